Background: an optimization exercise with open tools, aiming at small area and a short achievable clock period. Do not read the settings as production practice.
RTL that was checked went through simulation tests only; none was proved equivalent to the original.
Order is by start time. A run may have started before the one above it ended, and the first run may already hold edits.
Not every run is shown, and edits may drop behaviour that the tests do not exercise.
For runs 2 to 10, 12 to 14, 20 to 28, 30, 33, 39, 40, 42, 45 to 47, 54 and 55, only the layout was checked, not whether the RTL still works.
Power and IR drop assume default switching activity.

[constraint.sdc]
create_clock -name core_clock -period 5.5 [get_ports {i_clk}]
set_input_delay 1.1000 -clock core_clock [delete_from_list [all_inputs] [get_ports {i_clk}]]
set_output_delay 1.1000 -clock core_clock [all_outputs]
set_load 0.01 [all_outputs]
[design.v]
package aes_gf_pkg;
	typedef logic [8-1:0] gf_byte_t;
	typedef logic [3:0] gf_nibble_t;
	typedef logic [1:0] gf_pair_t;
	typedef logic [(16/4)*8-1:0] aes_column_t;
	typedef logic [16*8-1:0] aes_state_t;
	typedef struct packed {
		gf_nibble_t val;
		gf_pair_t sum;
		logic hi;
		logic lo;
		logic all;
	} gf_nibble_sf_t;
	function automatic gf_pair_t gf2_sq(gf_pair_t a);
		gf2_sq = {a[0], a[1]};
	endfunction
	function automatic gf_pair_t gf2_muls(gf_pair_t a, logic ab, gf_pair_t b, logic cd);
		logic abcd;
		abcd = ~(ab & cd);
		gf2_muls = {~(a[1] & b[1]) ^ abcd, ~(a[0] & b[0]) ^ abcd};
	endfunction
	function automatic gf_pair_t gf2_muls_scl(gf_pair_t a, logic ab, gf_pair_t b, logic cd);
		logic t;
		t = ~(a[0] & b[0]);
		gf2_muls_scl = {~(ab & cd) ^ t, ~(a[1] & b[1]) ^ t};
	endfunction
	function automatic gf_nibble_sf_t gf4_factors(gf_nibble_t x);
		gf_nibble_sf_t f;
		f.val = x;
		f.sum = x[3:2] ^ x[1:0];
		f.hi = x[3] ^ x[2];
		f.lo = x[1] ^ x[0];
		f.all = f.sum[1] ^ f.sum[0];
		gf4_factors = f;
	endfunction
	function automatic gf_nibble_t gf4_muls(gf_nibble_sf_t x, gf_nibble_sf_t y);
		gf_pair_t ph;
		gf_pair_t pl;
		gf_pair_t p;
		ph = gf2_muls(x.val[3:2], x.hi, y.val[3:2], y.hi);
		pl = gf2_muls(x.val[1:0], x.lo, y.val[1:0], y.lo);
		p = gf2_muls_scl(x.sum, x.all, y.sum, y.all);
		gf4_muls = {ph ^ p, pl ^ p};
	endfunction
	function automatic gf_nibble_t gf4_inv(gf_nibble_t x);
		gf_pair_t a;
		gf_pair_t b;
		gf_pair_t c;
		gf_pair_t d;
		logic sa;
		logic sb;
		logic sd;
		a = x[3:2];
		b = x[1:0];
		sa = a[1] ^ a[0];
		sb = b[1] ^ b[0];
		c = {~(a[1] | b[1]) ^ ~(sa & sb), ~(sa | sb) ^ ~(a[0] & b[0])};
		d = gf2_sq(c);
		sd = d[1] ^ d[0];
		gf4_inv = {gf2_muls(d, sd, b, sb), gf2_muls(d, sd, a, sa)};
	endfunction
	function automatic gf_byte_t gf_select_not(gf_byte_t a, gf_byte_t b, logic s);
		gf_select_not = ~(s ? a : b);
	endfunction
	function automatic gf_byte_t xtime(gf_byte_t b);
		xtime = {b[8-2:0], 1'b0} ^ (8'h1b & {8{b[8-1]}});
	endfunction
endpackage
package aes_round_pkg;
	typedef struct packed {
		logic valid;
		logic decrypt;
		logic skip_mix;
	} round_ctrl_t;
	typedef struct packed {
		round_ctrl_t ctrl;
		logic [16*8-1:0] state;
	} round_stage_t;
endpackage
module aes_row_shifter (
	input logic i_clk,
	input logic i_rst,
	input logic i_valid,
	input logic i_decrypt,
	input logic i_skip_mix,
	input aes_gf_pkg::aes_state_t i_state,
	output aes_round_pkg::round_stage_t o_stage
);
	localparam int ROWS = 16 / 4;
	localparam int COLS = 4;
	localparam int BW = 8;
	aes_gf_pkg::aes_state_t shifted;
	always_comb
	begin
		for (int c = 0; c < COLS; c++)
		begin
			for (int r = 0; r < ROWS; r++)
			begin
				if (i_decrypt)
					shifted[(16-1-(c*ROWS+r))*BW +: BW] =
						i_state[(16-1-(((c+COLS-r)%COLS)*ROWS+r))*BW +: BW];
				else
					shifted[(16-1-(c*ROWS+r))*BW +: BW] =
						i_state[(16-1-(((c+r)%COLS)*ROWS+r))*BW +: BW];
			end
		end
	end
	always_ff @(posedge i_clk)
	begin
		o_stage.state <= shifted;
		o_stage.ctrl.decrypt <= i_decrypt;
		o_stage.ctrl.skip_mix <= i_skip_mix;
		if (i_rst)
			o_stage.ctrl.valid <= 1'b0;
		else
			o_stage.ctrl.valid <= i_valid;
	end
endmodule
module aes_gf256_inverter (
	input logic i_clk,
	input aes_gf_pkg::gf_byte_t i_elem,
	output aes_gf_pkg::gf_byte_t o_inv
);
	aes_gf_pkg::gf_nibble_sf_t a;
	aes_gf_pkg::gf_nibble_sf_t b;
	aes_gf_pkg::gf_nibble_t c;
	logic c1;
	logic c2;
	logic c3;
	aes_gf_pkg::gf_nibble_t d;
	aes_gf_pkg::gf_nibble_sf_t a_q;
	aes_gf_pkg::gf_nibble_sf_t b_q;
	aes_gf_pkg::gf_nibble_t d_q;
	aes_gf_pkg::gf_nibble_sf_t d_sf;
	aes_gf_pkg::gf_nibble_t p;
	aes_gf_pkg::gf_nibble_t q;
	assign a = aes_gf_pkg::gf4_factors(i_elem[7:4]);
	assign b = aes_gf_pkg::gf4_factors(i_elem[3:0]);
	assign c1 = ~(a.hi & b.hi);
	assign c2 = ~(a.sum[0] & b.sum[0]);
	assign c3 = ~(a.all & b.all);
	assign c[3] = ~(a.sum[0] | b.sum[0]) ^ ~(a.val[3] & b.val[3]) ^ c1 ^ c3;
	assign c[2] = ~(a.sum[1] | b.sum[1]) ^ ~(a.val[2] & b.val[2]) ^ c1 ^ c2;
	assign c[1] = ~(a.lo | b.lo) ^ ~(a.val[1] & b.val[1]) ^ c2 ^ c3;
	assign c[0] = ~(a.val[0] | b.val[0]) ^ ~(a.lo & b.lo) ^ ~(a.sum[1] & b.sum[1]) ^ c2;
	assign d = aes_gf_pkg::gf4_inv(c);
	always_ff @(posedge i_clk)
	begin
		a_q <= a;
		b_q <= b;
		d_q <= d;
	end
	assign d_sf = aes_gf_pkg::gf4_factors(d_q);
	assign p = aes_gf_pkg::gf4_muls(d_sf, b_q);
	assign q = aes_gf_pkg::gf4_muls(d_sf, a_q);
	assign o_inv = {p, q};
endmodule
module aes_sbox_lane (
	input logic i_clk,
	input logic i_decrypt,
	input aes_gf_pkg::gf_byte_t i_byte,
	output aes_gf_pkg::gf_byte_t o_byte
);
	logic [9:1] r;
	logic [10:1] t;
	aes_gf_pkg::gf_byte_t in_enc;
	aes_gf_pkg::gf_byte_t in_dec;
	aes_gf_pkg::gf_byte_t in_sel;
	aes_gf_pkg::gf_byte_t inv;
	aes_gf_pkg::gf_byte_t out_enc;
	aes_gf_pkg::gf_byte_t out_dec;
	logic decrypt_q;
	assign r[1] = i_byte[7] ^ i_byte[5];
	assign r[2] = i_byte[7] ~^ i_byte[4];
	assign r[3] = i_byte[6] ^ i_byte[0];
	assign r[4] = i_byte[5] ~^ r[3];
	assign r[5] = i_byte[4] ^ r[4];
	assign r[6] = i_byte[3] ^ i_byte[0];
	assign r[7] = i_byte[2] ^ r[1];
	assign r[8] = i_byte[1] ^ r[3];
	assign r[9] = i_byte[3] ^ r[8];
	assign in_enc = {r[7] ~^ r[8], r[5], i_byte[1] ^ r[4], r[1] ~^ r[3],
		i_byte[1] ^ r[2] ^ r[6], ~i_byte[0], r[4], i_byte[2] ~^ r[9]};
	assign in_dec = {r[2], i_byte[4] ^ r[8], i_byte[6] ^ i_byte[4], r[9],
		i_byte[6] ~^ r[2], r[7], i_byte[4] ^ r[6], i_byte[1] ^ r[5]};
	assign in_sel = aes_gf_pkg::gf_select_not(in_enc, in_dec, ~i_decrypt);
	aes_gf256_inverter u_inverter (
		.i_clk(i_clk),
		.i_elem(in_sel),
		.o_inv(inv)
	);
	always_ff @(posedge i_clk)
		decrypt_q <= i_decrypt;
	assign t[1] = inv[7] ^ inv[3];
	assign t[2] = inv[6] ^ inv[4];
	assign t[3] = inv[6] ^ inv[0];
	assign t[4] = inv[5] ~^ inv[3];
	assign t[5] = inv[5] ~^ t[1];
	assign t[6] = inv[5] ~^ inv[1];
	assign t[7] = inv[4] ~^ t[6];
	assign t[8] = inv[2] ^ t[4];
	assign t[9] = inv[1] ^ t[2];
	assign t[10] = t[3] ^ t[5];
	assign out_enc = {t[4], t[1], t[3], t[5], t[2] ^ t[5], t[3] ^ t[8], t[7], t[9]};
	assign out_dec = {inv[4] ~^ inv[1], inv[1] ^ t[10], inv[2] ^ t[10], inv[6] ~^ inv[1],
		t[8] ^ t[9], inv[7] ~^ t[7], t[6], ~inv[2]};
	assign o_byte = aes_gf_pkg::gf_select_not(out_enc, out_dec, ~decrypt_q);
endmodule
module aes_column_mixer (
	input logic i_clk,
	input logic i_rst,
	input aes_round_pkg::round_ctrl_t i_ctrl,
	input aes_gf_pkg::aes_state_t i_bytes,
	output logic o_valid,
	output aes_gf_pkg::aes_state_t o_state
);
	localparam int ROWS = 16 / 4;
	localparam int BW = 8;
	localparam int COL_W = ROWS * BW;
	aes_round_pkg::round_ctrl_t ctrl_q;
	aes_gf_pkg::aes_state_t mixed;
	always_ff @(posedge i_clk)
	begin
		if (i_rst)
			ctrl_q <= '0;
		else
			ctrl_q <= i_ctrl;
	end
	always_comb
	begin
		aes_gf_pkg::aes_column_t col;
		aes_gf_pkg::aes_column_t col_out;
		aes_gf_pkg::gf_byte_t s [ROWS];
		aes_gf_pkg::gf_byte_t x2 [ROWS];
		aes_gf_pkg::gf_byte_t x4 [ROWS];
		aes_gf_pkg::gf_byte_t x8 [ROWS];
		aes_gf_pkg::gf_byte_t fwd;
		aes_gf_pkg::gf_byte_t inv;
		int r1;
		int r2;
		int r3;
		for (int c = 0; c < 4; c++)
		begin
			col = i_bytes[(4-1-c)*COL_W +: COL_W];
			for (int r = 0; r < ROWS; r++)
			begin
				s[r] = col[(ROWS-1-r)*BW +: BW];
				x2[r] = aes_gf_pkg::xtime(s[r]);
				x4[r] = aes_gf_pkg::xtime(x2[r]);
				x8[r] = aes_gf_pkg::xtime(x4[r]);
			end
			for (int r = 0; r < ROWS; r++)
			begin
				r1 = (r + 1) % ROWS;
				r2 = (r + 2) % ROWS;
				r3 = (r + 3) % ROWS;
				fwd = x2[r] ^ x2[r1] ^ s[r1] ^ s[r2] ^ s[r3];
				inv = (x8[r] ^ x4[r] ^ x2[r]) ^ (x8[r1] ^ x2[r1] ^ s[r1])
					^ (x8[r2] ^ x4[r2] ^ s[r2]) ^ (x8[r3] ^ s[r3]);
				if (ctrl_q.skip_mix)
					col_out[(ROWS-1-r)*BW +: BW] = s[r];
				else if (ctrl_q.decrypt)
					col_out[(ROWS-1-r)*BW +: BW] = inv;
				else
					col_out[(ROWS-1-r)*BW +: BW] = fwd;
			end
			mixed[(4-1-c)*COL_W +: COL_W] = col_out;
		end
	end
	always_ff @(posedge i_clk)
	begin
		o_state <= mixed;
		if (i_rst)
			o_valid <= 1'b0;
		else
			o_valid <= ctrl_q.valid;
	end
endmodule
module aes_round_core (
	input logic i_clk,
	input logic i_rst,
	input logic i_valid,
	input logic i_decrypt,
	input logic i_skip_mix,
	input aes_gf_pkg::aes_state_t i_state,
	output logic o_valid,
	output aes_gf_pkg::aes_state_t o_state
);
	localparam int BW = 8;
	aes_round_pkg::round_stage_t stage1;
	aes_gf_pkg::aes_state_t lane_bytes;
	aes_row_shifter u_shifter (
		.i_clk(i_clk),
		.i_rst(i_rst),
		.i_valid(i_valid),
		.i_decrypt(i_decrypt),
		.i_skip_mix(i_skip_mix),
		.i_state(i_state),
		.o_stage(stage1)
	);
	for (genvar k = 0; k < 16; k++)
	begin : g_lane
		aes_sbox_lane u_lane (
			.i_clk(i_clk),
			.i_decrypt(stage1.ctrl.decrypt),
			.i_byte(stage1.state[(16-1-k)*BW +: BW]),
			.o_byte(lane_bytes[(16-1-k)*BW +: BW])
		);
	end
	aes_column_mixer u_mixer (
		.i_clk(i_clk),
		.i_rst(i_rst),
		.i_ctrl(stage1.ctrl),
		.i_bytes(lane_bytes),
		.o_valid(o_valid),
		.o_state(o_state)
	);
endmodule
[config.mk]
export PLATFORM = sky130hd
export DESIGN_NAME = aes_round_core
export DESIGN_NICKNAME = aes_round_core
export VERILOG_FILES = /design/flow/design.v
export SDC_FILE = /design/flow/constraint.sdc
export NUM_CORES = 4
export LEC_CHECK = 0
export CAP_MARGIN = 20
export CORE_MARGIN = 2
export CORE_UTILIZATION = 40
export SLEW_MARGIN = 20
[run.sh]
#!/bin/bash
# synth_recipe.tcl (not shown) runs the flow's synth.tcl, then flattens the netlist and writes it again
# the make line also repeats each setting of config.mk as NAME=value (left out here)
make -C /OpenROAD-flow-scripts/flow DESIGN_CONFIG=/design/flow/config.mk WORK_HOME=/design/flow/orfs CLKGATE_MAP_FILE= SYNTH_SCRIPT=/design/flow/synth_recipe.tcl finish
==> results of run 1 <==
-- Yosys cell counts (all sizes together) (95+ instances only) --
| master | instances | area, um^2 |
|---|---|---|
| a21oi | 347 | 1748 |
| inv | 159 | 596.8 |
| xor2 | 704 | 6346 |
| mux2i | 191 | 1976 |
| xnor2 | 1298 | 11720 |
| nand2 | 512 | 1922 |
| buf | 96 | 483.0 |
| o22ai | 99 | 664.4 |
| clkbuf | 236 | 925.9 |
| nor2 | 401 | 1505 |
| o21ai | 344 | 1725 |
| dfxtp | 616 | 12330 |
| mux2 | 163 | 1836 |
| nor2b | 95 | 596.8 |
-- metal layers --
layer  up-vias  wire (um)  part of all wire, %
li1      20770          -                    -
met3       172       8480                  6.2
met5         -          0                    0
met2       956      60710                   44
met4         0       3446                  2.5
met1     19230      64310                   47
-- metrics by stage --
step                      area [um^2]  util, %
after floorplan                 51640        -
after global placement          56260    44.00
after detailed placement        56260    44.00
after CTS                       59060    46.19
after global routing            59080    46.21
final                           59080    46.21
-- sequential cells by signal, summed over array words and instances, names as in the netlist --
name	flops
g_lane.u_lane.u_inverter.d_q	64
g_lane.u_lane.decrypt_q	1
u_mixer.ctrl_q	3
u_shifter.o_stage	131
u_mixer.o_state	128
u_mixer.o_valid	1
g_lane.u_lane.u_inverter.b_q	144
g_lane.u_lane.u_inverter.a_q	144
-- layout make-up --
type | count | area share [%]
clock buffers | 105 | 3.840
clock inverters | 40 | 0.8980
inverters | 163 | 1.042
multi-input cells | 4954 | 63.13
flip-flops and latches | 616 | 20.90
well taps | 1662 | 3.520
repair buffers | 433 | 6.667
-- layout by cell type (no fill, tap or decap), types with 12 or more instances in the layout --
| cell type | count |
|---|---|
| sky130_fd_sc_hd__mux2_2 | 163 |
| sky130_fd_sc_hd__clkbuf_8 | 13 |
| sky130_fd_sc_hd__xor3_1 | 15 |
| sky130_fd_sc_hd__nor3_1 | 67 |
| sky130_fd_sc_hd__clkbuf_16 | 82 |
| sky130_fd_sc_hd__o32ai_1 | 12 |
| sky130_fd_sc_hd__a21oi_1 | 344 |
| sky130_fd_sc_hd__buf_4 | 170 |
| sky130_fd_sc_hd__xnor2_1 | 1255 |
| sky130_fd_sc_hd__and3_1 | 15 |
| sky130_fd_sc_hd__nand2_1 | 512 |
| sky130_fd_sc_hd__nand2b_1 | 86 |
| sky130_fd_sc_hd__o21ai_0 | 326 |
| sky130_fd_sc_hd__xnor2_2 | 40 |
| sky130_fd_sc_hd__xor2_1 | 680 |
| sky130_fd_sc_hd__a32o_1 | 14 |
| sky130_fd_sc_hd__dfxtp_1 | 612 |
| sky130_fd_sc_hd__xnor3_1 | 55 |
| sky130_fd_sc_hd__mux4_2 | 14 |
| sky130_fd_sc_hd__o21ai_1 | 17 |
| sky130_fd_sc_hd__a41oi_1 | 14 |
| sky130_fd_sc_hd__nand3_1 | 37 |
| sky130_fd_sc_hd__a22o_1 | 82 |
| sky130_fd_sc_hd__nor2b_1 | 94 |
| sky130_fd_sc_hd__xor2_2 | 22 |
| sky130_fd_sc_hd__a21o_1 | 46 |
| sky130_fd_sc_hd__mux2i_1 | 181 |
| sky130_fd_sc_hd__o221ai_1 | 19 |
| sky130_fd_sc_hd__or3_1 | 14 |
| sky130_fd_sc_hd__o22ai_1 | 93 |
| sky130_fd_sc_hd__clkdlybuf4s50_1 | 260 |
| sky130_fd_sc_hd__inv_1 | 155 |
| sky130_fd_sc_hd__a31oi_1 | 57 |
| sky130_fd_sc_hd__a211oi_1 | 28 |
| sky130_fd_sc_hd__a2bb2oi_1 | 14 |
| sky130_fd_sc_hd__nor2_1 | 401 |
| sky130_fd_sc_hd__a22oi_1 | 90 |
-- how the worst max path moves through the flow --
| stage | from | to | slack (ns) | cells after the start |
|---|---|---|---|---|
| finish | g_lane[11].u_lane.u_inverter.d_q[2] | u_mixer.o_state[52] | 0.63 | 14 |
| global route | g_lane[11].u_lane.u_inverter.d_q[2] | u_mixer.o_state[52] | 0.21 | 14 |
| CTS | g_lane[12].u_lane.u_inverter.d_q[3] | u_mixer.o_state[17] | 0.67 | 13 |
| detailed placement | g_lane[12].u_lane.u_inverter.d_q[3] | u_mixer.o_state[17] | 0.68 | 13 |
| global placement | g_lane[12].u_lane.u_inverter.d_q[3] | u_mixer.o_state[17] | 0.73 | 13 |
| floorplan | g_lane[14].u_lane.u_inverter.d_q[2] | u_mixer.o_state[3] | 1.18 | 15 |
-- kinds of logic (layout without fill, tap and decap cells) --
family,count (synthesis),count (layout),share of synthesized area (%)
compound gates,1220,1220,14.70
xor+xnor,2077,2077,38.32
fa+ha+maj,1,1,0.01938
buf+inv,496,741,3.932
flops,616,616,23.88
mux,368,368,7.991
simple gates,1288,1288,11.16
==> results.txt, run 1 <==
Run status:
- The run finished with no timing, DRC or antenna violations.

Finish:
- The filler cell count in the final layout is ~12000.
- The area growth from synthesis to layout is 14.41%.
- The non-filler instance count after layout is about 8000.
- Cells with a size suffix above 1 make up 9.571% of the layout.
- The number of antenna diodes in the final layout is 0.
- The multi-input gate area in the final layout is around 37000 um^2.
- The number of nets in the finished design is approximately 6400.
- Registers take ~12000 um^2.

Setup path:
- The signal on the critical path passes through xor2_2 > mux2i_1 > o22ai_1 > xnor2_1 > xor2_1 > xnor3_1 > nand2_1 > xnor2_1 > xnor2_2 > xnor3_1 > xor2_1 > nand2_1 > xnor2_1 > mux2i_1.
- Broken down by cell family, the worst path's largest delay share belongs to XOR/XNOR gates.
- STA puts the critical path data arrival time at between 5 and 6 ns.
- The category of the most critical setup path is reg -> reg.
- The path depth of the worst reg2reg path is 14.
- The slowest stage of the critical path belongs to the cell sky130_fd_sc_hd__xnor2_1.
- The worst setup slack for register-to-register paths is between 0.6 and 0.7 ns.
- The category of the worst setup path capture point is a flop.
- The required arrival time at the worst endpoint is about 6.0 ns.
- Counting stages on the worst path, the most repeated cell is sky130_fd_sc_hd__xnor2_1.
- The sort of element at the start of the critical path is a flop.
- The top fanout value on the critical path is 10.
- The worst reg2reg path startpoint is g_lane[11].u_lane.u_inverter.d_q[2].
- For this run, the slowest stage of the critical path takes around 0.70 ns.
- The critical path contains buffers and inverters numbering 0 combined.
- The capture point of the worst reg-to-reg path is u_mixer.o_state[52].

Placed design:
- At the end of routability-driven placement, the weighted congestion stood at around 0.94.
- The half-perimeter wire length of the detailed placement result is 106200 um.
- The number of instances in the placed design is about 8000.
- The minimum setup slack after placement is 0.6830 ns.
- In this run the tool buffered the top-level ports with around 260 buffer cells.

CTS:
- The number of post-CTS setup repair buffers is 0.
- The clock passes through at most 3 buffers.
- The clock latency at the later pin of the worst-skew pair is between 0.6 and 0.7 ns.
- After clock tree synthesis, the clock-pin slew on the worst setup and hold paths is roughly 0.06 ns.
- The root buffer cell is sky130_fd_sc_hd__clkbuf_16.
- For this design, the CTS-stage hold fixing added 0 buffers.
- Once the clock tree was built, the resizer swapped 0 gates to a different size.
- The clock tree from TritonCTS is built.
- The clock sink count is about 620.
- The H-tree was split into 3 levels.
- The number of CTS-inserted buffers is 80.

STA:
- The transition time at the pin with the least slew margin is ~1.1 ns.
- The worst hold-check slack is around 0.44 ns.
- The maximum frequency from static timing analysis is about 210 MHz.
- The count of endpoints failing hold in the final timing report is 0.
- Setup violations remaining at the end of the flow were counted as 0.
- In the post-route analysis, the smallest setup slack over all paths is around 0.63 ns.
- Summed over all failing endpoints, the final setup total negative slack is 0 ns.
- For the final database, setup skew stands at between 0.03 and 0.04 ns.
- The final count of pins violating max slew came to 0.
- Setup repair after global routing left no endpoint under its margin.
- The worst path uses between 80% and 90% of the clock period.
- Headroom to the max-slew limit came out at approximately a quarter.
- The post-route minimum period is 4.865 ns.

Route:
- The number of antenna-violating nets in the routed design is 0.
- The detailed router placed 41120 vias in this run.
- The initial DRC count is 2686.
- The final layout contains routed wiring with a total length of 136900 um.
- Dividing the detail-routed wire length by the instance count gives around 17 um.
- The first detailed-routing pass ran for 6 iterations.
- The total DRC errors in the routed layout is 0.
- The routed via count divided by cell count is between 5 and 6.

GRT:
- Global routing used 20.18% of the available tracks across all layers.
- The pin count of the biggest net entering global routing is 83.
- The met1 layer usage reported by global route is 27.67%.
- The layer flagged by global routing as most heavily used is met2.
- The initial antenna violation count is 7.
- The fraction of met2 tracks used by global routing is 32.11%.
- The number of global-route vias before repair is 38440.
- The global routing usage on met3 is 3.573%.
- After global routing the overflow that remains totals 0.
- The wire length of the first global-routing pass is 214100 um.

Worst hold path:
- Counting instances, the worst hold path has a depth of 1.
- In this run the most critical hold path is launched from u_mixer.ctrl_q[2].
- The end of the worst hold path is u_mixer.o_valid.
- The min-delay analysis places its worst path in the category reg -> reg.

Yosys:
- The distinct cell type count of the synthesized netlist is 90.
- The average instance area after synthesis is approximately 8.5 um^2.
- Synthesis handed over a netlist of 6066 instances.
- The most used flip-flop cell after synthesis is sky130_fd_sc_hd__dfxtp_1.
- After synthesis, the share of flip-flops with an asynchronous set or reset is 0%.
- Of the synthesized area, sequential elements account for between 20% and 30%.
- Yosys mapped a number of flops with a built-in enable equal to 0.
- Synthesis inferred between 600 and 700 register bits.
- The cell area that synthesis handed to floorplanning was approximately 52000 um^2.
- The net count of the mapped netlist is ~6200.
- The total of warnings raised by yosys is 8.

Floorplanning:
- In this run the count of I/O pins placed on the die edge is approximately 260.
- The die is 363.3 um tall.
- The placeable core region is 127800 um^2.
- Once the floorplan was initialized, standard cells occupied 40.39% of the core.
- The width of the chip is ~360 um.
- The area enclosed by the die boundary is ~130000 um^2.
- In this run the core area contains ~130 standard-cell rows.

Job:
- The number of violations of the max-capacitance limit is 0.
Power of run 1 is left out: the tool's default activity adds up to more than one toggle a clock period on the data nets, which glitch-free logic cannot reach.
==> run 2: changes to the inputs <==
==> design.v (replaced) <==
package aes_gf_pkg;
	typedef logic [8-1:0] gf_byte_t;
	typedef logic [3:0] gf_nibble_t;
	typedef logic [1:0] gf_pair_t;
	typedef logic [(16/4)*8-1:0] aes_column_t;
	typedef logic [16*8-1:0] aes_state_t;
	function automatic gf_pair_t gf2_sq(gf_pair_t a);
		gf2_sq = {a[0], a[1]};
	endfunction
	function automatic gf_pair_t gf2_muls(gf_pair_t a, logic ab, gf_pair_t b, logic cd);
		logic abcd;
		abcd = ~(ab & cd);
		gf2_muls = {~(a[1] & b[1]) ^ abcd, ~(a[0] & b[0]) ^ abcd};
	endfunction
	function automatic gf_pair_t gf2_muls_scl(gf_pair_t a, logic ab, gf_pair_t b, logic cd);
		logic t;
		t = ~(a[0] & b[0]);
		gf2_muls_scl = {~(ab & cd) ^ t, ~(a[1] & b[1]) ^ t};
	endfunction
	function automatic gf_nibble_t gf4_mul(gf_nibble_t x, gf_nibble_t y);
		gf_pair_t ph;
		gf_pair_t pl;
		gf_pair_t p;
		gf_pair_t xs;
		gf_pair_t ys;
		xs = x[3:2] ^ x[1:0];
		ys = y[3:2] ^ y[1:0];
		ph = gf2_muls(x[3:2], x[3] ^ x[2], y[3:2], y[3] ^ y[2]);
		pl = gf2_muls(x[1:0], x[1] ^ x[0], y[1:0], y[1] ^ y[0]);
		p = gf2_muls_scl(xs, xs[1] ^ xs[0], ys, ys[1] ^ ys[0]);
		gf4_mul = {ph ^ p, pl ^ p};
	endfunction
	function automatic gf_nibble_t gf4_sqsc_mul(gf_nibble_t a, gf_nibble_t b);
		gf_pair_t as;
		gf_pair_t bs;
		logic ahi, alo, aall, bhi, blo, ball;
		logic c1, c2, c3;
		gf_nibble_t c;
		as = a[3:2] ^ a[1:0];
		bs = b[3:2] ^ b[1:0];
		ahi = a[3] ^ a[2];
		alo = a[1] ^ a[0];
		aall = as[1] ^ as[0];
		bhi = b[3] ^ b[2];
		blo = b[1] ^ b[0];
		ball = bs[1] ^ bs[0];
		c1 = ~(ahi & bhi);
		c2 = ~(as[0] & bs[0]);
		c3 = ~(aall & ball);
		c[3] = ~(as[0] | bs[0]) ^ ~(a[3] & b[3]) ^ c1 ^ c3;
		c[2] = ~(as[1] | bs[1]) ^ ~(a[2] & b[2]) ^ c1 ^ c2;
		c[1] = ~(alo | blo) ^ ~(a[1] & b[1]) ^ c2 ^ c3;
		c[0] = ~(a[0] | b[0]) ^ ~(alo & blo) ^ ~(as[1] & bs[1]) ^ c2;
		gf4_sqsc_mul = c;
	endfunction
	function automatic gf_nibble_t gf4_inv(gf_nibble_t x);
		gf_pair_t a;
		gf_pair_t b;
		gf_pair_t c;
		gf_pair_t d;
		logic sa;
		logic sb;
		logic sd;
		a = x[3:2];
		b = x[1:0];
		sa = a[1] ^ a[0];
		sb = b[1] ^ b[0];
		c = {~(a[1] | b[1]) ^ ~(sa & sb), ~(sa | sb) ^ ~(a[0] & b[0])};
		d = gf2_sq(c);
		sd = d[1] ^ d[0];
		gf4_inv = {gf2_muls(d, sd, b, sb), gf2_muls(d, sd, a, sa)};
	endfunction
	function automatic gf_byte_t xtime(gf_byte_t b);
		xtime = {b[8-2:0], 1'b0} ^ (8'h1b & {8{b[8-1]}});
	endfunction
	function automatic gf_byte_t mul4(gf_byte_t b);
		mul4 = xtime(xtime(b));
	endfunction
	function automatic gf_byte_t mul8(gf_byte_t b);
		mul8 = xtime(xtime(xtime(b)));
	endfunction
endpackage
package aes_round_pkg;
	typedef struct packed {
		logic valid;
		logic decrypt;
		logic skip_mix;
	} round_ctrl_t;
endpackage
module aes_row_shifter (
	input aes_gf_pkg::aes_state_t i_state,
	output aes_gf_pkg::aes_state_t o_fwd,
	output aes_gf_pkg::aes_state_t o_inv
);
	localparam int ROWS = 16 / 4;
	localparam int COLS = 4;
	localparam int BW = 8;
	always_comb
	begin
		for (int c = 0; c < COLS; c++)
		begin
			for (int r = 0; r < ROWS; r++)
			begin
				o_inv[(16-1-(c*ROWS+r))*BW +: BW] =
					i_state[(16-1-(((c+COLS-r)%COLS)*ROWS+r))*BW +: BW];
				o_fwd[(16-1-(c*ROWS+r))*BW +: BW] =
					i_state[(16-1-(((c+r)%COLS)*ROWS+r))*BW +: BW];
			end
		end
	end
endmodule
module aes_sbox_lane #(
	parameter bit CUT_IN = 1'b0,
	parameter bit CUT_MID = 1'b0,
	parameter bit CUT_INV = 1'b0,
	parameter bit CUT_OUT = 1'b0
) (
	input logic i_clk,
	input logic i_decrypt,
	input aes_gf_pkg::gf_byte_t i_byte_enc,
	input aes_gf_pkg::gf_byte_t i_byte_dec,
	output aes_gf_pkg::gf_byte_t o_byte
);
	logic [9:1] r;
	logic [9:1] s;
	aes_gf_pkg::gf_byte_t e;
	aes_gf_pkg::gf_byte_t x;
	aes_gf_pkg::gf_byte_t in_enc;
	aes_gf_pkg::gf_byte_t in_dec;
	aes_gf_pkg::gf_byte_t in_sel;
	aes_gf_pkg::gf_byte_t in_q;
	logic dec_1;
	aes_gf_pkg::gf_nibble_t a, b, c;
	aes_gf_pkg::gf_nibble_t a_q, b_q, c_q;
	logic dec_2;
	aes_gf_pkg::gf_nibble_t d;
	aes_gf_pkg::gf_byte_t inv;
	aes_gf_pkg::gf_byte_t inv_q;
	logic dec_3;
	logic [10:1] t;
	aes_gf_pkg::gf_byte_t out_enc;
	aes_gf_pkg::gf_byte_t out_dec;
	aes_gf_pkg::gf_byte_t out_sel;
	assign e = i_byte_enc;
	assign x = i_byte_dec;
	assign r[1] = e[7] ^ e[5];
	assign r[3] = e[6] ^ e[0];
	assign r[4] = e[5] ~^ r[3];
	assign r[5] = e[4] ^ r[4];
	assign r[6] = e[3] ^ e[0];
	assign r[2] = e[7] ~^ e[4];
	assign r[7] = e[2] ^ r[1];
	assign r[8] = e[1] ^ r[3];
	assign r[9] = e[3] ^ r[8];
	assign in_enc = {r[7] ~^ r[8], r[5], e[1] ^ r[4], r[1] ~^ r[3],
		e[1] ^ r[2] ^ r[6], ~e[0], r[4], e[2] ~^ r[9]};
	assign s[1] = x[7] ^ x[5];
	assign s[2] = x[7] ~^ x[4];
	assign s[3] = x[6] ^ x[0];
	assign s[4] = x[5] ~^ s[3];
	assign s[5] = x[4] ^ s[4];
	assign s[6] = x[3] ^ x[0];
	assign s[7] = x[2] ^ s[1];
	assign s[8] = x[1] ^ s[3];
	assign s[9] = x[3] ^ s[8];
	assign in_dec = {s[2], x[4] ^ s[8], x[6] ^ x[4], s[9],
		x[6] ~^ s[2], s[7], x[4] ^ s[6], x[1] ^ s[5]};
	assign in_sel = i_decrypt ? ~in_dec : ~in_enc;
	generate
		if (CUT_IN) begin : g_cut_in
			always_ff @(posedge i_clk) begin
				in_q <= in_sel;
				dec_1 <= i_decrypt;
			end
		end else begin : g_pass_in
			assign in_q = in_sel;
			assign dec_1 = i_decrypt;
		end
	endgenerate
	assign a = in_q[7:4];
	assign b = in_q[3:0];
	assign c = aes_gf_pkg::gf4_sqsc_mul(a, b);
	generate
		if (CUT_MID) begin : g_cut_mid
			always_ff @(posedge i_clk) begin
				a_q <= a;
				b_q <= b;
				c_q <= c;
				dec_2 <= dec_1;
			end
		end else begin : g_pass_mid
			assign a_q = a;
			assign b_q = b;
			assign c_q = c;
			assign dec_2 = dec_1;
		end
	endgenerate
	assign d = aes_gf_pkg::gf4_inv(c_q);
	assign inv = {aes_gf_pkg::gf4_mul(d, b_q), aes_gf_pkg::gf4_mul(d, a_q)};
	generate
		if (CUT_INV) begin : g_cut_inv
			always_ff @(posedge i_clk) begin
				inv_q <= inv;
				dec_3 <= dec_2;
			end
		end else begin : g_pass_inv
			assign inv_q = inv;
			assign dec_3 = dec_2;
		end
	endgenerate
	assign t[1] = inv_q[7] ^ inv_q[3];
	assign t[2] = inv_q[6] ^ inv_q[4];
	assign t[3] = inv_q[6] ^ inv_q[0];
	assign t[4] = inv_q[5] ~^ inv_q[3];
	assign t[5] = inv_q[5] ~^ t[1];
	assign t[6] = inv_q[5] ~^ inv_q[1];
	assign t[7] = inv_q[4] ~^ t[6];
	assign t[8] = inv_q[2] ^ t[4];
	assign t[9] = inv_q[1] ^ t[2];
	assign t[10] = t[3] ^ t[5];
	assign out_enc = {t[4], t[1], t[3], t[5], t[2] ^ t[5], t[3] ^ t[8], t[7], t[9]};
	assign out_dec = {inv_q[4] ~^ inv_q[1], inv_q[1] ^ t[10], inv_q[2] ^ t[10], inv_q[6] ~^ inv_q[1],
		t[8] ^ t[9], inv_q[7] ~^ t[7], t[6], ~inv_q[2]};
	assign out_sel = dec_3 ? ~out_dec : ~out_enc;
	generate
		if (CUT_OUT) begin : g_cut_out
			always_ff @(posedge i_clk)
				o_byte <= out_sel;
		end else begin : g_pass_out
			assign o_byte = out_sel;
		end
	endgenerate
endmodule
module aes_column_mixer (
	input logic i_decrypt,
	input logic i_skip_mix,
	input aes_gf_pkg::aes_state_t i_bytes,
	output aes_gf_pkg::aes_state_t o_state
);
	localparam int ROWS = 16 / 4;
	localparam int BW = 8;
	always_comb
	begin
		aes_gf_pkg::gf_byte_t s [ROWS];
		aes_gf_pkg::gf_byte_t p [ROWS];
		aes_gf_pkg::gf_byte_t w [2];
		aes_gf_pkg::gf_byte_t t;
		aes_gf_pkg::gf_byte_t t8;
		aes_gf_pkg::gf_byte_t g;
		for (int c = 0; c < 4; c++)
		begin
			for (int r = 0; r < ROWS; r++)
				s[r] = i_bytes[(16-1-(c*ROWS+r))*BW +: BW];
			for (int r = 0; r < ROWS; r++)
				p[r] = s[r] ^ s[(r + 1) % ROWS];
			t = p[0] ^ p[2];
			t8 = aes_gf_pkg::mul8(t);
			w[0] = aes_gf_pkg::mul4(s[0] ^ s[2]) ^ t8;
			w[1] = aes_gf_pkg::mul4(s[1] ^ s[3]) ^ t8;
			for (int r = 0; r < ROWS; r++)
			begin
				g = t ^ aes_gf_pkg::xtime(p[r]) ^ ({BW{i_decrypt}} & w[r % 2]);
				o_state[(16-1-(c*ROWS+r))*BW +: BW] = s[r] ^ ({BW{~i_skip_mix}} & g);
			end
		end
	end
endmodule
module aes_round_core (
	input logic i_clk,
	input logic i_rst,
	input logic i_valid,
	input logic i_decrypt,
	input logic i_skip_mix,
	input aes_gf_pkg::aes_state_t i_state,
	output logic o_valid,
	output aes_gf_pkg::aes_state_t o_state
);
	localparam int BW = 8;
	localparam bit CUT_IN0 = 1'b0;
	localparam bit CUT_IN = 1'b1;
	localparam bit CUT_MID = 1'b0;
	localparam bit CUT_INV = 1'b1;
	localparam bit CUT_OUT = 1'b0;
	localparam int N_SB = int'(CUT_IN) + int'(CUT_MID) + int'(CUT_INV) + int'(CUT_OUT);
	aes_gf_pkg::aes_state_t state_0;
	aes_round_pkg::round_ctrl_t ctrl_0;
	generate
		if (CUT_IN0) begin : g_cut_in0
			always_ff @(posedge i_clk) begin
				state_0 <= i_state;
				ctrl_0.decrypt <= i_decrypt;
				ctrl_0.skip_mix <= i_skip_mix;
				if (i_rst)
					ctrl_0.valid <= 1'b0;
				else
					ctrl_0.valid <= i_valid;
			end
		end else begin : g_pass_in0
			assign state_0 = i_state;
			assign ctrl_0.decrypt = i_decrypt;
			assign ctrl_0.skip_mix = i_skip_mix;
			assign ctrl_0.valid = i_valid & ~i_rst;
		end
	endgenerate
	aes_gf_pkg::aes_state_t src_fwd;
	aes_gf_pkg::aes_state_t src_inv;
	aes_gf_pkg::aes_state_t lane_bytes;
	aes_row_shifter u_shifter (
		.i_state(state_0),
		.o_fwd(src_fwd),
		.o_inv(src_inv)
	);
	for (genvar k = 0; k < 16; k++)
	begin : g_lane
		aes_sbox_lane #(
			.CUT_IN(CUT_IN),
			.CUT_MID(CUT_MID),
			.CUT_INV(CUT_INV),
			.CUT_OUT(CUT_OUT)
		) u_lane (
			.i_clk(i_clk),
			.i_decrypt(ctrl_0.decrypt),
			.i_byte_enc(src_fwd[(16-1-k)*BW +: BW]),
			.i_byte_dec(src_inv[(16-1-k)*BW +: BW]),
			.o_byte(lane_bytes[(16-1-k)*BW +: BW])
		);
	end
	aes_round_pkg::round_ctrl_t ctrl_d [N_SB+1];
	assign ctrl_d[0] = ctrl_0;
	for (genvar i = 0; i < N_SB; i++)
	begin : g_ctrl
		always_ff @(posedge i_clk) begin
			ctrl_d[i+1].decrypt <= ctrl_d[i].decrypt;
			ctrl_d[i+1].skip_mix <= ctrl_d[i].skip_mix;
			if (i_rst)
				ctrl_d[i+1].valid <= 1'b0;
			else
				ctrl_d[i+1].valid <= ctrl_d[i].valid;
		end
	end
	aes_gf_pkg::aes_state_t mixed;
	aes_column_mixer u_mixer (
		.i_decrypt(ctrl_d[N_SB].decrypt),
		.i_skip_mix(ctrl_d[N_SB].skip_mix),
		.i_bytes(lane_bytes),
		.o_state(mixed)
	);
	always_ff @(posedge i_clk)
	begin
		o_state <= mixed;
		if (i_rst)
			o_valid <= 1'b0;
		else
			o_valid <= ctrl_d[N_SB].valid;
	end
endmodule
==> run 2 against run 1 <==
  * Still clean on timing, DRC and antenna
  * Maximum frequency up 21%
  * Synthesized cell count down 27%
  * Sequential share of layout area down 0.88 points
  * Clock-buffer cell count down 44
  * Worst hold slack worse by 0.12 ns
  * Critical path type unchanged
  * Critical endpoint is now g_lane[12].u_lane.inv_q[1]
  * Largest cell class unchanged
  * Highest routed layer is now met5
==> results.txt, run 2 <==
CTS:
- The clock tree synthesis step divided the H-tree into 2 levels.
- The number of buffers added to fix hold violations after cts is 0.
- At the later pin of the worst-skew pair, clock insertion delay measures about 0.60 ns.
- Buffers added to address setup during post-CTS repair amount to 0.
- The number of gates resized after CTS is 0.
- The clock drives between 300 and 400 sinks.
- The clock-pin slew of the registers on the worst-case setup and hold paths is approximately 0.06 ns.

STA:
- The final count of pins violating max slew is 0.
- Setup repair after global routing left no endpoint under its margin.
- The remaining max-slew budget at the tightest pin is between 40% and 50%.
- The worst hold-check slack is around 0.32 ns.
- The worst path meets setup with 1.470 ns of slack.
- The worst clock skew on the final layout is roughly 0.027 ns.
- For the pin with the worst max-slew slack, the measured transition is about 0.84 ns.

Finish:
- The share of final-layout standard cells stronger than drive strength 1 is about 5.3%.
- At the end of the flow the core is filled with cells to between 40% and 50%.
- The finished cells cover a little under 40000 um^2.
- The relative area change from synthesis to final layout is 12.09%.
- Leaving out fill and tap cells, the most frequent cell in the layout is sky130_fd_sc_hd__xnor2_1.
- The library cells used most frequently in the layout, excluding fill and tap cells, are 661 x sky130_fd_sc_hd__xnor2_1, 418 x sky130_fd_sc_hd__nand2_1, 393 x sky130_fd_sc_hd__xor2_1, 385 x sky130_fd_sc_hd__dfxtp_1, 317 x sky130_fd_sc_hd__nor2_1.

Yosys:
- The net count of the mapped netlist is approximately 4600.
- Yosys attributes the largest share of cell area to sky130_fd_sc_hd__dfxtp_1 22%, sky130_fd_sc_hd__xnor2_1 17%, sky130_fd_sc_hd__xor2_1 10%.
- The proportion of netlist area held by the largest area contributor is between 20 and 25%.
- The share of synthesized flip-flops with an asynchronous set or reset is 0%.
- The register bit total from synthesis is between 300 and 400.
- The total of warnings raised by yosys is 27.
- The proportion of synthesized chip area in sequential cells is between 20 and 25%.

Setup path:
- The worst register-to-register path begins at g_lane[12].u_lane.in_q[1].
- Counting cells, the worst reg-to-reg path comes to 9.
- Of all nets on the critical path, the largest fanout is 16.
- STA classifies the critical path endpoint as a flop.
- The signal on the critical path passes through xor2_1 > and2_1 > nor4_1 > o31ai_1 > and2_1 > a21oi_1 > a21oi_1 > a2111oi_2 > xor2_1.
- The cell with the largest stage delay on the worst path is sky130_fd_sc_hd__dfxtp_1.
- The critical path in this run is classified as reg -> reg.
- For flop-to-flop paths, the worst setup slack is 1.47 ns.
- STA classifies the critical path startpoint as a flop.
- For the worst setup path, the data required time is 6.00 ns.

Floorplanning:
- Once the floorplan was initialized, standard cells occupied 40.41% of the core.

GRT:
- The total overflow left after global routing is 0.
- For this run, the total global-route usage over all layers was measured as roughly a fifth.
- The number of global-route vias before repair is 27830.
- The wire length of the first global-routing pass is between 100000 and 150000 um.
- The pin count of the biggest net entering global routing is ~210.

Worst hold path:
- The hold path startpoint is g_lane[15].u_lane.dec_1.
- The classification of the worst-slack hold path is reg -> reg.

Run status:
- The flow ran to the end and the layout has no timing, DRC or antenna violations.

Route:
- Once detail routing completed, the nets flagged for antenna violations numbered 0.
- The total DRC errors in the routed layout is 0.
- After detailed routing, the average wire length per cell comes to approximately 15 um.
-- run 2: cell count changes after synthesis, sizes merged, moves of 66 or more --
cell   delta
nor2     -84
nor4     +66
dfxtp   -230
xor2    -307
mux2i   -154
nand2    -94
xnor2   -635
inv     -106
mux2    -130
a22oi    -80
a22o     -78
-- run 2: kinds of logic (layout without fill, tap and decap cells) --
group / Yosys count / count (layout) / synth area share [%]
AOI/OAI and AO/OA: 1210 / 1210 / 24.06
xor gates and xnor gates: 1069 / 1069 / 27.64
buffers and inverters: 407 / 406 / 5.152
DFF: 386 / 386 / 22.42
muxes: 70 / 70 / 2.226
other: 1 / 7 / 0.01088
and+or+nand+nor: 1290 / 1290 / 18.49
-- run 2: worst max-delay path by stage --
stage | endpoint | cells past startpoint | from
floorplan | g_lane[13].u_lane.inv_q[3] | 13 | g_lane[13].u_lane.in_q[5]
global placement | g_lane[15].u_lane.inv_q[3] | 8 | g_lane[15].u_lane.in_q[6]
detailed placement | g_lane[15].u_lane.inv_q[3] | 8 | g_lane[15].u_lane.in_q[6]
CTS | g_lane[15].u_lane.inv_q[3] | 8 | g_lane[15].u_lane.in_q[6]
global route | g_lane[12].u_lane.inv_q[1] | 9 | g_lane[12].u_lane.in_q[1]
finish | g_lane[12].u_lane.inv_q[1] | 9 | g_lane[12].u_lane.in_q[1]
-- run 2: per-layer routing --
| layer | share of wire [%] | GRT usage [%] | vias up |
|---|---|---|---|
| met5 | 0.021 | 0 | - |
| met4 | 2.1 | 5.195 | 4 |
| met3 | 3.9 | 2.491 | 115 |
| met2 | 47 | 31.52 | 604 |
| met1 | 47 | 24.61 | 13990 |
| li1 | - | - | 15520 |
-- run 2: cell type report --
type	instances	area, um^2	share of cell area [%]
Inverter	53	198.9	0.5150
Clock inverter	25	292.8	0.7580
Timing Repair Buffer	267	2674	6.922
Tap cell	1144	1431	3.706
Clock buffer	61	1320	3.417
Sequential cell	386	7731	20.01
Antenna cell	6	15.01	0.03887
Multi-Input combinational cell	3640	24960	64.63
-- run 2: worst max-delay path: cells and delay by family, from the launching register on --
| kind | cells | cell delay, ns |
|---|---|---|
| flip-flops | 1 | 0.73 |
| XOR/XNOR | 2 | 0.51 |
| AND/OR/NAND/NOR | 3 | 1.39 |
| AO/OA/AOI/OAI | 4 | 1.30 |
Power of run 2 is not shown: the default activity estimate is doubtful for this run.
==> run 3: changes to the inputs <==
--- a/config.mk
+++ b/config.mk
@@ -8,4 +8,5 @@
 export CAP_MARGIN = 20
 export CORE_MARGIN = 2
 export CORE_UTILIZATION = 40
+export SETUP_SLACK_MARGIN = 1.5
 export SLEW_MARGIN = 20
==> run 3 against run 2 <==
  * Highest routed layer unchanged
  * Core utilization is 0.16 points higher
  * Wire length is 0.28% higher
  * Register-to-register slack better by 0.22 ns
  * Still clean
  * Clock-buffer cell count stayed put
  * Area after synthesis stayed put
==> results.txt, run 3 <==
Yosys:
- The area share of fa/ha/maj cells after synthesis is 0%.
- During synthesis, Yosys emitted a total of 27 warnings.
- The average instance area after synthesis is slightly below 8 um^2.
- By area the synthesized netlist is led by sky130_fd_sc_hd__dfxtp_1 22%, sky130_fd_sc_hd__xnor2_1 17%, sky130_fd_sc_hd__xor2_1 10%.
- The proportion of synthesized chip area in sequential cells is 22.42%.
- The share of synthesized flip-flops with an asynchronous set or reset is 0%.
- By area, the combinational part of the netlist is dominated by XOR/XNOR gates.
- Counting distinct cell types in the post-synthesis netlist gives 78.
- The register bit total from synthesis is around 390.
- The synthesized netlist devotes 24.06% of its cell area to compound gates.
- Counting every instance in the synthesized netlist gives approximately 4400.
- The largest total area in the synthesized netlist belongs to sky130_fd_sc_hd__dfxtp_1.
- The most common flop cell mapped by yosys is sky130_fd_sc_hd__dfxtp_1.
- Counting flops with a built-in enable in the synthesized netlist gives 0.
- After synthesis, the most frequently instantiated cells are 662 x sky130_fd_sc_hd__xnor2_1, 418 x sky130_fd_sc_hd__nand2_1, 393 x sky130_fd_sc_hd__xor2_1.
- The basic-gate share of the synthesized area counting and, or, nand and nor cells is between 10% and 20%.
- The synthesized area is 34460 um^2.

CTS:
- After clock tree synthesis, the clock-pin slew on the worst setup and hold paths is approximately 0.060 ns.
- The number of post-CTS setup repair buffers is 0.
- The number of CTS-inserted buffers is 47.
- The clock tree from TritonCTS is built.
- The root buffer cell chosen for the clock tree is sky130_fd_sc_hd__clkbuf_16.

STA:
- The worst path needs around 3.8 ns of the cycle, external delays included.
- Setup repair after global routing left no endpoint under its margin.
- Setup violations remaining at the end of the flow were counted as 0.
- The worst pin sits at a relative slew slack of between 40 and 50%.
- The final count of pins violating max slew was 0.

Placed design:
- In this run the cell area measured after placement is approximately 37000 um^2.
- The weighted congestion reported at the end of routability-driven placement is just under 0.9.
- The wire-length estimate of the detail-placed layout is 63170 um.
- The number of instances in the placed design is around 5500.

Setup path:
- Walking the worst path, the cells encountered are mux2_2 > a221oi_1 > xnor2_2 > xnor3_1 > mux2i_1 > o21a_1 > a2111oi_0 > xnor2_1.
- The category of the most critical setup path is reg -> reg.
- For this run, the slowest stage of the critical path takes about 0.72 ns.
- The sort of element at the start of the critical path is a flop.
- Among cell families on the critical path, the largest total delay comes from compound AO/OA/AOI/OAI gates.
- The cell with the largest stage delay on the worst path is sky130_fd_sc_hd__a2111oi_0.
- The capture point of the worst reg-to-reg path is g_lane[15].u_lane.inv_q[6].
- For flop-to-flop paths, the worst setup slack is between 1.5 and 2 ns.
- STA puts the critical path data arrival time at about 4.3 ns.
- STA puts the critical path data required time at 6.02 ns.
- The category of the worst setup path capture point is a flop.

Route:
- The final route contains 30150 vias.
- After detailed routing, the average wire length per cell comes to 15.41 um.
- The total DRC errors in the routed layout is 0.
- In this run, the number of DRC markers left after iteration 0 of detailed routing was 1700.

Finish:
- The non-filler instance count after layout is 5583.
- The relative area change from synthesis to final layout is 12.49%.
- Summing all non-filler instances in the final layout gives an area of between 30000 and 40000 um^2.
- The most common library cell in the layout ignoring fill and taps is sky130_fd_sc_hd__xnor2_1.
- In the layout the commonest cells are 660 x sky130_fd_sc_hd__xnor2_1, 418 x sky130_fd_sc_hd__nand2_1, 385 x sky130_fd_sc_hd__xor2_1, 365 x sky130_fd_sc_hd__dfxtp_1, 317 x sky130_fd_sc_hd__nor2_1.
- The final layout contains 4528 nets.
- The layout has ~8400 filler cells.
- The largest registers in the layout are g_lane.u_lane.in_q (128), g_lane.u_lane.inv_q (128), o_state (128).

GRT:
- The initial antenna violation count is 8.
- The total track usage is 18.60%.
- The pin count of the biggest net entering global routing is roughly 210.
- Global routing finished with a remaining overflow of 0.
- The number of global-route vias before repair was 27830.

Floorplanning:
- The floorplan has 107 rows.
- The number of primary I/O pins is roughly 260.
- The area enclosed by the die boundary is a little under 90000 um^2.
- Measured along the y axis, the die boundary spans 297.5 um.
- The placeable core region is around 85000 um^2.
- From left edge to right edge, the die measures ~300 um.

Job:
- The number of violations of the max-capacitance limit is 0.

Worst hold path:
- For hold timing, the worst endpoint is g_lane[14].u_lane.dec_3.
- The worst hold path passes through 0 cells.
- The classification of the worst-slack hold path is reg -> reg.
- The hold path startpoint is g_lane[15].u_lane.dec_1.

Run status:
- The run finished with no timing, DRC or antenna violations.
run 3: cell counts after synthesis:
No cell type changed its count.
run 3: repair_timing:
| action | 4_1_cts | 5_1_grt |
|---|---|---|
| hold buffers | 0 | 0 |
| resized for setup | 1 | 37 |
| setup endpoints to repair | 4 | 90 |
run 3: through the flow:
step	setup WS (ns)	hold WS, ns	util, %
final	1.689	0.3233	45.45
after global routing	1.487	0.3287	45.45
after CTS	1.562	0.3262	45.28
after detailed placement	1.456	0.3146	43.38
after global placement	1.594	0.3109	43.38
after floorplan	2.414	0.3096	-
run 3: how the worst max path moves through the flow:
stage / from / to / slack (ns) / depth (start not counted)
final: g_lane[15].u_lane.in_q[4] / g_lane[15].u_lane.inv_q[6] / 1.69 / 8
after global routing: g_lane[12].u_lane.in_q[4] / g_lane[12].u_lane.inv_q[1] / 1.49 / 9
after CTS: g_lane[12].u_lane.in_q[1] / g_lane[12].u_lane.inv_q[2] / 1.56 / 9
after detailed placement: g_lane[15].u_lane.in_q[6] / g_lane[15].u_lane.inv_q[3] / 1.46 / 8
after global placement: g_lane[15].u_lane.in_q[6] / g_lane[15].u_lane.inv_q[3] / 1.59 / 8
after floorplan: g_lane[13].u_lane.in_q[5] / g_lane[13].u_lane.inv_q[3] / 2.41 / 13
run 3: kinds of logic after synthesis:
logic type / Yosys count
compound gates: 1210
xor+xnor: 1069
buf+inv: 407
flops: 386
mux: 70
other cells: 1
simple gates: 1290
run 3: layout make-up:
cell class	instances	area, um^2	area share (%)
antenna	7	17.52	0.04519
inverter	53	198.9	0.5132
clock buffer	61	1320	3.405
multi-input combinational	3640	25070	64.68
timing repair buffer	267	2674	6.898
sequential	386	7756	20.01
clock inverter	25	292.8	0.7553
tap	1144	1431	3.693
run 3: layer usage:
| layer | global-route usage [%] | wire length [um] |
|---|---|---|
| met1 | 24.61 | 40170 |
| met2 | 31.52 | 40700 |
| met3 | 2.491 | 3373 |
| met4 | 5.195 | 1782 |
| met5 | 0 | 18 |
Power of run 3 is not shown: the default activity estimate is doubtful for this run.
==> run 4: changes to the inputs <==
--- a/config.mk
+++ b/config.mk
@@ -8,5 +8,5 @@
 export CAP_MARGIN = 20
 export CORE_MARGIN = 2
 export CORE_UTILIZATION = 40
-export SETUP_SLACK_MARGIN = 1.5
+export SETUP_SLACK_MARGIN = 2.5
 export SLEW_MARGIN = 20
==> run 4 against run 3 <==
  * Wire length rose by 13%
  * Worst hold slack barely moved
  * Via count rose by 5.8%
  * Non-clock buffer count rose by 250
  * Still clean on timing, DRC and antenna
  * Maximum frequency rose by 28%
  * First-iteration DRC count rose by 15%
  * Clock-buffer cell count rose by 6
  * Global-route usage rose by 1.3 points
==> results.txt, run 4 <==
Finish:
- The relative area change from synthesis to final layout is 30.33%.
- The clock buffers instantiated in the layout total 67.
- The layout has 53 inverters outside the clock class.
- Of all the cell area in the finished design, the clock network holds 3.449%.
- The largest registers in the layout are g_lane.u_lane.in_q (128), g_lane.u_lane.inv_q (128), o_state (128).
- Among all cell classes, the greatest summed area belongs to multi-input combinational cells.
- The multi-input gate area in the final layout is about 29000 um^2.
- Leaving out fill and tap cells, the most frequent cells in the layout are 610 x sky130_fd_sc_hd__xnor2_1, 411 x sky130_fd_sc_hd__nand2_1, 302 x sky130_fd_sc_hd__nor2_1, 298 x sky130_fd_sc_hd__xor2_1, 266 x sky130_fd_sc_hd__a21oi_1.
- The share of final-layout standard cells stronger than drive strength 1 is 21.94%.
- The non-clock buffer count in the final layout is about 520.

Route:
- Detailed routing placed a total of roughly 5000 um of wire on met3.
- The routed length on met1 is approximately 43000 um.
- In this run the top signal layer used is met5.
- In this run, the number of DRC markers left after iteration 0 of detailed routing was slightly below 2000.
- The mean routed wirelength per cell is between 15 and 20 um.
- The number of antenna-violating nets in the routed design is 0.
- The met2 layer wire length in the routed design is about 46000 um.
- Dividing the detail-routed via count by the number of cells gives ~5.5.
- The total DRC errors in the routed layout is 0.

GRT:
- Global routing used between 15 and 20% of the available tracks.
- The initial antenna violation count came to 9.
- The total overflow reported by the global router is 0.
- Entering global routing, the biggest net connects about 140 pins.
- The number of global-route vias before repair is 29230.

Setup path:
- The category of the most critical setup path is reg -> reg.
- STA classifies the critical path endpoint as a flop.
- Data on the critical path is required at its endpoint by just under 6 ns.
- Along the worst path, the maximum fanout reaches 16.
- The worst reg2reg path startpoint is g_lane[11].u_lane.in_q[4].
- The path depth of the worst reg2reg path is 9.
- For flop-to-flop paths, the worst setup slack is 2.51 ns.
- The sort of element at the start of the critical path is a flop.

STA:
- The transition time at the pin with the least slew margin is between 1 and 1.5 ns.
- The final count of negative-setup-slack endpoints is 0.
- For this run, the top clock speed supported by timing is between 300 and 400 MHz.
- The final count of pins violating max slew is 0.
- The count of endpoints failing hold in the final timing report is 0.
- The post-route fraction of the period consumed by the critical path is a little over half.
- In this run the tightest slew margin relative to its limit is 31.65%.
- The tightest hold path in the finished design has a slack of 0.3233 ns.

Floorplanning:
- The number of placement rows is between 100 and 150.
- The die covers between 80000 and 90000 um^2.
- For this design the top-level I/O count stands at 262.
- For this configuration, the core starts out at a cell density of 40.41%.
- Across the placement rows, the number of tap cells is approximately 1100.
- The core region is 85280 um^2.
- The width of the chip is slightly below 300 um.

Placed design:
- The placed instances occupy a cell area of approximately 37000 um^2.

Yosys:
- Of the post-synthesis cell area, the part taken by muxes is about 2.2%.
- By count the netlist is led by 662 x sky130_fd_sc_hd__xnor2_1, 418 x sky130_fd_sc_hd__nand2_1, 393 x sky130_fd_sc_hd__xor2_1.
- The synthesized design devotes to its leading area cell type ~22% of total area.
- The proportion of synthesized chip area in sequential cells is between 20 and 25%.
- After synthesis, the cell types taking the most area are sky130_fd_sc_hd__dfxtp_1 22%, sky130_fd_sc_hd__xnor2_1 17%, sky130_fd_sc_hd__xor2_1 10%.
- The combinational family with the most area after synthesis is XOR/XNOR gates.
- The area share of fa/ha/maj cells after synthesis is 0%.
- The synthesized design contains just under 400 register bits.
- Summing the areas of all compound-gate instances in the mapped netlist gives between 20 and 25% of the synthesized area.
- The net count of the mapped netlist is 4566.
- The total of warnings raised by yosys is 27.
- The share of synthesized flip-flops with an asynchronous set or reset is 0%.
- After synthesis the cells add up to 34460 um^2.
- The synthesized design contains 0 enable-type register cells.
- After Yosys synthesis, XOR and XNOR cells account for 27.64% of the synthesized area.

CTS:
- The clock tree from TritonCTS is built.
- The root buffer cell chosen for the clock tree is sky130_fd_sc_hd__clkbuf_16.
- The H-tree depth reported by CTS is 2.
- The clock sink count is 386.

Run status:
- The flow ran to the end and the layout has no timing, DRC or antenna violations.

Worst hold path:
- The startpoint identified for the worst hold timing path is g_lane[15].u_lane.dec_1.
- The classification of the worst-slack hold path is reg -> reg.

Job:
- The tool flagged a number of max-cap violations equal to 0.
[run 4: timing repair]
item / CTS / global route
setup buffers: 35 / 213
hold buffers: 0 / 0
setup endpoints to repair: 128 / 128
resized for setup: 532 / 347
cloned: 0 / 1
pin swaps: 24 / 92
[run 4: per-stage QoR]
| stage | instances | utilization, % | worst slack (ns) |
|---|---|---|---|
| 2_1_floorplan | 4433 | - | 2.501 |
| 3_3_place_gp | 5491 | 43.47 | 1.565 |
| 3_5_place_dp | 5491 | 43.47 | 1.564 |
| 4_1_cts | 5610 | 48.16 | 2.478 |
| 5_1_grt | 5827 | 52.65 | 2.362 |
| 6_report | 5829 | 52.66 | 2.512 |
[run 4: layer usage]
metal / vias to the layer above / GRT usage, %
li1: 15950 / -
met1: 15080 / 26.61
met2: 726 / 33.09
met3: 150 / 3.221
met4: 6 / 5.544
met5: - / 0
[run 4: worst max-delay path by stage]
stage                                    startpoint                          to  slack [ns]  depth (start not counted)
after global routing      g_lane[11].u_lane.in_q[4]  g_lane[11].u_lane.inv_q[6]        2.36                          9
after global placement    g_lane[15].u_lane.in_q[5]  g_lane[15].u_lane.inv_q[6]        1.57                          8
final                     g_lane[11].u_lane.in_q[4]  g_lane[11].u_lane.inv_q[6]        2.51                          9
after floorplan            g_lane[8].u_lane.in_q[2]   g_lane[8].u_lane.inv_q[3]        2.50                         13
after detailed placement  g_lane[15].u_lane.in_q[5]  g_lane[15].u_lane.inv_q[6]        1.56                          8
after CTS                  g_lane[5].u_lane.in_q[2]   g_lane[5].u_lane.inv_q[2]        2.48                          9
[run 4: critical path: stages (launching register included)]
cell and delay (ns):
sky130_fd_sc_hd__dfxtp_4 0.48, sky130_fd_sc_hd__xor2_4 0.27, sky130_fd_sc_hd__and2_2 0.28, sky130_fd_sc_hd__xor2_2 0.32, sky130_fd_sc_hd__xnor2_2 0.22, sky130_fd_sc_hd__o21a_1 0.20
sky130_fd_sc_hd__a2111o_1 0.48, sky130_fd_sc_hd__nor4b_1 0.34, sky130_fd_sc_hd__nor3_1 0.13, sky130_fd_sc_hd__xnor2_1 0.13
[run 4: cells by family after synthesis]
family,count (synthesis)
simple gates,1290
buf+inv,407
xor+xnor,1069
compound gates,1210
other cells,1
mux,70
flops,386
Power of run 4 is not shown: the default activity estimate is doubtful for this run.
==> run 5: changes to the inputs <==
--- a/design.v
+++ b/design.v
@@ -277,8 +277,8 @@
 );
 	localparam int BW = 8;
 	localparam bit CUT_IN0 = 1'b0;
-	localparam bit CUT_IN = 1'b1;
-	localparam bit CUT_MID = 1'b0;
+	localparam bit CUT_IN = 1'b0;
+	localparam bit CUT_MID = 1'b1;
 	localparam bit CUT_INV = 1'b1;
 	localparam bit CUT_OUT = 1'b0;
 	localparam int N_SB = int'(CUT_IN) + int'(CUT_MID) + int'(CUT_INV) + int'(CUT_OUT);
==> run 5 against run 4 <==
  * Still clean on timing, DRC and antenna
  * Via count rose by 11%
  * Worst hold slack got worse by 0.00056 ns
  * Core utilization decreased by 6.3 points
  * Wire length rose by 4.2%
  * Non-clock buffer count is 162 lower
  * Global-route usage fell by 1.6 points
  * Area after synthesis rose by 19%
  * Worst setup slack better by 0.045 ns
  * Critical path type is now in -> reg
==> results.txt, run 5 <==
Run status:
- The flow ran to the end and the layout has no timing, DRC or antenna violations.

STA:
- The transition time at the pin with the least slew margin is roughly 0.98 ns.
- The post-route minimum period is around 2.9 ns.
- The remaining max-slew budget at the tightest pin is between 30% and 40%.
- After routing, the total negative slack on setup checks comes to 0 ns.
- The maximum frequency from static timing analysis is between 300 and 400 MHz.
- The count of endpoints failing hold in the final timing report was 0.
- The final count of pins violating max slew is 0.
- Setup repair after global routing could not meet its margin everywhere.
- The post-route fraction of the period consumed by the critical path is ~54%.

Placed design:
- The number of buffers inserted by port buffering is approximately 260.
- Routability-driven placement finished with a final weighted congestion of about 0.84.
- The HPWL after detailed placement is ~71000 um.

Setup path:
- The number of buffers and inverters on the critical path is 1.
- For this design, the slowest cell found on the critical path is sky130_fd_sc_hd__clkdlybuf4s50_1.
- Counting cells, the worst reg-to-reg path comes to 8.
- The cell type group with the largest total delay on the critical path is multiplexers.
- Following the worst setup path forward leads to its endpoint at g_lane[1].u_lane.c_q[2].
- The capture point of the worst reg-to-reg path is g_lane[15].u_lane.inv_q[3].
- At the worst endpoint, the arrival time is 3.48 ns.
- Traced cell by cell, the critical path runs through clkdlybuf4s50_1 > xor3_1 > mux2_4 > mux2i_1 > mux2_2 > nor3_2 > o21ai_1 > xnor2_1.
- Of all nets on the critical path, the largest fanout is 6.
- The worst setup path is launched from a primary input.
- The worst setup slack for register-to-register paths is around 2.9 ns.

Yosys:
- The share of synthesized area in the top cell type comes to 22.04%.
- The most common flop cell mapped by yosys is sky130_fd_sc_hd__dfxtp_1.
- After synthesis the netlist holds a flip-flop and latch count of 450.
- The average instance area after synthesis is 7.808 um^2.
- Counting flops with a built-in enable in the synthesized netlist gives 0.
- Synthesis produced a netlist with a net count of 5369.
- Among all cell types in the netlist, the one instantiated most often is sky130_fd_sc_hd__xnor2_1.
- After synthesis the cells add up to roughly 40000 um^2.
- After technology mapping, the gate count stands at about 5200.
- The commonest cells after synthesis are 584 x sky130_fd_sc_hd__xnor2_1, 479 x sky130_fd_sc_hd__nand2_1, 452 x sky130_fd_sc_hd__xor2_1.
- The most area-hungry cell type in the Yosys netlist is sky130_fd_sc_hd__dfxtp_1.
- The total of warnings raised by yosys is 27.

CTS:
- The clock-pin slew of the registers on the worst-case setup and hold paths is 0.06 ns.
- The number of gates resized after CTS is around 180.
- The buffer levels on the longest clock path is 3.
- Clock tree synthesis found a total of between 400 and 500 sinks.
- The root buffer cell is sky130_fd_sc_hd__clkbuf_16.
- The clock latency at the later pin of the worst-skew pair is ~0.65 ns.
- After clock tree synthesis, the setup repair step added 29 buffers.

GRT:
- The routing layer with the top usage in global route is met2.
- The total overflow reported by the global router is 0.
- The global routing usage on met3 is roughly 3.6%.
- Entering global routing, the biggest net connects around 120 pins.
- The initial antenna violation count was 19.
- The first global-routing pass estimated between 150000 and 200000 um of wire.
- In the global route stage, met2 resource usage came out at ~30%.

Finish:
- After filler insertion, the fill cell instance count of the layout stands at between 9000 and 10000.
- The number of nets in the finished design is about 5300.
- Leaving out fill and tap cells, the most frequent cell in the layout is sky130_fd_sc_hd__xnor2_1.
- The share of final-layout standard cells stronger than drive strength 1 is approximately a tenth.
- The largest registers in the layout are g_lane.u_lane.inv_q (128), o_state (128).

Worst hold path:
- The classification of the worst-slack hold path is reg -> reg.
- The hold-critical path depth is 0.

Floorplanning:
- For this design the top-level I/O count stands at roughly 260.
- For this configuration, the core starts out at a cell density of between 40% and 50%.
- The overall die height is ~320 um.

Route:
- The mean routed wirelength per cell is roughly 15 um.
- The initial DRC count is 2639.
- In the routed design, unresolved DRC markers number 0.
- Wires add up to 101100 um.
- After detailed routing, the wire length on met1 is between 40000 and 50000 um.
- The vias after detailed routing is ~36000.
- Wire segments on met2 add up to approximately 47000 um in the final route.
- After detailed routing, the number of vias per cell comes to 5.395.
- The highest metal layer used by the detailed router is met5.
- The sum of met3 wire segment lengths after detailed routing is 5061 um.

Job:
- The number of violations of the max-capacitance limit is 0.
-- run 5: cell types whose count changed after synthesis, sizes merged, moves of 64 or more --
cell,change
inv,+80
o21ai,+154
clkbuf,+113
mux2i,+145
dfxtp,+64
a21oi,+79
o32ai,+130
-- run 5: how the worst min path moves through the flow --
stage,startpoint,endpoint,slack [ns]
after floorplan,g_lane[15].u_lane.dec_2,g_lane[15].u_lane.dec_3,0.31
after global placement,g_lane[15].u_lane.dec_2,g_lane[15].u_lane.dec_3,0.31
after detailed placement,g_lane[15].u_lane.dec_2,g_lane[15].u_lane.dec_3,0.31
after CTS,g_lane[15].u_lane.dec_2,g_lane[15].u_lane.dec_3,0.32
after global routing,g_lane[15].u_lane.dec_2,g_lane[15].u_lane.dec_3,0.34
final,g_lane[15].u_lane.dec_2,g_lane[15].u_lane.dec_3,0.32
-- run 5: cell families (layout without fill, tap and decap cells) --
group | after synthesis | in the layout | synth area share [%]
AO/OA/AOI/OAI | 1559 | 1559 | 24.27
AND/OR/NAND/NOR | 1230 | 1230 | 13.40
XOR/XNOR | 1158 | 1158 | 28.64
buffers and inverters | 628 | 595 | 6.289
flip-flops | 450 | 450 | 22.04
multiplexers | 210 | 210 | 5.356
other | 1 | 13 | 0.009173
-- run 5: metrics by stage --
step	total power, uW	utilization (%)	cell area (um^2)	cells
global route	32020	46.33	47070	6577
global placement	25170	43.33	44030	6405
detailed placement	25410	43.33	44030	6405
floorplan	21570	-	41790	5236
finish	29230	46.35	47090	6583
CTS	29310	45.78	46510	6534
-- run 5: layout make-up --
type / instances / area, um^2 / share of cell area (%)
multi-input cells: 4158 / 30700 / 65.20
flip-flops and latches: 450 / 9014 / 19.14
repair buffers: 355 / 3254 / 6.911
well taps: 1368 / 1712 / 3.635
clock buffers: 72 / 1488 / 3.159
inverters: 140 / 566.8 / 1.204
clock inverters: 27 / 309.0 / 0.6563
diodes: 12 / 30.03 / 0.06377
repair inverters: 1 / 11.26 / 0.02392
-- run 5: power by group --
part | total [uW] | leakage (uW) | internal, uW | switching (uW)
combinational | 17800 | 0.0142 | 8770 | 9020
sequential | 7830 | 0.00380 | 5040 | 2790
clock | 3610 | 0.000877 | 2140 | 1470
==> run 6: changes to the inputs <==
--- a/design.v
+++ b/design.v
@@ -277,7 +277,7 @@
 );
 	localparam int BW = 8;
 	localparam bit CUT_IN0 = 1'b0;
-	localparam bit CUT_IN = 1'b0;
+	localparam bit CUT_IN = 1'b1;
 	localparam bit CUT_MID = 1'b1;
 	localparam bit CUT_INV = 1'b1;
 	localparam bit CUT_OUT = 1'b0;
--- a/config.mk
+++ b/config.mk
@@ -8,5 +8,5 @@
 export CAP_MARGIN = 20
 export CORE_MARGIN = 2
 export CORE_UTILIZATION = 40
-export SETUP_SLACK_MARGIN = 2.5
+export SETUP_SLACK_MARGIN = 3.0
 export SLEW_MARGIN = 20
==> run 6 against run 5 <==
  * Combinational power down 7%
  * Wire length down 7.8%
  * Via count down 5.4%
  * First-iteration DRC count decreased by 15%
  * Core utilization down 1.6 points
  * Maximum frequency grew 22%
  * Sequential share of layout area rose by 6.8 points
  * Non-clock buffer count is 83 lower
  * Global-route usage decreased by 0.86 points
==> results.txt, run 6 <==
Route:
- The number of antenna-violating nets in the routed design is 0.
- For this block, wires on met1 add up to around 43000 um.
- Wire segments on met3 add up to slightly above 4000 um in the final route.
- The total wirelength of the detailed-routed design is just over 90000 um.
- The highest metal layer used by the detailed router is met4.
- After detailed routing, the number of vias per cell comes to between 5 and 6.

CTS:
- The number of CTS-inserted buffers is 70.
- The number of post-CTS setup repair buffers is 0.
- The number of buffers added to fix hold violations after cts is 0.
- The clock-pin slew of the registers on the worst-case setup and hold paths is 0.06 ns.
- TritonCTS built the clock tree.
- The buffer levels on the longest clock path is 3.
- The number of gates resized after CTS is about 130.
- The root buffer cell is sky130_fd_sc_hd__clkbuf_16.
- The clock sink count is between 500 and 600.

Finish:
- The post-route netlist has under 10% of its cells at a drive strength greater than 1.
- The largest registers in the layout are g_lane.u_lane.in_q (128), g_lane.u_lane.inv_q (128), o_state (128).
- In the final design database the tool counted 5141 nets.
- Compared with the post-synthesis result, the final layout area differs by 10.81%.
- 0 antenna diodes ended up in the layout.
- The library cell used most frequently in the layout, excluding fill and tap cells, is sky130_fd_sc_hd__xnor2_1.
- The filler cell count in the final layout is roughly 10000.
- The area of all placed cells without fillers is 44850 um^2.

STA:
- The count of endpoints failing hold in the final timing report is 0.
- The final count of negative-setup-slack endpoints is 0.
- Setup total negative slack on the finished layout was measured at 0 ns.
- Subtracting the final worst setup slack from the clock period gives 2.421 ns.
- The final count of pins violating max slew was 0.
- Setup repair after global routing left no endpoint under its margin.
- The clock arrives with around 0.021 ns of skew.
- Timing would allow up to a little over 400 MHz.

Yosys:
- Summing the areas of all fa, ha and maj instances in the mapped netlist gives 0% of the synthesized area.
- Yosys mapped the design onto 54 distinct sky130hd cell types.
- The proportion of synthesized chip area in sequential cells is between 20% and 30%.
- The post-synthesis cell count is 5191.
- Among all cell types in the netlist, the one instantiated most often is sky130_fd_sc_hd__xnor2_1.
- The register bit total from synthesis is around 580.
- The share of synthesized area spent on multiplexers is a little over 3%.
- After synthesis, the largest family of logic cells by area is XOR/XNOR gates.
- When the netlist entered floorplanning its net count stood at ~5300.
- The synthesized design spends more area on one cell type than any other, namely sky130_fd_sc_hd__dfxtp_1.
- The number of enable-type register cells in the synthesized netlist is 0.
- The synthesized area is ~40000 um^2.
- The most common flop cell mapped by yosys is sky130_fd_sc_hd__dfxtp_1.
- The total of warnings raised by yosys is 34.

GRT:
- Global routing used 29.68% of the available met2 tracks.
- The total overflow left after global routing is 0.
- The initial antenna violation count came to 2.
- The total track usage is around 17%.
- After global routing, the most crowded layer is met2.

Power:
- The share of total power dissipated in the clock network is 15.3%.
- The analysis attributes to net switching a power of between 10000 and 15000 uW.
- The sequential share of power is 31.1%.
- The combinational share of power is between 50% and 60%.

Placed design:
- The weighted congestion reported at the end of routability-driven placement is 0.8607.
- The count of buffers added on input and output ports is between 200 and 300.
- After legalization and detailed placement, the total HPWL measured approximately 65000 um.
- The instance area after placement is between 40000 and 50000 um^2.

Setup path:
- The required arrival time at the worst endpoint is roughly 4.4 ns.
- On the worst path, the slowest cell contributes a delay of ~0.4 ns.
- The slowest stage of the critical path belongs to the cell sky130_fd_sc_hd__dlygate4sd2_1.
- In this design, the largest share of critical-path delay is due to buffers and inverters.
- The path depth of the worst reg2reg path is 5.

Floorplanning:
- The width of the chip is between 300 and 400 um.
- The placeable core region is approximately 100000 um^2.
- In this run the core area contains approximately 120 standard-cell rows.
- The number of primary I/O pins is between 200 and 300.
- The effective utilization at floorplan is roughly two fifths.

Worst hold path:
- The classification of the worst-slack hold path is reg -> reg.

Job:
- The number of violations of the max-capacitance limit is 0.

Run status:
- The run finished with no timing, DRC or antenna violations.
run 6: cell types whose count changed in the layout (fill, tap and decap cells not counted), moves of 59 or more:
cell	previous run	this run
sky130_fd_sc_hd__dlygate4sd2_1	39	127
sky130_fd_sc_hd__xnor3_1	59	0
sky130_fd_sc_hd__xnor2_2	64	0
sky130_fd_sc_hd__buf_4	92	12
sky130_fd_sc_hd__nor3_1	31	105
sky130_fd_sc_hd__dfxtp_1	448	537
sky130_fd_sc_hd__xnor2_1	521	727
run 6: kinds of logic after synthesis:
group,after synthesis
AOI/OAI and AO/OA,1354
xor gates and xnor gates,1186
buffers and inverters,627
other,1
and+or+nand+nor,1321
muxes,123
DFF,579
run 6: layout make-up:
cell class / instances / area [um^2] / area share (%)
clock buffers: 104 / 2125 / 4.737
flip-flops and latches: 579 / 11650 / 25.97
repair buffers: 272 / 2565 / 5.719
well taps: 1298 / 1624 / 3.621
inverters: 100 / 375.4 / 0.8369
clock inverters: 18 / 232.7 / 0.5189
multi-input cells: 3985 / 26280 / 58.60
run 6: path summary, 6_finish.rpt:
| check | end | from | slack (ns) |
|---|---|---|---|
| worst max-delay path | o_state[100] | o_state[100] | 3.08 |
| worst min-delay path | g_lane[14].u_lane.dec_3 | g_lane[15].u_lane.dec_2 | 0.32 |
| worst max register to register | g_lane[10].u_lane.inv_q[3] | g_lane[10].u_lane.c_q[2] | 3.16 |
| worst min register to register | g_lane[14].u_lane.dec_3 | g_lane[15].u_lane.dec_2 | 0.32 |
run 6: stage by stage:
stage | hold WS (ns) | cells | power [uW] | utilization [%] | worst slack [ns]
after floorplan | 0.3096 | 5191 | 22870 | - | 3.097
after global placement | 0.3117 | 6233 | 26340 | 42.51 | 2.484
after detailed placement | 0.3121 | 6233 | 26590 | 42.51 | 2.439
after CTS | 0.3262 | 6355 | 31130 | 44.71 | 2.982
after global routing | 0.3360 | 6356 | 33560 | 44.79 | 3.000
final | 0.3242 | 6356 | 30790 | 44.79 | 3.079
run 6: power by group through the flow:
stage	Clock (uW)	Combinational (uW)	Sequential, uW
4_1_cts	4890	16700	9530
3_3_place_gp	0	16800	9590
2_1_floorplan	0	15600	7270
3_5_place_dp	0	17000	9620
5_1_grt	5040	18500	10000
6_report	4720	16500	9570
==> run 7: changes to the inputs <==
--- a/config.mk
+++ b/config.mk
@@ -8,5 +8,5 @@
 export CAP_MARGIN = 20
 export CORE_MARGIN = 2
 export CORE_UTILIZATION = 40
-export SETUP_SLACK_MARGIN = 3.0
+export SETUP_SLACK_MARGIN = 3.8
 export SLEW_MARGIN = 20
==> run 7 against run 6 <==
  * Critical endpoint is now o_state[70]
  * Highest routed layer is now met5
  * Via count up 6.1%
  * Flip-flop and latch count unchanged
  * Largest power group unchanged
  * First-iteration DRC count down 8.8%
  * Still clean on timing, DRC and antenna
==> results.txt, run 7 <==
Floorplanning:
- The overall die height is 322.1 um.
- In this run the horizontal extent of the chip is ~320 um.
- The die covers approximately 100000 um^2.
- The floorplan step defined a core boundary enclosing roughly 100000 um^2.
- For this configuration, the core starts out at a cell density of 40.42%.
- The number of primary I/O pins is 262.
- The initialized floorplan defines approximately 120 standard-cell rows.

Yosys:
- The proportion of netlist area held by the largest area contributor is between 20 and 30%.
- In the post-synthesis netlist, the cell with the most instances is sky130_fd_sc_hd__xnor2_1.
- The commonest cells after synthesis are 727 x sky130_fd_sc_hd__xnor2_1, 579 x sky130_fd_sc_hd__dfxtp_1, 451 x sky130_fd_sc_hd__xor2_1.
- The number of enable-type register cells in the synthesized netlist is 0.
- The synthesized netlist contains 54 unique library cells.
- The most used flip-flop cell after synthesis is sky130_fd_sc_hd__dfxtp_1.
- When the netlist entered floorplanning its net count stood at ~5300.
- The share of synthesized flip-flops with an asynchronous set or reset is 0%.
- Counting every instance in the synthesized netlist gives roughly 5200.
- The average instance area after synthesis is 7.797 um^2.
- By area the synthesized netlist is led by sky130_fd_sc_hd__dfxtp_1 29%, sky130_fd_sc_hd__xnor2_1 16%, sky130_fd_sc_hd__xor2_1 9.8%.

Worst hold path:
- The hold path startpoint is g_lane[15].u_lane.dec_2.
- The classification of the worst-slack hold path is reg -> reg.

Placed design:
- The half-perimeter wire length of the detailed placement result is between 60000 and 70000 um.
- The weighted congestion reported at the end of routability-driven placement is 0.8221.

STA:
- Setup repair after global routing could not meet its margin everywhere.
- Timing would allow up to roughly 450 MHz.
- Setup violations remaining at the end of the flow were counted as 0.
- Adding up every negative setup slack in the final design gives 0 ns.
- The post-route minimum period is ~2.2 ns.
- The worst clock skew on the final layout is roughly 0.021 ns.
- In the finished design, the share of the clock period the worst path needs comes to 39.98%.
- The count of endpoints failing hold in the final timing report is 0.
- The final count of pins violating max slew was 0.

Setup path:
- Among cell families on the critical path, the largest total delay comes from flip-flops.
- For the worst setup path, the data required time is roughly 4.4 ns.
- Together, buffers and inverters on the worst path number 1.
- The critical path is of the reg -> out type.
- In this run the critical register-to-register path is launched from g_lane[13].u_lane.c_q[3].
- Data on the critical path arrives at its endpoint at ~1.1 ns.
- The worst setup path is captured at an output port.
- The worst setup path startpoint is o_state[70].
- In this design, the stage delay of the slowest critical-path cell is approximately 0.36 ns.
- In this run the worst path has a maximum fanout of 1.
- STA classifies the critical path startpoint as a flop.
- Traced cell by cell, the critical path runs through buf_6.

Route:
- The vias after detailed routing is ~36000.
- The count of nets left with antenna violations once routing finished came out at 0.
- The first detailed-routing pass took 5 iterations.
- The detailed router finished its first iteration with 2057 violations.
- Summed over all layers, the routed wires come to roughly 110000 um.
- The routed via count divided by cell count is 5.365.

Power:
- The share of total power consumed by net switching is 42.73%.
- The combinational share of power is a little over 60%.
- Of the total power, the clock network draws approximately 14%.
- The sequential share of power is approximately 26%.
- The cell-internal power is 20000 uW.

CTS:
- In this run the number of H-tree levels came out at 3.
- The buffer levels on the longest clock path is 3.
- Buffers inserted to repair hold after CTS numbered 0.
- The clock reaches the later pin of the worst-skew pair after 0.63 ns.
- TritonCTS built the clock tree.
- The root buffer cell is sky130_fd_sc_hd__clkbuf_16.

GRT:
- The total overflow left after global routing is 0.
- Entering global routing, the biggest net connects approximately 130 pins.

Finish:
- The largest registers in the layout are g_lane.u_lane.in_q (128), g_lane.u_lane.inv_q (128), o_state (128).
- The area of all placed cells without fillers is 50280 um^2.
- The relative area change from synthesis to final layout is 24.23%.
- The most common library cell in the layout ignoring fill and taps is sky130_fd_sc_hd__xnor2_1.
- Cells with a size suffix above 1 make up a little over a fifth of the layout.
- Leaving out fill and tap cells, the most frequent cells in the layout are 666 x sky130_fd_sc_hd__xnor2_1, 420 x sky130_fd_sc_hd__nand2_1, 405 x sky130_fd_sc_hd__dfxtp_1, 402 x sky130_fd_sc_hd__xor2_1, 317 x sky130_fd_sc_hd__o21ai_0.
- The net count of the finished layout is between 5000 and 6000.
- The layout has 9387 filler cells.

Run status:
- The flow ran to the end and the layout has no timing, DRC or antenna violations.
-- run 7: area by class of cell --
class                   count  area, um^2  area share [%]
inverters                 100       375.4          0.7465
diodes                      9       22.52         0.04479
flip-flops and latches    579       11960           23.78
repair buffers            546        5279           10.50
clock buffers              91        2006           3.989
clock inverters            34       412.9          0.8211
well taps                1298        1624           3.230
multi-input cells        3985       28600           56.89
-- run 7: power groups by stage --
stage                     Combinational (uW)  Clock [uW]  Sequential (uW)
after detailed placement               17000           0             9510
after CTS                              19900        5000             8980
after global placement                 16800           0             9490
after global routing                   23200        5170             9310
after floorplan                        15700           0             7270
final                                  21100        4840             9010
-- run 7: cell families (layout without fill, tap and decap cells) --
group	after synthesis	in the layout	synth area share, %
AO/OA/AOI/OAI	1354	1354	20.79
AND/OR/NAND/NOR	1321	1321	15.24
XOR/XNOR	1186	1186	25.81
buffers and inverters	627	771	6.451
flip-flops	579	579	28.64
multiplexers	123	123	3.060
other	1	10	0.009265
-- run 7: final timing paths --
| path | to | slack [ns] | depth (start not counted) |
|---|---|---|---|
| max reg2reg | g_lane[13].u_lane.inv_q[7] | 3.68 | 7 |
| max | o_state[70] | 3.30 | 1 |
| min | g_lane[14].u_lane.dec_3 | 0.32 | 0 |
| min reg2reg | g_lane[14].u_lane.dec_3 | 0.32 | 0 |
-- run 7: per-layer routing --
layer	global-route usage [%]	up-vias	share of wire, %
met5	0	-	0.032
met3	3.050	141	4.8
met1	25.15	16740	44
li1	-	18010	-
met2	33.43	741	48
met4	6.345	6	2.3
-- run 7: timing repair --
action                                  in CTS  in global routing
gates resized for setup                   1139                338
cloned                                      18                  4
endpoints found under the setup margin     460                369
setup buffers                              180                 68
pin swaps                                  149                126
-- run 7: stage by stage --
step / hold slack [ns] / cells / setup slack, ns / power, uW / util [%]
after floorplan: 0.3096 / 5191 / 3.379 / 23020 / -
after global placement: 0.3103 / 6238 / 2.521 / 26300 / 43.60
after detailed placement: 0.3140 / 6238 / 2.512 / 26520 / 43.60
after CTS: 0.3258 / 6561 / 3.242 / 33870 / 48.77
after global routing: 0.3344 / 6637 / 3.248 / 37680 / 50.20
final: 0.3244 / 6642 / 3.301 / 34920 / 50.21
==> run 8: changes to the inputs <==
--- a/config.mk
+++ b/config.mk
@@ -8,5 +8,5 @@
 export CAP_MARGIN = 20
 export CORE_MARGIN = 2
 export CORE_UTILIZATION = 40
-export SETUP_SLACK_MARGIN = 3.8
+export SETUP_SLACK_MARGIN = 3.4
 export SLEW_MARGIN = 20
==> run 8 against run 7 <==
  * Still clean on timing, DRC and antenna
  * Clock skew increased by 0.0017 ns
  * Cell count decreased by 3.7%
  * Sequential power increased by 7.2%
  * Die area unchanged
  * Clock-buffer cell count decreased by 3
  * Worst setup slack got worse by 0.021 ns
  * Non-clock buffer count decreased by 238
  * Global-route usage decreased by 2.1 points
  * Register-to-register slack got worse by 0.17 ns
  * Cell area decreased by 8.7%
  * Critical path type unchanged
==> results.txt, run 8 <==
Run status:
- The flow ran to the end and the layout has no timing, DRC or antenna violations.

Worst hold path:
- The end of the worst hold path is g_lane[14].u_lane.dec_3.
- The worst hold path begins at g_lane[15].u_lane.dec_2.
- The classification of the worst-slack hold path is reg -> reg.
- The hold-critical path depth is 0.

Yosys:
- Synthesis produced a netlist with a net count of approximately 5300.
- Ranked by instance count, the synthesized netlist is headed by 727 x sky130_fd_sc_hd__xnor2_1, 579 x sky130_fd_sc_hd__dfxtp_1, 451 x sky130_fd_sc_hd__xor2_1.
- The top cell type by area accounts for 28.64% of the synthesized area.
- The most area-hungry cell type in the Yosys netlist is sky130_fd_sc_hd__dfxtp_1.
- The dominant cell by count in the synthesized netlist is sky130_fd_sc_hd__xnor2_1.
- The proportion of synthesized chip area in sequential cells is between 20% and 30%.
- The most common flop cell mapped by yosys is sky130_fd_sc_hd__dfxtp_1.
- The distinct cell type count of the synthesized netlist is 54.
- The average instance in the mapped netlist occupies around 7.8 um^2.
- The synthesized netlist occupies a cell area of between 40000 and 50000 um^2.
- By area the synthesized netlist is led by sky130_fd_sc_hd__dfxtp_1 29%, sky130_fd_sc_hd__xnor2_1 16%, sky130_fd_sc_hd__xor2_1 9.8%.
- Synthesis inferred between 500 and 600 register bits.
- Counting flops with a built-in enable in the synthesized netlist gives 0.

Setup path:
- Together, buffers and inverters on the worst path number 1.
- In this run the worst path has a maximum fanout of 1.
- The critical path's largest stage delay is approximately 0.39 ns.
- The required arrival time at the worst endpoint is ~4.4 ns.
- The worst reg2reg path startpoint is g_lane[5].u_lane.c_q[1].
- The arrival time of the worst setup path is around 1.1 ns.
- The cell with the largest stage delay on the worst path is sky130_fd_sc_hd__dfxtp_4.
- The worst setup path startpoint is o_state[68].
- The sort of element at the start of the critical path is a flop.

Route:
- For this run, the detailed router's first-pass iteration total came to 5.
- Across all layers, the routed design uses ~34000 vias.
- The total wirelength of the detailed-routed design is roughly 95000 um.
- The routed via count divided by cell count is around 5.3.
- The total DRC errors in the routed layout is 0.
- In this run, the number of DRC markers left after iteration 0 of detailed routing was approximately 2200.

Finish:
- The sequential cells in the finished layout cover a total of around 12000 um^2.
- The most common library cell in the layout ignoring fill and taps is sky130_fd_sc_hd__xnor2_1.
- The end-of-flow core utilization is around 46%.
- The area growth from synthesis to layout is 13.40%.
- The finished cells cover 45900 um^2.
- In the final layout, the registers with the most flip-flops are g_lane.u_lane.in_q (128), g_lane.u_lane.inv_q (128), o_state (128).
- The multi-input gate area in the final layout is roughly 27000 um^2.

CTS:
- The clock latency at the later pin of the worst-skew pair is a little over 0.6 ns.
- TritonCTS built the clock tree.
- The number of CTS-inserted buffers is 70.
- CTS placed an instance of sky130_fd_sc_hd__clkbuf_16 at the clock tree root.
- In this run, post-CTS hold repair placed 0 buffers.
- The longest clock path from root to sink contains 3 buffers.
- For this design, the sink count on the clock tree is slightly below 600.
- The H-tree depth reported by CTS is 3.

STA:
- The smallest clock period supported by the final layout is computed as 2.220 ns.
- Hold timing on the final database bottoms out at a slack of roughly 0.32 ns.
- The maximum frequency from static timing analysis is ~450 MHz.
- The worst clock skew on the final layout is about 0.023 ns.
- The count of endpoints failing hold in the final timing report came to 0.
- Setup repair after global routing could not meet its margin everywhere.
- Setup total negative slack on the finished layout was measured at 0 ns.
- After layout, the worst path uses between 40% and 50% of the clock period.
- The final critical-path setup slack is around 3.3 ns.
- The final count of negative-setup-slack endpoints is 0.

GRT:
- The total overflow reported by the global router is 0.
- The number of global-route vias before repair is between 20000 and 30000.
- Entering global routing, the biggest net connects approximately 110 pins.

Placed design:
- In this run the tool buffered the top-level ports with between 200 and 300 buffer cells.
- The half-perimeter wire length of the detailed placement result is about 65000 um.
- Summing all placed instances gives a cell area of approximately 43000 um^2.

Floorplanning:
- The floorplan has about 120 rows.
- The effective utilization at floorplan is around 40%.
- The placeable core region is 100100 um^2.
- The area enclosed by the die boundary is about 100000 um^2.
- The die is ~320 um wide.
- The floorplan step set the die height to approximately 320 um.

Job:
- Across the run, the number of max-cap violations was 0.
-- run 8: cell count changes in the layout (fill, tap and decap cells not counted), moves of 43 or more --
cell / change
sky130_fd_sc_hd__nor2_1: +43
sky130_fd_sc_hd__o21ai_0: +101
sky130_fd_sc_hd__clkdlybuf4s50_1: +95
sky130_fd_sc_hd__buf_4: -200
sky130_fd_sc_hd__o21ai_1: -72
-- run 8: kinds of logic after synthesis --
logic type / count (synthesis) / share of synthesized area [%]
XOR/XNOR: 1186 / 25.81
AO/OA/AOI/OAI: 1354 / 20.79
buffers and inverters: 627 / 6.451
AND/OR/NAND/NOR: 1321 / 15.24
multiplexers: 123 / 3.060
other: 1 / 0.009265
flip-flops: 579 / 28.64
-- run 8: worst max path at each step --
stage | cells after the start | end
after global placement | 6 | g_lane[13].u_lane.in_q[0]
after global routing | 1 | o_state[69]
after CTS | 1 | o_state[70]
final | 1 | o_state[68]
after floorplan | 5 | g_lane[13].u_lane.in_q[0]
after detailed placement | 6 | g_lane[5].u_lane.in_q[0]
-- run 8: metrics by stage --
stage / total power [uW] / std cells
2_1_floorplan: 22890 / 5191
3_3_place_gp: 26390 / 6237
3_5_place_dp: 26630 / 6237
4_1_cts: 31420 / 6368
5_1_grt: 34290 / 6393
6_report: 31480 / 6396
-- run 8: layout make-up --
cell class | instances | area share, %
multi-input cells | 3985 | 58.20
flip-flops and latches | 579 | 25.93
repair buffers | 308 | 6.488
clock buffers | 88 | 4.122
well taps | 1298 | 3.538
clock inverters | 34 | 0.8832
inverters | 100 | 0.8178
diodes | 4 | 0.02181
-- run 8: what timing repair did --
| item | 4_1_cts | 5_1_grt |
|---|---|---|
| resized for setup | 767 | 118 |
| setup buffers | 9 | 24 |
| gates cloned | 0 | 0 |
| endpoints found under the setup margin | 321 | 261 |
| pin swaps | 7 | 21 |
-- run 8: layer usage --
metal	share of wire, %	vias to the layer above	global-route usage [%]
met3	4.5	112	3.106
met4	2.0	8	4.538
met2	45	583	27.47
met5	0.055	-	0
met1	49	15430	24.53
li1	-	17560	-
-- run 8: power breakdown --
| group | internal, uW | leakage [uW] | switching, uW |
|---|---|---|---|
| logic | 8610 | 0.0114 | 8600 |
| clock network | 2820 | 0.00114 | 1790 |
| registers | 6380 | 0.00490 | 3290 |
==> run 9: changes to the inputs <==
--- a/design.v
+++ b/design.v
@@ -277,7 +277,7 @@
 );
 	localparam int BW = 8;
 	localparam bit CUT_IN0 = 1'b0;
-	localparam bit CUT_IN = 1'b1;
+	localparam bit CUT_IN = 1'b0;
 	localparam bit CUT_MID = 1'b1;
 	localparam bit CUT_INV = 1'b1;
 	localparam bit CUT_OUT = 1'b0;
--- a/config.mk
+++ b/config.mk
@@ -8,5 +8,5 @@
 export CAP_MARGIN = 20
 export CORE_MARGIN = 2
 export CORE_UTILIZATION = 40
-export SETUP_SLACK_MARGIN = 3.4
+export SETUP_SLACK_MARGIN = 3.2
 export SLEW_MARGIN = 20
==> run 9 against run 8 <==
  * Still clean on timing, DRC and antenna
  * Area after synthesis up 1.0%
  * Die area up 0.99%
  * Core utilization up 7.1 points
  * Power down 1.4%
  * Flip-flop and latch count down 129
  * Cell count up 9.1%
  * Sequential share of layout area down 9.0 points
  * Non-clock buffer count up 440
  * Clock skew down 0.0036 ns
  * Worst hold slack better by 0.021 ns
  * First-iteration DRC count up 15%
  * Cell area up 17%
  * Critical path type is now in -> reg
  * Highest routed layer unchanged
==> results.txt, run 9 <==
Yosys:
- The distinct cell type count of the synthesized netlist is 86.
- Counting flops with an async set or reset pin after synthesis yields a share of 0%.
- The most used flip-flop cell after synthesis is sky130_fd_sc_hd__dfxtp_1.
- The synthesized area is approximately 41000 um^2.
- By area the synthesized netlist is led by sky130_fd_sc_hd__dfxtp_1 22%, sky130_fd_sc_hd__xnor2_1 13%, sky130_fd_sc_hd__xor2_1 9.7%.
- The most common cell in the synthesized netlist is sky130_fd_sc_hd__xnor2_1.
- The total of warnings raised by yosys is 27.
- Summing the sequential cell areas from Yosys gives between 20% and 30% of the chip area.
- The post-synthesis cell count is 5236.
- The average instance area after synthesis is around 7.8 um^2.
- The proportion of netlist area held by the largest area contributor is between 20 and 25%.

Placed design:
- In this run the cell area measured after placement is 44950 um^2.
- The half-perimeter wire length of the detailed placement result is roughly 70000 um.
- The number of buffers inserted by port buffering is roughly 260.

Setup path:
- The top fanout value on the critical path is 5.
- The arrival time of the worst setup path is about 3.2 ns.
- The worst setup slack for register-to-register paths is approximately 3.4 ns.
- STA classifies the critical path endpoint as a flop.
- The required arrival time at the worst endpoint is roughly 6 ns.
- The critical path is of the in -> reg type.
- The sort of element at the start of the critical path is a primary input.

CTS:
- The H-tree was split into 2 levels.
- After clock tree synthesis, the clock-pin slew on the worst setup and hold paths is about 0.06 ns.
- The clock reaches the later pin of the worst-skew pair after 0.65 ns.
- The clock sink count is 450.
- The clock passes through at most 3 buffers.

STA:
- The worst pin sits at a relative slew slack of around 34%.
- For the pin with the worst max-slew slack, the measured transition is between 0.9 and 1 ns.
- Setup repair after global routing could not meet its margin everywhere.
- The final count of pins violating max slew is 0.
- The post-route minimum period is approximately 2.7 ns.
- In the finished design, the share of the clock period the worst path needs comes to between 40% and 50%.

Floorplanning:
- The region available for standard cell placement spans 101600 um^2.
- The number of placement rows is between 100 and 150.
- The overall die height is between 300 and 400 um.
- From left edge to right edge, the die measures 323.7 um.
- The initial utilization of the core area, before any placement, comes to between 40% and 50%.

Route:
- In the detailed route, the total length drawn on met3 is 4871 um.
- In the detailed route, the total length drawn on met2 is about 55000 um.
- In the routed design, unresolved DRC markers number 0.
- The routed via count divided by cell count is ~5.4.
- The detailed-router iteration count before antenna repair is 5.
- The highest metal layer used by the detailed router is met5.
- After detailed routing, the average wire length per cell comes to ~16 um.
- The first routing iteration left approximately 2500 violations.

Power:
- Net switching is a little under half of the power.
- The sequential share of power is about a quarter.
- Per report_power, the Sequential row totals between 7000 and 8000 uW.
- The cell-internal power is 16920 uW.
- The total chip power is a little over 30000 uW.

Run status:
- The flow ran to the end and the layout has no timing, DRC or antenna violations.

GRT:
- The layer flagged by global routing as most heavily used is met2.
- The total track usage is just over 20%.
- The fraction of met2 tracks used by global routing is approximately 34%.
- The first global-routing pass estimated roughly 180000 um of wire.
- The met1 layer usage reported by global route is a little over a quarter.
- The pin count of the biggest net entering global routing is between 100 and 150.
- Global routing used between 2 and 3% of the available met3 tracks.
- The number of global-route vias before repair was 33680.
- The total overflow reported by the global router is 0.

Finish:
- In the final layout, the registers with the most flip-flops are g_lane.u_lane.inv_q (128), o_state (128).
- The number of nets in the finished design is ~5700.
- Compared with the post-synthesis result, the final layout area differs by 31.61%.
- The post-route netlist has between 20% and 30% of its cells at a drive strength greater than 1.
- The area of all placed cells without fillers is between 50000 and 60000 um^2.
- Excluding fillers, the count of instances in the completed layout stands at between 6000 and 7000.
- The most common library cell in the layout ignoring fill and taps is sky130_fd_sc_hd__nand2_1.
- The top cell types in the final layout, fill and taps aside, are 468 x sky130_fd_sc_hd__nand2_1, 457 x sky130_fd_sc_hd__xnor2_1, 407 x sky130_fd_sc_hd__xor2_1, 401 x sky130_fd_sc_hd__buf_4, 396 x sky130_fd_sc_hd__o21ai_0.

Job:
- Max-cap violations in this run came to 0.

Worst hold path:
- The worst hold path begins at g_lane[15].u_lane.dec_2.
- The min-delay analysis places its worst path in the category reg -> reg.
[run 9: changes by cell type after synthesis, moves of 40 or more]
cell | previous run | this run
sky130_fd_sc_hd__o32ai_1 | 88 | 132
sky130_fd_sc_hd__buf_2 | 139 | 89
sky130_fd_sc_hd__xnor2_1 | 727 | 584
sky130_fd_sc_hd__nor3_1 | 105 | 32
sky130_fd_sc_hd__xnor3_1 | 0 | 70
sky130_fd_sc_hd__mux2i_1 | 117 | 175
sky130_fd_sc_hd__dfxtp_1 | 579 | 450
sky130_fd_sc_hd__a22oi_1 | 11 | 51
[run 9: worst paths after layout]
check / cells past startpoint / end
setup / recovery: 9 / g_lane[13].u_lane.c_q[2]
hold / removal: 0 / g_lane[15].u_lane.dec_3
hold reg to reg: 0 / g_lane[15].u_lane.dec_3
setup reg to reg: 5 / g_lane[10].u_lane.inv_q[3]
[run 9: critical path, stage by stage]
cell,delay (ns)
sky130_fd_sc_hd__buf_12,0.12
sky130_fd_sc_hd__xnor3_2,0.50
sky130_fd_sc_hd__xnor3_1,0.30
sky130_fd_sc_hd__o21ai_4,0.20
sky130_fd_sc_hd__mux2i_2,0.31
sky130_fd_sc_hd__nor2_1,0.09
sky130_fd_sc_hd__a2111oi_2,0.35
sky130_fd_sc_hd__a21oi_1,0.09
sky130_fd_sc_hd__xor2_1,0.15
[run 9: final cells by class]
type,count,area [um^2],area share (%)
Inverter,140,633.1,1.177
Timing Repair Buffer,748,6678,12.41
Antenna cell,3,7.507,0.01395
Clock buffer,74,1569,2.916
Clock inverter,27,366.6,0.6813
Multi-Input combinational cell,4164,33610,62.46
Tap cell,1368,1712,3.181
Sequential cell,450,9114,16.94
Timing Repair inverter,5,118.9,0.2209
[run 9: cells by family (layout without fill, tap and decap cells)]
| group | Yosys count | after routing | synth area share, % |
|---|---|---|---|
| flops | 450 | 450 | 22.04 |
| simple gates | 1230 | 1230 | 13.40 |
| compound gates | 1559 | 1560 | 24.27 |
| other cells | 1 | 4 | 0.009173 |
| xor+xnor | 1158 | 1161 | 28.64 |
| buf+inv | 628 | 994 | 6.289 |
| mux | 210 | 212 | 5.356 |
[run 9: repair_timing]
action / CTS / global route
endpoints found under the setup margin: 361 / 157
setup buffers: 314 / 134
cloned: 19 / 2
pin swaps: 244 / 252
gates resized for setup: 1628 / 418
==> run 10: changes to the inputs <==
--- a/config.mk
+++ b/config.mk
@@ -8,5 +8,5 @@
 export CAP_MARGIN = 20
 export CORE_MARGIN = 2
 export CORE_UTILIZATION = 40
-export SETUP_SLACK_MARGIN = 3.2
+export SETUP_SLACK_MARGIN = 3.6
 export SLEW_MARGIN = 20
==> run 10 against run 9 <==
  * Clock skew is 0.018 ns higher
  * First-iteration DRC count rose by 13%
  * Maximum frequency up 1.9%
  * Largest cell class unchanged
  * Largest power group unchanged
==> results.txt, run 10 <==
Job:
- Across the run, the number of max-cap violations was 0.

Run status:
- The flow ran to the end and the layout has no timing, DRC or antenna violations.

Setup path:
- The category of the most critical setup path is in -> reg.
- The cell type group with the largest total delay on the critical path is XOR/XNOR gates.
- The number of buffers and inverters on the critical path is 1.
- The sort of element at the start of the critical path is a primary input.
- STA classifies the critical path endpoint as a flop.
- STA puts the critical path data required time at 6.00 ns.
- The worst setup slack for register-to-register paths is 3.61 ns.
- The top fanout value on the critical path is 5.

CTS:
- The clock passes through at most 3 buffers.
- The number of post-CTS setup repair buffers is 355.
- The tree built by TritonCTS fans out to 450 sinks.
- CTS built an H-tree with a depth of 2.
- The number of gates resized after CTS is between 1500 and 2000.
- Hold repair after CTS inserted 0 buffers.

Yosys:
- For this run, asynchronously set or reset flops after synthesis account for 0%.
- The distinct cell type count of the synthesized netlist is 86.
- During synthesis, Yosys emitted a total of 27 warnings.
- The share of synthesized area in the top cell type comes to 22.04%.
- By count the netlist is led by 584 x sky130_fd_sc_hd__xnor2_1, 479 x sky130_fd_sc_hd__nand2_1, 452 x sky130_fd_sc_hd__xor2_1.
- The dominant cell by count in the synthesized netlist is sky130_fd_sc_hd__xnor2_1.
- Of all cell types, the one taking the most synthesized area is sky130_fd_sc_hd__dfxtp_1.
- After synthesis, the cell types taking the most area are sky130_fd_sc_hd__dfxtp_1 22%, sky130_fd_sc_hd__xnor2_1 13%, sky130_fd_sc_hd__xor2_1 9.7%.
- In this run the cell area of the synthesized design comes to 40880 um^2.
- In this run the mean area of a mapped cell was 7.808 um^2.
- The post-synthesis cell count is 5236.
- The proportion of synthesized chip area in sequential cells is between 20% and 30%.

STA:
- The setup TNS after final layout is 0 ns.
- The post-route fraction of the period consumed by the critical path is approximately half.
- Static timing analysis puts the maximum clock frequency at around 380 MHz.
- Setup violations remaining at the end of the flow were counted as 0.
- The post-route minimum period is approximately 2.7 ns.
- The count of endpoints failing hold in the final timing report is 0.
- Between clock sinks in the finished design, the worst skew comes to between 0.03 and 0.04 ns.

Finish:
- The net count of the finished layout is 5773.
- The library cell used most frequently in the layout, excluding fill and tap cells, is sky130_fd_sc_hd__nand2_1.
- The area of all placed cells without fillers is ~57000 um^2.
- In the final layout, the registers with the most flip-flops are g_lane.u_lane.inv_q (128), o_state (128).
- In the final layout, the share of cells above drive strength 1 is between 30% and 40%.
- At the end of the flow the core is filled with cells to between 50% and 60%.

GRT:
- The routing layer with the top usage in global route is met2.
- The first global-routing pass estimated 181700 um of wire.
- The number of global-route vias before repair is approximately 34000.
- Summed over all layers, the global routing overflow is 0.
- The fraction of met2 tracks used by global routing is 34.99%.
- The global routing usage on met3 is between 3 and 4%.

Route:
- Summed over all layers, the routed wires come to between 100000 and 150000 um.
- The routed design uses just over 6000 um of met3 wire.
- The first detailed-routing pass ran for 5 iterations.
- The number of antenna-violating nets in the routed design is 0.
- For this run, design rule violations remaining after detail routing come to 0.
- The routed length on met1 is approximately 54000 um.
- In this run, the number of DRC markers left after iteration 0 of detailed routing was 2786.
- The routed layout has 38550 vias.
- The highest metal layer used by the detailed router is met5.
- After detailed routing, the met2 layer carries between 50000 and 60000 um of wire.

Floorplanning:
- In this run the core area contains roughly 120 standard-cell rows.
- The width of the chip is 323.7 um.
- The die covers approximately 100000 um^2.
- After floorplanning, the core was sized to cover 101600 um^2.

Placed design:
- The wire-length estimate of the detail-placed layout is about 73000 um.
- Once placement finished, the instance area stood at 45790 um^2.
- At the end of routability-driven placement, the weighted congestion stood at approximately 0.83.

Power:
- The clock network accounts for around an eighth of the total power.
- The reported sequential group power is between 7000 and 8000 uW.
- The biggest slice of the total power is consumed by combinational logic.
- Cell internal power was estimated by the tool at approximately 18000 uW.
- In this run, power in the clock network comes to roughly 4000 uW.

Worst hold path:
- The worst hold path was traced through 0 stages.
- The classification of the worst-slack hold path is reg -> reg.
-- run 10: cell count changes in the layout (fill, tap and decap cells not counted), moves of 25 or more --
cell,previous run,this run
sky130_fd_sc_hd__a22oi_1,39,11
sky130_fd_sc_hd__o21ai_1,20,45
sky130_fd_sc_hd__buf_2,151,74
sky130_fd_sc_hd__buf_6,84,196
sky130_fd_sc_hd__o21ai_0,396,360
sky130_fd_sc_hd__dfxtp_1,386,320
sky130_fd_sc_hd__a22oi_2,12,40
sky130_fd_sc_hd__dfxtp_4,10,53
-- run 10: kinds of logic after synthesis --
family	synth area share [%]
DFF	22.04
muxes	5.356
other	0.009173
AOI/OAI and AO/OA	24.27
xor gates and xnor gates	28.64
buffers and inverters	6.289
and+or+nand+nor	13.40
-- run 10: worst min-delay path by stage --
stage	from	endpoint	slack, ns
after floorplan	g_lane[15].u_lane.dec_2	g_lane[15].u_lane.dec_3	0.31
after global placement	g_lane[15].u_lane.dec_2	g_lane[15].u_lane.dec_3	0.31
after detailed placement	g_lane[15].u_lane.dec_2	g_lane[15].u_lane.dec_3	0.31
after CTS	g_lane[15].u_lane.dec_2	g_lane[15].u_lane.dec_3	0.33
after global routing	g_lane[15].u_lane.dec_2	g_lane[15].u_lane.dec_3	0.34
final	g_lane[15].u_lane.dec_2	g_lane[15].u_lane.dec_3	0.32
-- run 10: final cells by class --
class | count | area (um^2) | area share (%)
clock inverter | 28 | 446.7 | 0.7900
sequential | 450 | 9304 | 16.46
timing repair inverter | 6 | 127.6 | 0.2257
clock buffer | 70 | 1510 | 2.671
multi-input combinational | 4163 | 34450 | 60.93
antenna | 3 | 7.507 | 0.01328
inverter | 140 | 651.9 | 1.153
tap | 1368 | 1712 | 3.027
timing repair buffer | 826 | 8330 | 14.73
-- run 10: through the flow --
stage | hold WS, ns | instances | power, uW | setup WS (ns)
final | 0.3206 | 7054 | 33290 | 2.838
after global routing | 0.3378 | 7051 | 36120 | 2.764
after CTS | 0.3252 | 6883 | 31450 | 2.832
after detailed placement | 0.3125 | 6412 | 26060 | 1.242
after global placement | 0.3106 | 6412 | 25780 | 1.283
after floorplan | 0.3096 | 5236 | 22080 | 2.326
==> run 11: changes to the inputs <==
--- a/design.v
+++ b/design.v
@@ -112,6 +112,7 @@
 module aes_sbox_lane #(
 	parameter bit CUT_IN = 1'b0,
 	parameter bit CUT_MID = 1'b0,
+	parameter bit CUT_D = 1'b0,
 	parameter bit CUT_INV = 1'b0,
 	parameter bit CUT_OUT = 1'b0
 ) (
@@ -134,6 +135,8 @@
 	aes_gf_pkg::gf_nibble_t a_q, b_q, c_q;
 	logic dec_2;
 	aes_gf_pkg::gf_nibble_t d;
+	aes_gf_pkg::gf_nibble_t a_r, b_r, d_r;
+	logic dec_2r;
 	aes_gf_pkg::gf_byte_t inv;
 	aes_gf_pkg::gf_byte_t inv_q;
 	logic dec_3;
@@ -196,16 +199,31 @@
 		end
 	endgenerate
 	assign d = aes_gf_pkg::gf4_inv(c_q);
-	assign inv = {aes_gf_pkg::gf4_mul(d, b_q), aes_gf_pkg::gf4_mul(d, a_q)};
+	generate
+		if (CUT_D) begin : g_cut_d
+			always_ff @(posedge i_clk) begin
+				a_r <= a_q;
+				b_r <= b_q;
+				d_r <= d;
+				dec_2r <= dec_2;
+			end
+		end else begin : g_pass_d
+			assign a_r = a_q;
+			assign b_r = b_q;
+			assign d_r = d;
+			assign dec_2r = dec_2;
+		end
+	endgenerate
+	assign inv = {aes_gf_pkg::gf4_mul(d_r, b_r), aes_gf_pkg::gf4_mul(d_r, a_r)};
 	generate
 		if (CUT_INV) begin : g_cut_inv
 			always_ff @(posedge i_clk) begin
 				inv_q <= inv;
-				dec_3 <= dec_2;
+				dec_3 <= dec_2r;
 			end
 		end else begin : g_pass_inv
 			assign inv_q = inv;
-			assign dec_3 = dec_2;
+			assign dec_3 = dec_2r;
 		end
 	endgenerate
 	assign t[1] = inv_q[7] ^ inv_q[3];
@@ -277,11 +295,12 @@
 );
 	localparam int BW = 8;
 	localparam bit CUT_IN0 = 1'b0;
-	localparam bit CUT_IN = 1'b0;
+	localparam bit CUT_IN = 1'b1;
 	localparam bit CUT_MID = 1'b1;
+	localparam bit CUT_D = 1'b0;
 	localparam bit CUT_INV = 1'b1;
 	localparam bit CUT_OUT = 1'b0;
-	localparam int N_SB = int'(CUT_IN) + int'(CUT_MID) + int'(CUT_INV) + int'(CUT_OUT);
+	localparam int N_SB = int'(CUT_IN) + int'(CUT_MID) + int'(CUT_D) + int'(CUT_INV) + int'(CUT_OUT);
 	aes_gf_pkg::aes_state_t state_0;
 	aes_round_pkg::round_ctrl_t ctrl_0;
 	generate
@@ -315,6 +334,7 @@
 		aes_sbox_lane #(
 			.CUT_IN(CUT_IN),
 			.CUT_MID(CUT_MID),
+			.CUT_D(CUT_D),
 			.CUT_INV(CUT_INV),
 			.CUT_OUT(CUT_OUT)
 		) u_lane (
@@ -325,23 +345,27 @@
 			.o_byte(lane_bytes[(16-1-k)*BW +: BW])
 		);
 	end
-	aes_round_pkg::round_ctrl_t ctrl_d [N_SB+1];
-	assign ctrl_d[0] = ctrl_0;
+	logic [N_SB:0] valid_d;
+	logic [N_SB:0] dec_d;
+	logic [N_SB:0] skip_d;
+	assign valid_d[0] = ctrl_0.valid;
+	assign dec_d[0] = ctrl_0.decrypt;
+	assign skip_d[0] = ctrl_0.skip_mix;
 	for (genvar i = 0; i < N_SB; i++)
 	begin : g_ctrl
 		always_ff @(posedge i_clk) begin
-			ctrl_d[i+1].decrypt <= ctrl_d[i].decrypt;
-			ctrl_d[i+1].skip_mix <= ctrl_d[i].skip_mix;
+			dec_d[i+1] <= dec_d[i];
+			skip_d[i+1] <= skip_d[i];
 			if (i_rst)
-				ctrl_d[i+1].valid <= 1'b0;
+				valid_d[i+1] <= 1'b0;
 			else
-				ctrl_d[i+1].valid <= ctrl_d[i].valid;
+				valid_d[i+1] <= valid_d[i];
 		end
 	end
 	aes_gf_pkg::aes_state_t mixed;
 	aes_column_mixer u_mixer (
-		.i_decrypt(ctrl_d[N_SB].decrypt),
-		.i_skip_mix(ctrl_d[N_SB].skip_mix),
+		.i_decrypt(dec_d[N_SB]),
+		.i_skip_mix(skip_d[N_SB]),
 		.i_bytes(lane_bytes),
 		.o_state(mixed)
 	);
@@ -351,6 +375,6 @@
 		if (i_rst)
 			o_valid <= 1'b0;
 		else
-			o_valid <= ctrl_d[N_SB].valid;
+			o_valid <= valid_d[N_SB];
 	end
 endmodule
--- a/config.mk
+++ b/config.mk
@@ -8,5 +8,5 @@
 export CAP_MARGIN = 20
 export CORE_MARGIN = 2
 export CORE_UTILIZATION = 40
-export SETUP_SLACK_MARGIN = 3.6
+export SETUP_SLACK_MARGIN = 3.4
 export SLEW_MARGIN = 20
==> run 11 against run 10 <==
  * Still clean on timing, DRC and antenna
  * Non-clock buffer count is 138 lower
  * Global-route usage about the same
  * First-iteration DRC count up 4.8%
  * Sequential share of layout area increased by 2.4 points
  * Clock skew down 0.014 ns
  * Flip-flop and latch count increased by 136
  * Cell area increased by 15%
  * Wire length is 21% higher
  * Area after synthesis up 20%
  * Highest routed layer unchanged
==> results.txt, run 11 <==
CTS:
- The clock-pin slew of the registers on the worst-case setup and hold paths is around 0.060 ns.
- The clock sink count is roughly 590.
- The clock tree from TritonCTS is built.
- Clock tree synthesis inserted a total of 73 buffers.
- The buffer levels on the longest clock path is 3.
- The clock reaches the later pin of the worst-skew pair after about 0.65 ns.
- CTS built an H-tree with a depth of 3.
- Clock tree synthesis selected as its root buffer the cell sky130_fd_sc_hd__clkbuf_16.

Floorplanning:
- The number of primary I/O pins is between 200 and 300.
- The die is ~350 um tall.
- Once the floorplan was initialized, standard cells occupied a little over 40% of the core.
- The area enclosed by the die boundary is 125900 um^2.
- The width of the chip is between 300 and 400 um.
- The floorplan has around 130 rows.

Yosys:
- The largest total area in the synthesized netlist belongs to sky130_fd_sc_hd__dfxtp_1.
- The dominant cell by count in the synthesized netlist is sky130_fd_sc_hd__xnor2_1.
- Sorting the synthesized cells by how often they occur yields 999 x sky130_fd_sc_hd__xnor2_1, 662 x sky130_fd_sc_hd__xor2_1, 586 x sky130_fd_sc_hd__dfxtp_1.
- Summing the sequential cell areas from Yosys gives between 20% and 30% of the chip area.
- The net count of the mapped netlist is slightly above 6000.
- The post-synthesis cell count is about 6000.
- In this run the biggest area consumer among cell types represents a little under a quarter of the synthesized area.
- Each instance of the synthesized netlist takes up on average just over 8 um^2.
- Counting flops and latches in the post-synthesis netlist gives about 590.
- The most common flop cell mapped by yosys is sky130_fd_sc_hd__dfxtp_1.
- After synthesis the cells add up to around 49000 um^2.
- By area the synthesized netlist is led by sky130_fd_sc_hd__dfxtp_1 24%, sky130_fd_sc_hd__xnor2_1 18%, sky130_fd_sc_hd__xor2_1 12%.

Route:
- After detailed routing, the average wire length per cell comes to around 18 um.
- The detail route stage leaves a number of antenna-violating nets equal to 0.
- The initial DRC count is 2921.
- The pre-antenna-repair detailed-routing pass consisted of 6 iterations.
- The vias after detailed routing is approximately 42000.
- The total DRC errors in the routed layout is 0.
- The routed via count divided by cell count is about 5.3.

STA:
- The clock arrives with around 0.023 ns of skew.
- The post-route fraction of the period consumed by the critical path is a little under three fifths.
- The final count of pins violating max slew was 0.
- The maximum frequency from static timing analysis is ~320 MHz.
- The final count of negative-setup-slack endpoints is 0.
- The count of endpoints failing hold in the final timing report came to 0.
- After layout, the minimum clock period comes to approximately 3.2 ns.
- The setup TNS after final layout is 0 ns.

Placed design:
- The instance area after placement is 54490 um^2.
- The weighted congestion reported at the end of routability-driven placement is roughly 0.9.
- Detailed placement ended at an HPWL of 95270 um.

Setup path:
- The required arrival time at the worst endpoint is 6.00 ns.
- Together, buffers and inverters on the worst path number 0.
- The sort of element at the start of the critical path is a flop.
- The cell type group with the largest total delay on the critical path is XOR/XNOR gates.
- The largest single stage delay on the critical path is between 0.4 and 0.5 ns.
- The category of the most critical setup path is reg -> reg.
- The cell with the most instances on the worst path is sky130_fd_sc_hd__xnor2_1.
- In this run the worst path has a maximum fanout of 4.
- The arrival time of the worst setup path is 3.66 ns.
- The category of the worst setup path capture point is a flop.

GRT:
- Across every metal layer, demand over resource in global routing totals 20.87%.
- The wire length of the first global-routing pass is between 200000 and 250000 um.
- The initial antenna violation count is 9.
- The number of global-route vias before repair is around 38000.
- After global routing the overflow that remains totals 0.

Run status:
- The flow ran to the end and the layout has no timing, DRC or antenna violations.

Finish:
- Leaving out fill and tap cells, the most frequent cell in the layout is sky130_fd_sc_hd__xnor2_1.
- The post-route netlist has between 20% and 30% of its cells at a drive strength greater than 1.
- After the last flow step, the layout net total stands at around 6400.
- The library cells used most frequently in the layout, excluding fill and tap cells, are 771 x sky130_fd_sc_hd__xnor2_1, 547 x sky130_fd_sc_hd__xor2_1, 407 x sky130_fd_sc_hd__o21ai_0, 401 x sky130_fd_sc_hd__nor2_1, 399 x sky130_fd_sc_hd__nand2_1.
- The relative area change from synthesis to final layout is 32.10%.
- Counting the fill cells in the layout gives between 10000 and 15000.
- In the final layout, the registers with the most flip-flops are g_lane.u_lane.in_q (128), g_lane.u_lane.inv_q (128), o_state (128).
- 0 antenna diodes ended up in the layout.
- The area of all placed cells without fillers is between 60000 and 70000 um^2.

Worst hold path:
- The min-delay analysis places its worst path in the category reg -> reg.

Job:
- The number of violations of the max-capacitance limit is 0.
-- run 11: what timing repair did --
action / CTS / global route
cloned: 12 / 5
pin swaps: 184 / 284
resized for setup: 1190 / 459
setup endpoints to repair: 413 / 370
setup buffers: 240 / 152
-- run 11: cell type report --
type,instances,share of cell area (%)
clock inverter,40,0.7755
clock buffer,94,3.165
inverter,113,0.6773
timing repair buffer,688,10.39
timing repair inverter,3,0.07889
multi-input combinational,4774,62.88
sequential,586,18.90
tap,1625,3.127
-- run 11: final timing paths --
path,start,end,slack [ns],cells past startpoint
min reg2reg,g_lane[15].u_lane.dec_2,g_lane[14].u_lane.dec_3,0.32,0
max,g_lane[3].u_lane.inv_q[5],o_state[98],2.34,10
min,g_lane[15].u_lane.dec_2,g_lane[14].u_lane.dec_3,0.32,0
max reg2reg,g_lane[3].u_lane.inv_q[5],o_state[98],2.34,10
-- run 11: layer usage --
metal / GRT usage [%] / share of wire, % / vias to the layer above
met5: 0 / 0.0090 / -
met4: 6.712 / 3.1 / 2
met3: 4.046 / 6.4 / 258
met2: 33.58 / 47 / 1192
met1: 28.09 / 43 / 19970
li1: - / - / 20860
-- run 11: cells by family (layout without fill, tap and decap cells) --
kind of cell / Yosys count / in the layout / synth area share (%)
buffers and inverters: 653 / 938 / 5.267
muxes: 145 / 145 / 3.261
and+or+nand+nor: 1285 / 1285 / 11.54
xor gates and xnor gates: 1862 / 1862 / 37.60
AOI/OAI and AO/OA: 1482 / 1482 / 18.50
DFF: 586 / 586 / 23.83
-- run 11: through the flow --
stage	worst slack (ns)	util (%)	std cells	hold slack, ns
6_report	2.337	53.35	7923	0.3205
5_1_grt	2.204	53.35	7923	0.3275
4_1_cts	2.422	50.41	7766	0.3227
3_5_place_dp	1.916	44.71	7380	0.3125
3_3_place_gp	1.998	44.71	7380	0.3132
2_1_floorplan	2.524	-	6013	0.3089
Power of run 11 is left out: the tool's default activity adds up to more than one toggle a clock period on the data nets, which glitch-free logic cannot reach.
==> run 12: changes to the inputs <==
--- a/design.v
+++ b/design.v
@@ -296,9 +296,9 @@
 	localparam int BW = 8;
 	localparam bit CUT_IN0 = 1'b0;
 	localparam bit CUT_IN = 1'b1;
-	localparam bit CUT_MID = 1'b1;
-	localparam bit CUT_D = 1'b0;
-	localparam bit CUT_INV = 1'b1;
+	localparam bit CUT_MID = 1'b0;
+	localparam bit CUT_D = 1'b1;
+	localparam bit CUT_INV = 1'b0;
 	localparam bit CUT_OUT = 1'b0;
 	localparam int N_SB = int'(CUT_IN) + int'(CUT_MID) + int'(CUT_D) + int'(CUT_INV) + int'(CUT_OUT);
 	aes_gf_pkg::aes_state_t state_0;
--- a/config.mk
+++ b/config.mk
@@ -8,5 +8,5 @@
 export CAP_MARGIN = 20
 export CORE_MARGIN = 2
 export CORE_UTILIZATION = 40
-export SETUP_SLACK_MARGIN = 3.4
+export SETUP_SLACK_MARGIN = 3.3
 export SLEW_MARGIN = 20
==> run 12 against run 11 <==
  * Cell area fell by 2.9%
  * Sequential share of layout area decreased by 3.4 points
  * Still clean
  * Die area shrank 12%
  * Clock-buffer cell count fell by 25
  * Critical endpoint is now o_state[20]
==> results.txt, run 12 <==
Worst hold path:
- The worst hold path begins at g_lane[15].u_lane.dec_1.
- The path class of the tightest hold or removal check is reg -> reg.

STA:
- The final count of negative-setup-slack endpoints is 0.
- Setup repair after global routing could not meet its margin everywhere.
- After layout, the worst path uses roughly 74% of the clock period.
- On the final layout, the worst hold slack is between 0.3 and 0.4 ns.
- At the pin with the least slew margin, the transition time is 0.9203 ns.
- Across all setup checks in the final design, the least slack found is between 1 and 1.5 ns.
- Based on the critical path, the design can be clocked at up to 244.2 MHz.
- Adding up every negative setup slack in the final design gives 0 ns.
- The worst clock skew on the final layout is approximately 0.034 ns.
- The final count of pins violating max slew came to 0.

Floorplanning:
- The placeable core region is around 110000 um^2.
- The overall die height is around 330 um.
- The area enclosed by the die boundary is around 110000 um^2.
- The effective utilization at floorplan is 40.33%.

Finish:
- The share of final-layout standard cells stronger than drive strength 1 is between 40% and 50%.
- After filler insertion, the fill cell instance count of the layout stands at just under 9000.
- In the layout the commonest cells are 729 x sky130_fd_sc_hd__xnor2_1, 482 x sky130_fd_sc_hd__buf_4, 421 x sky130_fd_sc_hd__xor2_1, 343 x sky130_fd_sc_hd__nor2_1, 307 x sky130_fd_sc_hd__xnor2_2.
- Summing all flip-flop and latch instances after layout gives between 9000 and 10000 um^2.
- Once layout is complete, the utilization of the core stands at 58.89%.
- The multi-input combinational cells in the finished layout cover a total of between 40000 and 50000 um^2.
- Leaving out fill and tap cells, the most frequent cell in the layout is sky130_fd_sc_hd__xnor2_1.

Setup path:
- The critical path's largest stage delay is 0.45 ns.
- The worst setup slack for register-to-register paths is approximately 1.4 ns.
- The path depth of the worst reg2reg path is 18.
- The arrival time of the worst setup path is 4.68 ns.
- The category of the worst setup path capture point is a flop.
- The worst register-to-register path begins at g_lane[13].u_lane.d_r[0].
- For the worst setup path, the data required time is 6.09 ns.
- The cell that appears most often on the critical path is sky130_fd_sc_hd__buf_6.
- The worst register-to-register path ends at o_state[20].
- For this design, the slowest cell found on the critical path is sky130_fd_sc_hd__dfxtp_4.
- Walking the worst path, the cells encountered are xor2_4 > buf_6 > nor4_4 > nor3_2 > buf_6 > xor2_4 > xor2_2 > mux2i_2 > xor2_2 > buf_6 > xnor2_4 > buf_6 > xnor2_4 > xnor3_2 > mux2_4 > xnor2_2 > nor2_1 > xnor2_1.
- The category of the most critical setup path is reg -> reg.
- The most critical setup path has its endpoint at o_state[20].

GRT:
- The initial antenna violation count came to 6.
- Global routing finished with a remaining overflow of 0.
- The pin count of the biggest net entering global routing is 128.

Yosys:
- In this run, synthesis produced a sequential element count of approximately 460.
- Counting instances in the post-synthesis netlist gives the leading cell types as 1103 x sky130_fd_sc_hd__xnor2_1, 610 x sky130_fd_sc_hd__xor2_1, 455 x sky130_fd_sc_hd__dfxtp_1.
- The distinct cell type count of the synthesized netlist is 86.
- The synthesized design contains 0 enable-type register cells.
- After synthesis, the cell types taking the most area are sky130_fd_sc_hd__xnor2_1 22%, sky130_fd_sc_hd__dfxtp_1 21%, sky130_fd_sc_hd__xor2_1 12%.
- Summed over its instances, the top area cell type makes up ~22% of the synthesized netlist area.
- Counting every net in the synthesized netlist gives slightly above 5000.
- The proportion of synthesized chip area in sequential cells is around a fifth.
- Averaged over all synthesized cells, the footprint is just under 9 um^2.
- The Yosys step of the flow raised 7 warnings.
- Synthesis handed over a netlist of between 4000 and 5000 instances.

Placed design:
- Routability-driven placement finished with a final weighted congestion of 0.8418.
- The half-perimeter wire length of the detailed placement result is approximately 83000 um.
- The instance area after placement is between 40000 and 50000 um^2.
- The minimum setup slack after placement is between 0.8 and 0.9 ns.

CTS:
- Counting the buffers created by CTS gives 56.
- The buffer levels on the longest clock path is 3.
- For this design, the CTS-stage hold fixing added 0 buffers.
- The clock tree from TritonCTS is built.
- The root buffer cell is sky130_fd_sc_hd__clkbuf_16.
- The number of post-CTS setup repair buffers is just under 400.
- The clock-pin slew of the registers on the worst-case setup and hold paths is about 0.070 ns.
- The H-tree generated during clock tree synthesis spans 2 levels.

Run status:
- The flow ran to the end and the layout has no timing, DRC or antenna violations.

Route:
- The total DRC errors in the routed layout is 0.
- The first TritonRoute pass finished after 6 iterations.
- The count of nets left with antenna violations once routing finished came out at 0.
- For this block, the routed nets add up to around 120000 um of wire.
- Dividing the detail-routed wire length by the instance count gives approximately 17 um.
- The routed layout has 35780 vias.
- The routed via count divided by cell count is ~5.1.

Job:
- The number of violations of the max-capacitance limit is 0.
[run 12: changes by cell type after synthesis, moves of 95 or more]
cell | previous run | this run
sky130_fd_sc_hd__mux2_2 | 18 | 123
sky130_fd_sc_hd__clkbuf_1 | 458 | 179
sky130_fd_sc_hd__nand2_1 | 433 | 338
sky130_fd_sc_hd__dfxtp_1 | 586 | 455
sky130_fd_sc_hd__o32ai_1 | 138 | 20
sky130_fd_sc_hd__o21ai_0 | 421 | 286
sky130_fd_sc_hd__a21oi_1 | 423 | 241
sky130_fd_sc_hd__xnor2_1 | 999 | 1103
[run 12: layer usage]
layer | global-route usage [%] | vias to the layer above | share of wire [%]
met5 | 0 | - | 0.020
met4 | 5.748 | 4 | 2.7
met3 | 2.851 | 173 | 4.0
met2 | 34.11 | 650 | 48
met1 | 28.25 | 17130 | 45
li1 | - | 17830 | -
[run 12: worst min path at each step]
stage                                    end  slack (ns)  cells past startpoint
floorplan           g_lane[15].u_lane.dec_2r        0.31                      0
global placement    g_lane[15].u_lane.dec_2r        0.31                      0
detailed placement  g_lane[15].u_lane.dec_2r        0.31                      0
CTS                 g_lane[15].u_lane.dec_2r        0.34                      0
global route        g_lane[15].u_lane.dec_2r        0.34                      0
finish              g_lane[15].u_lane.dec_2r        0.33                      0
[run 12: cells by family after synthesis]
| kind of cell | synth area share, % |
|---|---|
| buffers and inverters | 3.536 |
| AO/OA/AOI/OAI | 12.82 |
| multiplexers | 5.938 |
| flip-flops | 21.07 |
| AND/OR/NAND/NOR | 12.67 |
| XOR/XNOR | 43.96 |
[run 12: cell type report]
class | count | area share (%)
Multi-Input combinational cell | 4159 | 65.52
Sequential cell | 455 | 15.48
Timing Repair Buffer | 869 | 12.52
Tap cell | 1403 | 2.780
Clock buffer | 69 | 2.424
Clock inverter | 35 | 0.7610
Inverter | 83 | 0.5014
Antenna cell | 3 | 0.01189
[run 12: critical path: cells and delay by family (launching register included)]
kind	cells	cell delay, ns
xor+xnor	9	1.98
buf+inv	4	0.62
flops	1	0.45
mux	2	0.64
simple gates	3	0.32
Power of run 12 is left out for the same reason.
==> run 13: changes to the inputs <==
--- a/design.v
+++ b/design.v
@@ -295,11 +295,11 @@
 );
 	localparam int BW = 8;
 	localparam bit CUT_IN0 = 1'b0;
-	localparam bit CUT_IN = 1'b1;
-	localparam bit CUT_MID = 1'b0;
-	localparam bit CUT_D = 1'b1;
-	localparam bit CUT_INV = 1'b0;
-	localparam bit CUT_OUT = 1'b0;
+	localparam bit CUT_IN = 1'b0;
+	localparam bit CUT_MID = 1'b1;
+	localparam bit CUT_D = 1'b0;
+	localparam bit CUT_INV = 1'b1;
+	localparam bit CUT_OUT = 1'b1;
 	localparam int N_SB = int'(CUT_IN) + int'(CUT_MID) + int'(CUT_D) + int'(CUT_INV) + int'(CUT_OUT);
 	aes_gf_pkg::aes_state_t state_0;
 	aes_round_pkg::round_ctrl_t ctrl_0;
--- a/config.mk
+++ b/config.mk
@@ -8,5 +8,5 @@
 export CAP_MARGIN = 20
 export CORE_MARGIN = 2
 export CORE_UTILIZATION = 40
-export SETUP_SLACK_MARGIN = 3.3
+export SETUP_SLACK_MARGIN = 3.2
 export SLEW_MARGIN = 20
==> run 13 against run 12 <==
  * Core utilization shrank 5.8 points
  * Clock-buffer cell count increased by 12
  * Non-clock buffer count fell by 72
  * Die area grew 16%
  * Critical path type is now in -> reg
  * Largest cell class unchanged
==> results.txt, run 13 <==
Route:
- The detailed-router iteration count before antenna repair is 8.
- Once detail routing completed, the nets flagged for antenna violations numbered 0.
- After detailed routing, no signal wire sits above met5.
- The routed via count divided by cell count is around 5.3.
- For this block, wires on met1 add up to around 69000 um.
- After detailed routing, the average wire length per cell comes to about 18 um.
- After the first detailed-routing iteration, the DRC count stood at 3546.

CTS:
- The clock-pin slew of the registers on the worst-case setup and hold paths is around 0.060 ns.
- The clock sink count is 586.
- In this run the deepest clock path goes through 3 buffers.
- The clock tree from TritonCTS is built.
- Buffers inserted during clock tree synthesis total between 60 and 70.
- The clock latency at the later pin of the worst-skew pair is 0.63 ns.
- The number of buffers added to fix hold violations after cts is 0.

Yosys:
- The combinational family with the most area after synthesis is XOR/XNOR gates.
- The distinct cell type count of the synthesized netlist is 87.
- The share of the synthesized netlist area taken by xor and xnor gates is between 30% and 40%.
- The compound-gate portion of the synthesized area is approximately a fifth.
- The dominant cell by count in the synthesized netlist is sky130_fd_sc_hd__xnor2_1.
- By count the netlist is led by 981 x sky130_fd_sc_hd__xnor2_1, 746 x sky130_fd_sc_hd__xor2_1, 586 x sky130_fd_sc_hd__dfxtp_1.
- Yosys attributes the largest share of cell area to sky130_fd_sc_hd__dfxtp_1 23%, sky130_fd_sc_hd__xnor2_1 17%, sky130_fd_sc_hd__xor2_1 13%.
- The register bit total from synthesis is 586.
- The net count of the mapped netlist is 6406.
- The share of the Yosys chip area taken by registers is about a quarter.
- The number of enable-type register cells in the synthesized netlist is 0.
- Of the post-synthesis cell area, the dominant cell type holds a little under a quarter.
- Synthesis produced roughly 6300 cells.
- The area share of fa/ha/maj cells after synthesis is 0%.

Finish:
- Cells with a size suffix above 1 make up 26.31% of the layout.
- Fill cells in the final layout number 11050.
- The repair_antennas step left the layout with diodes totalling 0.
- The area of all placed cells without fillers is 65760 um^2.
- In the final layout, the registers with the most flip-flops are g_lane.u_lane.inv_q (128), g_lane.u_lane.o_byte (128), o_state (128).
- The library cell used most frequently in the layout, excluding fill and tap cells, is sky130_fd_sc_hd__xnor2_1.
- Relative to the synthesized area, the layout overhead comes to 31.17%.

Setup path:
- Data on the critical path is required at its endpoint by between 6 and 7 ns.
- The cell with the largest stage delay on the worst path is sky130_fd_sc_hd__xnor3_2.
- Traced cell by cell, the critical path runs through buf_12 > xnor3_2 > buf_6 > buf_6 > buf_6 > xnor2_4 > mux2i_4 > buf_12 > buf_8 > nor3_4 > a21oi_1 > o21ai_1 > xor2_1 > xnor2_1.
- For the worst setup path, the data arrival time is around 3.3 ns.
- Counting stages on the worst path, the most repeated cell is sky130_fd_sc_hd__buf_6.
- The endpoint identified for the worst register-to-register timing path is o_state[94].
- Grouping stages by cell kind, the critical path spends the most delay in XOR/XNOR gates.
- On the worst path, the slowest cell contributes a delay of 0.46 ns.
- The logic depth of the worst setup path including buffers is 14.
- The top fanout value on the critical path is 8.
- Across all register-to-register paths, the minimum setup slack is between 3 and 4 ns.
- Following the worst setup path forward leads to its endpoint at g_lane[11].u_lane.c_q[1].
- The critical path contains buffers and inverters numbering 6 combined.
- The worst reg2reg path startpoint is g_lane[7].u_lane.o_byte[3].

STA:
- The count of endpoints failing hold in the final timing report is 0.
- The setup TNS after final layout is 0 ns.
- Setup repair after global routing could not meet its margin everywhere.
- For the pin with the worst max-slew slack, the measured transition is roughly 0.74 ns.
- The final count of negative-setup-slack endpoints is 0.
- For this run, the top clock speed supported by timing is roughly 370 MHz.
- The final count of pins violating max slew was 0.

GRT:
- The pin count of the biggest net entering global routing is 80.
- The total overflow reported by the global router is 0.
- Across every metal layer, demand over resource in global routing totals 21.38%.
- The wire length of the first global-routing pass is about 220000 um.
- The number of global-route vias before repair came to between 40000 and 50000.
- The initial antenna violation count was 5.
- The layer flagged by global routing as most heavily used is met2.

Floorplanning:
- The number of primary I/O pins is ~260.
- The overall die height is around 360 um.
- The width of the chip is about 360 um.
- The area enclosed by the die boundary is 128200 um^2.

Job:
- The number of violations of the max-capacitance limit is 0.

Placed design:
- The half-perimeter wire length of the detailed placement result is 98970 um.
- In this run the cell area measured after placement is 54620 um^2.

Run status:
- The flow ran to the end and the layout has no timing, DRC or antenna violations.
-- run 13: changes by cell type in the layout (fill, tap and decap cells not counted), moves of 96 or more --
cell	before	now
sky130_fd_sc_hd__a21oi_1	221	320
sky130_fd_sc_hd__xnor2_2	307	131
sky130_fd_sc_hd__nor2_1	343	483
sky130_fd_sc_hd__o32ai_1	20	123
sky130_fd_sc_hd__nand2_1	297	504
sky130_fd_sc_hd__clkdlybuf4s50_1	115	3
sky130_fd_sc_hd__nand3_1	22	124
sky130_fd_sc_hd__dfxtp_2	203	79
sky130_fd_sc_hd__dfxtp_1	142	468
sky130_fd_sc_hd__xor2_1	421	666
sky130_fd_sc_hd__buf_6	194	98
sky130_fd_sc_hd__o21ai_0	265	397
-- run 13: stage by stage --
step / instances / util (%) / hold WS (ns) / worst slack, ns
4_1_cts: 8175 / 50.40 / 0.3300 / 2.934
5_1_grt: 8337 / 53.05 / 0.3317 / 2.737
3_5_place_dp: 7702 / 44.06 / 0.3121 / 1.105
3_3_place_gp: 7702 / 44.06 / 0.3151 / 1.230
6_report: 8337 / 53.05 / 0.3290 / 2.794
2_1_floorplan: 6273 / - / 0.3096 / 2.348
-- run 13: worst min path at each step --
stage | startpoint | endpoint | slack (ns) | cells past startpoint
after floorplan | g_lane[15].u_lane.dec_2 | g_lane[15].u_lane.dec_3 | 0.31 | 0
after global placement | skip_d[2] | skip_d[3] | 0.32 | 0
after detailed placement | skip_d[1] | skip_d[2] | 0.31 | 0
after CTS | skip_d[2] | skip_d[3] | 0.33 | 0
after global routing | skip_d[2] | skip_d[3] | 0.33 | 0
final | skip_d[2] | skip_d[3] | 0.33 | 0
-- run 13: timing repair --
| item | CTS | global route |
|---|---|---|
| gates cloned | 18 | 3 |
| gates resized for setup | 1764 | 455 |
| setup buffers | 331 | 159 |
| pin swaps | 338 | 257 |
| setup endpoints to repair | 472 | 247 |
-- run 13: cell type report --
class / instances / area (um^2) / share of cell area [%]
clock buffer: 81 / 1832 / 2.786
clock inverter: 43 / 589.3 / 0.8962
inverter: 139 / 659.4 / 1.003
multi-input combinational: 5051 / 41210 / 62.67
sequential: 586 / 11980 / 18.21
tap: 1637 / 2048 / 3.115
timing repair buffer: 797 / 7370 / 11.21
timing repair inverter: 3 / 70.07 / 0.1066
Power of run 13 is left out for the same reason.
==> run 14: changes to the inputs <==
--- a/design.v
+++ b/design.v
@@ -295,7 +295,7 @@
 );
 	localparam int BW = 8;
 	localparam bit CUT_IN0 = 1'b0;
-	localparam bit CUT_IN = 1'b0;
+	localparam bit CUT_IN = 1'b1;
 	localparam bit CUT_MID = 1'b1;
 	localparam bit CUT_D = 1'b0;
 	localparam bit CUT_INV = 1'b1;
==> run 14 against run 13 <==
  * Still clean on timing, DRC and antenna
  * Sequential share of layout area is 7.7 points higher
  * Register-to-register slack better by 0.05 ns
  * Cell area is 14% lower
  * Worst hold slack worse by 0.0086 ns
  * Flip-flop and latch count is 131 higher
  * Highest routed layer is now met4
==> results.txt, run 14 <==
Finish:
- The non-filler instance count after layout is approximately 7600.
- The net count of the finished layout is 6061.
- The library cells used most frequently in the layout, excluding fill and tap cells, are 1010 x sky130_fd_sc_hd__xnor2_1, 647 x sky130_fd_sc_hd__xor2_1, 581 x sky130_fd_sc_hd__dfxtp_1, 472 x sky130_fd_sc_hd__nor2_1, 452 x sky130_fd_sc_hd__nand2_1.
- The most common library cell in the layout ignoring fill and taps is sky130_fd_sc_hd__xnor2_1.
- For this run, the share of the core covered by cells in the final layout is approximately 46%.
- The relative area change from synthesis to final layout is 14.14%.

GRT:
- The total overflow reported by the global router is 0.
- The initial antenna violation count is 4.
- The wire length of the first global-routing pass is between 150000 and 200000 um.
- Entering global routing, the biggest net connects 210 pins.
- The total track usage is a little under a fifth.
- The number of global-route vias before repair is about 35000.

Route:
- The vias after detailed routing is between 30000 and 40000.
- The total DRC errors in the routed layout is 0.
- The detailed-router iteration count before antenna repair is 6.
- Dividing the detail-routed via count by the number of cells gives a little over 5.

Yosys:
- The synthesized netlist contains 45 unique library cells.
- The net count of the mapped netlist is between 6000 and 7000.
- The synthesized netlist occupies a cell area of between 40000 and 50000 um^2.
- The average instance area after synthesis is 8.180 um^2.
- Of all flip-flops after synthesis, the portion carrying an async set or reset was 0%.
- Of the synthesized area, sequential elements account for roughly 29%.
- Yosys printed 7 warnings.
- Counting flops and latches in the post-synthesis netlist gives between 700 and 800.
- The share of synthesized area in the top cell type comes to 29.09%.
- The number of enable-type register cells in the synthesized netlist is 0.
- Synthesis handed over a netlist of between 6000 and 7000 instances.
- The commonest cells after synthesis are 1078 x sky130_fd_sc_hd__xnor2_1, 717 x sky130_fd_sc_hd__dfxtp_1, 675 x sky130_fd_sc_hd__xor2_1.
- Ranked by total cell area, the synthesized netlist is headed by sky130_fd_sc_hd__dfxtp_1 29%, sky130_fd_sc_hd__xnor2_1 19%, sky130_fd_sc_hd__xor2_1 12%.
- The most common flop cell mapped by yosys is sky130_fd_sc_hd__dfxtp_1.

Placed design:
- The minimum setup slack after placement is 2.575 ns.
- In this run the tool buffered the top-level ports with 261 buffer cells.
- The half-perimeter wire length of the detailed placement result is roughly 90000 um.
- The number of instances in the placed design is between 7000 and 8000.

Floorplanning:
- The floorplan has 128 rows.
- The overall die height is 355.2 um.
- The placeable core region is ~120000 um^2.
- Once the floorplan was initialized, standard cells occupied between 40 and 50% of the core.

CTS:
- The clock tree synthesis step divided the H-tree into 3 levels.
- TritonCTS built the clock tree.
- The number of buffers added to fix hold violations after cts is 0.
- At the later pin of the worst-skew pair, clock insertion delay measures about 0.7 ns.
- In this run, CTS created clock tree buffers numbering between 80 and 90.
- After clock tree synthesis, the clock-pin slew on the worst setup and hold paths is approximately 0.060 ns.
- The tree built by TritonCTS fans out to between 700 and 800 sinks.
- The buffer levels on the longest clock path is 3.

Setup path:
- STA classifies the critical path startpoint as a flop.
- In this run the critical register-to-register path is launched from g_lane[4].u_lane.o_byte[7].
- The critical path goes through buf_2.
- For this run, the slowest stage of the critical path takes between 0.3 and 0.4 ns.
- In this run the critical register-to-register path is captured at o_state[90].
- The top fanout value on the critical path is 1.
- The category of the worst setup path capture point is an output port.
- The required arrival time at the worst endpoint is about 4.4 ns.
- Measured in cells, the most critical reg-to-reg path has a length of 8.
- The worst setup slack for register-to-register paths is 3.25 ns.
- The number of buffer and inverter stages on the critical path is 1.
- Grouping stages by cell kind, the critical path spends the most delay in flip-flops.
- Data on the critical path arrives at its endpoint at between 1 and 1.5 ns.
- The category of the most critical setup path is reg -> out.

STA:
- The count of endpoints failing hold in the final timing report was 0.
- The transition time at the pin with the least slew margin is ~1.0 ns.
- Setup repair after global routing could not meet its margin everywhere.
- Summed over all failing endpoints, the final setup total negative slack is 0 ns.
- The worst clock skew on the final layout is roughly 0.024 ns.
- Static timing analysis puts the maximum clock frequency at 442.0 MHz.
- The final count of pins violating max slew is 0.
- The final count of negative-setup-slack endpoints is 0.

Worst hold path:
- The hold path startpoint is skip_d[2].
- The path with the worst hold slack has its endpoint at skip_d[3].

Run status:
- The run finished with no timing, DRC or antenna violations.
## run 14: worst max path at each step
stage                                           start  slack [ns]  cells after the start                         end
after floorplan           g_lane[13].u_lane.o_byte[6]        3.20                      7                  o_state[4]
after global placement                    i_state[86]        2.63                      7    g_lane[1].u_lane.in_q[0]
after detailed placement                  i_state[86]        2.58                      6    g_lane[9].u_lane.in_q[0]
after CTS                                 o_state[33]        3.07                      1                 o_state[33]
after global routing         g_lane[14].u_lane.c_q[2]        3.12                      6  g_lane[14].u_lane.inv_q[7]
final                                     o_state[33]        3.24                      1                 o_state[33]
## run 14: per-layer routing
metal  track usage, %  wire [um]  part of all wire (%)  vias up
met5                0          0                     0        -
met2            27.74      51940                    43      757
li1                 -          -                     -    20140
met3            2.651       5396                   4.5      126
met1            26.89      60200                    50    17980
met4            4.788       2283                   1.9        0
## run 14: cell type report
class                      count  area (um^2)
clock inverter                45        676.9
fill                       11800        65710
multi-input combinational   4671        33710
antenna                        1        2.502
inverter                     126        473.0
timing repair buffer         329         2549
sequential                   717        14600
tap                         1625         2033
clock buffer                 108         2291
## run 14: cells by family (layout without fill, tap and decap cells)
kind of cell | count (synthesis) | in the layout | synth area share (%)
xor+xnor | 1833 | 1833 | 34.74
compound gates | 1426 | 1426 | 17.62
simple gates | 1325 | 1325 | 11.76
flops | 717 | 717 | 29.09
buf+inv | 645 | 608 | 4.992
mux | 87 | 87 | 1.798
other cells | 0 | 1 | 0
## run 14: through the flow
stage / hold slack (ns) / area, um^2
3_3_place_gp: 0.3107 / 52210
6_report: 0.3205 / 56330
4_1_cts: 0.3277 / 55290
5_1_grt: 0.3423 / 56330
3_5_place_dp: 0.3132 / 52210
2_1_floorplan: 0.3096 / 49420
## run 14: repair_timing
action,CTS,global route
pin swaps,23,39
endpoints found under the setup margin,324,195
resized for setup,673,171
setup buffers,29,25
cloned,0,0
Power of run 14 is left out for the same reason.
==> run 15: too many edits to list; what changed since run 14 <==
design.v: 380 -> 920 lines; modules unchanged: 0
  aes_g_xor2: new, 3 lines
  aes_g_xnor2: new, 3 lines, not shown
  aes_g_nand2: new, 3 lines, not shown
  aes_g_nor2: new, 3 lines, not shown
  aes_g_and2: new, 3 lines, not shown
  aes_g_or2: new, 3 lines
  aes_g_inv: new, 3 lines
  aes_g_mux2: new, 3 lines, not shown
  aes_g_mux2i: new, 3 lines, not shown
  aes_sbox_lane: edited, 140 -> 224 lines, not shown
  aes_sbox_lane_s: new, 213 lines, not shown
  aes_mix_column: new, 267 lines, shown in part
  aes_column_mixer: edited, 34 -> 16 lines, not shown
  aes_round_core: edited, 95 -> 166 lines, not shown
  removed: aes_row_shifter
  code outside the modules changed too, not shown
==> module aes_g_xor2 as of run 15 <==
module aes_g_xor2 (input logic a, input logic b, output logic y);
	assign y = a ^ b;
endmodule
==> module aes_g_or2 as of run 15 <==
module aes_g_or2 (input logic a, input logic b, output logic y);
	assign y = a | b;
endmodule
==> module aes_g_inv as of run 15 <==
module aes_g_inv (input logic a, output logic y);
	assign y = ~a;
endmodule
==> module aes_mix_column as of run 15, first 6 of 267 lines <==
module aes_mix_column (
	input logic i_dec,
	input logic i_en,
	input logic [31:0] i_col,
	output logic [31:0] o_col
);
--- a/config.mk
+++ b/config.mk
@@ -8,5 +8,6 @@
 export CAP_MARGIN = 20
 export CORE_MARGIN = 2
 export CORE_UTILIZATION = 40
-export SETUP_SLACK_MARGIN = 3.2
+export SETUP_SLACK_MARGIN = 3.0
 export SLEW_MARGIN = 20
+export SYNTH_HIERARCHICAL = 1
==> run 15 against run 14 <==
  * Sequential share of layout area fell by 3.3 points
  * Global-route usage fell by 0.72 points
  * Non-clock buffer count rose by 336
  * Core utilization rose by 8.6 points
  * Register-to-register slack got worse by 0.44 ns
  * First-iteration DRC count fell by 62%
  * Worst hold slack improved by 0.0049 ns
  * Area after synthesis fell by 17%
  * Critical path type is now reg -> reg
==> results.txt, run 15 <==
Run status:
- The run finished with no timing, DRC or antenna violations.

Finish:
- The relative area change from synthesis to final layout is 35.97%.
- The share of final-layout standard cells stronger than drive strength 1 is 25.92%.
- The largest register by flop count is o_state.
- The filler cells instantiated in the layout total between 8000 and 9000.
- The library cell used most frequently in the layout, excluding fill and tap cells, is sky130_fd_sc_hd__xor2_1.
- The register with the most flip-flops in the layout has ~130 of them.

CTS:
- The buffer levels on the longest clock path is 3.
- In this run, CTS created clock tree buffers numbering 69.
- Clock latency on the worst-skew pair, taken at its later pin, is 0.63 ns.
- Clock tree synthesis selected as its root buffer the cell sky130_fd_sc_hd__clkbuf_16.
- The number of buffers added to fix hold violations after cts is 0.
- CTS built an H-tree with a depth of 3.
- The clock tree from TritonCTS is built.

Floorplanning:
- During I/O placement, the number of pins put on the boundary was 262.
- The overall die height is around 320 um.
- The floorplan step defined a die boundary enclosing approximately 100000 um^2.
- The die is 323.5 um wide.
- The number of placement rows is 117.
- The effective utilization at floorplan is slightly above 40%.

STA:
- The post-route fraction of the period consumed by the critical path is around half.
- The remaining max-slew budget at the tightest pin is between 20 and 30%.
- After routing, the total negative slack on setup checks comes to 0 ns.
- The worst clock skew on the final layout is ~0.021 ns.
- Based on the critical path, the design can be clocked at up to approximately 370 MHz.
- The final count of negative-setup-slack endpoints is 0.
- The count of endpoints failing hold in the final timing report is 0.
- The transition time at the pin with the least slew margin is about 1.1 ns.

GRT:
- The wire length of the first global-routing pass is ~150000 um.
- The fraction of met2 tracks used by global routing is between 20 and 30%.
- The initial antenna violation count is 4.
- The total overflow reported by the global router is 0.
- The routing layer with the top usage in global route is met2.
- Global routing consumed, over all layers together, between 10% and 20% of the routing resources.
- The number of global-route vias before repair came to about 29000.
- The met1 layer usage reported by global route is 23.44%.
- The global routing usage on met3 is between 2 and 2.5%.

Yosys:
- The proportion of netlist area held by the largest area contributor is approximately 44%.
- Counting flops and latches in the post-synthesis netlist gives around 600.
- The distinct cell type count of the synthesized netlist is 10.
- By instance count, the leading cell after synthesis is sky130_fd_sc_hd__xor2_1.
- The most area-hungry cell type in the Yosys netlist is sky130_fd_sc_hd__xor2_1.
- The most common flop cell mapped by yosys is sky130_fd_sc_hd__dfxtp_1.
- The total of warnings raised by yosys is 9.
- After synthesis, the cell types taking the most area are sky130_fd_sc_hd__xor2_1 44%, sky130_fd_sc_hd__dfxtp_1 29%, sky130_fd_sc_hd__xnor2_1 10%.
- The share of synthesized flip-flops with an asynchronous set or reset is 0%.
- The net count of the mapped netlist is ~4500.
- The synthesized design contains 0 enable-type register cells.

Worst hold path:
- The end of the worst hold path is dec_d[2].
- Along the worst hold path, the cell count comes to 0.
- The startpoint identified for the worst hold timing path is dec_d[1].

Setup path:
- The startpoint identified for the worst register-to-register timing path is u_lane0.in_q[3].
- The worst setup path is launched from a flop.
- The endpoint identified for the worst register-to-register timing path is u_lane0.d_r[0].
- The worst setup path is of the reg -> reg kind.
- At the worst endpoint, the required time is 6.00 ns.
- By instance count, the cell type seen most on the critical path is sky130_fd_sc_hd__xor2_1.
- The top fanout value on the critical path is 4.
- The worst setup slack for register-to-register paths is around 2.8 ns.
- The largest single stage delay on the critical path is 0.39 ns.

Route:
- In the final routing, the length of wire on met1 measures 44570 um.
- The mean routed wirelength per cell is between 15 and 20 um.
- In the routed design, unresolved DRC markers number 0.
- The detailed-router iteration count before antenna repair is 5.
- Detailed routing placed a total of between 3000 and 4000 um of wire on met3.
- Dividing the detail-routed via count by the number of cells gives between 4 and 5.
- The detailed router used layers up to and including met4.

Job:
- The number of violations of the max-capacitance limit is 0.

Placed design:
- The number of buffers inserted by port buffering is between 200 and 300.
- Once detailed placement completed, the half-perimeter wirelength came to ~70000 um.
- The weighted congestion reported at the end of routability-driven placement is about 0.86.
[run 15: cell type report]
| type | count | area [um^2] | area share [%] |
|---|---|---|---|
| Sequential cell | 586 | 12530 | 22.57 |
| Tap cell | 1368 | 1712 | 3.083 |
| Timing Repair inverter | 1 | 5.005 | 0.009014 |
| Multi-Input combinational cell | 3640 | 33180 | 59.76 |
| Timing Repair Buffer | 665 | 5562 | 10.02 |
| Inverter | 33 | 127.6 | 0.2299 |
| Clock buffer | 98 | 2041 | 3.676 |
| Clock inverter | 27 | 365.4 | 0.6581 |
| Antenna cell | 1 | 2.502 | 0.004507 |
[run 15: cell families after synthesis]
logic type	count (synthesis)	share of synthesized area, %
xor+xnor	2544	54.57
simple gates	840	7.771
flops	586	28.73
mux	256	6.275
buf+inv	161	2.657
[run 15: per-stage QoR]
step                      utilization [%]  setup WS, ns  instance area [um^2]  std cells  hold slack [ns]
after floorplan                         -         3.008                 40880       4387           0.3089
after global placement              43.70         2.545                 44340       5898           0.3149
after detailed placement            43.71         2.494                 44340       5898           0.3121
after CTS                           50.37         2.958                 51100       6261           0.3260
after global routing                54.72         2.623                 55520       6418           0.3398
final                               54.73         2.813                 55520       6419           0.3253
[run 15: how the worst max path moves through the flow]
stage                     slack, ns               to  cells after the start              from
after floorplan                3.01       o_state[0]                      5         skip_d[3]
after global placement         2.54  u_lane14.o_q[6]                     10   u_lane14.d_r[0]
after detailed placement       2.49  u_lane4.in_q[0]                      6       i_state[88]
after CTS                      2.96   u_lane6.o_q[6]                     10    u_lane6.d_r[1]
after global routing           2.62  u_lane10.d_r[2]                     11  u_lane10.in_q[0]
final                          2.81   u_lane0.d_r[0]                     12   u_lane0.in_q[3]
[run 15: what timing repair did]
action | CTS | global route
gates resized for setup | 699 | 534
pin swaps | 185 | 320
endpoints found under the setup margin | 358 | 199
setup buffers | 237 | 157
cloned | 1 | 0
[run 15: per-module statistics from Yosys, one instance, submodules excluded, a selection]
| module | area, um^2 | copies in the design |
|---|---|---|
| aes_round_core | 2791 | 1 |
| aes_sbox_lane | 560.5 | 8 |
| aes_sbox_lane_s | 560.5 | 8 |
| aes_mix_column | 520.5 | 4 |
| aes_g_xor2 | 8.758 | 2064 |
| aes_g_nor2 | 3.754 | 96 |
| aes_g_inv | 3.754 | 32 |
Power of run 15 is left out for the same reason.
==> run 16: changes to the inputs <==
--- a/config.mk
+++ b/config.mk
@@ -8,6 +8,6 @@
 export CAP_MARGIN = 20
 export CORE_MARGIN = 2
 export CORE_UTILIZATION = 40
-export SETUP_SLACK_MARGIN = 3.0
+export SETUP_SLACK_MARGIN = 3.4
 export SLEW_MARGIN = 20
 export SYNTH_HIERARCHICAL = 1
==> run 16 against run 15 <==
  * Sequential share of layout area shrank 2.0 points
  * Worst hold slack gained 0.014 ns
  * Still clean on timing, DRC and antenna
  * Clock-buffer cell count shrank 2
  * Via count grew 4.3%
  * Largest cell class unchanged
  * Core utilization grew 7.0 points
  * Wire length grew 7.3%
  * Critical path type unchanged
  * Flip-flop and latch count is the same
==> results.txt, run 16 <==
Finish:
- o_state holds more flip-flops than any other register.
- The relative area change from synthesis to final layout is 53.39%.
- The filler cell count in the final layout is between 7000 and 8000.
- The non-filler instance count after layout is about 6700.
- The most common library cell in the layout ignoring fill and taps is sky130_fd_sc_hd__xor2_1.

Route:
- The highest metal layer used by the detailed router is met4.
- After detailed routing, the average wire length per cell comes to 15.64 um.
- The first detailed-routing pass took 5 iterations.
- Detailed routing placed a total of between 50000 and 60000 um of wire on met2.
- The detailed router put a total of 46120 um of wire on met1.
- The number of antenna-violating nets in the routed design is 0.

GRT:
- The fraction of met2 tracks used by global routing is 32.56%.
- The wire length of the first global-routing pass is 157800 um.
- The number of global-route vias before repair was roughly 30000.
- The initial antenna violation count was 5.
- The routing layer with the top usage in global route is met2.
- The global routing usage on met3 is 3.140%.
- The total track usage is a little under a fifth.
- Entering global routing, the biggest net connects a little under 80 pins.

Yosys:
- The synthesized netlist devotes under 10% of its cell area to simple gates.
- The share of synthesized area spent on multiplexers is roughly 6.3%.
- Ranked by total cell area, the synthesized netlist is headed by sky130_fd_sc_hd__xor2_1 44%, sky130_fd_sc_hd__dfxtp_1 29%, sky130_fd_sc_hd__xnor2_1 10%.
- The synthesized netlist contains 10 unique library cells.
- The dominant cell by count in the synthesized netlist is sky130_fd_sc_hd__xor2_1.
- Of the post-synthesis cell area, the dominant cell type holds about 44%.
- After Yosys synthesis, XOR and XNOR cells account for between 50% and 60% of the synthesized area.
- The synthesized area is ~40000 um^2.
- The commonest cells after synthesis are 2064 x sky130_fd_sc_hd__xor2_1, 736 x sky130_fd_sc_hd__nand2_1, 586 x sky130_fd_sc_hd__dfxtp_1.
- In the synthesized netlist the dominant register cell turns out to be sky130_fd_sc_hd__dfxtp_1.
- The register bit total from synthesis is just under 600.
- Counting flops with a built-in enable in the synthesized netlist gives 0.
- After synthesis, the share of flip-flops with an asynchronous set or reset is 0%.
- The post-synthesis cell count is 4387.

Floorplanning:
- The die covers about 100000 um^2.
- The die is 323.5 um wide.
- In this run the count of I/O pins placed on the die edge is 262.
- In this run the core area contains around 120 standard-cell rows.

Worst hold path:
- The worst hold path was traced through 0 stages.
- The path with the worst hold slack has its endpoint at skip_d[2].
- In this run the worst hold path is classified as reg -> reg.
- The hold path startpoint is skip_d[1].

STA:
- The worst clock skew on the final layout is 0.02203 ns.
- The worst hold-check slack is around 0.34 ns.
- After layout, the minimum clock period comes to 2.692 ns.
- The final count of pins violating max slew is 0.
- For the pin with the worst max-slew slack, the measured transition is 0.8067 ns.
- The post-route fraction of the period consumed by the critical path is ~50%.
- The maximum frequency from static timing analysis is between 300 and 400 MHz.
- In this run the tightest slew margin relative to its limit is roughly 46%.
- Setup violations remaining at the end of the flow were counted as 0.

Placed design:
- Port buffering added around 260 buffers.
- The instance area after placement is ~47000 um^2.
- In this run, placement finished with an instance count of 5897.

Setup path:
- The worst reg2reg path startpoint is u_lane14.in_q[2].
- The sort of element at the start of the critical path is a flop.
- Following the worst setup path forward leads to its endpoint at u_lane14.d_r[2].
- The worst setup path startpoint is u_lane14.in_q[2].
- The number of cells on the worst reg-to-reg path is 11.
- STA classifies the critical path endpoint as a flop.
- The capture point of the worst reg-to-reg path is u_lane14.d_r[2].
- The critical path in this run is classified as reg -> reg.
- The worst setup slack for register-to-register paths is 2.81 ns.
- The arrival time of the worst setup path is around 3.2 ns.
- In this run the worst path has a maximum fanout of 3.

Run status:
- The run finished with no timing, DRC or antenna violations.

CTS:
- The clock-pin slew of the registers on the worst-case setup and hold paths is 0.05 ns.
- The root buffer cell is sky130_fd_sc_hd__clkbuf_16.
- CTS built an H-tree with a depth of 3.
- The later pin in the worst-skew pair is clocked with a latency of between 0.6 and 0.7 ns.
- The clock passes through at most 3 buffers.

Job:
- The tool flagged a number of max-cap violations equal to 0.
[run 16: cell count changes in the layout (fill, tap and decap cells not counted), moves of 90 or more]
| cell | before | now |
|---|---|---|
| sky130_fd_sc_hd__buf_4 | 389 | 604 |
| sky130_fd_sc_hd__buf_6 | 13 | 151 |
| sky130_fd_sc_hd__dfxtp_1 | 295 | 121 |
| sky130_fd_sc_hd__dfxtp_2 | 118 | 227 |
| sky130_fd_sc_hd__dlygate4sd2_1 | 129 | 30 |
| sky130_fd_sc_hd__nand2_1 | 719 | 629 |
| sky130_fd_sc_hd__xor2_1 | 1627 | 1408 |
| sky130_fd_sc_hd__xor2_2 | 309 | 438 |
| sky130_fd_sc_hd__xor2_4 | 128 | 218 |
[run 16: modules after synthesis (local to each module, per instance), excerpt]
module	flip-flops and latches	area, um^2	times used
aes_g_mux2i	0	10.01	256
aes_g_xnor2	0	8.758	352
aes_sbox_lane	28	560.5	8
aes_g_xor2	0	8.758	2064
aes_round_core	138	2791	1
aes_sbox_lane_s	28	560.5	8
aes_mix_column	0	520.5	4
aes_g_and2	0	6.256	4
aes_g_inv	0	3.754	32
aes_g_nand2	0	3.754	736
aes_g_nor2	0	3.754	96
[run 16: critical path: stages (launching register included)]
cell and delay [ns]:
sky130_fd_sc_hd__dfxtp_4 0.36, sky130_fd_sc_hd__xor2_4 0.20, sky130_fd_sc_hd__xor2_1 0.20, sky130_fd_sc_hd__nand2_1 0.13, sky130_fd_sc_hd__xor2_1 0.21, sky130_fd_sc_hd__xor2_1 0.26
sky130_fd_sc_hd__xor2_1 0.33, sky130_fd_sc_hd__nor2_1 0.10, sky130_fd_sc_hd__xor2_1 0.28, sky130_fd_sc_hd__xor2_2 0.26, sky130_fd_sc_hd__nand2_2 0.10, sky130_fd_sc_hd__xor2_1 0.15
[run 16: area by class of cell]
class                   instances  area [um^2]  share of cell area, %
repair inverters                1        5.005               0.007991
diodes                          1        2.502               0.003995
flip-flops and latches        586        12910                  20.61
clock buffers                  96         2024                  3.232
multi-input cells            3640        37230                  59.43
clock inverters                32        491.7                 0.7851
well taps                    1368         1712                  2.733
inverters                      33        127.6                 0.2038
repair buffers                957         8137                  12.99
Power of run 16 is left out for the same reason.
==> run 17: changes to the inputs <==
--- a/config.mk
+++ b/config.mk
@@ -8,6 +8,6 @@
 export CAP_MARGIN = 20
 export CORE_MARGIN = 2
 export CORE_UTILIZATION = 40
-export SETUP_SLACK_MARGIN = 3.4
+export SETUP_SLACK_MARGIN = 2.2
 export SLEW_MARGIN = 20
 export SYNTH_HIERARCHICAL = 1
==> run 17 against run 16 <==
  * Highest routed layer unchanged
  * Clock skew decreased by 0.0073 ns
  * Worst hold slack got worse by 0.010 ns
  * Global-route usage shrank 2.5 points
  * Core utilization fell by 16 points
  * Via count down 10%
  * Critical path depth down 4
  * Area after synthesis unchanged
  * Cell count shrank 10%
  * Synthesized cell count unchanged
  * Worst setup slack got worse by 0.42 ns
  * Non-clock buffer count is 686 lower
  * Still clean on timing, DRC and antenna
  * Die area stayed put
==> results.txt, run 17 <==
Yosys:
- The basic-gate share of the synthesized area counting and, or, nand and nor cells is between 7 and 8%.
- The number of enable-type register cells in the synthesized netlist is 0.
- Counting every net in the synthesized netlist gives 4520.
- The dominant cell by count in the synthesized netlist is sky130_fd_sc_hd__xor2_1.
- Summing the areas of all compound-gate instances in the mapped netlist gives 0% of the synthesized area.
- The share of the synthesized netlist area taken by xor and xnor gates is between 50% and 60%.
- Summing the areas of all fa, ha and maj instances in the mapped netlist gives 0% of the synthesized area.
- The largest total area in the synthesized netlist belongs to sky130_fd_sc_hd__xor2_1.
- The combinational family with the most area after synthesis is XOR/XNOR gates.
- The most common flop cell mapped by yosys is sky130_fd_sc_hd__dfxtp_1.
- Yosys attributes the largest share of cell area to sky130_fd_sc_hd__xor2_1 44%, sky130_fd_sc_hd__dfxtp_1 29%, sky130_fd_sc_hd__xnor2_1 10%.
- The average instance area after synthesis is around 9.3 um^2.
- The share of synthesized flip-flops with an asynchronous set or reset is 0%.
- Summing the sequential cell areas from Yosys gives approximately 29% of the chip area.
- Yosys printed 9 warnings.
- The share of synthesized area spent on multiplexers is 6.275%.

Setup path:
- For this design, the slowest cell found on the critical path is sky130_fd_sc_hd__xor2_1.
- In this design, the critical path's most frequently occurring cell is sky130_fd_sc_hd__xor2_1.
- The worst setup path is captured at a flop.
- The number of buffer and inverter stages on the critical path is 0.
- The critical path's largest stage delay is 0.69 ns.
- Data on the critical path is required at its endpoint by roughly 6 ns.
- Traced cell by cell, the critical path runs through xor2_1 > xor2_1 > xor2_1 > xor2_1 > xor2_1 > nand2_1 > xnor2_1.
- The top fanout value on the critical path is 7.

STA:
- The maximum frequency from static timing analysis is 321.8 MHz.
- The worst clock skew on the final layout is 0.01469 ns.
- At the pin with the least slew margin, the transition time is around 1.1 ns.
- Setup repair after global routing left no endpoint under its margin.
- The final count of pins violating max slew came to 0.
- The post-route fraction of the period consumed by the critical path is roughly 57%.
- Adding up every negative setup slack in the final design gives 0 ns.
- The final critical-path setup slack is around 2.4 ns.
- The worst hold-check slack is 0.3289 ns.

Floorplanning:
- The effective utilization at floorplan is 40.25%.
- The number of placement rows is around 120.
- The width of the chip is between 300 and 400 um.
- In this run the vertical extent of the chip is approximately 320 um.
- The placeable core region is slightly above 100000 um^2.
- Pin placement for this block handled 262 I/O pins.

Route:
- Before antenna repair, the detailed router went through 4 iterations.
- The total DRC errors in the routed layout is 0.
- Detailed routing placed a total of between 2000 and 3000 um of wire on met3.
- For this block, the routed nets add up to around 87000 um of wire.
- Across all layers, the routed design uses 26280 vias.
- In this run the top signal layer used is met4.
- The number of antenna-violating nets in the routed design is 0.
- Detailed routing placed a total of 37250 um of wire on met2.
- After the first detailed-routing iteration, the DRC count stood at 965.

Finish:
- In the layout the commonest cells are 2063 x sky130_fd_sc_hd__xor2_1, 736 x sky130_fd_sc_hd__nand2_1, 585 x sky130_fd_sc_hd__dfxtp_1, 480 x sky130_fd_sc_hd__xnor2_1, 260 x sky130_fd_sc_hd__clkdlybuf4s50_1.
- Cells with a size suffix above 1 make up under 10% of the layout.
- The repair_antennas step left the layout with diodes totalling 0.
- Summing all multi-input logic gate instances after layout gives 28020 um^2.
- Fill cells in the final layout number roughly 9800.
- Excluding fillers, the count of instances in the completed layout stands at 6024.
- The number of flip-flops in the largest register is 128.
- For this run, the share of the core covered by cells in the final layout is ~46%.
- From synthesis to final layout, the design area changed by 14.71%.

Placed design:
- The half-perimeter wire length of the detailed placement result is about 70000 um.
- Input and output buffers added on the ports amount to approximately 260.
- Summing all placed instances gives a cell area of 44280 um^2.
- The congestion estimate from routability-driven global placement came to roughly 0.87.

CTS:
- The buffer levels on the longest clock path is 3.
- The number of CTS-inserted buffers is 70.
- The clock sink count is slightly below 600.

GRT:
- The initial antenna violation count is 4.
- The total track usage is 16.41%.
- The first global-routing pass estimated 138400 um of wire.
- The total overflow reported by the global router is 0.
- The pin count of the biggest net entering global routing is 67.

Run status:
- The run finished with no timing, DRC or antenna violations.

Worst hold path:
- The min-delay analysis places its worst path in the category reg -> reg.
==> run 17: cell types whose count changed in the layout (fill, tap and decap cells not counted), moves of 112 or more <==
cell                              delta
sky130_fd_sc_hd__clkdlybuf4s50_1   +164
sky130_fd_sc_hd__xor2_4            -218
sky130_fd_sc_hd__xor2_1            +655
sky130_fd_sc_hd__buf_6             -150
sky130_fd_sc_hd__buf_4             -596
sky130_fd_sc_hd__dfxtp_4           -237
sky130_fd_sc_hd__dfxtp_1           +464
sky130_fd_sc_hd__xnor2_1           +112
sky130_fd_sc_hd__xor2_2            -437
sky130_fd_sc_hd__dfxtp_2           -227
==> run 17: per-module statistics from Yosys, one instance, submodules excluded, excerpt <==
| module | cells | times used | flops+latches | cell area, um^2 |
|---|---|---|---|---|
| aes_round_core | 143 | 1 | 138 | 2791 |
| aes_sbox_lane | 28 | 8 | 28 | 560.5 |
| aes_sbox_lane_s | 28 | 8 | 28 | 560.5 |
| aes_mix_column | 64 | 4 | 0 | 520.5 |
| aes_g_mux2i | 1 | 256 | 0 | 10.01 |
| aes_g_xnor2 | 1 | 352 | 0 | 8.758 |
| aes_g_xor2 | 1 | 2064 | 0 | 8.758 |
| aes_g_and2 | 1 | 4 | 0 | 6.256 |
| aes_g_inv | 1 | 32 | 0 | 3.754 |
| aes_g_nand2 | 1 | 736 | 0 | 3.754 |
| aes_g_nor2 | 1 | 96 | 0 | 3.754 |
==> run 17: final cells by class <==
cell class                 count  area share [%]
clock buffer                  91           4.260
clock inverter                35           1.173
inverter                      33          0.2698
multi-input combinational   3640           59.83
sequential                   586           25.05
tap                         1368           3.654
timing repair buffer         271           5.762
==> run 17: per-layer routing <==
metal,vias to the layer above,track usage (%)
met5,-,0
met4,0,4.868
met3,97,2.416
met2,334,25.26
met1,12000,23.57
li1,13850,-
==> run 17: worst paths after layout <==
check | start | slack [ns] | depth (start not counted) | endpoint
setup / recovery | u_lane0.o_q[7] | 2.39 | 7 | o_state[125]
hold / removal | skip_d[2] | 0.33 | 0 | skip_d[3]
setup reg to reg | u_lane0.o_q[7] | 2.39 | 7 | o_state[125]
hold reg to reg | skip_d[2] | 0.33 | 0 | skip_d[3]
Power of run 17 is left out for the same reason.
==> run 18: changes to the inputs <==
--- a/config.mk
+++ b/config.mk
@@ -8,6 +8,6 @@
 export CAP_MARGIN = 20
 export CORE_MARGIN = 2
 export CORE_UTILIZATION = 40
-export SETUP_SLACK_MARGIN = 2.2
+export SETUP_SLACK_MARGIN = 2.6
 export SLEW_MARGIN = 20
 export SYNTH_HIERARCHICAL = 1
==> run 18 against run 17 <==
  * Global-route usage hardly changed
  * Critical path depth is 4 higher
  * Cell area is 2.9% higher
  * Wire length is 2.1% higher
  * Die area stayed put
  * Worst hold slack worse by 0.0058 ns
  * First-iteration DRC count is 3.1% lower
  * Critical endpoint is now u_lane10.d_r[1]
  * Cell count is 0.58% higher
  * Non-clock buffer count is 37 higher
==> results.txt, run 18 <==
Placed design:
- Routability-driven placement finished with a final weighted congestion of roughly 0.86.
- The HPWL after detailed placement is approximately 70000 um.
- The number of buffers inserted by port buffering is ~260.

Yosys:
- Among all flip-flop cells after synthesis, the most frequent one is sky130_fd_sc_hd__dfxtp_1.
- The top cell type by area accounts for between 40% and 50% of the synthesized area.
- The share of synthesized flip-flops with an asynchronous set or reset is 0%.
- The number of nets handed over by synthesis was between 4000 and 5000.
- The distinct cell type count of the synthesized netlist is 10.
- The synthesized area is 40830 um^2.
- The average instance in the mapped netlist occupies slightly above 9 um^2.
- For this run, the number of Yosys warnings is 9.
- The dominant cell by count in the synthesized netlist is sky130_fd_sc_hd__xor2_1.
- The commonest cells after synthesis are 2064 x sky130_fd_sc_hd__xor2_1, 736 x sky130_fd_sc_hd__nand2_1, 586 x sky130_fd_sc_hd__dfxtp_1.
- The number of enable-type register cells in the synthesized netlist is 0.
- In this run, synthesis produced a sequential element count of 586.

Finish:
- The post-route netlist has ~8.1% of its cells at a drive strength greater than 1.
- Leaving out fill and tap cells, the most frequent cell in the layout is sky130_fd_sc_hd__xor2_1.
- The relative area change from synthesis to final layout is 18.05%.
- After the last flow step, the layout net total stands at 4770.
- Ranked by flip-flop count, first place goes to o_state.
- In the layout the commonest cells are 1907 x sky130_fd_sc_hd__xor2_1, 736 x sky130_fd_sc_hd__nand2_1, 542 x sky130_fd_sc_hd__dfxtp_1, 466 x sky130_fd_sc_hd__xnor2_1, 260 x sky130_fd_sc_hd__clkdlybuf4s50_1.

STA:
- For the final routed database, the setup TNS stands at 0 ns.
- The remaining max-slew budget at the tightest pin is about 30%.
- The transition time at the pin with the least slew margin is between 1 and 1.5 ns.
- For this run, the top clock speed supported by timing is about 360 MHz.
- The post-route minimum period is 2.798 ns.
- Setup repair after global routing could not meet its margin everywhere.
- The count of endpoints failing hold in the final timing report came to 0.
- The final count of negative-setup-slack endpoints is 0.
- After layout, the worst path uses roughly half of the clock period.

Floorplanning:
- The floorplan step defined a die boundary enclosing around 100000 um^2.
- In this run the count of I/O pins placed on the die edge is between 200 and 300.
- The core region is 101400 um^2.
- The number of placement rows is approximately 120.
- Once the floorplan was initialized, standard cells occupied 40.25% of the core.

Route:
- For this run, design rule violations remaining after detail routing come to 0.
- Signal routing reaches up to met4.
- The number of antenna-violating nets in the routed design is 0.
- The detailed-router iteration count before antenna repair is 5.
- After the first detailed-routing iteration, the DRC count stood at 935.
- The vias after detailed routing is 26400.
- After detailed routing, the wire length on met1 is 44970 um.
- The met2 layer wire length in the routed design is roughly 39000 um.
- After detailed routing, the number of vias per cell comes to between 4 and 5.

Setup path:
- The critical path's largest stage delay is approximately 0.44 ns.
- At the worst endpoint, the required time is ~6.0 ns.
- For this design, the slowest cell found on the critical path is sky130_fd_sc_hd__dfxtp_1.
- In this design, the largest share of critical-path delay is due to XOR/XNOR gates.
- The cell with the most instances on the worst path is sky130_fd_sc_hd__xor2_1.
- The critical path goes through xor2_2 > xor2_1 > nand2_1 > xor2_1 > xor2_1 > xor2_1 > nand2_1 > xor2_2 > xor2_1 > nand2_1 > xor2_1.
- The sort of element at the start of the critical path is a flop.
- The number of buffer and inverter stages on the critical path is 0.
- At the worst endpoint, the arrival time is around 3.3 ns.
- The top fanout value on the critical path is 4.
- The category of the worst setup path capture point is a flop.

CTS:
- Clock latency on the worst-skew pair, taken at its later pin, is roughly 0.62 ns.
- The buffer levels on the longest clock path is 3.
- The clock tree synthesis step divided the H-tree into 3 levels.
- The number of gates resized after CTS is 2.
- Buffers inserted during clock tree synthesis total a little under 70.
- The number of buffers added to fix hold violations after cts is 0.
- Post-CTS timing repair inserted 0 buffers for setup.

GRT:
- The initial antenna violation count is 3.
- In the global route stage, met2 resource usage came out at 25.54%.
- The pin count of the biggest net entering global routing is slightly above 70.
- The total track usage is 16.44%.
- In the global route stage, met1 resource usage came out at between 20% and 30%.
- For this run, global-route usage on met3 was measured as about 2.4%.
- met2 is the most crowded layer.

Job:
- The number of violations of the max-capacitance limit is 0.

Run status:
- The run finished with no timing, DRC or antenna violations.
[run 18: path summary, 6_finish.rpt]
kind                    startpoint         endpoint  slack, ns  cells after the start
setup / recovery  u_lane10.in_q[3]  u_lane10.d_r[1]       2.70                     11
hold / removal            dec_d[1]         dec_d[2]       0.32                      0
setup reg to reg  u_lane10.in_q[3]  u_lane10.d_r[1]       2.70                     11
hold reg to reg           dec_d[1]         dec_d[2]       0.32                      0
[run 18: stage by stage]
| stage | setup slack [ns] | area [um^2] | util, % | instances | hold WS (ns) |
|---|---|---|---|---|---|
| 4_1_cts | 2.601 | 46550 | 45.89 | 6017 | 0.3241 |
| 5_1_grt | 2.514 | 48200 | 47.51 | 6058 | 0.3379 |
| 3_5_place_dp | 2.494 | 44270 | 43.63 | 5894 | 0.3118 |
| 2_1_floorplan | 2.678 | 40840 | - | 4387 | 0.3095 |
| 6_report | 2.702 | 48200 | 47.52 | 6059 | 0.3231 |
| 3_3_place_gp | 2.545 | 44270 | 43.63 | 5894 | 0.3097 |
[run 18: per-module statistics from Yosys (local to each module, per instance), excerpt]
module           times used  area [um^2]  cells inside  flops+latches
aes_g_xnor2             352        8.758             1              0
aes_g_nand2             736        3.754             1              0
aes_sbox_lane             8        560.5            28             28
aes_g_inv                32        3.754             1              0
aes_round_core            1         2791           143            138
aes_g_and2                4        6.256             1              0
aes_g_mux2i             256        10.01             1              0
aes_sbox_lane_s           8        560.5            28             28
aes_mix_column            4        520.5            64              0
aes_g_nor2               96        3.754             1              0
aes_g_xor2             2064        8.758             1              0
[run 18: area by class of cell]
| type | count | area [um^2] |
|---|---|---|
| clock inverters | 32 | 294.0 |
| fillers | 9648 | 53240 |
| well taps | 1368 | 1712 |
| flip-flops and latches | 586 | 11790 |
| diodes | 1 | 2.502 |
| repair buffers | 308 | 2994 |
| multi-input cells | 3640 | 29300 |
| clock buffers | 91 | 1981 |
| inverters | 33 | 127.6 |
[run 18: kinds of logic (layout without fill, tap and decap cells)]
logic type / count (synthesis) / count (layout) / synth area share, %
buffers and inverters: 161 / 464 / 2.657
AND/OR/NAND/NOR: 840 / 840 / 7.771
multiplexers: 256 / 256 / 6.275
flip-flops: 586 / 586 / 28.73
other: 0 / 1 / 0
XOR/XNOR: 2544 / 2544 / 54.57
Power of run 18 is left out for the same reason.
==> run 19: changes to the inputs <==
--- a/config.mk
+++ b/config.mk
@@ -7,7 +7,8 @@
 export LEC_CHECK = 0
 export CAP_MARGIN = 20
 export CORE_MARGIN = 2
-export CORE_UTILIZATION = 40
+export CORE_UTILIZATION = 60
+export PLACE_DENSITY = 0.72
 export SETUP_SLACK_MARGIN = 2.6
 export SLEW_MARGIN = 20
 export SYNTH_HIERARCHICAL = 1
==> run 19 against run 18 <==
  * Critical path depth fell by 1
  * Via count grew 0.39%
  * Highest routed layer is now met5
  * Critical endpoint is now u_lane0.o_q[6]
  * Register-to-register slack got worse by 0.02 ns
  * Area after synthesis unchanged
  * Wire length decreased by 6.0%
  * Core utilization grew 23 points
  * First-iteration DRC count grew 16%
  * Still clean on timing, DRC and antenna
  * Worst hold slack worse by 0.0041 ns
  * Sequential share of layout area is 0.42 points higher
==> results.txt, run 19 <==
Run status:
- The run finished with no timing, DRC or antenna violations.

Route:
- The total DRC errors in the routed layout is 0.
- For this run, the detailed router's first-pass iteration total came to 7.
- In the routed layout, each cell is associated on average with a via count of 4.770.
- The number of antenna-violating nets in the routed design is 0.
- The total wirelength of the detailed-routed design is between 80000 and 90000 um.
- For this block, the via count after detailed routing is 26510.
- The first routing iteration left 1086 violations.

Setup path:
- The arrival time of the worst setup path is 3.25 ns.
- STA classifies the critical path startpoint as a flop.
- The category of the worst setup path capture point is a flop.
- Of all nets on the critical path, the largest fanout is 4.
- The signal on the critical path passes through xor2_1 > xor2_1 > nand2_1 > xor2_1 > xor2_1 > xor2_1 > xnor2_2 > xor2_2 > xor2_1 > mux2i_1.
- The critical path contains buffers and inverters numbering 0 combined.
- The cell with the most instances on the worst path is sky130_fd_sc_hd__xor2_1.
- The critical path's largest stage delay is slightly above 0.4 ns.
- The category of the most critical setup path is reg -> reg.
- Among cell families on the critical path, the largest total delay comes from XOR/XNOR gates.
- The slowest stage of the critical path belongs to the cell sky130_fd_sc_hd__dfxtp_1.

Yosys:
- In the post-synthesis netlist, the cell with the most instances is sky130_fd_sc_hd__xor2_1.
- The distinct cell type count of the synthesized netlist is 10.
- After synthesis, the cell types taking the most area are sky130_fd_sc_hd__xor2_1 44%, sky130_fd_sc_hd__dfxtp_1 29%, sky130_fd_sc_hd__xnor2_1 10%.
- For this run, the number of Yosys warnings is 9.
- The synthesized area is 40830 um^2.
- Counting every net in the synthesized netlist gives between 4000 and 5000.
- Sequential cells were found to cover 28.73% of the synthesized design area.
- Among all flip-flop cells after synthesis, the most frequent one is sky130_fd_sc_hd__dfxtp_1.
- In this run the biggest area consumer among cell types represents ~44% of the synthesized area.
- Synthesis inferred 586 register bits.
- sky130_fd_sc_hd__xor2_1 takes more of the synthesized area than any other cell.
- Counting every instance in the synthesized netlist gives around 4400.

Finish:
- The number of flip-flops in the largest register is between 100 and 150.
- The number of nets in the finished design is between 4000 and 5000.
- The finished layout holds roughly 5600 standard cells, fillers aside.
- After routing the design area is approximately 47000 um^2.
- The library cells used most frequently in the layout, excluding fill and tap cells, are 1919 x sky130_fd_sc_hd__xor2_1, 736 x sky130_fd_sc_hd__nand2_1, 540 x sky130_fd_sc_hd__dfxtp_1, 469 x sky130_fd_sc_hd__xnor2_1, 260 x sky130_fd_sc_hd__clkdlybuf4s50_1.
- The register with the most flip-flops in the final layout is o_state.

STA:
- In this run the tightest slew margin relative to its limit is roughly a third.
- Derived from the worst setup path, the maximum achievable clock frequency is between 300 and 400 MHz.
- After layout, the worst path uses a little over 50% of the clock period.
- After routing, the total negative slack on setup checks comes to 0 ns.
- Clock skew on the completed layout was measured at around 0.017 ns.
- The count of endpoints failing hold in the final timing report was 0.
- The final count of pins violating max slew is 0.
- The final count of negative-setup-slack endpoints is 0.

GRT:
- Entering global routing, the biggest net connects 81 pins.
- Summed over all layers, the global routing overflow is 0.
- The initial antenna violation count is 4.
- The first global-routing pass estimated around 130000 um of wire.
- Across every metal layer, demand over resource in global routing totals between 20% and 30%.
- The number of global-route vias before repair is between 20000 and 30000.

Floorplanning:
- During I/O placement, the number of pins put on the boundary was 262.
- The placeable core region is between 60000 and 70000 um^2.
- From left edge to right edge, the die measures 264.9 um.
- The number of placement rows is 95.
- The floorplan step set the die height to 264.9 um.

CTS:
- The tree is rooted in a sky130_fd_sc_hd__clkbuf_16.
- Clock-pin slew was measured on the worst setup and hold paths at roughly 0.06 ns.
- The H-tree was split into 3 levels.
- The number of buffers added to fix hold violations after cts is 0.
- No sink is reached through more buffers than the 3 on the longest clock path.
- The clock latency at the later pin of the worst-skew pair is 0.59 ns.
- The clock tree from TritonCTS is built.
- Once the clock tree was built, the setup fixing pass inserted 0 buffers.
- In this run, post-CTS repair resized a total of 2 instances.
- For this design, the sink count on the clock tree is 586.

Placed design:
- In this run, placement finished with an instance count of 5400.
- Once placement finished, the instance area stood at around 44000 um^2.
- The congestion estimate from routability-driven global placement came to ~0.92.
- Buffers placed on the I/O ports in this run total 261.

Worst hold path:
- The classification of the worst-slack hold path is reg -> reg.
==> run 19: logic make-up after synthesis <==
family                    count (synthesis)  share of synthesized area (%)
xor gates and xnor gates               2544                          54.57
and+or+nand+nor                         840                          7.771
DFF                                     586                          28.73
muxes                                   256                          6.275
buffers and inverters                   161                          2.657
==> run 19: per-stage QoR <==
step | util, % | setup WS (ns) | hold WS (ns)
after CTS | 68.22 | 2.607 | 0.3194
after global routing | 70.46 | 2.459 | 0.3250
after detailed placement | 64.90 | 2.491 | 0.3126
after global placement | 64.90 | 2.558 | 0.3114
after floorplan | - | 2.678 | 0.3095
final | 70.46 | 2.683 | 0.3190
==> run 19: modules after synthesis, one instance, submodules excluded, a selection <==
| module | flops+latches | cell area, um^2 |
|---|---|---|
| aes_g_xnor2 | 0 | 8.758 |
| aes_g_and2 | 0 | 6.256 |
| aes_g_inv | 0 | 3.754 |
| aes_g_mux2i | 0 | 10.01 |
| aes_g_nand2 | 0 | 3.754 |
| aes_mix_column | 0 | 520.5 |
| aes_sbox_lane_s | 28 | 560.5 |
| aes_sbox_lane | 28 | 560.5 |
| aes_g_nor2 | 0 | 3.754 |
| aes_g_xor2 | 0 | 8.758 |
==> run 19: layer usage <==
layer | track usage [%] | up-vias | wire length, um
met4 | 6.566 | 4 | 1806
li1 | - | 13750 | -
met5 | 0 | - | 30
met1 | 30.96 | 12260 | 39360
met3 | 3.149 | 107 | 2930
met2 | 38.14 | 382 | 39030
==> run 19: path summary, 6_finish.rpt <==
kind / from / to / slack (ns) / cells after the start
worst min-delay path: dec_d[1] / dec_d[2] / 0.32 / 0
worst max register to register: u_lane0.d_r[3] / u_lane0.o_q[6] / 2.68 / 10
worst max-delay path: u_lane0.d_r[3] / u_lane0.o_q[6] / 2.68 / 10
worst min register to register: dec_d[1] / dec_d[2] / 0.32 / 0
==> run 19: area by class of cell <==
| cell class | instances | area, um^2 |
|---|---|---|
| Inverter | 33 | 127.6 |
| Multi-Input combinational cell | 3640 | 29190 |
| Antenna cell | 2 | 5.005 |
| Tap cell | 873 | 1092 |
| Clock buffer | 98 | 2028 |
| Sequential cell | 586 | 11790 |
| Fill cell | 5292 | 19870 |
| Timing Repair Buffer | 307 | 2984 |
| Clock inverter | 18 | 187.7 |
Power of run 19 is left out for the same reason.
--- run 20: outline of the changes from run 19 ---
design.v: 920 -> 927 lines; modules unchanged: 12
  aes_gf4_inv: new, 22 lines, not shown
  aes_sbox_lane: edited, 224 -> 214 lines, shown in part
  aes_sbox_lane_s: edited, 213 -> 208 lines, not shown
==> module aes_sbox_lane as of run 20, first 18 of 214 lines <==
module aes_sbox_lane (
	input logic i_clk,
	input logic i_dec_in,
	input logic i_dec_out,
	input aes_gf_pkg::gf_byte_t i_byte_enc,
	input aes_gf_pkg::gf_byte_t i_byte_dec,
	output aes_gf_pkg::gf_byte_t o_byte
);
	logic e0, e1, e2, e3, e4, e5, e6, e7, x0, x1, x2, x3, x4, x5, x6, x7, dec_in, dec_out;
	assign {e7, e6, e5, e4, e3, e2, e1, e0} = i_byte_enc;
	assign {x7, x6, x5, x4, x3, x2, x1, x0} = i_byte_dec;
	assign dec_in = i_dec_in;
	assign dec_out = i_dec_out;
	logic [7:0] in_q;
	logic [3:0] a_r;
	logic [3:0] b_r;
	logic [3:0] d_r;
	logic [7:0] o_q;
--- a/config.mk
+++ b/config.mk
@@ -7,8 +7,7 @@
 export LEC_CHECK = 0
 export CAP_MARGIN = 20
 export CORE_MARGIN = 2
-export CORE_UTILIZATION = 60
-export PLACE_DENSITY = 0.72
+export CORE_UTILIZATION = 40
 export SETUP_SLACK_MARGIN = 2.6
 export SLEW_MARGIN = 20
 export SYNTH_HIERARCHICAL = 1
==> run 20 against run 19 <==
  * Still clean
  * Clock skew rose by 0.0077 ns
  * Critical path depth fell by 9
  * Sequential share of layout area fell by 1.2 points
==> results.txt, run 20 <==
Run status:
- The flow ran to the end and the layout has no timing, DRC or antenna violations.

STA:
- The remaining max-slew budget at the tightest pin is around two fifths.
- The count of endpoints failing hold in the final timing report is 0.
- In the finished design, the share of the clock period the worst path needs comes to between 50% and 60%.
- The maximum frequency from static timing analysis is ~360 MHz.
- The final count of negative-setup-slack endpoints is 0.
- The transition time at the pin with the least slew margin is 0.8742 ns.
- The final critical-path setup slack is between 2 and 3 ns.
- The final count of pins violating max slew is 0.
- Setup repair after global routing could not meet its margin everywhere.
- On the final layout, the worst clock skew is ~0.024 ns.

Setup path:
- The arrival time of the worst setup path is 1.69 ns.
- The setup path with the least slack is of type reg -> out.
- Of all nets on the critical path, the largest fanout is 1.
- The largest individual stage delay along the critical path comes from the cell sky130_fd_sc_hd__clkdlybuf4s50_1.
- The critical path's largest stage delay is roughly 0.6 ns.
- The number of buffer and inverter stages on the critical path is 1.
- STA puts the critical path data required time at about 4.4 ns.

Yosys:
- The proportion of synthesized chip area in sequential cells is 27.41%.
- The distinct cell type count of the synthesized netlist is 15.
- The proportion of netlist area held by the largest area contributor is 40.76%.
- By area the synthesized netlist is led by sky130_fd_sc_hd__xor2_1 41%, sky130_fd_sc_hd__dfxtp_1 27%, sky130_fd_sc_hd__xnor2_1 12%.
- The number of enable-type register cells in the synthesized netlist is 0.
- The most used flip-flop cell after synthesis is sky130_fd_sc_hd__dfxtp_1.
- The most area-hungry cell type in the Yosys netlist is sky130_fd_sc_hd__xor2_1.
- The dominant cell by count in the synthesized netlist is sky130_fd_sc_hd__xor2_1.
- The basic-gate share of the synthesized area counting and, or, nand and nor cells is 6.711%.
- The total of warnings raised by yosys is 10.
- The cell count after synthesis came out at about 4500.
- The number of nets handed over by synthesis was around 4700.
- The compound-gate portion of the synthesized area is 0.5612%.
- The commonest cells after synthesis are 1992 x sky130_fd_sc_hd__xor2_1, 624 x sky130_fd_sc_hd__nand2_1, 586 x sky130_fd_sc_hd__dfxtp_1.
- The area share of fa/ha/maj cells after synthesis is 1.871%.
- In this run the cell area of the synthesized design comes to 42800 um^2.
- Multiplexer cells account for 7.951% of the synthesized area.
- The combinational family with the most area after synthesis is XOR/XNOR gates.
- The register bit total from synthesis is 586.
- After Yosys synthesis, XOR and XNOR cells account for a little over half of the synthesized area.
- Of all flip-flops after synthesis, the portion carrying an async set or reset was 0%.

Finish:
- After routing the design area is around 50000 um^2.
- In the final layout, the share of cells above drive strength 1 is under 10%.
- The non-filler instance count after layout is 6188.
- The register with the most flip-flops in the layout has 128 of them.
- Leaving out fill and tap cells, the most frequent cell in the layout is sky130_fd_sc_hd__xor2_1.
- Relative to the synthesized area, the layout overhead comes to 16.06%.
- For this run, the post-layout net count is around 4900.
- The largest register by flop count is o_state.

Route:
- The mean routed wirelength per cell is approximately 15 um.
- The final route contains between 20000 and 30000 vias.
- The routed via count divided by cell count is around 4.4.
- The first detailed-routing pass took 5 iterations.
- The total wirelength of the detailed-routed design is a little over 90000 um.

GRT:
- The wire length of the first global-routing pass is ~150000 um.
- The pin count of the biggest net entering global routing is 73.
- The total track usage is about 17%.
- The number of global-route vias before repair is around 28000.

CTS:
- The clock sink count is between 500 and 600.
- TritonCTS built the clock tree.
- The clock latency at the later pin of the worst-skew pair is between 0.6 and 0.7 ns.
- The H-tree depth reported by CTS is 3.
- TritonCTS created 71 clock buffers.
- The clock-pin slew of the registers on the worst-case setup and hold paths is approximately 0.050 ns.
- The number of buffers added to fix hold violations after cts is 0.
- The longest clock path from root to sink contains 3 buffers.

Floorplanning:
- The width of the chip is 331.1 um.
- The number of primary I/O pins is about 260.
- The effective utilization at floorplan is approximately two fifths.
- The area enclosed by the die boundary is 109600 um^2.
- The overall die height is around 330 um.

Placed design:
- Detailed placement finished with a half-perimeter wire length of around 73000 um.
- The weighted congestion reported at the end of routability-driven placement is a little under 0.9.
==> run 20: cell count changes after synthesis <==
cell and delta:
sky130_fd_sc_hd__a21oi_1 +16, sky130_fd_sc_hd__ha_1 +64, sky130_fd_sc_hd__inv_1 +48, sky130_fd_sc_hd__mux4_1 +32, sky130_fd_sc_hd__nand2_1 -112, sky130_fd_sc_hd__nor2_1 -16, sky130_fd_sc_hd__nor2b_1 +16, sky130_fd_sc_hd__nor3_1 +16
sky130_fd_sc_hd__o22a_2 +16, sky130_fd_sc_hd__xnor2_1 +96, sky130_fd_sc_hd__xor2_1 -72
==> run 20: what timing repair did <==
item | 4_1_cts | 5_1_grt
gates resized for setup | 18 | 86
cloned | 0 | 0
pin swaps | 0 | 12
endpoints found under the setup margin | 43 | 94
setup buffers | 0 | 22
==> run 20: layout make-up <==
class | instances | area [um^2] | share of cell area (%)
multi-input cells | 3696 | 30580 | 61.56
flip-flops and latches | 586 | 11740 | 23.63
repair buffers | 294 | 2877 | 5.790
clock buffers | 94 | 2036 | 4.098
well taps | 1403 | 1755 | 3.534
clock inverters | 33 | 380.4 | 0.7657
inverters | 81 | 307.8 | 0.6196
diodes | 1 | 2.502 | 0.005037
==> run 20: per-layer routing <==
layer,vias up,global-route usage (%),part of all wire (%)
li1,14290,-,-
met1,12620,23.03,49
met2,307,26.63,46
met3,113,2.311,3.2
met4,0,5.415,2.5
met5,-,0,0
==> run 20: worst paths after layout <==
check / start / endpoint / slack, ns / cells past startpoint
setup / recovery: o_state[35] / o_state[35] / 2.71 / 1
hold / removal: dec_d[1] / dec_d[2] / 0.32 / 0
hold reg to reg: dec_d[1] / dec_d[2] / 0.32 / 0
setup reg to reg: u_lane1.d_r[1] / u_lane1.o_q[3] / 2.77 / 9
==> run 20: cell families (layout without fill, tap and decap cells) <==
| kind of cell | count (synthesis) | after routing |
|---|---|---|
| xor gates and xnor gates | 2568 | 2568 |
| and+or+nand+nor | 744 | 744 |
| DFF | 586 | 586 |
| muxes | 288 | 288 |
| buffers and inverters | 209 | 502 |
| adders and majority gates | 64 | 64 |
| AOI/OAI and AO/OA | 32 | 32 |
| other | 0 | 1 |
Power of run 20 is left out for the same reason.
==> run 21: changes to the inputs <==
--- a/config.mk
+++ b/config.mk
@@ -8,6 +8,6 @@
 export CAP_MARGIN = 20
 export CORE_MARGIN = 2
 export CORE_UTILIZATION = 40
-export SETUP_SLACK_MARGIN = 2.6
+export SETUP_SLACK_MARGIN = 3.0
 export SLEW_MARGIN = 20
 export SYNTH_HIERARCHICAL = 1
==> run 21 against run 20 <==
  * Still clean
  * Core utilization grew 4.5 points
  * Sequential share of layout area fell by 1.4 points
  * Worst hold slack is essentially flat
  * First-iteration DRC count increased by 9.2%
  * Clock-buffer cell count grew 4
  * Area after synthesis did not move
  * Synthesized cell count unchanged
  * Via count is 2.5% higher
==> results.txt, run 21 <==
Yosys:
- The proportion of netlist area held by the largest area contributor is 40.76%.
- The area share of fa/ha/maj cells after synthesis is approximately 1.9%.
- The synthesized area is roughly 43000 um^2.
- The number of enable-type register cells in the synthesized netlist is 0.
- Counting instances in the post-synthesis netlist gives the leading cell types as 1992 x sky130_fd_sc_hd__xor2_1, 624 x sky130_fd_sc_hd__nand2_1, 586 x sky130_fd_sc_hd__dfxtp_1.
- The dominant cell by count in the synthesized netlist is sky130_fd_sc_hd__xor2_1.
- The share of synthesized area spent on multiplexers is under 10%.
- The synthesized design contains a little under 600 register bits.
- The combinational family with the most area after synthesis is XOR/XNOR gates.
- After synthesis, flip-flops and latches occupy between 20% and 30% of the total area.
- Of all flip-flops after synthesis, the portion carrying an async set or reset was 0%.
- The Yosys step of the flow raised 10 warnings.
- The distinct cell type count of the synthesized netlist is 15.
- The basic-gate share of the synthesized area counting and, or, nand and nor cells is about 6.7%.
- The compound-gate portion of the synthesized area is less than 1%.
- After synthesis, the cell types taking the most area are sky130_fd_sc_hd__xor2_1 41%, sky130_fd_sc_hd__dfxtp_1 27%, sky130_fd_sc_hd__xnor2_1 12%.

GRT:
- For this run, global-route usage on met1 was measured as a little under a quarter.
- The total track usage is between 15 and 20%.
- The initial antenna violation count is 4.
- The fraction of met2 tracks used by global routing is ~28%.
- The wire length of the first global-routing pass is 151000 um.
- Entering global routing, the biggest net connects 82 pins.
- The global routing usage on met3 is about 2.2%.

CTS:
- The H-tree depth reported by CTS is 3.
- The number of post-CTS setup repair buffers is 91.
- The clock sink count is 586.
- The number of gates resized after CTS is 403.
- The number of buffers added to fix hold violations after cts is 0.
- The clock tree from TritonCTS is built.
- The clock reaches the later pin of the worst-skew pair after about 0.63 ns.

Placed design:
- The minimum setup slack after placement is around 2.4 ns.
- Detailed placement finished with a half-perimeter wire length of around 74000 um.
- At the end of routability-driven placement, the weighted congestion stood at 0.8555.

Route:
- The routed length on met1 is ~46000 um.
- The initial DRC count is 1000.
- The first TritonRoute pass finished after 5 iterations.
- In the detailed route, the total length drawn on met2 is ~47000 um.
- The detailed router placed approximately 28000 vias in this run.
- After detailed routing, the number of remaining DRC violations is 0.
- The total wirelength of the detailed-routed design is 98620 um.
- The detail route stage leaves a number of antenna-violating nets equal to 0.
- Signal routing reaches up to met4.
- The mean routed wirelength per cell is 15.48 um.

STA:
- The clock period could shrink to roughly 2.5 ns.
- In the finished design, the share of the clock period the worst path needs comes to a little under half.
- The worst clock skew on the final layout is between 0.02 and 0.025 ns.
- In this run the tightest slew margin relative to its limit is 36.73%.
- The final count of negative-setup-slack endpoints is 0.
- At the pin with the least slew margin, the transition time is ~0.95 ns.
- The final critical-path setup slack is between 3 and 4 ns.
- The maximum frequency from static timing analysis is about 400 MHz.
- The count of endpoints failing hold in the final timing report was 0.

Finish:
- The end-of-flow core utilization is a little over 50%.
- From synthesis to final layout, the design area changed by 27.21%.
- The register with the most flip-flops in the layout has 128 of them.

Floorplanning:
- Pin placement for this block handled roughly 260 I/O pins.
- The initial utilization of the core area, before any placement, comes to approximately 40%.
- The die covers 109600 um^2.
- The die is 331.1 um wide.

Setup path:
- The critical path goes through xor2_2 > xor2_1 > nand2_1 > xor2_1 > xor2_1 > inv_1 > ha_1 > mux4_1.
- The category of the worst setup path capture point is a flop.
- In this run the critical register-to-register path is launched from u_lane0.in_q[0].
- At the worst endpoint, the arrival time is about 3.0 ns.
- The worst register-to-register path ends at u_lane0.d_r[3].
- The category of the most critical setup path is reg -> reg.
- The cell with the most instances on the worst path is sky130_fd_sc_hd__xor2_1.
- The path depth of the worst reg2reg path is 8.

Worst hold path:
- The hold-critical path depth is 0.
- The startpoint identified for the worst hold timing path is dec_d[1].
- The end of the worst hold path is dec_d[2].

Run status:
- The flow ran to the end and the layout has no timing, DRC or antenna violations.
run 21: how the worst max path moves through the flow:
stage,start,end,depth (start not counted)
2_1_floorplan,skip_d[3],o_state[0],5
3_3_place_gp,i_state[88],u_lane4.in_q[6],5
3_5_place_dp,i_state[88],u_lane4.in_q[6],5
4_1_cts,u_lane13.d_r[0],u_lane13.o_q[2],8
5_1_grt,u_lane8.b_r[3],u_lane8.o_q[2],10
6_report,u_lane0.in_q[0],u_lane0.d_r[3],8
run 21: Yosys stat by module (local to each module, per instance), a selection:
module           area [um^2]  cells inside  copies in the design
aes_sbox_lane_s        560.5            28                     8
aes_g_xnor2            8.758             1                   448
aes_sbox_lane          560.5            28                     8
aes_g_nor2             3.754             1                    64
aes_g_mux2i            10.01             1                   256
aes_gf4_inv            147.6            15                    16
aes_mix_column         520.5            64                     4
aes_g_xor2             8.758             1                  1992
aes_g_inv              3.754             1                    32
aes_round_core          2791           143                     1
aes_g_and2             6.256             1                     4
aes_g_nand2            3.754             1                   608
run 21: final cells by class:
type / count / area (um^2) / area share, %
well taps: 1403 / 1755 / 3.224
clock inverters: 30 / 270.3 / 0.4963
repair buffers: 474 / 4120 / 7.567
clock buffers: 98 / 2063 / 3.789
diodes: 4 / 10.01 / 0.01838
inverters: 81 / 307.8 / 0.5653
multi-input cells: 3696 / 33790 / 62.06
flip-flops and latches: 586 / 12130 / 22.28
run 21: through the flow:
stage          area, um^2  std cells
2_1_floorplan       43090       4491
3_3_place_gp        46600       6036
3_5_place_dp        46600       6036
4_1_cts             51290       6255
5_1_grt             54440       6368
6_report            54450       6372
run 21: kinds of logic after synthesis:
family / count (synthesis)
simple gates: 744
fa+ha+maj: 64
xor+xnor: 2568
flops: 586
mux: 288
buf+inv: 209
compound gates: 32
run 21: worst reg2reg max path, stage by stage (launching register included):
cell and delay (ns):
sky130_fd_sc_hd__dfxtp_1 0.48, sky130_fd_sc_hd__xor2_2 0.23, sky130_fd_sc_hd__xor2_1 0.20, sky130_fd_sc_hd__nand2_1 0.12, sky130_fd_sc_hd__xor2_1 0.19, sky130_fd_sc_hd__xor2_1 0.22, sky130_fd_sc_hd__inv_1 0.10, sky130_fd_sc_hd__ha_1 0.32
sky130_fd_sc_hd__mux4_1 0.49
Power of run 21 is left out for the same reason.
==> run 22: too many edits to list; what changed since run 21 <==
design.v: 927 -> 970 lines; modules unchanged: 12
  aes_gf4_inv_all: new, 22 lines, not shown
  aes_sbox_lane: edited, 214 -> 215 lines, not shown
  aes_sbox_lane_s: edited, 208 -> 209 lines, not shown
  aes_mix_column: edited, 267 -> 286 lines, shown in part
==> module aes_mix_column as of run 22, first 8 of 286 lines <==
module aes_mix_column (
	input logic i_dec,
	input logic i_en,
	input logic [31:0] i_col,
	output logic [31:0] o_col
);
	logic s0_0, s0_1, s0_2, s0_3, s0_4, s0_5, s0_6, s0_7, s1_0, s1_1, s1_2, s1_3, s1_4, s1_5, s1_6, s1_7, s2_0, s2_1, s2_2, s2_3, s2_4, s2_5, s2_6, s2_7, s3_0, s3_1, s3_2, s3_3, s3_4, s3_5, s3_6, s3_7;
	logic dec, en;
--- a/config.mk
+++ b/config.mk
@@ -8,6 +8,6 @@
 export CAP_MARGIN = 20
 export CORE_MARGIN = 2
 export CORE_UTILIZATION = 40
-export SETUP_SLACK_MARGIN = 3.0
+export SETUP_SLACK_MARGIN = 2.8
 export SLEW_MARGIN = 20
 export SYNTH_HIERARCHICAL = 1
==> run 22 against run 21 <==
  * Die area grew 4.4%
  * Worst setup slack lost 0.20 ns
  * Maximum frequency shrank 7.4%
  * Register-to-register slack lost 0.20 ns
  * Via count grew 0.46%
  * Cell area shrank 3.8%
  * Worst hold slack gained 0.0030 ns
  * Flip-flop and latch count grew 48
  * Non-clock buffer count shrank 165
  * Wire length shrank 3.7%
  * Critical path type unchanged
==> results.txt, run 22 <==
STA:
- The clock arrives with between 0.02 and 0.025 ns of skew.
- Setup repair after global routing could not meet its margin everywhere.
- For this run, the top clock speed supported by timing is approximately 370 MHz.
- The clock period could shrink to approximately 2.7 ns.
- The worst pin sits at a relative slew slack of 35.30%.
- The worst hold-check slack is roughly 0.33 ns.
- Setup violations remaining at the end of the flow were counted as 0.
- The final count of pins violating max slew is 0.
- The count of endpoints failing hold in the final timing report was 0.

Yosys:
- The total of warnings raised by yosys is 10.
- Counting every net in the synthesized netlist gives between 4000 and 5000.
- The top cell type by area accounts for 39.55% of the synthesized area.
- By count the netlist is led by 2020 x sky130_fd_sc_hd__xor2_1, 634 x sky130_fd_sc_hd__dfxtp_1, 608 x sky130_fd_sc_hd__nand2_1.
- Counting flops and latches in the post-synthesis netlist gives about 630.
- The synthesized netlist devotes 50.83% of its cell area to XOR and XNOR gates.
- The post-synthesis cell count is between 4000 and 5000.
- After synthesis, the cell types taking the most area are sky130_fd_sc_hd__xor2_1 40%, sky130_fd_sc_hd__dfxtp_1 28%, sky130_fd_sc_hd__xnor2_1 11%.
- The most used flip-flop cell after synthesis is sky130_fd_sc_hd__dfxtp_1.
- The average instance area after synthesis is 9.659 um^2.
- The dominant cell by count in the synthesized netlist is sky130_fd_sc_hd__xor2_1.
- The mapped netlist covers 44730 um^2.
- The most area-hungry cell type in the Yosys netlist is sky130_fd_sc_hd__xor2_1.
- The distinct cell type count of the synthesized netlist is 18.
- The compound-gate portion of the synthesized area is less than 1%.
- The share of synthesized flip-flops with an asynchronous set or reset is 0%.
- The number of enable-type register cells in the synthesized netlist is 0.
- After Yosys synthesis, and, or, nand and nor cells account for under 10% of the synthesized area.

CTS:
- The buffer levels on the longest clock path is 3.
- The root buffer cell is sky130_fd_sc_hd__clkbuf_16.
- TritonCTS built the clock tree.

Route:
- The initial DRC count is 1140.
- The routed via count divided by cell count is 4.380.
- Dividing the detail-routed wire length by the instance count gives 14.79 um.
- The number of antenna-violating nets in the routed design is 0.
- Summed over all layers, the routed wires come to 94970 um.
- After detailed routing, the number of remaining DRC violations is 0.
- The routed layout has between 20000 and 30000 vias.

Finish:
- Relative to the synthesized area, the layout overhead comes to 17.07%.
- Of the cells placed in the final design, the portion with a size suffix greater than 1 is 8.875%.
- Registers take ~13000 um^2.
- Once layout is done, the placed cells without fillers occupy between 50000 and 60000 um^2.
- The filler cell count in the final layout is approximately 11000.
- Cells fill 47.25% of the core in the end.
- The register with the most flip-flops in the layout has ~130 of them.
- The number of inserted diodes is 0.
- The number of nets in the finished design is 5087.

Floorplanning:
- The number of primary I/O pins is around 260.
- In this run the horizontal extent of the chip is 338.4 um.
- The area enclosed by the die boundary is ~110000 um^2.
- In this run the core area contains ~120 standard-cell rows.

Setup path:
- The cell with the largest stage delay on the worst path is sky130_fd_sc_hd__dfxtp_1.
- The signal on the critical path passes through xor2_2 > xor2_2 > buf_4 > xor2_1 > xor2_1 > nand2_1 > xnor2_1.
- The cell type group with the largest total delay on the critical path is XOR/XNOR gates.
- The category of the most critical setup path is reg -> reg.
- The logic depth of the worst setup path including buffers is 7.
- The worst setup path is captured at a flop.
- For the worst setup path, the data required time is roughly 6 ns.

GRT:
- The first global-routing pass estimated about 150000 um of wire.
- The total overflow reported by the global router is 0.
- In the global route stage, met3 resource usage came out at under 10%.
- In the global route stage, overall resource usage came out at 16.15%.
- The fraction of met2 tracks used by global routing is about a quarter.
- In this run the most used layer during global routing was met2.
- The number of global-route vias before repair is ~29000.

Worst hold path:
- Along the worst hold path, the cell count comes to 0.
- The classification of the worst-slack hold path is reg -> reg.

Placed design:
- The instance area after placement is ~48000 um^2.
- The half-perimeter wire length of the detailed placement result is between 70000 and 80000 um.
- The weighted congestion reported at the end of routability-driven placement is 0.8373.

Job:
- The number of violations of the max-capacitance limit is 0.

Run status:
- The run finished with no timing, DRC or antenna violations.
[run 22: changes by cell type in the layout (fill, tap and decap cells not counted), sizes merged, moves of 28 or more]
cell           before   now
xor2             1992  2020
dfxtp             586   634
dlygate4sd2       127    16
clkdlybuf4s50     131   240
buf               213    48
[run 22: path summary, 6_finish.rpt]
kind	slack, ns	startpoint	end
setup reg to reg	2.82	u_lane15.o_q[5]	o_state[3]
hold reg to reg	0.33	skip_d[1]	skip_d[2]
setup / recovery	2.82	u_lane15.o_q[5]	o_state[3]
hold / removal	0.33	skip_d[1]	skip_d[2]
[run 22: per-stage QoR]
stage | instances | setup WS [ns]
6_report | 6423 | 2.824
5_1_grt | 6423 | 2.762
4_1_cts | 6387 | 2.801
3_5_place_dp | 6245 | 2.494
3_3_place_gp | 6245 | 2.532
2_1_floorplan | 4631 | 2.915
[run 22: cell families after synthesis]
| group | count (synthesis) |
|---|---|
| adders and majority gates | 80 |
| AOI/OAI and AO/OA | 32 |
| muxes | 304 |
| xor gates and xnor gates | 2596 |
| DFF | 634 |
| buffers and inverters | 241 |
| and+or+nand+nor | 744 |
[run 22: per-module statistics from Yosys (local to each module, per instance), excerpt]
module / cells / flip-flops and latches / copies in the design
aes_mix_column: 64 / 0 / 4
aes_round_core: 143 / 138 / 1
aes_g_and2: 1 / 0 / 4
aes_sbox_lane: 31 / 31 / 8
aes_sbox_lane_s: 31 / 31 / 8
aes_g_nor2: 1 / 0 / 64
[run 22: layout make-up]
type                    count  share of cell area (%)
multi-input cells        3756                   60.64
inverters                  97                  0.7025
clock buffers             102                   4.150
clock inverters            37                  0.9438
flip-flops and latches    634                   24.32
well taps                1488                   3.555
repair buffers            309                   5.689
[run 22: repair_timing]
| action | CTS | global route |
|---|---|---|
| hold buffers | 0 | 0 |
| setup buffers | 3 | 36 |
| setup endpoints to repair | 62 | 105 |
| pin swaps | 7 | 28 |
| cloned | 0 | 0 |
| gates resized for setup | 55 | 160 |
[run 22: per-layer routing]
layer	part of all wire, %	wire length (um)
met3	3.1	2985
met4	1.6	1561
met1	49	46900
met2	46	43520
met5	0	0
Power of run 22 is left out for the same reason.
==> run 23: changes to the inputs <==
--- a/config.mk
+++ b/config.mk
@@ -8,6 +8,6 @@
 export CAP_MARGIN = 20
 export CORE_MARGIN = 2
 export CORE_UTILIZATION = 40
-export SETUP_SLACK_MARGIN = 2.8
+export SETUP_SLACK_MARGIN = 3.0
 export SLEW_MARGIN = 20
 export SYNTH_HIERARCHICAL = 1
==> run 23 against run 22 <==
  * Synthesized cell count did not move
  * Worst hold slack about the same
  * Register-to-register slack improved by 0.20 ns
  * Worst setup slack better by 0.20 ns
  * Flip-flop and latch count did not move
  * Cell count increased by 0.76%
  * Largest cell class unchanged
  * Still clean on timing, DRC and antenna
==> results.txt, run 23 <==
Run status:
- The flow ran to the end and the layout has no timing, DRC or antenna violations.

CTS:
- Buffers inserted to repair hold after CTS numbered 0.
- The buffer levels on the longest clock path is 3.
- Clock tree synthesis selected as its root buffer the cell sky130_fd_sc_hd__clkbuf_16.
- The H-tree was split into 3 levels.
- The clock latency at the later pin of the worst-skew pair is 0.64 ns.
- The clock-pin slew of the registers on the worst-case setup and hold paths is around 0.060 ns.
- TritonCTS built the clock tree.

Yosys:
- After synthesis the netlist holds a flip-flop and latch count of between 600 and 700.
- The net count of the mapped netlist is between 4000 and 5000.
- Summing the areas of all and, or, nand and nor instances in the mapped netlist gives 6.556% of the synthesized area.
- The share of synthesized flip-flops with an asynchronous set or reset is 0%.
- Summed over its instances, the top area cell type makes up 39.55% of the synthesized netlist area.
- The average instance area after synthesis is roughly 9.7 um^2.
- Counting flops with a built-in enable in the synthesized netlist gives 0.
- The synthesized area is between 40000 and 50000 um^2.
- Sorting the synthesized cells by area gives the leading types as sky130_fd_sc_hd__xor2_1 40%, sky130_fd_sc_hd__dfxtp_1 28%, sky130_fd_sc_hd__xnor2_1 11%.
- The largest total area in the synthesized netlist belongs to sky130_fd_sc_hd__xor2_1.
- Among all cell types in the netlist, the one instantiated most often is sky130_fd_sc_hd__xor2_1.
- Ranked by instance count, the synthesized netlist is headed by 2020 x sky130_fd_sc_hd__xor2_1, 634 x sky130_fd_sc_hd__dfxtp_1, 608 x sky130_fd_sc_hd__nand2_1.
- For this run, the number of Yosys warnings is 10.
- The most common flop cell mapped by yosys is sky130_fd_sc_hd__dfxtp_1.
- Summing the areas of all compound-gate instances in the mapped netlist gives less than 1% of the synthesized area.
- The post-synthesis cell count is roughly 4600.
- The portion of synthesized area spent on multiplexers is under 10%.

Worst hold path:
- The classification of the worst-slack hold path is reg -> reg.
- For hold timing, the worst endpoint is skip_d[2].

GRT:
- The wire length of the first global-routing pass is 154100 um.
- The total overflow reported by the global router is 0.
- The number of global-route vias before repair is a little under 30000.

Setup path:
- Setup slack on the worst reg-to-reg path comes out at ~3 ns.
- The critical path is of the reg -> reg type.
- The arrival time of the worst setup path is 2.92 ns.
- The capture point of the worst reg-to-reg path is u_lane13.o_q[5].
- Along the worst path, the maximum fanout reaches 4.
- The required arrival time at the worst endpoint is between 5 and 6 ns.
- The signal on the critical path passes through xor2_1 > nand2_1 > xor2_4 > xor2_4 > xor2_2 > xor2_2 > xnor2_1 > mux2i_1.
- The worst reg2reg path startpoint is u_lane13.d_r[2].
- The cell with the largest stage delay on the worst path is sky130_fd_sc_hd__dfxtp_1.
- STA classifies the critical path endpoint as a flop.
- The worst setup path is launched from a flop.
- The path depth of the worst reg2reg path is 8.

Route:
- Across all layers, the routed design uses around 28000 vias.
- The number of antenna-violating nets in the routed design is 0.
- After the first detailed-routing iteration, the DRC count stood at about 1100.
- Dividing the detail-routed wire length by the instance count gives 15.02 um.
- The total wirelength of the detailed-routed design is 97190 um.
- After detailed routing, the number of vias per cell comes to ~4.4.

STA:
- The post-route fraction of the period consumed by the critical path is 44.96%.
- The final count of negative-setup-slack endpoints is 0.
- The post-route minimum period is about 2.5 ns.
- Measured against its own limit, the worst slew margin works out to 35.24%.
- Setup repair after global routing could not meet its margin everywhere.
- The transition time at the pin with the least slew margin is a little under 1 ns.
- Hold is met by around 0.33 ns.
- The count of endpoints failing hold in the final timing report was 0.

Finish:
- The library cell used most frequently in the layout, excluding fill and tap cells, is sky130_fd_sc_hd__xor2_1.
- The relative area change from synthesis to final layout is 22.61%.
- The number of inserted diodes is 0.
- Ranked by flip-flop count, first place goes to o_state.
- The area of all placed cells without fillers is around 55000 um^2.

Job:
- The number of violations of the max-capacitance limit is 0.

Placed design:
- The weighted congestion reported at the end of routability-driven placement is ~0.84.
- The number of buffers inserted by port buffering is 261.
- The half-perimeter wire length of the detailed placement result is ~73000 um.
- The instance area after placement is between 40000 and 50000 um^2.

Floorplanning:
- The effective utilization at floorplan is slightly above 40%.
- The number of primary I/O pins is around 260.
- In this run the core area contains about 120 standard-cell rows.
- The floorplan step set the die width to between 300 and 400 um.
- The area enclosed by the die boundary is around 110000 um^2.
==> run 23: Yosys stat by module (local to each module, per instance), a selection <==
module,times used,flops+latches
aes_round_core,1,138
aes_sbox_lane,8,31
aes_sbox_lane_s,8,31
aes_mix_column,4,0
aes_gf4_inv_all,16,0
aes_g_mux2i,256,0
aes_g_xnor2,448,0
aes_g_xor2,2020,0
aes_g_and2,4,0
aes_g_inv,32,0
aes_g_nand2,608,0
aes_g_nor2,64,0
==> run 23: area by class of cell <==
type	count	area [um^2]
multi-input combinational	3756	33860
inverter	97	367.9
clock buffer	102	2173
sequential	634	12880
fill	10240	55980
tap	1488	1862
clock inverter	37	494.2
timing repair buffer	358	3204
==> run 23: how the worst max path moves through the flow <==
stage / cells after the start / to / startpoint / slack [ns]
3_5_place_dp: 5 / u_lane12.in_q[4] / i_state[24] / 2.49
4_1_cts: 1 / o_state[45] / o_state[45] / 2.90
5_1_grt: 8 / u_lane13.o_q[5] / u_lane13.d_r[0] / 2.81
3_3_place_gp: 5 / u_lane0.in_q[4] / i_state[120] / 2.53
2_1_floorplan: 5 / o_state[0] / skip_d[3] / 2.91
6_report: 8 / u_lane13.o_q[5] / u_lane13.d_r[2] / 3.03
==> run 23: metrics by stage <==
step,utilization (%),worst slack [ns]
2_1_floorplan,-,2.915
3_3_place_gp,43.45,2.532
3_5_place_dp,43.45,2.494
4_1_cts,46.91,2.901
5_1_grt,49.49,2.810
6_report,49.49,3.027
==> run 23: layer usage <==
metal  GRT usage, %  vias up  wire length, um  share of wire (%)
met1          22.57    13410            46970                 48
met2          27.06      319            45740                 47
met5              0        -                0                  0
met4          3.463        0             1596                1.6
li1               -    14560                -                  -
met3          2.454       85             2890                3.0
==> run 23: critical path: cells and delay by family (launching register included) <==
family	cells	cell delay, ns
xor+xnor	6	1.55
flops	1	0.40
simple gates	1	0.22
mux	1	0.13
==> run 23: cells by family after synthesis <==
group / Yosys count
AO/OA/AOI/OAI: 32
XOR/XNOR: 2596
AND/OR/NAND/NOR: 744
flip-flops: 634
adder cells (fa/ha/maj): 80
multiplexers: 304
buffers and inverters: 241
==> run 23: timing repair <==
item,CTS,global route
resized for setup,282,422
gates cloned,0,0
setup buffers,41,47
pin swaps,56,89
endpoints found under the setup margin,293,173
Power of run 23 is left out for the same reason.
==> run 24: changes to the inputs <==
==> design.v: back to that of run 20 <==
--- a/config.mk
+++ b/config.mk
@@ -8,6 +8,7 @@
 export CAP_MARGIN = 20
 export CORE_MARGIN = 2
 export CORE_UTILIZATION = 40
-export SETUP_SLACK_MARGIN = 3.0
+export CTS_BUF_LIST = sky130_fd_sc_hd__clkbuf_8
+export SETUP_SLACK_MARGIN = 2.8
 export SLEW_MARGIN = 20
 export SYNTH_HIERARCHICAL = 1
==> run 24 against run 23 <==
  * Via count down 2.6%
  * Global-route usage up 0.37 points
  * Core utilization down 1.0 points
  * Clock skew up 0.025 ns
  * Highest routed layer unchanged
  * Critical endpoint is now o_state[16]
  * Clock-buffer cell count up 27
  * Non-clock buffer count down 29
  * Maximum frequency down 6.2%
  * Die area down 4.3%
  * Cell count down 2.8%
  * Register-to-register slack worse by 0.16 ns
==> results.txt, run 24 <==
STA:
- Setup repair after global routing could not meet its margin everywhere.
- Adding up every negative setup slack in the final design gives 0 ns.
- The remaining max-slew budget at the tightest pin is 28.71%.
- The transition time at the pin with the least slew margin is between 1 and 1.5 ns.
- Setup violations remaining at the end of the flow were counted as 0.
- The count of endpoints failing hold in the final timing report is 0.

Floorplanning:
- The total area inside the core boundary comes to approximately 110000 um^2.
- For this design the top-level I/O count stands at around 260.
- For this configuration, the core starts out at a cell density of 40.15%.
- The overall die height is approximately 330 um.

Yosys:
- The most area-hungry cell type in the Yosys netlist is sky130_fd_sc_hd__xor2_1.
- Averaged over all synthesized cells, the footprint is 9.531 um^2.
- The most common flop cell mapped by yosys is sky130_fd_sc_hd__dfxtp_1.
- The synthesized area is approximately 43000 um^2.
- By area the synthesized netlist is led by sky130_fd_sc_hd__xor2_1 41%, sky130_fd_sc_hd__dfxtp_1 27%, sky130_fd_sc_hd__xnor2_1 12%.
- The area share of fa/ha/maj cells after synthesis is 1.871%.
- The number of enable-type register cells in the synthesized netlist is 0.
- After synthesis, the share of cell area in mux cells is under 10%.
- After Yosys synthesis, XOR and XNOR cells account for between 50 and 60% of the synthesized area.
- Yosys mapped the design onto 15 distinct sky130hd cell types.
- The proportion of synthesized chip area in sequential cells is a little over a quarter.
- The synthesized netlist devotes 0.5612% of its cell area to compound gates.
- The combinational family with the most area after synthesis is XOR/XNOR gates.

Finish:
- The most common library cell in the layout ignoring fill and taps is sky130_fd_sc_hd__xor2_1.
- After filler insertion, the fill cell instance count of the layout stands at between 10000 and 15000.
- In the final design database the tool counted roughly 5000 nets.
- The library cells used most frequently in the layout, excluding fill and tap cells, are 1703 x sky130_fd_sc_hd__xor2_1, 624 x sky130_fd_sc_hd__nand2_1, 575 x sky130_fd_sc_hd__xnor2_1, 563 x sky130_fd_sc_hd__dfxtp_1, 256 x sky130_fd_sc_hd__mux2i_1.

Setup path:
- The critical path is of the reg -> reg type.
- The cell with the largest stage delay on the worst path is sky130_fd_sc_hd__xnor2_1.
- The top fanout value on the critical path is 5.
- The worst setup slack for register-to-register paths is approximately 2.9 ns.
- Among cell families on the critical path, the largest total delay comes from XOR/XNOR gates.
- Traced cell by cell, the critical path runs through xor2_1 > xor2_1 > xor2_1 > nand2_1 > xnor2_1 > xnor2_1.
- STA classifies the critical path startpoint as a flop.

CTS:
- The clock sink count is 586.
- The number of clock buffers added by TritonCTS is approximately 110.
- Hold repair after CTS inserted 0 buffers.
- The root buffer cell is sky130_fd_sc_hd__clkbuf_8.
- In this run the deepest clock path goes through 3 buffers.

GRT:
- The total track usage is 16.76%.
- The number of global-route vias before repair is between 20000 and 30000.
- The initial antenna violation count came to 3.

Job:
- The number of violations of the max-capacitance limit is 0.

Route:
- The total wirelength of the detailed-routed design is between 90000 and 100000 um.
- The initial DRC count is between 900 and 1000.
- The routed layout has roughly 28000 vias.

Placed design:
- Summing all placed instances gives a cell area of between 40000 and 50000 um^2.

Run status:
- The run finished with no timing, DRC or antenna violations.

Worst hold path:
- The classification of the worst-slack hold path is reg -> reg.
==> run 24: changes by cell type in the layout (fill, tap and decap cells not counted), moves of 18 or more <==
cell,before,now
sky130_fd_sc_hd__xor2_1,1670,1703
sky130_fd_sc_hd__xor2_4,57,39
sky130_fd_sc_hd__xor2_2,293,250
sky130_fd_sc_hd__clkbuf_8,12,130
sky130_fd_sc_hd__mux4_1,0,32
sky130_fd_sc_hd__mux4_2,48,0
sky130_fd_sc_hd__clkbuf_16,79,0
sky130_fd_sc_hd__buf_4,95,65
sky130_fd_sc_hd__dfxtp_1,508,563
sky130_fd_sc_hd__nand2_1,594,624
sky130_fd_sc_hd__dfxtp_2,114,22
==> run 24: logic make-up after synthesis <==
group | after synthesis
multiplexers | 288
flip-flops | 586
AND/OR/NAND/NOR | 744
XOR/XNOR | 2568
AO/OA/AOI/OAI | 32
buffers and inverters | 209
adder cells (fa/ha/maj) | 64
==> run 24: timing repair <==
item / 4_1_cts / 5_1_grt
pin swaps: 27 / 55
setup buffers: 10 / 52
gates resized for setup: 216 / 266
setup endpoints to repair: 257 / 126
==> run 24: area by class of cell <==
class / count / area, um^2 / share of cell area, %
timing repair buffer: 329 / 3007 / 5.822
antenna: 3 / 7.507 / 0.01454
tap: 1403 / 1755 / 3.399
sequential: 586 / 11760 / 22.78
clock inverter: 63 / 605.6 / 1.173
multi-input combinational: 3696 / 32420 / 62.78
clock buffer: 129 / 1775 / 3.438
inverter: 81 / 307.8 / 0.5960
==> run 24: metal layers <==
layer | part of all wire (%) | GRT usage (%)
met5 | 0 | 0
met4 | 2.0 | 4.926
met3 | 3.2 | 2.371
met2 | 47 | 27.55
met1 | 47 | 22.75
==> run 24: worst paths after layout <==
check,endpoint,start,depth (start not counted)
setup / recovery,o_state[16],u_lane12.o_q[0],6
hold / removal,dec_d[2],dec_d[1],0
setup reg to reg,o_state[16],u_lane12.o_q[0],6
hold reg to reg,dec_d[2],dec_d[1],0
==> run 24: stage by stage <==
step	setup slack (ns)	hold WS [ns]	util [%]	std cells
2_1_floorplan	2.875	0.3089	-	4491
3_3_place_gp	2.251	0.3109	43.44	6033
3_5_place_dp	2.302	0.3126	43.44	6033
4_1_cts	2.802	0.2953	46.16	6235
5_1_grt	2.727	0.3145	48.44	6289
6_report	2.863	0.2896	48.45	6290
Power of run 24 is left out for the same reason.
==> run 25: changes to the inputs <==
--- a/config.mk
+++ b/config.mk
@@ -8,7 +8,6 @@
 export CAP_MARGIN = 20
 export CORE_MARGIN = 2
 export CORE_UTILIZATION = 40
-export CTS_BUF_LIST = sky130_fd_sc_hd__clkbuf_8
 export SETUP_SLACK_MARGIN = 2.8
 export SLEW_MARGIN = 20
 export SYNTH_HIERARCHICAL = 1
==> run 25 against run 24 <==
  * Register-to-register slack improved by 0.02 ns
  * Cell area is 0.32% higher
  * Maximum frequency shrank 1.1%
  * Flip-flop and latch count stayed put
  * Cell count shrank 1.1%
  * Critical path type is now reg -> out
  * Largest cell class unchanged
==> results.txt, run 25 <==
Yosys:
- The synthesized netlist devotes under 10% of its cell area to adder and majority cells.
- The dominant cell by count in the synthesized netlist is sky130_fd_sc_hd__xor2_1.
- The number of enable-type register cells in the synthesized netlist is 0.
- The proportion of synthesized chip area in sequential cells is roughly 27%.
- The synthesized netlist devotes less than 1% of its cell area to compound gates.
- For this run, the number of Yosys warnings is 10.
- The register bit total from synthesis is a little under 600.
- The portion of synthesized area spent on multiplexers is roughly 8.0%.
- The synthesized design spends more area on one cell type than any other, namely sky130_fd_sc_hd__xor2_1.
- The proportion of netlist area held by the largest area contributor is between 40% and 50%.
- The basic-gate share of the synthesized area counting and, or, nand and nor cells is roughly 6.7%.
- Ranked by instance count, the synthesized netlist is headed by 1992 x sky130_fd_sc_hd__xor2_1, 624 x sky130_fd_sc_hd__nand2_1, 586 x sky130_fd_sc_hd__dfxtp_1.
- The post-synthesis cell count is between 4000 and 5000.
- The synthesized area is 42800 um^2.

GRT:
- Global routing consumed, over all layers together, between 15 and 20% of the routing resources.
- The fraction of met2 tracks used by global routing is between 20% and 30%.
- Entering global routing, the biggest net connects 132 pins.
- The number of global-route vias before repair was ~28000.

Setup path:
- The worst setup path is captured at an output port.
- The cell with the largest stage delay on the worst path is sky130_fd_sc_hd__clkdlybuf4s50_1.
- The arrival time of the worst setup path is 1.57 ns.
- For the worst flop-to-flop path, the logic depth is 9.
- By startpoint and endpoint, the worst setup path is classified as reg -> out.
- The cell type group with the largest total delay on the critical path is buffers and inverters.
- The end point of the critical path is o_state[93].
- Traced cell by cell, the critical path runs through clkdlybuf4s50_1.
- The startpoint identified for the worst register-to-register timing path is u_lane4.d_r[2].
- The capture point of the worst reg-to-reg path is u_lane4.o_q[5].
- In this run the number of cells on the critical path is 1.
- In this run the worst setup path begins at o_state[93].
- Together, buffers and inverters on the worst path number 1.
- The required arrival time at the worst endpoint is 4.40 ns.
- The critical path's largest stage delay is 0.56 ns.

Finish:
- The number of inserted diodes is 0.
- The library cell used most frequently in the layout, excluding fill and tap cells, is sky130_fd_sc_hd__xor2_1.
- The share of final-layout standard cells stronger than drive strength 1 is roughly a tenth.
- More flip-flops sit in one register than any other, and that register is o_state.
- In the layout the commonest cells are 1697 x sky130_fd_sc_hd__xor2_1, 624 x sky130_fd_sc_hd__nand2_1, 575 x sky130_fd_sc_hd__xnor2_1, 562 x sky130_fd_sc_hd__dfxtp_1, 258 x sky130_fd_sc_hd__xor2_2.
- The number of flip-flops in the largest register is ~130.
- The relative area change from synthesis to final layout is 21.04%.

Placed design:
- Buffers placed on the I/O ports in this run total between 200 and 300.
- The wire-length estimate of the detail-placed layout is 72710 um.

Run status:
- The flow ran to the end and the layout has no timing, DRC or antenna violations.

CTS:
- The clock tree from TritonCTS is built.
- The buffer levels on the longest clock path is 3.
- The number of buffers added to fix hold violations after cts is 0.
- The root buffer cell chosen for the clock tree is sky130_fd_sc_hd__clkbuf_16.
- The clock-pin slew of the registers on the worst-case setup and hold paths is around 0.05 ns.

Route:
- The final layout contains routed wiring with a total length of between 90000 and 100000 um.
- The initial DRC count is slightly above 900.
- For this run, the detailed router's first-pass iteration total came to 5.
- The detailed router placed 27370 vias in this run.
- Once detail routing completed, the nets flagged for antenna violations numbered 0.
- The routed via count divided by cell count is approximately 4.4.

Job:
- Max-cap violations in this run came to 0.

STA:
- At the pin with the least slew margin, the transition time is 1.079 ns.
- The post-route minimum period is 2.665 ns.
- The remaining max-slew budget at the tightest pin is between 20% and 30%.
- The count of endpoints failing hold in the final timing report is 0.
- The final count of pins violating max slew is 0.
- Clock skew on the completed layout was measured at ~0.027 ns.
- The final count of negative-setup-slack endpoints is 0.
- Setup repair after global routing could not meet its margin everywhere.

Worst hold path:
- The min-delay analysis places its worst path in the category reg -> reg.

Floorplanning:
- Measured along the y axis, the die boundary spans 331.1 um.
- The placeable core region is 106600 um^2.
- The floorplan has 120 rows.
- Measured along the x axis, the die boundary spans between 300 and 400 um.
- The floorplan step defined a die boundary enclosing about 110000 um^2.
- The effective utilization at floorplan is between 40 and 50%.
- In this run the count of I/O pins placed on the die edge is roughly 260.
[run 25: cell counts after synthesis]
No cell type changed its count.
[run 25: worst min path at each step]
stage	from	to	slack (ns)	cells after the start
3_3_place_gp	dec_d[1]	dec_d[2]	0.31	0
6_report	dec_d[1]	dec_d[2]	0.32	0
3_5_place_dp	dec_d[1]	dec_d[2]	0.31	0
5_1_grt	dec_d[1]	dec_d[2]	0.34	0
2_1_floorplan	dec_d[1]	dec_d[2]	0.31	0
4_1_cts	dec_d[1]	dec_d[2]	0.32	0
[run 25: kinds of logic (layout without fill, tap and decap cells)]
kind of cell,after synthesis,in the layout
AOI/OAI and AO/OA,32,32
xor gates and xnor gates,2568,2568
muxes,288,288
DFF,586,586
buffers and inverters,209,536
adders and majority gates,64,64
and+or+nand+nor,744,744
[run 25: metrics by stage]
step / cell area [um^2] / util (%) / worst slack (ns) / cells / hold WS (ns)
after CTS: 49360 / 46.30 / 2.800 / 6169 / 0.3245
final: 51810 / 48.60 / 2.835 / 6221 / 0.3230
after floorplan: 42810 / - / 2.875 / 4491 / 0.3089
after detailed placement: 46310 / 43.44 / 2.302 / 6033 / 0.3126
after global placement: 46310 / 43.44 / 2.251 / 6033 / 0.3109
after global routing: 51810 / 48.60 / 2.728 / 6221 / 0.3359
[run 25: per-module statistics from Yosys (local to each module, per instance), a selection]
module	cell area (um^2)	times used	cells inside	flip-flops and latches
aes_g_inv	3.754	32	1	0
aes_g_nor2	3.754	64	1	0
aes_g_xnor2	8.758	448	1	0
aes_g_xor2	8.758	1992	1	0
aes_mix_column	520.5	4	64	0
aes_sbox_lane	560.5	8	28	28
[run 25: final cells by class]
cell class / count / area (um^2)
clock inverters: 27 / 431.7
flip-flops and latches: 586 / 11760
repair buffers: 333 / 3133
inverters: 81 / 307.8
clock buffers: 95 / 1971
fillers: 9993 / 54790
multi-input cells: 3696 / 32450
well taps: 1403 / 1755
[run 25: what timing repair did]
action	CTS	global route
setup endpoints to repair	177	123
setup buffers	14	52
gates resized for setup	134	270
pin swaps	25	53
[run 25: routing by layer]
metal | wire length (um) | up-vias
met4 | 1881 | 0
met2 | 44650 | 298
met5 | 0 | -
li1 | - | 14150
met1 | 45170 | 12820
met3 | 2835 | 109
Power of run 25 is left out for the same reason.
## Run 26: large edit since run 25, in outline
design.v: 927 -> 922 lines; modules unchanged: 11
  aes_sbox_lane: edited, 214 -> 202 lines, not shown
  aes_sbox_lane_s: edited, 208 -> 196 lines, not shown
  aes_mix_column: edited, 267 -> 286 lines, shown in part
  aes_round_core: edited, 166 -> 166 lines
  code outside the modules changed too, not shown
==> module aes_mix_column as of run 26, first 8 of 286 lines <==
module aes_mix_column (
	input logic i_dec,
	input logic i_en,
	input logic [31:0] i_col,
	output logic [31:0] o_col
);
	logic s0_0, s0_1, s0_2, s0_3, s0_4, s0_5, s0_6, s0_7, s1_0, s1_1, s1_2, s1_3, s1_4, s1_5, s1_6, s1_7, s2_0, s2_1, s2_2, s2_3, s2_4, s2_5, s2_6, s2_7, s3_0, s3_1, s3_2, s3_3, s3_4, s3_5, s3_6, s3_7;
	logic dec, en;
==> module aes_round_core, changes in run 26 <==
@@ -8,7 +8,7 @@
 	output logic o_valid,
 	output aes_gf_pkg::aes_state_t o_state
 );
-	localparam int N_SB = 3;
+	localparam int N_SB = 2;
 	aes_gf_pkg::aes_state_t lane_bytes;
 	aes_gf_pkg::aes_state_t mixed;
 	logic [N_SB:0] valid_d;
==> run 26 against run 25 <==
  * Still clean on timing, DRC and antenna
  * First-iteration DRC count increased by 18%
  * Clock-buffer cell count fell by 31
  * Area after synthesis is 2.9% lower
  * Maximum frequency down 9.1%
  * Critical path type is now reg -> reg
==> results.txt, run 26 <==
Finish:
- The layout has between 8000 and 9000 filler cells.
- The number of nets in the finished design is about 5300.
- Ranked by flip-flop count, first place goes to o_state.
- The area of all placed cells without fillers is roughly 57000 um^2.
- The post-route netlist has around 29% of its cells at a drive strength greater than 1.
- The register with the most flip-flops in the layout has between 100 and 150 of them.
- From synthesis to final layout, the design area changed by 37.87%.
- Leaving out fill and tap cells, the most frequent cells in the layout are 1636 x sky130_fd_sc_hd__xor2_1, 603 x sky130_fd_sc_hd__nand2_1, 476 x sky130_fd_sc_hd__xnor2_1, 412 x sky130_fd_sc_hd__buf_4, 375 x sky130_fd_sc_hd__dfxtp_1.

Route:
- In this run the remaining antenna-violating nets after routing total 0.
- The initial DRC count is 1074.
- The vias after detailed routing is 28880.
- After detailed routing, the total wire length is between 100000 and 150000 um.
- The mean routed wirelength per cell is about 16 um.
- After detailed routing, the number of remaining DRC violations is 0.
- Before antenna repair, the detailed router went through 7 iterations.
- The routed via count divided by cell count is roughly 4.5.

GRT:
- Summed over all layers, the global routing overflow is 0.
- The number of global-route vias before repair is roughly 29000.
- The first global-routing pass estimated around 160000 um of wire.

Setup path:
- The path depth of the worst reg2reg path is 12.
- The category of the worst setup path capture point is a flop.
- For the worst setup path, the data required time is 6.03 ns.
- The worst reg2reg path startpoint is u_lane7.inv_q[3].
- The worst setup slack for register-to-register paths is ~2.6 ns.
- The worst setup path startpoint is u_lane7.inv_q[3].
- Along the worst path, the maximum fanout reaches 6.
- The capture point of the worst reg-to-reg path is o_state[84].

Worst hold path:
- The end of the worst hold path is dec_d[2].
- The hold path startpoint is dec_d[1].
- The worst hold path was traced through 0 stages.

Yosys:
- The synthesized design contains 0 enable-type register cells.
- By instance count, the leading cell after synthesis is sky130_fd_sc_hd__xor2_1.
- The average instance area after synthesis is approximately 9.2 um^2.
- By count the netlist is led by 2020 x sky130_fd_sc_hd__xor2_1, 624 x sky130_fd_sc_hd__nand2_1, 576 x sky130_fd_sc_hd__xnor2_1.
- The post-synthesis cell count is 4531.
- The proportion of netlist area held by the largest area contributor is 42.57%.
- The share of synthesized flip-flops with an asynchronous set or reset is 0%.
- The synthesized area is just over 40000 um^2.
- Of the synthesized area, sequential elements account for 21.92%.

CTS:
- The number of CTS-inserted buffers is 53.
- The clock tree from TritonCTS is built.
- The root buffer cell is sky130_fd_sc_hd__clkbuf_16.
- The clock-pin slew of the registers on the worst-case setup and hold paths is 0.06 ns.
- The H-tree depth reported by CTS is 2.
- Counting every sink on the clock net gives 455.
- For the worst-skew pair, the clock arrives at the later sink with an insertion delay of 0.63 ns.

STA:
- The worst hold-check slack is 0.3245 ns.
- The post-route fraction of the period consumed by the critical path is 53.30%.
- The final critical-path setup slack is 2.568 ns.
- The count of endpoints failing hold in the final timing report is 0.
- Setup repair after global routing could not meet its margin everywhere.
- Setup violations remaining at the end of the flow were counted as 0.
- The worst clock skew on the final layout is roughly 0.031 ns.
- The remaining max-slew budget at the tightest pin is around 46%.
- Timing would allow up to ~340 MHz.
- The final count of pins violating max slew is 0.
- At the pin with the least slew margin, the transition time is just over 0.8 ns.
- In the final timing run, aggregate negative setup slack is 0 ns.

Floorplanning:
- The number of primary I/O pins is roughly 260.
- The effective utilization at floorplan is about two fifths.
- The width of the chip is 326.3 um.
- The placeable core region is roughly 100000 um^2.
- The floorplan has between 100 and 150 rows.
- In this run the vertical extent of the chip is between 300 and 400 um.

Run status:
- The flow ran to the end and the layout has no timing, DRC or antenna violations.

Placed design:
- During placement, the flow inserted port buffers numbering about 260.
- The minimum setup slack after placement is between 1.5 and 2 ns.
- The half-perimeter wire length of the detailed placement result is about 72000 um.
- The placed instances occupy a cell area of 45780 um^2.
- Routability-driven placement finished with a final weighted congestion of ~0.84.

Job:
- Max-cap violations in this run came to 0.
==> run 26: cell count changes after synthesis, sizes merged <==
cell,before,now
dfxtp,586,455
buf,128,272
nor2b,20,19
xor2,1992,2020
==> run 26: what timing repair did <==
item | 4_1_cts | 5_1_grt
setup endpoints to repair | 223 | 228
setup buffers | 282 | 160
hold buffers | 0 | 0
pin swaps | 151 | 225
resized for setup | 763 | 446
cloned | 3 | 3
==> run 26: layout make-up <==
class	count	area (um^2)	area share, %
multi-input combinational	3723	37280	65.06
sequential	455	9319	16.26
timing repair buffer	745	6745	11.77
tap	1380	1727	3.013
clock buffer	64	1493	2.605
clock inverter	35	425.4	0.7424
inverter	81	307.8	0.5371
antenna	1	2.502	0.004367
==> run 26: kinds of logic (layout without fill, tap and decap cells) <==
logic type               count (synthesis)  after routing  share of synthesized area, %
AO/OA/AOI/OAI                           32             32                        0.5780
AND/OR/NAND/NOR                        743            743                         6.897
XOR/XNOR                              2596           2596                         54.71
flip-flops                             455            455                         21.92
adder cells (fa/ha/maj)                 64             64                         1.927
multiplexers                           288            288                         8.188
buffers and inverters                  353            925                         5.789
other                                    0              1                             0
==> run 26: through the flow <==
| step | std cells | utilization [%] |
|---|---|---|
| 4_1_cts | 6320 | 51.97 |
| 3_5_place_dp | 5936 | 44.30 |
| 3_3_place_gp | 5936 | 44.29 |
| 5_1_grt | 6483 | 55.44 |
| 2_1_floorplan | 4531 | - |
| 6_report | 6484 | 55.45 |
==> run 26: layer usage <==
layer / track usage (%) / part of all wire, %
met5: 0 / 0
met2: 30.75 / 50
met3: 2.247 / 2.8
met1: 23.60 / 45
met4: 5.245 / 2.6
==> run 26: critical path: stages (launching register included) <==
cell and delay [ns]:
sky130_fd_sc_hd__dfxtp_4 0.39, sky130_fd_sc_hd__xor2_4 0.21, sky130_fd_sc_hd__xor2_2 0.22, sky130_fd_sc_hd__xor2_1 0.22, sky130_fd_sc_hd__xnor2_1 0.15, sky130_fd_sc_hd__mux2i_4 0.29, sky130_fd_sc_hd__xor2_4 0.25, sky130_fd_sc_hd__xor2_4 0.18
sky130_fd_sc_hd__buf_12 0.15, sky130_fd_sc_hd__xor2_4 0.17, sky130_fd_sc_hd__xor2_1 0.21, sky130_fd_sc_hd__nand2_2 0.13, sky130_fd_sc_hd__xnor2_2 0.25
Power of run 26 is left out for the same reason.
==> run 27: changes to the inputs <==
--- a/config.mk
+++ b/config.mk
@@ -8,6 +8,6 @@
 export CAP_MARGIN = 20
 export CORE_MARGIN = 2
 export CORE_UTILIZATION = 40
-export SETUP_SLACK_MARGIN = 2.8
+export SETUP_SLACK_MARGIN = 3.0
 export SLEW_MARGIN = 20
 export SYNTH_HIERARCHICAL = 1
==> run 27 against run 26 <==
  * Still clean
  * Via count grew 2.9%
  * Wire length grew 4.2%
  * Critical path depth increased by 1
  * Worst setup slack worse by 0.054 ns
  * Non-clock buffer count rose by 196
==> results.txt, run 27 <==
Yosys:
- The most area-hungry cell type in the Yosys netlist is sky130_fd_sc_hd__xor2_1.
- The post-synthesis cell count is around 4500.
- The net count of the mapped netlist is roughly 4700.
- In the post-synthesis netlist, the biggest area contributors are sky130_fd_sc_hd__xor2_1 43%, sky130_fd_sc_hd__dfxtp_1 22%, sky130_fd_sc_hd__xnor2_1 12%.
- For this run, the leading register cell type out of synthesis is sky130_fd_sc_hd__dfxtp_1.
- Ranked by instance count, the synthesized netlist is headed by 2020 x sky130_fd_sc_hd__xor2_1, 624 x sky130_fd_sc_hd__nand2_1, 576 x sky130_fd_sc_hd__xnor2_1.
- Summing the areas of all fa, ha and maj instances in the mapped netlist gives under 10% of the synthesized area.
- The synthesized area is 41560 um^2.
- Sequential elements use 21.92% of the synthesized area.
- The average instance area after synthesis is 9.173 um^2.
- The basic-gate share of the synthesized area counting and, or, nand and nor cells is a little under 7%.
- In this run, synthesis produced a sequential element count of 455.
- After synthesis, the largest family of logic cells by area is XOR/XNOR gates.
- The compound-gate portion of the synthesized area is less than 1%.
- The top cell type by area accounts for roughly 43% of the synthesized area.
- Of the total synthesized cell area, the portion taken by XOR and XNOR cells is 54.71%.
- The share of synthesized area spent on multiplexers is 8.188%.

Finish:
- Compared with the post-synthesis result, the final layout area differs by 45.93%.
- Summing all multi-input logic gate instances after layout gives between 30000 and 40000 um^2.
- The most common library cell in the layout ignoring fill and taps is sky130_fd_sc_hd__xor2_1.
- The share of final-layout standard cells stronger than drive strength 1 is between 30% and 40%.
- Counting the fill cells in the layout gives between 8000 and 9000.
- Summing all flip-flop and latch instances after layout gives just over 9000 um^2.
- Once layout is complete, the utilization of the core stands at between 50% and 60%.
- The largest register by flop count is o_state.
- The number of nets in the finished design is between 5000 and 6000.
- The register with the most flip-flops in the layout has approximately 130 of them.
- The top cell types in the final layout, fill and taps aside, are 1509 x sky130_fd_sc_hd__xor2_1, 589 x sky130_fd_sc_hd__nand2_1, 537 x sky130_fd_sc_hd__buf_4, 449 x sky130_fd_sc_hd__xnor2_1, 358 x sky130_fd_sc_hd__dfxtp_1.

Floorplanning:
- The die is between 300 and 400 um wide.
- The effective utilization at floorplan is between 40 and 50%.
- The core region is 103300 um^2.
- The die covers around 110000 um^2.
- The number of placement rows is 118.
- The number of primary I/O pins is around 260.

CTS:
- The clock tree synthesis step divided the H-tree into 2 levels.
- The clock-pin slew of the registers on the worst-case setup and hold paths is roughly 0.06 ns.
- The number of buffers added to fix hold violations after cts is 0.
- The number of CTS-inserted buffers is 54.
- The clock sink count is around 460.
- Counting along the longest clock path gives a buffer depth of 3.
- The later pin in the worst-skew pair is clocked with a latency of roughly 0.64 ns.

STA:
- Headroom to the max-slew limit came out at roughly 40%.
- Setup violations remaining at the end of the flow were counted as 0.
- The post-route minimum period is approximately 3 ns.
- Dividing the final minimum period by the clock period gives between 50% and 60%.
- Setup repair after global routing could not meet its margin everywhere.
- On the final layout, the worst clock skew is about 0.022 ns.
- At the pin with the least slew margin, the transition time is 0.9026 ns.
- The final count of pins violating max slew is 0.
- The maximum frequency from static timing analysis is about 330 MHz.
- The setup TNS after final layout is 0 ns.
- The count of endpoints failing hold in the final timing report is 0.

Route:
- The final layout contains routed wiring with a total length of approximately 110000 um.
- The first detailed-routing pass ran for 5 iterations.
- After detailed routing, the number of remaining DRC violations is 0.
- The detailed router finished its first iteration with between 1000 and 1500 violations.
- The vias after detailed routing is ~30000.
- Dividing the detail-routed wire length by the instance count gives around 16 um.
- The number of antenna-violating nets in the routed design is 0.

Job:
- The number of violations of the max-capacitance limit is 0.

GRT:
- The initial antenna violation count is 4.
- The total overflow left after global routing is 0.
- The number of global-route vias before repair is between 30000 and 40000.

Setup path:
- The arrival time of the worst setup path is 3.54 ns.
- Counting stages on the worst path, the most repeated cell is sky130_fd_sc_hd__xor2_4.
- The category of the most critical setup path is reg -> reg.
- In this design, the stage delay of the slowest critical-path cell is approximately 0.37 ns.
- The required arrival time at the worst endpoint is just over 6 ns.
- Along the worst path, the maximum fanout reaches 4.

Placed design:
- The number of buffers inserted by port buffering is ~260.

Run status:
- The flow ran to the end and the layout has no timing, DRC or antenna violations.
## run 27: changes by cell type in the layout (fill, tap and decap cells not counted), sizes merged, moves of 2 or more
cell	change
buf	+228
clkdlybuf4s50	-103
dlygate4sd2	+75
dlymetal6s2s	-31
clkbuf	+24
bufbuf	+4
bufinv	-3
clkdlybuf4s15	+3
clkinvlp	-2
## run 27: path summary, 6_finish.rpt
kind | from | endpoint | slack [ns] | depth (start not counted)
setup / recovery | u_lane13.inv_q[5] | o_state[5] | 2.51 | 13
hold / removal | dec_d[1] | dec_d[2] | 0.32 | 0
setup reg to reg | u_lane13.inv_q[5] | o_state[5] | 2.51 | 13
hold reg to reg | dec_d[1] | dec_d[2] | 0.32 | 0
## run 27: final cells by class
| cell class | instances | area share (%) |
|---|---|---|
| Antenna cell | 1 | 0.004126 |
| Clock buffer | 69 | 2.473 |
| Clock inverter | 31 | 0.5859 |
| Inverter | 81 | 0.5075 |
| Multi-Input combinational cell | 3723 | 63.95 |
| Sequential cell | 455 | 15.41 |
| Tap cell | 1380 | 2.847 |
| Timing Repair Buffer | 941 | 14.22 |
## run 27: per-layer routing
layer | track usage (%) | vias to the layer above | wire (um)
met4 | 5.345 | 0 | 3167
met2 | 33.11 | 391 | 53600
met1 | 24.30 | 14280 | 46920
met3 | 2.216 | 143 | 2851
li1 | - | 14910 | -
met5 | 0 | - | 0
## run 27: cells by family after synthesis
logic type | after synthesis
buffers and inverters | 353
flip-flops | 455
multiplexers | 288
AND/OR/NAND/NOR | 743
adder cells (fa/ha/maj) | 64
XOR/XNOR | 2596
AO/OA/AOI/OAI | 32
## run 27: timing repair
item / CTS / global route
resized for setup: 1168 / 615
cloned: 14 / 0
setup endpoints to repair: 369 / 266
setup buffers: 454 / 170
pin swaps: 320 / 311
## run 27: worst max-delay path, delay by kind of cell, from the launching register on
kind	cells	cell delay, ns
xor+xnor	9	1.83
buf+inv	2	0.29
flops	1	0.37
mux	1	0.28
simple gates	1	0.12
## run 27: metrics by stage
step	setup slack, ns	instances	cell area [um^2]	hold WS, ns
finish	2.514	6681	60650	0.3245
global route	2.433	6681	60650	0.3321
CTS	2.723	6510	56880	0.3259
detailed placement	1.569	5942	46540	0.3125
global placement	1.620	5942	46540	0.3104
floorplan	2.627	4531	43940	0.3089
Power of run 27 is left out for the same reason.
==> run 28: changes to the inputs <==
==> design.v: back to that of run 20 <==
==> flow/run.sh (new file) <==
#!/bin/bash
# The standard layout (standard.sh, all ORFS steps unchanged), except
# that buffer_ports uses buf_1 cells for the input and output port buffers
# instead of the delay buffer it picks by default; repair still resizes them.
set -e
export BUFFER_PORTS_ARGS="-buffer_cell sky130_fd_sc_hd__buf_1"
bash standard.sh > standard.log 2>&1
==> standard.sh (new file) <==
#!/bin/bash
# synth_recipe.tcl (not shown) runs the flow's synth.tcl, then flattens the netlist and writes it again
# the make line also repeats each setting of config.mk as NAME=value (left out here)
make -C /OpenROAD-flow-scripts/flow DESIGN_CONFIG=/design/flow/config.mk WORK_HOME=/design/flow/orfs CLKGATE_MAP_FILE= SYNTH_SCRIPT=/design/flow/synth_recipe.tcl "${@:-finish}"
removed: run.sh
==> run 28 against run 27 <==
  * Still clean on timing, DRC and antenna
  * Clock-buffer cell count is 20 higher
  * Critical path depth decreased by 12
  * Core utilization is 9.0 points lower
  * Worst setup slack gained 0.52 ns
  * Critical path type is now reg -> out
==> results.txt, run 28 <==
Run status:
- The run finished with no timing, DRC or antenna violations.

Yosys:
- The distinct cell type count of the synthesized netlist is 15.
- The number of enable-type register cells in the synthesized netlist is 0.
- In the post-synthesis netlist, the cell with the most instances is sky130_fd_sc_hd__xor2_1.
- The synthesized netlist occupies a cell area of around 43000 um^2.
- During synthesis, Yosys emitted a total of 10 warnings.
- The synthesized design spends more area on one cell type than any other, namely sky130_fd_sc_hd__xor2_1.
- The most common flop cell mapped by yosys is sky130_fd_sc_hd__dfxtp_1.
- The average instance area after synthesis is between 9 and 10 um^2.
- After synthesis, flip-flops and latches occupy a little over a quarter of the total area.
- When the netlist entered floorplanning its net count stood at roughly 4700.
- The commonest cells after synthesis are 1992 x sky130_fd_sc_hd__xor2_1, 624 x sky130_fd_sc_hd__nand2_1, 586 x sky130_fd_sc_hd__dfxtp_1.
- After synthesis, the largest area contributor takes up a little over 40% of total cell area.

Worst hold path:
- The worst hold path belongs to the class reg -> reg.

Finish:
- The most common library cell in the layout ignoring fill and taps is sky130_fd_sc_hd__xor2_1.
- Once layout is done, the placed cells without fillers occupy roughly 53000 um^2.
- The number of flip-flops in the largest register is 128.
- Counting flops per register, the top entry is o_state.
- The share of final-layout standard cells stronger than drive strength 1 is about a fifth.
- Fill cells in the final layout number slightly below 10000.
- The top cell types in the final layout, fill and taps aside, are 1564 x sky130_fd_sc_hd__xor2_1, 611 x sky130_fd_sc_hd__nand2_1, 575 x sky130_fd_sc_hd__xnor2_1, 388 x sky130_fd_sc_hd__dfxtp_1, 348 x sky130_fd_sc_hd__xor2_2.

STA:
- The setup TNS after final layout is 0 ns.
- The clock arrives with roughly 0.029 ns of skew.
- In this run the tightest slew margin relative to its limit is 42.41%.
- The worst path uses roughly 45% of the clock period.
- Setup repair after global routing could not meet its margin everywhere.
- The final count of pins violating max slew was 0.
- The smallest clock period supported by the final layout is computed as between 2 and 2.5 ns.
- The maximum frequency from static timing analysis is 405.0 MHz.
- The count of endpoints failing hold in the final timing report is 0.
- The final count of negative-setup-slack endpoints is 0.

Route:
- For this run, the detailed router's first-pass iteration total came to 5.
- Dividing the detail-routed wire length by the instance count gives between 15 and 20 um.
- The total DRC errors in the routed layout is 0.
- In this run the remaining antenna-violating nets after routing total 0.
- The vias after detailed routing is roughly 28000.
- The total wirelength of the detailed-routed design is around 98000 um.
- The routed via count divided by cell count is 4.419.

Placed design:
- After legalization and detailed placement, the total HPWL measured around 73000 um.
- Summing all placed instances gives a cell area of 44940 um^2.
- The weighted congestion reported at the end of routability-driven placement is 0.8946.

Floorplanning:
- The effective utilization at floorplan is around 40%.
- In this run the core area contains 120 standard-cell rows.
- During I/O placement, the number of pins put on the boundary was approximately 260.
- After floorplanning, the core was sized to cover 106600 um^2.
- Measured along the y axis, the die boundary spans 331.1 um.
- The width of the chip is about 330 um.

Setup path:
- For the worst setup path, the data arrival time is 1.37 ns.
- The critical path's largest stage delay is roughly 0.52 ns.
- The number of buffer and inverter stages on the critical path is 1.
- The top fanout value on the critical path is 1.
- The critical path goes through buf_1.
- Among all stages on the critical path, the largest delay is contributed by sky130_fd_sc_hd__dfxtp_1.
- The category of the worst setup path capture point is an output port.
- By startpoint and endpoint, the worst setup path is classified as reg -> out.

GRT:
- The initial antenna violation count was 5.
- met2 is the most crowded layer.
- The global routing usage on met3 is roughly 2.6%.
- The met1 layer usage reported by global route is about 23%.
- The number of global-route vias before repair is ~28000.
- Entering global routing, the biggest net connects 106 pins.
- Global routing used a little over a quarter of the available met2 tracks.
- The total overflow reported by the global router is 0.

CTS:
- The clock sink count is 586.
- The clock latency at the later pin of the worst-skew pair is 0.64 ns.
- The number of CTS-inserted buffers is 73.
- The H-tree depth reported by CTS is 3.
- The clock-pin slew of the registers on the worst-case setup and hold paths is 0.06 ns.
- The buffer levels on the longest clock path is 3.
- The clock tree from TritonCTS is built.
- After clock tree synthesis, the flow added hold-fix buffers numbering 0.
run 28: cell types whose count changed after synthesis, sizes merged:
cell   previous run  this run
xor2           2020      1992
nor2b            19        20
dfxtp           455       586
buf             272       128
run 28: cell families (layout without fill, tap and decap cells):
family	after synthesis	after routing	share of synthesized area [%]
other	0	2	0
AO/OA/AOI/OAI	32	32	0.5612
flip-flops	586	586	27.41
adder cells (fa/ha/maj)	64	64	1.871
XOR/XNOR	2568	2568	52.54
multiplexers	288	288	7.951
buffers and inverters	209	640	2.955
AND/OR/NAND/NOR	744	744	6.711
run 28: stage by stage:
stage,instances,worst slack [ns],util [%],hold slack (ns)
floorplan,4491,3.008,-,0.3089
global placement,6033,2.614,42.16,0.3132
detailed placement,6033,2.560,42.16,0.3168
CTS,6232,2.957,46.58,0.3285
global route,6326,2.880,49.67,0.3353
finish,6327,3.031,49.67,0.3256
run 28: timing repair:
action / CTS / global route
setup endpoints to repair: 188 / 164
resized for setup: 229 / 504
hold endpoints to repair: 0 / 0
setup buffers: 71 / 93
pin swaps: 68 / 120
run 28: layer usage:
layer	up-vias	wire (um)
li1	14240	-
met1	13270	45530
met2	315	46430
met3	133	3118
met4	2	2577
met5	-	11
run 28: area by class of cell:
class                           instances  area (um^2)  share of cell area, %
Timing Repair Buffer                  431         2328                  4.398
Clock buffer                           89         1988                  3.755
Multi-Input combinational cell       3696        33970                  64.15
Antenna cell                            2        5.005               0.009452
Inverter                               81        307.8                 0.5813
Clock inverter                         39        523.0                 0.9877
Tap cell                             1403         1755                  3.315
Sequential cell                       586        12080                  22.81
run 28: final timing paths:
check                  startpoint               to  slack (ns)  cells past startpoint
setup / recovery      o_state[18]      o_state[18]        3.03                      1
hold / removal           dec_d[1]         dec_d[2]        0.33                      0
setup reg to reg  u_lane11.a_r[0]  u_lane11.o_q[2]        3.04                      8
hold reg to reg          dec_d[1]         dec_d[2]        0.33                      0
Power of run 28 is left out for the same reason.
==> run 29: too many edits to list; what changed since run 28 <==
design.v: 927 -> 979 lines; modules unchanged: 13
  aes_g_nand3: new, 3 lines
  aes_g_nand4: new, 3 lines
  aes_sbox_lane: edited, 214 -> 237 lines, shown in part
  aes_sbox_lane_s: edited, 208 -> 231 lines, not shown
==> module aes_g_nand3 as of run 29 <==
module aes_g_nand3 (input logic a, input logic b, input logic c, output logic y);
	assign y = ~(a & b & c);
endmodule
==> module aes_g_nand4 as of run 29 <==
module aes_g_nand4 (input logic a, input logic b, input logic c, input logic d, output logic y);
	assign y = ~(a & b & c & d);
endmodule
==> module aes_sbox_lane as of run 29, first 18 of 237 lines <==
module aes_sbox_lane (
	input logic i_clk,
	input logic i_dec_in,
	input logic i_dec_out,
	input aes_gf_pkg::gf_byte_t i_byte_enc,
	input aes_gf_pkg::gf_byte_t i_byte_dec,
	output aes_gf_pkg::gf_byte_t o_byte
);
	logic e0, e1, e2, e3, e4, e5, e6, e7, x0, x1, x2, x3, x4, x5, x6, x7, dec_in, dec_out;
	assign {e7, e6, e5, e4, e3, e2, e1, e0} = i_byte_enc;
	assign {x7, x6, x5, x4, x3, x2, x1, x0} = i_byte_dec;
	assign dec_in = i_dec_in;
	assign dec_out = i_dec_out;
	logic [7:0] in_q;
	logic [3:0] a_r;
	logic [3:0] b_r;
	logic [3:0] d_r;
	logic [7:0] o_q;
removed: flow/run.sh
removed: standard.sh
==> run.sh (new file) <==
#!/bin/bash
# synth_recipe.tcl (not shown) runs the flow's synth.tcl, then flattens the netlist and writes it again
# the make line also repeats each setting of config.mk as NAME=value (left out here)
make -C /OpenROAD-flow-scripts/flow DESIGN_CONFIG=/design/flow/config.mk WORK_HOME=/design/flow/orfs CLKGATE_MAP_FILE= SYNTH_SCRIPT=/design/flow/synth_recipe.tcl finish
==> run 29 against run 28 <==
  * Core utilization is 0.99 points higher
  * First-iteration DRC count is 3.3% higher
  * Non-clock buffer count is 23 lower
  * Wire length is 1.2% lower
  * Worst hold slack hardly changed
  * Die area fell by 1.3%
  * Register-to-register slack is essentially flat
  * Largest cell class unchanged
==> results.txt, run 29 <==
Yosys:
- The most used flip-flop cell after synthesis is sky130_fd_sc_hd__dfxtp_1.
- The register bit total from synthesis is around 590.
- The proportion of synthesized chip area in sequential cells is between 20% and 30%.
- Multiplexer cells account for under 10% of the synthesized area.
- Summing the areas of all and, or, nand and nor instances in the mapped netlist gives roughly a tenth of the synthesized area.
- Of all cell types, the one taking the most synthesized area is sky130_fd_sc_hd__xor2_1.
- The commonest cells after synthesis are 1992 x sky130_fd_sc_hd__xor2_1, 736 x sky130_fd_sc_hd__nand2_1, 586 x sky130_fd_sc_hd__dfxtp_1.
- The average instance area after synthesis is approximately 9 um^2.
- The proportion of netlist area held by the largest area contributor is 41.30%.
- The share of the synthesized netlist area taken by xor and xnor gates is 53.24%.
- The total of warnings raised by yosys is 9.
- Counting flops with a built-in enable in the synthesized netlist gives 0.
- The post-synthesis cell count is approximately 4600.
- Yosys instantiated no cell more often than sky130_fd_sc_hd__xor2_1.
- The compound-gate portion of the synthesized area is 0%.
- The area share of fa/ha/maj cells after synthesis is 0%.
- The synthesized area is between 40000 and 50000 um^2.
- The net count of the mapped netlist is roughly 4800.
- The distinct cell type count of the synthesized netlist is 12.

Placed design:
- In this run, placement finished with an instance count of ~6000.
- The instance area after placement is 46010 um^2.
- OpenSTA, run right after detailed placement, puts the worst setup slack at 2.459 ns.
- Summed over all nets, the half-perimeter wirelength after detailed placement is 72490 um.
- The weighted congestion reported at the end of routability-driven placement is around 0.83.

Setup path:
- The critical path goes through clkdlybuf4s15_2.
- The number of buffers and inverters on the critical path is 1.
- In this run the worst path has a maximum fanout of 1.
- STA classifies the critical path endpoint as an output port.
- Broken down by cell family, the worst path's largest delay share belongs to flip-flops.
- The arrival time of the worst setup path is around 1.4 ns.
- At the worst endpoint, the required time is approximately 4.4 ns.

Finish:
- The relative area change from synthesis to final layout is 25.89%.
- The finished cells cover between 50000 and 60000 um^2.
- The number of nets in the finished design is roughly 5000.
- The number of antenna diodes in the final layout is 0.
- Of the cells placed in the final design, the portion with a size suffix greater than 1 is between 10 and 15%.
- Counting flops per register, the top entry is o_state.
- Leaving out fill and tap cells, the most frequent cell in the layout is sky130_fd_sc_hd__xor2_1.

CTS:
- The root buffer cell is sky130_fd_sc_hd__clkbuf_16.
- The buffer levels on the longest clock path is 3.
- The number of buffers added to fix hold violations after cts is 0.
- The clock-pin slew of the registers on the worst-case setup and hold paths is 0.06 ns.
- The clock tree synthesis step divided the H-tree into 3 levels.
- The clock reaches the later pin of the worst-skew pair after 0.63 ns.
- The clock sink count is just under 600.

GRT:
- Entering global routing, the biggest net connects approximately 120 pins.
- Global routing used approximately 17% of the available tracks across all layers.
- The wire length of the first global-routing pass is 151200 um.
- The initial antenna violation count came to 1.
- The total overflow reported by the global router is 0.

Run status:
- The run finished with no timing, DRC or antenna violations.

Floorplanning:
- After floorplanning, the core was divided into around 120 placement rows.
- The width of the chip is ~330 um.
- The area enclosed by the die boundary is roughly 110000 um^2.
- The effective utilization at floorplan is approximately two fifths.
- The placeable core region is 105000 um^2.
- The number of primary I/O pins is roughly 260.

STA:
- The final count of pins violating max slew was 0.
- Headroom to the max-slew limit came out at approximately a third.
- The worst clock skew on the final layout is around 0.022 ns.
- The count of endpoints failing hold in the final timing report came to 0.
- Setup repair after global routing could not meet its margin everywhere.
- At the pin with the least slew margin, the transition time is ~1.0 ns.
- The post-route minimum period is 2.467 ns.

Route:
- The detailed-router iteration count before antenna repair is 5.
- The final route contains approximately 29000 vias.
- The total DRC errors in the routed layout is 0.
- After detailed routing, the average wire length per cell comes to between 15 and 20 um.
- After detailed routing, the number of vias per cell comes to ~4.5.
- For this block, the routed nets add up to 96510 um of wire.

Worst hold path:
- The worst hold path belongs to the class reg -> reg.
[run 29: Yosys stat by module, one instance, submodules excluded, a selection]
module | cells | copies in the design | flip-flops and latches | area, um^2
aes_g_xnor2 | 1 | 448 | 0 | 8.758
aes_round_core | 143 | 1 | 138 | 2791
aes_g_nor2 | 1 | 64 | 0 | 3.754
aes_g_mux2i | 1 | 256 | 0 | 10.01
aes_g_nand4 | 1 | 96 | 0 | 6.256
aes_sbox_lane_s | 28 | 8 | 28 | 560.5
aes_g_nand2 | 1 | 736 | 0 | 3.754
aes_g_xor2 | 1 | 1992 | 0 | 8.758
aes_mix_column | 64 | 4 | 0 | 520.5
[run 29: through the flow]
step | utilization (%) | hold slack [ns]
2_1_floorplan | - | 0.3089
3_3_place_gp | 43.82 | 0.3102
3_5_place_dp | 43.83 | 0.3131
4_1_cts | 47.83 | 0.3284
5_1_grt | 50.66 | 0.3319
6_report | 50.66 | 0.3260
[run 29: layout make-up]
type	instances	area (um^2)	area share (%)
Inverter	97	367.9	0.6917
Clock buffer	90	1962	3.689
Multi-Input combinational cell	3824	33040	62.14
Clock inverter	35	459.2	0.8634
Tap cell	1391	1740	3.273
Timing Repair Buffer	408	3662	6.886
Sequential cell	586	11950	22.46
[run 29: logic make-up after synthesis]
group                  count (synthesis)
AND/OR/NAND/NOR                     1000
XOR/XNOR                            2568
buffers and inverters                225
flip-flops                           586
multiplexers                         256
[run 29: worst paths after layout]
kind | endpoint | depth (start not counted) | from | slack, ns
setup reg to reg | u_lane10.o_q[3] | 10 | u_lane10.b_r[2] | 3.05
setup / recovery | o_state[110] | 1 | o_state[110] | 3.03
hold / removal | dec_d[2] | 0 | dec_d[1] | 0.33
hold reg to reg | dec_d[2] | 0 | dec_d[1] | 0.33
[run 29: metal layers]
metal	vias up	routed length (um)	track usage [%]
li1	14770	-	-
met4	0	1665	4.397
met5	-	0	0
met2	381	45250	28.15
met1	13550	45440	23.13
met3	93	4155	3.426
[run 29: repair_timing]
action,4_1_cts,5_1_grt
cloned,0,0
endpoints found under the setup margin,300,189
setup buffers,67,74
resized for setup,335,390
hold endpoints to repair,0,0
pin swaps,62,101
Power of run 29 is left out for the same reason.
--- run 30: outline of the changes from run 29 ---
design.v: 979 -> 998 lines; modules unchanged: 16
  aes_mix_column: edited, 267 -> 286 lines, shown in part
==> module aes_mix_column as of run 30, first 8 of 286 lines <==
module aes_mix_column (
	input logic i_dec,
	input logic i_en,
	input logic [31:0] i_col,
	output logic [31:0] o_col
);
	logic s0_0, s0_1, s0_2, s0_3, s0_4, s0_5, s0_6, s0_7, s1_0, s1_1, s1_2, s1_3, s1_4, s1_5, s1_6, s1_7, s2_0, s2_1, s2_2, s2_3, s2_4, s2_5, s2_6, s2_7, s3_0, s3_1, s3_2, s3_3, s3_4, s3_5, s3_6, s3_7;
	logic dec, en;
==> run 30 against run 29 <==
  * Register-to-register slack worse by 0.04 ns
  * Global-route usage is 0.64 points lower
  * Via count is 1.2% higher
  * Highest routed layer unchanged
  * Critical path type is now reg -> reg
==> results.txt, run 30 <==
GRT:
- The total overflow left after global routing is 0.
- The total track usage is ~17%.
- The pin count of the biggest net entering global routing is between 100 and 150.
- The number of global-route vias before repair is 28820.
- The wire length of the first global-routing pass is 150000 um.
- The initial antenna violation count is 2.

Setup path:
- The top fanout value on the critical path is 4.
- The cell type group with the largest total delay on the critical path is XOR/XNOR gates.
- The critical path's largest stage delay is 0.47 ns.
- The category of the worst setup path capture point is a flop.
- The arrival time of the worst setup path is 2.95 ns.
- Among the stages of the critical path, the cell type that occurs most often is sky130_fd_sc_hd__xor2_2.
- In this run the critical register-to-register path is launched from u_lane4.d_r[2].
- The slowest stage of the critical path belongs to the cell sky130_fd_sc_hd__xor2_1.
- The critical path goes through xor2_4 > buf_4 > nand2_1 > xor2_1 > xor2_2 > xor2_2 > xor2_2 > xnor2_1 > mux2i_1.
- The category of the most critical setup path is reg -> reg.
- The number of buffers and inverters on the critical path is 1.
- The most critical setup path has its startpoint at u_lane4.d_r[2].

CTS:
- TritonCTS built the clock tree.
- The clock-pin slew of the registers on the worst-case setup and hold paths is 0.05 ns.
- The H-tree depth reported by CTS is 3.
- The longest clock path from root to sink contains 3 buffers.
- The number of clock buffers added by TritonCTS is 72.
- At the later pin of the worst-skew pair, clock insertion delay measures between 0.6 and 0.7 ns.

STA:
- Setup violations remaining at the end of the flow were counted as 0.
- The final count of pins violating max slew is 0.
- After layout, the worst path uses between 40% and 50% of the clock period.
- The count of endpoints failing hold in the final timing report is 0.
- Setup repair after global routing could not meet its margin everywhere.
- Based on the critical path, the design can be clocked at up to 401.3 MHz.
- Setup total negative slack on the finished layout was measured at 0 ns.
- For the pin with the worst max-slew slack, the measured transition is approximately 1.1 ns.
- Measured against its own limit, the worst slew margin works out to roughly a quarter.

Floorplanning:
- The floorplan step set the die height to approximately 330 um.
- The effective utilization at floorplan is 40.20%.
- For this design the top-level I/O count stands at roughly 260.
- The number of placement rows is 120.
- The area enclosed by the die boundary is between 100000 and 150000 um^2.
- Measured along the x axis, the die boundary spans 331.5 um.

Yosys:
- The register bit total from synthesis is ~590.
- Summing every instance area after synthesis gives about 43000 um^2.
- Summed over its instances, the top area cell type makes up about 42% of the synthesized netlist area.
- The share of synthesized flip-flops with an asynchronous set or reset is 0%.
- Among all cell types in the netlist, the one instantiated most often is sky130_fd_sc_hd__xor2_1.
- The distinct cell type count of the synthesized netlist is 12.
- After synthesis, flip-flops and latches occupy a little over a quarter of the total area.
- The most used flip-flop cell after synthesis is sky130_fd_sc_hd__dfxtp_1.
- The most area-hungry cell type in the Yosys netlist is sky130_fd_sc_hd__xor2_1.
- The synthesized design contains 0 enable-type register cells.
- The commonest cells after synthesis are 2068 x sky130_fd_sc_hd__xor2_1, 736 x sky130_fd_sc_hd__nand2_1, 586 x sky130_fd_sc_hd__dfxtp_1.
- In this run the mean area of a mapped cell was 9.108 um^2.
- The post-synthesis cell count is about 4700.

Worst hold path:
- The min-delay analysis places its worst path in the category reg -> reg.

Placed design:
- The weighted congestion reported at the end of routability-driven placement is 0.8266.
- The half-perimeter wire length of the detailed placement result is between 70000 and 80000 um.
- The number of buffers inserted by port buffering is ~260.

Route:
- The total wirelength of the detailed-routed design is around 95000 um.
- The total DRC errors in the routed layout is 0.
- The pre-antenna-repair detailed-routing pass consisted of 5 iterations.
- In the routed layout, each cell is associated on average with a via count of roughly 4.5.
- In this run the remaining antenna-violating nets after routing total 0.
- Dividing the detail-routed wire length by the instance count gives 14.60 um.

Finish:
- Of the cells placed in the final design, the portion with a size suffix greater than 1 is roughly 15%.
- The number of flip-flops in the largest register is roughly 130.
- The area growth from synthesis to layout is 24.73%.
- The library cell used most frequently in the layout, excluding fill and tap cells, is sky130_fd_sc_hd__xor2_1.
- Ranked by flip-flop count, first place goes to o_state.
- In the layout the commonest cells are 1725 x sky130_fd_sc_hd__xor2_1, 722 x sky130_fd_sc_hd__nand2_1, 576 x sky130_fd_sc_hd__xnor2_1, 457 x sky130_fd_sc_hd__dfxtp_1, 281 x sky130_fd_sc_hd__xor2_2.
- The number of nets in the finished design is 5200.

Job:
- The number of violations of the max-capacitance limit is 0.

Run status:
- The run finished with no timing, DRC or antenna violations.
[run 30: final timing paths]
kind / endpoint / slack [ns] / cells after the start
worst min register to register: dec_d[2] / 0.32 / 0
worst max register to register: u_lane4.o_q[3] / 3.01 / 9
worst max-delay path: u_lane4.o_q[3] / 3.01 / 9
worst min-delay path: dec_d[2] / 0.32 / 0
[run 30: repair_timing]
| item | 4_1_cts | 5_1_grt |
|---|---|---|
| resized for setup | 312 | 401 |
| pin swaps | 59 | 119 |
| setup buffers | 59 | 83 |
| setup endpoints to repair | 229 | 130 |
| hold buffers | 0 | 0 |
[run 30: through the flow]
stage	instances	utilization, %	setup WS [ns]	hold slack (ns)	cell area (um^2)
finish	6528	50.14	3.008	0.3222	53520
global route	6528	50.14	2.854	0.3314	53520
detailed placement	6254	43.70	2.478	0.3121	46650
global placement	6254	43.70	2.538	0.3091	46650
CTS	6444	47.53	2.891	0.3247	50730
floorplan	4711	-	2.915	0.3089	43160
[run 30: logic make-up (layout without fill, tap and decap cells)]
family | count (synthesis) | in the layout | share of synthesized area (%)
xor+xnor | 2644 | 2644 | 53.97
buf+inv | 225 | 638 | 3.088
flops | 586 | 586 | 27.34
mux | 256 | 256 | 5.972
other cells | 0 | 1 | 0
simple gates | 1000 | 1000 | 9.634
[run 30: cell type report]
type | count | area [um^2] | share of cell area (%)
Antenna cell | 1 | 2.502 | 0.004676
Clock buffer | 97 | 2028 | 3.790
Clock inverter | 34 | 501.7 | 0.9374
Inverter | 97 | 367.9 | 0.6873
Multi-Input combinational cell | 3900 | 33170 | 61.97
Sequential cell | 586 | 12030 | 22.47
Tap cell | 1403 | 1755 | 3.280
Timing Repair Buffer | 410 | 3669 | 6.854
[run 30: modules after synthesis, one instance, submodules excluded, excerpt]
module	flops+latches	cells inside	copies in the design
aes_round_core	138	143	1
aes_g_and2	0	1	4
aes_g_xnor2	0	1	448
aes_mix_column	0	64	4
aes_g_nand4	0	1	96
aes_g_mux2i	0	1	256
aes_g_nor2	0	1	64
aes_sbox_lane	28	28	8
[run 30: metal layers]
layer / global-route usage, % / vias to the layer above / wire length [um]
li1: - / 15010 / -
met3: 2.882 / 119 / 3641
met5: 0 / - / 0
met2: 27.80 / 368 / 45340
met4: 5.091 / 0 / 2329
met1: 21.63 / 13630 / 43990
Power of run 30 is left out for the same reason.
==> run 31: changes to the inputs <==
==> design.v: back to that of run 29 <==
--- a/config.mk
+++ b/config.mk
@@ -8,6 +8,6 @@
 export CAP_MARGIN = 20
 export CORE_MARGIN = 2
 export CORE_UTILIZATION = 40
-export SETUP_SLACK_MARGIN = 3.0
+export SETUP_SLACK_MARGIN = 3.2
 export SLEW_MARGIN = 20
 export SYNTH_HIERARCHICAL = 1
==> run 31 against run 30 <==
  * Sequential share of layout area fell by 1.6 points
  * Global-route usage grew 1.4 points
  * Via count rose by 2.9%
  * Flip-flop and latch count unchanged
  * Critical path depth grew 1
  * Clock-buffer cell count shrank 5
  * Non-clock buffer count is 265 higher
  * Largest cell class unchanged
==> results.txt, run 31 <==
Run status:
- The run finished with no timing, DRC or antenna violations.

GRT:
- The initial antenna violation count was 0.
- For this run the aggregate overflow at the end of global routing stands at 0.
- The wire length of the first global-routing pass is approximately 160000 um.
- The number of global-route vias before repair is 29570.
- Global routing used approximately 18% of the available tracks.

Setup path:
- Traced cell by cell, the critical path runs through xor2_2 > xor2_2 > nand2_2 > xor2_4 > buf_6 > xor2_4 > xor2_1 > xor2_1 > xnor2_1 > mux2i_1.
- The worst setup slack for register-to-register paths is between 2 and 3 ns.
- The critical path starts at u_lane13.b_r[3].
- The category of the most critical setup path is reg -> reg.
- The path depth of the worst reg2reg path is 10.
- In this run the worst setup path terminates at u_lane13.o_q[2].
- For the worst setup path, the data arrival time is 2.99 ns.
- The number of buffer and inverter stages on the critical path is 1.
- The largest single stage delay on the critical path is roughly 0.38 ns.
- In this run the critical register-to-register path is launched from u_lane13.b_r[3].
- The required arrival time at the worst endpoint is 5.96 ns.
- In this run the worst path has a maximum fanout of 3.

Floorplanning:
- The effective utilization at floorplan is 40.24%.
- The tap cell instance count is about 1400.
- The number of primary I/O pins is between 200 and 300.
- In this run the core area contains approximately 120 standard-cell rows.

Placed design:
- After legalization and detailed placement, the total HPWL measured ~74000 um.
- Including well taps, the total number of placed cells is a little over 6000.
- The weighted congestion reported at the end of routability-driven placement is between 0.8 and 0.9.

STA:
- The post-route fraction of the period consumed by the critical path is a little under half.
- The maximum frequency from static timing analysis is between 300 and 400 MHz.
- Clock skew on the completed layout was measured at ~0.028 ns.

Yosys:
- The total of warnings raised by yosys is 9.
- The proportion of synthesized chip area in sequential cells is 27.77%.
- The commonest cells after synthesis are 1992 x sky130_fd_sc_hd__xor2_1, 736 x sky130_fd_sc_hd__nand2_1, 586 x sky130_fd_sc_hd__dfxtp_1.
- The post-synthesis cell count is 4635.
- The most common flop cell mapped by yosys is sky130_fd_sc_hd__dfxtp_1.
- The net count of the mapped netlist is between 4000 and 5000.
- The top cell type by area accounts for 41.30% of the synthesized area.
- The number of enable-type register cells in the synthesized netlist is 0.
- The average instance area after synthesis is between 9 and 10 um^2.
- The share of synthesized flip-flops with an asynchronous set or reset is 0%.
- The synthesized netlist occupies a cell area of 42240 um^2.
- The most area-hungry cell type in the Yosys netlist is sky130_fd_sc_hd__xor2_1.

Finish:
- The area of all sequential standard cells is around 12000 um^2.
- The largest register by flop count is o_state.
- The multi-input combinational gate total is between 3000 and 4000.
- The multi-input gate area in the final layout is ~36000 um^2.
- In the layout the commonest cells are 1442 x sky130_fd_sc_hd__xor2_1, 626 x sky130_fd_sc_hd__nand2_1, 560 x sky130_fd_sc_hd__xnor2_1, 382 x sky130_fd_sc_hd__dfxtp_1, 366 x sky130_fd_sc_hd__buf_4.
- In the finished layout, the clock tree contains a buffer count of between 90 and 100.
- After layout, the inverter instance count without clock inverters stands at 97.
- The most common library cell in the layout ignoring fill and taps is sky130_fd_sc_hd__xor2_1.
- The area growth from synthesis to layout is 38.86%.
- The number of nets in the finished design is around 5400.
- Sequential cells placed in the final layout were counted as just under 600.
- The dominant kind of cell by area is multi-input combinational cells.
- The relative area of non-clock buffer cells in the final design is 9.336%.
- The non-clock buffer count in the final layout is around 680.

CTS:
- For this design, the CTS-stage hold fixing added 0 buffers.
- The clock tree from TritonCTS is built.
- The later pin in the worst-skew pair is clocked with a latency of about 0.65 ns.
- The number of CTS-inserted buffers is 73.
- The clock sink count is slightly below 600.
- The root buffer cell is sky130_fd_sc_hd__clkbuf_16.
- The clock tree synthesis step divided the H-tree into 3 levels.
- In this run the post-CTS setup repair buffer count came out at 246.

Route:
- The routed via count divided by cell count is between 4 and 5.
- The detailed-router iteration count before antenna repair is 5.
- The mean routed wirelength per cell is approximately 16 um.
- The total wirelength of the detailed-routed design is about 100000 um.
- After detailed routing, the number of remaining DRC violations is 0.
- The number of antenna-violating nets in the routed design is 0.
- The initial DRC count is 1273.

Job:
- The number of violations of the max-capacitance limit is 0.

Worst hold path:
- In this run the worst hold path is classified as reg -> reg.
run 31: changes by cell type in the layout (fill, tap and decap cells not counted), moves of 34 or more:
| cell | previous run | this run |
|---|---|---|
| sky130_fd_sc_hd__xor2_1 | 1725 | 1442 |
| sky130_fd_sc_hd__dfxtp_2 | 75 | 110 |
| sky130_fd_sc_hd__dfxtp_1 | 457 | 382 |
| sky130_fd_sc_hd__xor2_4 | 62 | 203 |
| sky130_fd_sc_hd__xor2_2 | 281 | 347 |
| sky130_fd_sc_hd__dfxtp_4 | 54 | 94 |
| sky130_fd_sc_hd__nand2_2 | 14 | 48 |
| sky130_fd_sc_hd__buf_2 | 0 | 111 |
| sky130_fd_sc_hd__nand2_1 | 722 | 626 |
| sky130_fd_sc_hd__buf_4 | 134 | 366 |
| sky130_fd_sc_hd__dlygate4sd2_1 | 126 | 0 |
| sky130_fd_sc_hd__nand2_4 | 0 | 62 |
run 31: cells by family after synthesis:
| kind of cell | synth area share (%) |
|---|---|
| DFF | 27.77 |
| buffers and inverters | 3.137 |
| muxes | 6.066 |
| xor gates and xnor gates | 53.24 |
| and+or+nand+nor | 9.786 |
run 31: metrics by stage:
step / hold slack, ns / setup WS (ns) / utilization, % / cell area, um^2
floorplan: 0.3089 / 2.995 / - / 43890
global placement: 0.3097 / 2.524 / 45.13 / 47370
detailed placement: 0.3118 / 2.451 / 45.13 / 47370
CTS: 0.3242 / 2.995 / 51.71 / 54280
global route: 0.3243 / 2.847 / 55.88 / 58660
finish: 0.3242 / 2.973 / 55.88 / 58660
run 31: routing by layer:
layer	vias to the layer above	share of wire, %	routed length, um	track usage (%)
met5	-	0	0	0
met4	0	1.8	1827	4.755
met3	108	2.8	2872	2.174
met2	360	49	51030	30.05
met1	14330	47	48490	24.53
li1	15180	-	-	-
run 31: worst min-delay path by stage:
stage	start	endpoint	slack, ns	cells past startpoint
after floorplan	dec_d[1]	dec_d[2]	0.31	0
after global placement	dec_d[1]	dec_d[2]	0.31	0
after detailed placement	dec_d[1]	dec_d[2]	0.31	0
after CTS	dec_d[1]	dec_d[2]	0.32	0
after global routing	skip_d[2]	skip_d[3]	0.32	0
final	skip_d[2]	skip_d[3]	0.32	0
Power of run 31 is left out for the same reason.
==> run 32: changes to the inputs <==
--- a/config.mk
+++ b/config.mk
@@ -8,6 +8,7 @@
 export CAP_MARGIN = 20
 export CORE_MARGIN = 2
 export CORE_UTILIZATION = 40
-export SETUP_SLACK_MARGIN = 3.2
+export SETUP_SLACK_MARGIN = 3.0
 export SLEW_MARGIN = 20
 export SYNTH_HIERARCHICAL = 1
+export TNS_END_PERCENT = 5
==> run 32 against run 31 <==
  * Still clean
  * Area after synthesis stayed put
  * Critical path depth shrank 4
  * Worst setup slack worse by 0.11 ns
  * Maximum frequency shrank 4.3%
  * Via count down 4.5%
  * Largest cell class unchanged
==> results.txt, run 32 <==
Worst hold path:
- The classification of the worst-slack hold path is reg -> reg.
- The hold-critical path depth is 0.

Setup path:
- The path depth of the worst reg2reg path is 6.
- The critical path contains buffers and inverters numbering 0 combined.
- The top fanout value on the critical path is 9.
- The sort of element at the start of the critical path is a flop.
- The category of the most critical setup path is reg -> reg.
- Traced cell by cell, the critical path runs through xor2_1 > xor2_2 > xor2_1 > xor2_1 > nand2_1 > xnor2_1.
- By instance count, the cell type seen most on the critical path is sky130_fd_sc_hd__xor2_1.

Route:
- For this block, the initial DRC count from the detailed router was about 1500.
- Summed over all layers, the routed wires come to ~95000 um.
- The mean routed wirelength per cell is around 15 um.
- The met2 layer wire length in the routed design is between 40000 and 50000 um.
- For this run, design rule violations remaining after detail routing come to 0.
- The routed design uses ~3900 um of met3 wire.
- The detailed router put a total of about 44000 um of wire on met1.
- Across all layers, the routed design uses ~29000 vias.
- After detailed routing, the number of vias per cell comes to between 4 and 5.

Yosys:
- When the netlist entered floorplanning its net count stood at approximately 4800.
- The proportion of synthesized chip area in sequential cells is approximately 28%.
- For this run, the leading register cell type out of synthesis is sky130_fd_sc_hd__dfxtp_1.
- The synthesized design contains 0 enable-type register cells.
- The synthesized netlist occupies a cell area of 42240 um^2.
- For this run, the number of Yosys warnings is 9.
- The register bit total from synthesis is between 500 and 600.
- The dominant cell by count in the synthesized netlist is sky130_fd_sc_hd__xor2_1.
- Synthesis produced around 4600 cells.
- The top cell type by area accounts for between 40% and 50% of the synthesized area.
- In this run, distinct cell masters in the synthesized netlist total 12.
- In the post-synthesis netlist, the biggest area contributors are sky130_fd_sc_hd__xor2_1 41%, sky130_fd_sc_hd__dfxtp_1 28%, sky130_fd_sc_hd__xnor2_1 12%.
- The share of synthesized flip-flops with an asynchronous set or reset is 0%.

CTS:
- The clock net in this run drives a total of 586 sinks.
- The buffer levels on the longest clock path is 3.
- Clock tree synthesis selected as its root buffer the cell sky130_fd_sc_hd__clkbuf_16.
- At the later pin of the worst-skew pair, clock insertion delay measures 0.64 ns.
- The H-tree depth reported by CTS is 3.
- Clock tree synthesis inserted a total of 70 buffers.
- Clock-pin slew was measured on the worst setup and hold paths at 0.06 ns.

Run status:
- The flow ran to the end and the layout has no timing, DRC or antenna violations.

Job:
- The tool flagged a number of max-cap violations equal to 0.

GRT:
- The initial antenna violation count is 8.
- The number of global-route vias before repair was between 20000 and 30000.
- The global routing usage on met3 is under 10%.
- The first global-routing pass estimated 148200 um of wire.
- The total track usage is between 10% and 20%.
- For this run, global-route usage on met1 was measured as 22.23%.
- Entering global routing, the biggest net connects between 90 and 100 pins.
- For this run, global-route usage on met2 was measured as between 20% and 30%.

STA:
- The final count of pins violating max slew was 0.
- The post-route minimum period is 2.640 ns.
- The post-route fraction of the period consumed by the critical path is 48.00%.
- Hold timing on the final database bottoms out at a slack of between 0.3 and 0.4 ns.
- The transition time at the pin with the least slew margin is 1.062 ns.
- The count of endpoints failing hold in the final timing report is 0.
- Setup repair after global routing could not meet its margin everywhere.
- For the final routed database, the setup TNS stands at 0 ns.

Floorplanning:
- The overall die height is 329.0 um.
- The total area inside the core boundary comes to between 100000 and 150000 um^2.
- The number of placement rows is 119.
- The width of the chip is around 330 um.
- The number of primary I/O pins is around 260.
- The floorplan step defined a die boundary enclosing 108200 um^2.
- The effective utilization at floorplan is between 40 and 50%.

Finish:
- The largest register by flop count is o_state.
- The finished layout holds approximately 6400 standard cells, fillers aside.
- The relative area change from synthesis to final layout is 22.29%.
- In the final design database the tool counted slightly above 5000 nets.
- The number of flip-flops in the largest register is approximately 130.
- The filler cell count in the final layout is around 9700.

Placed design:
- The congestion estimate from routability-driven global placement came to roughly 0.84.
- The half-perimeter wire length of the detailed placement result is between 70000 and 80000 um.
## run 32: timing repair
action | in CTS | in global routing
pin swaps | 31 | 81
endpoints found under the setup margin | 325 | 353
gates resized for setup | 87 | 327
setup buffers | 22 | 61
cloned | 1 | 0
## run 32: through the flow
step	utilization (%)	setup WS [ns]	cell area, um^2
CTS	46.66	2.728	48980
floorplan	-	2.875	42280
global route	49.21	2.733	51660
detailed placement	43.59	2.460	45760
finish	49.21	2.860	51660
global placement	43.58	2.519	45750
## run 32: worst register-to-register path, cell delays in order, from the launching register on
cell and delay [ns]:
sky130_fd_sc_hd__dfxtp_1 0.50, sky130_fd_sc_hd__xor2_1 0.34, sky130_fd_sc_hd__xor2_2 0.67, sky130_fd_sc_hd__xor2_1 0.35, sky130_fd_sc_hd__xor2_1 0.18, sky130_fd_sc_hd__nand2_1 0.11
sky130_fd_sc_hd__xnor2_1 0.37
## run 32: final timing paths
kind                  to            from  slack [ns]
max          o_state[65]  u_lane4.o_q[5]        2.86
min            skip_d[2]       skip_d[1]        0.32
max reg2reg  o_state[65]  u_lane4.o_q[5]        2.86
min reg2reg    skip_d[2]       skip_d[1]        0.32
## run 32: modules after synthesis, one instance, submodules excluded, excerpt
module,cells inside,times used,flops+latches
aes_g_mux2i,1,256,0
aes_g_xnor2,1,448,0
aes_g_and2,1,4,0
aes_g_inv,1,96,0
aes_g_nor2,1,64,0
aes_g_nand2,1,736,0
aes_round_core,143,1,138
aes_g_nand4,1,96,0
aes_mix_column,64,4,0
aes_sbox_lane,28,8,28
aes_g_nand3,1,96,0
## run 32: layout make-up
| cell class | count | area (um^2) | share of cell area [%] |
|---|---|---|---|
| sequential | 586 | 11850 | 22.94 |
| inverter | 97 | 367.9 | 0.7121 |
| tap | 1391 | 1740 | 3.369 |
| clock buffer | 94 | 2077 | 4.021 |
| timing repair inverter | 1 | 5.005 | 0.009688 |
| multi-input combinational | 3824 | 31890 | 61.73 |
| clock inverter | 32 | 374.1 | 0.7242 |
| antenna | 3 | 7.507 | 0.01453 |
| timing repair buffer | 352 | 3344 | 6.474 |
## run 32: kinds of logic after synthesis
logic type,share of synthesized area [%]
xor gates and xnor gates,53.24
muxes,6.066
DFF,27.77
and+or+nand+nor,9.786
buffers and inverters,3.137
Power of run 32 is left out for the same reason.
==> run 33: too many edits to list; what changed since run 32 <==
design.v: 979 -> 1013 lines; modules unchanged: 15
  aes_gf4_inv_all: new, 22 lines
  aes_sbox_lane: edited, 237 -> 243 lines, not shown
  aes_sbox_lane_s: edited, 231 -> 237 lines, not shown
==> module aes_gf4_inv_all as of run 33 <==
module aes_gf4_inv_all (input logic [3:0] i, output logic [4:0] o);
	always_comb
		case (i)
			4'd0: o = 5'd0;
			4'd1: o = 5'd24;
			4'd2: o = 5'd17;
			4'd3: o = 5'd9;
			4'd4: o = 5'd6;
			4'd5: o = 5'd20;
			4'd6: o = 5'd15;
			4'd7: o = 5'd12;
			4'd8: o = 5'd5;
			4'd9: o = 5'd27;
			4'd10: o = 5'd10;
			4'd11: o = 5'd29;
			4'd12: o = 5'd3;
			4'd13: o = 5'd18;
			4'd14: o = 5'd23;
			4'd15: o = 5'd30;
			default: o = 5'd0;
		endcase
endmodule
--- a/config.mk
+++ b/config.mk
@@ -11,4 +11,3 @@
 export SETUP_SLACK_MARGIN = 3.0
 export SLEW_MARGIN = 20
 export SYNTH_HIERARCHICAL = 1
-export TNS_END_PERCENT = 5
==> run 33 against run 32 <==
  * Via count rose by 3.5%
  * Cell count rose by 1.9%
  * Die area rose by 2.2%
  * Clock-buffer cell count rose by 4
  * Clock skew fell by 0.0066 ns
  * Flip-flop and latch count rose by 48
  * Synthesized cell count rose by 1.7%
  * Register-to-register slack improved by 0.19 ns
  * Critical path depth rose by 3
  * Worst setup slack improved by 0.19 ns
  * Area after synthesis rose by 2.3%
  * Wire length rose by 3.6%
  * Critical path type unchanged
  * Critical endpoint is now u_lane3.o_q[2]
==> results.txt, run 33 <==
Setup path:
- The number of buffers and inverters on the critical path is 1.
- Along the worst path, the maximum fanout reaches 4.
- The category of the most critical setup path is reg -> reg.
- STA classifies the critical path endpoint as a flop.
- The critical path's largest stage delay is around 0.43 ns.
- At the worst endpoint, the required time is between 6 and 7 ns.
- The cell type group with the largest total delay on the critical path is XOR/XNOR gates.
- The worst reg2reg path startpoint is u_lane3.d_r[0].

STA:
- The count of endpoints failing hold in the final timing report came to 0.
- In the finished design, the share of the clock period the worst path needs comes to between 40% and 50%.
- The final count of negative-setup-slack endpoints is 0.
- After routing, the total negative slack on setup checks comes to 0 ns.
- The smallest clock period supported by the final layout is computed as ~2.4 ns.
- Static timing analysis puts the maximum clock frequency at 408.3 MHz.

Route:
- The total DRC errors in the routed layout is 0.
- The final layout contains routed wiring with a total length of between 90000 and 100000 um.
- After detailed routing, no signal wire sits above met4.
- The detailed router put a total of approximately 47000 um of wire on met1.
- In this run the remaining antenna-violating nets after routing total 0.
- The initial DRC count is approximately 1300.
- The met2 layer wire length in the routed design is roughly 46000 um.
- The detailed-router iteration count before antenna repair is 5.
- The mean routed wirelength per cell is 15.15 um.

GRT:
- The number of global-route vias before repair was between 20000 and 30000.
- For this run, global-route usage on met3 was measured as 2.425%.
- met2 is the most crowded layer.

Placed design:
- The weighted congestion reported at the end of routability-driven placement is approximately 0.85.

Finish:
- The finished layout holds 6500 standard cells, fillers aside.
- The number of flip-flops in the largest register is about 130.
- The relative area change from synthesis to final layout is 22.76%.
- In the final layout, the share of cells above drive strength 1 is roughly 11%.

Floorplanning:
- ~260 I/O pins were placed.
- Once the floorplan was initialized, standard cells occupied a little over 40% of the core.
- The number of placement rows is 120.
- The width of the chip is approximately 330 um.

Yosys:
- The number of enable-type register cells in the synthesized netlist is 0.
- Of the post-synthesis cell area, the dominant cell type holds roughly two fifths.
- The net count of the mapped netlist is ~4800.
- The most area-hungry cell type in the Yosys netlist is sky130_fd_sc_hd__xor2_1.
- After synthesis, the cell types taking the most area are sky130_fd_sc_hd__xor2_1 39%, sky130_fd_sc_hd__dfxtp_1 29%, sky130_fd_sc_hd__xnor2_1 12%.
- The share of synthesized flip-flops with an asynchronous set or reset is 0%.
- The register bit total from synthesis is 634.

CTS:
- After clock tree synthesis, the setup repair step added 22 buffers.
- The clock latency at the later pin of the worst-skew pair is ~0.67 ns.
- Clock tree synthesis inserted a total of a little under 80 buffers.
- After clock tree synthesis, the clock-pin slew on the worst setup and hold paths is roughly 0.06 ns.
- In this run, post-CTS hold repair placed 0 buffers.
- The clock sink count is between 600 and 700.

Run status:
- The flow ran to the end and the layout has no timing, DRC or antenna violations.
[run 33: changes by cell type in the layout (fill, tap and decap cells not counted), moves of 6 or more]
| cell | before | now |
|---|---|---|
| sky130_fd_sc_hd__clkbuf_1 | 5 | 11 |
| sky130_fd_sc_hd__clkdlybuf4s50_1 | 250 | 131 |
| sky130_fd_sc_hd__xor2_1 | 1728 | 1647 |
| sky130_fd_sc_hd__clkbuf_8 | 16 | 10 |
| sky130_fd_sc_hd__dfxtp_1 | 531 | 624 |
| sky130_fd_sc_hd__buf_4 | 86 | 98 |
| sky130_fd_sc_hd__nand3_1 | 96 | 160 |
| sky130_fd_sc_hd__dfxtp_4 | 21 | 1 |
| sky130_fd_sc_hd__dfxtp_2 | 34 | 9 |
| sky130_fd_sc_hd__nand4_1 | 96 | 112 |
| sky130_fd_sc_hd__xor2_2 | 202 | 234 |
| sky130_fd_sc_hd__dlygate4sd2_1 | 9 | 124 |
[run 33: area by class of cell]
cell class / count / area [um^2] / share of cell area (%)
antenna: 2 / 5.005 / 0.009436
clock buffer: 98 / 2117 / 3.991
clock inverter: 45 / 596.8 / 1.125
inverter: 97 / 367.9 / 0.6935
multi-input combinational: 3856 / 32170 / 60.65
sequential: 634 / 12710 / 23.96
tap: 1403 / 1755 / 3.310
timing repair buffer: 365 / 3321 / 6.261
[run 33: worst max-delay path by stage]
stage,depth (start not counted),from,slack (ns),endpoint
finish,9,u_lane3.d_r[0],3.05,u_lane3.o_q[2]
global placement,5,i_state[24],2.51,u_lane12.in_q[4]
detailed placement,5,i_state[24],2.48,u_lane12.in_q[0]
global route,7,u_lane9.d_r[2],2.91,u_lane9.o_q[6]
floorplan,5,skip_d[3],3.01,o_state[0]
CTS,8,u_lane9.d_r[2],2.87,u_lane9.o_q[6]
[run 33: metrics by stage]
stage	hold WS [ns]	util, %	area [um^2]	setup slack, ns
2_1_floorplan	0.3089	-	43250	3.008
3_3_place_gp	0.3096	43.66	46740	2.515
3_5_place_dp	0.3128	43.66	46740	2.480
4_1_cts	0.3284	47.01	50320	2.871
5_1_grt	0.3369	49.54	53030	2.906
6_report	0.3260	49.55	53040	3.051
[run 33: cells by family after synthesis]
logic type                synth area share, %
xor gates and xnor gates                51.08
muxes                                   5.931
and+or+nand+nor                         10.54
buffers and inverters                   3.067
DFF                                     29.38
Power of run 33 is left out for the same reason.
==> run 34: changes to the inputs <==
==> design.v: back to that of run 29 <==
==> flow/run.sh (new file) <==
#!/bin/bash
# The standard layout (standard.sh, all ORFS steps unchanged), except
# that buffer_ports uses buf_1 cells for the input and output port buffers
# instead of the delay buffer it picks by default; repair still resizes them.
set -e
export BUFFER_PORTS_ARGS="-buffer_cell sky130_fd_sc_hd__buf_1"
bash standard.sh > standard.log 2>&1
==> standard.sh (new file) <==
#!/bin/bash
# synth_recipe.tcl (not shown) runs the flow's synth.tcl, then flattens the netlist and writes it again
# the make line also repeats each setting of config.mk as NAME=value (left out here)
make -C /OpenROAD-flow-scripts/flow DESIGN_CONFIG=/design/flow/config.mk WORK_HOME=/design/flow/orfs CLKGATE_MAP_FILE= SYNTH_SCRIPT=/design/flow/synth_recipe.tcl "${@:-finish}"
removed: run.sh
==> run 34 against run 33 <==
  * Non-clock buffer count rose by 25
  * Global-route usage barely moved
  * Core utilization fell by 0.74 points
  * Sequential share of layout area fell by 0.68 points
  * Wire length fell by 2.5%
  * Critical path type unchanged
  * Critical endpoint is now u_lane10.o_q[5]
  * Largest cell class unchanged
  * Highest routed layer is now met5
==> results.txt, run 34 <==
Run status:
- The flow ran to the end and the layout has no timing, DRC or antenna violations.

CTS:
- The later pin in the worst-skew pair is clocked with a latency of between 0.6 and 0.7 ns.
- After clock tree synthesis, the flow added hold-fix buffers numbering 0.
- The clock-pin slew of the registers on the worst-case setup and hold paths is 0.06 ns.
- CTS placed an instance of sky130_fd_sc_hd__clkbuf_16 at the clock tree root.
- The H-tree depth reported by CTS is 3.
- Counting every sink on the clock net gives 586.
- TritonCTS built the clock tree.
- In this run the deepest clock path goes through 3 buffers.

Floorplanning:
- The area enclosed by the die boundary is between 100000 and 150000 um^2.
- In this run the count of I/O pins placed on the die edge is roughly 260.
- The width of the chip is about 330 um.
- The overall die height is between 300 and 400 um.
- The number of placement rows is about 120.

Route:
- Using the TritonRoute via totals, the vias-per-cell ratio works out to approximately 4.4.
- The total wirelength of the detailed-routed design is approximately 96000 um.
- The first detailed-routing pass took 7 iterations.
- In the routed design, unresolved DRC markers number 0.
- The mean routed wirelength per cell is 14.95 um.

Setup path:
- The top fanout value on the critical path is 4.
- The worst setup slack for register-to-register paths is ~3.0 ns.
- The cell with the largest stage delay on the worst path is sky130_fd_sc_hd__dfxtp_2.
- The number of buffer and inverter stages on the critical path is 1.
- STA classifies the critical path endpoint as a flop.
- In this design, the largest share of critical-path delay is due to XOR/XNOR gates.
- The critical path's largest stage delay is 0.39 ns.
- The path depth of the worst reg2reg path is 10.
- Data on the critical path is required at its endpoint by 6.00 ns.
- The worst reg2reg path startpoint is u_lane10.d_r[1].
- The capture point of the worst reg-to-reg path is u_lane10.o_q[5].

GRT:
- The number of global-route vias before repair is 28470.
- Global routing used between 10% and 20% of the available tracks across all layers.
- The initial antenna violation count is 3.
- The pin count of the biggest net entering global routing is just over 80.
- The total overflow reported by the global router is 0.
- The first global-routing pass estimated ~150000 um of wire.

Yosys:
- Summing every instance area after synthesis gives approximately 42000 um^2.
- Yosys attributes the largest share of cell area to sky130_fd_sc_hd__xor2_1 41%, sky130_fd_sc_hd__dfxtp_1 28%, sky130_fd_sc_hd__xnor2_1 12%.
- For this run, the number of Yosys warnings is 9.
- The biggest area contributor in the post-synthesis netlist is sky130_fd_sc_hd__xor2_1.
- Synthesis produced a netlist whose cell count is 4635.
- Counting instances in the post-synthesis netlist gives the leading cell types as 1992 x sky130_fd_sc_hd__xor2_1, 736 x sky130_fd_sc_hd__nand2_1, 586 x sky130_fd_sc_hd__dfxtp_1.
- The average instance area after synthesis is between 9 and 10 um^2.
- The dominant cell by count in the synthesized netlist is sky130_fd_sc_hd__xor2_1.
- In the synthesized netlist the dominant register cell turns out to be sky130_fd_sc_hd__dfxtp_1.
- The proportion of synthesized chip area in sequential cells is between 20% and 30%.
- The synthesized design contains around 600 register bits.
- Of all flip-flops after synthesis, the portion carrying an async set or reset was 0%.
- The number of enable-type register cells in the synthesized netlist is 0.
- The net count of the mapped netlist is 4768.

Worst hold path:
- The hold-critical path depth is 0.
- The classification of the worst-slack hold path is reg -> reg.
- The end of the worst hold path is skip_d[2].
- In this run the most critical hold path is launched from skip_d[1].

Placed design:
- Counting tap cells, the placed design contains a total of slightly above 6000 instances.
- The half-perimeter wire length of the detailed placement result is roughly 73000 um.

STA:
- The maximum frequency from static timing analysis is about 400 MHz.
- The setup TNS after final layout is 0 ns.
- The post-route minimum period is 2.515 ns.
- The count of endpoints failing hold in the final timing report is 0.
- The transition time at the pin with the least slew margin is 0.9869 ns.
- The remaining max-slew budget at the tightest pin is between 30 and 40%.

Finish:
- The library cell used most frequently in the layout, excluding fill and tap cells, is sky130_fd_sc_hd__xor2_1.
- The number of nets in the finished design is 5102.
- More flip-flops sit in one register than any other, and that register is o_state.
- The register with the most flip-flops in the layout has 128 of them.
- The relative area change from synthesis to final layout is 21.27%.
- The non-filler instance count after layout is 6419.
- The end-of-flow core utilization is 48.80%.
- In the final layout, the share of cells above drive strength 1 is approximately 14%.

Job:
- Max-cap violations in this run came to 0.
run 34: final cells by class:
type	count	area (um^2)
antenna	1	2.502
clock buffer	93	1968
clock inverter	37	486.7
fill	9681	53740
inverter	97	367.9
multi-input combinational	3824	32730
sequential	586	11920
tap	1391	1740
timing repair buffer	390	2011
run 34: logic make-up (layout without fill, tap and decap cells):
| family | count (synthesis) | count (layout) | share of synthesized area (%) |
|---|---|---|---|
| simple gates | 1000 | 1000 | 9.786 |
| xor+xnor | 2568 | 2568 | 53.24 |
| buf+inv | 225 | 617 | 3.137 |
| mux | 256 | 256 | 6.066 |
| flops | 586 | 586 | 27.77 |
| other cells | 0 | 1 | 0 |
run 34: layer usage:
metal | GRT usage [%] | vias up | part of all wire, %
li1 | - | 14750 | -
met1 | 22.97 | 13290 | 47
met2 | 27.55 | 380 | 47
met3 | 3.071 | 133 | 3.9
met4 | 4.467 | 2 | 2.1
met5 | 0 | - | 0.014
run 34: per-stage QoR:
step                      hold WS [ns]  area [um^2]  setup WS (ns)
final                           0.3229        51230          2.985
after global routing            0.3319        51230          2.882
after CTS                       0.3250        48570          2.873
after detailed placement        0.3167        44370          2.602
after global placement          0.3103        44360          2.660
after floorplan                 0.3089        42530          3.008
run 34: how the worst max path moves through the flow:
stage               startpoint              end  slack [ns]  depth (start not counted)
2_1_floorplan        skip_d[3]       o_state[0]        3.01                          5
3_3_place_gp    u_lane1.d_r[1]   u_lane1.o_q[6]        2.66                          9
3_5_place_dp    u_lane1.d_r[0]   u_lane1.o_q[6]        2.60                          9
4_1_cts         u_lane1.d_r[3]   u_lane1.o_q[6]        2.87                          9
5_1_grt        u_lane10.d_r[2]  u_lane10.o_q[2]        2.88                         10
6_report       u_lane10.d_r[1]  u_lane10.o_q[5]        2.99                         10
run 34: repair_timing:
item / CTS / global route
setup endpoints to repair: 176 / 187
pin swaps: 59 / 99
setup buffers: 53 / 69
resized for setup: 180 / 350
Power of run 34 is left out for the same reason.
==> run 35: changes to the inputs <==
==> run.sh (new file) <==
#!/bin/bash
# synth_recipe.tcl (not shown) runs the flow's synth.tcl, then flattens the netlist and writes it again
# the make line also repeats each setting of config.mk as NAME=value (left out here)
make -C /OpenROAD-flow-scripts/flow DESIGN_CONFIG=/design/flow/config.mk WORK_HOME=/design/flow/orfs CLKGATE_MAP_FILE= SYNTH_SCRIPT=/design/flow/synth_recipe.tcl finish
--- a/config.mk
+++ b/config.mk
@@ -8,6 +8,8 @@
 export CAP_MARGIN = 20
 export CORE_MARGIN = 2
 export CORE_UTILIZATION = 40
+export CTS_CLUSTER_DIAMETER = 80
+export CTS_CLUSTER_SIZE = 24
 export SETUP_SLACK_MARGIN = 3.0
 export SLEW_MARGIN = 20
 export SYNTH_HIERARCHICAL = 1
removed: flow/run.sh
removed: standard.sh
==> run 35 against run 34 <==
  * Still clean on timing, DRC and antenna
  * Highest routed layer is now met4
  * Die area unchanged
  * Global-route usage up 0.097 points
  * Area after synthesis unchanged
  * Sequential share of layout area down 0.30 points
  * Synthesized cell count unchanged
  * Cell count down 0.81%
  * Via count up 0.23%
  * Critical path depth down 1
  * Worst hold slack better by 0.0050 ns
  * Flip-flop and latch count unchanged
  * Wire length down 0.11%
  * Critical endpoint is now u_lane10.o_q[3]
  * Critical path type unchanged
==> results.txt, run 35 <==
STA:
- After layout, the worst path uses 46.03% of the clock period.
- The remaining max-slew budget at the tightest pin is 34.55%.
- The transition time at the pin with the least slew margin is 0.9818 ns.
- Setup repair after global routing could not meet its margin everywhere.
- The final count of pins violating max slew was 0.
- The post-route minimum period is around 2.5 ns.
- Setup violations remaining at the end of the flow were counted as 0.
- The worst hold-check slack is between 0.3 and 0.4 ns.
- The clock arrives with about 0.03 ns of skew.
- The maximum frequency from static timing analysis is a little under 400 MHz.

Yosys:
- The net count of the mapped netlist is 4768.
- A synthesized cell averages slightly above 9 um^2.
- The number of enable-type register cells in the synthesized netlist is 0.
- The most common flop cell mapped by yosys is sky130_fd_sc_hd__dfxtp_1.
- After synthesis, the share of flip-flops with an asynchronous set or reset is 0%.
- After synthesis, the largest area contributor takes up approximately 41% of total cell area.
- The commonest cells after synthesis are 1992 x sky130_fd_sc_hd__xor2_1, 736 x sky130_fd_sc_hd__nand2_1, 586 x sky130_fd_sc_hd__dfxtp_1.
- The proportion of synthesized chip area in sequential cells is approximately 28%.
- The most area-hungry cell type in the Yosys netlist is sky130_fd_sc_hd__xor2_1.
- The distinct cell type count of the synthesized netlist is 12.
- Synthesis handed over a netlist of about 4600 instances.
- Counting flops and latches in the post-synthesis netlist gives between 500 and 600.
- The dominant cell by count in the synthesized netlist is sky130_fd_sc_hd__xor2_1.

Floorplanning:
- The floorplan step set the die height to 329.0 um.
- The area enclosed by the die boundary is between 100000 and 150000 um^2.
- For this configuration, the core starts out at a cell density of 40.24%.
- From left edge to right edge, the die measures approximately 330 um.
- The number of primary I/O pins is ~260.
- The placeable core region is between 100000 and 150000 um^2.

CTS:
- After clock tree synthesis, the clock-pin slew on the worst setup and hold paths is approximately 0.09 ns.
- The H-tree depth reported by CTS is 2.
- The clock tree from TritonCTS is built.
- The number of buffers added to fix hold violations after cts is 0.
- No sink is reached through more buffers than the 3 on the longest clock path.
- Buffers inserted during clock tree synthesis total 41.
- The clock latency at the later pin of the worst-skew pair is between 0.6 and 0.7 ns.

GRT:
- The total overflow reported by the global router is 0.
- The number of global-route vias before repair was roughly 29000.
- The total track usage is around 17%.
- The wire length of the first global-routing pass is approximately 150000 um.

Run status:
- The run finished with no timing, DRC or antenna violations.

Job:
- The number of violations of the max-capacitance limit is 0.

Placed design:
- The instance area after placement is around 46000 um^2.
- Input and output buffers added on the ports amount to between 200 and 300.
- Summed over all nets, the half-perimeter wirelength after detailed placement is 72490 um.
- At the placement stage, the worst setup path has a slack of approximately 2.5 ns.

Route:
- The detailed-router iteration count before antenna repair is 5.
- Dividing the detail-routed wire length by the instance count gives ~15 um.
- The vias after detailed routing is ~29000.
- The number of antenna-violating nets in the routed design is 0.
- Dividing the detail-routed via count by the number of cells gives between 4 and 5.
- Summed over all layers, the routed wires come to between 90000 and 100000 um.

Worst hold path:
- The hold-critical path depth is 0.
- The path class of the tightest hold or removal check is reg -> reg.
- For hold timing, the worst endpoint is dec_d[2].

Finish:
- The register with the most flip-flops in the final layout is o_state.
- The area of all placed cells without fillers is between 50000 and 60000 um^2.
- Across the whole layout, storage elements account for approximately 12000 um^2.
- The number of nets in the finished design is about 5100.
- The end-of-flow core utilization is 49.80%.
- The filler cell count in the final layout is 9693.
- In the final layout, the share of cells above drive strength 1 is 14.35%.
- The number of inserted diodes is 0.

Setup path:
- STA classifies the critical path startpoint as a flop.
- The required arrival time at the worst endpoint is between 5 and 6 ns.
- The capture point of the worst reg-to-reg path is u_lane10.o_q[3].
- The worst setup path is captured at a flop.
- The end point of the critical path is u_lane10.o_q[3].
- The top fanout value on the critical path is 5.
- The path depth of the worst reg2reg path is 9.
- The worst register-to-register path begins at u_lane10.d_r[3].
run 35: cell counts after synthesis:
No cell type changed its count.
run 35: cell type report:
| class | count | area share, % |
|---|---|---|
| clock buffer | 43 | 2.015 |
| sequential | 586 | 22.97 |
| tap | 1391 | 3.329 |
| timing repair buffer | 399 | 6.872 |
| multi-input combinational | 3824 | 63.37 |
| inverter | 97 | 0.7037 |
| clock inverter | 27 | 0.7372 |
run 35: kinds of logic (layout without fill, tap and decap cells):
| group | Yosys count | count (layout) | share of synthesized area [%] |
|---|---|---|---|
| xor gates and xnor gates | 2568 | 2568 | 53.24 |
| buffers and inverters | 225 | 566 | 3.137 |
| DFF | 586 | 586 | 27.77 |
| muxes | 256 | 256 | 6.066 |
| and+or+nand+nor | 1000 | 1000 | 9.786 |
run 35: Yosys stat by module, one instance, submodules excluded, excerpt:
module	times used	flip-flops and latches	cells inside	cell area [um^2]
aes_sbox_lane	8	28	28	560.5
aes_sbox_lane_s	8	28	28	560.5
aes_mix_column	4	0	64	520.5
aes_g_xor2	1992	0	1	8.758
aes_g_xnor2	448	0	1	8.758
aes_g_and2	4	0	1	6.256
aes_g_nand4	96	0	1	6.256
aes_g_nand3	96	0	1	5.005
aes_g_nor2	64	0	1	3.754
aes_g_inv	96	0	1	3.754
aes_g_nand2	736	0	1	3.754
run 35: worst max-delay path, cell delays in order, from the launching register on:
cell and delay, ns:
sky130_fd_sc_hd__dfxtp_2 0.42, sky130_fd_sc_hd__xor2_4 0.21, sky130_fd_sc_hd__xor2_2 0.20, sky130_fd_sc_hd__nand2_1 0.17
sky130_fd_sc_hd__xor2_4 0.31, sky130_fd_sc_hd__xor2_4 0.30, sky130_fd_sc_hd__xor2_4 0.26, sky130_fd_sc_hd__xor2_1 0.22
sky130_fd_sc_hd__xnor2_1 0.15, sky130_fd_sc_hd__mux2i_1 0.12
run 35: layer usage:
| metal | wire length [um] | part of all wire (%) | track usage (%) | up-vias |
|---|---|---|---|---|
| met2 | 45440 | 47 | 28.08 | 345 |
| met4 | 1790 | 1.9 | 3.861 | 0 |
| li1 | - | - | - | 14690 |
| met5 | 0 | 0 | 0 | - |
| met3 | 3783 | 3.9 | 2.969 | 84 |
| met1 | 44840 | 47 | 23.10 | 13500 |
Power of run 35 is left out for the same reason.
==> run 36: changes to the inputs <==
--- a/config.mk
+++ b/config.mk
@@ -8,8 +8,8 @@
 export CAP_MARGIN = 20
 export CORE_MARGIN = 2
 export CORE_UTILIZATION = 40
-export CTS_CLUSTER_DIAMETER = 80
-export CTS_CLUSTER_SIZE = 24
+export CTS_CLUSTER_DIAMETER = 50
+export CTS_CLUSTER_SIZE = 30
 export SETUP_SLACK_MARGIN = 3.0
 export SLEW_MARGIN = 20
 export SYNTH_HIERARCHICAL = 1
==> run 36 against run 35 <==
  * Still clean on timing, DRC and antenna
  * Cell count increased by 1.5%
  * Worst setup slack improved by 0.083 ns
  * Sequential share of layout area fell by 0.70 points
  * Non-clock buffer count up 5
  * Flip-flop and latch count did not move
  * Die area did not move
  * Global-route usage is 0.16 points higher
  * Area after synthesis did not move
  * Via count increased by 1.4%
  * Critical path depth is 8 lower
  * First-iteration DRC count increased by 5.1%
  * Maximum frequency increased by 3.4%
  * Critical endpoint is now o_state[24]
  * Highest routed layer unchanged
==> results.txt, run 36 <==
Floorplanning:
- The die is about 330 um tall.
- The number of primary I/O pins is approximately 260.
- The placeable core region is around 100000 um^2.
- The area enclosed by the die boundary is ~110000 um^2.
- The floorplan step set the die width to between 300 and 400 um.
- The number of placement rows is roughly 120.
- The effective utilization at floorplan is between 40% and 50%.

GRT:
- The initial antenna violation count came to 2.
- The wire length of the first global-routing pass is 151300 um.
- Global routing finished with a remaining overflow of 0.
- The total track usage is about 17%.

Finish:
- In the layout the commonest cells are 1633 x sky130_fd_sc_hd__xor2_1, 724 x sky130_fd_sc_hd__nand2_1, 574 x sky130_fd_sc_hd__xnor2_1, 479 x sky130_fd_sc_hd__dfxtp_1, 266 x sky130_fd_sc_hd__xor2_2.
- The number of antenna diodes in the final layout is 0.
- The number of flip-flops in the largest register is about 130.
- Compared with the post-synthesis result, the final layout area differs by 27.26%.
- The most common library cell in the layout ignoring fill and taps is sky130_fd_sc_hd__xor2_1.

Yosys:
- Summing the areas of all xor and xnor instances in the mapped netlist gives around 53% of the synthesized area.
- Summed over all instances, the cell type with the most area after synthesis is sky130_fd_sc_hd__xor2_1.
- After synthesis, flip-flops and latches occupy roughly 28% of the total area.
- The top cell type by area accounts for roughly two fifths of the synthesized area.
- The average instance area after synthesis is approximately 9 um^2.
- The synthesized netlist contains 12 unique library cells.
- Among all cell types in the netlist, the one instantiated most often is sky130_fd_sc_hd__xor2_1.
- Synthesis produced a netlist with a net count of about 4800.
- The number of enable-type register cells in the synthesized netlist is 0.
- The basic-gate share of the synthesized area counting and, or, nand and nor cells is about a tenth.
- Ranked by instance count, the synthesized netlist is headed by 1992 x sky130_fd_sc_hd__xor2_1, 736 x sky130_fd_sc_hd__nand2_1, 586 x sky130_fd_sc_hd__dfxtp_1.
- After synthesis, the largest family of logic cells by area is XOR/XNOR gates.
- The area share of fa/ha/maj cells after synthesis is 0%.
- The total of warnings raised by yosys is 9.
- The share of synthesized flip-flops with an asynchronous set or reset is 0%.
- Measured against the total synthesized area, the mux share comes to roughly 6.1%.
- The synthesized area is 42240 um^2.

STA:
- Setup repair after global routing could not meet its margin everywhere.
- The final count of negative-setup-slack endpoints is 0.
- The count of endpoints failing hold in the final timing report was 0.
- The transition time at the pin with the least slew margin is between 0.9 and 1 ns.
- Setup total negative slack on the finished layout was measured at 0 ns.
- After layout, the worst path uses 44.53% of the clock period.
- The final critical-path setup slack is ~3.1 ns.
- On the final layout, the worst clock skew is 0.02129 ns.
- The final count of pins violating max slew came to 0.
- The remaining max-slew budget at the tightest pin is roughly two fifths.
- For this run, the top clock speed supported by timing is roughly 410 MHz.

CTS:
- The clock latency at the later pin of the worst-skew pair is 0.65 ns.
- The cell sitting at the root of the clock tree is a sky130_fd_sc_hd__clkbuf_16.
- In this run, CTS created clock tree buffers numbering 87.
- The clock tree synthesis step divided the H-tree into 3 levels.
- The clock tree from TritonCTS is built.
- The longest clock path from root to sink contains 3 buffers.

Setup path:
- For this run, the slowest stage of the critical path takes roughly 0.40 ns.
- STA classifies the critical path startpoint as a flop.
- The top fanout value on the critical path is 1.
- The number of buffers and inverters on the critical path is 1.
- The signal on the critical path passes through dlygate4sd2_1.
- At the worst endpoint, the arrival time is around 1.4 ns.
- The worst setup path is captured at an output port.
- The category of the most critical setup path is reg -> out.

Placed design:
- Routability-driven placement finished with a final weighted congestion of 0.8347.
- During placement, the flow inserted port buffers numbering 261.
- The half-perimeter wire length of the detailed placement result is 72490 um.

Route:
- After detailed routing, the average wire length per cell comes to 14.87 um.
- Before antenna repair, the detailed router went through 6 iterations.
- For this run, design rule violations remaining after detail routing come to 0.
- The count of nets left with antenna violations once routing finished came out at 0.
- After the first detailed-routing iteration, the DRC count stood at ~1200.
- Using the TritonRoute via totals, the vias-per-cell ratio works out to 4.488.
- The total wirelength of the detailed-routed design is between 90000 and 100000 um.

Job:
- The number of violations of the max-capacitance limit is 0.

Worst hold path:
- The classification of the worst-slack hold path is reg -> reg.

Run status:
- The run finished with no timing, DRC or antenna violations.
run 36: cell counts after synthesis:
No cell type changed its count.
run 36: cell type report:
type,count,area (um^2),area share [%]
flip-flops and latches,586,11980,22.28
repair buffers,404,3631,6.754
well taps,1391,1740,3.237
clock inverters,64,716.9,1.334
inverters,97,367.9,0.6843
multi-input cells,3824,32990,61.36
clock buffers,98,2342,4.357
run 36: logic make-up (layout without fill, tap and decap cells):
logic type    count (synthesis)  in the layout
xor+xnor                   2568           2568
simple gates               1000           1000
flops                       586            586
mux                         256            256
buf+inv                     225            663
run 36: final timing paths:
kind | from | to | slack [ns] | depth (start not counted)
min reg2reg | dec_d[1] | dec_d[2] | 0.32 | 0
min | dec_d[1] | dec_d[2] | 0.32 | 0
max | o_state[24] | o_state[24] | 3.05 | 1
max reg2reg | u_lane10.d_r[2] | u_lane10.o_q[3] | 3.05 | 10
run 36: modules after synthesis (local to each module, per instance), a selection:
| module | cells | copies in the design |
|---|---|---|
| aes_g_nand2 | 1 | 736 |
| aes_g_nand4 | 1 | 96 |
| aes_g_nor2 | 1 | 64 |
| aes_g_xor2 | 1 | 1992 |
| aes_g_nand3 | 1 | 96 |
| aes_mix_column | 64 | 4 |
| aes_round_core | 143 | 1 |
| aes_sbox_lane | 28 | 8 |
| aes_g_mux2i | 1 | 256 |
| aes_g_and2 | 1 | 4 |
| aes_g_inv | 1 | 96 |
| aes_sbox_lane_s | 28 | 8 |
| aes_g_xnor2 | 1 | 448 |
run 36: per-stage QoR:
step | hold WS (ns) | cell area, um^2 | instances
after CTS | 0.3252 | 50840 | 6391
after global placement | 0.3102 | 46000 | 6165
after detailed placement | 0.3131 | 46010 | 6165
after floorplan | 0.3089 | 42530 | 4635
final | 0.3228 | 53760 | 6464
after global routing | 0.3266 | 53760 | 6464
run 36: per-layer routing:
metal / global-route usage, % / wire length (um)
met1: 23.05 / 44740
met4: 4.388 / 1808
met5: 0 / 0
met2: 28.01 / 45070
met3: 3.559 / 4512
run 36: repair_timing:
item / CTS / global route
endpoints found under the hold margin: 0 / 0
setup buffers: 64 / 73
setup endpoints to repair: 303 / 180
gates resized for setup: 342 / 399
pin swaps: 63 / 95
hold buffers: 0 / 0
Power of run 36 is left out for the same reason.
==> run 37: changes to the inputs <==
==> flow/run.sh (new file) <==
#!/bin/bash
# The standard layout (standard.sh, all ORFS steps unchanged), except
# that buffer_ports uses buf_1 cells for the input and output port buffers
# instead of the delay buffer it picks by default; repair still resizes them.
set -e
export BUFFER_PORTS_ARGS="-buffer_cell sky130_fd_sc_hd__buf_1"
bash standard.sh > standard.log 2>&1
==> standard.sh (new file) <==
#!/bin/bash
# synth_recipe.tcl (not shown) runs the flow's synth.tcl, then flattens the netlist and writes it again
# the make line also repeats each setting of config.mk as NAME=value (left out here)
make -C /OpenROAD-flow-scripts/flow DESIGN_CONFIG=/design/flow/config.mk WORK_HOME=/design/flow/orfs CLKGATE_MAP_FILE= SYNTH_SCRIPT=/design/flow/synth_recipe.tcl "${@:-finish}"
--- a/config.mk
+++ b/config.mk
@@ -8,8 +8,6 @@
 export CAP_MARGIN = 20
 export CORE_MARGIN = 2
 export CORE_UTILIZATION = 40
-export CTS_CLUSTER_DIAMETER = 50
-export CTS_CLUSTER_SIZE = 30
-export SETUP_SLACK_MARGIN = 3.0
+export SETUP_SLACK_MARGIN = 2.9
 export SLEW_MARGIN = 20
 export SYNTH_HIERARCHICAL = 1
removed: run.sh
==> run 37 against run 36 <==
  * First-iteration DRC count decreased by 11%
  * Cell count decreased by 1.4%
  * Largest cell class unchanged
  * Wire length decreased by 2.0%
  * Still clean on timing, DRC and antenna
  * Register-to-register slack got worse by 0.13 ns
  * Non-clock buffer count decreased by 59
  * Highest routed layer is now met5
  * Global-route usage decreased by 0.35 points
  * Flip-flop and latch count unchanged
==> results.txt, run 37 <==
Run status:
- The run finished with no timing, DRC or antenna violations.

STA:
- Setup repair after global routing could not meet its margin everywhere.
- After layout, the worst path uses a little under half of the clock period.
- The final count of negative-setup-slack endpoints is 0.
- The maximum frequency from static timing analysis is about 390 MHz.
- The final count of pins violating max slew is 0.
- The count of endpoints failing hold in the final timing report is 0.
- Hold timing on the final database bottoms out at a slack of 0.3257 ns.

Yosys:
- The most used flip-flop cell after synthesis is sky130_fd_sc_hd__dfxtp_1.
- Synthesis inferred between 500 and 600 register bits.
- Summing the areas of all compound-gate instances in the mapped netlist gives 0% of the synthesized area.
- The net count of the mapped netlist is around 4800.
- The post-synthesis cell count is between 4000 and 5000.
- Summing the sequential cell areas from Yosys gives 27.77% of the chip area.
- The number of enable-type register cells in the synthesized netlist is 0.
- Of the total synthesized cell area, the portion taken by full adders, half adders and majority gates is 0%.
- The share of synthesized flip-flops with an asynchronous set or reset is 0%.
- The average instance area after synthesis is about 9 um^2.
- In the synthesized netlist, mux cells make up between 6 and 7% of the area.
- The distinct cell type count of the synthesized netlist is 12.
- The combinational family with the most area after synthesis is XOR/XNOR gates.

Setup path:
- The arrival time of the worst setup path is roughly 3 ns.
- Of all nets on the critical path, the largest fanout is 3.
- The path depth of the worst reg2reg path is 8.
- The category of the most critical setup path is reg -> reg.
- The category of the worst setup path capture point is a flop.
- The cell with the largest stage delay on the worst path is sky130_fd_sc_hd__dfxtp_1.
- Walking the worst path, the cells encountered are xor2_1 > nand2_1 > xor2_1 > xor2_2 > xor2_1 > xor2_1 > xnor2_1 > mux2i_1.
- The number of buffer and inverter stages on the critical path is 0.
- The startpoint identified for the worst register-to-register timing path is u_lane7.a_r[0].
- STA classifies the critical path startpoint as a flop.
- The required arrival time at the worst endpoint is 5.98 ns.
- The cell type group with the largest total delay on the critical path is XOR/XNOR gates.
- The endpoint identified for the worst register-to-register timing path is u_lane7.o_q[3].

Worst hold path:
- The worst hold path begins at skip_d[2].
- The end of the worst hold path is skip_d[3].
- The classification of the worst-slack hold path is reg -> reg.

CTS:
- TritonCTS built the clock tree.
- The clock net in this run drives a total of around 590 sinks.
- The tree is rooted in a sky130_fd_sc_hd__clkbuf_16.
- The number of CTS-inserted buffers is 72.
- The clock passes through at most 3 buffers.
- The H-tree depth reported by CTS is 3.
- Clock-pin slew was measured on the worst setup and hold paths at 0.06 ns.

GRT:
- Entering global routing, the biggest net connects 133 pins.
- For this run, the total global-route usage over all layers was measured as 16.82%.
- The initial antenna violation count came to 6.
- The number of global-route vias before repair was ~28000.
- The first global-routing pass estimated about 150000 um of wire.

Route:
- Summed over all layers, the routed wires come to approximately 94000 um.
- After detailed routing, the wire length on met1 is about 45000 um.
- The initial DRC count is 1095.
- For this run, design rule violations remaining after detail routing come to 0.
- The count of nets left with antenna violations once routing finished came out at 0.
- The mean routed wirelength per cell is ~15 um.
- The vias after detailed routing is 28670.
- Before antenna repair, the detailed router went through 5 iterations.
- The sum of met3 wire segment lengths after detailed routing is ~3700 um.

Placed design:
- The half-perimeter wire length of the detailed placement result is roughly 71000 um.
- The count of buffers added on input and output ports is 261.

Finish:
- The end-of-flow core utilization is between 40% and 50%.
- The register with the most flip-flops in the layout has around 130 of them.
- Ranked by flip-flop count, first place goes to o_state.
- In the layout the commonest cells are 1723 x sky130_fd_sc_hd__xor2_1, 731 x sky130_fd_sc_hd__nand2_1, 576 x sky130_fd_sc_hd__xnor2_1, 532 x sky130_fd_sc_hd__dfxtp_1, 260 x sky130_fd_sc_hd__buf_1.
- The most common library cell in the layout ignoring fill and taps is sky130_fd_sc_hd__xor2_1.
- The number of nets in the finished design is ~5000.
- Compared with the post-synthesis result, the final layout area differs by 18.51%.
- The number of inserted diodes is 0.

Floorplanning:
- The initial utilization of the core area, before any placement, comes to between 40% and 50%.
- The number of placement rows is approximately 120.

Job:
- The number of violations of the max-capacitance limit is 0.
==> run 37: cell counts after synthesis <==
Identical to the previous run, type by type.
==> run 37: cells by family after synthesis <==
group / after synthesis
flops: 586
xor+xnor: 2568
buf+inv: 225
mux: 256
simple gates: 1000
==> run 37: Yosys stat by module, one instance, submodules excluded, a selection <==
module | copies in the design | flops+latches
aes_round_core | 1 | 138
aes_sbox_lane | 8 | 28
aes_sbox_lane_s | 8 | 28
aes_mix_column | 4 | 0
aes_g_mux2i | 256 | 0
aes_g_xnor2 | 448 | 0
aes_g_xor2 | 1992 | 0
aes_g_and2 | 4 | 0
aes_g_nand4 | 96 | 0
aes_g_nand3 | 96 | 0
aes_g_inv | 96 | 0
aes_g_nand2 | 736 | 0
aes_g_nor2 | 64 | 0
==> run 37: worst max path at each step <==
stage	from	to	slack, ns	cells after the start
2_1_floorplan	skip_d[3]	o_state[0]	2.91	5
3_3_place_gp	u_lane0.o_q[7]	o_state[125]	2.49	7
3_5_place_dp	u_lane0.o_q[7]	o_state[109]	2.52	7
4_1_cts	u_lane1.o_q[7]	o_state[109]	2.89	7
5_1_grt	u_lane7.a_r[2]	u_lane7.o_q[3]	2.79	8
6_report	u_lane7.a_r[0]	u_lane7.o_q[3]	2.92	8
==> run 37: final cells by class <==
type | count | area [um^2]
tap | 1391 | 1740
sequential | 586 | 11800
clock inverter | 41 | 513.0
clock buffer | 90 | 2013
fill | 9882 | 54910
inverter | 97 | 367.9
multi-input combinational | 3824 | 31960
timing repair buffer | 345 | 1664
==> run 37: metrics by stage <==
step                      instance area, um^2  std cells
after detailed placement                44240       6165
after floorplan                         42400       4635
after CTS                               47770       6325
after global placement                  44230       6165
final                                   50060       6374
after global routing                    50060       6374
==> run 37: layer usage <==
layer  up-vias  GRT usage [%]
met4        10          4.268
met1     13440          23.21
li1      14720              -
met2       381          27.19
met3       119          2.794
met5         -              0
==> run 37: repair_timing <==
item | in CTS | in global routing
setup buffers | 29 | 49
hold endpoints to repair | 0 | 0
endpoints found under the setup margin | 114 | 124
pin swaps | 35 | 67
resized for setup | 102 | 270
Power of run 37 is left out for the same reason.
==> run 38: changes to the inputs <==
--- a/config.mk
+++ b/config.mk
@@ -8,6 +8,6 @@
 export CAP_MARGIN = 20
 export CORE_MARGIN = 2
 export CORE_UTILIZATION = 40
-export SETUP_SLACK_MARGIN = 2.9
+export SETUP_SLACK_MARGIN = 3.1
 export SLEW_MARGIN = 20
 export SYNTH_HIERARCHICAL = 1
==> run 38 against run 37 <==
  * Cell area is 8.0% higher
  * Cell count is 2.8% higher
  * Worst hold slack hardly changed
  * Critical path depth is 2 higher
  * Register-to-register slack better by 0.14 ns
  * Via count is 2.9% higher
  * Global-route usage is 0.51 points lower
  * Still clean
  * Synthesized cell count stayed put
==> results.txt, run 38 <==
Floorplanning:
- In this run the horizontal extent of the chip is between 300 and 400 um.
- The effective utilization at floorplan is 40.24%.
- Pin placement for this block handled between 200 and 300 I/O pins.
- Row generation in the floorplan step produced roughly 120 rows.
- The placeable core region is 105000 um^2.

CTS:
- TritonCTS built the clock tree.
- The number of CTS-inserted buffers is 72.
- The clock sink count is 586.
- For this design, the CTS-stage hold fixing added 0 buffers.
- Clock-pin slew was measured on the worst setup and hold paths at around 0.060 ns.
- In this run the deepest clock path goes through 3 buffers.

GRT:
- The total overflow reported by the global router is 0.
- The number of global-route vias before repair is a little under 30000.
- In the global route stage, met1 resource usage came out at between 10% and 20%.
- The pin count of the biggest net entering global routing is between 100 and 150.
- For met3 alone, demand over resource in global routing was approximately 2.3%.
- The initial antenna violation count is 11.
- The first global-routing pass estimated 145200 um of wire.

Yosys:
- The share of synthesized area spent on multiplexers is under 10%.
- Synthesis produced a netlist whose cell count is 4635.
- In the synthesized netlist the dominant register cell turns out to be sky130_fd_sc_hd__dfxtp_1.
- In the synthesized netlist, the cells that appear most often are 1992 x sky130_fd_sc_hd__xor2_1, 736 x sky130_fd_sc_hd__nand2_1, 586 x sky130_fd_sc_hd__dfxtp_1.
- The total of warnings raised by yosys is 9.
- Of the total synthesized cell area, the portion taken by full adders, half adders and majority gates is 0%.
- The netlist uses 12 different library cells.
- Counting flops with a built-in enable in the synthesized netlist gives 0.
- Summing the areas of all xor and xnor instances in the mapped netlist gives a little over half of the synthesized area.
- The combinational family with the most area after synthesis is XOR/XNOR gates.
- The synthesized netlist devotes 0% of its cell area to compound gates.
- The synthesized design contains 586 register bits.
- The share of synthesized flip-flops with an asynchronous set or reset is 0%.
- The mapped netlist covers between 40000 and 50000 um^2.
- Sequential cells were found to cover around 28% of the synthesized design area.
- A synthesized cell averages between 9 and 10 um^2.

Route:
- The initial DRC count is between 1000 and 1500.
- In the routed design, unresolved DRC markers number 0.
- Using the TritonRoute via totals, the vias-per-cell ratio works out to about 4.5.
- The vias after detailed routing is around 30000.
- The met2 layer wire length in the routed design is about 50000 um.
- Dividing the detail-routed wire length by the instance count gives around 15 um.
- The total wirelength of the detailed-routed design is approximately 95000 um.
- The first detailed-routing pass ran for 6 iterations.
- Signal routing reaches up to met5.

Placed design:
- The number of buffers inserted by port buffering is roughly 260.
- The weighted congestion reported at the end of routability-driven placement is approximately 0.85.
- The HPWL after detailed placement is 68150 um.

Setup path:
- The cell type group with the largest total delay on the critical path is XOR/XNOR gates.
- In this run the worst path has a maximum fanout of 4.
- The category of the worst setup path capture point is a flop.
- In this run the critical register-to-register path is launched from u_lane6.d_r[2].
- For this run, the slowest stage of the critical path takes between 0.3 and 0.4 ns.
- The number of buffer and inverter stages on the critical path is 1.
- By instance count, the cell type seen most on the critical path is sky130_fd_sc_hd__xor2_2.
- The cell with the largest stage delay on the worst path is sky130_fd_sc_hd__dfxtp_4.
- The path depth of the worst reg2reg path is 10.
- In this run the register-to-register setup slack is 3.06 ns.
- STA classifies the critical path startpoint as a flop.
- The worst setup path is of the reg -> reg kind.

Finish:
- The number of flip-flops in the largest register is roughly 130.
- For this run, the post-layout net count is 5229.
- The largest register by flop count is o_state.

Worst hold path:
- The classification of the worst-slack hold path is reg -> reg.
- The hold-critical path depth is 0.

STA:
- Setup repair after global routing could not meet its margin everywhere.
- The maximum frequency from static timing analysis is just over 400 MHz.
- The worst pin sits at a relative slew slack of about 34%.
- The final count of pins violating max slew is 0.
- Setup violations remaining at the end of the flow were counted as 0.
- The post-route minimum period is ~2.4 ns.

Job:
- Max-cap violations in this run came to 0.

Run status:
- The flow ran to the end and the layout has no timing, DRC or antenna violations.
## run 38: cell counts after synthesis
No cell type changed its count.
## run 38: what timing repair did
item                                    4_1_cts  5_1_grt
resized for setup                           262      519
endpoints found under the setup margin      180      206
pin swaps                                    94      192
setup buffers                               110      135
## run 38: worst reg2reg max path, delay by kind of cell, from the launching register on
family	cells	cell delay (ns)
XOR/XNOR	7	1.51
flip-flops	1	0.39
buffers and inverters	1	0.18
AND/OR/NAND/NOR	1	0.12
multiplexers	1	0.10
## run 38: through the flow
stage	instances	area [um^2]	utilization, %	setup slack (ns)
2_1_floorplan	4635	43080	-	2.933
3_3_place_gp	6168	44920	42.80	2.709
3_5_place_dp	6168	44920	42.80	2.693
4_1_cts	6410	49980	47.61	3.074
5_1_grt	6551	54080	51.52	2.905
6_report	6552	54090	51.53	3.057
## run 38: how the worst max path moves through the flow
stage                    startpoint               to  slack, ns  cells after the start
detailed placement   u_lane6.o_q[6]      o_state[69]       2.69                      7
floorplan                 skip_d[3]      o_state[32]       2.93                      5
CTS                  u_lane8.d_r[2]   u_lane8.o_q[2]       3.07                     10
global placement     u_lane6.o_q[6]      o_state[69]       2.71                      7
global route        u_lane15.d_r[0]  u_lane15.o_q[6]       2.90                      9
finish               u_lane6.d_r[2]   u_lane6.o_q[3]       3.06                     10
## run 38: cell type report
type	instances	area [um^2]	share of cell area, %
antenna	7	17.52	0.03239
clock buffer	87	1982	3.664
clock inverter	45	483.0	0.8929
inverter	97	367.9	0.6801
multi-input combinational	3824	34350	63.50
sequential	586	12120	22.42
tap	1391	1740	3.218
timing repair buffer	515	3027	5.596
## run 38: modules after synthesis (local to each module, per instance), excerpt
module | cells | flip-flops and latches | times used | area (um^2)
aes_g_nand2 | 1 | 0 | 736 | 3.754
aes_g_xor2 | 1 | 0 | 1992 | 8.758
aes_g_xnor2 | 1 | 0 | 448 | 8.758
aes_sbox_lane | 28 | 28 | 8 | 560.5
aes_g_and2 | 1 | 0 | 4 | 6.256
aes_g_nand4 | 1 | 0 | 96 | 6.256
aes_g_nor2 | 1 | 0 | 64 | 3.754
aes_g_mux2i | 1 | 0 | 256 | 10.01
aes_g_inv | 1 | 0 | 96 | 3.754
aes_round_core | 143 | 138 | 1 | 2791
aes_sbox_lane_s | 28 | 28 | 8 | 560.5
Power of run 38 is left out for the same reason.
==> run 39: changes to the inputs <==
--- a/design.v
+++ b/design.v
@@ -536,7 +536,7 @@
 );
 	logic s0_0, s0_1, s0_2, s0_3, s0_4, s0_5, s0_6, s0_7, s1_0, s1_1, s1_2, s1_3, s1_4, s1_5, s1_6, s1_7, s2_0, s2_1, s2_2, s2_3, s2_4, s2_5, s2_6, s2_7, s3_0, s3_1, s3_2, s3_3, s3_4, s3_5, s3_6, s3_7;
 	logic dec, en;
-	logic m1, m2, m3, m4, m5, m6, m7, m8, m9, m10, m11, m12, m13, m14, m15, m16, m17, m18, m19, m20, m21, m22, m23, m24, m25, m26, m27, m28, m29, m30, m31, m32, m33, m34, m35, m36, m37, m38, m39, m40, m41, m42, m43, m44, m45, m46, m47, m48, m49, m50, m51, m52, m53, m54, m55, m56, m57, m58, m59, m60, m61, m62, m63, m64, m65, m66, m67, m68, m69, m70, m71, m72, m73, m74, m75, m76, m77, m78, m79, m80, m81, m82, m83, m84, m85, m86, m87, m88, m89, m90, m91, m92, m93, m94, m95, m96, m97, m98, m99, m100, m101, m102, m103, m104, m105, m106, m107, m108, m109, m110, m111, m112, m113, m114, m115, m116, m117, m118, m119, m120, m121, m122, m123, m124, m125, m126, m127, m128, m129, m130, m131, m132, m133, m134, m135, m136, m137, m138, m139, m140, m141, m142, m143, m144, m145, m146, m147, m148, m149, m150, m151, m152, m153, m154, m155, m156, m157, m158, m159, m160, m161, m162, m163, m164, m165, m166, m167, m168, m169, m170, m171, m172, m173, m174, m175, m176, m177, m178, m179, m180, m181, m182, m183, m184, m185, m186, m187, m188, m189, m190, m191, m192, m193, m194, m195, m196, m197, m198, m199, m200, m201, m202, m203, m204, m205, m206, m207, m208, m209, m210, m211, m212, m213, m214, m215, m216, m217, m218, m219, m220, m221, m222, m223, m224, m225, m226, m227, m228, m229, m230, m231, m232, m233, m234, m235, m236, m237, m238, m239, m240, m241, m242, m243, m244, m245, m246, m247;
+	logic m1, m2, m3, m4, m5, m6, m7, m8, m9, m10, m11, m12, m13, m14, m15, m16, m17, m18, m19, m20, m21, m22, m23, m24, m25, m26, m27, m28, m29, m30, m31, m32, m33, m34, m35, m36, m37, m38, m39, m40, m41, m42, m43, m44, m45, m46, m47, m48, m49, m50, m51, m52, m53, m54, m55, m56, m57, m58, m59, m60, m61, m62, m63, m64, m65, m66, m67, m68, m69, m70, m71, m72, m73, m74, m75, m76, m77, m78, m79, m80, m81, m82, m83, m84, m85, m86, m87, m88, m89, m90, m91, m92, m93, m94, m95, m96, m97, m98, m99, m100, m101, m102, m103, m104, m105, m106, m107, m108, m109, m110, m111, m112, m113, m114, m115, m116, m117, m118, m119, m120, m121, m122, m123, m124, m125, m126, m127, m128, m129, m130, m131, m132, m133, m134, m135, m136, m137, m138, m139, m140, m141, m142, m143, m144, m145, m146, m147, m148, m149, m150, m151, m152, m153, m154, m155, m156, m157, m158, m159, m160, m161, m162, m163, m164, m165, m166, m167, m168, m169, m170, m171, m172, m173, m174, m175, m176, m177, m178, m179, m180, m181, m182, m183, m184, m185, m186, m187, m188, m189, m190, m191, m192, m193, m194, m195, m196, m197, m198, m199, m200, m201, m202, m203, m204, m205, m206, m207, m208, m209, m210, m211, m212, m213, m214, m215, m216, m217;
 	assign dec = i_dec;
 	assign en = i_en;
 	assign {s0_7, s0_6, s0_5, s0_4, s0_3, s0_2, s0_1, s0_0} = i_col[31:24];
@@ -591,209 +591,179 @@
 	aes_g_xor2 u_m46 (.a(s0_5), .b(s2_5), .y(m46));
 	aes_g_xor2 u_m47 (.a(s0_6), .b(s2_6), .y(m47));
 	aes_g_xor2 u_m48 (.a(s0_7), .b(s2_7), .y(m48));
-	aes_g_xor2 u_m49 (.a(s1_0), .b(s3_0), .y(m49));
-	aes_g_xor2 u_m50 (.a(s1_1), .b(s3_1), .y(m50));
-	aes_g_xor2 u_m51 (.a(s1_2), .b(s3_2), .y(m51));
-	aes_g_xor2 u_m52 (.a(s1_3), .b(s3_3), .y(m52));
-	aes_g_xor2 u_m53 (.a(s1_4), .b(s3_4), .y(m53));
-	aes_g_xor2 u_m54 (.a(s1_5), .b(s3_5), .y(m54));
-	aes_g_xor2 u_m55 (.a(s1_6), .b(s3_6), .y(m55));
-	aes_g_xor2 u_m56 (.a(s1_7), .b(s3_7), .y(m56));
-	aes_g_xor2 u_m57 (.a(m39), .b(m40), .y(m57));
-	aes_g_xor2 u_m58 (.a(m33), .b(m40), .y(m58));
-	aes_g_xor2 u_m59 (.a(m34), .b(m39), .y(m59));
-	aes_g_xor2 u_m60 (.a(m35), .b(m57), .y(m60));
-	aes_g_xor2 u_m61 (.a(m36), .b(m40), .y(m61));
-	aes_g_xor2 u_m62 (.a(m39), .b(m38), .y(m62));
-	aes_g_xor2 u_m63 (.a(m58), .b(m38), .y(m63));
-	aes_g_xor2 u_m64 (.a(m59), .b(m38), .y(m64));
-	aes_g_xor2 u_m65 (.a(m47), .b(m48), .y(m65));
-	aes_g_xor2 u_m66 (.a(m41), .b(m48), .y(m66));
-	aes_g_xor2 u_m67 (.a(m42), .b(m47), .y(m67));
-	aes_g_xor2 u_m68 (.a(m43), .b(m65), .y(m68));
-	aes_g_xor2 u_m69 (.a(m44), .b(m48), .y(m69));
-	aes_g_xor2 u_m70 (.a(m47), .b(m38), .y(m70));
-	aes_g_xor2 u_m71 (.a(m65), .b(m62), .y(m71));
-	aes_g_xor2 u_m72 (.a(m66), .b(m57), .y(m72));
-	aes_g_xor2 u_m73 (.a(m67), .b(m63), .y(m73));
-	aes_g_xor2 u_m74 (.a(m68), .b(m64), .y(m74));
-	aes_g_xor2 u_m75 (.a(m69), .b(m60), .y(m75));
-	aes_g_xor2 u_m76 (.a(m45), .b(m61), .y(m76));
-	aes_g_xor2 u_m77 (.a(m46), .b(m37), .y(m77));
-	aes_g_xor2 u_m78 (.a(m55), .b(m56), .y(m78));
-	aes_g_xor2 u_m79 (.a(m49), .b(m56), .y(m79));
-	aes_g_xor2 u_m80 (.a(m50), .b(m55), .y(m80));
-	aes_g_xor2 u_m81 (.a(m51), .b(m78), .y(m81));
-	aes_g_xor2 u_m82 (.a(m52), .b(m56), .y(m82));
-	aes_g_xor2 u_m83 (.a(m55), .b(m38), .y(m83));
-	aes_g_xor2 u_m84 (.a(m78), .b(m62), .y(m84));
-	aes_g_xor2 u_m85 (.a(m79), .b(m57), .y(m85));
-	aes_g_xor2 u_m86 (.a(m80), .b(m63), .y(m86));
-	aes_g_xor2 u_m87 (.a(m81), .b(m64), .y(m87));
-	aes_g_xor2 u_m88 (.a(m82), .b(m60), .y(m88));
-	aes_g_xor2 u_m89 (.a(m53), .b(m61), .y(m89));
-	aes_g_xor2 u_m90 (.a(m54), .b(m37), .y(m90));
-	aes_g_and2 u_m91 (.a(en), .b(dec), .y(m91));
-	aes_g_nand2 u_m92 (.a(m91), .b(m70), .y(m92));
-	aes_g_nand2 u_m93 (.a(m91), .b(m71), .y(m93));
-	aes_g_nand2 u_m94 (.a(m91), .b(m72), .y(m94));
-	aes_g_nand2 u_m95 (.a(m91), .b(m73), .y(m95));
-	aes_g_nand2 u_m96 (.a(m91), .b(m74), .y(m96));
-	aes_g_nand2 u_m97 (.a(m91), .b(m75), .y(m97));
-	aes_g_nand2 u_m98 (.a(m91), .b(m76), .y(m98));
-	aes_g_nand2 u_m99 (.a(m91), .b(m77), .y(m99));
-	aes_g_nand2 u_m100 (.a(m91), .b(m83), .y(m100));
-	aes_g_nand2 u_m101 (.a(m91), .b(m84), .y(m101));
-	aes_g_nand2 u_m102 (.a(m91), .b(m85), .y(m102));
-	aes_g_nand2 u_m103 (.a(m91), .b(m86), .y(m103));
-	aes_g_nand2 u_m104 (.a(m91), .b(m87), .y(m104));
-	aes_g_nand2 u_m105 (.a(m91), .b(m88), .y(m105));
-	aes_g_nand2 u_m106 (.a(m91), .b(m89), .y(m106));
-	aes_g_nand2 u_m107 (.a(m91), .b(m90), .y(m107));
-	aes_g_xor2 u_m108 (.a(m1), .b(m8), .y(m108));
-	aes_g_xor2 u_m109 (.a(m3), .b(m8), .y(m109));
-	aes_g_xor2 u_m110 (.a(m4), .b(m8), .y(m110));
-	aes_g_xor2 u_m111 (.a(m33), .b(m8), .y(m111));
-	aes_g_xor2 u_m112 (.a(m34), .b(m108), .y(m112));
-	aes_g_xor2 u_m113 (.a(m35), .b(m2), .y(m113));
-	aes_g_xor2 u_m114 (.a(m36), .b(m109), .y(m114));
-	aes_g_xor2 u_m115 (.a(m37), .b(m110), .y(m115));
-	aes_g_xor2 u_m116 (.a(m38), .b(m5), .y(m116));
-	aes_g_xor2 u_m117 (.a(m39), .b(m6), .y(m117));
-	aes_g_xor2 u_m118 (.a(m40), .b(m7), .y(m118));
-	aes_g_nand2 u_m119 (.a(en), .b(m111), .y(m119));
-	aes_g_xnor2 u_m120 (.a(s0_0), .b(m119), .y(m120));
-	assign m121 = ~(m120 ^ m92);
-	aes_g_nand2 u_m122 (.a(en), .b(m112), .y(m122));
-	aes_g_xnor2 u_m123 (.a(s0_1), .b(m122), .y(m123));
-	assign m124 = ~(m123 ^ m93);
-	aes_g_nand2 u_m125 (.a(en), .b(m113), .y(m125));
-	aes_g_xnor2 u_m126 (.a(s0_2), .b(m125), .y(m126));
-	assign m127 = ~(m126 ^ m94);
-	aes_g_nand2 u_m128 (.a(en), .b(m114), .y(m128));
-	aes_g_xnor2 u_m129 (.a(s0_3), .b(m128), .y(m129));
-	assign m130 = ~(m129 ^ m95);
-	aes_g_nand2 u_m131 (.a(en), .b(m115), .y(m131));
-	aes_g_xnor2 u_m132 (.a(s0_4), .b(m131), .y(m132));
-	assign m133 = ~(m132 ^ m96);
-	aes_g_nand2 u_m134 (.a(en), .b(m116), .y(m134));
-	aes_g_xnor2 u_m135 (.a(s0_5), .b(m134), .y(m135));
-	assign m136 = ~(m135 ^ m97);
-	aes_g_nand2 u_m137 (.a(en), .b(m117), .y(m137));
-	aes_g_xnor2 u_m138 (.a(s0_6), .b(m137), .y(m138));
-	assign m139 = ~(m138 ^ m98);
-	aes_g_nand2 u_m140 (.a(en), .b(m118), .y(m140));
-	aes_g_xnor2 u_m141 (.a(s0_7), .b(m140), .y(m141));
-	assign m142 = ~(m141 ^ m99);
-	aes_g_xor2 u_m143 (.a(m9), .b(m16), .y(m143));
-	aes_g_xor2 u_m144 (.a(m11), .b(m16), .y(m144));
-	aes_g_xor2 u_m145 (.a(m12), .b(m16), .y(m145));
-	aes_g_xor2 u_m146 (.a(m33), .b(m16), .y(m146));
-	aes_g_xor2 u_m147 (.a(m34), .b(m143), .y(m147));
-	aes_g_xor2 u_m148 (.a(m35), .b(m10), .y(m148));
-	aes_g_xor2 u_m149 (.a(m36), .b(m144), .y(m149));
-	aes_g_xor2 u_m150 (.a(m37), .b(m145), .y(m150));
-	aes_g_xor2 u_m151 (.a(m38), .b(m13), .y(m151));
-	aes_g_xor2 u_m152 (.a(m39), .b(m14), .y(m152));
-	aes_g_xor2 u_m153 (.a(m40), .b(m15), .y(m153));
-	aes_g_nand2 u_m154 (.a(en), .b(m146), .y(m154));
-	aes_g_xnor2 u_m155 (.a(s1_0), .b(m154), .y(m155));
-	assign m156 = ~(m155 ^ m100);
-	aes_g_nand2 u_m157 (.a(en), .b(m147), .y(m157));
-	aes_g_xnor2 u_m158 (.a(s1_1), .b(m157), .y(m158));
-	assign m159 = ~(m158 ^ m101);
-	aes_g_nand2 u_m160 (.a(en), .b(m148), .y(m160));
-	aes_g_xnor2 u_m161 (.a(s1_2), .b(m160), .y(m161));
-	assign m162 = ~(m161 ^ m102);
-	aes_g_nand2 u_m163 (.a(en), .b(m149), .y(m163));
-	aes_g_xnor2 u_m164 (.a(s1_3), .b(m163), .y(m164));
-	assign m165 = ~(m164 ^ m103);
-	aes_g_nand2 u_m166 (.a(en), .b(m150), .y(m166));
-	aes_g_xnor2 u_m167 (.a(s1_4), .b(m166), .y(m167));
-	assign m168 = ~(m167 ^ m104);
-	aes_g_nand2 u_m169 (.a(en), .b(m151), .y(m169));
-	aes_g_xnor2 u_m170 (.a(s1_5), .b(m169), .y(m170));
-	assign m171 = ~(m170 ^ m105);
-	aes_g_nand2 u_m172 (.a(en), .b(m152), .y(m172));
-	aes_g_xnor2 u_m173 (.a(s1_6), .b(m172), .y(m173));
-	assign m174 = ~(m173 ^ m106);
-	aes_g_nand2 u_m175 (.a(en), .b(m153), .y(m175));
-	aes_g_xnor2 u_m176 (.a(s1_7), .b(m175), .y(m176));
-	assign m177 = ~(m176 ^ m107);
-	aes_g_xor2 u_m178 (.a(m17), .b(m24), .y(m178));
-	aes_g_xor2 u_m179 (.a(m19), .b(m24), .y(m179));
-	aes_g_xor2 u_m180 (.a(m20), .b(m24), .y(m180));
-	aes_g_xor2 u_m181 (.a(m33), .b(m24), .y(m181));
-	aes_g_xor2 u_m182 (.a(m34), .b(m178), .y(m182));
-	aes_g_xor2 u_m183 (.a(m35), .b(m18), .y(m183));
-	aes_g_xor2 u_m184 (.a(m36), .b(m179), .y(m184));
-	aes_g_xor2 u_m185 (.a(m37), .b(m180), .y(m185));
-	aes_g_xor2 u_m186 (.a(m38), .b(m21), .y(m186));
-	aes_g_xor2 u_m187 (.a(m39), .b(m22), .y(m187));
-	aes_g_xor2 u_m188 (.a(m40), .b(m23), .y(m188));
-	aes_g_nand2 u_m189 (.a(en), .b(m181), .y(m189));
-	aes_g_xnor2 u_m190 (.a(s2_0), .b(m189), .y(m190));
-	assign m191 = ~(m190 ^ m92);
-	aes_g_nand2 u_m192 (.a(en), .b(m182), .y(m192));
-	aes_g_xnor2 u_m193 (.a(s2_1), .b(m192), .y(m193));
-	assign m194 = ~(m193 ^ m93);
-	aes_g_nand2 u_m195 (.a(en), .b(m183), .y(m195));
-	aes_g_xnor2 u_m196 (.a(s2_2), .b(m195), .y(m196));
-	assign m197 = ~(m196 ^ m94);
-	aes_g_nand2 u_m198 (.a(en), .b(m184), .y(m198));
-	aes_g_xnor2 u_m199 (.a(s2_3), .b(m198), .y(m199));
-	assign m200 = ~(m199 ^ m95);
-	aes_g_nand2 u_m201 (.a(en), .b(m185), .y(m201));
-	aes_g_xnor2 u_m202 (.a(s2_4), .b(m201), .y(m202));
-	assign m203 = ~(m202 ^ m96);
-	aes_g_nand2 u_m204 (.a(en), .b(m186), .y(m204));
-	aes_g_xnor2 u_m205 (.a(s2_5), .b(m204), .y(m205));
-	assign m206 = ~(m205 ^ m97);
-	aes_g_nand2 u_m207 (.a(en), .b(m187), .y(m207));
-	aes_g_xnor2 u_m208 (.a(s2_6), .b(m207), .y(m208));
-	assign m209 = ~(m208 ^ m98);
-	aes_g_nand2 u_m210 (.a(en), .b(m188), .y(m210));
-	aes_g_xnor2 u_m211 (.a(s2_7), .b(m210), .y(m211));
-	assign m212 = ~(m211 ^ m99);
-	aes_g_xor2 u_m213 (.a(m25), .b(m32), .y(m213));
-	aes_g_xor2 u_m214 (.a(m27), .b(m32), .y(m214));
-	aes_g_xor2 u_m215 (.a(m28), .b(m32), .y(m215));
-	aes_g_xor2 u_m216 (.a(m33), .b(m32), .y(m216));
-	aes_g_xor2 u_m217 (.a(m34), .b(m213), .y(m217));
-	aes_g_xor2 u_m218 (.a(m35), .b(m26), .y(m218));
-	aes_g_xor2 u_m219 (.a(m36), .b(m214), .y(m219));
-	aes_g_xor2 u_m220 (.a(m37), .b(m215), .y(m220));
-	aes_g_xor2 u_m221 (.a(m38), .b(m29), .y(m221));
-	aes_g_xor2 u_m222 (.a(m39), .b(m30), .y(m222));
-	aes_g_xor2 u_m223 (.a(m40), .b(m31), .y(m223));
-	aes_g_nand2 u_m224 (.a(en), .b(m216), .y(m224));
-	aes_g_xnor2 u_m225 (.a(s3_0), .b(m224), .y(m225));
-	assign m226 = ~(m225 ^ m100);
-	aes_g_nand2 u_m227 (.a(en), .b(m217), .y(m227));
-	aes_g_xnor2 u_m228 (.a(s3_1), .b(m227), .y(m228));
-	assign m229 = ~(m228 ^ m101);
-	aes_g_nand2 u_m230 (.a(en), .b(m218), .y(m230));
-	aes_g_xnor2 u_m231 (.a(s3_2), .b(m230), .y(m231));
-	assign m232 = ~(m231 ^ m102);
-	aes_g_nand2 u_m233 (.a(en), .b(m219), .y(m233));
-	aes_g_xnor2 u_m234 (.a(s3_3), .b(m233), .y(m234));
-	assign m235 = ~(m234 ^ m103);
-	aes_g_nand2 u_m236 (.a(en), .b(m220), .y(m236));
-	aes_g_xnor2 u_m237 (.a(s3_4), .b(m236), .y(m237));
-	assign m238 = ~(m237 ^ m104);
-	aes_g_nand2 u_m239 (.a(en), .b(m221), .y(m239));
-	aes_g_xnor2 u_m240 (.a(s3_5), .b(m239), .y(m240));
-	assign m241 = ~(m240 ^ m105);
-	aes_g_nand2 u_m242 (.a(en), .b(m222), .y(m242));
-	aes_g_xnor2 u_m243 (.a(s3_6), .b(m242), .y(m243));
-	assign m244 = ~(m243 ^ m106);
-	aes_g_nand2 u_m245 (.a(en), .b(m223), .y(m245));
-	aes_g_xnor2 u_m246 (.a(s3_7), .b(m245), .y(m246));
-	assign m247 = ~(m246 ^ m107);
-	assign o_col[31:24] = {m142, m139, m136, m133, m130, m127, m124, m121};
-	assign o_col[23:16] = {m177, m174, m171, m168, m165, m162, m159, m156};
-	assign o_col[15:8] = {m212, m209, m206, m203, m200, m197, m194, m191};
-	assign o_col[7:0] = {m247, m244, m241, m238, m235, m232, m229, m226};
+	aes_g_xor2 u_m49 (.a(m33), .b(m40), .y(m49));
+	aes_g_xor2 u_m50 (.a(m35), .b(m40), .y(m50));
+	aes_g_xor2 u_m51 (.a(m36), .b(m40), .y(m51));
+	aes_g_xor2 u_m52 (.a(m41), .b(m40), .y(m52));
+	aes_g_xor2 u_m53 (.a(m42), .b(m49), .y(m53));
+	aes_g_xor2 u_m54 (.a(m43), .b(m34), .y(m54));
+	aes_g_xor2 u_m55 (.a(m44), .b(m50), .y(m55));
+	aes_g_xor2 u_m56 (.a(m45), .b(m51), .y(m56));
+	aes_g_xor2 u_m57 (.a(m46), .b(m37), .y(m57));
+	aes_g_xor2 u_m58 (.a(m47), .b(m38), .y(m58));
+	aes_g_xor2 u_m59 (.a(m48), .b(m39), .y(m59));
+	aes_g_xor2 u_m60 (.a(m52), .b(m33), .y(m60));
+	aes_g_xor2 u_m61 (.a(m53), .b(m34), .y(m61));
+	aes_g_xor2 u_m62 (.a(m54), .b(m35), .y(m62));
+	aes_g_xor2 u_m63 (.a(m55), .b(m36), .y(m63));
+	aes_g_xor2 u_m64 (.a(m56), .b(m37), .y(m64));
+	aes_g_xor2 u_m65 (.a(m57), .b(m38), .y(m65));
+	aes_g_xor2 u_m66 (.a(m58), .b(m39), .y(m66));
+	aes_g_xor2 u_m67 (.a(m59), .b(m40), .y(m67));
+	aes_g_xor2 u_m68 (.a(m58), .b(m59), .y(m68));
+	aes_g_xor2 u_m69 (.a(m52), .b(m59), .y(m69));
+	aes_g_xor2 u_m70 (.a(m53), .b(m58), .y(m70));
+	aes_g_xor2 u_m71 (.a(m54), .b(m68), .y(m71));
+	aes_g_xor2 u_m72 (.a(m55), .b(m59), .y(m72));
+	aes_g_xor2 u_m73 (.a(m66), .b(m67), .y(m73));
+	aes_g_xor2 u_m74 (.a(m60), .b(m67), .y(m74));
+	aes_g_xor2 u_m75 (.a(m61), .b(m66), .y(m75));
+	aes_g_xor2 u_m76 (.a(m62), .b(m73), .y(m76));
+	aes_g_xor2 u_m77 (.a(m63), .b(m67), .y(m77));
+	aes_g_nand2 u_m78 (.a(dec), .b(m58), .y(m78));
+	aes_g_xnor2 u_m79 (.a(m33), .b(m78), .y(m79));
+	aes_g_nand2 u_m80 (.a(dec), .b(m68), .y(m80));
+	aes_g_xnor2 u_m81 (.a(m34), .b(m80), .y(m81));
+	aes_g_nand2 u_m82 (.a(dec), .b(m69), .y(m82));
+	aes_g_xnor2 u_m83 (.a(m35), .b(m82), .y(m83));
+	aes_g_nand2 u_m84 (.a(dec), .b(m70), .y(m84));
+	aes_g_xnor2 u_m85 (.a(m36), .b(m84), .y(m85));
+	aes_g_nand2 u_m86 (.a(dec), .b(m71), .y(m86));
+	aes_g_xnor2 u_m87 (.a(m37), .b(m86), .y(m87));
+	aes_g_nand2 u_m88 (.a(dec), .b(m72), .y(m88));
+	aes_g_xnor2 u_m89 (.a(m38), .b(m88), .y(m89));
+	aes_g_nand2 u_m90 (.a(dec), .b(m56), .y(m90));
+	aes_g_xnor2 u_m91 (.a(m39), .b(m90), .y(m91));
+	aes_g_nand2 u_m92 (.a(dec), .b(m57), .y(m92));
+	aes_g_xnor2 u_m93 (.a(m40), .b(m92), .y(m93));
+	aes_g_nand2 u_m94 (.a(dec), .b(m66), .y(m94));
+	aes_g_xnor2 u_m95 (.a(m33), .b(m94), .y(m95));
+	aes_g_nand2 u_m96 (.a(dec), .b(m73), .y(m96));
+	aes_g_xnor2 u_m97 (.a(m34), .b(m96), .y(m97));
+	aes_g_nand2 u_m98 (.a(dec), .b(m74), .y(m98));
+	aes_g_xnor2 u_m99 (.a(m35), .b(m98), .y(m99));
+	aes_g_nand2 u_m100 (.a(dec), .b(m75), .y(m100));
+	aes_g_xnor2 u_m101 (.a(m36), .b(m100), .y(m101));
+	aes_g_nand2 u_m102 (.a(dec), .b(m76), .y(m102));
+	aes_g_xnor2 u_m103 (.a(m37), .b(m102), .y(m103));
+	aes_g_nand2 u_m104 (.a(dec), .b(m77), .y(m104));
+	aes_g_xnor2 u_m105 (.a(m38), .b(m104), .y(m105));
+	aes_g_nand2 u_m106 (.a(dec), .b(m64), .y(m106));
+	aes_g_xnor2 u_m107 (.a(m39), .b(m106), .y(m107));
+	aes_g_nand2 u_m108 (.a(dec), .b(m65), .y(m108));
+	aes_g_xnor2 u_m109 (.a(m40), .b(m108), .y(m109));
+	aes_g_xor2 u_m110 (.a(m1), .b(m8), .y(m110));
+	aes_g_xor2 u_m111 (.a(m3), .b(m8), .y(m111));
+	aes_g_xor2 u_m112 (.a(m4), .b(m8), .y(m112));
+	aes_g_xor2 u_m113 (.a(m79), .b(m8), .y(m113));
+	aes_g_xor2 u_m114 (.a(m81), .b(m110), .y(m114));
+	aes_g_xor2 u_m115 (.a(m83), .b(m2), .y(m115));
+	aes_g_xor2 u_m116 (.a(m85), .b(m111), .y(m116));
+	aes_g_xor2 u_m117 (.a(m87), .b(m112), .y(m117));
+	aes_g_xor2 u_m118 (.a(m89), .b(m5), .y(m118));
+	aes_g_xor2 u_m119 (.a(m91), .b(m6), .y(m119));
+	aes_g_xor2 u_m120 (.a(m93), .b(m7), .y(m120));
+	aes_g_nand2 u_m121 (.a(en), .b(m113), .y(m121));
+	assign m122 = ~(s0_0 ^ m121);
+	aes_g_nand2 u_m123 (.a(en), .b(m114), .y(m123));
+	assign m124 = ~(s0_1 ^ m123);
+	aes_g_nand2 u_m125 (.a(en), .b(m115), .y(m125));
+	assign m126 = ~(s0_2 ^ m125);
+	aes_g_nand2 u_m127 (.a(en), .b(m116), .y(m127));
+	assign m128 = ~(s0_3 ^ m127);
+	aes_g_nand2 u_m129 (.a(en), .b(m117), .y(m129));
+	assign m130 = ~(s0_4 ^ m129);
+	aes_g_nand2 u_m131 (.a(en), .b(m118), .y(m131));
+	assign m132 = ~(s0_5 ^ m131);
+	aes_g_nand2 u_m133 (.a(en), .b(m119), .y(m133));
+	assign m134 = ~(s0_6 ^ m133);
+	aes_g_nand2 u_m135 (.a(en), .b(m120), .y(m135));
+	assign m136 = ~(s0_7 ^ m135);
+	aes_g_xor2 u_m137 (.a(m9), .b(m16), .y(m137));
+	aes_g_xor2 u_m138 (.a(m11), .b(m16), .y(m138));
+	aes_g_xor2 u_m139 (.a(m12), .b(m16), .y(m139));
+	aes_g_xor2 u_m140 (.a(m95), .b(m16), .y(m140));
+	aes_g_xor2 u_m141 (.a(m97), .b(m137), .y(m141));
+	aes_g_xor2 u_m142 (.a(m99), .b(m10), .y(m142));
+	aes_g_xor2 u_m143 (.a(m101), .b(m138), .y(m143));
+	aes_g_xor2 u_m144 (.a(m103), .b(m139), .y(m144));
+	aes_g_xor2 u_m145 (.a(m105), .b(m13), .y(m145));
+	aes_g_xor2 u_m146 (.a(m107), .b(m14), .y(m146));
+	aes_g_xor2 u_m147 (.a(m109), .b(m15), .y(m147));
+	aes_g_nand2 u_m148 (.a(en), .b(m140), .y(m148));
+	assign m149 = ~(s1_0 ^ m148);
+	aes_g_nand2 u_m150 (.a(en), .b(m141), .y(m150));
+	assign m151 = ~(s1_1 ^ m150);
+	aes_g_nand2 u_m152 (.a(en), .b(m142), .y(m152));
+	assign m153 = ~(s1_2 ^ m152);
+	aes_g_nand2 u_m154 (.a(en), .b(m143), .y(m154));
+	assign m155 = ~(s1_3 ^ m154);
+	aes_g_nand2 u_m156 (.a(en), .b(m144), .y(m156));
+	assign m157 = ~(s1_4 ^ m156);
+	aes_g_nand2 u_m158 (.a(en), .b(m145), .y(m158));
+	assign m159 = ~(s1_5 ^ m158);
+	aes_g_nand2 u_m160 (.a(en), .b(m146), .y(m160));
+	assign m161 = ~(s1_6 ^ m160);
+	aes_g_nand2 u_m162 (.a(en), .b(m147), .y(m162));
+	assign m163 = ~(s1_7 ^ m162);
+	aes_g_xor2 u_m164 (.a(m17), .b(m24), .y(m164));
+	aes_g_xor2 u_m165 (.a(m19), .b(m24), .y(m165));
+	aes_g_xor2 u_m166 (.a(m20), .b(m24), .y(m166));
+	aes_g_xor2 u_m167 (.a(m79), .b(m24), .y(m167));
+	aes_g_xor2 u_m168 (.a(m81), .b(m164), .y(m168));
+	aes_g_xor2 u_m169 (.a(m83), .b(m18), .y(m169));
+	aes_g_xor2 u_m170 (.a(m85), .b(m165), .y(m170));
+	aes_g_xor2 u_m171 (.a(m87), .b(m166), .y(m171));
+	aes_g_xor2 u_m172 (.a(m89), .b(m21), .y(m172));
+	aes_g_xor2 u_m173 (.a(m91), .b(m22), .y(m173));
+	aes_g_xor2 u_m174 (.a(m93), .b(m23), .y(m174));
+	aes_g_nand2 u_m175 (.a(en), .b(m167), .y(m175));
+	assign m176 = ~(s2_0 ^ m175);
+	aes_g_nand2 u_m177 (.a(en), .b(m168), .y(m177));
+	assign m178 = ~(s2_1 ^ m177);
+	aes_g_nand2 u_m179 (.a(en), .b(m169), .y(m179));
+	assign m180 = ~(s2_2 ^ m179);
+	aes_g_nand2 u_m181 (.a(en), .b(m170), .y(m181));
+	assign m182 = ~(s2_3 ^ m181);
+	aes_g_nand2 u_m183 (.a(en), .b(m171), .y(m183));
+	assign m184 = ~(s2_4 ^ m183);
+	aes_g_nand2 u_m185 (.a(en), .b(m172), .y(m185));
+	assign m186 = ~(s2_5 ^ m185);
+	aes_g_nand2 u_m187 (.a(en), .b(m173), .y(m187));
+	assign m188 = ~(s2_6 ^ m187);
+	aes_g_nand2 u_m189 (.a(en), .b(m174), .y(m189));
+	assign m190 = ~(s2_7 ^ m189);
+	aes_g_xor2 u_m191 (.a(m25), .b(m32), .y(m191));
+	aes_g_xor2 u_m192 (.a(m27), .b(m32), .y(m192));
+	aes_g_xor2 u_m193 (.a(m28), .b(m32), .y(m193));
+	aes_g_xor2 u_m194 (.a(m95), .b(m32), .y(m194));
+	aes_g_xor2 u_m195 (.a(m97), .b(m191), .y(m195));
+	aes_g_xor2 u_m196 (.a(m99), .b(m26), .y(m196));
+	aes_g_xor2 u_m197 (.a(m101), .b(m192), .y(m197));
+	aes_g_xor2 u_m198 (.a(m103), .b(m193), .y(m198));
+	aes_g_xor2 u_m199 (.a(m105), .b(m29), .y(m199));
+	aes_g_xor2 u_m200 (.a(m107), .b(m30), .y(m200));
+	aes_g_xor2 u_m201 (.a(m109), .b(m31), .y(m201));
+	aes_g_nand2 u_m202 (.a(en), .b(m194), .y(m202));
+	assign m203 = ~(s3_0 ^ m202);
+	aes_g_nand2 u_m204 (.a(en), .b(m195), .y(m204));
+	assign m205 = ~(s3_1 ^ m204);
+	aes_g_nand2 u_m206 (.a(en), .b(m196), .y(m206));
+	assign m207 = ~(s3_2 ^ m206);
+	aes_g_nand2 u_m208 (.a(en), .b(m197), .y(m208));
+	assign m209 = ~(s3_3 ^ m208);
+	aes_g_nand2 u_m210 (.a(en), .b(m198), .y(m210));
+	assign m211 = ~(s3_4 ^ m210);
+	aes_g_nand2 u_m212 (.a(en), .b(m199), .y(m212));
+	assign m213 = ~(s3_5 ^ m212);
+	aes_g_nand2 u_m214 (.a(en), .b(m200), .y(m214));
+	assign m215 = ~(s3_6 ^ m214);
+	aes_g_nand2 u_m216 (.a(en), .b(m201), .y(m216));
+	assign m217 = ~(s3_7 ^ m216);
+	assign o_col[31:24] = {m136, m134, m132, m130, m128, m126, m124, m122};
+	assign o_col[23:16] = {m163, m161, m159, m157, m155, m153, m151, m149};
+	assign o_col[15:8] = {m190, m188, m186, m184, m182, m180, m178, m176};
+	assign o_col[7:0] = {m217, m215, m213, m211, m209, m207, m205, m203};
 endmodule
 module aes_column_mixer (
 	input logic i_decrypt,
--- a/config.mk
+++ b/config.mk
@@ -8,6 +8,6 @@
 export CAP_MARGIN = 20
 export CORE_MARGIN = 2
 export CORE_UTILIZATION = 40
-export SETUP_SLACK_MARGIN = 3.1
+export SETUP_SLACK_MARGIN = 3.0
 export SLEW_MARGIN = 20
 export SYNTH_HIERARCHICAL = 1
==> run 39 against run 38 <==
  * Flip-flop and latch count unchanged
  * Clock-buffer cell count increased by 8
  * Maximum frequency decreased by 11%
  * Cell count decreased by 0.84%
  * Area after synthesis decreased by 2.5%
  * First-iteration DRC count increased by 7.6%
  * Worst setup slack got worse by 0.31 ns
  * Synthesized cell count decreased by 2.6%
  * Critical path depth increased by 1
  * Global-route usage increased by 1.6 points
  * Clock skew increased by 0.0088 ns
  * Non-clock buffer count increased by 93
  * Critical path type unchanged
==> results.txt, run 39 <==
Yosys:
- The share of synthesized area spent on multiplexers is under 10%.
- The combinational family with the most area after synthesis is XOR/XNOR gates.
- Summed over its instances, the top area cell type makes up between 40 and 50% of the synthesized netlist area.
- The distinct cell type count of the synthesized netlist is 11.
- The dominant cell by count in the synthesized netlist is sky130_fd_sc_hd__xor2_1.
- The most area-hungry cell type in the Yosys netlist is sky130_fd_sc_hd__xor2_1.
- Counting flops and latches in the post-synthesis netlist gives roughly 590.
- The synthesized design contains 0 enable-type register cells.
- After Yosys synthesis, XOR and XNOR cells account for a little over half of the synthesized area.
- The number of nets in the synthesized netlist is between 4000 and 5000.
- Each instance of the synthesized netlist takes up on average between 9 and 10 um^2.
- The area share of fa/ha/maj cells after synthesis is 0%.
- The share of synthesized flip-flops with an asynchronous set or reset is 0%.
- The proportion of synthesized chip area in sequential cells is 28.47%.

STA:
- The final count of pins violating max slew is 0.
- The post-route minimum period is around 2.8 ns.
- Setup violations remaining at the end of the flow were counted as 0.
- On the final layout, the worst hold slack is ~0.32 ns.
- The final critical-path setup slack is ~2.7 ns.
- The setup TNS after final layout is 0 ns.
- The count of endpoints failing hold in the final timing report is 0.
- The transition time at the pin with the least slew margin is approximately 0.8 ns.
- Setup repair after global routing could not meet its margin everywhere.
- The worst pin sits at a relative slew slack of 46.62%.
- The post-route fraction of the period consumed by the critical path is about half.
- On the final layout, the worst clock skew is about 0.029 ns.

GRT:
- Global routing used between 15 and 20% of the available tracks.
- The initial antenna violation count is 3.
- Global routing consumed, on the met2 layer, between 20% and 30% of the routing resources.
- The first global-routing pass estimated 153600 um of wire.
- The routing layer with the top usage in global route is met2.
- In the global route stage, met1 resource usage came out at 24.52%.
- The pin count of the biggest net entering global routing is 66.
- For this run, global-route usage on met3 was measured as ~2.8%.

Floorplanning:
- The die covers around 110000 um^2.
- Once the floorplan was initialized, standard cells occupied about two fifths of the core.
- The width of the chip is ~320 um.

Finish:
- Counting flops per register, the top entry is o_state.
- The filler cell count in the final layout is roughly 9000.
- The area growth from synthesis to layout is 32.06%.
- The number of nets in the finished design is between 5000 and 6000.
- The share of final-layout standard cells stronger than drive strength 1 is about a quarter.
- The area of all sequential standard cells is between 10000 and 15000 um^2.
- After routing the design area is approximately 54000 um^2.
- Leaving out fill and tap cells, the most frequent cell in the layout is sky130_fd_sc_hd__xor2_1.
- The multi-input gate area in the final layout is around 34000 um^2.
- The register with the most flip-flops in the layout has 128 of them.

Setup path:
- The path depth of the worst reg2reg path is 11.
- The category of the worst setup path capture point is a flop.
- At the worst endpoint, the required time is around 6.0 ns.
- The critical path in this run is classified as reg -> reg.
- The most critical setup path has its endpoint at o_state[116].
- The critical path starts at u_lane1.o_q[5].
- The worst setup slack for register-to-register paths is roughly 2.7 ns.
- The worst setup path is launched from a flop.

CTS:
- The number of clock buffers added by TritonCTS is between 70 and 80.
- The clock tree from TritonCTS is built.
- The H-tree generated during clock tree synthesis spans 3 levels.
- After clock tree synthesis, the clock-pin slew on the worst setup and hold paths is ~0.06 ns.
- The buffer levels on the longest clock path is 3.
- Once the clock tree was built, the resizer swapped 293 gates to a different size.
- The clock sink count is about 590.

Placed design:
- The weighted congestion reported at the end of routability-driven placement is just under 0.9.
- In this run the tool buffered the top-level ports with around 260 buffer cells.
- Prior to clock tree synthesis, the placed netlist has a worst setup slack of approximately 2.4 ns.

Route:
- After detailed routing, the average wire length per cell comes to 15.46 um.
- Dividing the detail-routed via count by the number of cells gives 4.471.
- In this run the remaining antenna-violating nets after routing total 0.
- The first detailed-routing pass took 5 iterations.
- In this run, the number of DRC markers left after iteration 0 of detailed routing was between 1000 and 1500.

Run status:
- The run finished with no timing, DRC or antenna violations.
-- run 39: cell types whose count changed in the layout (fill, tap and decap cells not counted), sizes merged --
cell and change:
and2 -4, buf +93, bufinv -1, clkbuf +8
clkinv -1, clkinvlp -5, diode -2, inv -4
xnor2 -64, xor2 -52
-- run 39: per-stage QoR --
| step | util, % | instances |
|---|---|---|
| global placement | 43.72 | 6023 |
| finish | 53.33 | 6497 |
| global route | 53.32 | 6492 |
| floorplan | - | 4515 |
| detailed placement | 43.74 | 6024 |
| CTS | 49.30 | 6347 |
-- run 39: worst min path at each step --
stage | start | to | slack (ns) | depth (start not counted)
global route | dec_d[1] | dec_d[2] | 0.33 | 0
CTS | dec_d[1] | dec_d[2] | 0.33 | 0
finish | dec_d[1] | dec_d[2] | 0.32 | 0
global placement | dec_d[1] | dec_d[2] | 0.31 | 0
detailed placement | dec_d[1] | dec_d[2] | 0.31 | 0
floorplan | dec_d[1] | dec_d[2] | 0.31 | 0
-- run 39: worst max-delay path: stages (launching register included) --
cell	delay, ns
sky130_fd_sc_hd__dfxtp_4	0.42
sky130_fd_sc_hd__xor2_4	0.22
sky130_fd_sc_hd__xor2_4	0.23
sky130_fd_sc_hd__xor2_4	0.22
sky130_fd_sc_hd__xor2_2	0.28
sky130_fd_sc_hd__xor2_2	0.21
sky130_fd_sc_hd__xor2_1	0.20
sky130_fd_sc_hd__nand2_1	0.13
sky130_fd_sc_hd__xnor2_2	0.26
sky130_fd_sc_hd__xor2_1	0.23
sky130_fd_sc_hd__nand2_1	0.10
sky130_fd_sc_hd__xnor2_1	0.14
-- run 39: layout make-up --
cell class / instances / area share, %
multi-input cells: 3704 / 62.31
flip-flops and latches: 586 / 22.56
repair buffers: 608 / 6.947
clock buffers: 95 / 3.642
well taps: 1368 / 3.146
clock inverters: 34 / 0.6967
inverters: 97 / 0.6760
diodes: 5 / 0.02299
-- run 39: metal layers --
metal,vias to the layer above,routed length [um]
met3,134,3483
met4,2,2306
met2,406,47410
met1,13730,47220
li1,14780,-
met5,-,13
-- run 39: logic make-up (layout without fill, tap and decap cells) --
family,after synthesis,count (layout)
xor+xnor,2452,2452
simple gates,996,996
flops,586,586
mux,256,256
buf+inv,225,834
other cells,0,5
Power of run 39 is left out for the same reason.
==> run 40: too many edits to list; what changed since run 39 <==
design.v: 949 -> 1005 lines; modules unchanged: 14
  aes_sbox_lane: edited, 237 -> 251 lines, not shown
  aes_sbox_lane_s: edited, 231 -> 243 lines, not shown
  aes_mix_column: edited, 237 -> 267 lines, shown in part
==> module aes_mix_column as of run 40, first 8 of 267 lines <==
module aes_mix_column (
	input logic i_dec,
	input logic i_en,
	input logic [31:0] i_col,
	output logic [31:0] o_col
);
	logic s0_0, s0_1, s0_2, s0_3, s0_4, s0_5, s0_6, s0_7, s1_0, s1_1, s1_2, s1_3, s1_4, s1_5, s1_6, s1_7, s2_0, s2_1, s2_2, s2_3, s2_4, s2_5, s2_6, s2_7, s3_0, s3_1, s3_2, s3_3, s3_4, s3_5, s3_6, s3_7;
	logic dec, en;
==> run 40 against run 39 <==
  * Largest cell class unchanged
  * First-iteration DRC count grew 8.9%
  * Critical path type is now reg -> out
  * Maximum frequency rose by 13%
  * Synthesized cell count grew 6.9%
  * Die area rose by 7.7%
  * Critical path depth is 10 lower
  * Area after synthesis up 7.8%
  * Non-clock buffer count down 299
  * Worst setup slack gained 0.32 ns
  * Via count increased by 2.2%
  * Flip-flop and latch count increased by 32
  * Sequential share of layout area grew 1.8 points
==> results.txt, run 40 <==
Run status:
- The flow ran to the end and the layout has no timing, DRC or antenna violations.

GRT:
- The pin count of the biggest net entering global routing is 98.
- The number of global-route vias before repair was ~29000.
- The first global-routing pass estimated around 160000 um of wire.
- The total overflow reported by the global router is 0.

Yosys:
- The most area-hungry cell type in the Yosys netlist is sky130_fd_sc_hd__xor2_1.
- Of the synthesized area, sequential elements account for between 20 and 30%.
- The commonest cells after synthesis are 2088 x sky130_fd_sc_hd__xor2_1, 736 x sky130_fd_sc_hd__nand2_1, 624 x sky130_fd_sc_hd__xnor2_1.
- The proportion of netlist area held by the largest area contributor is 41.18%.
- In the synthesized netlist the async set-or-reset flop fraction comes to 0%.
- Yosys instantiated no cell more often than sky130_fd_sc_hd__xor2_1.
- Ranked by total cell area, the synthesized netlist is headed by sky130_fd_sc_hd__xor2_1 41%, sky130_fd_sc_hd__dfxtp_1 28%, sky130_fd_sc_hd__xnor2_1 12%.
- Averaged over all synthesized cells, the footprint is ~9.2 um^2.
- The total of warnings raised by yosys is 9.
- Counting every net in the synthesized netlist gives around 5000.
- The mapped netlist covers between 40000 and 50000 um^2.
- Counting flops and latches in the post-synthesis netlist gives slightly above 600.
- The distinct cell type count of the synthesized netlist is 12.

Floorplanning:
- The die covers between 100000 and 150000 um^2.
- The number of placement rows is roughly 120.
- The placeable core region is approximately 110000 um^2.
- The effective utilization at floorplan is a little over 40%.
- The die is roughly 340 um tall.

Route:
- The mean routed wirelength per cell is about 15 um.
- Before antenna repair, the detailed router went through 6 iterations.
- The total wirelength of the detailed-routed design is 99530 um.
- The routed via count divided by cell count is roughly 4.5.
- The total DRC errors in the routed layout is 0.

CTS:
- The root buffer cell is sky130_fd_sc_hd__clkbuf_16.
- The H-tree depth reported by CTS is 3.
- The clock drives 618 sinks.
- TritonCTS built the clock tree.
- The clock passes through at most 3 buffers.
- The clock latency at the later pin of the worst-skew pair is around 0.67 ns.
- After clock tree synthesis, the clock-pin slew on the worst setup and hold paths is ~0.060 ns.
- TritonCTS created 73 clock buffers.

Finish:
- The top cell types in the final layout, fill and taps aside, are 1929 x sky130_fd_sc_hd__xor2_1, 736 x sky130_fd_sc_hd__nand2_1, 624 x sky130_fd_sc_hd__xnor2_1, 612 x sky130_fd_sc_hd__dfxtp_1, 284 x sky130_fd_sc_hd__mux2i_1.
- The non-filler instance count after layout is 6630.
- Leaving out fill and tap cells, the most frequent cell in the layout is sky130_fd_sc_hd__xor2_1.
- At the end of the flow, the number of nets in the layout was approximately 5200.
- Cells with a size suffix above 1 make up 6.829% of the layout.
- The largest register by flop count is o_state.

Worst hold path:
- The worst hold path begins at dec_d[1].
- The classification of the worst-slack hold path is reg -> reg.
- The hold-critical path depth is 0.

STA:
- The maximum frequency from static timing analysis is 410.7 MHz.
- The post-route minimum period is between 2 and 2.5 ns.
- The post-route fraction of the period consumed by the critical path is between 40 and 50%.
- Setup violations remaining at the end of the flow were counted as 0.
- The final count of pins violating max slew is 0.
- For the pin with the worst max-slew slack, the measured transition is roughly 0.86 ns.
- Setup repair after global routing could not meet its margin everywhere.
- The remaining max-slew budget at the tightest pin is 42.85%.
- The worst clock skew on the final layout is between 0.03 and 0.04 ns.
- The worst hold-check slack is approximately 0.33 ns.
- In the final timing run, aggregate negative setup slack is 0 ns.
- The count of endpoints failing hold in the final timing report was 0.

Setup path:
- Together, buffers and inverters on the worst path number 1.
- Data arrives at the worst endpoint at ~1.3 ns.
- Traced cell by cell, the critical path runs through buf_1.
- The capture point of the worst reg-to-reg path is u_lane12.o_q[5].
- In this run the critical register-to-register path is launched from u_lane12.d_r[1].
- The path depth of the worst reg2reg path is 8.
- The top fanout value on the critical path is 1.
- The worst setup path is captured at an output port.
- The cell type group with the largest total delay on the critical path is flip-flops.
- The slowest stage of the critical path is the sky130_fd_sc_hd__dfxtp_1 cell.
- The setup path with the least slack is of type reg -> out.

Job:
- Max-cap violations in this run came to 0.

Placed design:
- The half-perimeter wire length of the detailed placement result is roughly 77000 um.
- The weighted congestion reported at the end of routability-driven placement is 0.8759.
## run 40: how the worst max path moves through the flow
| stage | to | cells after the start |
|---|---|---|
| floorplan | o_state[0] | 5 |
| global placement | o_state[37] | 7 |
| detailed placement | o_state[53] | 7 |
| CTS | u_lane15.o_q[2] | 8 |
| global route | u_lane12.o_q[5] | 8 |
| finish | o_state[51] | 1 |
## run 40: per-layer routing
layer / GRT usage (%) / wire length, um / vias to the layer above
li1: - / - / 15370
met1: 23.23 / 48030 / 13770
met2: 26.71 / 44520 / 408
met3: 3.424 / 4738 / 127
met4: 4.968 / 2232 / 0
met5: 0 / 0 / -
## run 40: metrics by stage
step / cell area, um^2 / setup slack [ns] / util, %
floorplan: 44450 / 3.008 / -
global placement: 46410 / 2.862 / 42.05
detailed placement: 46410 / 2.736 / 42.05
CTS: 49290 / 2.939 / 44.66
global route: 50910 / 2.902 / 46.13
finish: 50910 / 3.065 / 46.13
## run 40: cell families (layout without fill, tap and decap cells)
kind of cell / after synthesis / in the layout / synth area share (%)
muxes: 288 / 288 / 6.492
xor gates and xnor gates: 2712 / 2712 / 53.49
other: 0 / 2 / 0
DFF: 618 / 618 / 27.86
and+or+nand+nor: 1000 / 1000 / 9.309
buffers and inverters: 209 / 522 / 2.849
## run 40: final cells by class
cell class / count / area (um^2)
clock buffers: 91 / 1984
clock inverters: 41 / 551.8
well taps: 1488 / 1862
inverters: 81 / 307.8
multi-input cells: 4000 / 32440
fillers: 10590 / 59450
flip-flops and latches: 618 / 12380
diodes: 2 / 5.005
repair buffers: 309 / 1379
## run 40: repair_timing
action,4_1_cts,5_1_grt
setup endpoints to repair,93,165
resized for setup,41,169
pin swaps,5,28
hold buffers,0,0
setup buffers,5,37
Power of run 40 is left out for the same reason.
==> run 41: too many edits to list; what changed since run 40 <==
design.v: 1005 -> 983 lines; modules unchanged: 15
  aes_sbox_lane: edited, 251 -> 239 lines, shown in part
  aes_sbox_lane_s: edited, 243 -> 233 lines, not shown
==> module aes_sbox_lane as of run 41, first 18 of 239 lines <==
module aes_sbox_lane (
	input logic i_clk,
	input logic i_dec_in,
	input logic i_dec_out,
	input aes_gf_pkg::gf_byte_t i_byte_enc,
	input aes_gf_pkg::gf_byte_t i_byte_dec,
	output aes_gf_pkg::gf_byte_t o_byte
);
	logic e0, e1, e2, e3, e4, e5, e6, e7, x0, x1, x2, x3, x4, x5, x6, x7, dec_in, dec_out;
	assign {e7, e6, e5, e4, e3, e2, e1, e0} = i_byte_enc;
	assign {x7, x6, x5, x4, x3, x2, x1, x0} = i_byte_dec;
	assign dec_in = i_dec_in;
	assign dec_out = i_dec_out;
	logic [7:0] in_q;
	logic [3:0] a_r;
	logic [3:0] b_r;
	logic [3:0] d_r;
	logic [7:0] o_q;
==> run 41 against run 40 <==
  * Still clean on timing, DRC and antenna
  * First-iteration DRC count decreased by 3.8%
  * Register-to-register slack about the same
  * Via count decreased by 3.0%
  * Critical path type is now reg -> reg
==> results.txt, run 41 <==
Yosys:
- sky130_fd_sc_hd__xor2_1 takes more of the synthesized area than any other cell.
- The most common flop cell mapped by yosys is sky130_fd_sc_hd__dfxtp_1.
- Synthesis inferred between 500 and 600 register bits.
- Counting distinct cell types in the post-synthesis netlist gives 12.
- The average instance area after synthesis is between 9 and 10 um^2.
- The share of synthesized flip-flops with an asynchronous set or reset is 0%.
- In the synthesized netlist, the cells that appear most often are 2024 x sky130_fd_sc_hd__xor2_1, 736 x sky130_fd_sc_hd__nand2_1, 592 x sky130_fd_sc_hd__xnor2_1.
- The number of enable-type register cells in the synthesized netlist is 0.
- For this run, the register share of the synthesized area comes to ~28%.
- The post-synthesis cell count is approximately 4700.
- By area the synthesized netlist is led by sky130_fd_sc_hd__xor2_1 42%, sky130_fd_sc_hd__dfxtp_1 28%, sky130_fd_sc_hd__xnor2_1 12%.
- In this run the biggest area consumer among cell types represents a little over two fifths of the synthesized area.
- By instance count, the leading cell after synthesis is sky130_fd_sc_hd__xor2_1.
- The Yosys step of the flow raised 9 warnings.

STA:
- The routed design could run at a clock period as short as about 2.4 ns.
- The maximum frequency from static timing analysis is 412.1 MHz.
- The final count of negative-setup-slack endpoints is 0.
- The setup TNS after final layout is 0 ns.
- The worst clock skew on the final layout is 0.02757 ns.
- The worst path uses about 44% of the clock period.
- The final count of pins violating max slew was 0.
- The transition time at the pin with the least slew margin is 0.8487 ns.
- Setup repair after global routing could not meet its margin everywhere.

GRT:
- The wire length of the first global-routing pass is around 150000 um.
- The pin count of the biggest net entering global routing is 98.
- The initial antenna violation count came to 1.
- The number of global-route vias before repair is ~28000.
- The total overflow left after global routing is 0.

Route:
- Dividing the detail-routed via count by the number of cells gives around 4.5.
- The vias after detailed routing is roughly 29000.
- The first TritonRoute pass finished after 16 iterations.
- The number of antenna-violating nets in the routed design is 0.
- After detailed routing, the number of remaining DRC violations is 0.

CTS:
- The clock-pin slew of the registers on the worst-case setup and hold paths is ~0.06 ns.
- After clock tree synthesis, the flow added hold-fix buffers numbering 0.
- The number of CTS-inserted buffers is 70.
- The clock passes through at most 3 buffers.
- The clock tree from TritonCTS is built.
- The clock tree synthesis step divided the H-tree into 3 levels.
- The root buffer cell chosen for the clock tree is sky130_fd_sc_hd__clkbuf_16.

Setup path:
- Data on the critical path is required at its endpoint by roughly 6.0 ns.
- The number of buffer and inverter stages on the critical path is 0.
- The top fanout value on the critical path is 5.
- The worst setup path is captured at a flop.
- The category of the most critical setup path is reg -> reg.
- Data arrives at the worst endpoint at between 2 and 3 ns.
- Walking the worst path, the cells encountered are xor2_1 > xor2_1 > xor2_1 > xor2_1 > xor2_1 > nand2_1 > xnor2_1.
- The sort of element at the start of the critical path is a flop.
- The startpoint identified for the worst register-to-register timing path is u_lane3.o_q[0].
- On the worst path, the slowest cell contributes a delay of between 0.5 and 0.6 ns.
- The cell with the largest stage delay on the worst path is sky130_fd_sc_hd__xor2_1.

Placed design:
- The half-perimeter wire length of the detailed placement result is ~72000 um.
- At the end of routability-driven placement, the weighted congestion stood at just under 0.9.
- The count of buffers added on input and output ports is between 200 and 300.

Finish:
- The area growth from synthesis to layout is 15.07%.
- Leaving out fill and tap cells, the most frequent cell in the layout is sky130_fd_sc_hd__xor2_1.
- The post-route netlist has 7.094% of its cells at a drive strength greater than 1.
- The library cells used most frequently in the layout, excluding fill and tap cells, are 1862 x sky130_fd_sc_hd__xor2_1, 735 x sky130_fd_sc_hd__nand2_1, 592 x sky130_fd_sc_hd__xnor2_1, 583 x sky130_fd_sc_hd__dfxtp_1, 260 x sky130_fd_sc_hd__buf_1.
- The number of inserted diodes is 0.
- The register with the most flip-flops in the layout has 128 of them.

Worst hold path:
- For hold timing, the worst endpoint is dec_d[2].
- In this run the worst hold path is classified as reg -> reg.

Floorplanning:
- After floorplanning, the core was divided into roughly 120 placement rows.
- In this run the horizontal extent of the chip is ~330 um.
- The core region is 105400 um^2.
- The die covers between 100000 and 150000 um^2.
- During I/O placement, the number of pins put on the boundary was 262.
- The effective utilization at floorplan is just over 40%.
- In this run the vertical extent of the chip is ~330 um.

Run status:
- The flow ran to the end and the layout has no timing, DRC or antenna violations.

Job:
- The number of violations of the max-capacitance limit is 0.
## run 41: through the flow
step	area, um^2	util (%)	worst slack, ns	hold WS (ns)	std cells
floorplan	42650	-	3.008	0.3089	4667
global placement	44500	42.22	2.777	0.3110	6196
detailed placement	44500	42.22	2.674	0.3118	6196
CTS	47350	44.92	2.949	0.3247	6325
global route	49020	46.50	2.922	0.3263	6381
finish	49020	46.50	3.073	0.3243	6381
## run 41: layout make-up
class	count	area (um^2)	share of cell area [%]
flip-flops and latches	586	11740	23.94
repair buffers	325	1526	3.114
inverters	81	307.8	0.6279
well taps	1391	1740	3.550
multi-input cells	3872	31190	63.62
clock inverters	36	561.8	1.146
clock buffers	90	1959	3.997
## run 41: worst max path at each step
stage	start	to	slack, ns	cells past startpoint
after floorplan	skip_d[3]	o_state[0]	3.01	5
after detailed placement	u_lane7.o_q[6]	o_state[77]	2.67	7
after global placement	u_lane4.o_q[6]	o_state[77]	2.78	7
after CTS	u_lane8.d_r[3]	u_lane8.o_q[2]	2.95	8
after global routing	u_lane0.d_r[3]	u_lane0.o_q[3]	2.92	8
final	u_lane3.o_q[0]	o_state[99]	3.07	7
## run 41: timing repair
item / 4_1_cts / 5_1_grt
endpoints found under the setup margin: 75 / 173
gates cloned: 0 / 0
pin swaps: 3 / 36
resized for setup: 39 / 154
setup buffers: 3 / 56
## run 41: modules after synthesis, one instance, submodules excluded, excerpt
module	cells inside	flip-flops and latches	area, um^2
aes_sbox_lane	28	28	560.5
aes_g_inv	1	0	3.754
aes_g_and2	1	0	6.256
aes_round_core	143	138	2791
aes_g_nor2	1	0	3.754
aes_g_xnor2	1	0	8.758
aes_mix_column	64	0	520.5
aes_g_nand3	1	0	5.005
## run 41: kinds of logic after synthesis
logic type,count (synthesis),synth area share (%)
buf+inv,209,2.969
simple gates,1000,9.703
flops,586,27.54
mux,256,6.015
xor+xnor,2616,53.78
## run 41: metal layers
layer | global-route usage, % | up-vias | wire length [um]
met1 | 23.39 | 13390 | 46240
met4 | 4.122 | 2 | 1656
met3 | 2.767 | 99 | 3908
li1 | - | 14880 | -
met2 | 26.19 | 428 | 42880
met5 | 0 | - | 7
Power of run 41 is left out for the same reason.
## Run 42: large edit since run 41, in outline
design.v: 983 -> 1002 lines; modules unchanged: 16
  aes_mix_column: edited, 267 -> 286 lines, shown in part
==> module aes_mix_column as of run 42, first 8 of 286 lines <==
module aes_mix_column (
	input logic i_dec,
	input logic i_en,
	input logic [31:0] i_col,
	output logic [31:0] o_col
);
	logic s0_0, s0_1, s0_2, s0_3, s0_4, s0_5, s0_6, s0_7, s1_0, s1_1, s1_2, s1_3, s1_4, s1_5, s1_6, s1_7, s2_0, s2_1, s2_2, s2_3, s2_4, s2_5, s2_6, s2_7, s3_0, s3_1, s3_2, s3_3, s3_4, s3_5, s3_6, s3_7;
	logic dec, en;
==> run 42 against run 41 <==
  * Area after synthesis is 1.6% higher
  * Still clean
  * Clock skew fell by 0.00087 ns
  * Register-to-register slack worse by 0.08 ns
  * First-iteration DRC count is 12% lower
  * Wire length down 0.74%
  * Maximum frequency decreased by 3.1%
  * Cell count rose by 1.2%
  * Non-clock buffer count is 16 lower
  * Clock-buffer cell count decreased by 4
==> results.txt, run 42 <==
Run status:
- The flow ran to the end and the layout has no timing, DRC or antenna violations.

STA:
- The post-route minimum period is between 2 and 3 ns.
- Setup repair after global routing could not meet its margin everywhere.
- The worst clock skew on the final layout is 0.02670 ns.
- After layout, the worst setup slack is around 3.0 ns.
- The maximum frequency from static timing analysis is 399.2 MHz.

Route:
- The highest metal layer used by the detailed router is met4.
- Wire segments on met2 add up to slightly above 40000 um in the final route.
- The count of nets left with antenna violations once routing finished came out at 0.
- The total wirelength of the detailed-routed design is roughly 94000 um.
- The initial DRC count is approximately 1200.
- The detailed router put a total of 47650 um of wire on met1.
- The detailed router placed 28930 vias in this run.
- In the routed layout, each cell is associated on average with a via count of roughly 4.5.
- The detailed-router iteration count before antenna repair is 7.

CTS:
- TritonCTS created 70 clock buffers.
- The root buffer cell is sky130_fd_sc_hd__clkbuf_16.
- In this run the number of H-tree levels came out at 3.
- The clock-pin slew of the registers on the worst-case setup and hold paths is around 0.07 ns.
- The clock tree from TritonCTS is built.

Setup path:
- Data on the critical path arrives at its endpoint at slightly above 3 ns.
- The cell with the largest stage delay on the worst path is sky130_fd_sc_hd__dfxtp_1.
- In this design, the critical path's most frequently occurring cell is sky130_fd_sc_hd__xor2_1.
- The signal on the critical path passes through xor2_1 > nand2_1 > xor2_1 > xor2_1 > xor2_1 > xor2_1 > xnor2_1 > mux2i_1.
- The worst setup slack for register-to-register paths is 3.00 ns.
- The largest single stage delay on the critical path is approximately 0.42 ns.
- The worst register-to-register path has a depth of 8.
- By startpoint and endpoint, the worst setup path is classified as reg -> reg.
- STA classifies the critical path endpoint as a flop.

Finish:
- The most common library cell in the layout ignoring fill and taps is sky130_fd_sc_hd__xor2_1.
- For this run, the post-layout net count is slightly above 5000.
- The largest register by flop count is o_state.
- The relative area change from synthesis to final layout is 13.13%.
- The top cell types in the final layout, fill and taps aside, are 1985 x sky130_fd_sc_hd__xor2_1, 736 x sky130_fd_sc_hd__nand2_1, 592 x sky130_fd_sc_hd__xnor2_1, 584 x sky130_fd_sc_hd__dfxtp_1, 260 x sky130_fd_sc_hd__buf_1.
- The number of flip-flops in the largest register is 128.
- The end-of-flow core utilization is 45.66%.

Yosys:
- Summing the sequential cell areas from Yosys gives 27.11% of the chip area.
- The cell area that synthesis handed to floorplanning was ~43000 um^2.
- The distinct cell type count of the synthesized netlist is 12.
- The compound-gate portion of the synthesized area is 0%.
- By count the netlist is led by 2100 x sky130_fd_sc_hd__xor2_1, 736 x sky130_fd_sc_hd__nand2_1, 592 x sky130_fd_sc_hd__xnor2_1.
- During synthesis, Yosys emitted a total of 9 warnings.
- The synthesized design contains 0 enable-type register cells.
- Multiplexer cells account for 5.922% of the synthesized area.
- The area share of fa/ha/maj cells after synthesis is 0%.
- In the synthesized netlist the async set-or-reset flop fraction comes to 0%.
- For this run, the leading register cell type out of synthesis is sky130_fd_sc_hd__dfxtp_1.
- The synthesized netlist devotes between 50 and 60% of its cell area to XOR and XNOR gates.
- The most area-hungry cell type in the Yosys netlist is sky130_fd_sc_hd__xor2_1.
- The basic-gate share of the synthesized area counting and, or, nand and nor cells is about a tenth.
- By area, the combinational part of the netlist is dominated by XOR/XNOR gates.

GRT:
- The total overflow reported by the global router is 0.
- After global routing, the most crowded layer is met2.
- For met1 alone, demand over resource in global routing was between 20% and 30%.
- The initial antenna violation count is 5.
- For met2 alone, demand over resource in global routing was about a quarter.
- The first global-routing pass estimated 149300 um of wire.
- For this run, the total global-route usage over all layers was measured as roughly 16%.
- The global routing usage on met3 is about 2.7%.

Floorplanning:
- The effective utilization at floorplan is 40.36%.
- The number of placement rows is between 100 and 150.
- The overall die height is 332.9 um.
- The floorplan step defined a core boundary enclosing ~110000 um^2.
- Pin placement for this block handled 262 I/O pins.
- The die is between 300 and 400 um wide.

Worst hold path:
- The tightest min-delay check is of the reg -> reg type.
- The path with the worst hold slack has its endpoint at dec_d[2].
- The startpoint identified for the worst hold timing path is dec_d[1].
- The hold-critical path depth is 0.

Placed design:
- Port buffering added 261 buffers.

Job:
- The number of violations of the max-capacitance limit is 0.
run 42: changes by cell type after synthesis, sizes merged:
cell and delta:
xor2 +76
run 42: Yosys stat by module, one instance, submodules excluded, excerpt:
module           cells  flip-flops and latches  area, um^2
aes_g_xor2           1                       0       8.758
aes_g_xnor2          1                       0       8.758
aes_g_nand4          1                       0       6.256
aes_g_mux2i          1                       0       10.01
aes_sbox_lane_s     28                      28       560.5
aes_g_nor2           1                       0       3.754
aes_g_nand2          1                       0       3.754
aes_sbox_lane       28                      28       560.5
aes_g_inv            1                       0       3.754
aes_round_core     143                     138        2791
aes_g_nand3          1                       0       5.005
aes_g_and2           1                       0       6.256
run 42: worst max-delay path by stage:
stage / slack, ns / start / depth (start not counted) / end
5_1_grt: 2.86 / u_lane3.d_r[2] / 8 / u_lane3.o_q[6]
2_1_floorplan: 2.91 / skip_d[3] / 5 / o_state[0]
4_1_cts: 2.96 / u_lane12.d_r[1] / 8 / u_lane12.o_q[5]
3_5_place_dp: 2.83 / u_lane9.o_q[5] / 6 / o_state[60]
6_report: 3.00 / u_lane3.d_r[2] / 8 / u_lane3.o_q[6]
3_3_place_gp: 2.88 / u_lane9.o_q[5] / 6 / o_state[43]
run 42: critical path: cells and delay by family (launching register included):
kind,cells,cell delay (ns)
mux,1,0.30
simple gates,1,0.22
xor+xnor,6,1.44
flops,1,0.42
run 42: layout make-up:
cell class,instances,area (um^2)
fillers,10420,58250
flip-flops and latches,586,11740
repair buffers,309,1373
clock inverters,39,460.4
well taps,1403,1755
inverters,81,307.8
multi-input cells,3948,31350
diodes,5,12.51
clock buffers,86,1956
run 42: per-stage QoR:
| step | hold WS [ns] | std cells | cell area (um^2) |
|---|---|---|---|
| 3_3_place_gp | 0.3088 | 6285 | 45130 |
| 3_5_place_dp | 0.3121 | 6285 | 45130 |
| 2_1_floorplan | 0.3089 | 4743 | 43280 |
| 4_1_cts | 0.3245 | 6410 | 47640 |
| 6_report | 0.3248 | 6457 | 48950 |
| 5_1_grt | 0.3311 | 6455 | 48950 |
run 42: what timing repair did:
action                     4_1_cts  5_1_grt
resized for setup               13      123
setup buffers                    0       42
setup endpoints to repair       48      169
hold endpoints to repair         0        0
pin swaps                        0       30
Power of run 42 is left out for the same reason.
==> run 43: changes to the inputs <==
==> design.v: back to that of run 41 <==
--- a/config.mk
+++ b/config.mk
@@ -8,6 +8,6 @@
 export CAP_MARGIN = 20
 export CORE_MARGIN = 2
 export CORE_UTILIZATION = 40
-export SETUP_SLACK_MARGIN = 3.0
+export SETUP_SLACK_MARGIN = 3.15
 export SLEW_MARGIN = 20
 export SYNTH_HIERARCHICAL = 1
==> run 43 against run 42 <==
  * Critical path type unchanged
  * Critical path depth is the same
  * Still clean on timing, DRC and antenna
  * Largest cell class unchanged
  * Worst setup slack gained 0.20 ns
  * Non-clock buffer count grew 131
  * Cell count up 0.76%
  * Maximum frequency up 8.4%
  * Register-to-register slack gained 0.20 ns
  * Area after synthesis fell by 1.5%
  * Synthesized cell count is 1.6% lower
  * Flip-flop and latch count unchanged
==> results.txt, run 43 <==
Setup path:
- The worst setup slack for register-to-register paths is between 3 and 4 ns.
- STA classifies the critical path startpoint as a flop.
- For this run, the slowest stage of the critical path takes between 0.4 and 0.5 ns.
- The cell with the most instances on the worst path is sky130_fd_sc_hd__xor2_1.
- The arrival time of the worst setup path is around 2.8 ns.
- Data on the critical path is required at its endpoint by about 6 ns.
- The slowest stage of the critical path is the sky130_fd_sc_hd__dfxtp_1 cell.
- The signal on the critical path passes through xor2_1 > nand2_1 > xor2_2 > xor2_1 > xor2_1 > xor2_1 > xnor2_1 > mux2i_1.
- Of all nets on the critical path, the largest fanout is 4.
- The number of buffer and inverter stages on the critical path is 0.
- The category of the worst setup path capture point is a flop.

Run status:
- The flow ran to the end and the layout has no timing, DRC or antenna violations.

GRT:
- The number of global-route vias before repair is about 29000.
- The initial antenna violation count is 1.
- Summed over all layers, the global routing overflow is 0.
- The total track usage is roughly 17%.
- The pin count of the biggest net entering global routing is 73.

Yosys:
- The biggest area contributor in the post-synthesis netlist is sky130_fd_sc_hd__xor2_1.
- The post-synthesis cell count is about 4700.
- For this run, asynchronously set or reset flops after synthesis account for 0%.
- Among all flip-flop cells after synthesis, the most frequent one is sky130_fd_sc_hd__dfxtp_1.
- The most common cell in the synthesized netlist is sky130_fd_sc_hd__xor2_1.
- In the post-synthesis netlist, the biggest area contributors are sky130_fd_sc_hd__xor2_1 42%, sky130_fd_sc_hd__dfxtp_1 28%, sky130_fd_sc_hd__xnor2_1 12%.
- The number of enable-type register cells in the synthesized netlist is 0.
- Sorting the synthesized cells by how often they occur yields 2024 x sky130_fd_sc_hd__xor2_1, 736 x sky130_fd_sc_hd__nand2_1, 592 x sky130_fd_sc_hd__xnor2_1.
- A synthesized cell averages 9.129 um^2.
- The proportion of netlist area held by the largest area contributor is 41.61%.
- The synthesized design contains slightly below 600 register bits.

Finish:
- The filler cell count in the final layout is slightly below 10000.
- The layout contains a multi-input combinational cell count of just under 4000.
- The number of flip-flops and latches is between 500 and 600.
- In the final layout, the multi-input gates occupy 32730 um^2.
- The multi-input combinational area share is between 60% and 70%.
- The area of all placed cells without fillers is a little over 50000 um^2.
- The fraction of final cell area spent on non-clock buffers in this run is 4.752%.
- The number of non-clock inverters in the layout is between 80 and 90.
- The area growth from synthesis to layout is 21.07%.
- The number of nets in the finished design is between 5000 and 6000.
- The dominant kind of cell by area is multi-input combinational cells.
- In the final layout, flip-flops and latches take up a little under a quarter of the cell area.
- The most common library cell in the layout ignoring fill and taps is sky130_fd_sc_hd__xor2_1.
- Clock buffers in the final layout number 96.

Route:
- The detail route stage leaves a number of antenna-violating nets equal to 0.
- Dividing the detail-routed via count by the number of cells gives between 4 and 5.
- The mean routed wirelength per cell is 15.00 um.
- The initial DRC count is around 1300.
- Before antenna repair, the detailed router went through 23 iterations.
- The final layout contains routed wiring with a total length of ~100000 um.
- The total DRC errors in the routed layout is 0.

STA:
- The final count of pins violating max slew is 0.
- The post-route minimum period is 2.310 ns.
- Setup repair after global routing could not meet its margin everywhere.
- Setup total negative slack on the finished layout was measured at 0 ns.
- The remaining max-slew budget at the tightest pin is 33.25%.
- For this run, the top clock speed supported by timing is around 430 MHz.

Worst hold path:
- The classification of the worst-slack hold path is reg -> reg.

CTS:
- The clock-pin slew of the registers on the worst-case setup and hold paths is around 0.06 ns.
- Counting the buffers created by CTS gives just over 70.
- The clock sink count is just under 600.
- The H-tree depth reported by CTS is 3.
- The clock tree from TritonCTS is built.
- The root buffer cell is sky130_fd_sc_hd__clkbuf_16.

Floorplanning:
- The width of the chip is 330.4 um.
- The overall die height is roughly 330 um.
- The number of primary I/O pins is around 260.
- For this floorplan the total number of well-tap instances is roughly 1400.
- The effective utilization at floorplan is about 40%.
- The initialized floorplan defines roughly 120 standard-cell rows.
- The placeable core region is between 100000 and 150000 um^2.

Placed design:
- In this run the tool buffered the top-level ports with about 260 buffer cells.

Job:
- Across the run, the number of max-cap violations was 0.
[run 43: per-layer routing]
layer  vias to the layer above  wire (um)  global-route usage (%)
met5                         -         13                       0
met4                         2       2202                   5.450
met3                       125       3958                   2.887
met2                       374      46200                   28.09
met1                     13690      45230                   22.79
li1                      15010          -                       -
[run 43: worst register-to-register path: cells and delay by family, from the launching register on]
family / cells / cell delay (ns)
AND/OR/NAND/NOR: 1 / 0.20
flip-flops: 1 / 0.41
XOR/XNOR: 6 / 1.32
multiplexers: 1 / 0.27
[run 43: modules after synthesis (local to each module, per instance), excerpt]
module	flip-flops and latches	cells inside	copies in the design	cell area (um^2)
aes_sbox_lane_s	28	28	8	560.5
aes_g_xor2	0	1	2024	8.758
aes_g_xnor2	0	1	464	8.758
aes_g_and2	0	1	4	6.256
aes_g_nand3	0	1	96	5.005
aes_g_nand2	0	1	736	3.754
aes_g_nor2	0	1	64	3.754
aes_g_inv	0	1	80	3.754
[run 43: cell families (layout without fill, tap and decap cells)]
logic type	Yosys count	in the layout	synth area share, %
other	0	2	0
buffers and inverters	209	655	2.969
muxes	256	256	6.015
xor gates and xnor gates	2616	2616	53.78
DFF	586	586	27.54
and+or+nand+nor	1000	1000	9.703
[run 43: path summary, 6_finish.rpt]
check / to / startpoint / cells after the start
worst min-delay path: dec_d[2] / dec_d[1] / 0
worst max-delay path: u_lane13.o_q[6] / u_lane13.d_r[0] / 8
worst min register to register: dec_d[2] / dec_d[1] / 0
worst max register to register: u_lane13.o_q[6] / u_lane13.d_r[0] / 8
[run 43: what timing repair did]
action,in CTS,in global routing
gates cloned,1,0
setup endpoints to repair,215,243
hold buffers,0,0
hold endpoints to repair,0,0
gates resized for setup,149,246
setup buffers,68,101
pin swaps,43,62
[run 43: per-stage QoR]
step	hold WS (ns)	utilization [%]	worst slack (ns)
6_report	0.3253	48.93	3.190
3_3_place_gp	0.3092	42.74	2.754
2_1_floorplan	0.3089	-	2.995
5_1_grt	0.3328	48.93	3.058
3_5_place_dp	0.3120	42.75	2.788
4_1_cts	0.3255	46.59	3.113
Power of run 43 is left out for the same reason.
==> run 44: changes to the inputs <==
--- a/config.mk
+++ b/config.mk
@@ -7,7 +7,8 @@
 export LEC_CHECK = 0
 export CAP_MARGIN = 20
 export CORE_MARGIN = 2
-export CORE_UTILIZATION = 40
-export SETUP_SLACK_MARGIN = 3.15
+export CORE_UTILIZATION = 55
+export PLACE_DENSITY = 0.65
+export SETUP_SLACK_MARGIN = 3.0
 export SLEW_MARGIN = 20
 export SYNTH_HIERARCHICAL = 1
==> run 44 against run 43 <==
  * Critical endpoint is now u_lane4.o_q[5]
  * Still clean on timing, DRC and antenna
  * Via count decreased by 1.7%
  * Largest cell class unchanged
  * Critical path type unchanged
  * Flip-flop and latch count unchanged
  * Worst setup slack got worse by 0.18 ns
  * Clock-buffer cell count increased by 2
  * Register-to-register slack got worse by 0.18 ns
  * Non-clock buffer count decreased by 107
==> results.txt, run 44 <==
Setup path:
- In this design, the stage delay of the slowest critical-path cell is just over 0.4 ns.
- Walking the worst path, the cells encountered are xor2_1 > xor2_1 > nand2_1 > xor2_4 > xor2_4 > xor2_1 > xnor2_1 > mux2i_1.
- The sort of element at the start of the critical path is a flop.
- On the critical path, the stage with the largest delay is an instance of sky130_fd_sc_hd__dfxtp_1.
- The arrival time of the worst setup path is slightly below 3 ns.
- The category of the most critical setup path is reg -> reg.
- Along the worst path, the maximum fanout reaches 5.
- At the worst endpoint, the required time is slightly below 6 ns.
- By instance count, the cell type seen most on the critical path is sky130_fd_sc_hd__xor2_1.
- The category of the worst setup path capture point is a flop.

Yosys:
- The net count of the mapped netlist is 4800.
- By area the synthesized netlist is led by sky130_fd_sc_hd__xor2_1 42%, sky130_fd_sc_hd__dfxtp_1 28%, sky130_fd_sc_hd__xnor2_1 12%.
- Counting flops with a built-in enable in the synthesized netlist gives 0.
- Among all cell types in the netlist, the one instantiated most often is sky130_fd_sc_hd__xor2_1.
- Synthesis inferred slightly below 600 register bits.
- By count the netlist is led by 2024 x sky130_fd_sc_hd__xor2_1, 736 x sky130_fd_sc_hd__nand2_1, 592 x sky130_fd_sc_hd__xnor2_1.
- The synthesized area is 42600 um^2.
- The distinct cell type count of the synthesized netlist is 12.
- The total of warnings raised by yosys is 9.
- In the synthesized netlist the dominant register cell turns out to be sky130_fd_sc_hd__dfxtp_1.
- The post-synthesis cell count is between 4000 and 5000.
- The average instance area after synthesis is around 9 um^2.
- Of all cell types, the one taking the most synthesized area is sky130_fd_sc_hd__xor2_1.
- The share of the Yosys chip area taken by registers is 27.54%.
- The top cell type by area accounts for 41.61% of the synthesized area.
- Of all flip-flops after synthesis, the portion carrying an async set or reset was 0%.

CTS:
- The buffer levels on the longest clock path is 3.
- TritonCTS built the clock tree.
- The later pin in the worst-skew pair is clocked with a latency of slightly above 0.6 ns.
- The clock-pin slew of the registers on the worst-case setup and hold paths is approximately 0.06 ns.
- The tree is rooted in a sky130_fd_sc_hd__clkbuf_16.
- The clock tree synthesis step divided the H-tree into 3 levels.
- In this run, post-CTS hold repair placed 0 buffers.
- The clock sink count is just under 600.

Route:
- The vias after detailed routing is 28720.
- In the routed design, unresolved DRC markers number 0.
- The first detailed-routing pass took 7 iterations.
- After detailed routing, the number of vias per cell comes to around 4.8.
- The number of antenna-violating nets in the routed design is 0.
- The initial DRC count is about 1200.
- The total wirelength of the detailed-routed design is about 89000 um.

GRT:
- The first global-routing pass estimated around 140000 um of wire.
- The number of global-route vias before repair is between 20000 and 30000.
- The total track usage is roughly 22%.
- Entering global routing, the biggest net connects between 80 and 90 pins.
- The initial antenna violation count is 6.

STA:
- The transition time at the pin with the least slew margin is 0.9624 ns.
- Setup violations remaining at the end of the flow were counted as 0.
- The post-route fraction of the period consumed by the critical path is 45.19%.
- Based on the critical path, the design can be clocked at up to 402.4 MHz.
- The final count of pins violating max slew is 0.
- The post-route minimum period is ~2.5 ns.
- Setup repair after global routing could not meet its margin everywhere.
- The setup TNS after final layout is 0 ns.

Placed design:
- The congestion estimate from routability-driven global placement came to 0.8499.
- The count of buffers added on input and output ports is ~260.

Worst hold path:
- The classification of the worst-slack hold path is reg -> reg.

Finish:
- The number of nets in the finished design is just over 5000.
- The register with the most flip-flops in the layout has 128 of them.
- The largest register by flop count is o_state.
- The most common library cell in the layout ignoring fill and taps is sky130_fd_sc_hd__xor2_1.
- From synthesis to final layout, the design area changed by 13.59%.

Floorplanning:
- The core region is 77080 um^2.
- In this run the vertical extent of the chip is ~280 um.
- The area enclosed by the die boundary is roughly 80000 um^2.
- The number of placement rows is 102.
- In this run the horizontal extent of the chip is 282.3 um.
- The number of primary I/O pins is 262.
- The initial utilization of the core area, before any placement, comes to 55.27%.

Job:
- The tool flagged a number of max-cap violations equal to 0.

Run status:
- The flow ran to the end and the layout has no timing, DRC or antenna violations.
## run 44: worst paths after layout
path | from | end | slack [ns] | cells after the start
worst max-delay path | u_lane4.d_r[2] | u_lane4.o_q[5] | 3.01 | 8
worst min-delay path | dec_d[1] | dec_d[2] | 0.32 | 0
worst max register to register | u_lane4.d_r[2] | u_lane4.o_q[5] | 3.01 | 8
worst min register to register | dec_d[1] | dec_d[2] | 0.32 | 0
## run 44: final cells by class
cell class,instances,area (um^2)
repair buffers,333,1540
flip-flops and latches,586,11740
multi-input cells,3872,31150
inverters,81,307.8
diodes,2,5.005
well taps,1040,1301
clock buffers,98,2031
clock inverters,27,321.6
fillers,6686,28690
## run 44: per-layer routing
layer	vias to the layer above	wire length, um	GRT usage [%]
met5	-	51	0
met4	8	1710	5.725
met3	99	3583	3.163
met2	415	41090	34.91
met1	13290	43030	29.86
li1	14910	-	-
## run 44: worst max-delay path, delay by kind of cell, from the launching register on
kind | cells | cell delay (ns)
multiplexers | 1 | 0.10
AND/OR/NAND/NOR | 1 | 0.17
XOR/XNOR | 6 | 1.66
flip-flops | 1 | 0.41
## run 44: cells by family (layout without fill, tap and decap cells)
family | Yosys count | after routing | synth area share, %
muxes | 256 | 256 | 6.015
and+or+nand+nor | 1000 | 1000 | 9.703
other | 0 | 2 | 0
DFF | 586 | 586 | 27.54
xor gates and xnor gates | 2616 | 2616 | 53.78
buffers and inverters | 209 | 539 | 2.969
## run 44: per-stage QoR
| stage | instance area [um^2] | util [%] | instances | setup slack (ns) | hold WS, ns |
|---|---|---|---|---|---|
| finish | 48390 | 62.78 | 6039 | 3.015 | 0.3240 |
| global route | 48390 | 62.78 | 6039 | 2.912 | 0.3331 |
| CTS | 46750 | 60.64 | 5976 | 2.959 | 0.3258 |
| detailed placement | 44030 | 57.12 | 5846 | 2.612 | 0.3146 |
| global placement | 44030 | 57.12 | 5846 | 2.650 | 0.3102 |
| floorplan | 42650 | - | 4667 | 3.008 | 0.3089 |
## run 44: repair_timing
action,4_1_cts,5_1_grt
pin swaps,4,42
endpoints found under the setup margin,81,157
setup buffers,5,61
gates resized for setup,38,146
gates cloned,0,0
Power of run 44 is left out for the same reason.
## Run 45: large edit since run 44, in outline
design.v: 983 -> 980 lines; modules unchanged: 16
  aes_mix_column: edited, 267 -> 264 lines, shown in part
==> module aes_mix_column as of run 45, first 8 of 264 lines <==
module aes_mix_column (
	input logic i_dec,
	input logic i_en,
	input logic [31:0] i_col,
	output logic [31:0] o_col
);
	logic s0_0, s0_1, s0_2, s0_3, s0_4, s0_5, s0_6, s0_7, s1_0, s1_1, s1_2, s1_3, s1_4, s1_5, s1_6, s1_7, s2_0, s2_1, s2_2, s2_3, s2_4, s2_5, s2_6, s2_7, s3_0, s3_1, s3_2, s3_3, s3_4, s3_5, s3_6, s3_7;
	logic dec, en;
--- a/config.mk
+++ b/config.mk
@@ -7,8 +7,7 @@
 export LEC_CHECK = 0
 export CAP_MARGIN = 20
 export CORE_MARGIN = 2
-export CORE_UTILIZATION = 55
-export PLACE_DENSITY = 0.65
+export CORE_UTILIZATION = 40
 export SETUP_SLACK_MARGIN = 3.0
 export SLEW_MARGIN = 20
 export SYNTH_HIERARCHICAL = 1
==> run 45 against run 44 <==
  * Still clean on timing, DRC and antenna
  * Register-to-register slack barely moved
  * Die area rose by 37%
  * Maximum frequency is 0.53% lower
  * First-iteration DRC count grew 6.8%
  * Worst hold slack better by 0.00065 ns
  * Clock skew down 0.0039 ns
  * Non-clock buffer count is 1 higher
  * Wire length up 4.0%
  * Core utilization fell by 17 points
  * Critical path type unchanged
==> results.txt, run 45 <==
Yosys:
- sky130_fd_sc_hd__xor2_1 is the most common cell in the netlist.
- By count the netlist is led by 2012 x sky130_fd_sc_hd__xor2_1, 736 x sky130_fd_sc_hd__nand2_1, 592 x sky130_fd_sc_hd__xnor2_1.
- Counting every instance in the synthesized netlist gives between 4000 and 5000.
- The share of synthesized flip-flops with an asynchronous set or reset is 0%.
- The net count of the mapped netlist is approximately 4800.
- The proportion of synthesized chip area in sequential cells is approximately 28%.
- Yosys mapped a number of flops with a built-in enable equal to 0.
- The total of warnings raised by yosys is 9.
- The synthesized area is around 42000 um^2.
- The proportion of netlist area held by the largest area contributor is 41.46%.
- sky130_fd_sc_hd__xor2_1 takes more of the synthesized area than any other cell.
- The average instance area after synthesis is around 9.1 um^2.

GRT:
- The routing layer with the top usage in global route is met2.
- In the global route stage, overall resource usage came out at approximately 16%.
- Entering global routing, the biggest net connects 106 pins.
- Global routing used 27.90% of the available met2 tracks.
- In the global route stage, met1 resource usage came out at 21.39%.
- The total overflow reported by the global router is 0.
- The wire length of the first global-routing pass is around 150000 um.

Route:
- The detailed-router iteration count before antenna repair is 7.
- In the routed layout, each cell is associated on average with a via count of 4.492.
- For this run, design rule violations remaining after detail routing come to 0.
- For this block, the initial DRC count from the detailed router was between 1000 and 1500.
- The vias after detailed routing is 28640.
- Dividing the detail-routed wire length by the instance count gives 14.59 um.

Finish:
- The share of final-layout standard cells stronger than drive strength 1 is roughly 6.6%.
- The finished cells cover between 40000 and 50000 um^2.
- In the layout the commonest cells are 1879 x sky130_fd_sc_hd__xor2_1, 736 x sky130_fd_sc_hd__nand2_1, 592 x sky130_fd_sc_hd__xnor2_1, 584 x sky130_fd_sc_hd__dfxtp_1, 260 x sky130_fd_sc_hd__buf_1.
- The register with the most flip-flops in the layout has 128 of them.
- The non-filler instance count after layout is about 6400.
- The repair_antennas step left the layout with diodes totalling 0.
- Relative to the synthesized area, the layout overhead comes to 14.11%.
- Leaving out fill and tap cells, the most frequent cell in the layout is sky130_fd_sc_hd__xor2_1.
- The largest register by flop count is o_state.
- The number of nets in the finished design is 5068.

Setup path:
- The slowest stage of the critical path is the sky130_fd_sc_hd__dfxtp_1 cell.
- The worst setup path is captured at a flop.
- Traced cell by cell, the critical path runs through xor2_2 > nand2_1 > xor2_1 > xor2_1 > xor2_1 > xor2_1 > xnor2_1 > mux2i_1.
- The worst setup slack for register-to-register paths is roughly 3.0 ns.
- Along the worst path, the maximum fanout reaches 4.
- The category of the most critical setup path is reg -> reg.
- The worst setup path startpoint is u_lane4.d_r[0].
- The worst register-to-register path has a depth of 8.
- The critical path's largest stage delay is about 0.44 ns.
- The cell with the most instances on the worst path is sky130_fd_sc_hd__xor2_1.

STA:
- The final critical path takes up between 40% and 50% of the cycle.
- The worst path meets setup with between 3 and 4 ns of slack.
- Setup repair after global routing could not meet its margin everywhere.
- The final count of pins violating max slew was 0.
- Setup violations remaining at the end of the flow were counted as 0.
- Measured against its own limit, the worst slew margin works out to roughly two fifths.
- The count of endpoints failing hold in the final timing report is 0.

Floorplanning:
- The effective utilization at floorplan is 40.37%.
- The number of placement rows is ~120.
- The placeable core region is between 100000 and 150000 um^2.
- The die is approximately 330 um wide.
- The area enclosed by the die boundary is 108900 um^2.
- The number of primary I/O pins is around 260.

Placed design:
- The weighted congestion reported at the end of routability-driven placement is ~0.85.
- Timing analysis after detailed placement gives a worst setup slack of about 2.8 ns.
- The half-perimeter wire length of the detailed placement result is approximately 72000 um.
- The number of instances in the placed design is 6185.

Worst hold path:
- The classification of the worst-slack hold path is reg -> reg.

CTS:
- The number of CTS-inserted buffers is 70.
- CTS built an H-tree with a depth of 3.
- After clock tree synthesis, the clock-pin slew on the worst setup and hold paths is ~0.060 ns.
- Hold repair after CTS inserted 0 buffers.
- Counting along the longest clock path gives a buffer depth of 3.
- The tree is rooted in a sky130_fd_sc_hd__clkbuf_16.
- CTS saw 586 sinks.

Run status:
- The run finished with no timing, DRC or antenna violations.
-- run 45: cell count changes after synthesis --
cell,previous run,this run
sky130_fd_sc_hd__xor2_1,2024,2012
-- run 45: worst min path at each step --
stage | from | endpoint | slack, ns | cells after the start
after floorplan | dec_d[1] | dec_d[2] | 0.31 | 0
after global placement | dec_d[1] | dec_d[2] | 0.31 | 0
after detailed placement | dec_d[1] | dec_d[2] | 0.31 | 0
after CTS | dec_d[1] | dec_d[2] | 0.33 | 0
after global routing | dec_d[1] | dec_d[2] | 0.33 | 0
final | dec_d[1] | dec_d[2] | 0.32 | 0
-- run 45: timing repair --
item	CTS	global route
endpoints found under the setup margin	91	176
hold endpoints to repair	0	0
pin swaps	2	36
gates resized for setup	19	127
gates cloned	1	1
setup buffers	0	67
-- run 45: cells by family after synthesis --
family | synth area share [%]
simple gates | 9.727
mux | 6.029
buf+inv | 2.976
flops | 27.60
xor+xnor | 53.66
-- run 45: critical path: cells and delay by family (launching register included) --
family | cells | cell delay, ns
xor+xnor | 6 | 1.40
flops | 1 | 0.44
mux | 1 | 0.33
simple gates | 1 | 0.20
-- run 45: per-module statistics from Yosys, one instance, submodules excluded, a selection --
module,cells,copies in the design
aes_sbox_lane_s,28,8
aes_g_xor2,1,2012
aes_g_xnor2,1,464
aes_round_core,143,1
aes_g_nand3,1,96
aes_g_nor2,1,64
aes_g_nand2,1,736
aes_g_nand4,1,96
aes_sbox_lane,28,8
aes_g_and2,1,4
aes_mix_column,64,4
aes_g_mux2i,1,256
aes_g_inv,1,80
-- run 45: stage by stage --
step	util, %	hold WS [ns]
finish	46.07	0.3246
global route	46.07	0.3305
CTS	44.65	0.3257
detailed placement	42.13	0.3146
global placement	42.12	0.3104
floorplan	-	0.3089
-- run 45: area by class of cell --
type,count,area (um^2),area share [%]
flip-flops and latches,586,11740,24.20
clock buffers,91,1984,4.092
repair buffers,334,1556,3.209
repair inverters,2,12.51,0.02580
clock inverters,32,525.5,1.084
multi-input cells,3860,30630,63.17
inverters,81,307.8,0.6347
well taps,1391,1740,3.589
-- run 45: layer usage --
layer	vias up	wire length [um]	part of all wire [%]
met4	2	2106	2.3
li1	14880	-	-
met1	13320	43300	47
met2	326	44720	48
met5	-	11	0.012
met3	118	2921	3.1
Power of run 45 is left out for the same reason.
## Run 46: large edit since run 45, in outline
design.v: 980 -> 1014 lines; modules unchanged: 15
  aes_gf4_inv_all: new, 22 lines
  aes_sbox_lane: edited, 239 -> 245 lines, shown in part
  aes_sbox_lane_s: edited, 233 -> 239 lines, not shown
==> module aes_gf4_inv_all as of run 46 <==
module aes_gf4_inv_all (input logic [3:0] i, output logic [4:0] o);
	always_comb
		case (i)
			4'd0: o = 5'd0;
			4'd1: o = 5'd24;
			4'd2: o = 5'd17;
			4'd3: o = 5'd9;
			4'd4: o = 5'd6;
			4'd5: o = 5'd20;
			4'd6: o = 5'd15;
			4'd7: o = 5'd12;
			4'd8: o = 5'd5;
			4'd9: o = 5'd27;
			4'd10: o = 5'd10;
			4'd11: o = 5'd29;
			4'd12: o = 5'd3;
			4'd13: o = 5'd18;
			4'd14: o = 5'd23;
			4'd15: o = 5'd30;
			default: o = 5'd0;
		endcase
endmodule
==> module aes_sbox_lane as of run 46, first 19 of 245 lines <==
module aes_sbox_lane (
	input logic i_clk,
	input logic i_dec_in,
	input logic i_dec_out,
	input aes_gf_pkg::gf_byte_t i_byte_enc,
	input aes_gf_pkg::gf_byte_t i_byte_dec,
	output aes_gf_pkg::gf_byte_t o_byte
);
	logic e0, e1, e2, e3, e4, e5, e6, e7, x0, x1, x2, x3, x4, x5, x6, x7, dec_in, dec_out;
	assign {e7, e6, e5, e4, e3, e2, e1, e0} = i_byte_enc;
	assign {x7, x6, x5, x4, x3, x2, x1, x0} = i_byte_dec;
	assign dec_in = i_dec_in;
	assign dec_out = i_dec_out;
	logic [7:0] in_q;
	logic [3:0] a_r;
	logic [3:0] b_r;
	logic [2:0] all_r;
	logic [3:0] d_r;
	logic [7:0] o_q;
==> run 46 against run 45 <==
  * Flip-flop and latch count up 48
  * Worst hold slack got worse by 0.0013 ns
  * Area after synthesis up 2.3%
  * Via count grew 2.0%
  * Cell count rose by 1.3%
  * Register-to-register slack better by 0.07 ns
  * Non-clock buffer count is 20 lower
  * Clock-buffer cell count is 1 lower
  * Critical path type unchanged
  * Highest routed layer is now met4
==> results.txt, run 46 <==
Yosys:
- The post-synthesis cell count is 4735.
- The distinct cell type count of the synthesized netlist is 12.
- For this run, asynchronously set or reset flops after synthesis account for 0%.
- Summing every instance area after synthesis gives about 43000 um^2.
- The most area-hungry cell type in the Yosys netlist is sky130_fd_sc_hd__xor2_1.
- The proportion of netlist area held by the largest area contributor is 39.58%.
- The register bit total from synthesis is 634.
- After synthesis, the cell types taking the most area are sky130_fd_sc_hd__xor2_1 40%, sky130_fd_sc_hd__dfxtp_1 29%, sky130_fd_sc_hd__xnor2_1 12%.
- By instance count, the leading cell after synthesis is sky130_fd_sc_hd__xor2_1.
- The most common flop cell mapped by yosys is sky130_fd_sc_hd__dfxtp_1.
- The net count of the mapped netlist is a little under 5000.
- Averaged over all synthesized cells, the footprint is around 9.2 um^2.
- The number of enable-type register cells in the synthesized netlist is 0.

CTS:
- The buffer levels on the longest clock path is 3.
- The number of CTS-inserted buffers is 74.
- TritonCTS built the clock tree.
- After clock tree synthesis, the clock-pin slew on the worst setup and hold paths is 0.06 ns.
- The root buffer cell is sky130_fd_sc_hd__clkbuf_16.
- The clock sink count is between 600 and 700.

Setup path:
- At the worst endpoint, the required time is approximately 6 ns.
- The most critical setup path has its endpoint at u_lane3.o_q[5].
- At the worst endpoint, the arrival time is slightly below 3 ns.
- The critical path starts at u_lane3.d_r[0].
- The top fanout value on the critical path is 5.
- The worst reg2reg path startpoint is u_lane3.d_r[0].
- The worst setup slack for register-to-register paths is a little over 3 ns.
- The worst register-to-register path ends at u_lane3.o_q[5].
- The sort of element at the start of the critical path is a flop.
- The number of cells on the worst reg-to-reg path is 7.

Floorplanning:
- The placeable core region is around 110000 um^2.
- In this run the count of I/O pins placed on the die edge is between 200 and 300.
- Row generation in the floorplan step produced 120 rows.
- The width of the chip is between 300 and 400 um.
- The die is approximately 330 um tall.
- The area enclosed by the die boundary is around 110000 um^2.

STA:
- The post-route minimum period is between 2 and 2.5 ns.
- The maximum frequency from static timing analysis is a little over 400 MHz.
- The final count of pins violating max slew was 0.
- Headroom to the max-slew limit came out at approximately 29%.
- Setup violations remaining at the end of the flow were counted as 0.
- The worst clock skew on the final layout is 0.02834 ns.
- Setup repair after global routing could not meet its margin everywhere.
- Adding up every negative setup slack in the final design gives 0 ns.
- The count of endpoints failing hold in the final timing report is 0.
- The transition time at the pin with the least slew margin is 1.070 ns.
- The worst hold-check slack is around 0.32 ns.
- The final critical-path setup slack is roughly 3.1 ns.

Route:
- After detailed routing, the average wire length per cell comes to about 15 um.
- The routed design has ~95000 um of wire.
- Dividing the detail-routed via count by the number of cells gives roughly 4.5.
- For this block, the via count after detailed routing is between 20000 and 30000.
- The total DRC errors in the routed layout is 0.
- Once detail routing completed, the nets flagged for antenna violations numbered 0.
- The first detailed-routing pass ran for 5 iterations.

GRT:
- In the global route stage, overall resource usage came out at 16.68%.
- The number of global-route vias before repair is 28670.
- The pin count of the biggest net entering global routing is a little over 70.
- The total overflow reported by the global router is 0.

Placed design:
- The number of instances in the placed design is between 6000 and 7000.
- The placed instances occupy a cell area of approximately 45000 um^2.
- Port buffering added around 260 buffers.
- The minimum setup slack after placement is around 2.6 ns.
- The half-perimeter wire length of the detailed placement result is 73600 um.

Finish:
- Compared with the post-synthesis result, the final layout area differs by 12.62%.
- In the final design database the tool counted 5130 nets.
- The end-of-flow core utilization is between 40% and 50%.
- The share of final-layout standard cells stronger than drive strength 1 is ~5.7%.

Worst hold path:
- In this run the worst hold path is classified as reg -> reg.
- The hold path startpoint is dec_d[1].

Job:
- The number of violations of the max-capacitance limit is 0.

Run status:
- The flow ran to the end and the layout has no timing, DRC or antenna violations.
run 46: per-module statistics from Yosys, one instance, submodules excluded, excerpt:
module	copies in the design	cells inside
aes_g_and2	4	1
aes_g_inv	80	1
aes_g_mux2i	256	1
aes_g_nand2	736	1
aes_g_nand3	160	1
aes_g_nor2	64	1
aes_g_xnor2	464	1
aes_mix_column	4	64
aes_round_core	1	143
aes_sbox_lane	8	31
aes_sbox_lane_s	8	31
run 46: layer usage:
layer / track usage [%] / up-vias / wire length (um)
li1: - / 15190 / -
met1: 22.98 / 13490 / 46450
met2: 27.11 / 419 / 43250
met3: 2.390 / 113 / 3189
met4: 4.573 / 0 / 1913
met5: 0 / - / 0
run 46: cell type report:
class / instances / area, um^2
Multi-Input combinational cell: 3892 / 30290
Sequential cell: 634 / 12700
Fill cell: 10290 / 58410
Clock buffer: 90 / 2024
Antenna cell: 1 / 2.502
Timing Repair Buffer: 314 / 1410
Clock inverter: 43 / 460.4
Tap cell: 1403 / 1755
Inverter: 81 / 307.8
run 46: logic make-up after synthesis:
kind of cell | after synthesis | synth area share, %
buffers and inverters | 209 | 2.911
XOR/XNOR | 2556 | 51.51
multiplexers | 256 | 5.896
flip-flops | 634 | 29.20
AND/OR/NAND/NOR | 1080 | 10.48
run 46: worst max-delay path, cell delays in order, from the launching register on:
cell                      delay [ns]
sky130_fd_sc_hd__dfxtp_1        0.42
sky130_fd_sc_hd__xor2_1         0.22
sky130_fd_sc_hd__nand2_1        0.15
sky130_fd_sc_hd__xor2_1         0.31
sky130_fd_sc_hd__xor2_1         0.55
sky130_fd_sc_hd__xor2_1         0.30
sky130_fd_sc_hd__xnor2_1        0.09
sky130_fd_sc_hd__mux2i_1        0.27
run 46: what timing repair did:
action	CTS	global route
hold endpoints to repair	0	0
gates resized for setup	13	94
endpoints found under the setup margin	74	174
pin swaps	0	20
setup buffers	0	46
run 46: how the worst min path moves through the flow:
stage,endpoint,slack [ns],depth (start not counted)
floorplan,dec_d[2],0.31,0
global placement,dec_d[2],0.31,0
detailed placement,dec_d[2],0.31,0
CTS,dec_d[2],0.32,0
global route,dec_d[2],0.33,0
finish,dec_d[2],0.32,0
Power of run 46 is left out for the same reason.
--- run 47: outline of the changes from run 46 ---
design.v: 1014 -> 971 lines; modules unchanged: 15
  aes_sbox_lane: edited, 245 -> 237 lines, shown in part
  aes_sbox_lane_s: edited, 239 -> 226 lines, not shown
  removed: aes_gf4_inv_all
==> module aes_sbox_lane as of run 47, first 18 of 237 lines <==
module aes_sbox_lane (
	input logic i_clk,
	input logic i_dec_in,
	input logic i_dec_out,
	input aes_gf_pkg::gf_byte_t i_byte_enc,
	input aes_gf_pkg::gf_byte_t i_byte_dec,
	output aes_gf_pkg::gf_byte_t o_byte
);
	logic e0, e1, e2, e3, e4, e5, e6, e7, x0, x1, x2, x3, x4, x5, x6, x7, dec_in, dec_out;
	assign {e7, e6, e5, e4, e3, e2, e1, e0} = i_byte_enc;
	assign {x7, x6, x5, x4, x3, x2, x1, x0} = i_byte_dec;
	assign dec_in = i_dec_in;
	assign dec_out = i_dec_out;
	logic [7:0] in_q;
	logic [3:0] a_r;
	logic [3:0] b_r;
	logic [3:0] d_r;
	logic [7:0] o_q;
==> run 47 against run 46 <==
  * Flip-flop and latch count down 48
  * Worst hold slack better by 0.0017 ns
  * Via count down 4.8%
  * Cell area down 2.8%
  * Clock skew up 0.0021 ns
  * Core utilization up 0.31 points
  * Area after synthesis down 3.7%
  * Worst setup slack worse by 0.047 ns
==> results.txt, run 47 <==
Yosys:
- The synthesized netlist occupies a cell area of about 42000 um^2.
- The distinct cell type count of the synthesized netlist is 12.
- The number of nets handed over by synthesis was 4716.
- The post-synthesis cell count is 4583.
- The dominant cell by count in the synthesized netlist is sky130_fd_sc_hd__xor2_1.
- By count the netlist is led by 1972 x sky130_fd_sc_hd__xor2_1, 736 x sky130_fd_sc_hd__nand2_1, 586 x sky130_fd_sc_hd__dfxtp_1.
- The average instance area after synthesis is just over 9 um^2.
- The register bit total from synthesis is about 590.
- The proportion of netlist area held by the largest area contributor is 41.25%.
- The most area-hungry cell type in the Yosys netlist is sky130_fd_sc_hd__xor2_1.
- In the synthesized netlist the dominant register cell turns out to be sky130_fd_sc_hd__dfxtp_1.
- Counting flops with a built-in enable in the synthesized netlist gives 0.
- The total of warnings raised by yosys is 9.
- By area the synthesized netlist is led by sky130_fd_sc_hd__xor2_1 41%, sky130_fd_sc_hd__dfxtp_1 28%, sky130_fd_sc_hd__xnor2_1 12%.
- The share of synthesized flip-flops with an asynchronous set or reset is 0%.

Route:
- The initial DRC count is around 1400.
- After detailed routing, the wire length on met1 is between 40000 and 50000 um.
- After detailed routing, the total wire length is between 80000 and 90000 um.
- The highest metal layer used by the detailed router is met4.
- The detailed-router iteration count before antenna repair is 5.
- The routed design uses between 2000 and 3000 um of met3 wire.
- The mean routed wirelength per cell is between 10 and 15 um.
- The met2 layer wire length in the routed design is roughly 39000 um.
- The vias after detailed routing is between 20000 and 30000.

Setup path:
- The required arrival time at the worst endpoint is ~6 ns.
- Counting cells, the worst reg-to-reg path comes to 8.
- The top fanout value on the critical path is 4.
- The category of the most critical setup path is reg -> reg.

GRT:
- The initial antenna violation count is 1.
- The wire length of the first global-routing pass is between 100000 and 150000 um.
- The pin count of the biggest net entering global routing is between 100 and 150.
- The number of global-route vias before repair came to ~27000.
- The global routing usage on met3 is 2.065%.
- The total track usage is roughly 16%.
- For met2 alone, demand over resource in global routing was 25.06%.

Finish:
- Leaving out fill and tap cells, the most frequent cell in the layout is sky130_fd_sc_hd__xor2_1.
- The number of flip-flops in the largest register is about 130.
- The filler cell count in the final layout is ~10000.
- In the final layout, the share of cells above drive strength 1 is 6.315%.
- The non-filler instance count after layout is around 6300.
- With fillers left out, the area of the finished cells amounts to ~48000 um^2.
- The number of nets in the finished design is roughly 5000.
- The number of inserted diodes is 0.
- The top cell types in the final layout, fill and taps aside, are 1836 x sky130_fd_sc_hd__xor2_1, 736 x sky130_fd_sc_hd__nand2_1, 585 x sky130_fd_sc_hd__dfxtp_1, 560 x sky130_fd_sc_hd__xnor2_1, 260 x sky130_fd_sc_hd__buf_1.

Placed design:
- The number of instances in the placed design is ~6100.
- Summing all placed instances gives a cell area of around 44000 um^2.
- The minimum setup slack after placement is about 2.8 ns.
- The congestion estimate from routability-driven global placement came to roughly 0.85.
- The number of buffers inserted by port buffering is approximately 260.

STA:
- Hold is met by 0.3251 ns.
- Headroom to the max-slew limit came out at 34.35%.
- Setup violations remaining at the end of the flow were counted as 0.
- Setup repair after global routing could not meet its margin everywhere.
- After layout, the worst setup slack is roughly 3.0 ns.
- On the final layout, the worst clock skew is roughly 0.030 ns.
- The setup TNS after final layout is 0 ns.
- Counting I/O delays and the setup requirement, the final critical path takes around 2.5 ns.

Worst hold path:
- Counting instances, the worst hold path has a depth of 0.
- The path class of the tightest hold or removal check is reg -> reg.

Floorplanning:
- The floorplan step defined a die boundary enclosing 107300 um^2.
- The overall die height is about 330 um.
- The die is around 330 um wide.
- ~260 I/O pins were placed.
- After floorplanning, the core was sized to cover just over 100000 um^2.

CTS:
- The clock latency at the later pin of the worst-skew pair is 0.63 ns.
- The clock sink count is just under 600.
- Clock-pin slew was measured on the worst setup and hold paths at 0.06 ns.
- TritonCTS created 70 clock buffers.
- In this run the deepest clock path goes through 3 buffers.
- The root buffer cell is sky130_fd_sc_hd__clkbuf_16.

Run status:
- The flow ran to the end and the layout has no timing, DRC or antenna violations.
## run 47: final timing paths
| path | slack [ns] | from | end |
|---|---|---|---|
| worst max-delay path | 3.02 | u_lane12.d_r[2] | u_lane12.o_q[6] |
| worst min-delay path | 0.33 | dec_d[1] | dec_d[2] |
| worst max register to register | 3.02 | u_lane12.d_r[2] | u_lane12.o_q[6] |
| worst min register to register | 0.33 | dec_d[1] | dec_d[2] |
## run 47: per-module statistics from Yosys, one instance, submodules excluded, excerpt
module | copies in the design | cells inside
aes_round_core | 1 | 143
aes_sbox_lane | 8 | 28
aes_sbox_lane_s | 8 | 28
aes_mix_column | 4 | 64
aes_g_mux2i | 256 | 1
aes_g_xnor2 | 432 | 1
aes_g_xor2 | 1972 | 1
aes_g_and2 | 4 | 1
aes_g_nand4 | 96 | 1
aes_g_nand3 | 96 | 1
aes_g_inv | 80 | 1
aes_g_nand2 | 736 | 1
aes_g_nor2 | 64 | 1
## run 47: kinds of logic after synthesis
logic type	after synthesis	share of synthesized area, %
multiplexers	256	6.120
XOR/XNOR	2532	52.97
buffers and inverters	209	3.021
flip-flops	586	28.02
AND/OR/NAND/NOR	1000	9.874
## run 47: what timing repair did
item,4_1_cts,5_1_grt
setup endpoints to repair,93,169
cloned,1,0
setup buffers,1,47
hold buffers,0,0
resized for setup,24,139
pin swaps,2,32
## run 47: final cells by class
type | instances | area (um^2) | share of cell area (%)
Clock buffer | 98 | 2021 | 4.247
Inverter | 81 | 307.8 | 0.6469
Multi-Input combinational cell | 3788 | 30120 | 63.31
Clock inverter | 24 | 239.0 | 0.5023
Sequential cell | 586 | 11740 | 24.67
Timing Repair inverter | 1 | 5.005 | 0.01052
Timing Repair Buffer | 315 | 1421 | 2.988
Tap cell | 1380 | 1727 | 3.629
## run 47: worst max-delay path, stage by stage, from the launching register on
cell	delay (ns)
sky130_fd_sc_hd__dfxtp_1	0.45
sky130_fd_sc_hd__xor2_1	0.21
sky130_fd_sc_hd__nand2_1	0.12
sky130_fd_sc_hd__xor2_1	0.38
sky130_fd_sc_hd__xor2_2	0.29
sky130_fd_sc_hd__xor2_1	0.26
sky130_fd_sc_hd__xor2_1	0.20
sky130_fd_sc_hd__xnor2_1	0.09
sky130_fd_sc_hd__mux2i_1	0.34
Power of run 47 is left out for the same reason.
--- run 48: outline of the changes from run 47 ---
design.v: 971 -> 1005 lines; modules unchanged: 15
  aes_gf4_inv_all: new, 22 lines
  aes_sbox_lane: edited, 237 -> 243 lines, shown in part
  aes_sbox_lane_s: edited, 226 -> 232 lines, not shown
==> module aes_gf4_inv_all as of run 48 <==
module aes_gf4_inv_all (input logic [3:0] i, output logic [4:0] o);
	always_comb
		case (i)
			4'd0: o = 5'd0;
			4'd1: o = 5'd24;
			4'd2: o = 5'd17;
			4'd3: o = 5'd9;
			4'd4: o = 5'd6;
			4'd5: o = 5'd20;
			4'd6: o = 5'd15;
			4'd7: o = 5'd12;
			4'd8: o = 5'd5;
			4'd9: o = 5'd27;
			4'd10: o = 5'd10;
			4'd11: o = 5'd29;
			4'd12: o = 5'd3;
			4'd13: o = 5'd18;
			4'd14: o = 5'd23;
			4'd15: o = 5'd30;
			default: o = 5'd0;
		endcase
endmodule
==> module aes_sbox_lane as of run 48, first 19 of 243 lines <==
module aes_sbox_lane (
	input logic i_clk,
	input logic i_dec_in,
	input logic i_dec_out,
	input aes_gf_pkg::gf_byte_t i_byte_enc,
	input aes_gf_pkg::gf_byte_t i_byte_dec,
	output aes_gf_pkg::gf_byte_t o_byte
);
	logic e0, e1, e2, e3, e4, e5, e6, e7, x0, x1, x2, x3, x4, x5, x6, x7, dec_in, dec_out;
	assign {e7, e6, e5, e4, e3, e2, e1, e0} = i_byte_enc;
	assign {x7, x6, x5, x4, x3, x2, x1, x0} = i_byte_dec;
	assign dec_in = i_dec_in;
	assign dec_out = i_dec_out;
	logic [7:0] in_q;
	logic [3:0] a_r;
	logic [3:0] b_r;
	logic [2:0] all_r;
	logic [3:0] d_r;
	logic [7:0] o_q;
==> run 48 against run 47 <==
  * Global-route usage up 0.095 points
  * Sequential share of layout area up 1.6 points
  * Still clean
  * Worst hold slack worse by 0.00075 ns
  * Cell count up 1.6%
  * Synthesized cell count up 1.7%
  * Wire length up 2.5%
  * Register-to-register slack better by 0.04 ns
==> results.txt, run 48 <==
Yosys:
- Yosys printed 9 warnings.
- A synthesized cell averages roughly 9.2 um^2.
- Of all flip-flops after synthesis, the portion carrying an async set or reset was 0%.
- By area the synthesized netlist is led by sky130_fd_sc_hd__xor2_1 39%, sky130_fd_sc_hd__dfxtp_1 30%, sky130_fd_sc_hd__xnor2_1 11%.
- The commonest cells after synthesis are 1924 x sky130_fd_sc_hd__xor2_1, 736 x sky130_fd_sc_hd__nand2_1, 634 x sky130_fd_sc_hd__dfxtp_1.
- Counting flops and latches in the post-synthesis netlist gives 634.
- When the netlist entered floorplanning its net count stood at 4796.
- The mapped netlist covers ~43000 um^2.
- The most area-hungry cell type in the Yosys netlist is sky130_fd_sc_hd__xor2_1.

STA:
- The maximum frequency from static timing analysis is 410.9 MHz.
- The remaining max-slew budget at the tightest pin is 27.40%.
- After routing, the total negative slack on setup checks comes to 0 ns.
- Across the routed clock network, the largest skew measured is a little over 0.02 ns.
- The final critical path takes up between 40% and 50% of the cycle.
- The transition time at the pin with the least slew margin is around 1.1 ns.
- The count of endpoints failing hold in the final timing report is 0.
- Setup repair after global routing could not meet its margin everywhere.
- The final count of pins violating max slew is 0.

Floorplanning:
- The core region is between 100000 and 150000 um^2.
- The effective utilization at floorplan is around two fifths.
- The die is 331.2 um wide.
- The number of primary I/O pins is approximately 260.
- The number of placement rows is 120.
- The floorplan step defined a die boundary enclosing roughly 110000 um^2.

Setup path:
- The cell that appears most often on the critical path is sky130_fd_sc_hd__xor2_1.
- On the critical path, the stage with the largest delay is an instance of sky130_fd_sc_hd__xor2_1.
- The worst setup path is of the reg -> reg kind.
- The largest single stage delay on the critical path is about 0.55 ns.
- The worst setup path is launched from a flop.
- The capture point of the worst reg-to-reg path is u_lane11.o_q[3].
- In this run the worst path has a maximum fanout of 5.
- The path depth of the worst reg2reg path is 7.
- The worst setup path is captured at a flop.
- The arrival time of the worst setup path is ~2.9 ns.
- The required arrival time at the worst endpoint is between 5 and 6 ns.
- Walking the worst path, the cells encountered are xor2_1 > nand2_1 > xor2_1 > xor2_1 > xor2_1 > xnor2_1 > mux2i_1.
- The worst reg2reg path startpoint is u_lane11.d_r[2].
- Setup slack on the worst reg-to-reg path comes out at just over 3 ns.

Finish:
- The register with the most flip-flops in the layout has roughly 130 of them.
- In the layout the commonest cells are 1832 x sky130_fd_sc_hd__xor2_1, 736 x sky130_fd_sc_hd__nand2_1, 633 x sky130_fd_sc_hd__dfxtp_1, 560 x sky130_fd_sc_hd__xnor2_1, 260 x sky130_fd_sc_hd__buf_1.
- The area growth from synthesis to layout is 12.83%.
- The share of final-layout standard cells stronger than drive strength 1 is under 10%.
- The number of antenna diodes in the final layout is 0.

GRT:
- Entering global routing, the biggest net connects 67 pins.
- The initial antenna violation count came to 2.
- The number of global-route vias before repair came to about 28000.
- For this run, the total global-route usage over all layers was measured as between 15 and 20%.
- The total overflow reported by the global router is 0.

Route:
- The routed via count divided by cell count is 4.519.
- In the routed design, unresolved DRC markers number 0.
- The total wirelength of the detailed-routed design is slightly above 90000 um.
- The first routing iteration left 1326 violations.
- The number of antenna-violating nets in the routed design is 0.
- For this run, the detailed router's first-pass iteration total came to 5.
- The routed layout has about 29000 vias.
- After detailed routing, the average wire length per cell comes to 14.37 um.

Placed design:
- Buffers placed on the I/O ports in this run total between 200 and 300.
- The congestion estimate from routability-driven global placement came to 0.8555.

CTS:
- The buffer levels on the longest clock path is 3.
- The clock tree from TritonCTS is built.
- The number of CTS-inserted buffers is slightly below 80.
- The H-tree depth reported by CTS is 3.
- After clock tree synthesis, the clock-pin slew on the worst setup and hold paths is ~0.060 ns.
- The clock latency at the later pin of the worst-skew pair is roughly 0.65 ns.
- The cell sitting at the root of the clock tree is a sky130_fd_sc_hd__clkbuf_16.

Worst hold path:
- The end of the worst hold path is dec_d[2].
- The tightest min-delay check is of the reg -> reg type.
- Counting instances, the worst hold path has a depth of 0.
- The hold path startpoint is dec_d[1].

Job:
- The number of violations of the max-capacitance limit is 0.

Run status:
- The flow ran to the end and the layout has no timing, DRC or antenna violations.
## run 48: changes by cell type after synthesis, sizes merged
cell,previous run,this run
nand3,96,160
dfxtp,586,634
xor2,1972,1924
nand4,96,112
## run 48: metrics by stage
step                      cell area, um^2  util [%]  cells  hold slack, ns  setup slack [ns]
after floorplan                     42840         -   4663          0.3089             2.915
after detailed placement            44670     41.91   6205          0.3125             2.531
after global routing                48330     45.33   6374          0.3271             2.936
final                               48330     45.33   6374          0.3243             3.066
after CTS                           47510     44.56   6346          0.3253             3.008
after global placement              44670     41.91   6205          0.3097             2.608
## run 48: worst max-delay path, delay by kind of cell, from the launching register on
| family | cells | cell delay, ns |
|---|---|---|
| and+or+nand+nor | 1 | 0.15 |
| xor gates and xnor gates | 5 | 1.63 |
| DFF | 1 | 0.42 |
| muxes | 1 | 0.10 |
## run 48: area by class of cell
cell class                      count  area, um^2
Fill cell                       10320       58280
Clock inverter                     40       566.8
Sequential cell                   634       12700
Clock buffer                      101        2168
Inverter                           81       307.8
Tap cell                         1403        1755
Timing Repair Buffer              295        1255
Multi-Input combinational cell   3820       29580
## run 48: kinds of logic after synthesis
logic type / Yosys count / synth area share (%)
mux: 256 / 5.983
buf+inv: 209 / 2.953
xor+xnor: 2484 / 50.80
simple gates: 1080 / 10.63
flops: 634 / 29.63
## run 48: layer usage
layer / global-route usage [%] / wire (um)
met5: 0 / 0
met4: 5.139 / 2261
met3: 2.186 / 2828
met2: 28.31 / 44310
met1: 20.81 / 42190
## run 48: worst max path at each step
stage                     start          endpoint  slack, ns  cells past startpoint
2_1_floorplan         skip_d[3]        o_state[0]       2.91                      5
4_1_cts        u_lane10.in_q[7]   u_lane10.d_r[1]       3.01                      8
3_3_place_gp          i_decrypt   u_lane6.in_q[2]       2.61                      3
5_1_grt          u_lane8.d_r[2]    u_lane8.o_q[5]       2.94                      7
3_5_place_dp          i_decrypt  u_lane13.in_q[3]       2.53                      3
6_report        u_lane11.d_r[2]   u_lane11.o_q[3]       3.07                      7
## run 48: timing repair
item                                    in CTS  in global routing
resized for setup                           13                 84
endpoints found under the setup margin      52                182
setup buffers                                0                 28
hold buffers                                 0                  0
pin swaps                                    0                 17
Power of run 48 is left out for the same reason.
==> run 49: changes to the inputs <==
--- a/config.mk
+++ b/config.mk
@@ -5,9 +5,9 @@
 export SDC_FILE = /design/flow/constraint.sdc
 export NUM_CORES = 4
 export LEC_CHECK = 0
-export CAP_MARGIN = 20
+export CAP_MARGIN = 10
 export CORE_MARGIN = 2
 export CORE_UTILIZATION = 40
 export SETUP_SLACK_MARGIN = 3.0
-export SLEW_MARGIN = 20
+export SLEW_MARGIN = 10
 export SYNTH_HIERARCHICAL = 1
==> run 49 against run 48 <==
  * Still clean on timing, DRC and antenna
  * Cell count unchanged
  * Die area stayed put
  * Sequential share of layout area stayed put
  * Worst setup slack did not move
  * Largest cell class unchanged
==> results.txt, run 49 <==
Route:
- The number of antenna-violating nets in the routed design is 0.
- The routed via count divided by cell count is approximately 4.5.
- The highest metal layer carrying signal wires in the routed design is met4.
- The initial DRC count is 1326.
- The total DRC errors in the routed layout is 0.
- The routed length on met1 is 42190 um.
- The detailed-router iteration count before antenna repair is 5.
- The met2 layer wire length in the routed design is 44310 um.
- Summing over every cut layer, the via total after detailed routing is 28810.
- Summed over all nets, wire length on met3 after detailed routing comes to between 2000 and 3000 um.

CTS:
- The number of CTS-inserted buffers is 77.
- The clock sink count is ~630.
- The root buffer cell is sky130_fd_sc_hd__clkbuf_16.
- The clock tree from TritonCTS is built.
- The clock-pin slew of the registers on the worst-case setup and hold paths is roughly 0.06 ns.
- The number of hold buffers added after CTS was 0.
- The buffer levels on the longest clock path is 3.
- The H-tree depth reported by CTS is 3.

Finish:
- The register with the most flip-flops in the layout has approximately 130 of them.
- In the layout the commonest cells are 1832 x sky130_fd_sc_hd__xor2_1, 736 x sky130_fd_sc_hd__nand2_1, 633 x sky130_fd_sc_hd__dfxtp_1, 560 x sky130_fd_sc_hd__xnor2_1, 260 x sky130_fd_sc_hd__buf_1.
- The number of inserted diodes is 0.
- The largest register by flop count is o_state.
- The net count of the finished layout is ~5000.
- The most common library cell in the layout ignoring fill and taps is sky130_fd_sc_hd__xor2_1.
- The area of all sequential standard cells is around 13000 um^2.
- The layout has 10320 filler cells.
- The multi-input gate area in the final layout is between 20000 and 30000 um^2.
- Cells with a size suffix above 1 make up ~5.3% of the layout.
- With fillers left out, the area of the finished cells amounts to approximately 48000 um^2.
- The relative area change from synthesis to final layout is 12.83%.

GRT:
- For met1 alone, demand over resource in global routing was between 20% and 30%.
- The initial antenna violation count came to 2.
- The number of global-route vias before repair is about 28000.
- The routing layer with the top usage in global route is met2.
- Entering global routing, the biggest net connects 67 pins.
- The global routing usage on met3 is 2.186%.
- The first global-routing pass estimated 147300 um of wire.
- The total overflow reported by the global router is 0.

Yosys:
- The post-synthesis cell count is roughly 4700.
- After synthesis, the cell types taking the most area are sky130_fd_sc_hd__xor2_1 39%, sky130_fd_sc_hd__dfxtp_1 30%, sky130_fd_sc_hd__xnor2_1 11%.
- The register bit total from synthesis is about 630.
- The net count of the mapped netlist is 4796.
- The share of synthesized flip-flops with an asynchronous set or reset is 0%.
- The average instance area after synthesis is between 9 and 10 um^2.
- The synthesized netlist occupies a cell area of 42830 um^2.
- Yosys mapped the design onto 12 distinct sky130hd cell types.
- The largest total area in the synthesized netlist belongs to sky130_fd_sc_hd__xor2_1.
- Of the synthesized area, sequential elements account for between 20% and 30%.
- The proportion of netlist area held by the largest area contributor is 39.34%.
- Counting flops with a built-in enable in the synthesized netlist gives 0.
- The dominant cell by count in the synthesized netlist is sky130_fd_sc_hd__xor2_1.

Job:
- Max-cap violations in this run came to 0.

Setup path:
- The required arrival time at the worst endpoint is 5.99 ns.
- The arrival time of the worst setup path is between 2 and 3 ns.
- In this run the worst path has a maximum fanout of 5.

STA:
- Setup repair after global routing could not meet its margin everywhere.
- The post-route fraction of the period consumed by the critical path is between 40% and 50%.
- Measured against its own limit, the worst slew margin works out to around 27%.
- The worst path needs 2.434 ns of the cycle, external delays included.
- The count of endpoints failing hold in the final timing report is 0.
- The setup TNS after final layout is 0 ns.
- At the pin with the least slew margin, the transition time is about 1.1 ns.

Placed design:
- Input and output buffers added on the ports amount to roughly 260.
- The half-perimeter wire length of the detailed placement result is slightly above 70000 um.
- The weighted congestion reported at the end of routability-driven placement is approximately 0.86.

Run status:
- The flow ran to the end and the layout has no timing, DRC or antenna violations.

Floorplanning:
- The overall die height is roughly 330 um.
- The area enclosed by the die boundary is ~110000 um^2.
- The placeable core region is about 110000 um^2.
- between 200 and 300 I/O pins were placed.

Worst hold path:
- In this run the worst hold path is classified as reg -> reg.
run 49: kinds of logic (layout without fill, tap and decap cells):
group         Yosys count  count (layout)  share of synthesized area, %
xor+xnor             2484            2484                         50.80
simple gates         1080            1080                         10.63
flops                 634             634                         29.63
mux                   256             256                         5.983
buf+inv               209             517                         2.953
run 49: final cells by class:
cell class                 count  share of cell area (%)
clock inverter                40                   1.173
timing repair buffer         295                   2.597
clock buffer                 101                   4.487
tap                         1403                   3.633
inverter                      81                  0.6369
sequential                   634                   26.27
multi-input combinational   3820                   61.20
run 49: stage by stage:
stage | utilization (%) | worst slack (ns) | cells | hold slack, ns
6_report | 45.33 | 3.066 | 6374 | 0.3243
5_1_grt | 45.33 | 2.936 | 6374 | 0.3271
4_1_cts | 44.56 | 3.008 | 6346 | 0.3253
3_5_place_dp | 41.91 | 2.531 | 6205 | 0.3125
3_3_place_gp | 41.91 | 2.608 | 6205 | 0.3097
2_1_floorplan | - | 2.915 | 4663 | 0.3089
run 49: per-module statistics from Yosys, one instance, submodules excluded, a selection:
module	cells inside	flip-flops and latches
aes_g_mux2i	1	0
aes_g_nand3	1	0
aes_g_nand4	1	0
aes_g_and2	1	0
aes_g_inv	1	0
aes_round_core	143	138
aes_sbox_lane_s	31	31
aes_g_xnor2	1	0
run 49: timing repair:
item	CTS	global route
gates cloned	0	0
setup endpoints to repair	52	182
pin swaps	0	17
setup buffers	0	28
gates resized for setup	13	84
run 49: worst paths after layout:
kind                    from         endpoint  slack (ns)  cells after the start
max          u_lane11.d_r[2]  u_lane11.o_q[3]        3.07                      7
min                 dec_d[1]         dec_d[2]        0.32                      0
max reg2reg  u_lane11.d_r[2]  u_lane11.o_q[3]        3.07                      7
min reg2reg         dec_d[1]         dec_d[2]        0.32                      0
run 49: worst max-delay path, cell delays in order, from the launching register on:
cell,delay [ns]
sky130_fd_sc_hd__dfxtp_1,0.42
sky130_fd_sc_hd__xor2_1,0.25
sky130_fd_sc_hd__nand2_1,0.15
sky130_fd_sc_hd__xor2_1,0.37
sky130_fd_sc_hd__xor2_1,0.55
sky130_fd_sc_hd__xor2_1,0.30
sky130_fd_sc_hd__xnor2_1,0.16
sky130_fd_sc_hd__mux2i_1,0.10
Power of run 49 is left out for the same reason.
==> run 50: changes to the inputs <==
--- a/config.mk
+++ b/config.mk
@@ -5,9 +5,10 @@
 export SDC_FILE = /design/flow/constraint.sdc
 export NUM_CORES = 4
 export LEC_CHECK = 0
-export CAP_MARGIN = 10
+export CAP_MARGIN = 20
 export CORE_MARGIN = 2
 export CORE_UTILIZATION = 40
+export GPL_ROUTABILITY_DRIVEN = 0
 export SETUP_SLACK_MARGIN = 3.0
-export SLEW_MARGIN = 10
+export SLEW_MARGIN = 20
 export SYNTH_HIERARCHICAL = 1
==> run 50 against run 49 <==
  * Highest routed layer unchanged
  * Clock skew did not move
  * Non-clock buffer count did not move
  * Cell count did not move
  * Die area unchanged
  * Still clean on timing, DRC and antenna
  * Sequential share of layout area unchanged
  * Wire length unchanged
  * Worst hold slack did not move
  * Global-route usage stayed put
==> results.txt, run 50 <==
Run status:
- The flow ran to the end and the layout has no timing, DRC or antenna violations.

Setup path:
- The category of the most critical setup path is reg -> reg.
- Data on the critical path is required at its endpoint by about 6 ns.
- The category of the worst setup path capture point is a flop.
- The sort of element at the start of the critical path is a flop.
- STA puts the critical path data arrival time at about 2.9 ns.

CTS:
- Post-CTS repair changed the size of 13 cells.
- The number of post-CTS setup repair buffers is 0.
- TritonCTS built the clock tree.
- The clock-pin slew of the registers on the worst-case setup and hold paths is 0.06 ns.
- CTS built an H-tree with a depth of 3.
- The clock sink count is 634.
- The number of hold buffers added after CTS was 0.
- The clock reaches the later pin of the worst-skew pair after 0.65 ns.
- Buffers inserted during clock tree synthesis total just under 80.
- The buffer levels on the longest clock path is 3.

STA:
- The final critical path takes up between 40% and 50% of the cycle.
- The final critical-path setup slack is 3.066 ns.
- At the pin with the least slew margin, the transition time is between 1 and 1.5 ns.
- The count of endpoints failing hold in the final timing report is 0.
- For the final database, setup skew stands at just over 0.02 ns.
- The worst hold-check slack is ~0.32 ns.
- Subtracting the final worst setup slack from the clock period gives 2.434 ns.
- The maximum frequency from static timing analysis is around 400 MHz.
- The remaining max-slew budget at the tightest pin is a little over a quarter.
- Setup repair after global routing could not meet its margin everywhere.

Yosys:
- The dominant cell by count in the synthesized netlist is sky130_fd_sc_hd__xor2_1.
- Counting flops and latches in the post-synthesis netlist gives 634.
- By area the synthesized netlist is led by sky130_fd_sc_hd__xor2_1 39%, sky130_fd_sc_hd__dfxtp_1 30%, sky130_fd_sc_hd__xnor2_1 11%.
- Counting every net in the synthesized netlist gives roughly 4800.
- The average instance area after synthesis is just over 9 um^2.
- The mapped netlist covers about 43000 um^2.
- Synthesis produced between 4000 and 5000 cells.
- In this run, distinct cell masters in the synthesized netlist total 12.
- Sequential cells were found to cover just under 30% of the synthesized design area.
- sky130_fd_sc_hd__xor2_1 takes more of the synthesized area than any other cell.

GRT:
- Entering global routing, the biggest net connects between 60 and 70 pins.
- The fraction of met2 tracks used by global routing is between 20% and 30%.
- The met1 layer usage reported by global route is between 20% and 30%.
- Global routing finished with a remaining overflow of 0.
- In the global route stage, overall resource usage came out at between 15 and 20%.
- The number of global-route vias before repair is 28360.
- The wire length of the first global-routing pass is approximately 150000 um.
- The initial antenna violation count is 2.
- For this run, global-route usage on met3 was measured as under 10%.
- The routing layer with the top usage in global route is met2.

Floorplanning:
- The number of placement rows is 120.
- The area enclosed by the die boundary is ~110000 um^2.
- For this configuration, the core starts out at a cell density of between 40% and 50%.
- The total area inside the core boundary comes to about 110000 um^2.
- The width of the chip is between 300 and 400 um.
- The number of primary I/O pins is between 200 and 300.

Finish:
- Relative to the synthesized area, the layout overhead comes to 12.83%.
- The most common library cell in the layout ignoring fill and taps is sky130_fd_sc_hd__xor2_1.
- The top cell types in the final layout, fill and taps aside, are 1832 x sky130_fd_sc_hd__xor2_1, 736 x sky130_fd_sc_hd__nand2_1, 633 x sky130_fd_sc_hd__dfxtp_1, 560 x sky130_fd_sc_hd__xnor2_1, 260 x sky130_fd_sc_hd__buf_1.
- The end-of-flow core utilization is 45.33%.
- For this run, the post-layout net count is between 5000 and 6000.
- The register with the most flip-flops in the final layout is o_state.
- The number of inserted diodes is 0.
- The register with the most flip-flops in the layout has around 130 of them.

Placed design:
- The minimum setup slack after placement is between 2 and 3 ns.
- Input and output buffers added on the ports amount to ~260.

Worst hold path:
- The path class of the tightest hold or removal check is reg -> reg.

Route:
- After detailed routing, the met2 layer carries roughly 44000 um of wire.
- For this block, the initial DRC count from the detailed router was roughly 1300.
- The routed design has about 92000 um of wire.
- The mean routed wirelength per cell is between 10 and 15 um.
- The number of antenna-violating nets in the routed design is 0.
- The routed via count divided by cell count is around 4.5.
- In the routed design, unresolved DRC markers number 0.
- The final route contains slightly below 30000 vias.
==> run 50: cell counts after synthesis <==
No cell type changed its count.
==> run 50: through the flow <==
| stage | std cells | cell area [um^2] |
|---|---|---|
| 6_report | 6374 | 48330 |
| 5_1_grt | 6374 | 48330 |
| 4_1_cts | 6346 | 47510 |
| 3_5_place_dp | 6205 | 44670 |
| 3_3_place_gp | 6205 | 44670 |
| 2_1_floorplan | 4663 | 42840 |
==> run 50: cell type report <==
class	count	area (um^2)
Inverter	81	307.8
Multi-Input combinational cell	3820	29580
Fill cell	10320	58280
Tap cell	1403	1755
Timing Repair Buffer	295	1255
Clock inverter	40	566.8
Clock buffer	101	2168
Sequential cell	634	12700
==> run 50: critical path, stage by stage, from the launching register on <==
cell and delay [ns]:
sky130_fd_sc_hd__dfxtp_1 0.42, sky130_fd_sc_hd__xor2_1 0.25, sky130_fd_sc_hd__nand2_1 0.15, sky130_fd_sc_hd__xor2_1 0.37, sky130_fd_sc_hd__xor2_1 0.55, sky130_fd_sc_hd__xor2_1 0.30, sky130_fd_sc_hd__xnor2_1 0.16, sky130_fd_sc_hd__mux2i_1 0.10
==> run 50: path summary, 6_finish.rpt <==
path / startpoint / end / slack [ns] / depth (start not counted)
max reg2reg: u_lane11.d_r[2] / u_lane11.o_q[3] / 3.07 / 7
min: dec_d[1] / dec_d[2] / 0.32 / 0
max: u_lane11.d_r[2] / u_lane11.o_q[3] / 3.07 / 7
min reg2reg: dec_d[1] / dec_d[2] / 0.32 / 0
==> run 50: kinds of logic after synthesis <==
group / count (synthesis) / share of synthesized area [%]
XOR/XNOR: 2484 / 50.80
buffers and inverters: 209 / 2.953
flip-flops: 634 / 29.63
multiplexers: 256 / 5.983
AND/OR/NAND/NOR: 1080 / 10.63
==> run 50: modules after synthesis, one instance, submodules excluded, excerpt <==
module,cells,copies in the design,cell area [um^2]
aes_g_and2,1,4,6.256
aes_g_inv,1,80,3.754
aes_g_mux2i,1,256,10.01
aes_g_nand2,1,736,3.754
aes_g_nand3,1,160,5.005
aes_g_nand4,1,112,6.256
aes_g_nor2,1,64,3.754
aes_g_xnor2,1,432,8.758
aes_g_xor2,1,1924,8.758
aes_mix_column,64,4,520.5
aes_round_core,143,1,2791
aes_sbox_lane,31,8,620.6
aes_sbox_lane_s,31,8,620.6
Power of run 50 is left out for the same reason.
==> run 51: changes to the inputs <==
--- a/config.mk
+++ b/config.mk
@@ -8,7 +8,6 @@
 export CAP_MARGIN = 20
 export CORE_MARGIN = 2
 export CORE_UTILIZATION = 40
-export GPL_ROUTABILITY_DRIVEN = 0
-export SETUP_SLACK_MARGIN = 3.0
+export SETUP_SLACK_MARGIN = 3.1
 export SLEW_MARGIN = 20
 export SYNTH_HIERARCHICAL = 1
==> run 51 against run 50 <==
  * Still clean on timing, DRC and antenna
  * Worst setup slack improved by 0.077 ns
  * Critical path depth unchanged
  * Global-route usage is 0.59 points higher
  * Largest cell class unchanged
  * Highest routed layer unchanged
==> results.txt, run 51 <==
STA:
- The maximum frequency from static timing analysis is approximately 420 MHz.
- The worst hold-check slack is roughly 0.32 ns.
- The worst clock skew on the final layout is 0.02403 ns.
- The final count of pins violating max slew is 0.
- Summed over all failing endpoints, the final setup total negative slack is 0 ns.
- The transition time at the pin with the least slew margin is 0.7282 ns.
- The count of endpoints failing hold in the final timing report is 0.
- Dividing the final minimum period by the clock period gives between 40% and 50%.

Yosys:
- The most area-hungry cell type in the Yosys netlist is sky130_fd_sc_hd__xor2_1.
- Of all flip-flops after synthesis, the portion carrying an async set or reset was 0%.
- Counting instances in the post-synthesis netlist gives the leading cell types as 1924 x sky130_fd_sc_hd__xor2_1, 736 x sky130_fd_sc_hd__nand2_1, 634 x sky130_fd_sc_hd__dfxtp_1.
- Averaged over all synthesized cells, the footprint is approximately 9.2 um^2.
- The cell area that synthesis handed to floorplanning was roughly 43000 um^2.
- After technology mapping, the gate count stands at roughly 4700.
- The proportion of netlist area held by the largest area contributor is around two fifths.
- The most common flop cell mapped by yosys is sky130_fd_sc_hd__dfxtp_1.
- After synthesis, the netlist uses 12 different library cells.
- The most common cell in the synthesized netlist is sky130_fd_sc_hd__xor2_1.
- After synthesis the netlist holds a flip-flop and latch count of approximately 630.
- Yosys printed 9 warnings.

Route:
- Using the TritonRoute via totals, the vias-per-cell ratio works out to approximately 4.5.
- After detailed routing, the number of remaining DRC violations is 0.
- The total wirelength of the detailed-routed design is approximately 100000 um.
- After detailed routing, the average wire length per cell comes to about 15 um.
- For this block, the initial DRC count from the detailed router was around 1300.
- The vias after detailed routing is ~29000.
- The count of nets left with antenna violations once routing finished came out at 0.
- For this run, the detailed router's first-pass iteration total came to 5.

Finish:
- Of the cells placed in the final design, the portion with a size suffix greater than 1 is 9.367%.
- The number of nets in the finished design is a little over 5000.
- In the layout the commonest cells are 1713 x sky130_fd_sc_hd__xor2_1, 724 x sky130_fd_sc_hd__nand2_1, 631 x sky130_fd_sc_hd__dfxtp_1, 560 x sky130_fd_sc_hd__xnor2_1, 260 x sky130_fd_sc_hd__buf_1.
- The area growth from synthesis to layout is 16.63%.
- Measured on the finished design, the core utilization comes to between 40% and 50%.
- The register with the most flip-flops in the layout has roughly 130 of them.
- After the flow finishes, the layout carries non-filler instances totaling between 6000 and 7000.
- The most common library cell in the layout ignoring fill and taps is sky130_fd_sc_hd__xor2_1.
- More flip-flops sit in one register than any other, and that register is o_state.

Placed design:
- The number of instances in the placed design is 6208.
- Input and output buffers added on the ports amount to 261.
- The instance area after placement is approximately 45000 um^2.
- Before CTS, the worst setup slack after placement is ~2.8 ns.
- The weighted congestion reported at the end of routability-driven placement is approximately 0.86.
- The half-perimeter wire length of the detailed placement result is 73960 um.

GRT:
- The number of global-route vias before repair was 28630.
- The routing layer with the top usage in global route is met2.
- The total overflow reported by the global router is 0.
- Entering global routing, the biggest net connects 74 pins.
- The wire length of the first global-routing pass is 151500 um.
- In the global route stage, met1 resource usage came out at approximately a quarter.
- The fraction of met2 tracks used by global routing is ~28%.
- The initial antenna violation count is 4.

Run status:
- The flow ran to the end and the layout has no timing, DRC or antenna violations.

CTS:
- The number of gates resized after CTS is 64.
- The number of buffers added to fix hold violations after cts is 0.
- After clock tree synthesis, the clock-pin slew on the worst setup and hold paths is approximately 0.060 ns.
- The root buffer cell is sky130_fd_sc_hd__clkbuf_16.
- Buffers inserted during clock tree synthesis total 74.
- The clock latency at the later pin of the worst-skew pair is ~0.65 ns.
- The clock net in this run drives a total of approximately 630 sinks.

Setup path:
- The worst setup path startpoint is u_lane14.d_r[0].
- In this run the worst path has a maximum fanout of 5.
- The arrival time of the worst setup path is around 2.8 ns.
- STA classifies the critical path endpoint as a flop.
- The required arrival time at the worst endpoint is about 6.0 ns.

Floorplanning:
- The number of placement rows is between 100 and 150.
- The floorplan step set the die height to 331.2 um.
- The effective utilization at floorplan is 40.18%.
- The total area inside the core boundary comes to roughly 110000 um^2.
- The die is 331.2 um wide.

Worst hold path:
- The classification of the worst-slack hold path is reg -> reg.
- The hold path startpoint is dec_d[1].
run 51: cell counts after synthesis:
Identical to the previous run, type by type.
run 51: per-layer routing:
metal	up-vias	share of wire [%]
met5	-	0
met4	0	1.7
met3	99	3.7
met2	500	47
met1	13620	48
li1	15020	-
run 51: cell families after synthesis:
logic type | after synthesis | share of synthesized area (%)
multiplexers | 256 | 5.983
XOR/XNOR | 2484 | 50.80
flip-flops | 634 | 29.63
AND/OR/NAND/NOR | 1080 | 10.63
buffers and inverters | 209 | 2.953
run 51: worst paths after layout:
| path | endpoint | cells after the start | slack, ns |
|---|---|---|---|
| max | u_lane14.o_q[5] | 7 | 3.14 |
| min | dec_d[2] | 0 | 0.32 |
| min reg2reg | dec_d[2] | 0 | 0.32 |
| max reg2reg | u_lane14.o_q[5] | 7 | 3.14 |
run 51: worst max-delay path, stage by stage (launching register included):
cell and delay [ns]:
sky130_fd_sc_hd__dfxtp_1 0.40, sky130_fd_sc_hd__xor2_1 0.19, sky130_fd_sc_hd__nand2_1 0.17, sky130_fd_sc_hd__xor2_2 0.32
sky130_fd_sc_hd__xor2_2 0.38, sky130_fd_sc_hd__xor2_1 0.28, sky130_fd_sc_hd__xnor2_1 0.10, sky130_fd_sc_hd__mux2i_1 0.38
run 51: per-module statistics from Yosys (local to each module, per instance), excerpt:
module | cells | flip-flops and latches | cell area [um^2]
aes_g_nor2 | 1 | 0 | 3.754
aes_mix_column | 64 | 0 | 520.5
aes_round_core | 143 | 138 | 2791
aes_g_nand4 | 1 | 0 | 6.256
aes_g_xnor2 | 1 | 0 | 8.758
aes_g_inv | 1 | 0 | 3.754
aes_g_nand2 | 1 | 0 | 3.754
aes_g_nand3 | 1 | 0 | 5.005
aes_g_and2 | 1 | 0 | 6.256
aes_sbox_lane | 31 | 31 | 620.6
aes_g_mux2i | 1 | 0 | 10.01
aes_g_xor2 | 1 | 0 | 8.758
aes_sbox_lane_s | 31 | 31 | 620.6
run 51: cell type report:
type	count	area, um^2	area share, %
Antenna cell	1	2.502	0.005010
Clock buffer	92	2021	4.045
Clock inverter	46	683.2	1.368
Inverter	81	307.8	0.6162
Multi-Input combinational cell	3820	30680	61.41
Sequential cell	634	12700	25.42
Tap cell	1403	1755	3.514
Timing Repair Buffer	365	1800	3.605
Timing Repair inverter	1	5.005	0.01002
Power of run 51 is left out for the same reason.
==> run 52: changes to the inputs <==
--- a/config.mk
+++ b/config.mk
@@ -8,6 +8,7 @@
 export CAP_MARGIN = 20
 export CORE_MARGIN = 2
 export CORE_UTILIZATION = 40
-export SETUP_SLACK_MARGIN = 3.1
+export PLACE_DENSITY = 0.75
+export SETUP_SLACK_MARGIN = 3.0
 export SLEW_MARGIN = 20
 export SYNTH_HIERARCHICAL = 1
==> run 52 against run 51 <==
  * Cell count fell by 1.4%
  * Core utilization fell by 1.9 points
  * Non-clock buffer count fell by 67
  * Worst hold slack improved by 0.0056 ns
  * Clock skew rose by 0.0019 ns
  * Clock-buffer cell count fell by 2
  * Wire length fell by 2.7%
  * Critical path depth fell by 6
  * Global-route usage fell by 0.37 points
  * Critical endpoint is now o_state[0]
  * Critical path type is now reg -> out
  * Area after synthesis did not move
  * Worst setup slack got worse by 0.089 ns
  * Register-to-register slack got worse by 0.06 ns
  * Still clean
==> results.txt, run 52 <==
Run status:
- The run finished with no timing, DRC or antenna violations.

Yosys:
- The total of warnings raised by yosys is 9.
- sky130_fd_sc_hd__xor2_1 takes more of the synthesized area than any other cell.
- After synthesis, the cell types taking the most area are sky130_fd_sc_hd__xor2_1 39%, sky130_fd_sc_hd__dfxtp_1 30%, sky130_fd_sc_hd__xnor2_1 11%.
- Synthesis instantiated 12 different standard cells from the library.
- After synthesis, flip-flops and latches occupy slightly below 30% of the total area.
- In this run, synthesis produced a sequential element count of about 630.
- The synthesized design contains 0 enable-type register cells.
- In the synthesized netlist the async set-or-reset flop fraction comes to 0%.
- In the synthesized netlist, the cells that appear most often are 1924 x sky130_fd_sc_hd__xor2_1, 736 x sky130_fd_sc_hd__nand2_1, 634 x sky130_fd_sc_hd__dfxtp_1.
- The proportion of netlist area held by the largest area contributor is ~39%.
- The synthesized area is 42830 um^2.
- The post-synthesis cell count is 4663.
- The most common flop cell mapped by yosys is sky130_fd_sc_hd__dfxtp_1.
- In this run the mean area of a mapped cell was 9.185 um^2.
- Counting every net in the synthesized netlist gives between 4000 and 5000.

STA:
- The count of endpoints failing hold in the final timing report is 0.
- The post-route minimum period is around 2.4 ns.
- The maximum frequency from static timing analysis is a little over 400 MHz.
- The final count of negative-setup-slack endpoints is 0.
- In this run the tightest slew margin relative to its limit is 25.49%.
- The worst path uses between 40 and 50% of the clock period.
- Setup repair after global routing could not meet its margin everywhere.
- The setup TNS after final layout is 0 ns.
- The worst hold-check slack is 0.3295 ns.
- The final count of pins violating max slew was 0.

Route:
- The total wirelength of the detailed-routed design is roughly 95000 um.
- Dividing the detail-routed wire length by the instance count gives ~15 um.
- In the routed layout, each cell is associated on average with a via count of about 4.6.
- In this run the remaining antenna-violating nets after routing total 0.
- The total DRC errors in the routed layout is 0.
- In this run, the number of DRC markers left after iteration 0 of detailed routing was about 1700.

Setup path:
- The setup path with the least slack is of type reg -> out.
- The cell type group with the largest total delay on the critical path is buffers and inverters.
- The number of buffer and inverter stages on the critical path is 1.
- STA puts the critical path data required time at around 4.4 ns.
- On the critical path, the stage with the largest delay is an instance of sky130_fd_sc_hd__buf_1.
- STA puts the critical path data arrival time at between 1 and 1.5 ns.
- The category of the worst setup path capture point is an output port.
- On the worst path, the slowest cell contributes a delay of about 0.43 ns.
- Traced cell by cell, the critical path runs through buf_1.
- The worst setup path is launched from a flop.

Finish:
- The register with the most flip-flops in the layout has 128 of them.
- Leaving out fill and tap cells, the most frequent cell in the layout is sky130_fd_sc_hd__xor2_1.
- The share of final-layout standard cells stronger than drive strength 1 is under 10%.
- At the end of the flow, the number of nets in the layout was 5035.
- The top cell types in the final layout, fill and taps aside, are 1833 x sky130_fd_sc_hd__xor2_1, 736 x sky130_fd_sc_hd__nand2_1, 632 x sky130_fd_sc_hd__dfxtp_1, 558 x sky130_fd_sc_hd__xnor2_1, 260 x sky130_fd_sc_hd__buf_1.
- Ranked by flip-flop count, first place goes to o_state.
- The relative area change from synthesis to final layout is 11.79%.

CTS:
- In this run, post-CTS hold repair placed 0 buffers.
- In this run the clock root is driven by a sky130_fd_sc_hd__clkbuf_16.
- TritonCTS built the clock tree.
- CTS built an H-tree with a depth of 3.
- Clock-pin slew was measured on the worst setup and hold paths at about 0.060 ns.
- The clock latency at the later pin of the worst-skew pair is 0.62 ns.
- Counting along the longest clock path gives a buffer depth of 3.
- The number of CTS-inserted buffers is 67.

Floorplanning:
- For this configuration, the core starts out at a cell density of between 40% and 50%.
- The number of placement rows is 120.
- The area enclosed by the die boundary is 109700 um^2.
- The core region is between 100000 and 150000 um^2.
- The overall die height is 331.2 um.
- The width of the chip is between 300 and 400 um.
- approximately 260 I/O pins were placed.

GRT:
- The first global-routing pass estimated between 150000 and 200000 um of wire.
- The initial antenna violation count is 1.
- The total overflow reported by the global router is 0.

Job:
- The number of violations of the max-capacitance limit is 0.

Placed design:
- The number of buffers inserted by port buffering is 261.
- The half-perimeter wire length of the detailed placement result is roughly 73000 um.

Worst hold path:
- The classification of the worst-slack hold path is reg -> reg.
run 52: path summary, 6_finish.rpt:
check | start | end | slack, ns | cells past startpoint
worst min register to register | skip_d[1] | skip_d[2] | 0.33 | 0
worst max-delay path | o_state[0] | o_state[0] | 3.05 | 1
worst min-delay path | skip_d[1] | skip_d[2] | 0.33 | 0
worst max register to register | u_lane13.in_q[2] | u_lane13.d_r[0] | 3.08 | 8
run 52: what timing repair did:
| action | in CTS | in global routing |
|---|---|---|
| setup buffers | 0 | 30 |
| gates resized for setup | 11 | 86 |
| pin swaps | 0 | 15 |
| endpoints found under the setup margin | 44 | 152 |
| hold endpoints to repair | 0 | 0 |
run 52: area by class of cell:
cell class,instances,area (um^2)
flip-flops and latches,634,12700
clock inverters,30,362.8
inverters,81,307.8
well taps,1403,1755
fillers,9923,58720
repair buffers,298,1294
multi-input cells,3820,29580
clock buffers,90,1887
run 52: kinds of logic after synthesis:
family                 count (synthesis)  share of synthesized area [%]
multiplexers                         256                          5.983
buffers and inverters                209                          2.953
XOR/XNOR                            2484                          50.80
flip-flops                           634                          29.63
AND/OR/NAND/NOR                     1080                          10.63
run 52: metrics by stage:
stage               setup slack (ns)  instances  instance area [um^2]  utilization, %
global placement               2.906       6205                 44670           41.91
floorplan                      2.915       4663                 42840               -
detailed placement             2.834       6205                 44670           41.91
CTS                            2.971       6325                 47010           44.09
global route                   2.904       6356                 47880           44.92
finish                         3.054       6356                 47880           44.92
run 52: modules after synthesis, one instance, submodules excluded, excerpt:
module	area (um^2)	flops+latches
aes_sbox_lane	620.6	31
aes_mix_column	520.5	0
aes_g_nand2	3.754	0
aes_round_core	2791	138
aes_g_and2	6.256	0
aes_g_mux2i	10.01	0
aes_g_nand4	6.256	0
aes_sbox_lane_s	620.6	31
aes_g_nor2	3.754	0
aes_g_xnor2	8.758	0
aes_g_xor2	8.758	0
aes_g_inv	3.754	0
aes_g_nand3	5.005	0
run 52: routing by layer:
metal / GRT usage, % / vias to the layer above / part of all wire (%)
met5: 0 / - / 0
met4: 6.033 / 0 / 3.2
met3: 1.865 / 149 / 3.2
met2: 27.20 / 597 / 47
met1: 22.22 / 13810 / 47
li1: - / 14960 / -
Power of run 52 is left out for the same reason.
==> run 53: changes to the inputs <==
--- a/config.mk
+++ b/config.mk
@@ -7,7 +7,7 @@
 export LEC_CHECK = 0
 export CAP_MARGIN = 20
 export CORE_MARGIN = 2
-export CORE_UTILIZATION = 40
+export CORE_UTILIZATION = 50
 export PLACE_DENSITY = 0.75
 export SETUP_SLACK_MARGIN = 3.0
 export SLEW_MARGIN = 20
==> run 53 against run 52 <==
  * Critical path type is now reg -> reg
  * Sequential share of layout area grew 0.079 points
  * Worst hold slack got worse by 0.0065 ns
  * Critical endpoint is now u_lane10.o_q[5]
  * Clock skew decreased by 0.00055 ns
  * First-iteration DRC count shrank 4.6%
  * Via count hardly changed
  * Cell count fell by 3.7%
  * Highest routed layer is now met5
==> results.txt, run 53 <==
Yosys:
- By instance count, the leading cell after synthesis is sky130_fd_sc_hd__xor2_1.
- For this run, the number of Yosys warnings is 9.
- The proportion of netlist area held by the largest area contributor is about two fifths.
- Counting flops with a built-in enable in the synthesized netlist gives 0.
- Dividing the synthesized area by the synthesized cell count gives slightly above 9 um^2.
- By count the netlist is led by 1924 x sky130_fd_sc_hd__xor2_1, 736 x sky130_fd_sc_hd__nand2_1, 634 x sky130_fd_sc_hd__dfxtp_1.
- In the synthesized netlist the dominant register cell turns out to be sky130_fd_sc_hd__dfxtp_1.
- After synthesis, the share of flip-flops with an asynchronous set or reset is 0%.
- The register bit total from synthesis is about 630.
- The distinct cell type count of the synthesized netlist is 12.
- When the netlist entered floorplanning its net count stood at roughly 4800.
- For this run, the register share of the synthesized area comes to 29.63%.
- Counting every instance in the synthesized netlist gives about 4700.
- The synthesized area is 42830 um^2.
- The largest total area in the synthesized netlist belongs to sky130_fd_sc_hd__xor2_1.

STA:
- Setup total negative slack on the finished layout was measured at 0 ns.
- The post-route fraction of the period consumed by the critical path is approximately 46%.
- Setup violations remaining at the end of the flow were counted as 0.
- The routed design could run at a clock period as short as ~2.5 ns.
- The final count of pins violating max slew is 0.
- The count of endpoints failing hold in the final timing report is 0.
- Clock skew on the completed layout was measured at ~0.025 ns.
- The maximum frequency from static timing analysis is around 400 MHz.

CTS:
- Hold repair after CTS inserted 0 buffers.
- The clock tree from TritonCTS is built.
- Clock tree synthesis found a total of ~630 sinks.
- TritonCTS created a little over 70 clock buffers.
- The root buffer cell is sky130_fd_sc_hd__clkbuf_16.
- For the worst-skew pair, the clock arrives at the later sink with an insertion delay of 0.62 ns.
- The clock-pin slew of the registers on the worst-case setup and hold paths is approximately 0.060 ns.
- No sink is reached through more buffers than the 3 on the longest clock path.

Setup path:
- The category of the worst setup path capture point is a flop.
- The worst setup path is of the reg -> reg kind.
- The sort of element at the start of the critical path is a flop.
- Along the worst path, the maximum fanout reaches 4.
- The required arrival time at the worst endpoint is between 5 and 6 ns.
- The arrival time of the worst setup path is 2.95 ns.

Floorplanning:
- The floorplan step defined a core boundary enclosing 85010 um^2.
- The floorplan has approximately 110 rows.
- The floorplan step set the die width to roughly 300 um.
- The die covers 88020 um^2.
- 262 I/O pins were placed.
- The overall die height is slightly below 300 um.
- For this configuration, the core starts out at a cell density of between 50% and 60%.

Run status:
- The flow ran to the end and the layout has no timing, DRC or antenna violations.

Route:
- Dividing the detail-routed wire length by the instance count gives between 15 and 20 um.
- The number of antenna-violating nets in the routed design is 0.
- In this run, the number of DRC markers left after iteration 0 of detailed routing was approximately 1600.
- The detailed-router iteration count before antenna repair is 6.
- For this block, the via count after detailed routing is around 30000.

Finish:
- The register with the most flip-flops in the layout has approximately 130 of them.
- The share of final-layout standard cells stronger than drive strength 1 is between 4 and 5%.
- The relative area change from synthesis to final layout is 11.45%.
- The number of inserted diodes is 0.
- For this run, the post-layout net count is 5049.
- The largest register by flop count is o_state.
- The most common library cell in the layout ignoring fill and taps is sky130_fd_sc_hd__xor2_1.
- Registers take about 13000 um^2.
- Fill cells in the final layout number 7328.
- Leaving out fill and tap cells, the most frequent cells in the layout are 1842 x sky130_fd_sc_hd__xor2_1, 736 x sky130_fd_sc_hd__nand2_1, 633 x sky130_fd_sc_hd__dfxtp_1, 560 x sky130_fd_sc_hd__xnor2_1, 260 x sky130_fd_sc_hd__buf_1.
- The multi-input gate area in the final layout is 29490 um^2.
- At the end of the flow the core is filled with cells to a little under three fifths.

Placed design:
- At the end of routability-driven placement, the weighted congestion stood at about 0.92.
- Detailed placement ended at an HPWL of between 70000 and 80000 um.
- The number of buffers inserted by port buffering is between 200 and 300.

Job:
- The number of violations of the max-capacitance limit is 0.

GRT:
- The total overflow reported by the global router is 0.
- The wire length of the first global-routing pass is 145100 um.
- In the global route stage, overall resource usage came out at between 20% and 30%.
- The initial antenna violation count is 5.
- The pin count of the biggest net entering global routing is 74.
-- run 53: cell families after synthesis --
family | synth area share, %
xor+xnor | 50.80
simple gates | 10.63
flops | 29.63
mux | 5.983
buf+inv | 2.953
-- run 53: cell type report --
class	instances	share of cell area (%)
clock inverters	29	0.7890
inverters	81	0.6448
repair buffers	306	2.794
flip-flops and latches	634	26.60
clock buffers	103	4.380
well taps	1144	2.999
repair inverters	1	0.01048
multi-input cells	3820	61.78
-- run 53: worst max-delay path, stage by stage (launching register included) --
cell	delay, ns
sky130_fd_sc_hd__dfxtp_1	0.41
sky130_fd_sc_hd__xor2_1	0.23
sky130_fd_sc_hd__nand2_1	0.13
sky130_fd_sc_hd__xor2_1	0.27
sky130_fd_sc_hd__xor2_1	0.47
sky130_fd_sc_hd__xor2_1	0.30
sky130_fd_sc_hd__xnor2_1	0.10
sky130_fd_sc_hd__mux2i_1	0.43
-- run 53: final timing paths --
path         cells after the start  slack (ns)            start               to
max reg2reg                      7        2.99  u_lane10.d_r[0]  u_lane10.o_q[5]
min                              0        0.32         dec_d[1]         dec_d[2]
min reg2reg                      0        0.32         dec_d[1]         dec_d[2]
max                              7        2.99  u_lane10.d_r[0]  u_lane10.o_q[5]
-- run 53: timing repair --
action,4_1_cts,5_1_grt
setup buffers,0,37
resized for setup,13,70
endpoints found under the setup margin,39,179
cloned,0,1
pin swaps,0,18
-- run 53: modules after synthesis (local to each module, per instance), a selection --
module,cells inside,times used
aes_g_nand4,1,112
aes_g_and2,1,4
aes_round_core,143,1
aes_g_inv,1,80
aes_mix_column,64,4
aes_g_nor2,1,64
aes_g_nand2,1,736
-- run 53: metal layers --
metal,track usage [%],part of all wire [%],vias up
met5,0,0.025,-
met3,2.398,3.7,120
met1,27.02,47,13830
li1,-,-,15010
met4,5.642,2.1,4
met2,33.85,47,555
-- run 53: per-stage QoR --
step                setup WS, ns  hold slack, ns  instances  cell area, um^2
floorplan                  2.915          0.3089       4663            42840
global placement           2.861          0.3092       5948            44360
detailed placement         2.833          0.3131       5948            44360
CTS                        3.003          0.3252       6080            46930
global route               2.873          0.3275       6118            47730
finish                     2.990          0.3230       6118            47730
Power of run 53 is left out for the same reason.
--- run 54: outline of the changes from run 53 ---
design.v: 1005 -> 1029 lines; modules unchanged: 16
  aes_sbox_lane: edited, 243 -> 255 lines, shown in part
  aes_sbox_lane_s: edited, 232 -> 244 lines, not shown
==> module aes_sbox_lane as of run 54, first 20 of 255 lines <==
module aes_sbox_lane (
	input logic i_clk,
	input logic i_dec_in,
	input logic i_dec_out,
	input aes_gf_pkg::gf_byte_t i_byte_enc,
	input aes_gf_pkg::gf_byte_t i_byte_dec,
	output aes_gf_pkg::gf_byte_t o_byte
);
	logic e0, e1, e2, e3, e4, e5, e6, e7, x0, x1, x2, x3, x4, x5, x6, x7, dec_in, dec_out;
	assign {e7, e6, e5, e4, e3, e2, e1, e0} = i_byte_enc;
	assign {x7, x6, x5, x4, x3, x2, x1, x0} = i_byte_dec;
	assign dec_in = i_dec_in;
	assign dec_out = i_dec_out;
	logic [7:0] in_q;
	logic [1:0] all_q;
	logic [3:0] a_r;
	logic [3:0] b_r;
	logic [2:0] all_r;
	logic [3:0] d_r;
	logic [7:0] o_q;
--- a/config.mk
+++ b/config.mk
@@ -7,8 +7,7 @@
 export LEC_CHECK = 0
 export CAP_MARGIN = 20
 export CORE_MARGIN = 2
-export CORE_UTILIZATION = 50
-export PLACE_DENSITY = 0.75
+export CORE_UTILIZATION = 40
 export SETUP_SLACK_MARGIN = 3.0
 export SLEW_MARGIN = 20
 export SYNTH_HIERARCHICAL = 1
==> run 54 against run 53 <==
  * Non-clock buffer count fell by 39
  * Critical path depth decreased by 1
  * First-iteration DRC count grew 0.12%
  * Die area is 30% higher
  * Flip-flop and latch count increased by 32
  * Maximum frequency is 2.5% higher
  * Sequential share of layout area hardly changed
  * Synthesized cell count increased by 3.8%
  * Largest cell class unchanged
==> results.txt, run 54 <==
Run status:
- The run finished with no timing, DRC or antenna violations.

Placed design:
- The congestion estimate from routability-driven global placement came to around 0.87.
- The half-perimeter wire length of the detailed placement result is roughly 77000 um.
- The number of buffers inserted by port buffering is ~260.

Floorplanning:
- From bottom edge to top edge, the die measures ~340 um.
- The width of the chip is around 340 um.
- The number of placement rows is between 100 and 150.
- The effective utilization at floorplan is between 40% and 50%.
- The total area inside the core boundary comes to around 110000 um^2.
- The number of primary I/O pins is ~260.
- During tapcell insertion the tool placed approximately 1500 well taps.

GRT:
- The pin count of the biggest net entering global routing is 92.
- The first global-routing pass estimated 158000 um of wire.
- The initial antenna violation count is 0.
- Global routing used between 10% and 20% of the available tracks.

Setup path:
- The cell with the largest stage delay on the worst path is sky130_fd_sc_hd__xor2_1.
- By instance count, the cell type seen most on the critical path is sky130_fd_sc_hd__xor2_1.
- Data arrives at the worst endpoint at roughly 3 ns.
- The sort of element at the start of the critical path is a flop.
- The number of buffer and inverter stages on the critical path is 0.
- On the worst path, the slowest cell contributes a delay of 0.65 ns.
- The category of the worst setup path capture point is a flop.
- Of all nets on the critical path, the largest fanout is 5.
- The cell type group with the largest total delay on the critical path is XOR/XNOR gates.
- The category of the most critical setup path is reg -> reg.
- The signal on the critical path passes through xor2_1 > xor2_1 > xor2_1 > xor2_1 > nand2_1 > xnor2_1.

Route:
- The vias after detailed routing is about 30000.
- The initial DRC count is 1608.
- The total DRC errors in the routed layout is 0.
- The mean routed wirelength per cell is between 15 and 20 um.
- The number of antenna-violating nets in the routed design is 0.
- Summed over all layers, the routed wires come to between 90000 and 100000 um.

STA:
- The worst clock skew on the final layout is 0.03218 ns.
- Timing would allow up to 408.3 MHz.
- The final count of pins violating max slew is 0.
- For the pin with the worst max-slew slack, the measured transition is around 0.95 ns.
- The post-route minimum period is approximately 2.4 ns.
- The final count of negative-setup-slack endpoints is 0.
- In the finished design, the share of the clock period the worst path needs comes to between 40% and 50%.
- Setup total negative slack on the finished layout was measured at 0 ns.
- Setup repair after global routing could not meet its margin everywhere.

Finish:
- The library cell used most frequently in the layout, excluding fill and tap cells, is sky130_fd_sc_hd__xor2_1.
- There are 666 flip-flops and latches.
- Ranked by flip-flop count, first place goes to o_state.
- The relative area change from synthesis to final layout is 11.82%.
- 3 antenna diodes ended up in the layout.
- The library cells used most frequently in the layout, excluding fill and tap cells, are 1943 x sky130_fd_sc_hd__xor2_1, 736 x sky130_fd_sc_hd__nand2_1, 665 x sky130_fd_sc_hd__dfxtp_1, 592 x sky130_fd_sc_hd__xnor2_1, 285 x sky130_fd_sc_hd__mux2i_1.
- The number of nets in the finished design is about 5200.
- Counting the inverters off the clock network in the layout gives 82.
- The register with the most flip-flops in the layout has 128 of them.
- Of the total standard cell area in the layout, the multi-input combinational portion is 61.26%.
- The sequential fraction of total cell area is between 20% and 30%.
- After layout, the clock buffer instance count stands at slightly above 100.

Yosys:
- Synthesis produced 4839 cells.
- The proportion of synthesized chip area in sequential cells is between 20% and 30%.
- After synthesis the cells add up to ~45000 um^2.
- The net count of the mapped netlist is 4972.
- The synthesized netlist contains 12 unique library cells.
- The dominant cell by count in the synthesized netlist is sky130_fd_sc_hd__xor2_1.
- By area the synthesized netlist is led by sky130_fd_sc_hd__xor2_1 39%, sky130_fd_sc_hd__dfxtp_1 30%, sky130_fd_sc_hd__xnor2_1 12%.
- The share of synthesized flip-flops with an asynchronous set or reset is 0%.

CTS:
- After clock tree synthesis, the clock-pin slew on the worst setup and hold paths is 0.06 ns.
- The clock sink count is 666.
- After clock tree synthesis, the setup repair step added 0 buffers.
- The clock tree from TritonCTS is built.
- For the worst-skew pair, the clock arrives at the later sink with an insertion delay of around 0.65 ns.
- The root buffer cell is sky130_fd_sc_hd__clkbuf_16.
- The H-tree generated during clock tree synthesis spans 3 levels.
- Hold repair after CTS inserted 0 buffers.
- Clock tree synthesis inserted a total of 78 buffers.

Job:
- The tool flagged a number of max-cap violations equal to 0.
==> run 54: cell types whose count changed after synthesis <==
cell                      before   now
sky130_fd_sc_hd__xor2_1     1924  2004
sky130_fd_sc_hd__dfxtp_1     634   666
sky130_fd_sc_hd__mux2i_1     256   288
sky130_fd_sc_hd__xnor2_1     560   592
==> run 54: cell families (layout without fill, tap and decap cells) <==
kind of cell           Yosys count  count (layout)  synth area share [%]
XOR/XNOR                      2596            2596                 50.78
AND/OR/NAND/NOR               1080            1080                 10.17
buffers and inverters          209             491                 2.825
flip-flops                     666             666                 29.78
multiplexers                   288             288                 6.439
other                            0               3                     0
==> run 54: layer usage <==
layer	wire length (um)	track usage [%]	up-vias
met5	0	0	-
met2	45660	27.65	438
met4	1876	4.287	0
li1	-	-	15530
met3	4541	3.079	105
met1	47580	22.69	13870
==> run 54: Yosys stat by module, one instance, submodules excluded, excerpt <==
module,copies in the design,cell area (um^2)
aes_g_inv,80,3.754
aes_g_xor2,2004,8.758
aes_sbox_lane_s,8,660.6
aes_g_nor2,64,3.754
aes_mix_column,4,520.5
aes_sbox_lane,8,660.6
aes_g_nand2,736,3.754
aes_g_xnor2,464,8.758
aes_g_nand4,112,6.256
aes_g_and2,4,6.256
==> run 54: final timing paths <==
kind | from | end | slack (ns) | depth (start not counted)
setup / recovery | u_lane7.o_q[2] | o_state[77] | 3.05 | 6
hold / removal | dec_d[1] | dec_d[2] | 0.33 | 0
setup reg to reg | u_lane7.o_q[2] | o_state[77] | 3.05 | 6
hold reg to reg | dec_d[1] | dec_d[2] | 0.33 | 0
==> run 54: metrics by stage <==
stage	cell area [um^2]	setup WS (ns)	utilization [%]	std cells	hold WS, ns
floorplan	44780	2.915	-	4839	0.3089
global placement	46750	2.773	42.18	6466	0.3089
detailed placement	46750	2.803	42.19	6466	0.3153
CTS	49640	3.009	44.80	6608	0.3277
global route	50060	2.900	45.17	6609	0.3374
finish	50060	3.051	45.18	6612	0.3255
==> run 54: repair_timing <==
| item | CTS | global route |
|---|---|---|
| cloned | 0 | 1 |
| setup endpoints to repair | 67 | 73 |
| gates resized for setup | 11 | 55 |
Power of run 54 is left out for the same reason.
## Run 55: large edit since run 54, in outline
design.v: 1029 -> 1014 lines; modules unchanged: 15
  aes_sbox_lane: edited, 255 -> 247 lines, not shown
  aes_sbox_lane_s: edited, 244 -> 236 lines, not shown
  aes_mix_column: edited, 264 -> 265 lines, shown in part
==> module aes_mix_column as of run 55, first 8 of 265 lines <==
module aes_mix_column (
	input logic i_dec,
	input logic i_en,
	input logic [31:0] i_col,
	output logic [31:0] o_col
);
	logic s0_0, s0_1, s0_2, s0_3, s0_4, s0_5, s0_6, s0_7, s1_0, s1_1, s1_2, s1_3, s1_4, s1_5, s1_6, s1_7, s2_0, s2_1, s2_2, s2_3, s2_4, s2_5, s2_6, s2_7, s3_0, s3_1, s3_2, s3_3, s3_4, s3_5, s3_6, s3_7;
	logic dec, en;
==> run 55 against run 54 <==
  * Still clean
  * Critical path depth shrank 5
  * Maximum frequency shrank 0.40%
  * Register-to-register slack gained 0.06 ns
  * Worst hold slack gained 0.0017 ns
  * Via count shrank 2.5%
  * Global-route usage shrank 0.14 points
  * Critical path type is now reg -> out
  * Critical endpoint is now o_state[113]
==> results.txt, run 55 <==
Run status:
- The run finished with no timing, DRC or antenna violations.

Yosys:
- Among all flip-flop cells after synthesis, the most frequent one is sky130_fd_sc_hd__dfxtp_1.
- Counting every net in the synthesized netlist gives roughly 5000.
- The synthesized area is ~43000 um^2.
- The most area-hungry cell type in the Yosys netlist is sky130_fd_sc_hd__xor2_1.
- Counting instances in the post-synthesis netlist gives the leading cell types as 1992 x sky130_fd_sc_hd__xor2_1, 736 x sky130_fd_sc_hd__nand2_1, 634 x sky130_fd_sc_hd__dfxtp_1.
- The distinct cell type count of the synthesized netlist is 12.
- Sequential elements use between 20% and 30% of the synthesized area.
- The number of enable-type register cells in the synthesized netlist is 0.
- The total of warnings raised by yosys is 9.
- In the post-synthesis netlist, the biggest area contributors are sky130_fd_sc_hd__xor2_1 40%, sky130_fd_sc_hd__dfxtp_1 29%, sky130_fd_sc_hd__xnor2_1 11%.
- The register bit total from synthesis is ~630.
- The average instance area after synthesis is 9.179 um^2.
- In the synthesized netlist the async set-or-reset flop fraction comes to 0%.
- The cell count after synthesis came out at approximately 4700.
- The dominant cell by count in the synthesized netlist is sky130_fd_sc_hd__xor2_1.

STA:
- The final count of pins violating max slew is 0.
- Setup repair after global routing left no endpoint under its margin.
- Of the available clock period, the critical path in the final layout requires between 40% and 50%.
- The setup TNS after final layout is 0 ns.
- Setup slack on the critical path of the routed design comes to 3.041 ns.
- The post-route minimum period is 2.459 ns.
- For the pin with the worst max-slew slack, the measured transition is a little under 0.8 ns.
- Between clock sinks in the finished design, the worst skew comes to between 0.03 and 0.04 ns.
- Headroom to the max-slew limit came out at between 40% and 50%.
- The count of endpoints failing hold in the final timing report was 0.

Finish:
- Leaving out fill and tap cells, the most frequent cells in the layout are 1863 x sky130_fd_sc_hd__xor2_1, 736 x sky130_fd_sc_hd__nand2_1, 629 x sky130_fd_sc_hd__dfxtp_1, 560 x sky130_fd_sc_hd__xnor2_1, 258 x sky130_fd_sc_hd__buf_1.
- The number of flip-flops in the largest register is 128.
- After the last flow step, the layout net total stands at about 5100.
- The finished layout holds ~6500 standard cells, fillers aside.
- The area of all placed cells without fillers is ~49000 um^2.
- The relative area change from synthesis to final layout is 13.72%.
- Cells with a size suffix above 1 make up 6.239% of the layout.
- Leaving out fill and tap cells, the most frequent cell in the layout is sky130_fd_sc_hd__xor2_1.

Floorplanning:
- The area enclosed by the die boundary is between 100000 and 150000 um^2.
- In this run the core area contains 120 standard-cell rows.
- The number of primary I/O pins is approximately 260.
- Once the floorplan was initialized, standard cells occupied 40.45% of the core.
- The core region is between 100000 and 150000 um^2.
- The width of the chip is 333.5 um.

Setup path:
- The critical path's largest stage delay is 0.51 ns.
- The logic depth of the worst setup path including buffers is 1.
- The cell type group with the largest total delay on the critical path is flip-flops.
- The category of the most critical setup path is reg -> out.
- The cell with the largest stage delay on the worst path is sky130_fd_sc_hd__dfxtp_1.
- For the worst setup path, the data arrival time is 1.36 ns.
- Counting cells, the worst reg-to-reg path comes to 6.
- The signal on the critical path passes through buf_1.

CTS:
- The clock-pin slew of the registers on the worst-case setup and hold paths is roughly 0.060 ns.
- The clock latency at the later pin of the worst-skew pair is ~0.67 ns.
- Clock tree synthesis selected as its root buffer the cell sky130_fd_sc_hd__clkbuf_16.
- TritonCTS created 76 clock buffers.
- TritonCTS built the clock tree.
- CTS built an H-tree with a depth of 3.

Route:
- Summed over all layers, the routed wires come to a little under 100000 um.
- The initial DRC count is 1271.
- The number of antenna-violating nets in the routed design is 0.
- After detailed routing, the average wire length per cell comes to between 10 and 15 um.
- For this block, the via count after detailed routing is around 29000.
- For this run, the detailed router's first-pass iteration total came to 5.

GRT:
- Summed over all layers, the global routing overflow is 0.
- The number of global-route vias before repair came to 28770.
- Entering global routing, the biggest net connects about 80 pins.
- The initial antenna violation count came to 1.
- The total track usage is between 10% and 20%.
- The first global-routing pass estimated 151900 um of wire.

Worst hold path:
- The classification of the worst-slack hold path is reg -> reg.

Placed design:
- The instance area after placement is about 45000 um^2.
- The number of buffers inserted by port buffering is roughly 260.
- Once detailed placement completed, the half-perimeter wirelength came to between 70000 and 80000 um.

Job:
- The number of violations of the max-capacitance limit is 0.
run 55: cell types whose count changed after synthesis:
cell,previous run,this run
sky130_fd_sc_hd__mux2i_1,288,256
sky130_fd_sc_hd__xor2_1,2004,1992
sky130_fd_sc_hd__xnor2_1,592,560
sky130_fd_sc_hd__dfxtp_1,666,634
run 55: path summary, 6_finish.rpt:
| path | startpoint | endpoint | slack, ns |
|---|---|---|---|
| setup / recovery | o_state[113] | o_state[113] | 3.04 |
| hold / removal | dec_d[1] | dec_d[2] | 0.33 |
| setup reg to reg | u_lane5.o_q[6] | o_state[69] | 3.11 |
| hold reg to reg | dec_d[1] | dec_d[2] | 0.33 |
run 55: stage by stage:
| stage | util (%) | hold WS (ns) |
|---|---|---|
| floorplan | - | 0.3089 |
| global placement | 42.20 | 0.3104 |
| detailed placement | 42.20 | 0.3140 |
| CTS | 45.04 | 0.3246 |
| global route | 46.00 | 0.3381 |
| finish | 46.00 | 0.3272 |
run 55: cell type report:
cell class	count	area (um^2)
Sequential cell	634	12700
Multi-Input combinational cell	3888	30510
Tap cell	1403	1755
Timing Repair Buffer	306	1356
Clock inverter	48	724.4
Fill cell	10240	57970
Inverter	81	307.8
Clock buffer	92	2033
run 55: cell families after synthesis:
group         Yosys count  synth area share, %
mux                   256                5.901
buf+inv               209                2.913
flops                 634                29.23
simple gates         1080                10.49
xor+xnor             2552                51.47
run 55: metal layers:
metal,up-vias,GRT usage [%],part of all wire [%]
met4,0,4.881,2.2
met5,-,0,0
met2,449,27.00,45
met1,13420,22.77,49
met3,121,2.773,3.6
li1,15190,-,-
run 55: timing repair:
action / CTS / global route
pin swaps: 0 / 15
cloned: 0 / 0
endpoints found under the setup margin: 142 / 199
setup buffers: 0 / 34
gates resized for setup: 45 / 98
run 55: Yosys stat by module (local to each module, per instance), a selection:
| module | cells inside | cell area, um^2 | copies in the design |
|---|---|---|---|
| aes_sbox_lane | 31 | 620.6 | 8 |
| aes_g_xor2 | 1 | 8.758 | 1992 |
| aes_mix_column | 64 | 520.5 | 4 |
| aes_g_nand4 | 1 | 6.256 | 112 |
| aes_g_xnor2 | 1 | 8.758 | 432 |
| aes_sbox_lane_s | 31 | 620.6 | 8 |
| aes_g_and2 | 1 | 6.256 | 4 |
Power of run 55 is left out for the same reason.

==> port drivers added, routing unchanged <==
Ports are ideal in the flow. The routed layouts listed here were re-timed in OpenROAD.
Step 1 (the two cells are an assumption about what drives the block):
set clk [get_ports {i_clk}]
set_driving_cell -lib_cell sky130_fd_sc_hd__clkbuf_16 $clk
set_driving_cell -lib_cell sky130_fd_sc_hd__buf_2 [delete_from_list [all_inputs] $clk]
Step 2 adds t to the input delays and takes it off the output delays; t is the mean of the earliest and latest rising clock arrival at the registers after step 1. Input paths then give back, and output paths get back, about the clock's delay inside the block.
Slacks: no drivers / after step 1 / after step 2; pairs: no drivers / after step 1.
run	t (ns)	slack for setup (ns)	hold slack, ns	worst setup path at the end
run 1	0.728	0.635 / 0.635 / 0.635	0.443 / 0.443 / 0.443	register to register
run 2	0.642	1.470 / 1.470 / 1.470	0.323 / 0.323 / 0.323	register to register
run 3	0.641	1.689 / 1.689 / 1.689	0.323 / 0.323 / 0.323	register to register
run 4	0.639	2.512 / 2.512 / 2.260	0.323 / 0.323 / 0.323	input to register
run 5	0.714	2.556 / 2.486 / 1.773	0.323 / 0.323 / 0.323	input to register
run 6	0.678	3.079 / 3.013 / 2.493	0.324 / 0.324 / 0.324	input to register
run 7	0.691	3.301 / 3.231 / 2.999	0.324 / 0.324 / 0.324	input to register
run 8	0.686	3.280 / 3.206 / 2.709	0.325 / 0.325 / 0.325	input to register
run 9	0.708	2.787 / 2.636 / 1.928	0.345 / 0.345 / 0.345	input to register
run 10	0.701	2.838 / 2.727 / 2.026	0.321 / 0.321 / 0.321	input to register
run 11	0.708	2.337 / 2.337 / 2.337	0.320 / 0.320 / 0.320	register to register
run 12	0.728	1.405 / 1.405 / 1.405	0.335 / 0.335 / 0.335	register to register
run 13	0.696	2.794 / 2.804 / 2.109	0.329 / 0.329 / 0.329	input to register
run 14	0.737	3.238 / 3.162 / 2.552	0.320 / 0.320 / 0.320	input to register
run 15	0.691	2.813 / 2.813 / 2.484	0.325 / 0.325 / 0.325	input to register
run 16	0.704	2.808 / 2.808 / 2.803	0.339 / 0.339 / 0.339	input to register
run 17	0.684	2.392 / 2.392 / 2.392	0.329 / 0.329 / 0.329	register to register
run 18	0.680	2.702 / 2.635 / 2.463	0.323 / 0.323 / 0.323	input to register
run 19	0.646	2.683 / 2.683 / 2.400	0.319 / 0.319 / 0.319	input to register
run 20	0.700	2.713 / 2.642 / 2.422	0.323 / 0.323 / 0.323	input to register
run 21	0.686	3.021 / 2.990 / 2.417	0.324 / 0.324 / 0.324	input to register
run 22	0.699	2.824 / 2.799 / 2.446	0.327 / 0.327 / 0.327	input to register
run 23	0.702	3.027 / 2.999 / 2.441	0.327 / 0.327 / 0.327	input to register
run 24	0.820	2.863 / 2.818 / 2.358	0.290 / 0.290 / 0.290	input to register
run 25	0.704	2.835 / 2.763 / 2.327	0.323 / 0.323 / 0.323	input to register
run 26	0.690	2.568 / 2.568 / 2.081	0.324 / 0.324 / 0.324	input to register
run 27	0.696	2.514 / 2.514 / 2.222	0.325 / 0.325 / 0.325	input to register
run 28	0.702	3.031 / 2.958 / 2.618	0.326 / 0.326 / 0.326	input to register
run 29	0.694	3.033 / 2.963 / 2.466	0.326 / 0.326 / 0.326	input to register
run 30	0.688	3.008 / 2.993 / 2.489	0.322 / 0.322 / 0.322	input to register
run 31	0.700	2.973 / 2.973 / 2.604	0.324 / 0.324 / 0.324	input to register
run 32	0.691	2.860 / 2.807 / 2.398	0.323 / 0.323 / 0.323	input to register
run 33	0.714	3.051 / 2.990 / 2.458	0.326 / 0.326 / 0.326	input to register
run 34	0.696	2.985 / 2.985 / 2.755	0.323 / 0.323 / 0.323	input to register
run 35	0.686	2.968 / 2.968 / 2.454	0.328 / 0.328 / 0.328	input to register
run 36	0.716	3.051 / 2.978 / 2.441	0.323 / 0.323 / 0.323	input to register
run 37	0.706	2.920 / 2.908 / 2.752	0.326 / 0.326 / 0.326	input to register
run 38	0.685	3.057 / 3.057 / 2.692	0.325 / 0.325 / 0.325	input to register
run 39	0.681	2.743 / 2.743 / 2.643	0.324 / 0.324 / 0.324	input to register
run 40	0.723	3.065 / 2.992 / 2.809	0.326 / 0.326 / 0.326	input to register
run 41	0.680	3.073 / 3.064 / 2.803	0.324 / 0.324 / 0.324	input to register
run 42	0.684	2.995 / 2.995 / 2.781	0.325 / 0.325 / 0.325	input to register
run 43	0.686	3.190 / 3.148 / 2.799	0.325 / 0.325 / 0.325	input to register
run 44	0.669	3.015 / 3.015 / 2.598	0.324 / 0.324 / 0.324	input to register
run 45	0.677	3.001 / 3.001 / 2.785	0.325 / 0.325 / 0.325	input to register
run 46	0.698	3.069 / 3.068 / 2.660	0.323 / 0.323 / 0.323	input to register
run 47	0.679	3.022 / 3.001 / 2.838	0.325 / 0.325 / 0.325	input to register
run 48	0.704	3.066 / 3.066 / 2.584	0.324 / 0.324 / 0.324	input to register
run 49	0.704	3.066 / 3.066 / 2.584	0.324 / 0.324 / 0.324	input to register
run 50	0.704	3.066 / 3.066 / 2.584	0.324 / 0.324 / 0.324	input to register
run 51	0.702	3.143 / 3.131 / 2.838	0.324 / 0.324 / 0.324	input to register
run 52	0.668	3.054 / 2.990 / 2.727	0.330 / 0.330 / 0.330	input to register
run 53	0.667	2.990 / 2.990 / 2.777	0.323 / 0.323 / 0.323	input to register
run 54	0.709	3.051 / 2.989 / 2.773	0.326 / 0.326 / 0.326	input to register
run 55	0.716	3.041 / 2.975 / 2.782	0.327 / 0.327 / 0.327	input to register
After both steps every run listed still meets setup and hold. For run 9, which loses most, drivers alone change the setup slack by -0.151 ns; drivers and shift together by -0.859 ns.
